This is an optimization exercise on Yosys and OpenROAD, whose aim is small area and a short achievable clock period, not a production implementation.
Where RTL was checked, it was by simulation tests only, not by an equivalence proof against the original.
Runs are listed by start time; runs that overlapped did not see each other's results, and the first one shown may already differ from the original design.
The series may have gaps, and a smaller design here may also do less where the tests do not look.
No functional check of the RTL was part of runs 2 to 12, 14 to 17, 24 to 27, 35, 36, 42 and 45.
The flow treats the clock pin as an ideal source, which a real chip does not have.
Power figures rest on the tool's default switching activity, not on a simulated workload.

### flow/run.sh
#!/bin/bash
# synth_recipe.tcl (not shown) runs the flow's synth.tcl, then flattens the netlist and writes it again
# the make line also repeats each setting of config.mk as NAME=value (left out here)
make -C /OpenROAD-flow-scripts/flow DESIGN_CONFIG=/design/flow/config.mk WORK_HOME=/design/flow/orfs CLKGATE_MAP_FILE= SYNTH_SCRIPT=/design/flow/synth_recipe.tcl finish
### flow/config.mk
export PLATFORM = sky130hd
export DESIGN_NAME = mips_exec_stage
export DESIGN_NICKNAME = mips_exec_stage
export VERILOG_FILES = /design/flow/design.v
export SDC_FILE = /design/flow/constraint.sdc
export NUM_CORES = 4
export LEC_CHECK = 0
export CAP_MARGIN = 20
export CORE_MARGIN = 2
export CORE_UTILIZATION = 25
export SLEW_MARGIN = 20
### flow/constraint.sdc
create_clock -name core_clock -period 8.0 [get_ports {clk}]
set_input_delay 1.6000 -clock core_clock [delete_from_list [all_inputs] [get_ports {clk}]]
set_output_delay 1.6000 -clock core_clock [all_outputs]
set_load 0.01 [all_outputs]
### flow/design.v
package mips_pkg;
  localparam int WORD_W     = 32;
  localparam int REG_ADDR_W = 5;
  localparam int PC_W       = 30;   
  localparam logic [REG_ADDR_W-1:0] LINK_REG = 5'd31;
  typedef enum logic [5:0] {
    OP_RTYPE  = 6'b000000,
    OP_REGIMM = 6'b000001,   
    OP_J      = 6'b000010,
    OP_JAL    = 6'b000011,
    OP_BEQ    = 6'b000100,
    OP_BNE    = 6'b000101,
    OP_BLEZ   = 6'b000110,
    OP_BGTZ   = 6'b000111,
    OP_ADDI   = 6'b001000,
    OP_ADDIU  = 6'b001001,
    OP_SLTI   = 6'b001010,
    OP_SLTIU  = 6'b001011,
    OP_ANDI   = 6'b001100,
    OP_ORI    = 6'b001101,
    OP_XORI   = 6'b001110,
    OP_LUI    = 6'b001111
  } opcode_e;
  typedef enum logic [5:0] {
    FN_SLL  = 6'b000000,
    FN_SRL  = 6'b000010,
    FN_SRA  = 6'b000011,
    FN_SLLV = 6'b000100,
    FN_SRLV = 6'b000110,
    FN_SRAV = 6'b000111,
    FN_JR   = 6'b001000,
    FN_JALR = 6'b001001,
    FN_ADD  = 6'b100000,
    FN_ADDU = 6'b100001,
    FN_SUB  = 6'b100010,
    FN_SUBU = 6'b100011,
    FN_AND  = 6'b100100,
    FN_OR   = 6'b100101,
    FN_XOR  = 6'b100110,
    FN_NOR  = 6'b100111,
    FN_SLT  = 6'b101010,
    FN_SLTU = 6'b101011
  } func_e;
  typedef enum logic [3:0] {
    ALU_ADD, ALU_SUB, ALU_SLL, ALU_SRL, ALU_SRA, ALU_AND,
    ALU_OR, ALU_XOR, ALU_NOR, ALU_SLT, ALU_SLTU, ALU_LUI
  } alu_mode_e;
  typedef enum logic [3:0] {
    BR_NONE, BR_BEQ, BR_BNE, BR_BLEZ, BR_BGTZ, BR_BLTZ,
    BR_BGEZ, BR_J, BR_JAL, BR_JR, BR_JALR
  } branch_e;
  typedef enum logic [3:0] {
    EXC_RI = 4'd10,
    EXC_OV = 4'd12
  } excode_e;
endpackage
`timescale 1ns/1ns
import mips_pkg::*;
module mips_field_decode
(
  input  logic [WORD_W-1:0]     instr,
  input  logic [WORD_W-1:0]     rs_data,
  input  logic [WORD_W-1:0]     rt_data,
  output logic [3:0]             alu_mode,
  output logic [WORD_W-1:0]     alu_a,
  output logic [WORD_W-1:0]     alu_b,
  output logic [4:0]            shamt,
  output logic [3:0]               branch_kind,
  output logic [15:0]           branch_offset,
  output logic                  writes_reg,
  output logic [REG_ADDR_W-1:0] waddr,
  output logic                  checks_ov,
  output logic                  reserved
);
  localparam logic [4:0] RT_BLTZ = 5'd0;
  localparam logic [4:0] RT_BGEZ = 5'd1;
  logic [5:0]            opcode;
  logic [5:0]            funct;
  logic [REG_ADDR_W-1:0] f_rt;
  logic [REG_ADDR_W-1:0] f_rd;
  logic [4:0]            f_shamt;
  logic [15:0]           f_imm;
  logic [WORD_W-1:0]     imm_sext;
  logic [WORD_W-1:0]     imm_zext;
  logic                  imm_op;
  logic [REG_ADDR_W-1:0] dest;
  logic                  wr;
  assign opcode   = instr[31:26];
  assign f_rt     = instr[20:16];
  assign f_rd     = instr[15:11];
  assign f_shamt  = instr[10:6];
  assign funct    = instr[5:0];
  assign f_imm    = instr[15:0];
  assign imm_sext = {{(WORD_W-16){f_imm[15]}}, f_imm};
  assign imm_zext = {{(WORD_W-16){1'b0}}, f_imm};
  assign imm_op   = (instr[31:29] == 3'b001);   
  assign branch_offset = f_imm;
  always_comb
  begin
    alu_mode    = ALU_ADD;
    alu_a       = rs_data;
    alu_b       = rt_data;
    shamt       = f_shamt;
    branch_kind = BR_NONE;
    dest        = f_rd;
    wr          = 1'b0;
    checks_ov   = 1'b0;
    reserved    = 1'b0;
    case (opcode)
      OP_RTYPE:
      begin
        wr = 1'b1;
        case (funct)
          FN_SLL:  alu_mode = ALU_SLL;
          FN_SRL:  alu_mode = ALU_SRL;
          FN_SRA:  alu_mode = ALU_SRA;
          FN_SLLV:
          begin
            alu_mode = ALU_SLL;
            shamt    = rs_data[4:0];
          end
          FN_SRLV:
          begin
            alu_mode = ALU_SRL;
            shamt    = rs_data[4:0];
          end
          FN_SRAV:
          begin
            alu_mode = ALU_SRA;
            shamt    = rs_data[4:0];
          end
          FN_JR:
          begin
            branch_kind = BR_JR;
            wr          = 1'b0;
          end
          FN_JALR: branch_kind = BR_JALR;   
          FN_ADD:  checks_ov = 1'b1;
          FN_ADDU: alu_mode = ALU_ADD;
          FN_SUB:
          begin
            alu_mode  = ALU_SUB;
            checks_ov = 1'b1;
          end
          FN_SUBU: alu_mode = ALU_SUB;
          FN_AND:  alu_mode = ALU_AND;
          FN_OR:   alu_mode = ALU_OR;
          FN_XOR:  alu_mode = ALU_XOR;
          FN_NOR:  alu_mode = ALU_NOR;
          FN_SLT:  alu_mode = ALU_SLT;
          FN_SLTU: alu_mode = ALU_SLTU;
          default:
          begin
            wr       = 1'b0;
            reserved = 1'b1;
          end
        endcase
      end
      OP_REGIMM:
      begin
        case (f_rt)
          RT_BLTZ: branch_kind = BR_BLTZ;
          RT_BGEZ: branch_kind = BR_BGEZ;
          default: reserved = 1'b1;
        endcase
      end
      OP_J:    branch_kind = BR_J;
      OP_JAL:
      begin
        branch_kind = BR_JAL;
        dest        = LINK_REG;
        wr          = 1'b1;
      end
      OP_BEQ:  branch_kind = BR_BEQ;
      OP_BNE:  branch_kind = BR_BNE;
      OP_BLEZ: branch_kind = BR_BLEZ;
      OP_BGTZ: branch_kind = BR_BGTZ;
      OP_ADDI:  checks_ov = 1'b1;
      OP_ADDIU: alu_mode = ALU_ADD;
      OP_SLTI:  alu_mode = ALU_SLT;
      OP_SLTIU: alu_mode = ALU_SLTU;   
      OP_ANDI:  alu_mode = ALU_AND;
      OP_ORI:   alu_mode = ALU_OR;
      OP_XORI:  alu_mode = ALU_XOR;
      OP_LUI:   alu_mode = ALU_LUI;
      default:  reserved = 1'b1;
    endcase
    if (imm_op)
    begin
      dest  = f_rt;
      wr    = 1'b1;
      alu_b = instr[28] ? imm_zext : imm_sext;
    end
  end
  assign waddr      = dest;
  assign writes_reg = wr & (dest != '0);
endmodule
`timescale 1ns/1ns
import mips_pkg::*;
module mips_alu
(
  input  logic [3:0]         alu_mode,
  input  logic [WORD_W-1:0] alu_a,
  input  logic [WORD_W-1:0] alu_b,
  input  logic [4:0]        shamt,
  output logic [WORD_W-1:0] result,
  output logic              overflow
);
  localparam int MSB = WORD_W - 1;
  logic [WORD_W-1:0] sum;
  logic [WORD_W-1:0] diff;
  assign sum  = alu_a + alu_b;
  assign diff = alu_a - alu_b;
  always_comb
  begin
    case (alu_mode)
      ALU_ADD:  result = sum;
      ALU_SUB:  result = diff;
      ALU_SLL:  result = alu_b << shamt;
      ALU_SRL:  result = alu_b >> shamt;
      ALU_SRA:  result = $signed(alu_b) >>> shamt;
      ALU_AND:  result = alu_a & alu_b;
      ALU_OR:   result = alu_a | alu_b;
      ALU_XOR:  result = alu_a ^ alu_b;
      ALU_NOR:  result = ~(alu_a | alu_b);
      ALU_SLT:  result = {{MSB{1'b0}}, $signed(alu_a) < $signed(alu_b)};
      ALU_SLTU: result = {{MSB{1'b0}}, alu_a < alu_b};
      ALU_LUI:  result = {alu_b[WORD_W/2-1:0], {(WORD_W/2){1'b0}}};
      default:  result = sum;
    endcase
  end
  always_comb
  begin
    case (alu_mode)
      ALU_ADD: overflow = (alu_a[MSB] == alu_b[MSB]) & (sum[MSB] != alu_a[MSB]);
      ALU_SUB: overflow = (alu_a[MSB] != alu_b[MSB]) & (diff[MSB] != alu_a[MSB]);
      default: overflow = 1'b0;
    endcase
  end
endmodule
`timescale 1ns/1ns
import mips_pkg::*;
module mips_branch_unit
(
  input  logic [3:0]           branch_kind,
  input  logic [WORD_W-1:0] rs_data,
  input  logic [WORD_W-1:0] rt_data,
  input  logic [15:0]       branch_offset,
  input  logic [25:0]       jump_index,
  input  logic [PC_W-1:0]   pc_crnt,
  input  logic [PC_W-1:0]   pc_next,
  output logic              taken,
  output logic [PC_W-1:0]   target,
  output logic              link,
  output logic [WORD_W-1:0] link_data
);
  logic            rs_neg;
  logic            rs_zero;
  logic [PC_W-1:0] bta;
  logic [PC_W-1:0] jta;
  assign rs_neg  = rs_data[WORD_W-1];   
  assign rs_zero = (rs_data == '0);
  assign bta = pc_next + {{(PC_W-16){branch_offset[15]}}, branch_offset};
  assign jta = {pc_crnt[PC_W-1:PC_W-4], jump_index};   
  always_comb
  begin
    taken  = 1'b0;
    target = bta;
    case (branch_kind)
      BR_BEQ:  taken = (rs_data == rt_data);
      BR_BNE:  taken = (rs_data != rt_data);
      BR_BLEZ: taken = rs_neg | rs_zero;
      BR_BGTZ: taken = ~rs_neg & ~rs_zero;
      BR_BLTZ: taken = rs_neg;
      BR_BGEZ: taken = ~rs_neg;
      BR_J, BR_JAL:
      begin
        taken  = 1'b1;
        target = jta;
      end
      BR_JR, BR_JALR:
      begin
        taken  = 1'b1;
        target = rs_data[WORD_W-1:2];
      end
      default: taken = 1'b0;
    endcase
  end
  assign link      = (branch_kind == BR_JAL) | (branch_kind == BR_JALR);
  assign link_data = {pc_crnt, 2'b00};
endmodule
`timescale 1ns/1ns
import mips_pkg::*;
module mips_commit
#(
  parameter logic [31:0] EXCEPT_VEC = 32'h8000_0000
)
(
  input  logic                  clk,
  input  logic                  rst_n,
  input  logic                  instr_valid,
  input  logic                  writes_reg,
  input  logic [REG_ADDR_W-1:0] waddr,
  input  logic                  checks_ov,
  input  logic                  reserved,
  input  logic [WORD_W-1:0]     alu_result,
  input  logic                  overflow,
  input  logic                  taken,
  input  logic [PC_W-1:0]       target,
  input  logic                  link,
  input  logic [WORD_W-1:0]     link_data,
  input  logic [PC_W-1:0]       pc_crnt,
  input  logic                  cause_bd,
  input  logic                  exl,
  output logic                  greg_wen,
  output logic [REG_ADDR_W-1:0] greg_waddr,
  output logic [WORD_W-1:0]     greg_wdata,
  output logic                  pcreg_wen,
  output logic [PC_W-1:0]       pcreg_wdata,
  output logic                  exception,
  output logic                  cause_wen,
  output logic [3:0]               cause_excode,
  output logic                  epc_wen,
  output logic [WORD_W-1:0]     epc_data
);
  logic            exc;
  logic [PC_W-1:0] epc_word;
  assign exc = instr_valid & (reserved | (checks_ov & overflow));
  assign epc_word = cause_bd ? pc_crnt - PC_W'(1) : pc_crnt;
  always_ff @(posedge clk)
  begin
    if (!rst_n)
    begin
      greg_wen  <= 1'b0;
      pcreg_wen <= 1'b0;
      exception <= 1'b0;
      cause_wen <= 1'b0;
      epc_wen   <= 1'b0;
    end
    else
    begin
      greg_wen  <= instr_valid & writes_reg & ~exc;
      pcreg_wen <= exc | (instr_valid & taken);
      exception <= exc;
      cause_wen <= exc & ~exl;   
      epc_wen   <= exc & ~exl;
    end
  end
  always_ff @(posedge clk)
  begin
    greg_waddr   <= waddr;
    greg_wdata   <= link ? link_data : alu_result;
    pcreg_wdata  <= exc ? EXCEPT_VEC[WORD_W-1:2] : target;
    cause_excode <= reserved ? EXC_RI : EXC_OV;
    epc_data     <= {epc_word, 2'b00};
  end
endmodule
`timescale 1ns/1ns
import mips_pkg::*;
module mips_exec_stage
#(
  parameter logic [31:0] EXCEPT_VEC = 32'h8000_0000
)
(
  input  logic                  clk,
  input  logic                  rst_n,
  input  logic                  instr_valid,
  input  logic [WORD_W-1:0]     instr,
  input  logic [WORD_W-1:0]     rs_data,
  input  logic [WORD_W-1:0]     rt_data,
  input  logic [PC_W-1:0]       pc_crnt,
  input  logic [PC_W-1:0]       pc_next,
  input  logic                  cause_bd,
  input  logic                  exl,
  output logic                  greg_wen,
  output logic [REG_ADDR_W-1:0] greg_waddr,
  output logic [WORD_W-1:0]     greg_wdata,
  output logic                  pcreg_wen,
  output logic [PC_W-1:0]       pcreg_wdata,
  output logic                  exception,
  output logic                  cause_wen,
  output logic [3:0]            cause_excode,
  output logic                  epc_wen,
  output logic [WORD_W-1:0]     epc_data
);
  logic [3:0]            alu_mode;
  logic [WORD_W-1:0]     alu_a;
  logic [WORD_W-1:0]     alu_b;
  logic [4:0]            shamt;
  logic [3:0]            branch_kind;
  logic [15:0]           branch_offset;
  logic                  writes_reg;
  logic [REG_ADDR_W-1:0] waddr;
  logic                  checks_ov;
  logic                  reserved;
  logic [WORD_W-1:0]     alu_result;
  logic                  overflow;
  logic                  taken;
  logic [PC_W-1:0]       target;
  logic                  link;
  logic [WORD_W-1:0]     link_data;
  mips_field_decode i_decode (
    .instr         (instr),
    .rs_data       (rs_data),
    .rt_data       (rt_data),
    .alu_mode      (alu_mode),
    .alu_a         (alu_a),
    .alu_b         (alu_b),
    .shamt         (shamt),
    .branch_kind   (branch_kind),
    .branch_offset (branch_offset),
    .writes_reg    (writes_reg),
    .waddr         (waddr),
    .checks_ov     (checks_ov),
    .reserved      (reserved)
  );
  mips_alu i_alu (
    .alu_mode (alu_mode),
    .alu_a    (alu_a),
    .alu_b    (alu_b),
    .shamt    (shamt),
    .result   (alu_result),
    .overflow (overflow)
  );
  mips_branch_unit i_branch (
    .branch_kind   (branch_kind),
    .rs_data       (rs_data),
    .rt_data       (rt_data),
    .branch_offset (branch_offset),
    .jump_index    (instr[25:0]),   
    .pc_crnt       (pc_crnt),
    .pc_next       (pc_next),
    .taken         (taken),
    .target        (target),
    .link          (link),
    .link_data     (link_data)
  );
  mips_commit #(
    .EXCEPT_VEC (EXCEPT_VEC)
  ) i_commit (
    .clk          (clk),
    .rst_n        (rst_n),
    .instr_valid  (instr_valid),
    .writes_reg   (writes_reg),
    .waddr        (waddr),
    .checks_ov    (checks_ov),
    .reserved     (reserved),
    .alu_result   (alu_result),
    .overflow     (overflow),
    .taken        (taken),
    .target       (target),
    .link         (link),
    .link_data    (link_data),
    .pc_crnt      (pc_crnt),
    .cause_bd     (cause_bd),
    .exl          (exl),
    .greg_wen     (greg_wen),
    .greg_waddr   (greg_waddr),
    .greg_wdata   (greg_wdata),
    .pcreg_wen    (pcreg_wen),
    .pcreg_wdata  (pcreg_wdata),
    .exception    (exception),
    .cause_wen    (cause_wen),
    .cause_excode (cause_excode),
    .epc_wen      (epc_wen),
    .epc_data     (epc_data)
  );
endmodule
==> summary.txt, run 1 <==
mapped cell area: 0.0158 sq mm
maximum VDD drop: 0.0000946 V
Worst Path Max Fanout: 30
Die Y: 255 um
core area: 0.0627 sq mm
# IOs: 269
CP Data Arrival Time: 7.64 ns
Die Wd: 255 um
flop and latch count out of synthesis: 103
Area Growth Syn to Fin: 26.8%
Worst Hold Class: primary input to flop
cell with the most instances after synthesis: nand2_1
# hold bufs at CTS: 0
sequential area share after synthesis: 13.1%
vias per cell: 5.96
initial antenna violation count: 3
Max Slew Vio Count: 0
Post-CTS Resized: 0
Post-Synthesis Cells: 2231
post-synthesis async set-or-reset flop share: 0%
number of I/O port buffers: 264
storage element area: 0.00206 sq mm
post-synth top area cell: dfxtp_1
Post CTS Setup Buffer Count: 0
TritonCTS Buffers: 9
total gr overflow: 0
Fin Hold WS: 1.72 ns
Synth Flop Type: dfxtp_1
Multi-input gate area: 0.0127 sq mm
routed vias: 19800
final setup vio count: 0
synth unique cells: 87
pin count of the biggest net entering global routing: 38
Tightest Pin Transition: 1.05 ns
setup ws final: 0.651 ns
hold-critical path endpoint: i_commit.cause_wen$_SDFF_PN0_
final routed DRC violation total: 0
top-area cell type share of the netlist area: 13.1%
DP Worst Slack: 0.490 ns
total clock sinks: 103
Hold Fails Final Rpt: 0
first-pass GRT wire length: 141000 um
unrepaired setup endpoints after global routing: no
layout net count: 2753
WL/cell: 30.4 um
fill count: 6867
hold depth: 2
post-route ant nets: 0
CTS tree: done
root buffer cell: clkbuf_16
setup total negative slack: 0 ns
dpl cells: 3298
die area: 0.0652 sq mm
row count: 92
Final Cycle Share: 91.9%
top post-synthesis cells by area: dfxtp_1, ha_1, mux2i_1
GRT Util Overall: 30.4%
Post-synth top cells: nand2_1, a21oi_1, nor2_1
Final Non-Filler Cells: 3315
pwr dens: 134 mW/mm^2
htree depth: 3
Design Power: 2.68 mW
Worst-path clk slew: 0.09 ns
maxcap violations: 0
LEAKAGE: 8.17 nW
vias in the first global route: 18500
YS warnings: 4
HPWL after DPL: 82600 um
gpl congestion: 1.08
final worst path period need: 7.35 ns
DRT Wirelength: 101000 um
Pre-antenna DRT Iters: 6
Worst Path Required: 8.29 ns
CP Capture Type: flop
Iteration-0 DRC Markers: 2817
clk buf depth: 2
Post-synth EDFFs: 0
Critical Path Source: instr[31]
Mapped Avg Cell Area: 7.08 sq um
slew margin rel.: 29.9%
share of layout cells above drive strength 1: 7.74%
Initial Utilization: 25.2%
critical path type: primary input to flop
Startpoint Class: primary input
Worst Min Path Start: exl
status: complete, no violations
fmax: 136 MHz
[how the worst max path moves through the flow]
stage                     slack (ns)  cells after the start                             endpoint
after CTS                       0.91                     18  i_commit.pcreg_wdata[13]$_SDFF_PP0_
after global placement          0.46                     18   i_commit.pcreg_wdata[1]$_SDFF_PP0_
after detailed placement        0.49                     18  i_commit.pcreg_wdata[13]$_SDFF_PP0_
after floorplan                 1.85                     17   i_commit.pcreg_wdata[1]$_SDFF_PP0_
final                           0.65                     18  i_commit.pcreg_wdata[10]$_SDFF_PP0_
after global routing            0.62                     18  i_commit.pcreg_wdata[10]$_SDFF_PP0_
[flip-flops by register name, indices dropped and copies added (netlist names)]
signal and flops:
i_commit.cause_excode 2, i_commit.cause_wen 1, i_commit.epc_data 30, i_commit.exception 1, i_commit.greg_waddr 5, i_commit.greg_wdata 32
i_commit.greg_wen 1, i_commit.pcreg_wdata 30, i_commit.pcreg_wen 1
[layout by cell type (no fill, tap or decap), types with 103 or more instances in the layout]
master	instances
o21ai_0	110
a21oi_1	199
buf_4	103
mux2i_1	119
dfxtp_1	103
clkdlybuf4s50_1	264
inv_1	114
nor2_1	194
nand2_1	248
ha_1	126
[power breakdown]
part,switching [mW],leakage [nW],internal [mW]
sequential,0.0350,0.866,0.594
combinational,0.963,7.16,0.612
clock,0.257,0.141,0.217
[cell type report]
class	instances	area share, %
diodes	1	0.0125
clock buffers	9	1.13
clock inverters	7	0.306
inverters	114	2.14
multi-input cells	1867	63.7
flip-flops and latches	103	10.3
well taps	846	5.29
repair buffers	368	17.2
[logic make-up after synthesis]
group,count (synthesis),share of synthesized area (%)
compound gates,736,30.9
xor+xnor,126,6.99
fa+ha+maj,130,10.4
buf+inv,263,6.82
flops,103,13.1
mux,154,10.5
other cells,2,0.0476
simple gates,717,21.2
[layer usage]
| layer | GRT usage (%) | wire length (um) | share of wire (%) | vias up |
|---|---|---|---|---|
| met2 | 45.7 | 42100 | 42 | 1404 |
| met4 | 14.8 | 5790 | 5.7 | 6 |
| met5 | 0 | 34 | 0.034 | - |
| met3 | 7.32 | 10800 | 11 | 266 |
| met1 | 40.5 | 42000 | 42 | 9418 |
| li1 | - | - | - | 8678 |
[metrics by stage]
step                      cell area, sq um  util (%)
after floorplan                      15800         -
after global placement               19700      31.4
after detailed placement             19700      31.4
after CTS                            20000      31.9
after global routing                 20000      31.9
final                                20000      31.9
[critical path: stages]
cell	delay, ns
clkdlybuf4s50_1	0.61
or3b_2	0.82
nand2_1	0.15
nand2_1	0.25
inv_1	0.16
ha_1	0.37
nor3_1	0.79
o21ai_0	0.25
a41oi_1	0.31
a21oi_1	0.09
buf_4	0.19
o31a_1	0.33
or4_4	0.58
a21o_1	0.18
a2111o_1	0.41
a31oi_4	0.20
buf_12	0.21
a21oi_1	0.08
==> run 2: changes to the inputs <==
==> flow/design.v (replaced) <==
package mips_pkg;
  localparam int WORD_W     = 32;
  localparam int REG_ADDR_W = 5;
  localparam int PC_W       = 30;   
  localparam logic [REG_ADDR_W-1:0] LINK_REG = 5'd31;
  typedef enum logic [5:0] {
    OP_RTYPE  = 6'b000000,
    OP_REGIMM = 6'b000001,   
    OP_J      = 6'b000010,
    OP_JAL    = 6'b000011,
    OP_BEQ    = 6'b000100,
    OP_BNE    = 6'b000101,
    OP_BLEZ   = 6'b000110,
    OP_BGTZ   = 6'b000111,
    OP_ADDI   = 6'b001000,
    OP_ADDIU  = 6'b001001,
    OP_SLTI   = 6'b001010,
    OP_SLTIU  = 6'b001011,
    OP_ANDI   = 6'b001100,
    OP_ORI    = 6'b001101,
    OP_XORI   = 6'b001110,
    OP_LUI    = 6'b001111
  } opcode_e;
  typedef enum logic [5:0] {
    FN_SLL  = 6'b000000,
    FN_SRL  = 6'b000010,
    FN_SRA  = 6'b000011,
    FN_SLLV = 6'b000100,
    FN_SRLV = 6'b000110,
    FN_SRAV = 6'b000111,
    FN_JR   = 6'b001000,
    FN_JALR = 6'b001001,
    FN_ADD  = 6'b100000,
    FN_ADDU = 6'b100001,
    FN_SUB  = 6'b100010,
    FN_SUBU = 6'b100011,
    FN_AND  = 6'b100100,
    FN_OR   = 6'b100101,
    FN_XOR  = 6'b100110,
    FN_NOR  = 6'b100111,
    FN_SLT  = 6'b101010,
    FN_SLTU = 6'b101011
  } func_e;
  typedef enum logic [3:0] {
    ALU_ADD, ALU_SUB, ALU_SLL, ALU_SRL, ALU_SRA, ALU_AND,
    ALU_OR, ALU_XOR, ALU_NOR, ALU_SLT, ALU_SLTU, ALU_LUI
  } alu_mode_e;
  typedef enum logic [3:0] {
    BR_NONE, BR_BEQ, BR_BNE, BR_BLEZ, BR_BGTZ, BR_BLTZ,
    BR_BGEZ, BR_J, BR_JAL, BR_JR, BR_JALR
  } branch_e;
  typedef enum logic [3:0] {
    EXC_RI = 4'd10,
    EXC_OV = 4'd12
  } excode_e;
endpackage
`timescale 1ns/1ns
import mips_pkg::*;
module mips_field_decode
(
  input  logic [WORD_W-1:0]     instr,
  output logic                  imm_op,      
  output logic                  imm_sext,    
  output logic                  sub,         
  output logic                  sh_var,      
  output logic                  sh_left,
  output logic                  sh_arith,
  output logic [1:0]            lop,         
  output logic                  sel_sum,
  output logic                  sel_logic,
  output logic                  sel_less,
  output logic                  less_uns,
  output logic                  sel_sll,
  output logic                  sel_sr,
  output logic                  sel_lui,
  output logic                  sel_link,
  output logic                  br_r,        
  output logic                  br_regimm,   
  output logic                  br_j,        
  output logic                  br_eq,       
  output logic                  br_lez,      
  output logic                  br_inv,      
  output logic                  br_target,   
  output logic                  tgt_jr,
  output logic                  tgt_j,
  output logic                  writes_reg,
  output logic [REG_ADDR_W-1:0] waddr,
  output logic                  checks_ov,
  output logic                  reserved
);
  logic [5:0] op;
  logic [5:0] fn;
  logic [4:0] f_rt;
  logic [4:0] f_rd;
  logic       op_lo0;    
  logic       r_t;       
  logic       i_t;       
  logic       jal;
  logic       fn_ok;
  logic       wr;
  assign op   = instr[31:26];
  assign fn   = instr[5:0];
  assign f_rt = instr[20:16];
  assign f_rd = instr[15:11];
  assign op_lo0 = (op[3:0] == 4'b0000);
  assign r_t    = op_lo0;
  assign i_t    = op[3];
  assign jal    = (op[3:0] == 4'b0011);
  always_comb
  begin
    case (fn)
      6'h00, 6'h02, 6'h03, 6'h04, 6'h06, 6'h07, 6'h08, 6'h09,
      6'h20, 6'h21, 6'h22, 6'h23, 6'h24, 6'h25, 6'h26, 6'h27,
      6'h2a, 6'h2b: fn_ok = 1'b1;
      default:      fn_ok = 1'b0;
    endcase
  end
  always_comb
  begin
    reserved = 1'b0;
    if (op[5:4] != 2'b00)
      reserved = 1'b1;
    else if (op[3:0] == 4'b0000)
      reserved = ~fn_ok;
    else if (op[3:0] == 4'b0001)
      reserved = (f_rt[4:1] != 4'b0000);
  end
  assign imm_op   = i_t;
  assign imm_sext = ~op[2];
  assign sub      = (r_t & fn[5] & fn[1] & ~fn[2]) | (i_t & ~op[2] & op[1]);
  assign sh_var   = fn[2];
  assign sh_left  = ~fn[1];
  assign sh_arith = fn[0];
  assign lop      = i_t ? op[1:0] : fn[1:0];
  assign sel_sum   = (r_t & fn[5] & ~fn[3] & ~fn[2]) | (i_t & ~op[2] & ~op[1]);
  assign sel_logic = (r_t & fn[5] & ~fn[3] & fn[2]) | (i_t & op[2] & ~(op[1] & op[0]));
  assign sel_less  = (r_t & fn[5] & fn[3]) | (i_t & ~op[2] & op[1]);
  assign less_uns  = i_t ? op[0] : fn[0];
  assign sel_sll   = r_t & ~fn[5] & ~fn[3] & ~fn[1];
  assign sel_sr    = r_t & ~fn[5] & ~fn[3] & fn[1];
  assign sel_lui   = i_t & (op[2:0] == 3'b111);
  assign sel_link  = (r_t & ~fn[5] & fn[3]) | jal;
  assign br_r      = r_t & ~fn[5] & fn[3];
  assign br_regimm = (op[3:0] == 4'b0001);
  assign br_j      = (op[3:1] == 3'b001);
  assign br_eq     = (op[3:1] == 3'b010);
  assign br_lez    = (op[3:1] == 3'b011);
  assign br_inv    = br_regimm ? f_rt[0] : op[0];
  assign br_target = (op[5:3] == 3'b000) &
                     ((op[2:0] == 3'b000) ? (fn[5:1] == 5'b00100) :
                      (op[2:0] == 3'b001) ? (f_rt[4:1] == 4'b0000) : 1'b1);
  assign tgt_jr    = ~op[2] & ~op[1] & ~op[0];
  assign tgt_j     = ~op[2] & op[1];
  assign wr         = (r_t & ~(~fn[5] & fn[3] & ~fn[0])) | i_t | jal;
  assign waddr      = op[3] ? f_rt : (f_rd | {5{op[0]}});
  assign writes_reg = wr & (waddr != 5'd0);
  assign checks_ov  = (r_t & fn[5] & ~fn[3] & ~fn[2] & ~fn[0]) |
                      (op[3] & ~op[2] & ~op[1] & ~op[0]);
endmodule
`timescale 1ns/1ns
import mips_pkg::*;
module mips_alu
#(
  parameter int ADDER = 0    
)
(
  input  logic [WORD_W-1:0] rs_data,
  input  logic [WORD_W-1:0] rt_data,
  input  logic [15:0]       imm,
  input  logic [4:0]        sa,
  input  logic              imm_op,
  input  logic              imm_sext,
  input  logic              sub,
  input  logic              sh_var,
  input  logic              sh_left,
  input  logic              sh_arith,
  input  logic [1:0]        lop,
  input  logic              sel_sum,
  input  logic              sel_logic,
  input  logic              sel_less,
  input  logic              less_uns,
  input  logic              sel_sll,
  input  logic              sel_sr,
  input  logic              sel_lui,
  output logic [WORD_W-1:0] result,
  output logic              overflow,
  output logic              equal
);
  localparam int N = WORD_W;
  logic [N-1:0] a;
  logic [N-1:0] b;
  logic [N-1:0] bx;
  logic [N-1:0] p;
  logic [N-1:0] g;
  logic [N:0]   c;       
  logic [N-1:0] sum;
  logic         less;
  logic [N-1:0] logic_r;
  assign a = rs_data;
  assign b = imm_op ? {{16{imm_sext & imm[15]}}, imm} : rt_data;
  assign bx = b ^ {N{sub}};
  assign p  = a ^ bx;
  assign g  = a & bx;
  logic [N-1:0] gc;
  mips_prefix #(.W(N), .ARCH(ADDER)) i_prefix (
    .g  ({g[N-1:1], g[0] | (p[0] & sub)}),
    .p  (p),
    .gc (gc)
  );
  assign c[N:1] = gc;
  assign c[0] = sub;
  assign sum  = p ^ c[N-1:0];
  assign overflow = c[N-1] ^ c[N];
  assign less  = less_uns ? ~c[N] : (p[N-1] ^ c[N]);
  assign equal = ~|p;
  logic lg_g;
  logic lg_p;
  logic lg_n;
  assign lg_g = sel_logic & ~lop[1];
  assign lg_p = sel_logic & (lop[1] ^ lop[0]);
  assign lg_n = sel_logic & lop[1] & lop[0];
  assign logic_r = ({N{lg_g}} & g) | ({N{lg_p}} & p) | ({N{lg_n}} & ~(p | g));
  logic [4:0]   shamt;
  logic [N-1:0] sh_in;
  logic [N-1:0] sh_out;
  logic         fill;
  assign shamt = sh_var ? rs_data[4:0] : sa;
  assign fill  = sh_arith & rt_data[N-1];
  always_comb
  begin
    for (int i = 0; i < N; i++)
      sh_in[i] = sh_left ? rt_data[N-1-i] : rt_data[i];
  end
  logic [N-1:0] s1, s2, s3, s4;
  assign s1     = shamt[4] ? {{16{fill}}, sh_in[N-1:16]} : sh_in;
  assign s2     = shamt[3] ? {{8{fill}},  s1[N-1:8]}     : s1;
  assign s3     = shamt[2] ? {{4{fill}},  s2[N-1:4]}     : s2;
  assign s4     = shamt[1] ? {{2{fill}},  s3[N-1:2]}     : s3;
  assign sh_out = shamt[0] ? {fill,       s4[N-1:1]}     : s4;
  logic [N-1:0] sh_rev;
  always_comb
  begin
    for (int i = 0; i < N; i++)
      sh_rev[i] = sh_out[N-1-i];
  end
  assign result = ({N{sel_sum}}   & sum)
                | logic_r
                | ({N{sel_less}}  & {{(N-1){1'b0}}, less})
                | ({N{sel_sll}}   & sh_rev)
                | ({N{sel_sr}}    & sh_out)
                | ({N{sel_lui}}   & {imm, 16'h0000});
endmodule
module mips_prefix
#(
  parameter int W    = 32,
  parameter int ARCH = 0    
)
(
  input  logic [W-1:0] g,
  input  logic [W-1:0] p,
  output logic [W-1:0] gc
);
  localparam int LG = $clog2(W);
  generate
    if (ARCH == 3)
    begin : g_rip
      logic [W-1:0] r;
      assign r[0] = g[0];
      for (genvar i = 1; i < W; i++)
      begin : g_bit
        assign r[i] = g[i] | (p[i] & r[i-1]);
      end
      assign gc = r;
    end
    else if (ARCH == 1)
    begin : g_bk
      logic [W-1:0] gu [0:LG];
      logic [W-1:0] pu [0:LG];
      logic [W-1:0] gd [0:LG];
      assign gu[0] = g;
      assign pu[0] = p;
      for (genvar l = 0; l < LG; l++)
      begin : g_up
        for (genvar i = 0; i < W; i++)
        begin : g_bit
          if (((i + 1) % (2 << l)) == 0)
          begin : g_op
            assign gu[l+1][i] = gu[l][i] | (pu[l][i] & gu[l][i - (1 << l)]);
            assign pu[l+1][i] = pu[l][i] & pu[l][i - (1 << l)];
          end
          else
          begin : g_cp
            assign gu[l+1][i] = gu[l][i];
            assign pu[l+1][i] = pu[l][i];
          end
        end
      end
      assign gd[0] = gu[LG];
      for (genvar k = 0; k < LG - 1; k++)
      begin : g_dn
        localparam int L = LG - 2 - k;
        for (genvar i = 0; i < W; i++)
        begin : g_bit
          if ((i >= (3 << L) - 1) && (((i + 1 - (1 << L)) % (2 << L)) == 0))
          begin : g_op
            assign gd[k+1][i] = gd[k][i] | (pu[LG][i] & gd[k][i - (1 << L)]);
          end
          else
          begin : g_cp
            assign gd[k+1][i] = gd[k][i];
          end
        end
      end
      assign gc = gd[LG-1];
    end
    else
    begin : g_log
      logic [W-1:0] gl [0:LG];
      logic [W-1:0] pl [0:LG];
      assign gl[0] = g;
      assign pl[0] = p;
      for (genvar l = 0; l < LG; l++)
      begin : g_lvl
        for (genvar i = 0; i < W; i++)
        begin : g_bit
          localparam int J = (ARCH == 0) ? ((i >> l) << l) - 1 : i - (1 << l);
          if ((ARCH == 0) ? (((i >> l) & 1) == 1) : (i >= (1 << l)))
          begin : g_op
            assign gl[l+1][i] = gl[l][i] | (pl[l][i] & gl[l][J]);
            assign pl[l+1][i] = pl[l][i] & pl[l][J];
          end
          else
          begin : g_cp
            assign gl[l+1][i] = gl[l][i];
            assign pl[l+1][i] = pl[l][i];
          end
        end
      end
      assign gc = gl[LG];
    end
  endgenerate
endmodule
`timescale 1ns/1ns
import mips_pkg::*;
module mips_branch_unit
#(
  parameter int ADDER = 1
)
(
  input  logic [WORD_W-1:0] rs_data,
  input  logic              equal,
  input  logic [15:0]       branch_offset,
  input  logic [25:0]       jump_index,
  input  logic [PC_W-1:0]   pc_crnt,
  input  logic [PC_W-1:0]   pc_next,
  input  logic              br_r,
  input  logic              br_regimm,
  input  logic              br_j,
  input  logic              br_eq,
  input  logic              br_lez,
  input  logic              br_inv,
  input  logic              br_target,
  input  logic              tgt_jr,
  input  logic              tgt_j,
  output logic              taken,
  output logic [PC_W-1:0]   pc_wdata    
);
  logic            rs_neg;
  logic            rs_zero;
  logic [PC_W-1:0] bta;
  logic [PC_W-1:0] target;
  assign rs_neg  = rs_data[WORD_W-1];
  assign rs_zero = ~|rs_data;
  assign taken = br_r | br_j
               | (br_regimm & (rs_neg ^ br_inv))
               | (br_eq     & (equal ^ br_inv))
               | (br_lez    & ((rs_neg | rs_zero) ^ br_inv));
  logic [16:0]      lo;
  logic             up_step;
  logic [PC_W-17:0] q;
  logic [PC_W-17:0] run;
  logic [15:0]      lg;
  logic [15:0]      lp;
  logic [15:0]      lc;
  assign lg = pc_next[15:0] & branch_offset;
  assign lp = pc_next[15:0] ^ branch_offset;
  mips_prefix #(.W(16), .ARCH(ADDER)) i_prefix (
    .g  (lg),
    .p  (lp),
    .gc (lc)
  );
  assign lo      = {lc[15], lp ^ {lc[14:0], 1'b0}};
  assign up_step = lo[16] ^ branch_offset[15];
  assign q       = pc_next[PC_W-1:16] ^ {(PC_W-16){branch_offset[15]}};
  mips_prefix #(.W(PC_W-16), .ARCH(0)) i_run (
    .g  ({{(PC_W-17){1'b0}}, up_step}),
    .p  ({q[PC_W-18:0], 1'b0}),
    .gc (run)
  );
  assign bta = {pc_next[PC_W-1:16] ^ run, lo[15:0]};
  assign target = tgt_jr ? rs_data[WORD_W-1:2]
                : tgt_j  ? {pc_crnt[PC_W-1:PC_W-4], jump_index}
                :          bta;
  assign pc_wdata = br_target ? target : PC_W'(32'h2000_0000);
endmodule
`timescale 1ns/1ns
import mips_pkg::*;
module mips_commit
#(
  parameter bit MERGE_EPC = 1'b1
)
(
  input  logic                  clk,
  input  logic                  rst_n,
  input  logic                  instr_valid,
  input  logic                  writes_reg,
  input  logic [REG_ADDR_W-1:0] waddr,
  input  logic                  checks_ov,
  input  logic                  reserved,
  input  logic                  link,        
  input  logic [WORD_W-1:0]     alu_result,
  input  logic                  overflow,
  input  logic                  taken,
  input  logic [PC_W-1:0]       pc_wdata,
  input  logic [PC_W-1:0]       pc_crnt,
  input  logic                  cause_bd,
  input  logic                  exl,
  output logic                  greg_wen,
  output logic [REG_ADDR_W-1:0] greg_waddr,
  output logic [WORD_W-1:0]     greg_wdata,
  output logic                  pcreg_wen,
  output logic [PC_W-1:0]       pcreg_wdata,
  output logic                  exception,
  output logic                  cause_wen,
  output logic [3:0]            cause_excode,
  output logic                  epc_wen,
  output logic [WORD_W-1:0]     epc_data
);
  logic            trap;    
  logic            exc;
  logic [PC_W-1:0] epc_word;
  logic [PC_W-1:0] zrun;
  logic            exc_q;
  logic            xwen_q;
  logic [2:1]      excode_q;
  assign trap = reserved | (checks_ov & overflow);
  assign exc  = instr_valid & trap;
  mips_prefix #(.W(PC_W), .ARCH(0)) i_zrun (
    .g  ({{(PC_W-1){1'b0}}, cause_bd & ~(link & ~reserved)}),
    .p  ({~pc_crnt[PC_W-2:0], 1'b0}),
    .gc (zrun)
  );
  assign epc_word = pc_crnt ^ zrun;
  always_ff @(posedge clk)
  begin
    if (!rst_n)
    begin
      greg_wen  <= 1'b0;
      pcreg_wen <= 1'b0;
      exc_q     <= 1'b0;
      xwen_q    <= 1'b0;
    end
    else
    begin
      greg_wen  <= instr_valid & writes_reg & ~trap;
      pcreg_wen <= instr_valid & (trap | taken);
      exc_q     <= exc;
      xwen_q    <= exc & ~exl;   
    end
  end
  assign exception = exc_q;
  assign cause_wen = xwen_q;
  assign epc_wen   = xwen_q;
  always_ff @(posedge clk)
  begin
    greg_waddr  <= waddr;
    pcreg_wdata <= pc_wdata;
    excode_q    <= {~reserved, reserved};
  end
  assign cause_excode = {1'b1, excode_q, 1'b0};
  generate
    if (MERGE_EPC)
    begin : g_merge
      logic [WORD_W-1:0] wdata_q;
      always_ff @(posedge clk)
        wdata_q <= (trap | link) ? {epc_word, 2'b00} : alu_result;
      assign greg_wdata = wdata_q;
      assign epc_data   = wdata_q;
    end
    else
    begin : g_split
      logic [WORD_W-1:0] wdata_q;
      logic [PC_W-1:0]   epc_q;
      always_ff @(posedge clk)
      begin
        wdata_q <= link ? {pc_crnt, 2'b00} : alu_result;
        epc_q   <= epc_word;
      end
      assign greg_wdata = wdata_q;
      assign epc_data   = {epc_q, 2'b00};
    end
  endgenerate
endmodule
`timescale 1ns/1ns
import mips_pkg::*;
module mips_exec_stage
#(
  parameter logic [31:0] EXCEPT_VEC = 32'h8000_0000
)
(
  input  logic                  clk,
  input  logic                  rst_n,
  input  logic                  instr_valid,
  input  logic [WORD_W-1:0]     instr,
  input  logic [WORD_W-1:0]     rs_data,
  input  logic [WORD_W-1:0]     rt_data,
  input  logic [PC_W-1:0]       pc_crnt,
  input  logic [PC_W-1:0]       pc_next,
  input  logic                  cause_bd,
  input  logic                  exl,
  output logic                  greg_wen,
  output logic [REG_ADDR_W-1:0] greg_waddr,
  output logic [WORD_W-1:0]     greg_wdata,
  output logic                  pcreg_wen,
  output logic [PC_W-1:0]       pcreg_wdata,
  output logic                  exception,
  output logic                  cause_wen,
  output logic [3:0]            cause_excode,
  output logic                  epc_wen,
  output logic [WORD_W-1:0]     epc_data
);
  logic                  imm_op;
  logic                  imm_sext;
  logic                  sub;
  logic                  sh_var;
  logic                  sh_left;
  logic                  sh_arith;
  logic [1:0]            lop;
  logic                  sel_sum;
  logic                  sel_logic;
  logic                  sel_less;
  logic                  less_uns;
  logic                  sel_sll;
  logic                  sel_sr;
  logic                  sel_lui;
  logic                  sel_link;
  logic                  br_r;
  logic                  br_regimm;
  logic                  br_j;
  logic                  br_eq;
  logic                  br_lez;
  logic                  br_inv;
  logic                  br_target;
  logic                  tgt_jr;
  logic                  tgt_j;
  logic                  writes_reg;
  logic [REG_ADDR_W-1:0] waddr;
  logic                  checks_ov;
  logic                  reserved;
  logic [WORD_W-1:0]     alu_result;
  logic                  overflow;
  logic                  equal;
  logic                  taken;
  logic [PC_W-1:0]       pc_wdata;
  mips_field_decode i_decode (
    .instr      (instr),
    .imm_op     (imm_op),
    .imm_sext   (imm_sext),
    .sub        (sub),
    .sh_var     (sh_var),
    .sh_left    (sh_left),
    .sh_arith   (sh_arith),
    .lop        (lop),
    .sel_sum    (sel_sum),
    .sel_logic  (sel_logic),
    .sel_less   (sel_less),
    .less_uns   (less_uns),
    .sel_sll    (sel_sll),
    .sel_sr     (sel_sr),
    .sel_lui    (sel_lui),
    .sel_link   (sel_link),
    .br_r       (br_r),
    .br_regimm  (br_regimm),
    .br_j       (br_j),
    .br_eq      (br_eq),
    .br_lez     (br_lez),
    .br_inv     (br_inv),
    .br_target  (br_target),
    .tgt_jr     (tgt_jr),
    .tgt_j      (tgt_j),
    .writes_reg (writes_reg),
    .waddr      (waddr),
    .checks_ov  (checks_ov),
    .reserved   (reserved)
  );
  mips_alu i_alu (
    .rs_data   (rs_data),
    .rt_data   (rt_data),
    .imm       (instr[15:0]),
    .sa        (instr[10:6]),
    .imm_op    (imm_op),
    .imm_sext  (imm_sext),
    .sub       (sub),
    .sh_var    (sh_var),
    .sh_left   (sh_left),
    .sh_arith  (sh_arith),
    .lop       (lop),
    .sel_sum   (sel_sum),
    .sel_logic (sel_logic),
    .sel_less  (sel_less),
    .less_uns  (less_uns),
    .sel_sll   (sel_sll),
    .sel_sr    (sel_sr),
    .sel_lui   (sel_lui),
    .result    (alu_result),
    .overflow  (overflow),
    .equal     (equal)
  );
  mips_branch_unit i_branch (
    .rs_data       (rs_data),
    .equal         (equal),
    .branch_offset (instr[15:0]),
    .jump_index    (instr[25:0]),   
    .pc_crnt       (pc_crnt),
    .pc_next       (pc_next),
    .br_r          (br_r),
    .br_regimm     (br_regimm),
    .br_j          (br_j),
    .br_eq         (br_eq),
    .br_lez        (br_lez),
    .br_inv        (br_inv),
    .br_target     (br_target),
    .tgt_jr        (tgt_jr),
    .tgt_j         (tgt_j),
    .taken         (taken),
    .pc_wdata      (pc_wdata)
  );
  mips_commit i_commit (
    .clk          (clk),
    .rst_n        (rst_n),
    .instr_valid  (instr_valid),
    .writes_reg   (writes_reg),
    .waddr        (waddr),
    .checks_ov    (checks_ov),
    .reserved     (reserved),
    .link         (sel_link),
    .alu_result   (alu_result),
    .overflow     (overflow),
    .taken        (taken),
    .pc_wdata     (pc_wdata),
    .pc_crnt      (pc_crnt),
    .cause_bd     (cause_bd),
    .exl          (exl),
    .greg_wen     (greg_wen),
    .greg_waddr   (greg_waddr),
    .greg_wdata   (greg_wdata),
    .pcreg_wen    (pcreg_wen),
    .pcreg_wdata  (pcreg_wdata),
    .exception    (exception),
    .cause_wen    (cause_wen),
    .cause_excode (cause_excode),
    .epc_wen      (epc_wen),
    .epc_data     (epc_data)
  );
endmodule
==> run 2 against run 1 <==
  * Flip-flop and latch count fell by 30
  * Worst setup slack better by 0.68 ns
  * Critical endpoint is now i_commit.g_merge.wdata_q[31]$_DFF_P_
  * Synthesized area down 32%
  * Largest power group unchanged
  * Core utilization increased by 1.1 points
  * Final cell count shrank 34%
  * Hold slack better by 0.081 ns
  * Still clean
  * Combinational power down 35%
  * Largest cell class unchanged
==> summary.txt, run 2 <==
Post-CTS Resized: 0 (unchanged)
core area: 0.0429 sq mm (was 0.0627 sq mm)
met3 Resource Use GR: 4.06% (was 7.32%)
mapped cell area: 0.0108 sq mm (was 0.0158 sq mm)
sequential area share after synthesis: 13.5% (was 13.1%)
HPWL after DPL: 43500 um (was 82600 um)
row count: 76 (was 92)
slew margin rel.: 23.7% (was 29.9%)
Top Registers: i_commit.g_merge.wdata_q: 32 flops, i_commit.pcreg_wdata: 30 flops, i_commit.greg_waddr: 5 flops (was i_commit.greg_wdata: 32 flops, i_commit.epc_data: 30 flops, i_commit.pcreg_wdata: 30 flops)
final setup vio count: 0 (unchanged)
Die Wd: 212 um (was 255 um)
Multi-input gate area: 0.00841 sq mm (was 0.0127 sq mm)
first-pass GRT wire length: 76700 um (was 141000 um)
Pre-antenna DRT Iters: 6 (unchanged)
storage element area: 0.00146 sq mm (was 0.00206 sq mm)
clock share of power: 25.2% (was 17.7%)
number of I/O port buffers: 266 (was 264)
Largest register FFs: 32 (unchanged)
top-area cell type share of the netlist area: 13.5% (was 13.1%)
Startpoint Class: primary input (unchanged)
CTS tree: done (unchanged)
Combinational Power Share: 53.5% (was 58.8%)
setup total negative slack: 0 ns (unchanged)
total clock sinks: 73 (was 103)
flop and latch count out of synthesis: 73 (was 103)
Post-Synthesis Cells: 1426 (was 2231)
htree depth: 3 (unchanged)
YS warnings: 16 (was 4)
status: complete, no violations (unchanged)
grt met1 use: 30.7% (was 40.5%)
share of layout cells above drive strength 1: 7.43% (was 7.74%)
CP Capture Type: flop (unchanged)
synth unique cells: 85 (was 87)
Initial Utilization: 25.2% (about the same)
Post CTS Setup Buffer Count: 0 (unchanged)
fmax: 150 MHz (was 136 MHz)
layout net count: 1868 (was 2753)
TritonCTS Buffers: 9 (unchanged)
pwr dens: 135 mW/mm^2 (was 134 mW/mm^2)
# hold bufs at CTS: 0 (unchanged)
DRT Wirelength: 53100 um (was 101000 um)
routed vias: 12100 (was 19800)
Worst Hold Class: primary input to flop (unchanged)
Post-synth EDFFs: 0 (unchanged)
post-route ant nets: 0 (unchanged)
Worst Path Max Fanout: 24 (was 30)
Seq pwr share: 21.3% (was 23.5%)
final routed DRC violation total: 0 (unchanged)
sw frac: 41.3% (was 46.9%)
most frequent cells in the layout: clkdlybuf4s50_1, nand2_1, nor2_1, mux2i_1, o21ai_0 (was clkdlybuf4s50_1, nand2_1, a21oi_1, nor2_1, ha_1)
post-synth top area cell: dfxtp_1 (unchanged)
Tightest Pin Transition: 1.14 ns (was 1.05 ns)
Area Growth Syn to Fin: 31.1% (was 26.8%)
Die Y: 212 um (was 255 um)
Cell Int Power: 1.12 mW (was 1.42 mW)
Hold Fails Final Rpt: 0 (unchanged)
GRT Util Overall: 23.2% (was 30.4%)
commonest non-fill, non-tap cell in the layout: clkdlybuf4s50_1 (unchanged)
# diodes: 0 (was 1)
Synth Flop Type: dfxtp_1 (unchanged)
vias per cell: 5.49 (was 5.96)
die area: 0.0449 sq mm (was 0.0652 sq mm)
Worst-path clk slew: 0.06 ns (was 0.09 ns)
pin count of the biggest net entering global routing: 39 (was 38)
critical path type: primary input to flop (unchanged)
vias in the first global route: 11500 (was 18500)
Post-synth top cells: nand2_1, nor2_1, mux2i_1 (was nand2_1, a21oi_1, nor2_1)
Final Cycle Share: 83.4% (was 91.9%)
WL/cell: 24.1 um (was 30.4 um)
initial antenna violation count: 1 (was 3)
Largest Register: i_commit.g_merge.wdata_q (was i_commit.greg_wdata)
Worst Path Required: 8.24 ns (was 8.29 ns)
clk buf depth: 2 (unchanged)
unrepaired setup endpoints after global routing: no (unchanged)
Iteration-0 DRC Markers: 1242 (was 2817)
switching power: 0.788 mW (was 1.26 mW)
Most Used Layer, Global Route: met2 (unchanged)
Max Slew Vio Count: 0 (unchanged)
maximum VDD drop: 0.0000865 V (was 0.0000946 V)
final worst path period need: 6.67 ns (was 7.35 ns)
maxcap violations: 0 (unchanged)
fill count: 4524 (was 6867)
# IOs: 269 (unchanged)
CP Data Arrival Time: 6.90 ns (was 7.64 ns)
cell with the most instances after synthesis: nand2_1 (unchanged)
top post-synthesis cells by area: dfxtp_1, ha_1, mux2i_1 (unchanged)
post-synthesis async set-or-reset flop share: 0% (unchanged)
gpl congestion: 1.02 (was 1.08)
Design Power: 1.91 mW (was 2.68 mW)
LEAKAGE: 5.71 nW (was 8.17 nW)
GR Util met2: 37.5% (was 45.7%)
Mapped Avg Cell Area: 7.58 sq um (was 7.08 sq um)
root buffer cell: clkbuf_16 (unchanged)
total gr overflow: 0 (unchanged)
## run 2: worst paths after layout
path	start	to	slack, ns	cells after the start
min	exl	i_commit.xwen_q$_SDFF_PN0_	1.80	2
max	instr[27]	i_commit.g_merge.wdata_q[31]$_DFF_P_	1.33	20
## run 2: cell families (layout without fill, tap and decap cells)
group	Yosys count	in the layout	share of synthesized area, %
compound gates	439	439	27.8
simple gates	387	387	17.0
buf+inv	211	399	9.31
mux	135	135	13.5
fa+ha+maj	97	97	12.1
xor+xnor	82	82	6.64
flops	73	73	13.5
other cells	2	2	0.0695
## run 2: power groups by stage
stage	combinational, mW	sequential (mW)	clock [mW]
floorplan	0.575	0.422	0
global placement	0.999	0.416	0
detailed placement	1.00	0.416	0
CTS	1.01	0.408	0.492
global route	1.09	0.409	0.504
finish	1.02	0.406	0.481
## run 2: worst max-delay path, cell delays in order
cell and delay [ns]:
clkdlybuf4s50_1 0.72, or3_1 0.21, buf_4 0.31, nor3_2 0.13
o21ai_1 0.17, a21oi_1 0.09, nor3b_1 0.28, nor3_1 0.15
a21boi_0 0.59, ha_1 0.31, nor3b_2 0.28, nand4b_1 0.20
nor4_2 0.41, and3_1 0.31, nand2_1 0.12, nor3_1 0.23
nand2b_1 0.17, nor3_1 0.24, xor2_1 0.10, mux2_2 0.27
## run 2: area by class of cell
type                    count  share of cell area, %
multi-input cells        1142                   59.3
inverters                  86                   2.28
clock buffers              10                   1.69
flip-flops and latches     73                   10.3
well taps                 585                   5.16
repair buffers            298                   20.5
clock inverters             5                  0.733
## run 2: per-layer routing
| metal | vias to the layer above | wire length [um] | share of wire [%] |
|---|---|---|---|
| li1 | 5554 | - | - |
| met5 | - | 0 | 0 |
| met1 | 5818 | 22600 | 43 |
| met2 | 609 | 24300 | 46 |
| met3 | 85 | 4170 | 7.9 |
| met4 | 0 | 1940 | 3.7 |
## run 2: per-stage QoR
stage               std cells  hold slack (ns)  instance area [sq um]  utilization, %  setup slack, ns
finish                   2199             1.80                  14200            33.0             1.33
global route             2199             1.82                  14200            33.0            0.888
CTS                      2199             1.79                  14200            33.0             1.38
detailed placement       2184             2.17                  13800            32.2             1.03
global placement         2184             2.16                  13800            32.2             1.13
floorplan                1426             1.68                  10800               -             2.10
==> run 3: changes to the inputs <==
==> flow/flow/run.sh (new file) <==
#!/bin/bash
set -e
echo "export BUFFER_PORTS_ARGS = -buffer_cell sky130_fd_sc_hd__buf_1" >> config.mk
export BUFFER_PORTS_ARGS="-buffer_cell sky130_fd_sc_hd__buf_1"
bash standard.sh > standard.log 2>&1
==> flow/standard.sh (new file) <==
#!/bin/bash
# synth_recipe.tcl (not shown) runs the flow's synth.tcl, then flattens the netlist and writes it again
# the make line also repeats each setting of config.mk as NAME=value (left out here)
make -C /OpenROAD-flow-scripts/flow DESIGN_CONFIG=/design/flow/config.mk WORK_HOME=/design/flow/orfs CLKGATE_MAP_FILE= SYNTH_SCRIPT=/design/flow/synth_recipe.tcl "${@:-finish}"
--- a/flow/config.mk
+++ b/flow/config.mk
@@ -11 +11,2 @@
 export SLEW_MARGIN = 20
+export BUFFER_PORTS_ARGS = -buffer_cell sky130_fd_sc_hd__buf_1
removed: flow/run.sh
==> run 3 against run 2 <==
  * Final cell count hardly changed
  * Global-route usage is 0.53 points lower
  * Routed wire length is 1.6% lower
  * Non-clock buffer count is 2 higher
  * Combinational power is about 10% lower
  * Critical path depth is 2 lower
  * Largest cell class unchanged
  * Still clean on timing, DRC and antenna
  * Via count is 0.65% higher
  * Core utilization is 3.8 points lower
  * Critical path type unchanged
  * Clock power is 4.4% higher
  * Total power is 4.4% lower
  * Clock-buffer cell count stayed put
==> summary.txt, run 3 <==
status: complete, no violations (unchanged)
final routed DRC violation total: 0 (unchanged)
flop and latch count out of synthesis: 73 (unchanged)
# diodes: 0 (unchanged)
YS warnings: 16 (unchanged)
number of I/O port buffers: 266 (unchanged)
Fin Hold WS: 1.41 ns (was 1.80 ns)
pin count of the biggest net entering global routing: 42 (was 39)
Post CTS Setup Buffer Count: 0 (unchanged)
Worst-path clk slew: 0.06 ns (about the same)
critical path type: primary input to flop (unchanged)
most frequent cells in the layout: buf_1, nand2_1, nor2_1, mux2i_1, o21ai_0 (was clkdlybuf4s50_1, nand2_1, nor2_1, mux2i_1, o21ai_0)
Critical Path End: i_commit.g_merge.wdata_q[27]$_DFF_P_ (was i_commit.g_merge.wdata_q[31]$_DFF_P_)
post-route ant nets: 0 (unchanged)
Top Registers: i_commit.g_merge.wdata_q: 32 flops, i_commit.pcreg_wdata: 30 flops, i_commit.greg_waddr: 5 flops (unchanged)
initial antenna violation count: 0 (was 1)
routed vias: 12100 (about the same)
Post-synth EDFFs: 0 (unchanged)
final worst path period need: 6.54 ns (was 6.67 ns)
pwr dens: 146 mW/mm^2 (was 135 mW/mm^2)
slew margin rel.: 25.0% (was 23.7%)
GRT Util Overall: 22.7% (was 23.2%)
Multi-input gate area: 0.00840 sq mm (was 0.00841 sq mm)
fill count: 4687 (was 4524)
first-pass GRT wire length: 74900 um (was 76700 um)
post-synth top area cell: dfxtp_1 (unchanged)
Post-synth top cells: nand2_1, nor2_1, mux2i_1 (unchanged)
Max Slew Vio Count: 0 (unchanged)
Mapped Avg Cell Area: 7.58 sq um (unchanged)
htree depth: 3 (unchanged)
core area: 0.0429 sq mm (unchanged)
Die Wd: 212 um (unchanged)
unrepaired setup endpoints after global routing: no (unchanged)
CP Capture Type: flop (unchanged)
# hold bufs at CTS: 0 (unchanged)
Design Power: 1.83 mW (was 1.91 mW)
top post-synthesis cells by area: dfxtp_1, ha_1, mux2i_1 (unchanged)
Synth Flop Type: dfxtp_1 (unchanged)
root buffer cell: clkbuf_16 (unchanged)
CTS tree: done (unchanged)
Worst Path Required: 8.28 ns (was 8.24 ns)
Pre-antenna DRT Iters: 7 (was 6)
Post-CTS Resized: 0 (unchanged)
sequential area share after synthesis: 13.5% (unchanged)
vias per cell: 5.52 (was 5.49)
top-area cell type share of the netlist area: 13.5% (unchanged)
clk buf depth: 2 (unchanged)
CP Data Arrival Time: 6.82 ns (was 6.90 ns)
mapped cell area: 0.0108 sq mm (unchanged)
maxcap violations: 0 (unchanged)
total gr overflow: 0 (unchanged)
Post-Synthesis Cells: 1426 (unchanged)
post-synthesis async set-or-reset flop share: 0% (unchanged)
Startpoint Class: primary input (unchanged)
setup total negative slack: 0 ns (unchanged)
final setup vio count: 0 (unchanged)
commonest non-fill, non-tap cell in the layout: buf_1 (was clkdlybuf4s50_1)
Tightest Pin Transition: 1.12 ns (was 1.14 ns)
Initial Utilization: 25.2% (unchanged)
cell with the most instances after synthesis: nand2_1 (unchanged)
die area: 0.0449 sq mm (unchanged)
Iteration-0 DRC Markers: 1156 (was 1242)
synth unique cells: 85 (unchanged)
fmax: 153 MHz (was 150 MHz)
Die Y: 212 um (unchanged)
maximum VDD drop: 0.000103 V (was 0.0000865 V)
row count: 76 (unchanged)
Critical Path Source: instr[27] (unchanged)
WL/cell: 23.7 um (was 24.1 um)
Worst Hold Class: primary input to flop (unchanged)
vias in the first global route: 11500 (about the same)
HPWL after DPL: 43000 um (was 43500 um)
Area Growth Syn to Fin: 16.1% (was 31.1%)
gpl congestion: 0.978 (was 1.02)
Worst Path Max Fanout: 39 (was 24)
DRT Wirelength: 52200 um (was 53100 um)
layout net count: 1870 (was 1868)
Hold Fails Final Rpt: 0 (unchanged)
Largest register FFs: 32 (unchanged)
total clock sinks: 73 (unchanged)
storage element area: 0.00146 sq mm (unchanged)
LEAKAGE: 5.03 nW (was 5.71 nW)
Largest Register: i_commit.g_merge.wdata_q (unchanged)
share of layout cells above drive strength 1: 7.67% (was 7.43%)
Final Cycle Share: 81.7% (was 83.4%)
TritonCTS Buffers: 9 (unchanged)
# IOs: 269 (unchanged)
==> run 3: cell count changes in the layout (fill, tap and decap cells not counted), sizes merged <==
cell	before	now
buf	34	297
bufinv	3	4
clkbuf	10	13
clkdlybuf4s50	264	0
clkinv	2	1
==> run 3: logic make-up after synthesis <==
kind of cell / Yosys count / share of synthesized area [%]
xor+xnor: 82 / 6.64
buf+inv: 211 / 9.31
compound gates: 439 / 27.8
fa+ha+maj: 97 / 12.1
simple gates: 387 / 17.0
other cells: 2 / 0.0695
flops: 73 / 13.5
mux: 135 / 13.5
==> run 3: worst min-delay path by stage <==
stage,cells past startpoint,end,slack [ns],startpoint
finish,2,i_commit.xwen_q$_SDFF_PN0_,1.41,exl
global route,2,i_commit.xwen_q$_SDFF_PN0_,1.41,exl
CTS,2,i_commit.xwen_q$_SDFF_PN0_,1.40,exl
detailed placement,2,i_commit.xwen_q$_SDFF_PN0_,1.78,exl
global placement,2,i_commit.xwen_q$_SDFF_PN0_,1.77,exl
floorplan,1,i_commit.xwen_q$_SDFF_PN0_,1.68,exl
==> run 3: through the flow <==
stage,worst slack (ns),utilization (%),instance area [sq um],instances
2_1_floorplan,2.10,-,10800,1426
3_3_place_gp,1.33,28.4,12200,2186
3_5_place_dp,1.22,28.4,12200,2186
4_1_cts,1.57,29.2,12500,2201
5_1_grt,1.08,29.3,12500,2201
6_report,1.46,29.3,12500,2201
==> run 3: report_power, final <==
group	internal [mW]	total, mW	switching [mW]
clock network	0.335	0.502	0.167
logic	0.318	0.918	0.600
registers	0.390	0.406	0.0158
total	1.04	1.83	0.783
==> run 3: layout make-up <==
cell class / count / area share [%]
Multi-Input combinational cell: 1142 / 67.0
Tap cell: 585 / 5.83
Clock inverter: 5 / 1.03
Inverter: 86 / 2.57
Timing Repair Buffer: 300 / 10.1
Sequential cell: 73 / 11.6
Clock buffer: 10 / 1.82
==> run 3: critical path: stages <==
cell,delay [ns]
buf_1,0.23
or3_1,0.47
nor4b_2,0.34
a22oi_2,0.25
xor2_1,0.38
inv_1,0.09
ha_1,0.36
a211oi_1,0.40
o21ai_1,0.18
and4_1,0.26
o211ai_2,0.26
a211oi_2,0.15
o221ai_2,0.28
a21oi_2,0.16
o211ai_4,0.86
buf_4,0.30
a211oi_1,0.06
a21oi_1,0.18
==> run 3: metal layers <==
layer  share of wire, %  GRT usage [%]  vias up  wire [um]
li1                   -              -     5581          -
met1                 41           29.3     5911      21600
met2                 47           37.3      580      24400
met3                8.4           4.32       71       4400
met4                3.3           8.31        2       1720
met5               0.16           1.45        -         86
==> run 4: changes to the inputs <==
==> flow/run.sh (new file) <==
#!/bin/bash
# synth_recipe.tcl (not shown) runs the flow's synth.tcl, then flattens the netlist and writes it again
# the make line also repeats each setting of config.mk as NAME=value (left out here)
make -C /OpenROAD-flow-scripts/flow DESIGN_CONFIG=/design/flow/config.mk WORK_HOME=/design/flow/orfs CLKGATE_MAP_FILE= SYNTH_SCRIPT=/design/flow/synth_recipe.tcl finish
--- a/flow/config.mk
+++ b/flow/config.mk
@@ -7,2 +7,3 @@
 export LEC_CHECK = 0
+export ABC_AREA = 1
 export CAP_MARGIN = 20
@@ -11,2 +12 @@
 export SLEW_MARGIN = 20
-export BUFFER_PORTS_ARGS = -buffer_cell sky130_fd_sc_hd__buf_1
removed: flow/flow/run.sh
removed: flow/standard.sh
==> run 4 against run 3 <==
  * Sequential share of layout area down 2.0 points
  * Synthesized cell count increased by 47%
  * Fmax is 2.3% higher
  * Routed wire length rose by 7.8%
  * Flip-flop and latch count is the same
  * Design area is 21% higher
  * Core utilization grew 2.5 points
  * Sequential power about the same
  * Final cell count increased by 31%
  * Global-route usage decreased by 0.87 points
  * Critical path depth is 7 higher
  * Largest cell class unchanged
  * Critical endpoint is now i_commit.g_merge.wdata_q[22]$_DFF_P_
  * Die area is 11% higher
==> summary.txt, run 4 <==
Post-Synthesis Cells: 2099 (was 1426)
Critical Path Source: instr[28] (was instr[27])
maxcap violations: 0 (unchanged)
Post-synth EDFFs: 0 (unchanged)
commonest non-fill, non-tap cell in the layout: nand2_1 (was buf_1)
maximum VDD drop: 0.0000970 V (was 0.000103 V)
initial antenna violation count: 5 (was 0)
Multi-input gate area: 0.00878 sq mm (was 0.00840 sq mm)
flop and latch count out of synthesis: 73 (unchanged)
share of layout cells above drive strength 1: 4.59% (was 7.67%)
top-area cell type share of the netlist area: 19.4% (was 13.5%)
CP Capture Type: flop (unchanged)
fill count: 5319 (was 4687)
Final Cycle Share: 79.9% (was 81.7%)
adder and majority cell fraction of the synthesized area: 10.9% (was 12.1%)
core area: 0.0476 sq mm (was 0.0429 sq mm)
fmax: 157 MHz (was 153 MHz)
unrepaired setup endpoints after global routing: no (unchanged)
Startpoint Class: primary input (unchanged)
post-route ant nets: 0 (unchanged)
first-pass GRT wire length: 82400 um (was 74900 um)
Critical Path End: i_commit.g_merge.wdata_q[22]$_DFF_P_ (was i_commit.g_merge.wdata_q[27]$_DFF_P_)
vias in the first global route: 13600 (was 11500)
compound-gate portion of the synthesized area: 12.2% (was 27.8%)
mux share of post-synthesis cell area: 0% (was 13.5%)
Area Growth Syn to Fin: 25.8% (was 16.1%)
Worst Path Required: 8.29 ns (was 8.28 ns)
routed vias: 14700 (was 12100)
# IOs: 269 (unchanged)
Initial Utilization: 25.2% (about the same)
final worst path period need: 6.39 ns (was 6.54 ns)
mapped cell area: 0.0120 sq mm (was 0.0108 sq mm)
Die Wd: 223 um (was 212 um)
htree depth: 3 (unchanged)
most frequent cells in the layout: nand2_1, nand3_1, clkdlybuf4s50_1, inv_1, nor2_1 (was buf_1, nand2_1, nor2_1, mux2i_1, o21ai_0)
Post CTS Setup Buffer Count: 0 (unchanged)
GRT Util Overall: 21.8% (was 22.7%)
WL/cell: 19.5 um (was 23.7 um)
Post-synth top cells: nand2_1, nand3_1, inv_1 (was nand2_1, nor2_1, mux2i_1)
CTS tree: done (unchanged)
sequential area share after synthesis: 12.2% (was 13.5%)
cell with the most instances after synthesis: nand2_1 (unchanged)
xor/xnor cell area share of the yosys netlist: 4.73% (was 6.64%)
total gr overflow: 0 (unchanged)
post-synthesis async set-or-reset flop share: 0% (unchanged)
pwr dens: 126 mW/mm^2 (was 146 mW/mm^2)
number of I/O port buffers: 266 (unchanged)
post-synth top area cell: nand2_1 (was dfxtp_1)
post-synthesis simple-gate area fraction: 45.0% (was 17.0%)
Iteration-0 DRC Markers: 1568 (was 1156)
YS warnings: 16 (unchanged)
vias per cell: 5.10 (was 5.52)
DRT Wirelength: 56300 um (was 52200 um)
status: complete, no violations (unchanged)
CP Data Arrival Time: 6.68 ns (was 6.82 ns)
Worst Path Max Fanout: 33 (was 39)
Post-CTS Resized: 0 (unchanged)
Worst-path clk slew: 0.06 ns (about the same)
Pre-antenna DRT Iters: 6 (was 7)
gpl congestion: 0.997 (was 0.978)
total clock sinks: 73 (unchanged)
Largest register FFs: 32 (unchanged)
storage element area: 0.00146 sq mm (unchanged)
Mapped Avg Cell Area: 5.73 sq um (was 7.58 sq um)
critical path type: primary input to flop (unchanged)
Largest Register: i_commit.g_merge.wdata_q (unchanged)
layout net count: 2521 (was 1870)
pin count of the biggest net entering global routing: 58 (was 42)
slew margin rel.: 24.9% (was 25.0%)
root buffer cell: clkbuf_16 (unchanged)
top post-synthesis cells by area: nand2_1, nand3_1, dfxtp_1 (was dfxtp_1, ha_1, mux2i_1)
Synth Flop Type: dfxtp_1 (unchanged)
row count: 80 (was 76)
Hold Fails Final Rpt: 0 (unchanged)
final setup vio count: 0 (unchanged)
Worst Hold Class: primary input to flop (unchanged)
clk buf depth: 2 (unchanged)
Max Slew Vio Count: 0 (unchanged)
die area: 0.0499 sq mm (was 0.0449 sq mm)
Tightest Pin Transition: 1.12 ns (about the same)
Top Registers: i_commit.g_merge.wdata_q: 32 flops, i_commit.pcreg_wdata: 30 flops, i_commit.greg_waddr: 5 flops (unchanged)
setup total negative slack: 0 ns (unchanged)
Fin Hold WS: 1.79 ns (was 1.41 ns)
synth unique cells: 54 (was 85)
# hold bufs at CTS: 0 (unchanged)
final routed DRC violation total: 0 (unchanged)
TritonCTS Buffers: 9 (unchanged)
HPWL after DPL: 46000 um (was 43000 um)
largest family of logic cells by synthesized area: simple AND/OR/NAND/NOR gates (was compound AO/OA/AOI/OAI gates)
Die Y: 223 um (was 212 um)
Design Power: 1.91 mW (was 1.83 mW)
LEAKAGE: 7.25 nW (was 5.03 nW)
## run 4: cell count changes after synthesis, sizes merged, moves of 30 or more
| cell | change |
|---|---|
| nand2 | +523 |
| nand3 | +326 |
| inv | +173 |
| mux2i | -98 |
| nand4 | +45 |
| nor2 | +39 |
| mux2 | -33 |
| a22oi | -30 |
## run 4: final cells by class
cell class / count / area share [%]
diodes: 3 / 0.0496
clock buffers: 12 / 1.70
clock inverters: 4 / 0.653
inverters: 263 / 6.56
multi-input cells: 1636 / 58.1
flip-flops and latches: 73 / 9.66
well taps: 615 / 5.09
repair buffers: 280 / 18.2
## run 4: per-layer routing
layer / vias up / GRT usage [%] / part of all wire, %
met5: - / 0 / 0.023
met4: 2 / 10.1 / 4.3
met3: 105 / 4.19 / 8.2
met2: 707 / 35.0 / 45
met1: 6774 / 28.2 / 42
li1: 7128 / - / -
## run 4: how the worst min path moves through the flow
stage               from                          to  slack [ns]  cells after the start
finish               exl  i_commit.xwen_q$_SDFF_PN0_        1.79                      2
detailed placement   exl  i_commit.xwen_q$_SDFF_PN0_        2.15                      2
global route         exl  i_commit.xwen_q$_SDFF_PN0_        1.79                      2
global placement     exl  i_commit.xwen_q$_SDFF_PN0_        2.14                      2
CTS                  exl  i_commit.xwen_q$_SDFF_PN0_        1.78                      2
floorplan            exl  i_commit.xwen_q$_SDFF_PN0_        1.67                      1
## run 4: critical path: stages
cell	delay (ns)
clkdlybuf4s50_1	0.59
nor2_4	0.19
nand2_2	0.30
nor2_4	0.24
nand3_1	0.11
nand2_1	0.10
buf_4	0.24
buf_4	0.43
xor2_1	0.24
ha_1	0.33
nand2_1	0.11
nand2_1	0.09
nand3_1	0.08
nand2_1	0.07
a21oi_1	0.16
nand2_2	0.27
nand2_1	0.18
nand2_2	0.07
inv_1	0.05
nand2_1	0.06
nand3_2	0.10
nand3_4	0.31
inv_2	0.51
nand2_1	0.12
nand2_1	0.08
## run 4: power breakdown
part	internal (mW)	switching [mW]
Combinational	0.382	0.640
Clock	0.322	0.165
Sequential	0.389	0.0154
## run 4: cell families after synthesis
group	Yosys count
XOR/XNOR	65
buffers and inverters	390
AND/OR/NAND/NOR	1224
adder cells (fa/ha/maj)	97
AO/OA/AOI/OAI	248
flip-flops	73
other	2
## run 4: stage by stage
stage | utilization (%) | cells | cell area, sq um | setup WS, ns
2_1_floorplan | - | 2099 | 12000 | 3.16
3_3_place_gp | 31.0 | 2867 | 14800 | 1.55
3_5_place_dp | 31.0 | 2867 | 14800 | 1.33
4_1_cts | 31.7 | 2883 | 15100 | 1.68
5_1_grt | 31.7 | 2885 | 15100 | 1.16
6_report | 31.7 | 2886 | 15100 | 1.61
==> run 5: changes to the inputs <==
==> flow/flow/run.sh (new file) <==
#!/bin/bash
set -e
echo "export BUFFER_PORTS_ARGS = -buffer_cell sky130_fd_sc_hd__buf_1" >> config.mk
export BUFFER_PORTS_ARGS="-buffer_cell sky130_fd_sc_hd__buf_1"
bash standard.sh > standard.log 2>&1
==> flow/standard.sh (new file) <==
#!/bin/bash
# synth_recipe.tcl (not shown) runs the flow's synth.tcl, then flattens the netlist and writes it again
# the make line also repeats each setting of config.mk as NAME=value (left out here)
make -C /OpenROAD-flow-scripts/flow DESIGN_CONFIG=/design/flow/config.mk WORK_HOME=/design/flow/orfs CLKGATE_MAP_FILE= SYNTH_SCRIPT=/design/flow/synth_recipe.tcl "${@:-finish}"
--- a/flow/config.mk
+++ b/flow/config.mk
@@ -7,3 +7,2 @@
 export LEC_CHECK = 0
-export ABC_AREA = 1
 export CAP_MARGIN = 20
@@ -11,2 +10,4 @@
 export CORE_UTILIZATION = 25
+export SETUP_SLACK_MARGIN = 2.5
 export SLEW_MARGIN = 20
+export BUFFER_PORTS_ARGS = -buffer_cell sky130_fd_sc_hd__buf_1
removed: flow/run.sh
==> run 5 against run 4 <==
  * Total power shrank 0.96%
  * Global-route usage grew 0.73 points
  * Critical path depth shrank 4
  * Worst setup slack gained 0.95 ns
  * Fmax grew 17%
  * First-iteration DRC count shrank 13%
  * Critical endpoint is now i_commit.g_merge.wdata_q[19]$_DFF_P_
  * Largest power group unchanged
==> summary.txt, run 5 <==
Hold Fails Final Rpt: 0 (unchanged)
total clock sinks: 73 (unchanged)
Pre-antenna DRT Iters: 7 (was 6)
Post-Synthesis Cells: 1426 (was 2099)
fmax: 184 MHz (was 157 MHz)
GRT Util Overall: 22.5% (was 21.8%)
slew margin rel.: 26.8% (was 24.9%)
core area: 0.0429 sq mm (was 0.0476 sq mm)
Cell Int Power: 1.07 mW (was 1.09 mW)
Tightest Pin Transition: 1.09 ns (was 1.12 ns)
total gr overflow: 0 (unchanged)
Initial Utilization: 25.2% (about the same)
sequential area share after synthesis: 13.5% (was 12.2%)
layout net count: 1916 (was 2521)
pin count of the biggest net entering global routing: 37 (was 58)
synth unique cells: 85 (was 54)
Die Wd: 212 um (was 223 um)
sw frac: 43.3% (was 42.9%)
Startpoint Class: primary input (unchanged)
final setup vio count: 0 (unchanged)
Final Cycle Share: 68.0% (was 79.9%)
Worst Hold Class: primary input to flop (unchanged)
WL/cell: 23.1 um (was 19.5 um)
mapped cell area: 0.0108 sq mm (was 0.0120 sq mm)
unrepaired setup endpoints after global routing: yes (was no)
HPWL after DPL: 41300 um (was 46000 um)
Largest Register: i_commit.g_merge.wdata_q (unchanged)
hold-critical path endpoint: i_commit.xwen_q$_SDFF_PN0_ (unchanged)
CP Capture Type: flop (unchanged)
final worst path period need: 5.44 ns (was 6.39 ns)
Worst Min Path Start: exl (unchanged)
Mapped Avg Cell Area: 7.58 sq um (was 5.73 sq um)
Die Y: 212 um (was 223 um)
storage element area: 0.00146 sq mm (unchanged)
Post-synth EDFFs: 0 (unchanged)
Seq pwr share: 21.3% (was 21.2%)
status: complete, no violations (unchanged)
post-synth top area cell: dfxtp_1 (was nand2_1)
vias in the first global route: 11800 (was 13600)
Post-synth top cells: nand2_1, nor2_1, mux2i_1 (was nand2_1, nand3_1, inv_1)
final routed DRC violation total: 0 (unchanged)
row count: 76 (was 80)
critical path type: primary input to flop (unchanged)
CP Data Arrival Time: 5.68 ns (was 6.68 ns)
pwr dens: 139 mW/mm^2 (was 126 mW/mm^2)
Largest register FFs: 32 (unchanged)
setup total negative slack: 0 ns (unchanged)
Iteration-0 DRC Markers: 1359 (was 1568)
post-route ant nets: 0 (unchanged)
htree depth: 3 (unchanged)
Worst Path Max Fanout: 8 (was 33)
# diodes: 0 (was 3)
cell with the most instances after synthesis: nand2_1 (unchanged)
# IOs: 269 (unchanged)
Area Growth Syn to Fin: 25.9% (was 25.8%)
# hold bufs at CTS: 0 (unchanged)
top-area cell type share of the netlist area: 13.5% (was 19.4%)
initial antenna violation count: 0 (was 5)
YS warnings: 16 (unchanged)
DRT Wirelength: 52000 um (was 56300 um)
share of layout cells above drive strength 1: 15.1% (was 4.59%)
Worst Path Required: 8.24 ns (was 8.29 ns)
maxcap violations: 0 (unchanged)
clk buf depth: 2 (unchanged)
number of I/O port buffers: 266 (unchanged)
root buffer cell: clkbuf_16 (unchanged)
commonest non-fill, non-tap cell in the layout: buf_1 (was nand2_1)
switching power: 0.821 mW (was 0.820 mW)
Synth Flop Type: dfxtp_1 (unchanged)
gpl congestion: 1.01 (was 0.997)
flop and latch count out of synthesis: 73 (unchanged)
first-pass GRT wire length: 75100 um (was 82400 um)
post-synthesis async set-or-reset flop share: 0% (unchanged)
Worst-path clk slew: 0.06 ns (about the same)
routed vias: 12400 (was 14700)
clock share of power: 24.8% (was 25.5%)
vias per cell: 5.53 (was 5.10)
Combinational Power Share: 53.9% (was 53.4%)
maximum VDD drop: 0.0000967 V (was 0.0000970 V)
Max Slew Vio Count: 0 (unchanged)
die area: 0.0449 sq mm (was 0.0499 sq mm)
top post-synthesis cells by area: dfxtp_1, ha_1, mux2i_1 (was nand2_1, nand3_1, dfxtp_1)
Top Registers: i_commit.g_merge.wdata_q: 32 flops, i_commit.pcreg_wdata: 30 flops, i_commit.greg_waddr: 5 flops (unchanged)
Final Util: 31.7% (about the same)
TritonCTS Buffers: 9 (unchanged)
Multi-input gate area: 0.00908 sq mm (was 0.00878 sq mm)
fill count: 4575 (was 5319)
most frequent cells in the layout: buf_1, nand2_1, nor2_1, mux2i_1, o21ai_0 (was nand2_1, nand3_1, clkdlybuf4s50_1, inv_1, nor2_1)
hold depth: 2 (unchanged)
CTS tree: done (unchanged)
LEAKAGE: 5.36 nW (was 7.25 nW)
-- run 5: power groups by stage --
stage               clock, mW  combinational, mW  sequential (mW)
floorplan                   0              0.595            0.422
global placement            0              0.901            0.413
detailed placement          0              0.904            0.414
CTS                     0.483              0.972            0.406
global route            0.497               1.09            0.408
finish                  0.469               1.02            0.404
-- run 5: critical path, cell delays in order --
cell and delay [ns]:
buf_6 0.09, buf_6 0.11, or3_4 0.35, nor4b_4 0.25, a22oi_2 0.11, buf_12 0.18
buf_12 0.16, xor2_4 0.18, inv_2 0.09, ha_4 0.21, a21oi_2 0.13, nand2_1 0.07
a221o_1 0.43, o211ai_4 0.25, a211oi_4 0.10, o221ai_4 0.24, a21oi_4 0.11, buf_6 0.15
o211ai_4 0.35, buf_6 0.18, mux2_4 0.30
-- run 5: cell families after synthesis --
family / count (synthesis) / synth area share (%)
adder cells (fa/ha/maj): 97 / 12.1
flip-flops: 73 / 13.5
AO/OA/AOI/OAI: 439 / 27.8
buffers and inverters: 211 / 9.31
XOR/XNOR: 82 / 6.64
multiplexers: 135 / 13.5
AND/OR/NAND/NOR: 387 / 17.0
other: 2 / 0.0695
-- run 5: cell type report --
cell class                      count  share of cell area [%]
Clock buffer                       10                    1.68
Clock inverter                      5                   0.772
Inverter                           86                    2.40
Multi-Input combinational cell   1145                    66.7
Sequential cell                    73                    10.7
Tap cell                          585                    5.38
Timing Repair Buffer              343                    12.4
-- run 5: worst max-delay path by stage --
stage / to / slack, ns / startpoint
floorplan: i_commit.g_merge.wdata_q[19]$_DFF_P_ / 2.50 / instr[28]
global placement: i_commit.g_merge.wdata_q[14]$_DFF_P_ / 1.31 / instr[27]
detailed placement: i_commit.g_merge.wdata_q[5]$_DFF_P_ / 1.16 / instr[27]
CTS: i_commit.g_merge.wdata_q[31]$_DFF_P_ / 2.49 / instr[27]
global route: i_commit.g_merge.wdata_q[19]$_DFF_P_ / 2.46 / instr[26]
finish: i_commit.g_merge.wdata_q[19]$_DFF_P_ / 2.56 / instr[26]
-- run 5: metal layers --
layer	track usage [%]	part of all wire [%]	vias up
li1	-	-	5661
met1	29.3	42	5981
met2	35.0	44	657
met3	4.30	8.6	122
met4	12.4	5.6	0
met5	0	0	-
-- run 5: timing repair --
item | CTS | global route
setup endpoints to repair | 36 | 36
gates resized for setup | 61 | 42
setup buffers | 27 | 9
pin swaps | 25 | 24
cloned | 2 | 1
-- run 5: metrics by stage --
step	cells	area [sq um]	setup slack, ns	power (mW)	hold slack (ns)
floorplan	1426	11100	2.50	1.02	1.68
global placement	2192	12400	1.31	1.31	1.77
detailed placement	2192	12400	1.16	1.32	1.77
CTS	2236	13300	2.49	1.86	1.39
global route	2247	13600	2.46	2.00	1.40
finish	2247	13600	2.56	1.89	1.41
==> run 6: changes to the inputs <==
--- a/flow/config.mk
+++ b/flow/config.mk
@@ -10,3 +10,3 @@
 export CORE_UTILIZATION = 25
-export SETUP_SLACK_MARGIN = 2.5
+export SETUP_SLACK_MARGIN = 4
 export SLEW_MARGIN = 20
==> run 6 against run 5 <==
  * Largest cell class unchanged
  * Routed wire length rose by 1.1%
  * Highest routed layer is now met5
  * Hold slack got worse by 0.0043 ns
  * Die area did not move
  * First-iteration DRC count fell by 1.9%
  * Synthesized cell count did not move
  * Still clean on timing, DRC and antenna
  * Critical path type unchanged
  * Non-clock buffer count rose by 20
  * Combinational power rose by 8%
  * Worst setup slack got worse by 0.034 ns
  * Global-route usage fell by 0.18 points
==> summary.txt, run 6 <==
status: complete, no violations (unchanged)
total gr overflow: 0 (unchanged)
Mapped Avg Cell Area: 7.58 sq um (unchanged)
CP Capture Type: flop (unchanged)
top post-synthesis cells by area: dfxtp_1, ha_1, mux2i_1 (unchanged)
Hold Fails Final Rpt: 0 (unchanged)
most frequent cells in the layout: buf_1, nor2_1, nand2_1, mux2i_1, inv_1 (was buf_1, nand2_1, nor2_1, mux2i_1, o21ai_0)
commonest non-fill, non-tap cell in the layout: buf_1 (unchanged)
cell family with most CP delay: compound AO/OA/AOI/OAI gates (unchanged)
clk buf depth: 2 (unchanged)
Die Wd: 212 um (unchanged)
Iteration-0 DRC Markers: 1333 (was 1359)
dpl cells: 2183 (was 2192)
Post-Synthesis Cells: 1426 (unchanged)
Die Y: 212 um (unchanged)
final setup vio count: 0 (unchanged)
Post-synth EDFFs: 0 (unchanged)
post-synthesis async set-or-reset flop share: 0% (unchanged)
Fin Hold WS: 1.40 ns (was 1.41 ns)
setup ws final: 2.53 ns (was 2.56 ns)
maxcap violations: 0 (unchanged)
WL/cell: 23.2 um (was 23.1 um)
die area: 0.0449 sq mm (unchanged)
# diodes: 0 (unchanged)
LEAKAGE: 5.68 nW (was 5.36 nW)
Area Growth Syn to Fin: 34.3% (was 25.9%)
GRT Util Overall: 22.4% (was 22.5%)
Largest Register: i_commit.g_merge.wdata_q (unchanged)
synth unique cells: 85 (unchanged)
Pre-antenna DRT Iters: 5 (was 7)
layout net count: 1934 (was 1916)
vias per cell: 5.54 (was 5.53)
Startpoint Class: primary input (unchanged)
core area: 0.0429 sq mm (unchanged)
CTS tree: done (unchanged)
Worst-path clk slew: 0.06 ns (about the same)
DRT Wirelength: 52600 um (was 52000 um)
post-route ant nets: 0 (unchanged)
Post-synth top cells: nand2_1, nor2_1, mux2i_1 (unchanged)
first-pass GRT wire length: 74400 um (was 75100 um)
critical path type: primary input to flop (unchanged)
pwr dens: 134 mW/mm^2 (was 139 mW/mm^2)
vias in the first global route: 11500 (was 11800)
final routed DRC violation total: 0 (unchanged)
routed vias: 12500 (was 12400)
total clock sinks: 73 (unchanged)
gpl congestion: 1.01 (about the same)
sequential area share after synthesis: 13.5% (unchanged)
htree depth: 3 (unchanged)
Crit path largest cell delay: 0.41 ns (was 0.43 ns)
initial antenna violation count: 1 (was 0)
CP Data Arrival Time: 5.71 ns (was 5.68 ns)
Placed Area: 0.0124 sq mm (about the same)
post-synth top area cell: dfxtp_1 (unchanged)
unrepaired setup endpoints after global routing: yes (unchanged)
number of I/O port buffers: 266 (unchanged)
slew margin rel.: 28.6% (was 26.8%)
share of layout cells above drive strength 1: 20.5% (was 15.1%)
row count: 76 (unchanged)
final worst path period need: 5.47 ns (was 5.44 ns)
setup total negative slack: 0 ns (unchanged)
crit path buf inv count: 3 (was 7)
Synth Flop Type: dfxtp_1 (unchanged)
pin count of the biggest net entering global routing: 41 (was 37)
Max Slew Vio Count: 0 (unchanged)
# IOs: 269 (unchanged)
cell with the most instances after synthesis: nand2_1 (unchanged)
flop and latch count out of synthesis: 73 (unchanged)
Final Cell Area: 0.0145 sq mm (was 0.0136 sq mm)
YS warnings: 16 (unchanged)
Worst Hold Class: primary input to flop (unchanged)
slowest stage cell on the critical path: or3_4 (was a221o_1)
TritonCTS Buffers: 9 (unchanged)
root buffer cell: clkbuf_16 (unchanged)
Final Util: 33.9% (was 31.7%)
Final Non-Filler Cells: 2265 (was 2247)
Top Registers: i_commit.g_merge.wdata_q: 32 flops, i_commit.pcreg_wdata: 30 flops, i_commit.greg_waddr: 5 flops (unchanged)
Initial Utilization: 25.2% (unchanged)
Worst Path Required: 8.24 ns (about the same)
Design Power: 1.94 mW (was 1.89 mW)
crit path cell chain: buf_12 -> or3_4 -> nor4b_4 -> a22oi_2 -> buf_4 -> buf_12 -> xor2_4 -> fa_2 -> a211oi_4 -> o21ai_2 -> and4_4 -> nor2_4 -> o31a_1 -> fa_2 -> nor3_2 -> a221o_1 -> a221oi_4 -> o21ai_1 -> a211oi_2 -> a21oi_1 (was buf_6 -> buf_6 -> or3_4 -> nor4b_4 -> a22oi_2 -> buf_12 -> buf_12 -> xor2_4 -> inv_2 -> ha_4 -> a21oi_2 -> nand2_1 -> a221o_1 -> o211ai_4 -> a211oi_4 -> o221ai_4 -> a21oi_4 -> buf_6 -> o211ai_4 -> buf_6 -> mux2_4)
top-area cell type share of the netlist area: 13.5% (unchanged)
HPWL after DPL: 40600 um (was 41300 um)
DP Worst Slack: 1.05 ns (was 1.16 ns)
maximum VDD drop: 0.000120 V (was 0.0000967 V)
Worst Path Max Fanout: 5 (was 8)
Tightest Pin Transition: 1.07 ns (was 1.09 ns)
Largest register FFs: 32 (unchanged)
fmax: 183 MHz (was 184 MHz)
Final Cycle Share: 68.4% (was 68.0%)
mapped cell area: 0.0108 sq mm (unchanged)
==> run 6: where the power goes <==
| part | leakage (nW) | switching [mW] | internal [mW] |
|---|---|---|---|
| sequential | 0.605 | 0.0135 | 0.390 |
| clock | 0.149 | 0.170 | 0.271 |
| combinational | 4.93 | 0.676 | 0.425 |
==> run 6: path summary, 6_finish.rpt <==
path	from	end	slack (ns)	cells past startpoint
min	exl	i_commit.xwen_q$_SDFF_PN0_	1.40	2
max	instr[26]	i_commit.g_merge.wdata_q[17]$_DFF_P_	2.53	20
==> run 6: routing by layer <==
| layer | vias to the layer above | wire length, um | part of all wire [%] | global-route usage [%] |
|---|---|---|---|---|
| met5 | - | 13 | 0.025 | 0 |
| met4 | 2 | 2360 | 4.5 | 10.9 |
| met3 | 105 | 4500 | 8.6 | 3.87 |
| met2 | 670 | 24100 | 46 | 35.7 |
| met1 | 6068 | 21600 | 41 | 29.0 |
| li1 | 5694 | - | - | - |
==> run 6: cells by family after synthesis <==
logic type	synth area share, %
buffers and inverters	9.31
AO/OA/AOI/OAI	27.8
multiplexers	13.5
AND/OR/NAND/NOR	17.0
flip-flops	13.5
XOR/XNOR	6.64
adder cells (fa/ha/maj)	12.1
other	0.0695
==> run 6: area by class of cell <==
cell class                      count  area (sq um)
Clock buffer                       10           229
Tap cell                          585           732
Fill cell                        4561         28400
Inverter                           86           330
Multi-Input combinational cell   1143          9520
Clock inverter                      5          81.3
Sequential cell                    73          1460
Timing Repair Buffer              363          2170
==> run 6: repair_timing <==
item	4_1_cts	5_1_grt
resized for setup	145	86
hold buffers	0	0
endpoints found under the setup margin	57	57
gates cloned	8	2
pin swaps	40	46
setup buffers	41	15
==> run 7: changes to the inputs <==
--- a/flow/design.v
+++ b/flow/design.v
@@ -409,3 +409,3 @@
 #(
-  parameter bit MERGE_EPC = 1'b1
+  parameter bit MERGE_EPC = 1'b0
 )
--- a/flow/config.mk
+++ b/flow/config.mk
@@ -10,3 +10,3 @@
 export CORE_UTILIZATION = 25
-export SETUP_SLACK_MARGIN = 4
+export SETUP_SLACK_MARGIN = 2.5
 export SLEW_MARGIN = 20
==> run 7 against run 6 <==
  * Final cell count increased by 3.7%
  * First-iteration DRC count rose by 20%
  * Total power increased by 5.4%
  * Hold slack improved by 0.030 ns
  * Fmax decreased by 0.49%
  * Combinational power down 9%
  * Via count up 8.4%
  * Sequential share of layout area grew 4.5 points
  * Non-clock buffer count fell by 54
  * Clock power up 7.7%
  * Still clean on timing, DRC and antenna
  * Sequential power is 43% higher
  * Core utilization is 3.7 points lower
==> summary.txt, run 7 <==
status: complete, no violations (unchanged)
routed vias: 13600 (was 12500)
sequential area share after synthesis: 17.3% (was 13.5%)
synth unique cells: 89 (was 85)
most frequent cells in the layout: buf_1, nor2_1, nand2_1, dfxtp_1, inv_1 (was buf_1, nor2_1, nand2_1, mux2i_1, inv_1)
Pre-antenna DRT Iters: 6 (was 5)
unrepaired setup endpoints after global routing: yes (unchanged)
total gr overflow: 0 (unchanged)
Tightest Pin Transition: 1.14 ns (was 1.07 ns)
root buffer cell: clkbuf_16 (unchanged)
post-route ant nets: 0 (unchanged)
CTS tree: done (unchanged)
top-area cell type share of the netlist area: 17.3% (was 13.5%)
slew margin rel.: 24.0% (was 28.6%)
storage element area: 0.00206 sq mm (was 0.00146 sq mm)
htree depth: 3 (unchanged)
CP Data Arrival Time: 5.77 ns (was 5.71 ns)
final worst path period need: 5.50 ns (was 5.47 ns)
# diodes: 0 (unchanged)
row count: 79 (was 76)
vias per cell: 5.79 (was 5.54)
gpl congestion: 1.02 (was 1.01)
Final Util: 30.2% (was 33.9%)
die area: 0.0493 sq mm (was 0.0449 sq mm)
first-pass GRT wire length: 86600 um (was 74400 um)
Largest Register: i_commit.g_split.wdata_q (was i_commit.g_merge.wdata_q)
Die Wd: 222 um (was 212 um)
top post-synthesis cells by area: dfxtp_1, ha_1, mux2i_1 (unchanged)
Post-synth EDFFs: 0 (unchanged)
hold depth: 2 (unchanged)
final setup vio count: 0 (unchanged)
post-synth top area cell: dfxtp_1 (unchanged)
pwr dens: 145 mW/mm^2 (was 134 mW/mm^2)
GRT Util Overall: 23.5% (was 22.4%)
Worst Path Max Fanout: 9 (was 5)
critical path type: primary input to flop (unchanged)
Worst Min Path Start: exl (unchanged)
Final Non-Filler Cells: 2349 (was 2265)
setup ws final: 2.50 ns (was 2.53 ns)
fill count: 5101 (was 4561)
Initial Utilization: 25.4% (was 25.2%)
dpl cells: 2316 (was 2183)
Startpoint Class: primary input (unchanged)
clk buf depth: 2 (unchanged)
cell with the most instances after synthesis: nor2_1 (was nand2_1)
Worst Path Required: 8.27 ns (was 8.24 ns)
# IOs: 269 (unchanged)
vias in the first global route: 12900 (was 11500)
flop and latch count out of synthesis: 103 (was 73)
HPWL after DPL: 47100 um (was 40600 um)
Iteration-0 DRC Markers: 1598 (was 1333)
Max Slew Vio Count: 0 (unchanged)
WL/cell: 25.5 um (was 23.2 um)
YS warnings: 16 (unchanged)
Largest register FFs: 32 (unchanged)
Hold Fails Final Rpt: 0 (unchanged)
fmax: 182 MHz (was 183 MHz)
post-synthesis async set-or-reset flop share: 0% (unchanged)
Post-synth top cells: nor2_1, nand2_1, dfxtp_1 (was nand2_1, nor2_1, mux2i_1)
CP Capture Type: flop (unchanged)
Synth Flop Type: dfxtp_1 (unchanged)
Die Y: 222 um (was 212 um)
Top Registers: i_commit.g_split.wdata_q: 32 flops, i_commit.g_split.epc_q: 30 flops, i_commit.pcreg_wdata: 30 flops (was i_commit.g_merge.wdata_q: 32 flops, i_commit.pcreg_wdata: 30 flops, i_commit.greg_waddr: 5 flops)
LEAKAGE: 5.56 nW (was 5.68 nW)
core area: 0.0468 sq mm (was 0.0429 sq mm)
Design Power: 2.05 mW (was 1.94 mW)
Mapped Avg Cell Area: 7.81 sq um (was 7.58 sq um)
DP Worst Slack: 1.37 ns (was 1.05 ns)
TritonCTS Buffers: 9 (unchanged)
Area Growth Syn to Fin: 18.6% (was 34.3%)
total clock sinks: 103 (was 73)
layout net count: 1995 (was 1934)
hold-critical path endpoint: i_commit.xwen_q$_SDFF_PN0_ (unchanged)
Worst Hold Class: primary input to flop (unchanged)
mapped cell area: 0.0119 sq mm (was 0.0108 sq mm)
share of layout cells above drive strength 1: 9.30% (was 20.5%)
maxcap violations: 0 (unchanged)
initial antenna violation count: 0 (was 1)
pin count of the biggest net entering global routing: 53 (was 41)
Critical Path Source: instr[3] (was instr[26])
DRT Wirelength: 60000 um (was 52600 um)
Worst-path clk slew: 0.09 ns (was 0.06 ns)
number of I/O port buffers: 264 (was 266)
Multi-input gate area: 0.00926 sq mm (was 0.00952 sq mm)
maximum VDD drop: 0.0000918 V (was 0.000120 V)
Final Cycle Share: 68.7% (was 68.4%)
commonest non-fill, non-tap cell in the layout: buf_1 (unchanged)
setup total negative slack: 0 ns (unchanged)
Post-Synthesis Cells: 1523 (was 1426)
final routed DRC violation total: 0 (unchanged)
## run 7: worst max path at each step
stage	end	slack (ns)	cells past startpoint
after floorplan	i_commit.g_split.wdata_q[27]$_DFF_P_	2.54	15
after global placement	i_commit.g_split.epc_q[29]$_DFF_P_	1.43	15
after detailed placement	i_commit.g_split.epc_q[29]$_DFF_P_	1.37	15
after CTS	i_commit.g_split.epc_q[29]$_DFF_P_	2.51	15
after global routing	i_commit.g_split.epc_q[29]$_DFF_P_	2.39	16
final	i_commit.g_split.epc_q[29]$_DFF_P_	2.50	16
## run 7: kinds of logic (layout without fill, tap and decap cells)
family,count (synthesis),after routing,synth area share [%]
other cells,2,4,0.0631
mux,130,130,13.1
fa+ha+maj,97,97,11.0
xor+xnor,82,82,6.10
flops,103,103,17.3
compound gates,457,457,26.8
simple gates,455,455,18.7
buf+inv,197,414,6.89
## run 7: report_power, final
group | switching, mW | internal, mW | leakage (nW)
logic | 0.650 | 0.350 | 4.56
clock network | 0.251 | 0.224 | 0.150
registers | 0.0195 | 0.557 | 0.854
## run 7: per-layer routing
metal / vias to the layer above / wire length [um] / global-route usage [%]
met5: - / 0 / 0
met4: 0 / 2960 / 10.8
met3: 127 / 5890 / 5.14
met2: 861 / 25200 / 34.9
met1: 6513 / 25900 / 32.1
li1: 6091 / - / -
## run 7: what timing repair did
item / CTS / global route
hold buffers: 0 / 0
pin swaps: 3 / 8
setup buffers: 2 / 15
endpoints found under the setup margin: 40 / 17
resized for setup: 22 / 30
## run 7: critical path: stages
cell and delay, ns:
buf_1 0.09, buf_6 0.18, clkinvlp_4 0.15, and3_1 0.21
o21ai_1 0.22, a21oi_2 0.11, o31ai_4 0.45, o21a_1 0.20
ha_1 0.19, or3b_4 0.41, nor4b_4 0.38, nor4b_4 0.36
nand3_4 0.16, or4_4 0.53, or3_4 0.36, xnor2_2 0.13
## run 7: cell type report
class / instances / share of cell area [%]
Clock inverter: 7 / 0.612
Tap cell: 607 / 5.38
Sequential cell: 103 / 14.6
Clock buffer: 9 / 1.60
Multi-Input combinational cell: 1225 / 65.7
Inverter: 89 / 2.40
Timing Repair Buffer: 309 / 9.74
## run 7: metrics by stage
stage	instance area (sq um)	hold slack (ns)
after floorplan	11900	1.68
after detailed placement	13500	1.85
after CTS	13900	1.43
final	14100	1.43
after global routing	14100	1.43
after global placement	13500	1.85
==> run 8: changes to the inputs <==
--- a/flow/design.v
+++ b/flow/design.v
@@ -129,3 +129,3 @@
   assign imm_sext = ~op[2];
-  assign sub      = (r_t & fn[5] & fn[1] & ~fn[2]) | (i_t & ~op[2] & op[1]);
+  assign sub      = i_t ? op[1] : (fn[1] & ~op[2]);
   assign sh_var   = fn[2];
@@ -216,8 +216,11 @@
   logic lg_g;
-  logic lg_p;
+  logic lg_o;
+  logic lg_x;
   logic lg_n;
-  assign lg_g = sel_logic & ~lop[1];
-  assign lg_p = sel_logic & (lop[1] ^ lop[0]);
-  assign lg_n = sel_logic & lop[1] & lop[0];
-  assign logic_r = ({N{lg_g}} & g) | ({N{lg_p}} & p) | ({N{lg_n}} & ~(p | g));
+  assign lg_g = sel_logic & (lop == 2'b00);
+  assign lg_o = sel_logic & (lop == 2'b01);
+  assign lg_x = sel_logic & (lop == 2'b10);
+  assign lg_n = sel_logic & (lop == 2'b11);
+  assign logic_r = ({N{lg_g}} & g) | ({N{lg_o}} & (p | g)) | ({N{lg_x}} & ~p)
+                 | ({N{lg_n}} & ~(a | b));
   logic [4:0]   shamt;
@@ -409,3 +412,3 @@
 #(
-  parameter bit MERGE_EPC = 1'b0
+  parameter bit MERGE_EPC = 1'b1
 )
==> run 8 against run 7 <==
  * Total power decreased by 4.4%
  * Final cell count decreased by 1.4%
  * Synthesized area down 4.1%
  * First-iteration DRC count is 0.38% higher
  * Core utilization down 0.49 points
  * Routed wire length decreased by 3.0%
  * Critical path depth fell by 1
  * Sequential share of layout area down 3.7 points
  * Clock-buffer cell count up 1
  * Clock power is essentially flat
  * Critical path type unchanged
  * Largest power group unchanged
==> summary.txt, run 8 <==
status: complete, no violations (unchanged)
synth unique cells: 81 (was 89)
Worst Hold Class: primary input to flop (unchanged)
initial antenna violation count: 1 (was 0)
vias in the first global route: 12500 (was 12900)
Initial Utilization: 25.2% (was 25.4%)
GRT Util Overall: 23.8% (was 23.5%)
Final Cycle Share: 67.9% (was 68.7%)
LEAKAGE: 5.28 nW (was 5.56 nW)
CTS tree: done (unchanged)
maxcap violations: 0 (unchanged)
Die Y: 218 um (was 222 um)
Largest register FFs: 32 (unchanged)
final setup vio count: 0 (unchanged)
commonest non-fill, non-tap cell in the layout: buf_1 (unchanged)
core area: 0.0452 sq mm (was 0.0468 sq mm)
Worst Path Required: 8.23 ns (was 8.27 ns)
total gr overflow: 0 (unchanged)
Post-Synthesis Cells: 1522 (was 1523)
Max Slew Vio Count: 0 (unchanged)
layout net count: 1970 (was 1995)
Synth Flop Type: dfxtp_1 (unchanged)
clk buf depth: 2 (unchanged)
# IOs: 269 (unchanged)
pwr dens: 146 mW/mm^2 (was 145 mW/mm^2)
Startpoint Class: primary input (unchanged)
# diodes: 0 (unchanged)
setup total negative slack: 0 ns (unchanged)
total clock sinks: 73 (was 103)
Tightest Pin Transition: 1.17 ns (was 1.14 ns)
pin count of the biggest net entering global routing: 59 (was 53)
CP Data Arrival Time: 5.67 ns (was 5.77 ns)
Post-synth top cells: nand2_1, nor2_1, mux2i_1, o21ai_0, a21oi_1 (was nor2_1, nand2_1, dfxtp_1)
HPWL after DPL: 46600 um (was 47100 um)
Hold Fails Final Rpt: 0 (unchanged)
Worst-path clk slew: 0.06 ns (was 0.09 ns)
# hold bufs at CTS: 0 (unchanged)
share of layout cells above drive strength 1: 10.4% (was 9.30%)
most frequent cells in the layout: buf_1, nand2_1, nor2_1, o21ai_0, mux2i_1 (was buf_1, nor2_1, nand2_1, dfxtp_1, inv_1)
post-synthesis async set-or-reset flop share: 0% (unchanged)
post-route ant nets: 0 (unchanged)
Met1 Wirelength: 23200 um (was 25900 um)
number of I/O port buffers: 266 (was 264)
Worst Path Max Fanout: 8 (was 9)
final routed DRC violation total: 0 (unchanged)
YS warnings: 16 (unchanged)
vias per cell: 5.77 (was 5.79)
Top Registers: i_commit.g_merge.wdata_q: 32 flops, i_commit.pcreg_wdata: 30 flops, i_commit.greg_waddr: 5 flops (was i_commit.g_split.wdata_q: 32 flops, i_commit.g_split.epc_q: 30 flops, i_commit.pcreg_wdata: 30 flops)
Largest Register: i_commit.g_merge.wdata_q (was i_commit.g_split.wdata_q)
WL/cell: 25.1 um (was 25.5 um)
first-pass GRT wire length: 82600 um (was 86600 um)
unrepaired setup endpoints after global routing: no (was yes)
TritonCTS Buffers: 9 (unchanged)
gpl congestion: 0.961 (was 1.02)
Mapped Avg Cell Area: 7.49 sq um (was 7.81 sq um)
Final Non-Filler Cells: 2317 (was 2349)
Die Wd: 218 um (was 222 um)
WL met3: 5950 um (was 5890 um)
Area Growth Syn to Fin: 17.6% (was 18.6%)
root buffer cell: clkbuf_16 (unchanged)
top post-synthesis cells by area: dfxtp_1, ha_1, mux2i_1 (unchanged)
DRT Wirelength: 58200 um (was 60000 um)
fmax: 184 MHz (was 182 MHz)
Iteration-0 DRC Markers: 1604 (was 1598)
sequential area share after synthesis: 12.8% (was 17.3%)
critical path type: primary input to flop (unchanged)
routed vias: 13400 (was 13600)
Pre-antenna DRT Iters: 9 (was 6)
flop and latch count out of synthesis: 73 (was 103)
top layer in use: met4 (unchanged)
die area: 0.0473 sq mm (was 0.0493 sq mm)
top-area cell type share of the netlist area: 12.8% (was 17.3%)
htree depth: 3 (unchanged)
CP Capture Type: flop (unchanged)
dpl cells: 2278 (was 2316)
Post-synth EDFFs: 0 (unchanged)
row count: 78 (was 79)
maximum VDD drop: 0.000144 V (was 0.0000918 V)
slew margin rel.: 20.1% (was 24.0%)
final worst path period need: 5.43 ns (was 5.50 ns)
cell with the most instances after synthesis: nand2_1 (was nor2_1)
mapped cell area: 0.0114 sq mm (was 0.0119 sq mm)
met2 wire len: 26300 um (was 25200 um)
post-synth top area cell: dfxtp_1 (unchanged)
==> run 8: metal layers <==
metal / up-vias / global-route usage (%)
met1: 6423 / 30.2
li1: 5955 / -
met4: 0 / 10.5
met3: 140 / 5.59
met2: 844 / 38.2
met5: - / 0
==> run 8: worst max-delay path, stage by stage <==
cell      delay (ns)
clkbuf_4        0.19
nand2b_1        0.23
o21a_4          0.28
buf_4           0.16
xor2_1          0.19
fa_1            0.50
a211oi_1        0.24
o21bai_1        0.14
o21ai_2         0.30
inv_1           0.11
fa_1            0.41
a211oi_1        0.24
o21ai_0         0.30
a211oi_1        0.60
mux2i_1         0.16
==> run 8: path summary, 6_finish.rpt <==
check       from                                   to  cells past startpoint  slack, ns
max    instr[29]  i_commit.g_merge.wdata_q[9]$_DFF_P_                     15       2.57
min          exl           i_commit.xwen_q$_SDFF_PN0_                      2       1.39
==> run 8: metrics by stage <==
stage	hold WS, ns	cell area, sq um	worst slack, ns	power (mW)	utilization, %
5_1_grt	1.39	13400	2.52	2.06	29.7
3_3_place_gp	1.77	12800	1.92	1.44	28.2
4_1_cts	1.37	13100	2.52	1.93	29.1
2_1_floorplan	1.68	11400	2.50	1.09	-
3_5_place_dp	1.77	12800	1.76	1.44	28.2
6_report	1.39	13400	2.57	1.96	29.7
==> run 8: report_power, final <==
group	leakage, nW	switching (mW)	internal [mW]
registers	0.604	0.0173	0.390
logic	4.52	0.701	0.377
clock network	0.159	0.193	0.282
total	5.28	0.912	1.05
==> run 8: kinds of logic after synthesis <==
logic type / Yosys count / synth area share (%)
AOI/OAI and AO/OA: 451 / 26.7
xor gates and xnor gates: 93 / 7.14
adders and majority gates: 97 / 11.5
buffers and inverters: 226 / 8.92
DFF: 73 / 12.8
muxes: 148 / 14.7
other: 2 / 0.0659
and+or+nand+nor: 432 / 18.2
==> run 8: area by class of cell <==
type	count	area [sq um]
fillers	4925	31800
multi-input cells	1223	9060
repair buffers	320	1490
flip-flops and latches	73	1460
well taps	600	751
inverters	85	323
clock buffers	10	239
clock inverters	6	90.1
==> run 8: repair_timing <==
item                                    CTS  global route
pin swaps                                 0             4
gates resized for setup                   9            28
endpoints found under the setup margin   32            32
gates cloned                              0             2
setup buffers                             3            18
==> run 9: changes to the inputs <==
==> flow/flow/run.sh (replaced) <==
#!/bin/bash
set -euo pipefail
here=$(pwd)
rm -rf "$here/scripts"
cp -r "$FLOW_HOME/scripts" "$here/scripts"
cp "$here/flow/abc.script" "$here/scripts/abc_speed.script"
sed -e "s#SYNTH_SCRIPT=#SCRIPTS_DIR=$here/scripts BUFFER_PORTS_ARGS='-buffer_cell sky130_fd_sc_hd__buf_1' SYNTH_SCRIPT=#" standard.sh > flow_standard.sh
grep -q "SCRIPTS_DIR=$here/scripts" flow_standard.sh
bash flow_standard.sh > standard.log 2>&1
==> flow/flow/abc.script (new file) <==
strash
dch
amap
topo
stime -c
--- a/flow/config.mk
+++ b/flow/config.mk
@@ -12,2 +12 @@
 export SLEW_MARGIN = 20
-export BUFFER_PORTS_ARGS = -buffer_cell sky130_fd_sc_hd__buf_1
==> run 9 against run 8 <==
  * Clock-buffer cell count did not move
  * Final cell count down 0.52%
  * Routed wire length decreased by 4.6%
  * Largest power group unchanged
  * Design area is 3.0% higher
  * Synthesized cell count down 8.1%
  * Sequential power is essentially flat
  * First-iteration DRC count shrank 4.6%
  * Hold slack better by 0.0012 ns
  * Critical path type unchanged
  * Flip-flop and latch count did not move
  * Combinational power barely moved
  * Sequential share of layout area decreased by 0.31 points
  * Clock power decreased by 18%
==> summary.txt, run 9 <==
storage element area: 0.00146 sq mm (unchanged)
WL/cell: 24.1 um (was 25.1 um)
Post-Synthesis Cells: 1399 (was 1522)
TritonCTS Buffers: 9 (unchanged)
Die Y: 202 um (was 218 um)
slew margin rel.: 33.8% (was 20.1%)
final worst path period need: 5.82 ns (was 5.43 ns)
# IOs: 269 (unchanged)
vias per cell: 5.82 (was 5.77)
Seq pwr share: 21.4% (was 20.8%)
post-synthesis async set-or-reset flop share: 0% (unchanged)
pin count of the biggest net entering global routing: 35 (was 59)
maximum VDD drop: 0.0000875 V (was 0.000144 V)
fill count: 4163 (was 4925)
sw frac: 45.5% (was 46.5%)
Synth Flop Type: dfxtp_1 (unchanged)
post-route ant nets: 0 (unchanged)
switching power: 0.861 mW (was 0.912 mW)
first-pass GRT wire length: 79200 um (was 82600 um)
status: complete, no violations (unchanged)
LEAKAGE: 4.75 nW (was 5.28 nW)
Critical Path Source: instr[29] (unchanged)
Post-synth EDFFs: 0 (unchanged)
final setup vio count: 0 (unchanged)
total gr overflow: 0 (unchanged)
unrepaired setup endpoints after global routing: yes (was no)
mapped cell area: 0.00979 sq mm (was 0.0114 sq mm)
top-area cell type share of the netlist area: 14.9% (was 12.8%)
final routed DRC violation total: 0 (unchanged)
post-synth top area cell: dfxtp_1 (unchanged)
row count: 72 (was 78)
Largest Register: i_commit.g_merge.wdata_q (unchanged)
setup total negative slack: 0 ns (unchanged)
GRT Util Overall: 25.7% (was 23.8%)
most frequent cells in the layout: buf_1, clkinv_1, nor2_1, o22ai_1, o22a_1 (was buf_1, nand2_1, nor2_1, o21ai_0, mux2i_1)
Largest register FFs: 32 (unchanged)
# hold bufs at CTS: 0 (unchanged)
CP Data Arrival Time: 6.07 ns (was 5.67 ns)
core area: 0.0386 sq mm (was 0.0452 sq mm)
Final Util: 35.7% (was 29.7%)
Iteration-0 DRC Markers: 1530 (was 1604)
Die Wd: 202 um (was 218 um)
cell with the most instances after synthesis: clkinv_1 (was nand2_1)
root buffer cell: clkbuf_16 (unchanged)
sequential area share after synthesis: 14.9% (was 12.8%)
gpl congestion: 1.01 (was 0.961)
share of layout cells above drive strength 1: 16.6% (was 10.4%)
fmax: 172 MHz (was 184 MHz)
layout net count: 2038 (was 1970)
slowest stage cell on the critical path: o32ai_4 (was a211oi_1)
Worst Path Required: 8.26 ns (was 8.23 ns)
Pre-antenna DRT Iters: 5 (was 9)
maxcap violations: 0 (unchanged)
Hold Fails Final Rpt: 0 (unchanged)
vias in the first global route: 12200 (was 12500)
Worst Hold Class: primary input to flop (unchanged)
cell family with most CP delay: compound AO/OA/AOI/OAI gates (unchanged)
clock share of power: 20.5% (was 24.3%)
Initial Utilization: 25.3% (was 25.2%)
CTS tree: done (unchanged)
htree depth: 3 (unchanged)
CP Capture Type: flop (unchanged)
Final Cycle Share: 72.7% (was 67.9%)
number of I/O port buffers: 266 (unchanged)
Final Cell Area: 0.0138 sq mm (was 0.0134 sq mm)
top post-synthesis cells by area: dfxtp_1, ha_1, o22a_1 (was dfxtp_1, ha_1, mux2i_1)
Multi-input gate area: 0.00817 sq mm (was 0.00906 sq mm)
Cell Int Power: 1.03 mW (was 1.05 mW)
Crit path largest cell delay: 0.41 ns (was 0.60 ns)
synth unique cells: 48 (was 81)
pwr dens: 137 mW/mm^2 (was 146 mW/mm^2)
Area Growth Syn to Fin: 41.1% (was 17.6%)
die area: 0.0408 sq mm (was 0.0473 sq mm)
crit path buf inv count: 10 (was 3)
total clock sinks: 73 (unchanged)
clk buf depth: 2 (unchanged)
commonest non-fill, non-tap cell in the layout: buf_1 (unchanged)
Post-synth top cells: clkinv_1, nor2_1, o22ai_1 (was nand2_1, nor2_1, mux2i_1, o21ai_0, a21oi_1)
Worst Min Path Start: exl (unchanged)
critical path type: primary input to flop (unchanged)
Fin Hold WS: 1.39 ns (about the same)
HPWL after DPL: 41200 um (was 46600 um)
YS warnings: 16 (unchanged)
Max Slew Vio Count: 0 (unchanged)
Mapped Avg Cell Area: 7.00 sq um (was 7.49 sq um)
Worst Path Max Fanout: 8 (unchanged)
initial antenna violation count: 4 (was 1)
Tightest Pin Transition: 0.990 ns (was 1.17 ns)
Startpoint Class: primary input (unchanged)
routed vias: 13400 (about the same)
Combinational Power Share: 58.1% (was 55.0%)
flop and latch count out of synthesis: 73 (unchanged)
DRT Wirelength: 55500 um (was 58200 um)
Placed Area: 0.0117 sq mm (was 0.0128 sq mm)
Worst-path clk slew: 0.07 ns (was 0.06 ns)
Top Registers: i_commit.g_merge.wdata_q: 32 flops, i_commit.pcreg_wdata: 30 flops, i_commit.greg_waddr: 5 flops (unchanged)
==> run 9: repair_timing <==
| item | in CTS | in global routing |
|---|---|---|
| pin swaps | 33 | 34 |
| setup endpoints to repair | 45 | 43 |
| gates resized for setup | 138 | 67 |
| setup buffers | 65 | 16 |
| cloned | 10 | 5 |
==> run 9: final timing paths <==
check	to	slack [ns]	depth (start not counted)
setup / recovery	i_commit.g_merge.wdata_q[28]$_DFF_P_	2.18	28
hold / removal	i_commit.xwen_q$_SDFF_PN0_	1.39	2
==> run 9: metrics by stage <==
stage / setup slack, ns / instances / power, mW
global placement: 0.843 / 2191 / 1.30
finish: 2.18 / 2305 / 1.89
detailed placement: 0.821 / 2191 / 1.30
floorplan: 1.50 / 1399 / 0.989
global route: 2.01 / 2303 / 1.99
CTS: 2.37 / 2282 / 1.83
==> run 9: kinds of logic (layout without fill, tap and decap cells) <==
logic type,Yosys count,in the layout,share of synthesized area (%)
buffers and inverters,238,622,10.5
XOR/XNOR,9,9,0.805
flip-flops,73,73,14.9
AND/OR/NAND/NOR,393,395,17.8
adder cells (fa/ha/maj),97,97,13.4
AO/OA/AOI/OAI,587,587,42.5
other,2,4,0.0767
==> run 9: metal layers <==
layer / GRT usage [%] / up-vias / wire (um)
met5: 0 / - / 29
met4: 13.8 / 4 / 3350
met3: 5.35 / 153 / 5640
met2: 39.7 / 806 / 23800
met1: 33.6 / 6294 / 22800
li1: - / 6150 / -
==> run 9: power groups by stage <==
stage | Clock, mW | Sequential [mW] | Combinational [mW]
2_1_floorplan | 0 | 0.422 | 0.567
3_3_place_gp | 0 | 0.414 | 0.886
3_5_place_dp | 0 | 0.413 | 0.888
4_1_cts | 0.397 | 0.406 | 1.02
5_1_grt | 0.414 | 0.407 | 1.17
6_report | 0.389 | 0.404 | 1.10
==> run 9: layout make-up <==
| type | count | share of cell area (%) |
|---|---|---|
| antenna | 2 | 0.0362 |
| clock buffer | 10 | 1.66 |
| clock inverter | 6 | 0.308 |
| inverter | 203 | 6.11 |
| multi-input combinational | 1090 | 59.1 |
| sequential | 73 | 10.6 |
| tap | 518 | 4.69 |
| timing repair buffer | 399 | 17.1 |
| timing repair inverter | 4 | 0.417 |
==> run 10: changes to the inputs <==
==> flow/flow/run.sh (replaced) <==
#!/bin/bash
set -e
echo "export BUFFER_PORTS_ARGS = -buffer_cell sky130_fd_sc_hd__buf_1" >> config.mk
export BUFFER_PORTS_ARGS="-buffer_cell sky130_fd_sc_hd__buf_1"
bash standard.sh > standard.log 2>&1
--- a/flow/config.mk
+++ b/flow/config.mk
@@ -10,3 +10,4 @@
 export CORE_UTILIZATION = 25
-export SETUP_SLACK_MARGIN = 2.5
+export SETUP_SLACK_MARGIN = 3.0
 export SLEW_MARGIN = 20
+export BUFFER_PORTS_ARGS = -buffer_cell sky130_fd_sc_hd__buf_1
removed: flow/flow/abc.script
==> run 10 against run 9 <==
  * Still clean
  * Sequential power is essentially flat
  * Flip-flop and latch count unchanged
  * Total power grew 4.9%
==> summary.txt, run 10 <==
Largest register FFs: 32 (unchanged)
Startpoint Class: primary input (unchanged)
clk buf depth: 2 (unchanged)
Hold Fails Final Rpt: 0 (unchanged)
mapped cell area: 0.0114 sq mm (was 0.00979 sq mm)
Worst-path clk slew: 0.06 ns (was 0.07 ns)
Worst Hold Class: primary input to flop (unchanged)
final worst path period need: 5.08 ns (was 5.82 ns)
post-synth top area cell: dfxtp_1 (unchanged)
post-synthesis async set-or-reset flop share: 0% (unchanged)
CTS tree: done (unchanged)
HPWL after DPL: 45600 um (was 41200 um)
DRT Wirelength: 58500 um (was 55500 um)
gpl congestion: 0.988 (was 1.01)
total clock sinks: 73 (unchanged)
top-area cell type share of the netlist area: 12.8% (was 14.9%)
Crit path largest cell delay: 0.84 ns (was 0.41 ns)
setup total negative slack: 0 ns (unchanged)
htree depth: 3 (unchanged)
post-route ant nets: 0 (unchanged)
sequential area share after synthesis: 12.8% (was 14.9%)
Final Cycle Share: 63.5% (was 72.7%)
# hold bufs at CTS: 0 (unchanged)
# IOs: 269 (unchanged)
Die Y: 218 um (was 202 um)
CP Capture Type: flop (unchanged)
vias per cell: 5.77 (was 5.82)
slew margin rel.: 21.8% (was 33.8%)
hold-critical path endpoint: i_commit.xwen_q$_SDFF_PN0_ (unchanged)
pin count of the biggest net entering global routing: 46 (was 35)
Post-synth EDFFs: 0 (unchanged)
number of I/O port buffers: 266 (unchanged)
Initial Utilization: 25.2% (was 25.3%)
Worst Path Max Fanout: 8 (unchanged)
maxcap violations: 0 (unchanged)
top post-synthesis cells by area: dfxtp_1, ha_1, mux2i_1 (was dfxtp_1, ha_1, o22a_1)
Post-synth top cells: nand2_1, nor2_1, mux2i_1, o21ai_0, a21oi_1 (was clkinv_1, nor2_1, o22ai_1)
crit path cell chain: clkbuf_16 -> nand2b_4 -> o21a_4 -> buf_8 -> xor2_4 -> fa_2 -> a211oi_2 -> o21bai_2 -> o21ai_4 -> o21bai_1 -> a21oi_1 -> xnor2_1 -> a222oi_1 -> o211ai_1 -> mux2_4
final setup vio count: 0 (unchanged)
flop and latch count out of synthesis: 73 (unchanged)
Tightest Pin Transition: 1.17 ns (was 0.990 ns)
Worst Min Path Start: exl (unchanged)
CP Data Arrival Time: 5.33 ns (was 6.07 ns)
synth unique cells: 81 (was 48)
unrepaired setup endpoints after global routing: yes (unchanged)
Post-Synthesis Cells: 1522 (was 1399)
Placed Area: 0.0129 sq mm (was 0.0117 sq mm)
Synth Flop Type: dfxtp_1 (unchanged)
Worst Path Required: 8.25 ns (was 8.26 ns)
Final Cell Area: 0.0143 sq mm (was 0.0138 sq mm)
die area: 0.0473 sq mm (was 0.0408 sq mm)
YS warnings: 16 (unchanged)
routed vias: 13600 (was 13400)
critical path type: primary input to flop (unchanged)
Design Power: 1.98 mW (was 1.89 mW)
layout net count: 2001 (was 2038)
row count: 78 (was 72)
most frequent cells in the layout: buf_1, nand2_1, nor2_1, o21ai_0, mux2i_1 (was buf_1, clkinv_1, nor2_1, o22ai_1, o22a_1)
total gr overflow: 0 (unchanged)
status: complete, no violations (unchanged)
Pre-antenna DRT Iters: 8 (was 5)
Combinational Power Share: 59.2% (was 58.1%)
root buffer cell: clkbuf_16 (unchanged)
WL/cell: 24.9 um (was 24.1 um)
initial antenna violation count: 0 (was 4)
switching power: 0.934 mW (was 0.861 mW)
Iteration-0 DRC Markers: 1745 (was 1530)
LEAKAGE: 5.59 nW (was 4.75 nW)
Die Wd: 218 um (was 202 um)
Cell Int Power: 1.05 mW (was 1.03 mW)
Area Growth Syn to Fin: 25.6% (was 41.1%)
maximum VDD drop: 0.000127 V (was 0.0000875 V)
Fin Hold WS: 1.42 ns (was 1.39 ns)
pwr dens: 139 mW/mm^2 (was 137 mW/mm^2)
vias in the first global route: 12700 (was 12200)
clock share of power: 20.3% (was 20.5%)
first-pass GRT wire length: 84200 um (was 79200 um)
hold depth: 2 (unchanged)
cell family with most CP delay: compound AO/OA/AOI/OAI gates (unchanged)
Seq pwr share: 20.5% (was 21.4%)
crit path buf inv count: 2 (was 10)
core area: 0.0452 sq mm (was 0.0386 sq mm)
share of layout cells above drive strength 1: 15.4% (was 16.6%)
Max Slew Vio Count: 0 (unchanged)
TritonCTS Buffers: 9 (unchanged)
sw frac: 47.1% (was 45.5%)
Top Registers: i_commit.g_merge.wdata_q: 32 flops, i_commit.pcreg_wdata: 30 flops, i_commit.greg_waddr: 5 flops (unchanged)
GRT Util Overall: 24.0% (was 25.7%)
commonest non-fill, non-tap cell in the layout: buf_1 (unchanged)
slowest stage cell on the critical path: a222oi_1 (was o32ai_4)
cell with the most instances after synthesis: nand2_1 (was clkinv_1)
Mapped Avg Cell Area: 7.49 sq um (was 7.00 sq um)
fmax: 197 MHz (was 172 MHz)
final routed DRC violation total: 0 (unchanged)
Largest Register: i_commit.g_merge.wdata_q (unchanged)
[run 10: repair_timing]
action,CTS,global route
setup endpoints to repair,36,32
cloned,3,2
resized for setup,81,58
setup buffers,29,17
pin swaps,20,13
[run 10: worst max path at each step]
stage	from	endpoint	depth (start not counted)
after CTS	instr[3]	i_commit.g_merge.wdata_q[29]$_DFF_P_	20
after detailed placement	instr[29]	i_commit.g_merge.wdata_q[17]$_DFF_P_	17
after floorplan	instr[29]	i_commit.g_merge.wdata_q[18]$_DFF_P_	19
after global routing	instr[3]	i_commit.g_merge.wdata_q[29]$_DFF_P_	20
after global placement	instr[29]	i_commit.g_merge.wdata_q[17]$_DFF_P_	17
final	instr[29]	i_commit.g_merge.wdata_q[13]$_DFF_P_	15
[run 10: cell families after synthesis]
family / Yosys count / synth area share (%)
AO/OA/AOI/OAI: 451 / 26.7
AND/OR/NAND/NOR: 432 / 18.2
buffers and inverters: 226 / 8.92
multiplexers: 148 / 14.7
adder cells (fa/ha/maj): 97 / 11.5
XOR/XNOR: 93 / 7.14
flip-flops: 73 / 12.8
other: 2 / 0.0659
[run 10: through the flow]
stage | std cells | worst slack, ns | util (%)
floorplan | 1522 | 2.75 | -
global placement | 2281 | 1.37 | 28.6
CTS | 2329 | 2.77 | 30.7
detailed placement | 2281 | 1.24 | 28.6
finish | 2349 | 2.92 | 31.7
global route | 2348 | 2.85 | 31.7
[run 10: layout make-up]
| class | instances | area, sq um |
|---|---|---|
| Inverter | 85 | 332 |
| Clock buffer | 10 | 239 |
| Multi-Input combinational cell | 1223 | 9570 |
| Fill cell | 4871 | 30900 |
| Timing Repair Buffer | 351 | 1920 |
| Tap cell | 600 | 751 |
| Sequential cell | 73 | 1460 |
| Antenna cell | 1 | 2.50 |
| Clock inverter | 6 | 42.5 |
[run 10: per-layer routing]
layer | global-route usage (%) | wire, um | vias up
met3 | 4.90 | 5960 | 142
met1 | 31.2 | 23600 | 6505
met5 | 0 | 0 | -
met4 | 10.1 | 2640 | 0
li1 | - | - | 6024
met2 | 38.5 | 26300 | 880
[run 10: power groups by stage]
stage | registers (mW) | logic, mW | clock network (mW)
after detailed placement | 0.415 | 1.03 | 0
final | 0.407 | 1.17 | 0.404
after CTS | 0.408 | 1.09 | 0.411
after floorplan | 0.422 | 0.685 | 0
after global placement | 0.415 | 1.02 | 0
after global routing | 0.409 | 1.25 | 0.425
==> run 11: changes to the inputs <==
--- a/flow/config.mk
+++ b/flow/config.mk
@@ -10,3 +10,3 @@
 export CORE_UTILIZATION = 25
-export SETUP_SLACK_MARGIN = 3.0
+export SETUP_SLACK_MARGIN = 3.5
 export SLEW_MARGIN = 20
==> run 11 against run 10 <==
  * Still clean
  * Routed wire length increased by 1.8%
  * Sequential share of layout area shrank 0.21 points
  * Global-route usage up 0.50 points
  * Fmax is 0.41% higher
  * Design area grew 2.1%
  * Non-clock buffer count is 10 higher
  * Die area did not move
  * Core utilization increased by 0.66 points
  * Synthesized cell count did not move
  * Flip-flop and latch count unchanged
==> summary.txt, run 11 <==
status: complete, no violations (unchanged)
YS warnings: 16 (unchanged)
vias per cell: 5.70 (was 5.77)
Startpoint Class: primary input (unchanged)
Initial Utilization: 25.2% (unchanged)
Tightest Pin Transition: 1.13 ns (was 1.17 ns)
routed vias: 13400 (was 13600)
HPWL after DPL: 46000 um (was 45600 um)
vias in the first global route: 12800 (was 12700)
Worst Path Max Fanout: 6 (was 8)
Hold Fails Final Rpt: 0 (unchanged)
Post-Synthesis Cells: 1522 (unchanged)
row count: 78 (unchanged)
CP Data Arrival Time: 5.30 ns (was 5.33 ns)
pwr dens: 143 mW/mm^2 (was 139 mW/mm^2)
post-synth top area cell: dfxtp_1 (unchanged)
Mapped Avg Cell Area: 7.49 sq um (unchanged)
top-area cell type share of the netlist area: 12.8% (unchanged)
critical path type: primary input to flop (unchanged)
htree depth: 3 (unchanged)
Max Slew Vio Count: 0 (unchanged)
initial antenna violation count: 0 (unchanged)
root buffer cell: clkbuf_16 (unchanged)
Worst-path clk slew: 0.06 ns (about the same)
Synth Flop Type: dfxtp_1 (unchanged)
Worst Hold Class: primary input to flop (unchanged)
setup total negative slack: 0 ns (unchanged)
fmax: 198 MHz (was 197 MHz)
DRT Wirelength: 59600 um (was 58500 um)
Die Wd: 218 um (unchanged)
flop and latch count out of synthesis: 73 (unchanged)
dpl cells: 2277 (was 2281)
Final Cycle Share: 63.2% (was 63.5%)
total clock sinks: 73 (unchanged)
Die Y: 218 um (unchanged)
fill count: 4835 (was 4871)
die area: 0.0473 sq mm (unchanged)
final worst path period need: 5.06 ns (was 5.08 ns)
Top Registers: i_commit.g_merge.wdata_q: 32 flops, i_commit.pcreg_wdata: 30 flops, i_commit.greg_waddr: 5 flops (unchanged)
maxcap violations: 0 (unchanged)
setup ws final: 2.94 ns (was 2.92 ns)
post-route ant nets: 0 (unchanged)
Post-synth EDFFs: 0 (unchanged)
switching power: 0.943 mW (was 0.934 mW)
most frequent cells in the layout: buf_1, nand2_1, nor2_1, o21ai_0, mux2i_1 (unchanged)
layout net count: 2012 (was 2001)
core area: 0.0452 sq mm (unchanged)
maximum VDD drop: 0.000130 V (was 0.000127 V)
Iteration-0 DRC Markers: 1584 (was 1745)
CTS tree: done (unchanged)
LEAKAGE: 5.69 nW (was 5.59 nW)
top post-synthesis cells by area: dfxtp_1, ha_1, mux2i_1 (unchanged)
clk buf depth: 2 (unchanged)
Area Growth Syn to Fin: 28.2% (was 25.6%)
Largest Register: i_commit.g_merge.wdata_q (unchanged)
# IOs: 269 (unchanged)
total gr overflow: 0 (unchanged)
Final Util: 32.4% (was 31.7%)
DP Worst Slack: 0.985 ns (was 1.24 ns)
Placed Area: 0.0129 sq mm (about the same)
share of layout cells above drive strength 1: 17.1% (was 15.4%)
Worst Path Required: 8.24 ns (was 8.25 ns)
Post-synth top cells: nand2_1, nor2_1, mux2i_1, o21ai_0, a21oi_1 (unchanged)
WL/cell: 25.3 um (was 24.9 um)
clock share of power: 23.2% (was 20.3%)
Final Non-Filler Cells: 2358 (was 2349)
# diodes: 0 (was 1)
Cell Int Power: 1.14 mW (was 1.05 mW)
Final Cell Area: 0.0146 sq mm (was 0.0143 sq mm)
Combinational Power Share: 57.3% (was 59.2%)
Design Power: 2.09 mW (was 1.98 mW)
GRT Util Overall: 24.5% (was 24.0%)
Seq pwr share: 19.5% (was 20.5%)
# hold bufs at CTS: 0 (unchanged)
slew margin rel.: 24.6% (was 21.8%)
first-pass GRT wire length: 85300 um (was 84200 um)
mapped cell area: 0.0114 sq mm (unchanged)
post-synthesis async set-or-reset flop share: 0% (unchanged)
gpl congestion: 0.988 (about the same)
cell with the most instances after synthesis: nand2_1 (unchanged)
synth unique cells: 81 (unchanged)
Pre-antenna DRT Iters: 9 (was 8)
unrepaired setup endpoints after global routing: yes (unchanged)
Fin Hold WS: 1.45 ns (was 1.42 ns)
final routed DRC violation total: 0 (unchanged)
Largest register FFs: 32 (unchanged)
pin count of the biggest net entering global routing: 46 (unchanged)
final setup vio count: 0 (unchanged)
TritonCTS Buffers: 9 (unchanged)
sequential area share after synthesis: 12.8% (unchanged)
number of I/O port buffers: 266 (unchanged)
sw frac: 45.2% (was 47.1%)
commonest non-fill, non-tap cell in the layout: buf_1 (unchanged)
CP Capture Type: flop (unchanged)
## run 11: cell types whose count changed in the layout (fill, tap and decap cells not counted), sizes merged
cell    before  now
buf        343  354
bufinv       0    3
clkinv       4    1
clkbuf      15   14
diode        1    0
inv         85   84
nor2b        8    9
## run 11: per-layer routing
metal	up-vias	global-route usage [%]	wire length (um)
met5	-	0	0
met4	0	13.0	3290
met3	153	6.07	5860
met2	819	38.5	26600
met1	6433	30.8	23900
li1	6024	-	-
## run 11: cell type report
type	count	area, sq um	area share [%]
inverters	85	332	2.27
multi-input cells	1224	9680	66.2
well taps	600	751	5.14
clock inverters	5	105	0.719
flip-flops and latches	73	1460	10.0
clock buffers	10	229	1.57
repair buffers	361	2060	14.1
## run 11: power by group through the flow
| stage | Clock, mW | Sequential (mW) | Combinational [mW] |
|---|---|---|---|
| 5_1_grt | 0.506 | 0.409 | 1.27 |
| 2_1_floorplan | 0 | 0.422 | 0.685 |
| 6_report | 0.484 | 0.406 | 1.20 |
| 3_5_place_dp | 0 | 0.415 | 1.03 |
| 4_1_cts | 0.495 | 0.407 | 1.12 |
| 3_3_place_gp | 0 | 0.415 | 1.03 |
## run 11: kinds of logic after synthesis
| group | Yosys count | synth area share [%] |
|---|---|---|
| AOI/OAI and AO/OA | 451 | 26.7 |
| xor gates and xnor gates | 93 | 7.14 |
| adders and majority gates | 97 | 11.5 |
| buffers and inverters | 226 | 8.92 |
| DFF | 73 | 12.8 |
| muxes | 148 | 14.7 |
| other | 2 | 0.0659 |
| and+or+nand+nor | 432 | 18.2 |
## run 11: final timing paths
check	end	cells past startpoint	from
hold / removal	i_commit.xwen_q$_SDFF_PN0_	2	exl
setup / recovery	i_commit.g_merge.wdata_q[29]$_DFF_P_	18	instr[1]
## run 11: critical path, cell delays in order
cell,delay (ns)
clkbuf_16,0.11
buf_6,0.11
nand2b_4,0.06
o21a_4,0.25
buf_12,0.16
xor2_4,0.19
fa_2,0.42
a211oi_2,0.18
o21bai_1,0.13
o21ai_2,0.26
o31ai_4,0.11
buf_6,0.13
a21o_4,0.23
buf_4,0.14
a32oi_1,0.34
mux2i_1,0.12
a221oi_1,0.57
mux2i_1,0.16
## run 11: repair_timing
item / 4_1_cts / 5_1_grt
setup buffers: 43 / 18
setup endpoints to repair: 53 / 46
cloned: 4 / 1
resized for setup: 118 / 58
pin swaps: 25 / 31
==> run 12: changes to the inputs <==
--- a/flow/config.mk
+++ b/flow/config.mk
@@ -9,4 +9,4 @@
 export CORE_MARGIN = 2
-export CORE_UTILIZATION = 25
-export SETUP_SLACK_MARGIN = 3.5
+export CORE_UTILIZATION = 50
+export SETUP_SLACK_MARGIN = 3.0
 export SLEW_MARGIN = 20
==> run 12 against run 11 <==
  * Still clean
  * Non-clock buffer count is 8 lower
  * Routed wire length is 15% lower
  * Sequential power is 1% lower
  * Synthesized cell count stayed put
  * Combinational power is 3% lower
  * Sequential share of layout area is 0.48 points higher
  * Global-route usage is 16 points higher
  * Worst setup slack better by 0.092 ns
  * Hold slack worse by 0.022 ns
  * Largest cell class unchanged
==> summary.txt, run 12 <==
Worst Path Max Fanout: 7 (was 6)
sw frac: 47.0% (was 45.2%)
Max Slew Vio Count: 0 (unchanged)
Cell Int Power: 1.06 mW (was 1.14 mW)
core area: 0.0225 sq mm (was 0.0452 sq mm)
Multi-input gate area: 0.00951 sq mm (was 0.00968 sq mm)
Area Growth Syn to Fin: 22.4% (was 28.2%)
routed vias: 13300 (was 13400)
Seq/total area: 10.5% (was 10.0%)
total clock sinks: 73 (unchanged)
largest family of logic cells by synthesized area: compound AO/OA/AOI/OAI gates (unchanged)
total gr overflow: 0 (unchanged)
invs w/o clock: 85 (unchanged)
switching power: 0.938 mW (was 0.943 mW)
maxcap violations: 0 (unchanged)
slowest stage cell on the critical path: ha_1 (was a221oi_1)
Initial Utilization: 50.7% (was 25.2%)
TritonCTS Buffers: 9 (unchanged)
xor/xnor cell area share of the yosys netlist: 7.14% (unchanged)
Critical Path End: i_commit.g_merge.wdata_q[16]$_DFF_P_ (was i_commit.g_merge.wdata_q[29]$_DFF_P_)
Crit path largest cell delay: 0.36 ns (was 0.57 ns)
DRT Wirelength: 50800 um (was 59600 um)
maximum VDD drop: 0.000107 V (was 0.000130 V)
Combinational Power Share: 58.1% (was 57.3%)
DP Worst Slack: 1.16 ns (was 0.985 ns)
compound-gate portion of the synthesized area: 26.7% (unchanged)
first-pass GRT wire length: 73700 um (was 85300 um)
vias in the first global route: 12100 (was 12800)
root buffer cell: clkbuf_16 (unchanged)
num sequential: 73 (unchanged)
Worst Path Required: 8.25 ns (was 8.24 ns)
pin count of the biggest net entering global routing: 46 (unchanged)
slew margin rel.: 18.4% (was 24.6%)
Clock buffers and inverters, area share: 2.04% (was 2.29%)
bufs w/o clock: 353 (was 361)
die area: 0.0240 sq mm (was 0.0473 sq mm)
htree depth: 3 (unchanged)
fmax: 201 MHz (was 198 MHz)
post-route ant nets: 0 (unchanged)
adder and majority cell fraction of the synthesized area: 11.5% (unchanged)
CP Capture Type: flop (unchanged)
top post-synthesis cells by area: dfxtp_1, ha_1, mux2i_1 (unchanged)
setup total negative slack: 0 ns (unchanged)
Final Cycle Share: 62.1% (was 63.2%)
synth unique cells: 81 (unchanged)
final routed DRC violation total: 0 (unchanged)
clock share of power: 21.8% (was 23.2%)
clk buf depth: 2 (unchanged)
cell with the most instances after synthesis: nand2_1 (unchanged)
status: complete, no violations (unchanged)
Startpoint Class: primary input (unchanged)
Top Registers: i_commit.g_merge.wdata_q: 32 flops, i_commit.pcreg_wdata: 30 flops, i_commit.greg_waddr: 5 flops (unchanged)
Largest register FFs: 32 (unchanged)
fraction of area in multi-input gates: 68.2% (was 66.2%)
Post-synth EDFFs: 0 (unchanged)
Die Y: 155 um (was 218 um)
Pre-antenna DRT Iters: 8 (was 9)
crit path cell chain: clkbuf_16 -> buf_4 -> nand2b_4 -> o21a_4 -> buf_12 -> buf_12 -> xor2_1 -> inv_1 -> ha_1 -> a21oi_1 -> o21ai_1 -> a21oi_2 -> o31ai_4 -> a21o_4 -> a21o_4 -> a211oi_4 -> nor2b_4 -> buf_6 -> mux2_2 (was clkbuf_16 -> buf_6 -> nand2b_4 -> o21a_4 -> buf_12 -> xor2_4 -> fa_2 -> a211oi_2 -> o21bai_1 -> o21ai_2 -> o31ai_4 -> buf_6 -> a21o_4 -> buf_4 -> a32oi_1 -> mux2i_1 -> a221oi_1 -> mux2i_1)
Seq pwr share: 20.1% (was 19.5%)
mapped cell area: 0.0114 sq mm (unchanged)
Iteration-0 DRC Markers: 1393 (was 1584)
Largest Register: i_commit.g_merge.wdata_q (unchanged)
Post-Synthesis Cells: 1522 (unchanged)
Mapped Avg Cell Area: 7.49 sq um (unchanged)
Non-clock buffering overhead: 14.4% (was 14.1%)
WL/cell: 25.0 um (was 25.3 um)
unrepaired setup endpoints after global routing: yes (unchanged)
# diodes: 0 (unchanged)
final setup vio count: 0 (unchanged)
flop and latch count out of synthesis: 73 (unchanged)
most frequent cells in the layout: buf_1, nand2_1, nor2_1, o21ai_0, mux2i_1 (unchanged)
top-area cell type share of the netlist area: 12.8% (unchanged)
fill count: 2044 (was 4835)
# IOs: 269 (unchanged)
Tap Count: 285 (was 600)
sequential area share after synthesis: 12.8% (unchanged)
CTS tree: done (unchanged)
final worst path period need: 4.97 ns (was 5.06 ns)
number of I/O port buffers: 266 (unchanged)
critical path type: primary input to flop (unchanged)
HPWL after DPL: 38400 um (was 46000 um)
CP Data Arrival Time: 5.22 ns (was 5.30 ns)
setup ws final: 3.03 ns (was 2.94 ns)
Leading cell kind: multi-input combinational cells (unchanged)
post-synthesis simple-gate area fraction: 18.2% (unchanged)
initial antenna violation count: 1 (was 0)
comb_multi_in: 1223 (was 1224)
Synth Flop Type: dfxtp_1 (unchanged)
LEAKAGE: 5.61 nW (was 5.69 nW)
gpl congestion: 0.988 (unchanged)
vias per cell: 6.52 (was 5.70)
Critical Path Source: instr[1] (unchanged)
Tightest Pin Transition: 1.22 ns (was 1.13 ns)
Worst Hold Class: primary input to flop (unchanged)
YS warnings: 16 (unchanged)
Die Wd: 155 um (was 218 um)
share of layout cells above drive strength 1: 15.8% (was 17.1%)
pwr dens: 143 mW/mm^2 (about the same)
layout net count: 2003 (was 2012)
mux share of post-synthesis cell area: 14.7% (unchanged)
Hold Fails Final Rpt: 0 (unchanged)
storage element area: 0.00146 sq mm (unchanged)
run 12: worst min path at each step:
stage | startpoint | end | slack, ns | cells past startpoint
after floorplan | exl | i_commit.xwen_q$_SDFF_PN0_ | 1.68 | 1
after global placement | exl | i_commit.xwen_q$_SDFF_PN0_ | 1.79 | 2
after detailed placement | exl | i_commit.xwen_q$_SDFF_PN0_ | 1.80 | 2
after CTS | exl | i_commit.xwen_q$_SDFF_PN0_ | 1.42 | 2
after global routing | exl | i_commit.xwen_q$_SDFF_PN0_ | 1.41 | 2
final | exl | i_commit.xwen_q$_SDFF_PN0_ | 1.42 | 2
run 12: cell families after synthesis:
| family | Yosys count |
|---|---|
| AND/OR/NAND/NOR | 432 |
| adder cells (fa/ha/maj) | 97 |
| AO/OA/AOI/OAI | 451 |
| flip-flops | 73 |
| multiplexers | 148 |
| XOR/XNOR | 93 |
| buffers and inverters | 226 |
| other | 2 |
run 12: per-stage QoR:
| stage | util, % | cell area [sq um] | hold WS, ns | cells | power (mW) |
|---|---|---|---|---|---|
| floorplan | - | 11700 | 1.68 | 1522 | 1.11 |
| global placement | 55.4 | 12500 | 1.79 | 1960 | 1.41 |
| detailed placement | 55.4 | 12500 | 1.80 | 1960 | 1.41 |
| CTS | 59.9 | 13500 | 1.42 | 2013 | 1.89 |
| global route | 62.0 | 14000 | 1.41 | 2035 | 2.08 |
| finish | 62.0 | 14000 | 1.42 | 2035 | 1.99 |
run 12: repair_timing:
item	4_1_cts	5_1_grt
cloned	3	2
pin swaps	15	28
setup buffers	34	20
resized for setup	80	67
hold buffers	0	0
endpoints found under the setup margin	38	35
run 12: metal layers:
layer / GRT usage [%] / part of all wire (%) / up-vias
met5: 0 / 0.026 / -
met4: 21.6 / 6.3 / 2
met3: 9.97 / 11 / 179
met2: 64.0 / 44 / 842
met1: 51.4 / 39 / 6220
li1: - / - / 6027
run 12: power by group through the flow:
| stage | clock (mW) | sequential [mW] | combinational, mW |
|---|---|---|---|
| floorplan | 0 | 0.422 | 0.685 |
| global placement | 0 | 0.409 | 0.996 |
| CTS | 0.432 | 0.401 | 1.06 |
| finish | 0.435 | 0.401 | 1.16 |
| detailed placement | 0 | 0.409 | 0.996 |
| global route | 0.445 | 0.403 | 1.23 |
run 12: worst max-delay path: cells and delay by family:
kind,cells,cell delay (ns)
fa+ha+maj,1,0.36
xor+xnor,1,0.19
compound gates,8,1.68
buf+inv,6,0.71
mux,1,0.32
simple gates,2,0.34
==> run 13: changes to the inputs <==
--- a/flow/design.v
+++ b/flow/design.v
@@ -265,3 +265,3 @@
 );
-  localparam int LG = $clog2(W);
+  localparam int LG = (W <= 2) ? 1 : (W <= 4) ? 2 : (W <= 8) ? 3 : (W <= 16) ? 4 : (W <= 32) ? 5 : 6;
   generate
==> run 13 against run 12 <==
  * Still clean on timing, DRC and antenna
  * Via count stayed put
  * Synthesized cell count did not move
  * Clock-buffer cell count is the same
  * Critical endpoint unchanged
==> summary.txt, run 13 <==
fmax: 201 MHz (unchanged)
vias in the first global route: 12100 (unchanged)
die area: 0.0240 sq mm (unchanged)
Met1 Wirelength: 19900 um (unchanged)
clk buf depth: 2 (unchanged)
DRT Wirelength: 50800 um (unchanged)
top layer in use: met5 (unchanged)
Top Registers: i_commit.g_merge.wdata_q: 32 flops, i_commit.pcreg_wdata: 30 flops, i_commit.greg_waddr: 5 flops (unchanged)
met2 wire len: 22200 um (unchanged)
Post-synth top cells: nand2_1, nor2_1, mux2i_1, o21ai_0, a21oi_1 (unchanged)
WL/cell: 25.0 um (unchanged)
Area Growth Syn to Fin: 22.4% (unchanged)
Largest Register: i_commit.g_merge.wdata_q (unchanged)
WL met3: 5520 um (unchanged)
first-pass GRT wire length: 73700 um (unchanged)
Tightest Pin Transition: 1.22 ns (unchanged)
total gr overflow: 0 (unchanged)
Worst Hold Class: primary input to flop (unchanged)
Final Non-Filler Cells: 2035 (unchanged)
slew margin rel.: 18.4% (unchanged)
# diodes: 0 (unchanged)
cell with the most instances after synthesis: nand2_1 (unchanged)
most frequent cells in the layout: buf_1, nand2_1, nor2_1, o21ai_0, mux2i_1 (unchanged)
core area: 0.0225 sq mm (unchanged)
Worst-path clk slew: 0.08 ns (about the same)
row count: 55 (unchanged)
Max Slew Vio Count: 0 (unchanged)
pwr dens: 143 mW/mm^2 (unchanged)
post-synthesis simple-gate area fraction: 18.2% (unchanged)
share of layout cells above drive strength 1: 15.8% (unchanged)
sequential area share after synthesis: 12.8% (unchanged)
Hold Fails Final Rpt: 0 (unchanged)
number of I/O port buffers: 266 (unchanged)
CP Capture Type: flop (unchanged)
status: complete, no violations (unchanged)
initial antenna violation count: 1 (unchanged)
final routed DRC violation total: 0 (unchanged)
GRT Util Overall: 40.6% (unchanged)
CP Data Arrival Time: 5.22 ns (about the same)
critical path type: primary input to flop (unchanged)
Initial Utilization: 50.7% (unchanged)
final worst path period need: 4.97 ns (unchanged)
largest family of logic cells by synthesized area: compound AO/OA/AOI/OAI gates (unchanged)
layout net count: 2003 (unchanged)
synth unique cells: 81 (unchanged)
Pre-antenna DRT Iters: 8 (unchanged)
gpl congestion: 0.988 (unchanged)
CTS tree: done (unchanged)
TritonCTS Buffers: 9 (unchanged)
setup ws final: 3.03 ns (unchanged)
Worst Path Required: 8.25 ns (about the same)
dpl cells: 1960 (unchanged)
Post-Synthesis Cells: 1522 (unchanged)
post-route ant nets: 0 (unchanged)
total clock sinks: 73 (unchanged)
Synth Flop Type: dfxtp_1 (unchanged)
pin count of the biggest net entering global routing: 46 (unchanged)
mux share of post-synthesis cell area: 14.7% (unchanged)
root buffer cell: clkbuf_16 (unchanged)
final setup vio count: 0 (unchanged)
Post-synth EDFFs: 0 (unchanged)
Design Power: 1.99 mW (unchanged)
post-synthesis async set-or-reset flop share: 0% (unchanged)
compound-gate portion of the synthesized area: 26.7% (unchanged)
Final Util: 62.0% (unchanged)
Largest register FFs: 32 (unchanged)
commonest non-fill, non-tap cell in the layout: buf_1 (unchanged)
Worst Path Max Fanout: 7 (unchanged)
DP Worst Slack: 1.16 ns (unchanged)
mapped cell area: 0.0114 sq mm (unchanged)
unrepaired setup endpoints after global routing: yes (unchanged)
# IOs: 269 (unchanged)
Startpoint Class: primary input (unchanged)
YS warnings: 16 (unchanged)
Iteration-0 DRC Markers: 1393 (unchanged)
maxcap violations: 0 (unchanged)
Die Y: 155 um (unchanged)
LEAKAGE: 5.61 nW (unchanged)
adder and majority cell fraction of the synthesized area: 11.5% (unchanged)
top post-synthesis cells by area: dfxtp_1, ha_1, mux2i_1 (unchanged)
Die Wd: 155 um (unchanged)
Final Cycle Share: 62.1% (unchanged)
post-synth top area cell: dfxtp_1 (unchanged)
Mapped Avg Cell Area: 7.49 sq um (unchanged)
routed vias: 13300 (unchanged)
htree depth: 3 (unchanged)
flop and latch count out of synthesis: 73 (unchanged)
vias per cell: 6.52 (unchanged)
xor/xnor cell area share of the yosys netlist: 7.14% (unchanged)
top-area cell type share of the netlist area: 12.8% (unchanged)
HPWL after DPL: 38400 um (unchanged)
setup total negative slack: 0 ns (unchanged)
maximum VDD drop: 0.000107 V (unchanged)
-- run 13: cell counts after synthesis --
No cell type changed its count.
-- run 13: metal layers --
layer  up-vias  global-route usage (%)
met2       842                    64.0
met1      6220                    51.4
met4         2                    21.6
li1       6027                       -
met5         -                       0
met3       179                    9.97
-- run 13: repair_timing --
action                                  CTS  global route
endpoints found under the setup margin   38            35
resized for setup                        80            67
hold buffers                              0             0
cloned                                    3             2
pin swaps                                15            28
setup buffers                            34            20
-- run 13: stage by stage --
step | instance area [sq um] | hold slack, ns
finish | 14000 | 1.42
global route | 14000 | 1.41
CTS | 13500 | 1.42
detailed placement | 12500 | 1.80
global placement | 12500 | 1.79
floorplan | 11700 | 1.68
-- run 13: cells by family after synthesis --
group | count (synthesis)
AO/OA/AOI/OAI | 451
AND/OR/NAND/NOR | 432
buffers and inverters | 226
adder cells (fa/ha/maj) | 97
flip-flops | 73
multiplexers | 148
XOR/XNOR | 93
other | 2
-- run 13: final cells by class --
type | count | area, sq um
Fill cell | 2044 | 8550
Sequential cell | 73 | 1460
Clock buffer | 9 | 225
Multi-Input combinational cell | 1223 | 9510
Inverter | 85 | 332
Tap cell | 285 | 357
Clock inverter | 7 | 60.1
Timing Repair Buffer | 353 | 2010
-- run 13: report_power, final --
| group | leakage [nW] | internal (mW) | switching [mW] |
|---|---|---|---|
| Combinational | 4.87 | 0.450 | 0.708 |
| Sequential | 0.604 | 0.390 | 0.0111 |
| Clock | 0.131 | 0.217 | 0.219 |
| Total | 5.61 | 1.06 | 0.938 |
-- run 13: critical path, stage by stage --
cell and delay (ns):
clkbuf_16 0.11, buf_4 0.12, nand2b_4 0.06, o21a_4 0.26, buf_12 0.14, buf_12 0.12, xor2_1 0.19, inv_1 0.06
ha_1 0.36, a21oi_1 0.20, o21ai_1 0.16, a21oi_2 0.22, o31ai_4 0.12, a21o_4 0.25, a21o_4 0.24, a211oi_4 0.23
nor2b_4 0.28, buf_6 0.16, mux2_2 0.32
-- run 13: final timing paths --
path / start / slack, ns / cells after the start / endpoint
setup / recovery: instr[1] / 3.03 / 19 / i_commit.g_merge.wdata_q[16]$_DFF_P_
hold / removal: exl / 1.42 / 2 / i_commit.xwen_q$_SDFF_PN0_
==> run 14: changes to the inputs <==
--- a/flow/design.v
+++ b/flow/design.v
@@ -129,3 +129,3 @@
   assign imm_sext = ~op[2];
-  assign sub      = i_t ? op[1] : (fn[1] & ~op[2]);
+  assign sub      = i_t ? op[1] : fn[1];
   assign sh_var   = fn[2];
@@ -212,5 +212,5 @@
   assign sum  = p ^ c[N-1:0];
-  assign overflow = c[N-1] ^ c[N];
+  assign overflow = ~p[N-1] & (a[N-1] ^ c[N-1]);
   assign less  = less_uns ? ~c[N] : (p[N-1] ^ c[N]);
-  assign equal = ~|p;
+  assign equal = sub ? &p : ~|p;
   logic lg_g;
==> run 14 against run 13 <==
  * Via count is 10% higher
  * Non-clock buffer count fell by 10
  * Synthesized area rose by 3.6%
  * First-iteration DRC count rose by 29%
  * Synthesized cell count increased by 6.0%
  * Sequential power hardly changed
  * Routed wire length increased by 10%
  * Fmax shrank 3.0%
==> summary.txt, run 14 <==
die area: 0.0249 sq mm (was 0.0240 sq mm)
fill count: 2215 (was 2044)
unrepaired setup endpoints after global routing: yes (unchanged)
commonest non-fill, non-tap cell in the layout: buf_1 (unchanged)
Hold Fails Final Rpt: 0 (unchanged)
setup total negative slack: 0 ns (unchanged)
slew margin rel.: 29.7% (was 18.4%)
most frequent cells in the layout: buf_1, nand2_1, nor2_1, mux2i_1, a21oi_1 (was buf_1, nand2_1, nor2_1, o21ai_0, mux2i_1)
Top Registers: i_commit.g_merge.wdata_q: 32 flops, i_commit.pcreg_wdata: 30 flops, i_commit.greg_waddr: 5 flops (unchanged)
Pre-antenna DRT Iters: 7 (was 8)
Final Cycle Share: 64.0% (was 62.1%)
LEAKAGE: 5.80 nW (was 5.61 nW)
Die Wd: 158 um (was 155 um)
routed vias: 14600 (was 13300)
core area: 0.0233 sq mm (was 0.0225 sq mm)
Worst-path clk slew: 0.07 ns (was 0.08 ns)
post-synthesis async set-or-reset flop share: 0% (unchanged)
top-area cell type share of the netlist area: 12.4% (was 12.8%)
top post-synthesis cells by area: dfxtp_1, mux2i_1, ha_1 (was dfxtp_1, ha_1, mux2i_1)
final worst path period need: 5.12 ns (was 4.97 ns)
Worst Path Required: 8.23 ns (was 8.25 ns)
pin count of the biggest net entering global routing: 42 (was 46)
Largest Register: i_commit.g_merge.wdata_q (unchanged)
Placed Area: 0.0129 sq mm (was 0.0125 sq mm)
fmax: 195 MHz (was 201 MHz)
Design Power: 2.02 mW (was 1.99 mW)
HPWL after DPL: 41700 um (was 38400 um)
xor/xnor cell area share of the yosys netlist: 6.00% (was 7.14%)
dpl cells: 2087 (was 1960)
adder and majority cell fraction of the synthesized area: 11.1% (was 11.5%)
row count: 56 (was 55)
WL/cell: 26.0 um (was 25.0 um)
Area Growth Syn to Fin: 22.4% (about the same)
Final Cell Area: 0.0145 sq mm (was 0.0140 sq mm)
initial antenna violation count: 1 (unchanged)
Synth Flop Type: dfxtp_1 (unchanged)
vias in the first global route: 13100 (was 12100)
gpl congestion: 1.09 (was 0.988)
post-synthesis simple-gate area fraction: 20.6% (was 18.2%)
Fin Hold WS: 1.39 ns (was 1.42 ns)
status: complete, no violations (unchanged)
mux share of post-synthesis cell area: 13.4% (was 14.7%)
post-synth top area cell: dfxtp_1 (unchanged)
synth unique cells: 83 (was 81)
TritonCTS Buffers: 9 (unchanged)
Largest register FFs: 32 (unchanged)
cell with the most instances after synthesis: nand2_1 (unchanged)
DRT Wirelength: 56000 um (was 50800 um)
GRT Util Overall: 43.6% (was 40.6%)
final routed DRC violation total: 0 (unchanged)
first-pass GRT wire length: 81600 um (was 73700 um)
sequential area share after synthesis: 12.4% (was 12.8%)
Mapped Avg Cell Area: 7.32 sq um (was 7.49 sq um)
post-route ant nets: 0 (unchanged)
CP Data Arrival Time: 5.35 ns (was 5.22 ns)
Die Y: 158 um (was 155 um)
pwr dens: 139 mW/mm^2 (was 143 mW/mm^2)
Worst Hold Class: primary input to flop (unchanged)
compound-gate portion of the synthesized area: 27.9% (was 26.7%)
Startpoint Class: primary input (unchanged)
CP Capture Type: flop (unchanged)
Post-Synthesis Cells: 1614 (was 1522)
htree depth: 3 (unchanged)
layout net count: 2085 (was 2003)
maximum VDD drop: 0.0000925 V (was 0.000107 V)
maxcap violations: 0 (unchanged)
Post-synth top cells: nand2_1, nor2_1, mux2i_1 (was nand2_1, nor2_1, mux2i_1, o21ai_0, a21oi_1)
total gr overflow: 0 (unchanged)
share of layout cells above drive strength 1: 14.0% (was 15.8%)
Initial Utilization: 50.6% (was 50.7%)
Iteration-0 DRC Markers: 1791 (was 1393)
# diodes: 0 (unchanged)
Worst Path Max Fanout: 40 (was 7)
Final Non-Filler Cells: 2151 (was 2035)
flop and latch count out of synthesis: 73 (unchanged)
number of I/O port buffers: 266 (unchanged)
total clock sinks: 73 (unchanged)
CTS tree: done (unchanged)
# IOs: 269 (unchanged)
root buffer cell: clkbuf_16 (unchanged)
clk buf depth: 2 (unchanged)
Tightest Pin Transition: 1.05 ns (was 1.22 ns)
mapped cell area: 0.0118 sq mm (was 0.0114 sq mm)
final setup vio count: 0 (unchanged)
Max Slew Vio Count: 0 (unchanged)
YS warnings: 16 (unchanged)
critical path type: primary input to flop (unchanged)
largest family of logic cells by synthesized area: compound AO/OA/AOI/OAI gates (unchanged)
Post-synth EDFFs: 0 (unchanged)
vias per cell: 6.79 (was 6.52)
[run 14: cell count changes in the layout (fill, tap and decap cells not counted), moves of 18 or more]
cell     delta
xor2_1     -25
nand2_1    +24
o21ai_0    -24
nor2_1     +22
mux2i_1    +19
mux2_2     -18
[run 14: metrics by stage]
stage          util, %  setup WS (ns)
2_1_floorplan        -           2.81
3_3_place_gp      55.5           1.37
3_5_place_dp      55.5           1.30
4_1_cts           59.9           2.94
5_1_grt           62.0           2.79
6_report          62.0           2.88
[run 14: where the power goes]
group / total (mW) / internal (mW) / switching, mW
combinational: 1.17 / 0.443 / 0.732
clock: 0.440 / 0.217 / 0.223
sequential: 0.402 / 0.390 / 0.0119
total: 2.02 / 1.05 / 0.966
[run 14: metal layers]
metal  global-route usage [%]  wire length, um  part of all wire [%]
met1                     56.0            21100                    38
met2                     67.7            24100                    43
met3                     9.06             6730                    12
met4                     25.4             4130                   7.4
met5                        0                0                     0
[run 14: path summary, 6_finish.rpt]
path | from | end | cells past startpoint
worst min-delay path | exl | i_commit.xwen_q$_SDFF_PN0_ | 2
worst max-delay path | instr[1] | i_commit.g_merge.wdata_q[26]$_DFF_P_ | 10
[run 14: layout make-up]
type	instances	area, sq um	share of cell area [%]
timing repair buffer	343	1950	13.4
multi-input combinational	1314	10000	69.4
clock inverter	7	60.1	0.415
inverter	86	332	2.29
sequential	73	1460	10.1
tap	319	399	2.76
clock buffer	9	225	1.56
[run 14: worst max-delay path, stage by stage]
cell and delay [ns]:
clkbuf_16 0.12, buf_4 0.49, mux2i_1 0.64, mux2i_1 0.39
mux2i_1 0.45, nand2_1 0.11, a31oi_1 0.66, mux2i_1 0.24
a221oi_1 0.50, mux2i_1 0.12
[run 14: repair_timing]
item,in CTS,in global routing
resized for setup,84,69
cloned,7,1
endpoints found under the hold margin,0,0
setup buffers,28,12
pin swaps,19,28
hold buffers,0,0
endpoints found under the setup margin,36,37
[run 14: logic make-up after synthesis]
family,count (synthesis)
buf+inv,229
xor+xnor,81
mux,142
flops,73
other cells,2
simple gates,508
fa+ha+maj,97
compound gates,482
==> run 15: changes to the inputs <==
--- a/flow/design.v
+++ b/flow/design.v
@@ -191,3 +191,2 @@
   logic [N-1:0] b;
-  logic [N-1:0] bx;
   logic [N-1:0] p;
@@ -200,5 +199,8 @@
   assign b = imm_op ? {{16{imm_sext & imm[15]}}, imm} : rt_data;
-  assign bx = b ^ {N{sub}};
-  assign p  = a ^ bx;
-  assign g  = a & bx;
+  logic [N-1:0] x;
+  logic [N-1:0] h;
+  assign x = a ^ b;
+  assign h = a & b;
+  assign p = x ^ {N{sub}};
+  assign g = a & ~p;
   logic [N-1:0] gc;
@@ -212,10 +214,12 @@
   assign sum  = p ^ c[N-1:0];
-  assign overflow = ~p[N-1] & (a[N-1] ^ c[N-1]);
+  assign overflow = c[N-1] ^ c[N];
   assign less  = less_uns ? ~c[N] : (p[N-1] ^ c[N]);
-  assign equal = sub ? &p : ~|p;
-  logic lg_g;
-  logic lg_o;
-  logic lg_x;
-  logic lg_n;
-  assign lg_g = sel_logic & (lop == 2'b00);
+  assign equal = ~|x;
+  logic [N-1:0] o;
+  logic         lg_h;
+  logic         lg_o;
+  logic         lg_x;
+  logic         lg_n;
+  assign o    = x | h;
+  assign lg_h = sel_logic & (lop == 2'b00);
   assign lg_o = sel_logic & (lop == 2'b01);
@@ -223,4 +227,3 @@
   assign lg_n = sel_logic & (lop == 2'b11);
-  assign logic_r = ({N{lg_g}} & g) | ({N{lg_o}} & (p | g)) | ({N{lg_x}} & ~p)
-                 | ({N{lg_n}} & ~(a | b));
+  assign logic_r = ({N{lg_h}} & h) | ({N{lg_o}} & o) | ({N{lg_x}} & x) | ({N{lg_n}} & ~o);
   logic [4:0]   shamt;
==> flow/flow/run.sh (replaced) <==
#!/bin/bash
# The standard layout (standard.sh) with two changes:
#  - the port buffers are plain sky130_fd_sc_hd__buf_1 cells (BUFFER_PORTS_ARGS)
#  - ABC maps with flow/abc.script, a delay-targeted area-recovering script,
#    in place of ORFS's abc_speed.script
# Everything else, synthesis included, runs from an unchanged copy of ORFS's
# scripts folder, so the registers and their names are the standard ones.
# Tool output goes to standard.log here and to ORFS's logs under orfs/logs.
set -euo pipefail
here=$(pwd)
rm -rf "$here/scripts"
cp -r "$FLOW_HOME/scripts" "$here/scripts"
cp "$here/flow/abc.script" "$here/scripts/abc_speed.script"
sed -e "s#SYNTH_SCRIPT=#SCRIPTS_DIR=$here/scripts BUFFER_PORTS_ARGS='-buffer_cell sky130_fd_sc_hd__buf_1' SYNTH_SCRIPT=#" standard.sh > flow_standard.sh
grep -q "SCRIPTS_DIR=$here/scripts" flow_standard.sh
bash flow_standard.sh > standard.log 2>&1
==> flow/flow/abc.script (new file) <==
strash
dch
map -D 2000
topo
stime -c
buffer -c
upsize -c -D 2000
dnsize -c -D 2000
--- a/flow/config.mk
+++ b/flow/config.mk
@@ -12,2 +12 @@
 export SLEW_MARGIN = 20
-export BUFFER_PORTS_ARGS = -buffer_cell sky130_fd_sc_hd__buf_1
==> run 15 against run 14 <==
  * Flip-flop and latch count unchanged
  * Hold slack improved by 0.026 ns
  * Synthesized cell count increased by 9.4%
  * Synthesized area decreased by 8.9%
  * Worst setup slack improved by 0.054 ns
  * Total power decreased by 4.8%
  * Global-route usage decreased by 1.9 points
  * First-iteration DRC count decreased by 6.5%
  * Clock power increased by 3%
  * Clock-buffer cell count unchanged
  * Sequential share of layout area increased by 0.42 points
  * Die area decreased by 8.7%
  * Critical endpoint is now i_commit.g_merge.wdata_q[28]$_DFF_P_
  * Largest cell class unchanged
==> summary.txt, run 15 <==
# hold bufs at CTS: 0 (unchanged)
status: complete, no violations (unchanged)
top post-synthesis cells by area: dfxtp_1, nand2_1, o21ai_0 (was dfxtp_1, mux2i_1, ha_1)
maxcap violations: 0 (unchanged)
CP Capture Type: flop (unchanged)
Comb power: 1.07 mW (was 1.17 mW)
unrepaired setup endpoints after global routing: yes (unchanged)
sw frac: 47.3% (was 47.9%)
DRT Wirelength: 50000 um (was 56000 um)
vias per cell: 6.16 (was 6.79)
Max Slew Vio Count: 0 (unchanged)
GRT Util Overall: 41.7% (was 43.6%)
post-route ant nets: 0 (unchanged)
routed vias: 14300 (was 14600)
Pre-antenna DRT Iters: 10 (was 7)
Clk power: 0.454 mW (was 0.440 mW)
Area Growth Syn to Fin: 29.0% (was 22.4%)
Cell Int Power: 1.01 mW (was 1.05 mW)
Final Cycle Share: 63.3% (was 64.0%)
Post-Synthesis Cells: 1765 (was 1614)
total clock sinks: 73 (unchanged)
Final Cell Area: 0.0139 sq mm (was 0.0145 sq mm)
pin count of the biggest net entering global routing: 58 (was 42)
Largest register FFs: 32 (unchanged)
Mapped Avg Cell Area: 6.10 sq um (was 7.32 sq um)
commonest non-fill, non-tap cell in the layout: nand2_1 (was buf_1)
sequential area share after synthesis: 13.6% (was 12.4%)
# IOs: 269 (unchanged)
most frequent cells in the layout: nand2_1, buf_1, o21ai_0, inv_1, nor2_1 (was buf_1, nand2_1, nor2_1, mux2i_1, a21oi_1)
xor/xnor cell area share of the yosys netlist: 4.73% (was 6.00%)
Die Wd: 151 um (was 158 um)
flop and latch count out of synthesis: 73 (unchanged)
CTS tree: done (unchanged)
Worst Hold Class: primary input to flop (unchanged)
TritonCTS Buffers: 9 (unchanged)
HPWL after DPL: 36000 um (was 41700 um)
# diodes: 0 (unchanged)
Worst Path Required: 8.24 ns (was 8.23 ns)
post-synthesis simple-gate area fraction: 24.2% (was 20.6%)
first-pass GRT wire length: 71700 um (was 81600 um)
critical path type: primary input to flop (unchanged)
Largest Register: i_commit.g_merge.wdata_q (unchanged)
YS warnings: 16 (unchanged)
Die Y: 151 um (was 158 um)
Seq pwr share: 20.8% (was 19.9%)
post-synthesis async set-or-reset flop share: 0% (unchanged)
Combinational Power Share: 55.5% (was 58.3%)
setup total negative slack: 0 ns (unchanged)
layout net count: 2299 (was 2085)
Synth Flop Type: dfxtp_1 (unchanged)
row count: 53 (was 56)
share of layout cells above drive strength 1: 15.9% (was 14.0%)
cell with the most instances after synthesis: nand2_1 (unchanged)
Top Registers: i_commit.g_merge.wdata_q: 32 flops, i_commit.pcreg_wdata: 30 flops, i_commit.greg_waddr: 5 flops (unchanged)
Hold Fails Final Rpt: 0 (unchanged)
Worst Path Max Fanout: 8 (was 40)
gpl congestion: 1.04 (was 1.09)
Post-synth top cells: nand2_1, o21ai_0, inv_1 (was nand2_1, nor2_1, mux2i_1)
WL/cell: 21.5 um (was 26.0 um)
die area: 0.0227 sq mm (was 0.0249 sq mm)
number of I/O port buffers: 266 (unchanged)
Startpoint Class: primary input (unchanged)
Tightest Pin Transition: 0.922 ns (was 1.05 ns)
clk buf depth: 2 (unchanged)
final worst path period need: 5.06 ns (was 5.12 ns)
Design Power: 1.92 mW (was 2.02 mW)
initial antenna violation count: 0 (was 1)
adder and majority cell fraction of the synthesized area: 11.3% (was 11.1%)
root buffer cell: clkbuf_16 (unchanged)
fmax: 197 MHz (was 195 MHz)
total gr overflow: 0 (unchanged)
final routed DRC violation total: 0 (unchanged)
core area: 0.0211 sq mm (was 0.0233 sq mm)
mux share of post-synthesis cell area: 1.21% (was 13.4%)
Placed Area: 0.0117 sq mm (was 0.0129 sq mm)
largest family of logic cells by synthesized area: compound AO/OA/AOI/OAI gates (unchanged)
clock share of power: 23.7% (was 21.8%)
LEAKAGE: 6.06 nW (was 5.80 nW)
CP Data Arrival Time: 5.30 ns (was 5.35 ns)
Initial Utilization: 51.0% (was 50.6%)
Worst-path clk slew: 0.07 ns (about the same)
Biggest consumer: combinational logic (unchanged)
compound-gate portion of the synthesized area: 31.2% (was 27.9%)
slew margin rel.: 38.4% (was 29.7%)
P_seq: 0.400 mW (was 0.402 mW)
maximum VDD drop: 0.0000837 V (was 0.0000925 V)
top-area cell type share of the netlist area: 13.6% (was 12.4%)
vias in the first global route: 12400 (was 13100)
post-synth top area cell: dfxtp_1 (unchanged)
final setup vio count: 0 (unchanged)
mapped cell area: 0.0108 sq mm (was 0.0118 sq mm)
pwr dens: 138 mW/mm^2 (was 139 mW/mm^2)
switching power: 0.908 mW (was 0.966 mW)
synth unique cells: 69 (was 83)
Iteration-0 DRC Markers: 1674 (was 1791)
Post-synth EDFFs: 0 (unchanged)
htree depth: 3 (unchanged)
[run 15: changes by cell type in the layout (fill, tap and decap cells not counted), moves of 13 or more]
cell	delta
a211oi_1	-19
a21o_1	-14
a21oi_1	+44
buf_4	+33
ha_1	+14
inv_1	+111
inv_2	+13
mux2i_1	-93
nand2_1	+164
nor2_4	+17
o21ai_0	+130
o22ai_1	-24
xnor2_1	-37
[run 15: metal layers]
layer	global-route usage, %	wire length, um	vias to the layer above
met5	0	0	-
li1	-	-	6549
met4	22.5	3310	0
met2	64.3	21200	1053
met3	8.48	6260	212
met1	54.5	19300	6504
[run 15: path summary, 6_finish.rpt]
check / start / end / slack [ns] / depth (start not counted)
setup / recovery: instr[29] / i_commit.g_merge.wdata_q[28]$_DFF_P_ / 2.94 / 23
hold / removal: exl / i_commit.xwen_q$_SDFF_PN0_ / 1.41 / 2
[run 15: logic make-up after synthesis]
kind of cell	after synthesis
AOI/OAI and AO/OA	565
and+or+nand+nor	622
muxes	13
buffers and inverters	345
DFF	73
xor gates and xnor gates	53
other	2
adders and majority gates	92
[run 15: what timing repair did]
action,in CTS,in global routing
setup endpoints to repair,35,41
gates resized for setup,70,176
pin swaps,25,53
gates cloned,8,5
setup buffers,43,49
[run 15: layout make-up]
type	count	area (sq um)
clock buffer	9	225
clock inverter	7	82.6
fill	1983	7200
inverter	219	868
multi-input combinational	1349	8600
sequential	73	1460
tap	275	344
timing repair buffer	390	2280
timing repair inverter	4	20.0
[run 15: per-stage QoR]
| step | setup slack (ns) | std cells | utilization, % | hold WS [ns] |
|---|---|---|---|---|
| after floorplan | 3.00 | 1765 | - | 1.68 |
| after global placement | 1.35 | 2204 | 55.6 | 1.79 |
| after detailed placement | 1.12 | 2204 | 55.6 | 1.80 |
| after CTS | 3.00 | 2271 | 60.5 | 1.42 |
| after global routing | 2.80 | 2326 | 65.9 | 1.43 |
| final | 2.94 | 2326 | 65.9 | 1.41 |
[run 15: critical path, cell delays in order]
cell        delay (ns)
buf_12            0.11
clkinvlp_4        0.16
o21ai_4           0.28
buf_12            0.18
a21oi_4           0.05
inv_2             0.08
ha_4              0.21
inv_4             0.07
xor2_4            0.16
nand2_2           0.08
o21a_1            0.22
or2_1             0.23
o21a_1            0.14
o21ai_2           0.20
nand3_2           0.13
a31oi_4           0.28
o32ai_4           0.14
a31oi_4           0.24
nand3_4           0.25
buf_6             0.21
buf_12            0.14
nor2_4            0.07
a31oi_1           0.05
==> run 16: changes to the inputs <==
--- a/flow/design.v
+++ b/flow/design.v
@@ -129,3 +129,3 @@
   assign imm_sext = ~op[2];
-  assign sub      = i_t ? op[1] : fn[1];
+  assign sub      = i_t ? op[1] : (fn[1] & ~op[2]);
   assign sh_var   = fn[2];
@@ -184,4 +184,7 @@
   input  logic              sel_lui,
-  output logic [WORD_W-1:0] result,
-  output logic              overflow,
+  output logic [WORD_W-1:0] result0,
+  output logic [WORD_W-1:0] result1,
+  output logic              overflow0,
+  output logic              overflow1,
+  output logic              carry16,
   output logic              equal
@@ -191,7 +194,5 @@
   logic [N-1:0] b;
+  logic [N-1:0] bx;
   logic [N-1:0] p;
   logic [N-1:0] g;
-  logic [N:0]   c;       
-  logic [N-1:0] sum;
-  logic         less;
   logic [N-1:0] logic_r;
@@ -199,27 +200,46 @@
   assign b = imm_op ? {{16{imm_sext & imm[15]}}, imm} : rt_data;
-  logic [N-1:0] x;
-  logic [N-1:0] h;
-  assign x = a ^ b;
-  assign h = a & b;
-  assign p = x ^ {N{sub}};
-  assign g = a & ~p;
-  logic [N-1:0] gc;
-  mips_prefix #(.W(N), .ARCH(ADDER)) i_prefix (
-    .g  ({g[N-1:1], g[0] | (p[0] & sub)}),
-    .p  (p),
-    .gc (gc)
+  assign bx = b ^ {N{sub}};
+  assign p  = a ^ bx;
+  assign g  = a & bx;
+  localparam int H = N / 2;
+  logic [H-1:0] gl;
+  logic [H-1:0] gu;
+  logic [H-1:0] pu;
+  logic [N-1:0] c0;      
+  logic [N-1:0] c1;      
+  logic         cout0;
+  logic         cout1;
+  logic [N-1:0] sum0;
+  logic [N-1:0] sum1;
+  logic         less0;
+  logic         less1;
+  mips_prefix #(.W(H), .ARCH(ADDER)) i_prefix_lo (
+    .g  ({g[H-1:1], g[0] | (p[0] & sub)}),
+    .p  (p[H-1:0]),
+    .gc (gl),
+    .pc ()
   );
-  assign c[N:1] = gc;
-  assign c[0] = sub;
-  assign sum  = p ^ c[N-1:0];
-  assign overflow = c[N-1] ^ c[N];
-  assign less  = less_uns ? ~c[N] : (p[N-1] ^ c[N]);
-  assign equal = ~|x;
-  logic [N-1:0] o;
-  logic         lg_h;
-  logic         lg_o;
-  logic         lg_x;
-  logic         lg_n;
-  assign o    = x | h;
-  assign lg_h = sel_logic & (lop == 2'b00);
+  mips_prefix #(.W(H), .ARCH(ADDER)) i_prefix_hi (
+    .g  (g[N-1:H]),
+    .p  (p[N-1:H]),
+    .gc (gu),
+    .pc (pu)
+  );
+  assign carry16 = gl[H-1];
+  assign c0    = {gu[H-2:0],          1'b0, gl[H-2:0], sub};
+  assign c1    = {gu[H-2:0] | pu[H-2:0], 1'b1, gl[H-2:0], sub};
+  assign cout0 = gu[H-1];
+  assign cout1 = gu[H-1] | pu[H-1];
+  assign sum0  = p ^ c0;
+  assign sum1  = p ^ c1;
+  assign overflow0 = ~p[N-1] & (a[N-1] ^ c0[N-1]);
+  assign overflow1 = ~p[N-1] & (a[N-1] ^ c1[N-1]);
+  assign less0 = less_uns ? ~cout0 : (p[N-1] ^ cout0);
+  assign less1 = less_uns ? ~cout1 : (p[N-1] ^ cout1);
+  assign equal = ~|p;
+  logic lg_g;
+  logic lg_o;
+  logic lg_x;
+  logic lg_n;
+  assign lg_g = sel_logic & (lop == 2'b00);
   assign lg_o = sel_logic & (lop == 2'b01);
@@ -227,3 +247,4 @@
   assign lg_n = sel_logic & (lop == 2'b11);
-  assign logic_r = ({N{lg_h}} & h) | ({N{lg_o}} & o) | ({N{lg_x}} & x) | ({N{lg_n}} & ~o);
+  assign logic_r = ({N{lg_g}} & g) | ({N{lg_o}} & (p | g)) | ({N{lg_x}} & ~p)
+                 | ({N{lg_n}} & ~(a | b));
   logic [4:0]   shamt;
@@ -251,8 +272,9 @@
   end
-  assign result = ({N{sel_sum}}   & sum)
-                | logic_r
-                | ({N{sel_less}}  & {{(N-1){1'b0}}, less})
-                | ({N{sel_sll}}   & sh_rev)
-                | ({N{sel_sr}}    & sh_out)
-                | ({N{sel_lui}}   & {imm, 16'h0000});
+  logic [N-1:0] other;
+  assign other = logic_r
+               | ({N{sel_sll}} & sh_rev)
+               | ({N{sel_sr}}  & sh_out)
+               | ({N{sel_lui}} & {imm, 16'h0000});
+  assign result0 = other | ({N{sel_sum}} & sum0) | ({N{sel_less}} & {{(N-1){1'b0}}, less0});
+  assign result1 = other | ({N{sel_sum}} & sum1) | ({N{sel_less}} & {{(N-1){1'b0}}, less1});
 endmodule
@@ -266,3 +288,4 @@
   input  logic [W-1:0] p,
-  output logic [W-1:0] gc
+  output logic [W-1:0] gc,
+  output logic [W-1:0] pc    
 );
@@ -279,2 +302,3 @@
       assign gc = r;
+      assign pc = '0;
     end
@@ -320,2 +344,3 @@
       assign gc = gd[LG-1];
+      assign pc = '0;
     end
@@ -345,2 +370,3 @@
       assign gc = gl[LG];
+      assign pc = pl[LG];
     end
@@ -395,3 +421,4 @@
     .p  (lp),
-    .gc (lc)
+    .gc (lc),
+    .pc ()
   );
@@ -403,3 +430,4 @@
     .p  ({q[PC_W-18:0], 1'b0}),
-    .gc (run)
+    .gc (run),
+    .pc ()
   );
@@ -426,4 +454,7 @@
   input  logic                  link,        
-  input  logic [WORD_W-1:0]     alu_result,
-  input  logic                  overflow,
+  input  logic [WORD_W-1:0]     alu_result0,
+  input  logic [WORD_W-1:0]     alu_result1,
+  input  logic                  overflow0,
+  input  logic                  overflow1,
+  input  logic                  carry16,     
   input  logic                  taken,
@@ -451,3 +482,7 @@
   logic [2:1]      excode_q;
-  assign trap = reserved | (checks_ov & overflow);
+  logic            trap0;
+  logic            trap1;
+  assign trap0 = reserved | (checks_ov & overflow0);
+  assign trap1 = reserved | (checks_ov & overflow1);
+  assign trap  = carry16 ? trap1 : trap0;
   assign exc  = instr_valid & trap;
@@ -490,4 +525,8 @@
       logic [WORD_W-1:0] wdata_q;
+      logic [WORD_W-1:0] wdata0;
+      logic [WORD_W-1:0] wdata1;
+      assign wdata0 = (trap0 | link) ? {epc_word, 2'b00} : alu_result0;
+      assign wdata1 = (trap1 | link) ? {epc_word, 2'b00} : alu_result1;
       always_ff @(posedge clk)
-        wdata_q <= (trap | link) ? {epc_word, 2'b00} : alu_result;
+        wdata_q <= carry16 ? wdata1 : wdata0;
       assign greg_wdata = wdata_q;
@@ -501,3 +540,3 @@
       begin
-        wdata_q <= link ? {pc_crnt, 2'b00} : alu_result;
+        wdata_q <= link ? {pc_crnt, 2'b00} : (carry16 ? alu_result1 : alu_result0);
         epc_q   <= epc_word;
@@ -565,4 +604,7 @@
   logic                  reserved;
-  logic [WORD_W-1:0]     alu_result;
-  logic                  overflow;
+  logic [WORD_W-1:0]     alu_result0;
+  logic [WORD_W-1:0]     alu_result1;
+  logic                  overflow0;
+  logic                  overflow1;
+  logic                  carry16;
   logic                  equal;
@@ -620,4 +662,7 @@
     .sel_lui   (sel_lui),
-    .result    (alu_result),
-    .overflow  (overflow),
+    .result0   (alu_result0),
+    .result1   (alu_result1),
+    .overflow0 (overflow0),
+    .overflow1 (overflow1),
+    .carry16   (carry16),
     .equal     (equal)
@@ -652,4 +697,7 @@
     .link         (sel_link),
-    .alu_result   (alu_result),
-    .overflow     (overflow),
+    .alu_result0  (alu_result0),
+    .alu_result1  (alu_result1),
+    .overflow0    (overflow0),
+    .overflow1    (overflow1),
+    .carry16      (carry16),
     .taken        (taken),
==> flow/flow/run.sh (replaced) <==
#!/bin/bash
set -e
echo "export BUFFER_PORTS_ARGS = -buffer_cell sky130_fd_sc_hd__buf_1" >> config.mk
export BUFFER_PORTS_ARGS="-buffer_cell sky130_fd_sc_hd__buf_1"
bash standard.sh > standard.log 2>&1
--- a/flow/config.mk
+++ b/flow/config.mk
@@ -10,3 +10,4 @@
 export CORE_UTILIZATION = 50
-export SETUP_SLACK_MARGIN = 3.0
+export SETUP_SLACK_MARGIN = 3.5
 export SLEW_MARGIN = 20
+export BUFFER_PORTS_ARGS = -buffer_cell sky130_fd_sc_hd__buf_1
removed: flow/flow/abc.script
==> run 16 against run 15 <==
  * Still clean on timing, DRC and antenna
  * Synthesized area increased by 13%
  * Non-clock buffer count increased by 39
  * Via count increased by 6.3%
  * Worst setup slack improved by 0.021 ns
  * Fmax increased by 0.41%
  * Total power increased by 26%
  * Combinational power increased by 45%
  * Flip-flop and latch count unchanged
  * Critical path type unchanged
  * Largest cell class unchanged
  * Largest power group unchanged
==> summary.txt, run 16 <==
Max Slew Vio Count: 0 (unchanged)
# hold bufs at CTS: 0 (unchanged)
top post-synthesis cells by area: dfxtp_1, ha_1, mux2i_1 (was dfxtp_1, nand2_1, o21ai_0)
fill count: 2007 (was 1983)
root buffer cell: clkbuf_16 (unchanged)
TritonCTS Buffers: 9 (unchanged)
adder and majority cell fraction of the synthesized area: 11.3% (about the same)
setup ws final: 2.96 ns (was 2.94 ns)
Largest register FFs: 32 (unchanged)
pin count of the biggest net entering global routing: 50 (was 58)
met2 wire len: 25100 um (was 21200 um)
WL/cell: 25.9 um (was 21.5 um)
Startpoint Class: primary input (unchanged)
Post-synth top cells: nand2_1, nor2_1, a21oi_1 (was nand2_1, o21ai_0, inv_1)
fmax: 198 MHz (was 197 MHz)
Largest Register: i_commit.g_merge.wdata_q (unchanged)
WL met3: 6930 um (was 6260 um)
CP Capture Type: flop (unchanged)
critical path type: primary input to flop (unchanged)
# diodes: 0 (unchanged)
final worst path period need: 5.04 ns (was 5.06 ns)
GR Util met2: 66.1% (was 64.3%)
initial antenna violation count: 0 (unchanged)
hold depth: 2 (unchanged)
layout net count: 2195 (was 2299)
maximum VDD drop: 0.0000984 V (was 0.0000837 V)
maxcap violations: 0 (unchanged)
Pre-antenna DRT Iters: 6 (was 10)
# IOs: 269 (unchanged)
slowest stage cell on the critical path: a32oi_2 (was o21ai_4)
met3 Resource Use GR: 8.23% (was 8.48%)
final routed DRC violation total: 0 (unchanged)
Design Power: 2.42 mW (was 1.92 mW)
Worst-path clk slew: 0.07 ns (about the same)
YS warnings: 16 (unchanged)
synth unique cells: 98 (was 69)
unrepaired setup endpoints after global routing: yes (unchanged)
Worst Path Max Fanout: 12 (was 8)
sequential area share after synthesis: 12.1% (was 13.6%)
status: complete, no violations (unchanged)
Post-Synthesis Cells: 1633 (was 1765)
gpl congestion: 1.03 (was 1.04)
mapped cell area: 0.0121 sq mm (was 0.0108 sq mm)
Final Non-Filler Cells: 2258 (was 2326)
commonest non-fill, non-tap cell in the layout: buf_1 (was nand2_1)
post-synthesis simple-gate area fraction: 18.8% (was 24.2%)
Die Wd: 160 um (was 151 um)
grt met1 use: 55.9% (was 54.5%)
setup total negative slack: 0 ns (unchanged)
Synth Flop Type: dfxtp_1 (unchanged)
die area: 0.0255 sq mm (was 0.0227 sq mm)
total gr overflow: 0 (unchanged)
Mapped Avg Cell Area: 7.42 sq um (was 6.10 sq um)
post-route ant nets: 0 (unchanged)
flop and latch count out of synthesis: 73 (unchanged)
CP Data Arrival Time: 5.30 ns (about the same)
top-area cell type share of the netlist area: 12.1% (was 13.6%)
Worst Hold Class: primary input to flop (unchanged)
dpl cells: 2096 (was 2204)
Worst Min Path Start: exl (unchanged)
core area: 0.0236 sq mm (was 0.0211 sq mm)
htree depth: 3 (unchanged)
vias per cell: 6.74 (was 6.16)
crit path cell chain: buf_1 -> buf_6 -> buf_12 -> buf_4 -> nand2_1 -> a32oi_2 -> nor2_1 -> buf_4 -> and3_1 -> a221oi_1 -> o221ai_1 -> nor3_1 -> a2bb2o_1 (was buf_12 -> clkinvlp_4 -> o21ai_4 -> buf_12 -> a21oi_4 -> inv_2 -> ha_4 -> inv_4 -> xor2_4 -> nand2_2 -> o21a_1 -> or2_1 -> o21a_1 -> o21ai_2 -> nand3_2 -> a31oi_4 -> o32ai_4 -> a31oi_4 -> nand3_4 -> buf_6 -> buf_12 -> nor2_4 -> a31oi_1)
Crit path largest cell delay: 0.71 ns (was 0.28 ns)
Iteration-0 DRC Markers: 1949 (was 1674)
Initial Utilization: 51.3% (was 51.0%)
number of I/O port buffers: 266 (unchanged)
xor/xnor cell area share of the yosys netlist: 7.01% (was 4.73%)
most frequent CP cell: buf_4 (was buf_12)
first-pass GRT wire length: 84000 um (was 71700 um)
-- run 16: cell types whose count changed in the layout (fill, tap and decap cells not counted), moves of 19 or more --
cell	previous run	this run
a21oi_1	127	89
buf_4	91	123
ha_1	79	57
inv_1	192	86
mux2_2	0	19
mux2i_1	13	64
nand2_1	322	156
o21ai_0	196	67
o22ai_1	3	29
xnor2_1	12	62
-- run 16: worst max-delay path by stage --
| stage | cells after the start | slack [ns] | end | from |
|---|---|---|---|---|
| floorplan | 20 | 2.87 | i_commit.g_merge.wdata_q[26]$_DFF_P_ | instr[1] |
| CTS | 20 | 3.28 | i_commit.g_merge.wdata_q[21]$_DFF_P_ | instr[15] |
| detailed placement | 17 | 1.43 | i_commit.g_merge.wdata_q[22]$_DFF_P_ | instr[15] |
| global route | 13 | 2.99 | i_commit.g_merge.wdata_q[23]$_DFF_P_ | instr[26] |
| finish | 13 | 2.96 | i_commit.g_merge.wdata_q[23]$_DFF_P_ | instr[26] |
| global placement | 17 | 1.48 | i_commit.g_merge.wdata_q[22]$_DFF_P_ | instr[15] |
-- run 16: kinds of logic (layout without fill, tap and decap cells) --
| family | Yosys count | after routing |
|---|---|---|
| and+or+nand+nor | 485 | 489 |
| buffers and inverters | 236 | 536 |
| AOI/OAI and AO/OA | 525 | 526 |
| xor gates and xnor gates | 97 | 97 |
| other | 2 | 2 |
| muxes | 115 | 116 |
| DFF | 73 | 73 |
| adders and majority gates | 100 | 100 |
-- run 16: metrics by stage --
step / hold WS [ns] / area (sq um) / utilization (%)
after floorplan: 1.68 / 12400 / -
after global placement: 1.76 / 13100 / 55.4
after detailed placement: 1.77 / 13100 / 55.4
after CTS: 1.40 / 15300 / 64.6
after global routing: 1.43 / 16100 / 68.0
final: 1.41 / 16100 / 68.0
-- run 16: power breakdown --
part           internal, mW  leakage, nW  total [mW]  switching, mW
Clock                 0.261        0.148       0.450          0.189
Combinational         0.623         5.54        1.55          0.922
Sequential            0.403        0.605       0.421         0.0178
Total                  1.29         6.30        2.42           1.13
-- run 16: timing repair --
| action | CTS | global route |
|---|---|---|
| endpoints found under the setup margin | 43 | 42 |
| endpoints found under the hold margin | 0 | 0 |
| gates cloned | 12 | 2 |
| gates resized for setup | 206 | 83 |
| setup buffers | 83 | 49 |
| pin swaps | 65 | 83 |
-- run 16: cell type report --
type                            instances  share of cell area (%)
Sequential cell                        73                    9.10
Clock inverter                          5                   0.389
Tap cell                              319                    2.48
Inverter                               91                    2.15
Multi-Input combinational cell       1330                    67.8
Clock buffer                           11                    1.57
Timing Repair Buffer                  429                    16.5
==> run 17: changes to the inputs <==
--- a/flow/config.mk
+++ b/flow/config.mk
@@ -10,3 +10,3 @@
 export CORE_UTILIZATION = 50
-export SETUP_SLACK_MARGIN = 3.5
+export SETUP_SLACK_MARGIN = 3.0
 export SLEW_MARGIN = 20
==> run 17 against run 16 <==
  * Worst setup slack gained 0.058 ns
  * Combinational power is 15% lower
  * Highest routed layer unchanged
  * Largest power group unchanged
  * Synthesized area unchanged
  * Synthesized cell count unchanged
  * Hold slack worse by 0.0097 ns
  * Sequential share of layout area grew 1.0 points
  * Critical endpoint is now i_commit.g_merge.wdata_q[31]$_DFF_P_
==> summary.txt, run 17 <==
YS warnings: 16 (unchanged)
WL/cell: 25.3 um (was 25.9 um)
Post-Synthesis Cells: 1633 (unchanged)
Final Util: 61.2% (was 68.0%)
met3 Resource Use GR: 9.17% (was 8.23%)
fmax: 201 MHz (was 198 MHz)
Iteration-0 DRC Markers: 1825 (was 1949)
final routed DRC violation total: 0 (unchanged)
DP Worst Slack: 1.46 ns (was 1.43 ns)
Worst Hold Class: primary input to flop (unchanged)
Startpoint Class: primary input (unchanged)
slew margin rel.: 28.7% (was 31.0%)
Synth Flop Type: dfxtp_1 (unchanged)
Largest Register: i_commit.g_merge.wdata_q (unchanged)
most frequent cells in the layout: buf_1, nand2_1, nor2_1, a21oi_1, inv_1 (was buf_1, nand2_1, nor2_1, buf_4, a21oi_1)
htree depth: 3 (unchanged)
clk buf depth: 2 (unchanged)
row count: 56 (unchanged)
die area: 0.0255 sq mm (unchanged)
Die Y: 160 um (unchanged)
cell with the most instances after synthesis: nand2_1 (unchanged)
Max Slew Vio Count: 0 (unchanged)
commonest non-fill, non-tap cell in the layout: buf_1 (unchanged)
status: complete, no violations (unchanged)
Area Growth Syn to Fin: 19.2% (was 32.6%)
post-synthesis async set-or-reset flop share: 0% (unchanged)
Top Registers: i_commit.g_merge.wdata_q: 32 flops, i_commit.pcreg_wdata: 30 flops, i_commit.greg_waddr: 5 flops (unchanged)
Mapped Avg Cell Area: 7.42 sq um (unchanged)
CP Capture Type: flop (unchanged)
final worst path period need: 4.99 ns (was 5.04 ns)
crit path cell chain: buf_12 -> buf_16 -> nor4_4 -> buf_4 -> a32o_1 -> nand3_1 -> o22ai_1 -> a211oi_1 -> o221ai_1 -> a21oi_1 -> a22oi_1 (was buf_1 -> buf_6 -> buf_12 -> buf_4 -> nand2_1 -> a32oi_2 -> nor2_1 -> buf_4 -> and3_1 -> a221oi_1 -> o221ai_1 -> nor3_1 -> a2bb2o_1)
Initial Utilization: 51.3% (unchanged)
routed vias: 14300 (was 15200)
maximum VDD drop: 0.0000854 V (was 0.0000984 V)
sequential area share after synthesis: 12.1% (unchanged)
top post-synthesis cells by area: dfxtp_1, ha_1, mux2i_1 (unchanged)
total clock sinks: 73 (unchanged)
synth unique cells: 98 (unchanged)
pwr dens: 152 mW/mm^2 (was 150 mW/mm^2)
Largest register FFs: 32 (unchanged)
Post-synth top cells: nand2_1, nor2_1, a21oi_1 (unchanged)
Pre-antenna DRT Iters: 8 (was 6)
Most Used Layer, Global Route: met2 (unchanged)
Worst-path clk slew: 0.07 ns (about the same)
Tightest Pin Transition: 1.07 ns (was 1.03 ns)
CP Data Arrival Time: 5.26 ns (was 5.30 ns)
Worst Path Required: 8.28 ns (was 8.25 ns)
# IOs: 269 (unchanged)
CTS tree: done (unchanged)
flop and latch count out of synthesis: 73 (unchanged)
first-pass GRT wire length: 79400 um (was 84000 um)
GRT Util Overall: 40.4% (was 42.6%)
critical path type: primary input to flop (unchanged)
grt met1 use: 53.2% (was 55.9%)
core area: 0.0236 sq mm (unchanged)
setup ws final: 3.01 ns (was 2.96 ns)
Crit path largest cell delay: 0.89 ns (was 0.71 ns)
setup total negative slack: 0 ns (unchanged)
Die Wd: 160 um (unchanged)
Worst Path Max Fanout: 23 (was 12)
post-route ant nets: 0 (unchanged)
layout net count: 2105 (was 2195)
root buffer cell: clkbuf_16 (unchanged)
vias in the first global route: 13100 (was 13800)
top-area cell type share of the netlist area: 12.1% (unchanged)
Post-synth EDFFs: 0 (unchanged)
GR Util met2: 61.9% (was 66.1%)
HPWL after DPL: 41200 um (was 41100 um)
Placed Area: 0.0131 sq mm (about the same)
gpl congestion: 1.03 (about the same)
post-synth top area cell: dfxtp_1 (unchanged)
pin count of the biggest net entering global routing: 49 (was 50)
initial antenna violation count: 1 (was 0)
number of I/O port buffers: 266 (unchanged)
Hold Fails Final Rpt: 0 (unchanged)
final setup vio count: 0 (unchanged)
maxcap violations: 0 (unchanged)
Final Cell Area: 0.0144 sq mm (was 0.0161 sq mm)
total gr overflow: 0 (unchanged)
DRT Wirelength: 54900 um (was 58500 um)
TritonCTS Buffers: 9 (unchanged)
vias per cell: 6.60 (was 6.74)
Final Cycle Share: 62.3% (was 63.0%)
mapped cell area: 0.0121 sq mm (unchanged)
unrepaired setup endpoints after global routing: yes (unchanged)
share of layout cells above drive strength 1: 14.2% (was 22.7%)
LEAKAGE: 5.64 nW (was 6.30 nW)
slowest stage cell on the critical path: nand3_1 (was a32oi_2)
## run 17: metal layers
layer	wire length [um]	up-vias	part of all wire [%]
met3	6160	170	11
li1	-	6456	-
met5	0	-	0
met2	23600	965	43
met1	21900	6732	40
met4	3220	0	5.9
## run 17: through the flow
stage / hold slack (ns) / std cells / power (mW)
6_report: 1.40 / 2169 / 2.19
2_1_floorplan: 1.68 / 1633 / 1.25
3_3_place_gp: 1.77 / 2096 / 1.56
5_1_grt: 1.41 / 2168 / 2.28
3_5_place_dp: 1.78 / 2096 / 1.56
4_1_cts: 1.41 / 2132 / 2.06
## run 17: what timing repair did
action                                  in CTS  in global routing
gates resized for setup                     58                 77
setup buffers                               18                 32
pin swaps                                   11                 38
gates cloned                                 2                  4
endpoints found under the setup margin      36                 36
hold endpoints to repair                     0                  0
hold buffers                                 0                  0
## run 17: logic make-up after synthesis
family / count (synthesis) / share of synthesized area [%]
compound gates: 525 / 30.0
simple gates: 485 / 18.8
buf+inv: 236 / 9.48
mux: 115 / 11.2
fa+ha+maj: 100 / 11.3
xor+xnor: 97 / 7.01
flops: 73 / 12.1
other cells: 2 / 0.0620
## run 17: layout make-up
cell class                 instances  area [sq um]
multi-input combinational       1327         10100
clock inverter                     4          76.3
sequential                        73          1460
clock buffer                      12           246
tap                              319           399
inverter                          91           345
antenna                            1          2.50
timing repair buffer             342          1770
fill                            2176          9170
## run 17: worst paths after layout
| check | from | to | cells past startpoint |
|---|---|---|---|
| worst max-delay path | instr[29] | i_commit.g_merge.wdata_q[31]$_DFF_P_ | 11 |
| worst min-delay path | exl | i_commit.xwen_q$_SDFF_PN0_ | 2 |
## run 17: worst max-delay path, delay by kind of cell
family	cells	cell delay, ns
AOI/OAI and AO/OA	6	1.84
and+or+nand+nor	2	1.30
buffers and inverters	3	0.50
## run 17: power by group
part           total, mW  internal (mW)  switching (mW)  leakage, nW
Clock              0.461          0.283           0.178        0.153
Combinational       1.31          0.487           0.822         4.88
Sequential         0.420          0.403          0.0170        0.605
==> run 18: changes to the inputs <==
==> flow/design.v: back to that of run 13 <==
--- a/flow/config.mk
+++ b/flow/config.mk
@@ -10,2 +10,3 @@
 export CORE_UTILIZATION = 50
+export PLACE_DENSITY = 0.75
 export SETUP_SLACK_MARGIN = 3.0
==> run 18 against run 17 <==
  * Synthesized area decreased by 5.9%
  * Global-route usage up 1.7 points
  * Fmax shrank 0.62%
  * Final cell count fell by 6.5%
  * Non-clock buffer count is 3 higher
  * Die area fell by 5.7%
  * Sequential power down 4%
  * Highest routed layer unchanged
==> summary.txt, run 18 <==
fmax: 199 MHz (was 201 MHz)
slowest stage cell on the critical path: a222oi_1 (was nand3_1)
# IOs: 269 (unchanged)
crit path cell chain: buf_8 -> nand2b_4 -> o21a_4 -> buf_8 -> xor2_4 -> fa_2 -> a211oi_2 -> o21bai_1 -> o21ai_2 -> buf_4 -> o21bai_1 -> a21oi_2 -> xnor2_1 -> a222oi_1 -> o211ai_1 -> mux2_2 (was buf_12 -> buf_16 -> nor4_4 -> buf_4 -> a32o_1 -> nand3_1 -> o22ai_1 -> a211oi_1 -> o221ai_1 -> a21oi_1 -> a22oi_1)
post-synthesis async set-or-reset flop share: 0% (unchanged)
HPWL after DPL: 39200 um (was 41200 um)
Synth Flop Type: dfxtp_1 (unchanged)
share of layout cells above drive strength 1: 14.8% (was 14.2%)
slew margin rel.: 27.0% (was 28.7%)
final worst path period need: 5.02 ns (was 4.99 ns)
pwr dens: 142 mW/mm^2 (was 152 mW/mm^2)
routed vias: 13600 (was 14300)
CP Data Arrival Time: 5.25 ns (was 5.26 ns)
Top Registers: i_commit.g_merge.wdata_q: 32 flops, i_commit.pcreg_wdata: 30 flops, i_commit.greg_waddr: 5 flops (unchanged)
die area: 0.0240 sq mm (was 0.0255 sq mm)
gpl congestion: 1.01 (was 1.03)
Largest Register: i_commit.g_merge.wdata_q (unchanged)
flop and latch count out of synthesis: 73 (unchanged)
Startpoint Class: primary input (unchanged)
mapped cell area: 0.0114 sq mm (was 0.0121 sq mm)
total clock sinks: 73 (unchanged)
WL/cell: 25.7 um (was 25.3 um)
Initial Utilization: 50.7% (was 51.3%)
unrepaired setup endpoints after global routing: yes (unchanged)
# diodes: 0 (was 1)
Worst Path Max Fanout: 15 (was 23)
Post-Synthesis Cells: 1522 (was 1633)
initial antenna violation count: 2 (was 1)
TritonCTS Buffers: 9 (unchanged)
Iteration-0 DRC Markers: 1702 (was 1825)
synth unique cells: 81 (was 98)
GR Util met2: 65.2% (was 61.9%)
Worst Path Required: 8.24 ns (was 8.28 ns)
Die Y: 155 um (was 160 um)
maxcap violations: 0 (unchanged)
setup total negative slack: 0 ns (unchanged)
Pre-antenna DRT Iters: 8 (unchanged)
total gr overflow: 0 (unchanged)
Post-synth top cells: nand2_1, nor2_1, mux2i_1, o21ai_0, a21oi_1 (was nand2_1, nor2_1, a21oi_1)
row count: 55 (was 56)
Tightest Pin Transition: 1.09 ns (was 1.07 ns)
Crit path largest cell delay: 0.75 ns (was 0.89 ns)
final setup vio count: 0 (unchanged)
DRT Wirelength: 52100 um (was 54900 um)
first-pass GRT wire length: 77000 um (was 79400 um)
top-area cell type share of the netlist area: 12.8% (was 12.1%)
most frequent cells in the layout: buf_1, nand2_1, nor2_1, o21ai_0, mux2i_1 (was buf_1, nand2_1, nor2_1, a21oi_1, inv_1)
commonest non-fill, non-tap cell in the layout: buf_1 (unchanged)
LEAKAGE: 5.51 nW (was 5.64 nW)
Area Growth Syn to Fin: 20.4% (was 19.2%)
Worst Hold Class: primary input to flop (unchanged)
Final Cycle Share: 62.7% (was 62.3%)
maximum VDD drop: 0.0000987 V (was 0.0000854 V)
Post-synth EDFFs: 0 (unchanged)
Hold Fails Final Rpt: 0 (unchanged)
grt met1 use: 52.7% (was 53.2%)
number of I/O port buffers: 266 (unchanged)
critical path type: primary input to flop (unchanged)
pin count of the biggest net entering global routing: 66 (was 49)
CP Capture Type: flop (unchanged)
post-route ant nets: 0 (unchanged)
cell with the most instances after synthesis: nand2_1 (unchanged)
met3 Resource Use GR: 11.0% (was 9.17%)
Max Slew Vio Count: 0 (unchanged)
vias in the first global route: 12600 (was 13100)
post-synth top area cell: dfxtp_1 (unchanged)
Fin Hold WS: 1.46 ns (was 1.40 ns)
CTS tree: done (unchanged)
Die Wd: 155 um (was 160 um)
vias per cell: 6.68 (was 6.60)
GRT Util Overall: 42.1% (was 40.4%)
Most Used Layer, Global Route: met2 (unchanged)
sequential area share after synthesis: 12.8% (was 12.1%)
status: complete, no violations (unchanged)
core area: 0.0225 sq mm (was 0.0236 sq mm)
top post-synthesis cells by area: dfxtp_1, ha_1, mux2i_1 (unchanged)
final routed DRC violation total: 0 (unchanged)
Mapped Avg Cell Area: 7.49 sq um (was 7.42 sq um)
Largest register FFs: 32 (unchanged)
clk buf depth: 2 (unchanged)
YS warnings: 16 (unchanged)
htree depth: 3 (unchanged)
layout net count: 1995 (was 2105)
root buffer cell: clkbuf_16 (unchanged)
Worst-path clk slew: 0.07 ns (about the same)
[run 18: worst paths after layout]
check | startpoint | end | slack (ns) | cells after the start
max | instr[29] | i_commit.g_merge.wdata_q[13]$_DFF_P_ | 2.98 | 16
min | exl | i_commit.xwen_q$_SDFF_PN0_ | 1.46 | 2
[run 18: repair_timing]
action                                  CTS  global route
pin swaps                                13            23
hold endpoints to repair                  0             0
setup buffers                            31            16
gates resized for setup                  56            76
hold buffers                              0             0
cloned                                    3             0
endpoints found under the setup margin   38            42
[run 18: power by group]
group	total (mW)	switching [mW]	internal [mW]
Clock	0.429	0.212	0.217
Sequential	0.402	0.0121	0.390
Combinational	1.12	0.696	0.424
[run 18: critical path: cells and delay by family]
kind,cells,cell delay [ns]
xor gates and xnor gates,2,0.27
and+or+nand+nor,1,0.16
buffers and inverters,3,0.46
AOI/OAI and AO/OA,8,2.05
muxes,1,0.32
adders and majority gates,1,0.38
[run 18: area by class of cell]
type | count | area [sq um]
Sequential cell | 73 | 1460
Fill cell | 2048 | 8770
Timing Repair Buffer | 345 | 1830
Multi-Input combinational cell | 1223 | 9460
Clock buffer | 9 | 225
Clock inverter | 7 | 60.1
Inverter | 85 | 332
Tap cell | 285 | 357
[run 18: metrics by stage]
stage,utilization [%],area [sq um],std cells,power (mW),setup slack (ns)
after floorplan,-,11700,1522,1.11,2.75
final,61.0,13700,2027,1.95,2.98
after global routing,61.0,13700,2027,2.04,2.88
after global placement,55.4,12500,1961,1.40,1.48
after CTS,59.1,13300,2011,1.87,2.94
after detailed placement,55.4,12500,1961,1.40,1.34
[run 18: logic make-up after synthesis]
kind of cell / count (synthesis) / synth area share, %
compound gates: 451 / 26.7
xor+xnor: 93 / 7.14
fa+ha+maj: 97 / 11.5
buf+inv: 226 / 8.92
flops: 73 / 12.8
mux: 148 / 14.7
other cells: 2 / 0.0659
simple gates: 432 / 18.2
[run 18: per-layer routing]
metal	share of wire [%]	vias to the layer above
li1	-	6012
met3	12	204
met2	44	986
met4	7.0	0
met5	0	-
met1	37	6348
==> run 19: changes to the inputs <==
--- a/flow/design.v
+++ b/flow/design.v
@@ -134,9 +134,9 @@
   assign lop      = i_t ? op[1:0] : fn[1:0];
-  assign sel_sum   = (r_t & fn[5] & ~fn[3] & ~fn[2]) | (i_t & ~op[2] & ~op[1]);
-  assign sel_logic = (r_t & fn[5] & ~fn[3] & fn[2]) | (i_t & op[2] & ~(op[1] & op[0]));
-  assign sel_less  = (r_t & fn[5] & fn[3]) | (i_t & ~op[2] & op[1]);
+  assign sel_sum   = i_t ? (~op[2] & ~op[1]) : (fn[5] & ~fn[3] & ~fn[2]);
+  assign sel_logic = i_t ? (op[2] & ~(op[1] & op[0])) : (fn[5] & fn[2]);
+  assign sel_less  = i_t ? (~op[2] & op[1]) : (fn[5] & fn[3]);
   assign less_uns  = i_t ? op[0] : fn[0];
-  assign sel_sll   = r_t & ~fn[5] & ~fn[3] & ~fn[1];
-  assign sel_sr    = r_t & ~fn[5] & ~fn[3] & fn[1];
-  assign sel_lui   = i_t & (op[2:0] == 3'b111);
+  assign sel_sll   = ~i_t & ~fn[5] & ~fn[1];
+  assign sel_sr    = ~i_t & ~fn[5] & fn[1];
+  assign sel_lui   = i_t & op[2] & op[1] & op[0];
   assign sel_link  = (r_t & ~fn[5] & fn[3]) | jal;
==> run 19 against run 18 <==
  * Core utilization shrank 1.8 points
  * First-iteration DRC count is 20% higher
  * Clock-buffer cell count increased by 1
  * Total power is 7.6% higher
  * Flip-flop and latch count unchanged
  * Final cell count grew 4.5%
  * Worst setup slack better by 0.093 ns
  * Non-clock buffer count is 15 lower
  * Still clean on timing, DRC and antenna
==> summary.txt, run 19 <==
crit path cell chain: clkbuf_16 -> nand2b_4 -> o21ai_4 -> buf_12 -> xnor2_1 -> inv_1 -> ha_2 -> and4_2 -> nand2_1 -> a211oi_4 -> a211oi_4 -> buf_4 -> o21ai_4 -> nand4b_4 -> and3_1 -> a21oi_1 (was buf_8 -> nand2b_4 -> o21a_4 -> buf_8 -> xor2_4 -> fa_2 -> a211oi_2 -> o21bai_1 -> o21ai_2 -> buf_4 -> o21bai_1 -> a21oi_2 -> xnor2_1 -> a222oi_1 -> o211ai_1 -> mux2_2)
HPWL after DPL: 44000 um (was 39200 um)
routed vias: 14300 (was 13600)
Die Wd: 159 um (was 155 um)
vias in the first global route: 13100 (was 12600)
Worst Path Max Fanout: 38 (was 15)
Iteration-0 DRC Markers: 2047 (was 1702)
clock share of power: 22.0% (about the same)
sw frac: 48.6% (was 47.2%)
Crit path largest cell delay: 0.43 ns (was 0.75 ns)
# IOs: 269 (unchanged)
Area Growth Syn to Fin: 16.2% (was 20.4%)
htree depth: 3 (unchanged)
pwr dens: 150 mW/mm^2 (was 142 mW/mm^2)
final setup vio count: 0 (unchanged)
row count: 56 (was 55)
Met1 Wirelength: 21500 um (was 19400 um)
top-area cell type share of the netlist area: 12.2% (was 12.8%)
WL met3: 7300 um (was 6300 um)
Initial Utilization: 51.0% (was 50.7%)
Final Util: 59.3% (was 61.0%)
YS warnings: 16 (unchanged)
initial antenna violation count: 0 (was 2)
Seq pwr share: 19.4% (was 20.6%)
total clock sinks: 73 (unchanged)
top layer in use: met4 (unchanged)
fmax: 203 MHz (was 199 MHz)
CP Capture Type: flop (unchanged)
share of layout cells above drive strength 1: 11.7% (was 14.8%)
Largest register FFs: 32 (unchanged)
Cell Int Power: 1.08 mW (was 1.03 mW)
Post-synth top cells: nand2_1, mux2i_1, nor2_1 (was nand2_1, nor2_1, mux2i_1, o21ai_0, a21oi_1)
Top Registers: i_commit.g_merge.wdata_q: 32 flops, i_commit.pcreg_wdata: 30 flops, i_commit.greg_waddr: 5 flops (unchanged)
LEAKAGE: 5.65 nW (was 5.51 nW)
final routed DRC violation total: 0 (unchanged)
Worst Path Required: 8.23 ns (was 8.24 ns)
gpl congestion: 1.08 (was 1.01)
pin count of the biggest net entering global routing: 39 (was 66)
CTS tree: done (unchanged)
sequential area share after synthesis: 12.2% (was 12.8%)
core area: 0.0235 sq mm (was 0.0225 sq mm)
mapped cell area: 0.0120 sq mm (was 0.0114 sq mm)
Worst Hold Class: primary input to flop (unchanged)
maxcap violations: 0 (unchanged)
Mapped Avg Cell Area: 7.51 sq um (was 7.49 sq um)
Worst-path clk slew: 0.07 ns (about the same)
# diodes: 0 (unchanged)
unrepaired setup endpoints after global routing: yes (unchanged)
slowest stage cell on the critical path: ha_2 (was a222oi_1)
Largest Register: i_commit.g_merge.wdata_q (unchanged)
die area: 0.0253 sq mm (was 0.0240 sq mm)
maximum VDD drop: 0.000107 V (was 0.0000987 V)
Die Y: 159 um (was 155 um)
slew margin rel.: 28.8% (was 27.0%)
layout net count: 2052 (was 1995)
most frequent cells in the layout: buf_1, nand2_1, mux2i_1, nor2_1, a21oi_1 (was buf_1, nand2_1, nor2_1, o21ai_0, mux2i_1)
commonest non-fill, non-tap cell in the layout: buf_1 (unchanged)
Tightest Pin Transition: 1.07 ns (was 1.09 ns)
Post-Synthesis Cells: 1599 (was 1522)
root buffer cell: clkbuf_16 (unchanged)
TritonCTS Buffers: 9 (unchanged)
vias per cell: 6.74 (was 6.68)
Post-synth EDFFs: 0 (unchanged)
Combinational Power Share: 58.6% (was 57.4%)
first-pass GRT wire length: 82100 um (was 77000 um)
# hold bufs at CTS: 0 (unchanged)
fill count: 2237 (was 2048)
synth unique cells: 84 (was 81)
dpl cells: 2071 (was 1961)
Synth Flop Type: dfxtp_1 (unchanged)
post-synthesis async set-or-reset flop share: 0% (unchanged)
Hold Fails Final Rpt: 0 (unchanged)
setup total negative slack: 0 ns (unchanged)
post-synth top area cell: dfxtp_1 (unchanged)
DRT Wirelength: 56700 um (was 52100 um)
Pre-antenna DRT Iters: 7 (was 8)
number of I/O port buffers: 266 (unchanged)
Worst Min Path Start: exl (unchanged)
met2 wire len: 24100 um (was 22800 um)
CP Data Arrival Time: 5.16 ns (was 5.25 ns)
Final Cycle Share: 61.6% (was 62.7%)
Startpoint Class: primary input (unchanged)
flop and latch count out of synthesis: 73 (unchanged)
post-route ant nets: 0 (unchanged)
Final Non-Filler Cells: 2118 (was 2027)
WL/cell: 26.8 um (was 25.7 um)
top post-synthesis cells by area: dfxtp_1, mux2i_1, ha_1 (was dfxtp_1, ha_1, mux2i_1)
total gr overflow: 0 (unchanged)
switching power: 1.02 mW (was 0.920 mW)
GRT Util Overall: 42.7% (was 42.1%)
status: complete, no violations (unchanged)
clk buf depth: 2 (unchanged)
cell with the most instances after synthesis: nand2_1 (unchanged)
Critical Path Source: instr[29] (unchanged)
Max Slew Vio Count: 0 (unchanged)
critical path type: primary input to flop (unchanged)
final worst path period need: 4.92 ns (was 5.02 ns)
[run 19: cell count changes after synthesis, moves of 16 or more]
cell / previous run / this run
xor2_1: 56 / 22
xnor2_1: 37 / 64
mux2i_1: 103 / 128
a21oi_1: 87 / 111
nand2_1: 136 / 157
o21ai_0: 103 / 84
nor3_1: 20 / 38
mux2_2: 32 / 16
[run 19: per-layer routing]
| layer | global-route usage (%) | vias up |
|---|---|---|
| met2 | 65.1 | 1142 |
| li1 | - | 6294 |
| met5 | 0 | - |
| met4 | 24.8 | 0 |
| met3 | 9.04 | 183 |
| met1 | 56.0 | 6647 |
[run 19: timing repair]
action	CTS	global route
gates resized for setup	34	43
endpoints found under the hold margin	0	0
cloned	1	1
setup buffers	8	21
endpoints found under the setup margin	36	36
pin swaps	2	13
[run 19: worst paths after layout]
check / to / slack, ns / depth (start not counted)
setup / recovery: i_commit.pcreg_wen$_SDFF_PN0_ / 3.08 / 16
hold / removal: i_commit.xwen_q$_SDFF_PN0_ / 1.40 / 2
[run 19: cell type report]
class	count	area [sq um]	share of cell area, %
clock buffer	10	229	1.64
clock inverter	6	67.6	0.484
inverter	81	304	2.18
multi-input combinational	1299	9880	70.8
sequential	73	1460	10.5
tap	319	399	2.86
timing repair buffer	330	1610	11.5
[run 19: logic make-up after synthesis]
group                      after synthesis  synth area share (%)
AOI/OAI and AO/OA                      478                  27.2
DFF                                     73                  12.2
other                                    2                0.0626
muxes                                  162                  15.4
buffers and inverters                  228                  9.09
and+or+nand+nor                        473                  18.9
xor gates and xnor gates                86                  6.27
adders and majority gates               97                  10.9
[run 19: through the flow]
| stage | worst slack, ns | power, mW | hold WS (ns) | instance area, sq um |
|---|---|---|---|---|
| CTS | 3.00 | 2.02 | 1.40 | 13600 |
| global placement | 1.93 | 1.54 | 1.77 | 13100 |
| detailed placement | 1.73 | 1.54 | 1.78 | 13100 |
| finish | 3.08 | 2.10 | 1.40 | 13900 |
| global route | 2.98 | 2.18 | 1.43 | 13900 |
| floorplan | 3.03 | 1.18 | 1.68 | 12200 |
[run 19: power groups by stage]
stage / logic (mW) / clock network (mW) / registers [mW]
final: 1.23 / 0.462 / 0.407
after global routing: 1.30 / 0.471 / 0.410
after CTS: 1.15 / 0.457 / 0.407
after detailed placement: 1.13 / 0 / 0.415
after global placement: 1.13 / 0 / 0.414
after floorplan: 0.757 / 0 / 0.428
[run 19: worst max-delay path, delay by kind of cell]
kind	cells	cell delay, ns
AND/OR/NAND/NOR	5	1.29
XOR/XNOR	1	0.17
adder cells (fa/ha/maj)	1	0.43
buffers and inverters	4	0.67
AO/OA/AOI/OAI	5	0.95
==> run 20: changes to the inputs <==
--- a/flow/config.mk
+++ b/flow/config.mk
@@ -9,3 +9,3 @@
 export CORE_MARGIN = 2
-export CORE_UTILIZATION = 50
+export CORE_UTILIZATION = 60
 export PLACE_DENSITY = 0.75
==> run 20 against run 19 <==
  * Still clean
  * Sequential share of layout area is 0.072 points lower
  * Worst setup slack worse by 0.029 ns
  * Critical path depth is 1 higher
  * Combinational power hardly changed
  * Flip-flop and latch count stayed put
  * Total power is 0.64% lower
  * Global-route usage is 5.3 points higher
  * Critical endpoint is now i_commit.g_merge.wdata_q[8]$_DFF_P_
  * Largest power group unchanged
==> summary.txt, run 20 <==
most frequent cells in the layout: buf_1, nand2_1, mux2i_1, nor2_1, a21oi_1 (unchanged)
row count: 51 (was 56)
crit path cell chain: buf_8 -> nand2b_4 -> o21ai_4 -> buf_12 -> xnor2_4 -> inv_1 -> ha_4 -> a21o_1 -> nand4_1 -> a21boi_2 -> or2_4 -> a21o_1 -> fa_2 -> a32oi_1 -> o21ai_0 -> a21oi_1 -> mux2i_1 (was clkbuf_16 -> nand2b_4 -> o21ai_4 -> buf_12 -> xnor2_1 -> inv_1 -> ha_2 -> and4_2 -> nand2_1 -> a211oi_4 -> a211oi_4 -> buf_4 -> o21ai_4 -> nand4b_4 -> and3_1 -> a21oi_1)
Worst Hold Class: primary input to flop (unchanged)
fill count: 1564 (was 2237)
met3 Resource Use GR: 15.0% (was 9.04%)
HPWL after DPL: 39800 um (was 44000 um)
# IOs: 269 (unchanged)
Seq pwr share: 19.5% (was 19.4%)
post-synthesis async set-or-reset flop share: 0% (unchanged)
htree depth: 3 (unchanged)
sequential area share after synthesis: 12.2% (unchanged)
Startpoint Class: primary input (unchanged)
crit path buf inv count: 3 (was 4)
grt met1 use: 58.4% (was 56.0%)
initial antenna violation count: 2 (was 0)
Cell Int Power: 1.09 mW (was 1.08 mW)
WL/cell: 26.0 um (was 26.8 um)
pwr dens: 148 mW/mm^2 (was 150 mW/mm^2)
unrepaired setup endpoints after global routing: yes (unchanged)
Mapped Avg Cell Area: 7.51 sq um (unchanged)
YS warnings: 16 (unchanged)
CTS tree: done (unchanged)
Worst Path Required: 8.27 ns (was 8.23 ns)
GRT Util Overall: 48.0% (was 42.7%)
Hold Fails Final Rpt: 0 (unchanged)
clk buf depth: 2 (unchanged)
number of I/O port buffers: 266 (unchanged)
gpl congestion: 1.10 (was 1.08)
TritonCTS Buffers: 9 (unchanged)
critical path type: primary input to flop (unchanged)
mapped cell area: 0.0120 sq mm (unchanged)
maximum VDD drop: 0.000117 V (was 0.000107 V)
Synth Flop Type: dfxtp_1 (unchanged)
post-synth top area cell: dfxtp_1 (unchanged)
LEAKAGE: 5.69 nW (was 5.65 nW)
Final Cycle Share: 61.9% (was 61.6%)
setup total negative slack: 0 ns (unchanged)
Post-synth EDFFs: 0 (unchanged)
top post-synthesis cells by area: dfxtp_1, mux2i_1, ha_1 (unchanged)
GR Util met2: 72.4% (was 65.1%)
Combinational Power Share: 58.0% (was 58.6%)
DRT Wirelength: 53700 um (was 56700 um)
sw frac: 47.8% (was 48.6%)
Final Cell Area: 0.0140 sq mm (was 0.0139 sq mm)
Max Slew Vio Count: 0 (unchanged)
final setup vio count: 0 (unchanged)
core area: 0.0195 sq mm (was 0.0235 sq mm)
Post-synth top cells: nand2_1, mux2i_1, nor2_1 (unchanged)
synth unique cells: 84 (unchanged)
Die Y: 145 um (was 159 um)
clock share of power: 22.5% (was 22.0%)
flop and latch count out of synthesis: 73 (unchanged)
layout net count: 2051 (was 2052)
Post-Synthesis Cells: 1599 (unchanged)
most frequent CP cell: a21o_1
first-pass GRT wire length: 78300 um (was 82100 um)
Most Used Layer, Global Route: met2 (unchanged)
Top Registers: i_commit.g_merge.wdata_q: 32 flops, i_commit.pcreg_wdata: 30 flops, i_commit.greg_waddr: 5 flops (unchanged)
commonest non-fill, non-tap cell in the layout: buf_1 (unchanged)
total gr overflow: 0 (unchanged)
cell with the most instances after synthesis: nand2_1 (unchanged)
Die Wd: 145 um (was 159 um)
share of layout cells above drive strength 1: 11.7% (about the same)
Crit path largest cell delay: 0.43 ns (about the same)
Worst-path clk slew: 0.08 ns (was 0.07 ns)
fmax: 202 MHz (was 203 MHz)
status: complete, no violations (unchanged)
top-area cell type share of the netlist area: 12.2% (unchanged)
switching power: 0.997 mW (was 1.02 mW)
pin count of the biggest net entering global routing: 47 (was 39)
Worst Path Max Fanout: 24 (was 38)
Largest Register: i_commit.g_merge.wdata_q (unchanged)
slowest stage cell on the critical path: fa_2 (was ha_2)
routed vias: 14500 (was 14300)
CP Data Arrival Time: 5.22 ns (was 5.16 ns)
post-route ant nets: 0 (unchanged)
die area: 0.0212 sq mm (was 0.0253 sq mm)
vias per cell: 7.04 (was 6.74)
Placed Area: 0.0129 sq mm (was 0.0131 sq mm)
maxcap violations: 0 (unchanged)
final routed DRC violation total: 0 (unchanged)
vias in the first global route: 13100 (about the same)
CP Capture Type: flop (unchanged)
total clock sinks: 73 (unchanged)
Pre-antenna DRT Iters: 6 (was 7)
Largest register FFs: 32 (unchanged)
cell family with most CP delay: compound AO/OA/AOI/OAI gates (was simple AND/OR/NAND/NOR gates)
Iteration-0 DRC Markers: 2216 (was 2047)
final worst path period need: 4.95 ns (was 4.92 ns)
Tightest Pin Transition: 1.20 ns (was 1.07 ns)
Initial Utilization: 61.5% (was 51.0%)
root buffer cell: clkbuf_16 (unchanged)
slew margin rel.: 20.3% (was 28.8%)
Area Growth Syn to Fin: 17.0% (was 16.2%)
run 20: worst paths after layout:
check	from	to	slack (ns)	cells after the start
setup / recovery	instr[29]	i_commit.g_merge.wdata_q[8]$_DFF_P_	3.05	17
hold / removal	exl	i_commit.xwen_q$_SDFF_PN0_	1.39	2
run 20: layer usage:
metal	vias up	part of all wire, %
li1	6309	-
met1	6642	35
met2	1265	42
met3	305	14
met4	4	8.5
met5	-	0.047
run 20: per-stage QoR:
step | hold WS (ns) | instances | util [%] | power (mW) | setup slack [ns]
2_1_floorplan | 1.68 | 1599 | - | 1.18 | 3.03
3_3_place_gp | 1.76 | 2007 | 66.3 | 1.49 | 2.05
3_5_place_dp | 1.77 | 2007 | 66.3 | 1.50 | 1.86
4_1_cts | 1.39 | 2041 | 69.7 | 1.99 | 3.00
5_1_grt | 1.41 | 2064 | 71.9 | 2.16 | 2.92
6_report | 1.39 | 2064 | 71.9 | 2.08 | 3.05
run 20: repair_timing:
| action | 4_1_cts | 5_1_grt |
|---|---|---|
| setup buffers | 14 | 19 |
| gates resized for setup | 40 | 54 |
| hold buffers | 0 | 0 |
| pin swaps | 7 | 19 |
| setup endpoints to repair | 36 | 36 |
| cloned | 4 | 3 |
run 20: power groups by stage:
stage | Combinational, mW | Clock (mW) | Sequential [mW]
after floorplan | 0.757 | 0 | 0.428
after global placement | 1.08 | 0 | 0.414
after detailed placement | 1.09 | 0 | 0.415
after CTS | 1.12 | 0.459 | 0.406
after global routing | 1.28 | 0.476 | 0.410
final | 1.21 | 0.468 | 0.407
run 20: area by class of cell:
class | count | area [sq um] | area share [%]
multi-input combinational | 1300 | 10000 | 71.2
sequential | 73 | 1460 | 10.4
timing repair buffer | 328 | 1630 | 11.6
clock inverter | 5 | 63.8 | 0.454
inverter | 81 | 310 | 2.21
clock buffer | 11 | 243 | 1.73
antenna | 1 | 2.50 | 0.0178
tap | 265 | 332 | 2.36
run 20: kinds of logic after synthesis:
family	share of synthesized area, %
compound gates	27.2
fa+ha+maj	10.9
xor+xnor	6.27
mux	15.4
flops	12.2
simple gates	18.9
other cells	0.0626
buf+inv	9.09
==> run 21: changes to the inputs <==
==> flow/flow/run.sh (replaced) <==
#!/bin/bash
set -e
echo "export BUFFER_PORTS_ARGS = -buffer_cell sky130_fd_sc_hd__buf_2" >> config.mk
export BUFFER_PORTS_ARGS="-buffer_cell sky130_fd_sc_hd__buf_2"
bash standard.sh > standard.log 2>&1
--- a/flow/config.mk
+++ b/flow/config.mk
@@ -9,3 +9,3 @@
 export CORE_MARGIN = 2
-export CORE_UTILIZATION = 60
+export CORE_UTILIZATION = 50
 export PLACE_DENSITY = 0.75
@@ -13,2 +13,2 @@
 export SLEW_MARGIN = 20
-export BUFFER_PORTS_ARGS = -buffer_cell sky130_fd_sc_hd__buf_1
+export BUFFER_PORTS_ARGS = -buffer_cell sky130_fd_sc_hd__buf_2
==> run 21 against run 20 <==
  * Die area grew 19%
  * Worst setup slack gained 0.0024 ns
  * Critical path depth shrank 1
  * Clock power shrank 2%
  * Still clean
  * Synthesized cell count is the same
  * Largest cell class unchanged
==> summary.txt, run 21 <==
cell with the most instances after synthesis: nand2_1 (unchanged)
post-synth top area cell: dfxtp_1 (unchanged)
Hold Fails Final Rpt: 0 (unchanged)
Largest Register: i_commit.g_merge.wdata_q (unchanged)
critical path type: primary input to flop (unchanged)
Area Growth Syn to Fin: 17.6% (was 17.0%)
Die Y: 159 um (was 145 um)
pin count of the biggest net entering global routing: 47 (unchanged)
row count: 56 (was 51)
flop and latch count out of synthesis: 73 (unchanged)
number of I/O port buffers: 266 (unchanged)
clk buf depth: 2 (unchanged)
met2 wire len: 23800 um (was 22700 um)
LEAKAGE: 6.34 nW (was 5.69 nW)
post-synthesis async set-or-reset flop share: 0% (unchanged)
YS warnings: 16 (unchanged)
Top Registers: i_commit.g_merge.wdata_q: 32 flops, i_commit.pcreg_wdata: 30 flops, i_commit.greg_waddr: 5 flops (unchanged)
HPWL after DPL: 42800 um (was 39800 um)
Startpoint Class: primary input (unchanged)
# diodes: 0 (was 1)
Post-synth top cells: nand2_1, mux2i_1, nor2_1 (unchanged)
top layer in use: met5 (unchanged)
htree depth: 3 (unchanged)
Design Power: 2.08 mW (about the same)
Worst Hold Class: primary input to flop (unchanged)
fmax: 202 MHz (about the same)
Met1 Wirelength: 21100 um (was 18600 um)
Fin Hold WS: 1.41 ns (was 1.39 ns)
Placed Area: 0.0134 sq mm (was 0.0129 sq mm)
top-area cell type share of the netlist area: 12.2% (unchanged)
final worst path period need: 4.95 ns (about the same)
Worst-path clk slew: 0.07 ns (was 0.08 ns)
commonest non-fill, non-tap cell in the layout: buf_2 (was buf_1)
CTS tree: done (unchanged)
routed vias: 14100 (was 14500)
Largest register FFs: 32 (unchanged)
Final Cell Area: 0.0141 sq mm (was 0.0140 sq mm)
synth unique cells: 84 (unchanged)
final routed DRC violation total: 0 (unchanged)
TritonCTS Buffers: 9 (unchanged)
Max Slew Vio Count: 0 (unchanged)
total gr overflow: 0 (unchanged)
unrepaired setup endpoints after global routing: no (was yes)
vias per cell: 6.72 (was 7.04)
# IOs: 269 (unchanged)
gpl congestion: 1.08 (was 1.10)
core area: 0.0235 sq mm (was 0.0195 sq mm)
Synth Flop Type: dfxtp_1 (unchanged)
Initial Utilization: 51.0% (was 61.5%)
maxcap violations: 0 (unchanged)
Worst Path Max Fanout: 16 (was 24)
status: complete, no violations (unchanged)
total clock sinks: 73 (unchanged)
DRT Wirelength: 55100 um (was 53700 um)
Post-Synthesis Cells: 1599 (unchanged)
# hold bufs at CTS: 0 (unchanged)
die area: 0.0253 sq mm (was 0.0212 sq mm)
slew margin rel.: 20.3% (about the same)
setup total negative slack: 0 ns (unchanged)
final setup vio count: 0 (unchanged)
mapped cell area: 0.0120 sq mm (unchanged)
GRT Util Overall: 42.1% (was 48.0%)
CP Capture Type: flop (unchanged)
vias in the first global route: 13100 (about the same)
Tightest Pin Transition: 1.17 ns (was 1.20 ns)
Iteration-0 DRC Markers: 1682 (was 2216)
WL/cell: 26.2 um (was 26.0 um)
first-pass GRT wire length: 81700 um (was 78300 um)
maximum VDD drop: 0.0000983 V (was 0.000117 V)
most frequent cells in the layout: buf_2, nand2_1, mux2i_1, nor2_1, a21oi_1 (was buf_1, nand2_1, mux2i_1, nor2_1, a21oi_1)
Die Wd: 159 um (was 145 um)
WL met3: 6540 um (was 7780 um)
CP Data Arrival Time: 5.19 ns (was 5.22 ns)
pwr dens: 148 mW/mm^2 (about the same)
Worst Path Required: 8.24 ns (was 8.27 ns)
initial antenna violation count: 1 (was 2)
sequential area share after synthesis: 12.2% (unchanged)
Post-synth EDFFs: 0 (unchanged)
layout net count: 2036 (was 2051)
post-route ant nets: 0 (unchanged)
top post-synthesis cells by area: dfxtp_1, mux2i_1, ha_1 (unchanged)
Final Cycle Share: 61.9% (about the same)
root buffer cell: clkbuf_16 (unchanged)
share of layout cells above drive strength 1: 24.8% (was 11.7%)
Pre-antenna DRT Iters: 5 (was 6)
Mapped Avg Cell Area: 7.51 sq um (unchanged)
==> run 21: cell counts after synthesis <==
No cell type changed its count.
==> run 21: path summary, 6_finish.rpt <==
kind / startpoint / to / slack [ns] / depth (start not counted)
setup / recovery: instr[15] / i_commit.g_merge.wdata_q[22]$_DFF_P_ / 3.05 / 16
hold / removal: exl / i_commit.xwen_q$_SDFF_PN0_ / 1.41 / 2
==> run 21: layout make-up <==
class,instances,area (sq um)
flip-flops and latches,73,1460
clock buffers,10,239
repair buffers,314,1760
inverters,81,308
fillers,2249,9430
well taps,319,399
clock inverters,6,75.1
multi-input cells,1299,9870
==> run 21: metrics by stage <==
| step | util (%) | std cells | setup slack [ns] |
|---|---|---|---|
| 2_1_floorplan | - | 1599 | 3.03 |
| 3_3_place_gp | 56.7 | 2064 | 2.00 |
| 3_5_place_dp | 56.7 | 2064 | 1.91 |
| 4_1_cts | 58.8 | 2089 | 3.00 |
| 5_1_grt | 60.0 | 2102 | 2.99 |
| 6_report | 60.0 | 2102 | 3.05 |
==> run 21: timing repair <==
| item | 4_1_cts | 5_1_grt |
|---|---|---|
| pin swaps | 5 | 10 |
| setup endpoints to repair | 36 | 36 |
| setup buffers | 8 | 13 |
| cloned | 1 | 0 |
| gates resized for setup | 25 | 36 |
==> run 21: power by group <==
| group | internal, mW | leakage, nW | switching, mW |
|---|---|---|---|
| combinational | 0.451 | 5.59 | 0.770 |
| sequential | 0.393 | 0.605 | 0.0119 |
| clock | 0.255 | 0.151 | 0.204 |
==> run 21: worst max-delay path, stage by stage <==
cell and delay, ns:
buf_6 0.19, clkinvlp_4 0.14, o21ai_1 0.15, buf_6 0.18, o21ai_0 0.21, xnor2_1 0.31, inv_1 0.15, ha_4 0.27
and3_1 0.18, a221o_1 0.40, nor2_1 0.18, nand4_1 0.25, a41oi_2 0.28, xor2_1 0.21, o221ai_1 0.16, mux2_2 0.31
==> run 21: per-layer routing <==
metal / up-vias / global-route usage, %
met5: - / 0
met4: 2 / 23.3
met1: 6627 / 53.8
li1: 6270 / -
met3: 184 / 9.30
met2: 1048 / 65.9
==> run 21: cell families after synthesis <==
| group | share of synthesized area [%] |
|---|---|
| AO/OA/AOI/OAI | 27.2 |
| AND/OR/NAND/NOR | 18.9 |
| buffers and inverters | 9.09 |
| multiplexers | 15.4 |
| adder cells (fa/ha/maj) | 10.9 |
| XOR/XNOR | 6.27 |
| flip-flops | 12.2 |
| other | 0.0626 |
==> run 22: changes to the inputs <==
==> flow/flow/run.sh (replaced) <==
#!/bin/bash
set -e
echo "export BUFFER_PORTS_ARGS = -buffer_cell sky130_fd_sc_hd__buf_1" >> config.mk
export BUFFER_PORTS_ARGS="-buffer_cell sky130_fd_sc_hd__buf_1"
bash standard.sh > standard.log 2>&1
--- a/flow/config.mk
+++ b/flow/config.mk
@@ -11,4 +11,4 @@
 export PLACE_DENSITY = 0.75
-export SETUP_SLACK_MARGIN = 3.0
+export SETUP_SLACK_MARGIN = 3.25
 export SLEW_MARGIN = 20
-export BUFFER_PORTS_ARGS = -buffer_cell sky130_fd_sc_hd__buf_2
+export BUFFER_PORTS_ARGS = -buffer_cell sky130_fd_sc_hd__buf_1
==> run 22 against run 21 <==
  * Core utilization up 3.0 points
  * Largest cell class unchanged
  * Worst setup slack improved by 0.14 ns
  * First-iteration DRC count grew 2.2%
  * Still clean
  * Critical path type unchanged
  * Die area stayed put
  * Hold slack got worse by 0.012 ns
==> summary.txt, run 22 <==
status: complete, no violations (unchanged)
maxcap violations: 0 (unchanged)
Die Wd: 159 um (unchanged)
pwr dens: 147 mW/mm^2 (was 148 mW/mm^2)
commonest non-fill, non-tap cell in the layout: buf_1 (was buf_2)
HPWL after DPL: 43500 um (was 42800 um)
Crit path depth: 19 (was 16)
clk buf depth: 2 (unchanged)
setup ws final: 3.19 ns (was 3.05 ns)
CP Data Arrival Time: 5.06 ns (was 5.19 ns)
Hold Fails Final Rpt: 0 (unchanged)
cell family with most CP delay: compound AO/OA/AOI/OAI gates (unchanged)
row count: 56 (unchanged)
synth unique cells: 84 (unchanged)
Max Slew Vio Count: 0 (unchanged)
root buffer cell: clkbuf_16 (unchanged)
Largest Register: i_commit.g_merge.wdata_q (unchanged)
final routed DRC violation total: 0 (unchanged)
CTS tree: done (unchanged)
LEAKAGE: 5.99 nW (was 6.34 nW)
Final Cycle Share: 60.2% (was 61.9%)
Final Non-Filler Cells: 2152 (was 2102)
layout net count: 2086 (was 2036)
flop and latch count out of synthesis: 73 (unchanged)
total gr overflow: 0 (unchanged)
sequential area share after synthesis: 12.2% (unchanged)
Worst Hold Class: primary input to flop (unchanged)
Iteration-0 DRC Markers: 1719 (was 1682)
Largest register FFs: 32 (unchanged)
GRT Util Overall: 42.7% (was 42.1%)
fill count: 2119 (was 2249)
number of I/O port buffers: 266 (unchanged)
first-pass GRT wire length: 82800 um (was 81700 um)
vias in the first global route: 13400 (was 13100)
final setup vio count: 0 (unchanged)
Critical Path Source: instr[29] (was instr[15])
crit path buf inv count: 4 (unchanged)
setup total negative slack: 0 ns (unchanged)
# hold bufs at CTS: 0 (unchanged)
slowest stage cell on the critical path: fa_2 (was a221o_1)
Worst-path clk slew: 0.07 ns (about the same)
final worst path period need: 4.81 ns (was 4.95 ns)
dpl cells: 2065 (was 2064)
Startpoint Class: primary input (unchanged)
die area: 0.0253 sq mm (unchanged)
# IOs: 269 (unchanged)
cell with the most instances after synthesis: nand2_1 (unchanged)
most frequent cells in the layout: buf_1, nand2_1, mux2i_1, nor2_1, a21oi_1 (was buf_2, nand2_1, mux2i_1, nor2_1, a21oi_1)
vias per cell: 6.74 (was 6.72)
mapped cell area: 0.0120 sq mm (unchanged)
Crit path largest cell delay: 0.38 ns (was 0.40 ns)
top-area cell type share of the netlist area: 12.2% (unchanged)
gpl congestion: 1.07 (was 1.08)
Critical Path End: i_commit.g_merge.wdata_q[9]$_DFF_P_ (was i_commit.g_merge.wdata_q[22]$_DFF_P_)
critical path type: primary input to flop (unchanged)
Die Y: 159 um (unchanged)
fmax: 208 MHz (was 202 MHz)
core area: 0.0235 sq mm (unchanged)
# diodes: 0 (unchanged)
post-synthesis async set-or-reset flop share: 0% (unchanged)
Post-synth top cells: nand2_1, mux2i_1, nor2_1 (unchanged)
Post-synth EDFFs: 0 (unchanged)
routed vias: 14500 (was 14100)
CP Capture Type: flop (unchanged)
share of layout cells above drive strength 1: 16.0% (was 24.8%)
Placed Area: 0.0132 sq mm (was 0.0134 sq mm)
total clock sinks: 73 (unchanged)
Post-Synthesis Cells: 1599 (unchanged)
Worst Path Max Fanout: 8 (was 16)
Pre-antenna DRT Iters: 6 (was 5)
DP Worst Slack: 1.65 ns (was 1.91 ns)
Area Growth Syn to Fin: 23.5% (was 17.6%)
Top Registers: i_commit.g_merge.wdata_q: 32 flops, i_commit.pcreg_wdata: 30 flops, i_commit.greg_waddr: 5 flops (unchanged)
WL/cell: 26.7 um (was 26.2 um)
Final Cell Area: 0.0148 sq mm (was 0.0141 sq mm)
post-route ant nets: 0 (unchanged)
pin count of the biggest net entering global routing: 47 (unchanged)
initial antenna violation count: 0 (was 1)
Synth Flop Type: dfxtp_1 (unchanged)
TritonCTS Buffers: 9 (unchanged)
DRT Wirelength: 57500 um (was 55100 um)
YS warnings: 16 (unchanged)
Initial Utilization: 51.0% (unchanged)
Worst Path Required: 8.25 ns (was 8.24 ns)
maximum VDD drop: 0.0000850 V (was 0.0000983 V)
slew margin rel.: 26.5% (was 20.3%)
Mapped Avg Cell Area: 7.51 sq um (unchanged)
unrepaired setup endpoints after global routing: yes (was no)
htree depth: 3 (unchanged)
post-synth top area cell: dfxtp_1 (unchanged)
top post-synthesis cells by area: dfxtp_1, mux2i_1, ha_1 (unchanged)
Tightest Pin Transition: 1.10 ns (was 1.17 ns)
crit path cell chain: clkbuf_16 -> nand2b_4 -> o21ai_4 -> buf_12 -> buf_12 -> xnor2_4 -> inv_2 -> ha_4 -> a21o_1 -> a21oi_4 -> a21boi_4 -> or2_4 -> a21o_1 -> fa_2 -> xnor2_2 -> o22ai_2 -> a221oi_2 -> o21a_1 -> mux2i_1 (was buf_6 -> clkinvlp_4 -> o21ai_1 -> buf_6 -> o21ai_0 -> xnor2_1 -> inv_1 -> ha_4 -> and3_1 -> a221o_1 -> nor2_1 -> nand4_1 -> a41oi_2 -> xor2_1 -> o221ai_1 -> mux2_2)
## run 22: cells by family after synthesis
logic type / after synthesis / share of synthesized area, %
adder cells (fa/ha/maj): 97 / 10.9
AND/OR/NAND/NOR: 473 / 18.9
buffers and inverters: 228 / 9.09
AO/OA/AOI/OAI: 478 / 27.2
XOR/XNOR: 86 / 6.27
multiplexers: 162 / 15.4
other: 2 / 0.0626
flip-flops: 73 / 12.2
## run 22: worst min-delay path by stage
stage                     slack (ns)                    endpoint  depth (start not counted)  from
after floorplan                 1.68  i_commit.xwen_q$_SDFF_PN0_                          1   exl
after global placement          1.77  i_commit.xwen_q$_SDFF_PN0_                          2   exl
after detailed placement        1.77  i_commit.xwen_q$_SDFF_PN0_                          2   exl
after CTS                       1.40  i_commit.xwen_q$_SDFF_PN0_                          2   exl
after global routing            1.40  i_commit.xwen_q$_SDFF_PN0_                          2   exl
final                           1.40  i_commit.xwen_q$_SDFF_PN0_                          2   exl
## run 22: timing repair
action,CTS,global route
hold endpoints to repair,0,0
pin swaps,9,39
gates cloned,1,5
setup endpoints to repair,36,36
setup buffers,35,30
gates resized for setup,54,91
## run 22: per-layer routing
layer	GRT usage [%]	share of wire (%)	vias up	routed length (um)
li1	-	-	6362	-
met1	55.5	38	6830	22100
met2	67.2	44	1088	25100
met5	0	0	-	0
met4	24.8	7.1	0	4060
met3	7.03	11	215	6270
## run 22: stage by stage
| step | util [%] | power (mW) | hold WS, ns |
|---|---|---|---|
| 5_1_grt | 63.0 | 2.27 | 1.40 |
| 3_5_place_dp | 56.1 | 1.55 | 1.77 |
| 4_1_cts | 59.7 | 2.04 | 1.40 |
| 3_3_place_gp | 56.1 | 1.54 | 1.77 |
| 6_report | 63.0 | 2.17 | 1.40 |
| 2_1_floorplan | - | 1.20 | 1.68 |
## run 22: layout make-up
type	instances	area (sq um)	share of cell area, %
clock inverter	6	72.6	0.490
sequential	73	1460	9.86
timing repair buffer	364	2050	13.8
inverter	81	310	2.09
tap	319	399	2.69
multi-input combinational	1299	10300	69.4
clock buffer	10	239	1.61
## run 22: power by group
group / internal (mW) / switching (mW) / leakage, nW
clock: 0.255 / 0.200 / 0.150
combinational: 0.500 / 0.812 / 5.23
sequential: 0.393 / 0.0144 / 0.605
total: 1.15 / 1.03 / 5.99
==> run 23: changes to the inputs <==
==> flow/flow/run.sh (replaced) <==
#!/bin/bash
# The standard layout (standard.sh) with two changes:
#  - the port buffers are plain sky130_fd_sc_hd__buf_1 cells (BUFFER_PORTS_ARGS)
#  - ABC maps with flow/abc.script, ORFS's speed script without its final buffering and sizing (buffer -c, upsize -c, dnsize -c), which the layout's repair steps redo with placement information,
#    in place of ORFS's abc_speed.script
# Everything else, synthesis included, runs from an unchanged copy of ORFS's
# scripts folder, so the registers and their names are the standard ones.
# Tool output goes to standard.log here and to ORFS's logs under orfs/logs.
set -euo pipefail
here=$(pwd)
rm -rf "$here/scripts"
cp -r "$FLOW_HOME/scripts" "$here/scripts"
cp "$here/flow/abc.script" "$here/scripts/abc_speed.script"
sed -e "s#SYNTH_SCRIPT=#SCRIPTS_DIR=$here/scripts BUFFER_PORTS_ARGS='-buffer_cell sky130_fd_sc_hd__buf_1' SYNTH_SCRIPT=#" standard.sh > flow_standard.sh
grep -q "SCRIPTS_DIR=$here/scripts" flow_standard.sh
bash flow_standard.sh > standard.log 2>&1
==> flow/flow/abc.script (new file) <==
&get -n
&st
&dch
&nf
&st
&syn2
&if -g -K 6
&synch2
&nf
&st
&syn2
&if -g -K 6
&synch2
&nf
&st
&syn2
&if -g -K 6
&synch2
&nf
&st
&syn2
&if -g -K 6
&synch2
&nf
&st
&syn2
&if -g -K 6
&synch2
&nf
&put
topo
stime -c
--- a/flow/config.mk
+++ b/flow/config.mk
@@ -11,4 +11,3 @@
 export PLACE_DENSITY = 0.75
-export SETUP_SLACK_MARGIN = 3.25
+export SETUP_SLACK_MARGIN = 3.0
 export SLEW_MARGIN = 20
-export BUFFER_PORTS_ARGS = -buffer_cell sky130_fd_sc_hd__buf_1
==> run 23 against run 22 <==
  * Global-route usage about the same
  * Combinational power shrank 6%
  * Clock power shrank 13%
  * Die area is 5.1% lower
  * Sequential power about the same
  * Design area fell by 5.0%
  * Core utilization decreased by 0.41 points
  * Critical path depth shrank 1
  * Routed wire length decreased by 6.7%
  * Critical path type unchanged
  * Largest cell class unchanged
==> summary.txt, run 23 <==
cell family with most CP delay: compound AO/OA/AOI/OAI gates (unchanged)
pin count of the biggest net entering global routing: 47 (unchanged)
Cell Int Power: 1.05 mW (was 1.15 mW)
flop and latch count out of synthesis: 73 (unchanged)
cell with the most instances after synthesis: nand2_1 (unchanged)
HPWL after DPL: 39800 um (was 43500 um)
fmax: 199 MHz (was 208 MHz)
first-pass GRT wire length: 78500 um (was 82800 um)
grt met1 use: 54.9% (was 55.5%)
Final Cycle Share: 62.7% (was 60.2%)
core area: 0.0225 sq mm (was 0.0235 sq mm)
CP Capture Type: flop (unchanged)
Most Used Layer, Global Route: met2 (unchanged)
gpl congestion: 1.15 (was 1.07)
number of I/O port buffers: 266 (unchanged)
most frequent cells in the layout: buf_1, nand2_1, mux2i_1, nor2_1, a21oi_1 (unchanged)
Final Cell Area: 0.0141 sq mm (was 0.0148 sq mm)
synth unique cells: 63 (was 84)
Crit path largest cell delay: 0.40 ns (was 0.38 ns)
Post-Synthesis Cells: 1487 (was 1599)
slowest stage cell on the critical path: fa_2 (unchanged)
Largest register FFs: 32 (unchanged)
Synth Flop Type: dfxtp_1 (unchanged)
initial antenna violation count: 3 (was 0)
Worst Hold Class: primary input to flop (unchanged)
Hold Fails Final Rpt: 0 (unchanged)
Final Util: 62.6% (was 63.0%)
Post-synth EDFFs: 0 (unchanged)
post-synth top area cell: dfxtp_1 (unchanged)
Multi-input gate area: 0.0100 sq mm (was 0.0103 sq mm)
post-synthesis async set-or-reset flop share: 0% (unchanged)
DRT Wirelength: 53700 um (was 57500 um)
final setup vio count: 0 (unchanged)
htree depth: 3 (unchanged)
Worst Path Max Fanout: 19 (was 8)
sw frac: 48.2% (was 47.2%)
sequential area share after synthesis: 12.9% (was 12.2%)
Die Wd: 155 um (was 159 um)
LEAKAGE: 5.40 nW (was 5.99 nW)
slew margin rel.: 13.8% (was 26.5%)
crit path cell chain: clkbuf_4 -> buf_12 -> mux2i_1 -> xnor2_2 -> fa_2 -> a21o_1 -> nand4_1 -> buf_4 -> a21o_1 -> nand3_2 -> a221oi_2 -> fa_1 -> nor2_1 -> nor2_1 -> o21ai_0 -> a211oi_2 -> o21a_1 -> mux2i_1 (was clkbuf_16 -> nand2b_4 -> o21ai_4 -> buf_12 -> buf_12 -> xnor2_4 -> inv_2 -> ha_4 -> a21o_1 -> a21oi_4 -> a21boi_4 -> or2_4 -> a21o_1 -> fa_2 -> xnor2_2 -> o22ai_2 -> a221oi_2 -> o21a_1 -> mux2i_1)
Area Growth Syn to Fin: 23.8% (was 23.5%)
mapped cell area: 0.0114 sq mm (was 0.0120 sq mm)
CTS tree: done (unchanged)
Initial Utilization: 50.5% (was 51.0%)
maxcap violations: 0 (unchanged)
vias in the first global route: 13000 (was 13400)
GRT Util Overall: 42.7% (about the same)
commonest non-fill, non-tap cell in the layout: buf_1 (unchanged)
Mapped Avg Cell Area: 7.65 sq um (was 7.51 sq um)
Combinational Power Share: 60.4% (about the same)
YS warnings: 16 (unchanged)
status: complete, no violations (unchanged)
maximum VDD drop: 0.0000987 V (was 0.0000850 V)
DP Worst Slack: 1.50 ns (was 1.65 ns)
root buffer cell: clkbuf_16 (unchanged)
share of layout cells above drive strength 1: 11.0% (was 16.0%)
top-area cell type share of the netlist area: 12.9% (was 12.2%)
layout net count: 2055 (was 2086)
WL/cell: 25.7 um (was 26.7 um)
final routed DRC violation total: 0 (unchanged)
Iteration-0 DRC Markers: 2112 (was 1719)
top post-synthesis cells by area: dfxtp_1, mux2i_1, ha_1 (unchanged)
GR Util met2: 64.1% (was 67.2%)
Worst-path clk slew: 0.07 ns (about the same)
routed vias: 14600 (was 14500)
clk buf depth: 2 (unchanged)
Max Slew Vio Count: 0 (unchanged)
Die Y: 155 um (was 159 um)
# IOs: 269 (unchanged)
total clock sinks: 73 (unchanged)
Worst Path Required: 8.24 ns (was 8.25 ns)
Post-synth top cells: nand2_1, mux2i_1, a21oi_1 (was nand2_1, mux2i_1, nor2_1)
total gr overflow: 0 (unchanged)
final worst path period need: 5.02 ns (was 4.81 ns)
TritonCTS Buffers: 9 (unchanged)
row count: 55 (was 56)
met3 Resource Use GR: 12.8% (was 7.03%)
clock share of power: 19.5% (was 20.9%)
pwr dens: 144 mW/mm^2 (was 147 mW/mm^2)
setup total negative slack: 0 ns (unchanged)
Largest Register: i_commit.g_merge.wdata_q (unchanged)
vias per cell: 7.00 (was 6.74)
crit path buf inv count: 3 (was 4)
post-route ant nets: 0 (unchanged)
fill count: 2058 (was 2119)
setup ws final: 2.98 ns (was 3.19 ns)
critical path type: primary input to flop (unchanged)
Pre-antenna DRT Iters: 7 (was 6)
Placed Area: 0.0131 sq mm (was 0.0132 sq mm)
Tightest Pin Transition: 1.29 ns (was 1.10 ns)
Top Registers: i_commit.g_merge.wdata_q: 32 flops, i_commit.pcreg_wdata: 30 flops, i_commit.greg_waddr: 5 flops (unchanged)
switching power: 0.979 mW (was 1.03 mW)
storage element area: 0.00146 sq mm (unchanged)
CP Data Arrival Time: 5.26 ns (was 5.06 ns)
Seq pwr share: 20.1% (was 18.7%)
die area: 0.0240 sq mm (was 0.0253 sq mm)
unrepaired setup endpoints after global routing: no (was yes)
Startpoint Class: primary input (unchanged)
-- run 23: cell types whose count changed in the layout (fill, tap and decap cells not counted), sizes merged --
cell / change
clkinvlp: -1
buf: -25
diode: +3
bufinv: -1
inv: -80
bufbuf: +1
o21ai: +1
clkbuf: -6
clkinv: +82
clkdlybuf4s15: -2
-- run 23: through the flow --
stage	hold slack [ns]	std cells	power, mW
after floorplan	1.68	1487	1.15
after global placement	1.77	2039	1.50
after detailed placement	1.77	2039	1.51
after CTS	1.40	2075	1.94
after global routing	1.42	2087	2.11
final	1.40	2090	2.03
-- run 23: layout make-up --
type | instances | area share (%)
clock buffer | 10 | 1.63
multi-input combinational | 1300 | 71.2
timing repair buffer | 332 | 11.7
sequential | 73 | 10.4
tap | 285 | 2.53
inverter | 81 | 2.23
clock inverter | 6 | 0.311
antenna | 3 | 0.0533
-- run 23: worst paths after layout --
check	start	to	slack (ns)	depth (start not counted)
worst max-delay path	instr[1]	i_commit.g_merge.wdata_q[17]$_DFF_P_	2.98	18
worst min-delay path	exl	i_commit.xwen_q$_SDFF_PN0_	1.40	2
-- run 23: cell families after synthesis --
family | synth area share (%)
flops | 12.9
mux | 16.0
compound gates | 28.2
xor+xnor | 6.62
buf+inv | 4.98
fa+ha+maj | 11.5
other cells | 0.0660
simple gates | 19.8
-- run 23: power by group through the flow --
stage | Sequential, mW | Clock, mW | Combinational [mW]
after detailed placement | 0.416 | 0 | 1.10
after global routing | 0.411 | 0.408 | 1.29
after global placement | 0.416 | 0 | 1.09
final | 0.409 | 0.396 | 1.23
after CTS | 0.409 | 0.393 | 1.14
after floorplan | 0.428 | 0 | 0.719
-- run 23: per-layer routing --
layer | share of wire, % | up-vias | wire length [um]
met1 | 38 | 6776 | 20400
met2 | 41 | 1231 | 22200
li1 | - | 6324 | -
met5 | 0 | - | 0
met3 | 14 | 298 | 7250
met4 | 7.1 | 0 | 3830
-- run 23: what timing repair did --
action / CTS / global route
resized for setup: 56 / 41
setup buffers: 17 / 11
pin swaps: 6 / 8
cloned: 3 / 1
hold buffers: 0 / 0
endpoints found under the setup margin: 38 / 36
endpoints found under the hold margin: 0 / 0
==> run 24: changes to the inputs <==
--- a/flow/design.v
+++ b/flow/design.v
@@ -184,4 +184,7 @@
   input  logic              sel_lui,
-  output logic [WORD_W-1:0] result,
-  output logic              overflow,
+  output logic [WORD_W-1:0] result0,
+  output logic [WORD_W-1:0] result1,
+  output logic              overflow0,
+  output logic              overflow1,
+  output logic              carry16,
   output logic              equal
@@ -194,5 +197,2 @@
   logic [N-1:0] g;
-  logic [N:0]   c;       
-  logic [N-1:0] sum;
-  logic         less;
   logic [N-1:0] logic_r;
@@ -203,13 +203,37 @@
   assign g  = a & bx;
-  logic [N-1:0] gc;
-  mips_prefix #(.W(N), .ARCH(ADDER)) i_prefix (
-    .g  ({g[N-1:1], g[0] | (p[0] & sub)}),
-    .p  (p),
-    .gc (gc)
+  localparam int H = N / 2;
+  logic [H-1:0] gl;
+  logic [H-1:0] gu;
+  logic [H-1:0] pu;
+  logic [N-1:0] c0;      
+  logic [N-1:0] c1;      
+  logic         cout0;
+  logic         cout1;
+  logic [N-1:0] sum0;
+  logic [N-1:0] sum1;
+  logic         less0;
+  logic         less1;
+  mips_prefix #(.W(H), .ARCH(ADDER)) i_prefix_lo (
+    .g  ({g[H-1:1], g[0] | (p[0] & sub)}),
+    .p  (p[H-1:0]),
+    .gc (gl),
+    .pc ()
   );
-  assign c[N:1] = gc;
-  assign c[0] = sub;
-  assign sum  = p ^ c[N-1:0];
-  assign overflow = c[N-1] ^ c[N];
-  assign less  = less_uns ? ~c[N] : (p[N-1] ^ c[N]);
+  mips_prefix #(.W(H), .ARCH(ADDER)) i_prefix_hi (
+    .g  (g[N-1:H]),
+    .p  (p[N-1:H]),
+    .gc (gu),
+    .pc (pu)
+  );
+  assign carry16 = gl[H-1];
+  assign c0    = {gu[H-2:0],          1'b0, gl[H-2:0], sub};
+  assign c1    = {gu[H-2:0] | pu[H-2:0], 1'b1, gl[H-2:0], sub};
+  assign cout0 = gu[H-1];
+  assign cout1 = gu[H-1] | pu[H-1];
+  assign sum0  = p ^ c0;
+  assign sum1  = p ^ c1;
+  assign overflow0 = ~p[N-1] & (a[N-1] ^ c0[N-1]);
+  assign overflow1 = ~p[N-1] & (a[N-1] ^ c1[N-1]);
+  assign less0 = less_uns ? ~cout0 : (p[N-1] ^ cout0);
+  assign less1 = less_uns ? ~cout1 : (p[N-1] ^ cout1);
   assign equal = ~|p;
@@ -248,8 +272,9 @@
   end
-  assign result = ({N{sel_sum}}   & sum)
-                | logic_r
-                | ({N{sel_less}}  & {{(N-1){1'b0}}, less})
-                | ({N{sel_sll}}   & sh_rev)
-                | ({N{sel_sr}}    & sh_out)
-                | ({N{sel_lui}}   & {imm, 16'h0000});
+  logic [N-1:0] other;
+  assign other = logic_r
+               | ({N{sel_sll}} & sh_rev)
+               | ({N{sel_sr}}  & sh_out)
+               | ({N{sel_lui}} & {imm, 16'h0000});
+  assign result0 = other | ({N{sel_sum}} & sum0) | ({N{sel_less}} & {{(N-1){1'b0}}, less0});
+  assign result1 = other | ({N{sel_sum}} & sum1) | ({N{sel_less}} & {{(N-1){1'b0}}, less1});
 endmodule
@@ -263,3 +288,4 @@
   input  logic [W-1:0] p,
-  output logic [W-1:0] gc
+  output logic [W-1:0] gc,
+  output logic [W-1:0] pc    
 );
@@ -276,2 +302,3 @@
       assign gc = r;
+      assign pc = '0;
     end
@@ -317,2 +344,3 @@
       assign gc = gd[LG-1];
+      assign pc = '0;
     end
@@ -342,2 +370,3 @@
       assign gc = gl[LG];
+      assign pc = pl[LG];
     end
@@ -392,3 +421,4 @@
     .p  (lp),
-    .gc (lc)
+    .gc (lc),
+    .pc ()
   );
@@ -400,3 +430,4 @@
     .p  ({q[PC_W-18:0], 1'b0}),
-    .gc (run)
+    .gc (run),
+    .pc ()
   );
@@ -423,4 +454,7 @@
   input  logic                  link,        
-  input  logic [WORD_W-1:0]     alu_result,
-  input  logic                  overflow,
+  input  logic [WORD_W-1:0]     alu_result0,
+  input  logic [WORD_W-1:0]     alu_result1,
+  input  logic                  overflow0,
+  input  logic                  overflow1,
+  input  logic                  carry16,     
   input  logic                  taken,
@@ -448,3 +482,7 @@
   logic [2:1]      excode_q;
-  assign trap = reserved | (checks_ov & overflow);
+  logic            trap0;
+  logic            trap1;
+  assign trap0 = reserved | (checks_ov & overflow0);
+  assign trap1 = reserved | (checks_ov & overflow1);
+  assign trap  = carry16 ? trap1 : trap0;
   assign exc  = instr_valid & trap;
@@ -487,4 +525,8 @@
       logic [WORD_W-1:0] wdata_q;
+      logic [WORD_W-1:0] wdata0;
+      logic [WORD_W-1:0] wdata1;
+      assign wdata0 = (trap0 | link) ? {epc_word, 2'b00} : alu_result0;
+      assign wdata1 = (trap1 | link) ? {epc_word, 2'b00} : alu_result1;
       always_ff @(posedge clk)
-        wdata_q <= (trap | link) ? {epc_word, 2'b00} : alu_result;
+        wdata_q <= carry16 ? wdata1 : wdata0;
       assign greg_wdata = wdata_q;
@@ -498,3 +540,3 @@
       begin
-        wdata_q <= link ? {pc_crnt, 2'b00} : alu_result;
+        wdata_q <= link ? {pc_crnt, 2'b00} : (carry16 ? alu_result1 : alu_result0);
         epc_q   <= epc_word;
@@ -562,4 +604,7 @@
   logic                  reserved;
-  logic [WORD_W-1:0]     alu_result;
-  logic                  overflow;
+  logic [WORD_W-1:0]     alu_result0;
+  logic [WORD_W-1:0]     alu_result1;
+  logic                  overflow0;
+  logic                  overflow1;
+  logic                  carry16;
   logic                  equal;
@@ -617,4 +662,7 @@
     .sel_lui   (sel_lui),
-    .result    (alu_result),
-    .overflow  (overflow),
+    .result0   (alu_result0),
+    .result1   (alu_result1),
+    .overflow0 (overflow0),
+    .overflow1 (overflow1),
+    .carry16   (carry16),
     .equal     (equal)
@@ -649,4 +697,7 @@
     .link         (sel_link),
-    .alu_result   (alu_result),
-    .overflow     (overflow),
+    .alu_result0  (alu_result0),
+    .alu_result1  (alu_result1),
+    .overflow0    (overflow0),
+    .overflow1    (overflow1),
+    .carry16      (carry16),
     .taken        (taken),
==> flow/flow/run.sh (replaced) <==
#!/bin/bash
set -e
echo "export BUFFER_PORTS_ARGS = -buffer_cell sky130_fd_sc_hd__buf_1" >> config.mk
export BUFFER_PORTS_ARGS="-buffer_cell sky130_fd_sc_hd__buf_1"
bash standard.sh > standard.log 2>&1
--- a/flow/config.mk
+++ b/flow/config.mk
@@ -13 +13,2 @@
 export SLEW_MARGIN = 20
+export BUFFER_PORTS_ARGS = -buffer_cell sky130_fd_sc_hd__buf_1
removed: flow/flow/abc.script
==> run 24 against run 23 <==
  * Global-route usage grew 0.16 points
  * Via count increased by 2.2%
  * Largest power group unchanged
  * Routed wire length grew 6.9%
  * Sequential share of layout area down 0.81 points
  * Still clean
  * Critical endpoint is now i_commit.g_merge.wdata_q[10]$_DFF_P_
  * Critical path depth down 7
  * Clock power is 18% higher
  * Flip-flop and latch count stayed put
==> summary.txt, run 24 <==
status: complete, no violations (unchanged)
fmax: 200 MHz (was 199 MHz)
Worst-path clk slew: 0.07 ns (about the same)
flop and latch count out of synthesis: 73 (unchanged)
Design Power: 2.35 mW (was 2.03 mW)
Die Y: 159 um (was 155 um)
Top Registers: i_commit.g_merge.wdata_q: 32 flops, i_commit.pcreg_wdata: 30 flops, i_commit.greg_waddr: 5 flops (unchanged)
Worst Hold Class: primary input to flop (unchanged)
initial antenna violation count: 2 (was 3)
GRT Util Overall: 42.9% (was 42.7%)
Critical Path Source: instr[2] (was instr[1])
Die Wd: 159 um (was 155 um)
LEAKAGE: 5.97 nW (was 5.40 nW)
Pre-antenna DRT Iters: 8 (was 7)
vias per cell: 6.82 (was 7.00)
Crit path largest cell delay: 0.83 ns (was 0.40 ns)
post-synthesis async set-or-reset flop share: 0% (unchanged)
maximum VDD drop: 0.000103 V (was 0.0000987 V)
crit path cell chain: buf_1 -> buf_4 -> nand2_1 -> o22ai_1 -> nand3_1 -> nor2_1 -> a21oi_1 -> o311ai_0 -> a221o_1 -> a211oi_2 -> a21oi_1 (was clkbuf_4 -> buf_12 -> mux2i_1 -> xnor2_2 -> fa_2 -> a21o_1 -> nand4_1 -> buf_4 -> a21o_1 -> nand3_2 -> a221oi_2 -> fa_1 -> nor2_1 -> nor2_1 -> o21ai_0 -> a211oi_2 -> o21a_1 -> mux2i_1)
# hold bufs at CTS: 0 (unchanged)
sequential area share after synthesis: 12.1% (was 12.9%)
share of layout cells above drive strength 1: 17.1% (was 11.0%)
sw frac: 46.7% (was 48.2%)
HPWL after DPL: 42600 um (was 39800 um)
clock share of power: 19.8% (was 19.5%)
Max Slew Vio Count: 0 (unchanged)
synth unique cells: 96 (was 63)
final routed DRC violation total: 0 (unchanged)
number of I/O port buffers: 266 (unchanged)
row count: 56 (was 55)
post-route ant nets: 0 (unchanged)
Tightest Pin Transition: 1.32 ns (was 1.29 ns)
maxcap violations: 0 (unchanged)
DRT Wirelength: 57300 um (was 53700 um)
root buffer cell: clkbuf_16 (unchanged)
CP Capture Type: flop (unchanged)
core area: 0.0236 sq mm (was 0.0225 sq mm)
Worst Path Required: 8.29 ns (was 8.24 ns)
gpl congestion: 1.05 (was 1.15)
Area Growth Syn to Fin: 26.3% (was 23.8%)
post-synth top area cell: dfxtp_1 (unchanged)
layout net count: 2128 (was 2055)
final setup vio count: 0 (unchanged)
Initial Utilization: 51.2% (was 50.5%)
fill count: 2080 (was 2058)
top post-synthesis cells by area: dfxtp_1, ha_1, mux2i_1 (was dfxtp_1, mux2i_1, ha_1)
total clock sinks: 73 (unchanged)
Most Used Layer, Global Route: met2 (unchanged)
most frequent CP cell: a21oi_1
routed vias: 15000 (was 14600)
top-area cell type share of the netlist area: 12.1% (was 12.9%)
Cell Int Power: 1.25 mW (was 1.05 mW)
GR Util met2: 65.7% (was 64.1%)
# IOs: 269 (unchanged)
CP Data Arrival Time: 5.30 ns (was 5.26 ns)
CTS tree: done (unchanged)
Final Non-Filler Cells: 2192 (was 2090)
YS warnings: 16 (unchanged)
Synth Flop Type: dfxtp_1 (unchanged)
critical path type: primary input to flop (unchanged)
clk buf depth: 2 (unchanged)
TritonCTS Buffers: 9 (unchanged)
Combinational Power Share: 62.0% (was 60.4%)
total gr overflow: 0 (unchanged)
WL/cell: 26.2 um (was 25.7 um)
pin count of the biggest net entering global routing: 45 (was 47)
Worst Path Max Fanout: 23 (was 19)
Largest register FFs: 32 (unchanged)
cell with the most instances after synthesis: nand2_1 (unchanged)
commonest non-fill, non-tap cell in the layout: buf_1 (unchanged)
Iteration-0 DRC Markers: 1848 (was 2112)
Hold Fails Final Rpt: 0 (unchanged)
switching power: 1.10 mW (was 0.979 mW)
most frequent cells in the layout: buf_1, nand2_1, a21oi_1, nor2_1, inv_1 (was buf_1, nand2_1, mux2i_1, nor2_1, a21oi_1)
Mapped Avg Cell Area: 7.39 sq um (was 7.65 sq um)
pwr dens: 154 mW/mm^2 (was 144 mW/mm^2)
htree depth: 3 (unchanged)
mapped cell area: 0.0121 sq mm (was 0.0114 sq mm)
vias in the first global route: 13800 (was 13000)
slew margin rel.: 10.9% (was 13.8%)
Post-synth EDFFs: 0 (unchanged)
Seq pwr share: 18.1% (was 20.1%)
first-pass GRT wire length: 84000 um (was 78500 um)
met3 Resource Use GR: 11.6% (was 12.8%)
setup total negative slack: 0 ns (unchanged)
dpl cells: 2094 (was 2039)
Post-Synthesis Cells: 1634 (was 1487)
die area: 0.0254 sq mm (was 0.0240 sq mm)
Final Cycle Share: 62.6% (was 62.7%)
grt met1 use: 56.4% (was 54.9%)
Largest Register: i_commit.g_merge.wdata_q (unchanged)
Post-synth top cells: nand2_1, a21oi_1, nor2_1 (was nand2_1, mux2i_1, a21oi_1)
unrepaired setup endpoints after global routing: no (unchanged)
Worst Min Path Start: exl (unchanged)
slowest stage cell on the critical path: nand3_1 (was fa_2)
Startpoint Class: primary input (unchanged)
final worst path period need: 5.01 ns (was 5.02 ns)
## run 24: cell types whose count changed in the layout (fill, tap and decap cells not counted), moves of 16 or more
cell	previous run	this run
clkinv_1	75	0
nand3_1	30	56
mux2i_1	117	79
inv_1	0	85
nor3_1	36	20
buf_4	56	83
a221oi_1	30	14
## run 24: critical path, delay by kind of cell
kind	cells	cell delay, ns
AO/OA/AOI/OAI	6	1.71
buffers and inverters	2	0.74
AND/OR/NAND/NOR	3	1.24
## run 24: area by class of cell
cell class / instances / area, sq um / share of cell area (%)
timing repair buffer: 370 / 2190 / 14.3
clock buffer: 10 / 229 / 1.50
clock inverter: 6 / 90.1 / 0.590
tap: 319 / 399 / 2.62
inverter: 89 / 339 / 2.22
antenna: 1 / 2.50 / 0.0164
multi-input combinational: 1324 / 10600 / 69.2
sequential: 73 / 1460 / 9.58
## run 24: power by group through the flow
| stage | sequential [mW] | clock (mW) | combinational (mW) |
|---|---|---|---|
| floorplan | 0.452 | 0 | 0.822 |
| CTS | 0.426 | 0.466 | 1.29 |
| detailed placement | 0.434 | 0 | 1.18 |
| global route | 0.429 | 0.479 | 1.53 |
| finish | 0.425 | 0.466 | 1.46 |
| global placement | 0.432 | 0 | 1.18 |
## run 24: kinds of logic after synthesis
group                      after synthesis  share of synthesized area (%)
muxes                                  124                           12.0
other                                    2                         0.0622
adders and majority gates              100                           11.4
buffers and inverters                  239                           9.03
DFF                                     73                           12.1
xor gates and xnor gates                90                           6.53
AOI/OAI and AO/OA                      530                           30.2
and+or+nand+nor                        476                           18.7
## run 24: what timing repair did
action                                  4_1_cts  5_1_grt
endpoints found under the setup margin       36       36
resized for setup                            97      110
setup buffers                                41       30
cloned                                        7        3
pin swaps                                    25       45
## run 24: through the flow
stage / cell area (sq um) / utilization, % / hold slack, ns / worst slack [ns]
finish: 15300 / 64.6 / 1.40 / 2.99
global route: 15300 / 64.6 / 1.40 / 2.96
CTS: 14400 / 61.2 / 1.39 / 2.99
detailed placement: 13100 / 55.7 / 1.77 / 1.38
global placement: 13100 / 55.7 / 1.76 / 1.44
floorplan: 12400 / - / 1.67 / 2.80
## run 24: path summary, 6_finish.rpt
check | slack [ns] | endpoint | cells after the start
min | 1.40 | i_commit.xwen_q$_SDFF_PN0_ | 2
max | 2.99 | i_commit.g_merge.wdata_q[10]$_DFF_P_ | 11
## run 24: metal layers
metal  vias up  share of wire [%]
li1       6535                  -
met1      7030                 39
met3       228                 13
met5         -                  0
met4         0                6.2
met2      1160                 42
==> run 25: changes to the inputs <==
--- a/flow/design.v
+++ b/flow/design.v
@@ -163,3 +163,3 @@
 #(
-  parameter int ADDER = 0    
+  parameter int ADDER = 2    
 )
@@ -184,7 +184,4 @@
   input  logic              sel_lui,
-  output logic [WORD_W-1:0] result0,
-  output logic [WORD_W-1:0] result1,
-  output logic              overflow0,
-  output logic              overflow1,
-  output logic              carry16,
+  output logic [WORD_W-1:0] result,
+  output logic              overflow,
   output logic              equal
@@ -197,2 +194,5 @@
   logic [N-1:0] g;
+  logic [N:0]   c;       
+  logic [N-1:0] sum;
+  logic         less;
   logic [N-1:0] logic_r;
@@ -203,37 +203,13 @@
   assign g  = a & bx;
-  localparam int H = N / 2;
-  logic [H-1:0] gl;
-  logic [H-1:0] gu;
-  logic [H-1:0] pu;
-  logic [N-1:0] c0;      
-  logic [N-1:0] c1;      
-  logic         cout0;
-  logic         cout1;
-  logic [N-1:0] sum0;
-  logic [N-1:0] sum1;
-  logic         less0;
-  logic         less1;
-  mips_prefix #(.W(H), .ARCH(ADDER)) i_prefix_lo (
-    .g  ({g[H-1:1], g[0] | (p[0] & sub)}),
-    .p  (p[H-1:0]),
-    .gc (gl),
-    .pc ()
+  logic [N-1:0] gc;
+  mips_prefix #(.W(N), .ARCH(ADDER)) i_prefix (
+    .g  ({g[N-1:1], g[0] | (p[0] & sub)}),
+    .p  (p),
+    .gc (gc)
   );
-  mips_prefix #(.W(H), .ARCH(ADDER)) i_prefix_hi (
-    .g  (g[N-1:H]),
-    .p  (p[N-1:H]),
-    .gc (gu),
-    .pc (pu)
-  );
-  assign carry16 = gl[H-1];
-  assign c0    = {gu[H-2:0],          1'b0, gl[H-2:0], sub};
-  assign c1    = {gu[H-2:0] | pu[H-2:0], 1'b1, gl[H-2:0], sub};
-  assign cout0 = gu[H-1];
-  assign cout1 = gu[H-1] | pu[H-1];
-  assign sum0  = p ^ c0;
-  assign sum1  = p ^ c1;
-  assign overflow0 = ~p[N-1] & (a[N-1] ^ c0[N-1]);
-  assign overflow1 = ~p[N-1] & (a[N-1] ^ c1[N-1]);
-  assign less0 = less_uns ? ~cout0 : (p[N-1] ^ cout0);
-  assign less1 = less_uns ? ~cout1 : (p[N-1] ^ cout1);
+  assign c[N:1] = gc;
+  assign c[0] = sub;
+  assign sum  = p ^ c[N-1:0];
+  assign overflow = c[N-1] ^ c[N];
+  assign less  = less_uns ? ~c[N] : (p[N-1] ^ c[N]);
   assign equal = ~|p;
@@ -272,9 +248,8 @@
   end
-  logic [N-1:0] other;
-  assign other = logic_r
-               | ({N{sel_sll}} & sh_rev)
-               | ({N{sel_sr}}  & sh_out)
-               | ({N{sel_lui}} & {imm, 16'h0000});
-  assign result0 = other | ({N{sel_sum}} & sum0) | ({N{sel_less}} & {{(N-1){1'b0}}, less0});
-  assign result1 = other | ({N{sel_sum}} & sum1) | ({N{sel_less}} & {{(N-1){1'b0}}, less1});
+  assign result = ({N{sel_sum}}   & sum)
+                | logic_r
+                | ({N{sel_less}}  & {{(N-1){1'b0}}, less})
+                | ({N{sel_sll}}   & sh_rev)
+                | ({N{sel_sr}}    & sh_out)
+                | ({N{sel_lui}}   & {imm, 16'h0000});
 endmodule
@@ -288,4 +263,3 @@
   input  logic [W-1:0] p,
-  output logic [W-1:0] gc,
-  output logic [W-1:0] pc    
+  output logic [W-1:0] gc
 );
@@ -302,3 +276,2 @@
       assign gc = r;
-      assign pc = '0;
     end
@@ -344,3 +317,2 @@
       assign gc = gd[LG-1];
-      assign pc = '0;
     end
@@ -370,3 +342,2 @@
       assign gc = gl[LG];
-      assign pc = pl[LG];
     end
@@ -421,4 +392,3 @@
     .p  (lp),
-    .gc (lc),
-    .pc ()
+    .gc (lc)
   );
@@ -430,4 +400,3 @@
     .p  ({q[PC_W-18:0], 1'b0}),
-    .gc (run),
-    .pc ()
+    .gc (run)
   );
@@ -454,7 +423,4 @@
   input  logic                  link,        
-  input  logic [WORD_W-1:0]     alu_result0,
-  input  logic [WORD_W-1:0]     alu_result1,
-  input  logic                  overflow0,
-  input  logic                  overflow1,
-  input  logic                  carry16,     
+  input  logic [WORD_W-1:0]     alu_result,
+  input  logic                  overflow,
   input  logic                  taken,
@@ -482,7 +448,3 @@
   logic [2:1]      excode_q;
-  logic            trap0;
-  logic            trap1;
-  assign trap0 = reserved | (checks_ov & overflow0);
-  assign trap1 = reserved | (checks_ov & overflow1);
-  assign trap  = carry16 ? trap1 : trap0;
+  assign trap = reserved | (checks_ov & overflow);
   assign exc  = instr_valid & trap;
@@ -525,8 +487,4 @@
       logic [WORD_W-1:0] wdata_q;
-      logic [WORD_W-1:0] wdata0;
-      logic [WORD_W-1:0] wdata1;
-      assign wdata0 = (trap0 | link) ? {epc_word, 2'b00} : alu_result0;
-      assign wdata1 = (trap1 | link) ? {epc_word, 2'b00} : alu_result1;
       always_ff @(posedge clk)
-        wdata_q <= carry16 ? wdata1 : wdata0;
+        wdata_q <= (trap | link) ? {epc_word, 2'b00} : alu_result;
       assign greg_wdata = wdata_q;
@@ -540,3 +498,3 @@
       begin
-        wdata_q <= link ? {pc_crnt, 2'b00} : (carry16 ? alu_result1 : alu_result0);
+        wdata_q <= link ? {pc_crnt, 2'b00} : alu_result;
         epc_q   <= epc_word;
@@ -604,7 +562,4 @@
   logic                  reserved;
-  logic [WORD_W-1:0]     alu_result0;
-  logic [WORD_W-1:0]     alu_result1;
-  logic                  overflow0;
-  logic                  overflow1;
-  logic                  carry16;
+  logic [WORD_W-1:0]     alu_result;
+  logic                  overflow;
   logic                  equal;
@@ -662,7 +617,4 @@
     .sel_lui   (sel_lui),
-    .result0   (alu_result0),
-    .result1   (alu_result1),
-    .overflow0 (overflow0),
-    .overflow1 (overflow1),
-    .carry16   (carry16),
+    .result    (alu_result),
+    .overflow  (overflow),
     .equal     (equal)
@@ -697,7 +649,4 @@
     .link         (sel_link),
-    .alu_result0  (alu_result0),
-    .alu_result1  (alu_result1),
-    .overflow0    (overflow0),
-    .overflow1    (overflow1),
-    .carry16      (carry16),
+    .alu_result   (alu_result),
+    .overflow     (overflow),
     .taken        (taken),
==> run 25 against run 24 <==
  * Still clean on timing, DRC and antenna
  * First-iteration DRC count down 4.6%
  * Core utilization fell by 2.6 points
  * Sequential power down 3%
  * Worst setup slack worse by 0.65 ns
  * Combinational power decreased by 9.6%
  * Total power down 7.7%
  * Final cell count fell by 3.1%
  * Synthesized area shrank 3.2%
  * Clock power decreased by 7.9%
  * Flip-flop and latch count did not move
  * Via count shrank 4.9%
  * Highest routed layer unchanged
==> summary.txt, run 25 <==
status: complete, no violations (unchanged)
Area Growth Syn to Fin: 20.8% (was 26.3%)
Worst Hold Class: primary input to flop (unchanged)
slew margin rel.: 33.8% (was 10.9%)
final routed DRC violation total: 0 (unchanged)
dpl cells: 2073 (was 2094)
Worst Path Max Fanout: 3 (was 23)
clk buf depth: 2 (unchanged)
root buffer cell: clkbuf_16 (unchanged)
Worst Path Required: 8.21 ns (was 8.29 ns)
switching power: 1.07 mW (was 1.10 mW)
TritonCTS Buffers: 9 (unchanged)
Largest Register: i_commit.g_merge.wdata_q (unchanged)
Combinational Power Share: 61.1% (was 62.0%)
Design Power: 2.17 mW (was 2.35 mW)
Cell Int Power: 1.10 mW (was 1.25 mW)
CP Data Arrival Time: 5.87 ns (was 5.30 ns)
vias in the first global route: 13200 (was 13800)
die area: 0.0246 sq mm (was 0.0254 sq mm)
unrepaired setup endpoints after global routing: yes (was no)
YS warnings: 16 (unchanged)
LEAKAGE: 5.58 nW (was 5.97 nW)
post-route ant nets: 0 (unchanged)
core area: 0.0228 sq mm (was 0.0236 sq mm)
top post-synthesis cells by area: dfxtp_1, mux2i_1, ha_1 (was dfxtp_1, ha_1, mux2i_1)
Seq pwr share: 19.1% (was 18.1%)
routed vias: 14200 (was 15000)
top-area cell type share of the netlist area: 12.5% (was 12.1%)
# hold bufs at CTS: 0 (unchanged)
Die Y: 157 um (was 159 um)
Post-synth EDFFs: 0 (unchanged)
setup total negative slack: 0 ns (unchanged)
mapped cell area: 0.0117 sq mm (was 0.0121 sq mm)
number of I/O port buffers: 266 (unchanged)
Initial Utilization: 51.4% (was 51.2%)
Worst-path clk slew: 0.07 ns (about the same)
pin count of the biggest net entering global routing: 35 (was 45)
maximum VDD drop: 0.0000913 V (was 0.000103 V)
total clock sinks: 73 (unchanged)
vias per cell: 6.70 (was 6.82)
maxcap violations: 0 (unchanged)
HPWL after DPL: 42200 um (was 42600 um)
Post-Synthesis Cells: 1606 (was 1634)
layout net count: 2059 (was 2128)
flop and latch count out of synthesis: 73 (unchanged)
Die Wd: 157 um (was 159 um)
CTS tree: done (unchanged)
Iteration-0 DRC Markers: 1763 (was 1848)
Largest register FFs: 32 (unchanged)
# IOs: 269 (unchanged)
critical path type: primary input to flop (unchanged)
pwr dens: 153 mW/mm^2 (was 154 mW/mm^2)
sequential area share after synthesis: 12.5% (was 12.1%)
CP Capture Type: flop (unchanged)
Final Non-Filler Cells: 2124 (was 2192)
Pre-antenna DRT Iters: 6 (was 8)
share of layout cells above drive strength 1: 13.6% (was 17.1%)
DRT Wirelength: 54800 um (was 57300 um)
first-pass GRT wire length: 79900 um (was 84000 um)
Hold Fails Final Rpt: 0 (unchanged)
clock share of power: 19.8% (about the same)
total gr overflow: 0 (unchanged)
commonest non-fill, non-tap cell in the layout: buf_1 (unchanged)
Post-synth top cells: nand2_1, nor2_1, mux2i_1 (was nand2_1, a21oi_1, nor2_1)
gpl congestion: 1.06 (was 1.05)
final setup vio count: 0 (unchanged)
Final Cycle Share: 70.7% (was 62.6%)
Synth Flop Type: dfxtp_1 (unchanged)
Tightest Pin Transition: 0.987 ns (was 1.32 ns)
GRT Util Overall: 43.4% (was 42.9%)
row count: 55 (was 56)
Worst Min Path Start: exl (unchanged)
htree depth: 3 (unchanged)
initial antenna violation count: 0 (was 2)
most frequent cells in the layout: buf_1, nand2_1, nor2_1, mux2i_1, a21oi_1 (was buf_1, nand2_1, a21oi_1, nor2_1, inv_1)
final worst path period need: 5.66 ns (was 5.01 ns)
sw frac: 49.4% (was 46.7%)
Startpoint Class: primary input (unchanged)
synth unique cells: 80 (was 96)
Max Slew Vio Count: 0 (unchanged)
fmax: 177 MHz (was 200 MHz)
Critical Path Source: instr[26] (was instr[2])
post-synth top area cell: dfxtp_1 (unchanged)
Fin Hold WS: 1.40 ns (about the same)
Top Registers: i_commit.g_merge.wdata_q: 32 flops, i_commit.pcreg_wdata: 30 flops, i_commit.greg_waddr: 5 flops (unchanged)
WL/cell: 25.8 um (was 26.2 um)
post-synthesis async set-or-reset flop share: 0% (unchanged)
Mapped Avg Cell Area: 7.28 sq um (was 7.39 sq um)
cell with the most instances after synthesis: nand2_1 (unchanged)
-- run 25: cells by family after synthesis --
| group | share of synthesized area (%) |
|---|---|
| compound gates | 28.0 |
| xor+xnor | 7.49 |
| fa+ha+maj | 10.5 |
| buf+inv | 9.03 |
| flops | 12.5 |
| mux | 15.0 |
| other cells | 0.0642 |
| simple gates | 17.4 |
-- run 25: repair_timing --
item / in CTS / in global routing
gates resized for setup: 94 / 52
setup buffers: 22 / 9
pin swaps: 19 / 18
gates cloned: 3 / 0
setup endpoints to repair: 36 / 36
-- run 25: area by class of cell --
type                       count  area [sq um]
inverter                      94           355
timing repair buffer         339          1750
sequential                    73          1460
multi-input combinational   1288          9890
tap                          313           392
fill                        2102          8650
antenna                        1          2.50
clock inverter                 7          60.1
clock buffer                   9           225
-- run 25: path summary, 6_finish.rpt --
| path | cells past startpoint | end |
|---|---|---|
| worst max-delay path | 19 | i_commit.g_merge.wdata_q[30]$_DFF_P_ |
| worst min-delay path | 2 | i_commit.xwen_q$_SDFF_PN0_ |
-- run 25: stage by stage --
step           cell area, sq um  util, %  setup WS (ns)
6_report                  14100     62.0           2.34
4_1_cts                   13800     60.5           2.28
3_5_place_dp              12800     56.3           1.33
5_1_grt                   14100     62.0           2.17
3_3_place_gp              12800     56.3           1.48
2_1_floorplan             12000        -           1.96
-- run 25: critical path: stages --
cell and delay [ns]:
buf_1 0.08, buf_6 0.11, or3_4 0.38, nor2_4 0.11, o21a_1 0.14, nor2_2 0.05, a21oi_4 0.26, inv_2 0.07
a21boi_2 0.13, ha_2 0.19, or3b_4 0.38, or4b_4 0.52, nor4b_4 0.30, nand2_2 0.10, or3_4 0.36, or4_4 0.52
or3_4 0.35, a21oi_2 0.13, mux2i_1 0.08
-- run 25: layer usage --
metal	wire [um]	global-route usage [%]	share of wire, %	vias up
met5	0	0	0	-
met4	3940	26.9	7.2	0
met3	6380	9.72	12	210
met2	23300	67.0	42	1047
met1	21200	55.0	39	6698
li1	-	-	-	6269
-- run 25: power by group through the flow --
stage          combinational, mW  clock (mW)  sequential, mW
6_report                    1.32       0.429           0.414
4_1_cts                     1.24       0.426           0.414
5_1_grt                     1.39       0.437           0.418
2_1_floorplan              0.799           0           0.437
3_3_place_gp                1.17           0           0.421
3_5_place_dp                1.18           0           0.422
==> run 26: changes to the inputs <==
--- a/flow/design.v
+++ b/flow/design.v
@@ -163,3 +163,3 @@
 #(
-  parameter int ADDER = 2    
+  parameter int ADDER = 0    
 )
@@ -248,8 +248,9 @@
   end
-  assign result = ({N{sel_sum}}   & sum)
-                | logic_r
-                | ({N{sel_less}}  & {{(N-1){1'b0}}, less})
-                | ({N{sel_sll}}   & sh_rev)
-                | ({N{sel_sr}}    & sh_out)
-                | ({N{sel_lui}}   & {imm, 16'h0000});
+  logic [N-1:0] other;
+  assign other = logic_r
+               | ({N{sel_sll}} & sh_rev)
+               | ({N{sel_sr}}  & sh_out)
+               | ({N{sel_lui}} & {imm, 16'h0000});
+  assign result[N-1:1] = sel_sum ? sum[N-1:1] : other[N-1:1];
+  assign result[0]     = sel_sum ? sum[0] : (sel_less ? less : other[0]);
 endmodule
==> run 26 against run 25 <==
  * Total power fell by 5.7%
  * Clock power about the same
  * Highest routed layer unchanged
  * Die area down 2.5%
  * Final cell count decreased by 3.1%
  * Critical path depth down 3
  * Combinational power decreased by 8%
  * Largest power group unchanged
==> summary.txt, run 26 <==
storage element area: 0.00146 sq mm (unchanged)
commonest non-fill, non-tap cell in the layout: buf_1 (unchanged)
Worst-path clk slew: 0.07 ns (about the same)
Worst Path Required: 8.20 ns (was 8.21 ns)
Max Slew Vio Count: 0 (unchanged)
Hold Fails Final Rpt: 0 (unchanged)
core area: 0.0225 sq mm (was 0.0228 sq mm)
total clock sinks: 73 (unchanged)
Top Registers: i_commit.g_merge.wdata_q: 32 flops, i_commit.pcreg_wdata: 30 flops, i_commit.greg_waddr: 5 flops (unchanged)
number of I/O port buffers: 266 (unchanged)
gpl congestion: 1.06 (about the same)
cell with the most instances after synthesis: nand2_1 (unchanged)
HPWL after DPL: 39700 um (was 42200 um)
maximum VDD drop: 0.000117 V (was 0.0000913 V)
Design Power: 2.04 mW (was 2.17 mW)
die area: 0.0240 sq mm (was 0.0246 sq mm)
Clk power: 0.428 mW (was 0.429 mW)
most frequent cells in the layout: buf_1, nand2_1, nor2_1, inv_1, a21oi_1 (was buf_1, nand2_1, nor2_1, mux2i_1, a21oi_1)
slew margin rel.: 32.5% (was 33.8%)
YS warnings: 16 (unchanged)
Synth Flop Type: dfxtp_1 (unchanged)
P_seq: 0.405 mW (was 0.414 mW)
clk buf depth: 2 (unchanged)
Worst Min Path Start: exl (unchanged)
TritonCTS Buffers: 9 (unchanged)
root buffer cell: clkbuf_16 (unchanged)
maxcap violations: 0 (unchanged)
post-synthesis async set-or-reset flop share: 0% (unchanged)
share of layout cells above drive strength 1: 13.7% (was 13.6%)
Iteration-0 DRC Markers: 1994 (was 1763)
# hold bufs at CTS: 0 (unchanged)
final worst path period need: 5.07 ns (was 5.66 ns)
clock share of power: 20.9% (was 19.8%)
first-pass GRT wire length: 77600 um (was 79900 um)
layout net count: 2026 (was 2059)
setup total negative slack: 0 ns (unchanged)
Largest register FFs: 32 (unchanged)
Largest Register: i_commit.g_merge.wdata_q (unchanged)
DRT Wirelength: 52800 um (was 54800 um)
unrepaired setup endpoints after global routing: yes (unchanged)
Mapped Avg Cell Area: 7.28 sq um (about the same)
Initial Utilization: 50.6% (was 51.4%)
CP Capture Type: flop (unchanged)
synth unique cells: 80 (unchanged)
vias in the first global route: 12800 (was 13200)
Post-synth EDFFs: 0 (unchanged)
hold depth: 2 (unchanged)
# IOs: 269 (unchanged)
sequential area share after synthesis: 12.8% (was 12.5%)
Tightest Pin Transition: 1.01 ns (was 0.987 ns)
Final Util: 61.7% (was 62.0%)
status: complete, no violations (unchanged)
CP Data Arrival Time: 5.27 ns (was 5.87 ns)
fmax: 197 MHz (was 177 MHz)
Die Y: 155 um (was 157 um)
WL/cell: 25.6 um (was 25.8 um)
row count: 55 (unchanged)
LEAKAGE: 5.55 nW (was 5.58 nW)
Comb power: 1.21 mW (was 1.32 mW)
post-route ant nets: 0 (unchanged)
Die Wd: 155 um (was 157 um)
GRT Util Overall: 42.6% (was 43.4%)
Final Cell Area: 0.0139 sq mm (was 0.0141 sq mm)
sw frac: 48.1% (was 49.4%)
Final Cycle Share: 63.4% (was 70.7%)
Area Growth Syn to Fin: 21.8% (was 20.8%)
pwr dens: 147 mW/mm^2 (was 153 mW/mm^2)
post-synth top area cell: dfxtp_1 (unchanged)
Seq pwr share: 19.8% (was 19.1%)
Worst Path Max Fanout: 4 (was 3)
switching power: 0.983 mW (was 1.07 mW)
initial antenna violation count: 1 (was 0)
top-area cell type share of the netlist area: 12.8% (was 12.5%)
Placed Area: 0.0125 sq mm (was 0.0128 sq mm)
Post-Synthesis Cells: 1566 (was 1606)
top post-synthesis cells by area: dfxtp_1, ha_1, mux2i_1 (was dfxtp_1, mux2i_1, ha_1)
Worst Hold Class: primary input to flop (unchanged)
total gr overflow: 0 (unchanged)
Startpoint Class: primary input (unchanged)
final routed DRC violation total: 0 (unchanged)
vias per cell: 6.78 (was 6.70)
Pre-antenna DRT Iters: 6 (unchanged)
Multi-input gate area: 0.00943 sq mm (was 0.00989 sq mm)
Cell Int Power: 1.06 mW (was 1.10 mW)
mapped cell area: 0.0114 sq mm (was 0.0117 sq mm)
pin count of the biggest net entering global routing: 39 (was 35)
Combinational Power Share: 59.3% (was 61.1%)
flop and latch count out of synthesis: 73 (unchanged)
hold-critical path endpoint: i_commit.xwen_q$_SDFF_PN0_ (unchanged)
CTS tree: done (unchanged)
htree depth: 3 (unchanged)
routed vias: 14000 (was 14200)
final setup vio count: 0 (unchanged)
fill count: 2037 (was 2102)
Post-synth top cells: nand2_1, nor2_1, a21oi_1, o21ai_0, clkbuf_1 (was nand2_1, nor2_1, mux2i_1)
Biggest consumer: combinational logic (unchanged)
critical path type: primary input to flop (unchanged)
[run 26: changes by cell type after synthesis, moves of 9 or more]
cell,delta
o21ai_0,+36
nor2_1,-21
o211ai_1,+13
mux2i_1,-41
a31oi_1,+18
o21ai_1,-38
a21oi_1,-9
nand3_1,+12
xor2_1,+9
xnor2_1,-15
[run 26: cells by family after synthesis]
| kind of cell | share of synthesized area (%) |
|---|---|
| AND/OR/NAND/NOR | 17.6 |
| multiplexers | 11.2 |
| adder cells (fa/ha/maj) | 11.5 |
| flip-flops | 12.8 |
| XOR/XNOR | 7.22 |
| AO/OA/AOI/OAI | 30.3 |
| other | 0.0659 |
| buffers and inverters | 9.34 |
[run 26: how the worst max path moves through the flow]
stage | slack [ns] | endpoint | cells past startpoint | startpoint
global placement | 1.50 | i_commit.g_merge.wdata_q[31]$_DFF_P_ | 16 | instr[26]
floorplan | 2.71 | i_commit.g_merge.wdata_q[31]$_DFF_P_ | 16 | instr[26]
global route | 2.85 | i_commit.g_merge.wdata_q[30]$_DFF_P_ | 16 | instr[18]
CTS | 2.98 | i_commit.g_merge.wdata_q[30]$_DFF_P_ | 15 | instr[27]
finish | 2.93 | i_commit.g_merge.wdata_q[30]$_DFF_P_ | 16 | instr[18]
detailed placement | 1.35 | i_commit.g_merge.wdata_q[30]$_DFF_P_ | 16 | instr[26]
[run 26: timing repair]
action,in CTS,in global routing
pin swaps,21,19
cloned,8,1
gates resized for setup,72,62
setup buffers,25,8
setup endpoints to repair,36,36
[run 26: stage by stage]
step	cells	setup slack (ns)	hold slack [ns]
after global placement	2000	1.50	1.77
after CTS	2049	2.98	1.40
after floorplan	1566	2.71	1.68
after global routing	2058	2.85	1.41
final	2059	2.93	1.40
after detailed placement	2000	1.35	1.77
[run 26: layout make-up]
class	count	area share (%)
diodes	1	0.0180
clock buffers	9	1.62
clock inverters	7	0.460
inverters	98	2.70
multi-input cells	1245	68.0
flip-flops and latches	73	10.5
well taps	285	2.57
repair buffers	341	14.1
[run 26: metal layers]
metal	GRT usage (%)	part of all wire, %	vias to the layer above
met2	64.0	42	1142
met1	52.9	37	6422
met3	11.9	13	250
li1	-	-	6150
met5	0	0	-
met4	28.9	8.6	0
[run 26: worst max-delay path, cell delays in order]
cell and delay, ns:
buf_1 0.24, or4_1 0.18, nand3_1 0.14, o21ai_2 0.10, a211oi_2 0.11, a21boi_2 0.31
ha_2 0.24, nor3b_4 0.25, nand4b_4 0.16, nor4_4 0.20, or4b_4 0.50, or3_4 0.41
or3_4 0.44, nor2_4 0.15, xnor2_2 0.13, mux2i_1 0.10
==> run 27: changes to the inputs <==
--- a/flow/design.v
+++ b/flow/design.v
@@ -129,3 +129,3 @@
   assign imm_sext = ~op[2];
-  assign sub      = i_t ? op[1] : (fn[1] & ~op[2]);
+  assign sub      = i_t ? op[1] : fn[1];
   assign sh_var   = fn[2];
@@ -191,3 +191,2 @@
   logic [N-1:0] b;
-  logic [N-1:0] bx;
   logic [N-1:0] p;
@@ -200,5 +199,8 @@
   assign b = imm_op ? {{16{imm_sext & imm[15]}}, imm} : rt_data;
-  assign bx = b ^ {N{sub}};
-  assign p  = a ^ bx;
-  assign g  = a & bx;
+  logic [N-1:0] x;
+  logic [N-1:0] h;
+  assign x = a ^ b;
+  assign h = a & b;
+  assign p = x ^ {N{sub}};
+  assign g = sub ? (a & ~b) : h;
   logic [N-1:0] gc;
@@ -214,8 +216,10 @@
   assign less  = less_uns ? ~c[N] : (p[N-1] ^ c[N]);
-  assign equal = ~|p;
-  logic lg_g;
-  logic lg_o;
-  logic lg_x;
-  logic lg_n;
-  assign lg_g = sel_logic & (lop == 2'b00);
+  assign equal = ~|x;
+  logic [N-1:0] o;
+  logic         lg_h;
+  logic         lg_o;
+  logic         lg_x;
+  logic         lg_n;
+  assign o    = x | h;
+  assign lg_h = sel_logic & (lop == 2'b00);
   assign lg_o = sel_logic & (lop == 2'b01);
@@ -223,4 +227,3 @@
   assign lg_n = sel_logic & (lop == 2'b11);
-  assign logic_r = ({N{lg_g}} & g) | ({N{lg_o}} & (p | g)) | ({N{lg_x}} & ~p)
-                 | ({N{lg_n}} & ~(a | b));
+  assign logic_r = ({N{lg_h}} & h) | ({N{lg_o}} & o) | ({N{lg_x}} & x) | ({N{lg_n}} & ~o);
   logic [4:0]   shamt;
==> run 27 against run 26 <==
  * Design area increased by 5.8%
  * Total power is 4.3% lower
  * Synthesized area rose by 9.9%
  * Global-route usage shrank 3.7 points
  * Combinational power shrank 6%
  * Sequential power about the same
  * Core utilization fell by 1.6 points
  * Synthesized cell count rose by 9.5%
==> summary.txt, run 27 <==
dpl cells: 2165 (was 2000)
post-synthesis async set-or-reset flop share: 0% (unchanged)
HPWL after DPL: 40700 um (was 39700 um)
Area Growth Syn to Fin: 17.2% (was 21.8%)
routed vias: 14600 (was 14000)
DRT Wirelength: 54500 um (was 52800 um)
final setup vio count: 0 (unchanged)
Combinational Power Share: 58.2% (was 59.3%)
Final Non-Filler Cells: 2237 (was 2059)
Tightest Pin Transition: 1.21 ns (was 1.01 ns)
number of I/O port buffers: 266 (unchanged)
Final Cycle Share: 62.2% (was 63.4%)
WL/cell: 24.4 um (was 25.6 um)
most frequent cells in the layout: buf_1, nand2_1, nor2_1, a21oi_1, ha_1 (was buf_1, nand2_1, nor2_1, inv_1, a21oi_1)
Largest Register: i_commit.g_merge.wdata_q (unchanged)
# hold bufs at CTS: 0 (unchanged)
hold-critical path endpoint: i_commit.xwen_q$_SDFF_PN0_ (unchanged)
CP Data Arrival Time: 5.20 ns (was 5.27 ns)
initial antenna violation count: 0 (was 1)
post-synth top area cell: ha_1 (was dfxtp_1)
critical path type: primary input to flop (unchanged)
Initial Utilization: 51.2% (was 50.6%)
setup total negative slack: 0 ns (unchanged)
Worst Path Required: 8.23 ns (was 8.20 ns)
clk buf depth: 2 (unchanged)
fmax: 201 MHz (was 197 MHz)
CTS tree: done (unchanged)
share of layout cells above drive strength 1: 12.8% (was 13.7%)
YS warnings: 16 (unchanged)
total clock sinks: 73 (unchanged)
synth unique cells: 94 (was 80)
pin count of the biggest net entering global routing: 91 (was 39)
flop and latch count out of synthesis: 73 (unchanged)
hold depth: 2 (unchanged)
layout net count: 2197 (was 2026)
Worst Hold Class: primary input to flop (unchanged)
Hold Fails Final Rpt: 0 (unchanged)
switching power: 0.931 mW (was 0.983 mW)
root buffer cell: clkbuf_16 (unchanged)
htree depth: 3 (unchanged)
Top Registers: i_commit.g_merge.wdata_q: 32 flops, i_commit.pcreg_wdata: 30 flops, i_commit.greg_waddr: 5 flops (unchanged)
fill count: 2316 (was 2037)
Post-Synthesis Cells: 1715 (was 1566)
Post-synth top cells: nand2_1, nor2_1, a21oi_1 (was nand2_1, nor2_1, a21oi_1, o21ai_0, clkbuf_1)
Multi-input gate area: 0.0104 sq mm (was 0.00943 sq mm)
sw frac: 47.6% (was 48.1%)
clock share of power: 21.2% (was 20.9%)
Post-synth EDFFs: 0 (unchanged)
maximum VDD drop: 0.0000935 V (was 0.000117 V)
Worst Min Path Start: exl (unchanged)
vias per cell: 6.52 (was 6.78)
Worst-path clk slew: 0.07 ns (about the same)
crit path buf inv count: 1 (unchanged)
most frequent CP cell: or4_4 (was or3_4)
status: complete, no violations (unchanged)
sequential area share after synthesis: 11.7% (was 12.8%)
# IOs: 269 (unchanged)
slowest stage cell on the critical path: or4_4 (was or4b_4)
row count: 57 (was 55)
vias in the first global route: 13100 (was 12800)
core area: 0.0245 sq mm (was 0.0225 sq mm)
Startpoint Class: primary input (unchanged)
cell family with most CP delay: simple AND/OR/NAND/NOR gates (unchanged)
die area: 0.0263 sq mm (was 0.0240 sq mm)
Cell Int Power: 1.03 mW (was 1.06 mW)
CP Capture Type: flop (unchanged)
Synth Flop Type: dfxtp_1 (unchanged)
Iteration-0 DRC Markers: 1920 (was 1994)
maxcap violations: 0 (unchanged)
Largest register FFs: 32 (unchanged)
GRT Util Overall: 38.8% (was 42.6%)
first-pass GRT wire length: 78000 um (was 77600 um)
unrepaired setup endpoints after global routing: yes (unchanged)
Mapped Avg Cell Area: 7.31 sq um (was 7.28 sq um)
LEAKAGE: 6.01 nW (was 5.55 nW)
top post-synthesis cells by area: ha_1, dfxtp_1, mux2i_1 (was dfxtp_1, ha_1, mux2i_1)
storage element area: 0.00146 sq mm (unchanged)
Crit path largest cell delay: 0.56 ns (was 0.50 ns)
crit path cell chain: clkbuf_8 -> or3b_4 -> a31oi_4 -> a211o_4 -> o21a_1 -> ha_2 -> nor3b_4 -> nand4b_4 -> or2_4 -> or4_4 -> nor2_4 -> nand4b_1 -> or4_4 -> xnor2_1 -> nand2_1 -> o21ai_0 (was buf_1 -> or4_1 -> nand3_1 -> o21ai_2 -> a211oi_2 -> a21boi_2 -> ha_2 -> nor3b_4 -> nand4b_4 -> nor4_4 -> or4b_4 -> or3_4 -> or3_4 -> nor2_4 -> xnor2_2 -> mux2i_1)
Die Y: 162 um (was 155 um)
slew margin rel.: 17.9% (was 32.5%)
final routed DRC violation total: 0 (unchanged)
total gr overflow: 0 (unchanged)
Seq pwr share: 20.7% (was 19.8%)
Fin Hold WS: 1.39 ns (was 1.40 ns)
final worst path period need: 4.97 ns (was 5.07 ns)
Max Slew Vio Count: 0 (unchanged)
Pre-antenna DRT Iters: 10 (was 6)
cell with the most instances after synthesis: nand2_1 (unchanged)
top-area cell type share of the netlist area: 12.0% (was 12.8%)
pwr dens: 133 mW/mm^2 (was 147 mW/mm^2)
TritonCTS Buffers: 9 (unchanged)
commonest non-fill, non-tap cell in the layout: buf_1 (unchanged)
gpl congestion: 1.06 (about the same)
post-route ant nets: 0 (unchanged)
Die Wd: 162 um (was 155 um)
Worst Path Max Fanout: 11 (was 4)
# diodes: 0 (was 1)
mapped cell area: 0.0125 sq mm (was 0.0114 sq mm)
-- run 27: cells by family (layout without fill, tap and decap cells) --
family | after synthesis | count (layout) | share of synthesized area [%]
AND/OR/NAND/NOR | 511 | 516 | 19.3
multiplexers | 146 | 148 | 13.3
other | 2 | 2 | 0.0599
adder cells (fa/ha/maj) | 128 | 128 | 13.3
buffers and inverters | 256 | 447 | 9.34
XOR/XNOR | 87 | 87 | 6.08
flip-flops | 73 | 73 | 11.7
AO/OA/AOI/OAI | 512 | 512 | 27.0
-- run 27: power by group through the flow --
stage | sequential (mW) | combinational [mW] | clock, mW
floorplan | 0.424 | 0.714 | 0
global placement | 0.413 | 1.02 | 0
detailed placement | 0.413 | 1.02 | 0
CTS | 0.405 | 1.05 | 0.417
global route | 0.407 | 1.21 | 0.428
finish | 0.404 | 1.14 | 0.414
-- run 27: timing repair --
item | CTS | global route
setup buffers | 24 | 20
gates cloned | 5 | 7
endpoints found under the setup margin | 39 | 37
pin swaps | 10 | 18
resized for setup | 45 | 51
-- run 27: worst max-delay path by stage --
stage / startpoint / to / cells after the start
floorplan: instr[29] / i_commit.g_merge.wdata_q[17]$_DFF_P_ / 22
global placement: instr[26] / i_commit.g_merge.wdata_q[31]$_DFF_P_ / 17
detailed placement: instr[26] / i_commit.g_merge.wdata_q[26]$_DFF_P_ / 17
CTS: instr[0] / i_commit.g_merge.wdata_q[26]$_DFF_P_ / 17
global route: instr[15] / i_commit.xwen_q$_SDFF_PN0_ / 18
finish: instr[1] / i_commit.g_merge.wdata_q[31]$_DFF_P_ / 16
-- run 27: routing by layer --
| metal | up-vias | wire length, um | GRT usage (%) |
|---|---|---|---|
| li1 | 6550 | - | - |
| met1 | 6776 | 20900 | 50.1 |
| met4 | 2 | 3420 | 20.4 |
| met5 | - | 74 | 0 |
| met3 | 204 | 7210 | 10.3 |
| met2 | 1049 | 22900 | 59.4 |
-- run 27: layout make-up --
type	count	area share, %
Multi-Input combinational cell	1393	71.1
Clock buffer	9	1.53
Tap cell	324	2.76
Timing Repair Buffer	336	11.7
Sequential cell	73	9.95
Clock inverter	7	0.418
Inverter	95	2.48
-- run 27: per-stage QoR --
stage	instance area [sq um]	setup WS (ns)	utilization, %	total power [mW]
floorplan	12800	2.75	-	1.14
global placement	13500	1.91	55.1	1.43
detailed placement	13500	1.76	55.1	1.44
global route	14700	2.97	60.0	2.04
CTS	14200	2.96	58.1	1.88
finish	14700	3.03	60.0	1.96
==> run 28: changes to the inputs <==
--- a/flow/design.v
+++ b/flow/design.v
@@ -129,3 +129,3 @@
   assign imm_sext = ~op[2];
-  assign sub      = i_t ? op[1] : fn[1];
+  assign sub      = i_t ? op[1] : (fn[1] & ~op[2]);
   assign sh_var   = fn[2];
@@ -191,2 +191,3 @@
   logic [N-1:0] b;
+  logic [N-1:0] bx;
   logic [N-1:0] p;
@@ -199,8 +200,5 @@
   assign b = imm_op ? {{16{imm_sext & imm[15]}}, imm} : rt_data;
-  logic [N-1:0] x;
-  logic [N-1:0] h;
-  assign x = a ^ b;
-  assign h = a & b;
-  assign p = x ^ {N{sub}};
-  assign g = sub ? (a & ~b) : h;
+  assign bx = b ^ {N{sub}};
+  assign p  = a ^ bx;
+  assign g  = a & bx;
   logic [N-1:0] gc;
@@ -216,10 +214,8 @@
   assign less  = less_uns ? ~c[N] : (p[N-1] ^ c[N]);
-  assign equal = ~|x;
-  logic [N-1:0] o;
-  logic         lg_h;
-  logic         lg_o;
-  logic         lg_x;
-  logic         lg_n;
-  assign o    = x | h;
-  assign lg_h = sel_logic & (lop == 2'b00);
+  assign equal = ~|p;
+  logic lg_g;
+  logic lg_o;
+  logic lg_x;
+  logic lg_n;
+  assign lg_g = sel_logic & (lop == 2'b00);
   assign lg_o = sel_logic & (lop == 2'b01);
@@ -227,3 +223,4 @@
   assign lg_n = sel_logic & (lop == 2'b11);
-  assign logic_r = ({N{lg_h}} & h) | ({N{lg_o}} & o) | ({N{lg_x}} & x) | ({N{lg_n}} & ~o);
+  assign logic_r = ({N{lg_g}} & g) | ({N{lg_o}} & (p | g)) | ({N{lg_x}} & ~p)
+                 | ({N{lg_n}} & ~(a | b));
   logic [4:0]   shamt;
@@ -251,9 +248,8 @@
   end
-  logic [N-1:0] other;
-  assign other = logic_r
-               | ({N{sel_sll}} & sh_rev)
-               | ({N{sel_sr}}  & sh_out)
-               | ({N{sel_lui}} & {imm, 16'h0000});
-  assign result[N-1:1] = sel_sum ? sum[N-1:1] : other[N-1:1];
-  assign result[0]     = sel_sum ? sum[0] : (sel_less ? less : other[0]);
+  assign result = ({N{sel_sum}}   & sum)
+                | logic_r
+                | ({N{sel_less}}  & {{(N-1){1'b0}}, less})
+                | ({N{sel_sll}}   & sh_rev)
+                | ({N{sel_sr}}    & sh_out)
+                | ({N{sel_lui}}   & {imm, 16'h0000});
 endmodule
--- a/flow/config.mk
+++ b/flow/config.mk
@@ -7,3 +7,3 @@
 export LEC_CHECK = 0
-export CAP_MARGIN = 20
+export CAP_MARGIN = 0
 export CORE_MARGIN = 2
@@ -12,3 +12,3 @@
 export SETUP_SLACK_MARGIN = 3.0
-export SLEW_MARGIN = 20
+export SLEW_MARGIN = 0
 export BUFFER_PORTS_ARGS = -buffer_cell sky130_fd_sc_hd__buf_1
==> run 28 against run 27 <==
  * Critical path type unchanged
  * Fmax is 0.97% higher
  * Critical path depth stayed put
  * Final cell count is 5.3% lower
  * Routed wire length is 4.0% higher
  * Hold slack better by 0.0051 ns
  * Total power is 7.2% higher
  * Worst setup slack better by 0.048 ns
==> summary.txt, run 28 <==
Startpoint Class: primary input (unchanged)
row count: 56 (was 57)
Final Cycle Share: 61.6% (was 62.2%)
mapped cell area: 0.0120 sq mm (was 0.0125 sq mm)
Worst Path Max Fanout: 38 (was 11)
crit path buf inv count: 4 (was 1)
htree depth: 3 (unchanged)
dpl cells: 2071 (was 2165)
WL/cell: 26.8 um (was 24.4 um)
die area: 0.0253 sq mm (was 0.0263 sq mm)
DRT Wirelength: 56700 um (was 54500 um)
routed vias: 14300 (was 14600)
Final Non-Filler Cells: 2118 (was 2237)
pwr dens: 150 mW/mm^2 (was 133 mW/mm^2)
total clock sinks: 73 (unchanged)
Mapped Avg Cell Area: 7.51 sq um (was 7.31 sq um)
post-synthesis async set-or-reset flop share: 0% (unchanged)
total gr overflow: 0 (unchanged)
post-route ant nets: 0 (unchanged)
status: complete, no violations (unchanged)
final worst path period need: 4.92 ns (was 4.97 ns)
Worst-path clk slew: 0.07 ns (about the same)
# hold bufs at CTS: 0 (unchanged)
LEAKAGE: 5.65 nW (was 6.01 nW)
Largest register FFs: 32 (unchanged)
final setup vio count: 0 (unchanged)
gpl congestion: 1.08 (was 1.06)
Crit path largest cell delay: 0.43 ns (was 0.56 ns)
CTS tree: done (unchanged)
Area Growth Syn to Fin: 16.2% (was 17.2%)
maxcap violations: 0 (unchanged)
Post-synth EDFFs: 0 (unchanged)
vias per cell: 6.74 (was 6.52)
top post-synthesis cells by area: dfxtp_1, mux2i_1, ha_1 (was ha_1, dfxtp_1, mux2i_1)
Pre-antenna DRT Iters: 7 (was 10)
# IOs: 269 (unchanged)
post-synth top area cell: dfxtp_1 (was ha_1)
setup total negative slack: 0 ns (unchanged)
unrepaired setup endpoints after global routing: yes (unchanged)
Iteration-0 DRC Markers: 2047 (was 1920)
critical path type: primary input to flop (unchanged)
share of layout cells above drive strength 1: 11.7% (was 12.8%)
YS warnings: 16 (unchanged)
slowest stage cell on the critical path: ha_2 (was or4_4)
Design Power: 2.10 mW (was 1.96 mW)
Placed Area: 0.0131 sq mm (was 0.0135 sq mm)
Initial Utilization: 51.0% (was 51.2%)
Post-synth top cells: nand2_1, mux2i_1, nor2_1 (was nand2_1, nor2_1, a21oi_1)
pin count of the biggest net entering global routing: 39 (was 91)
# diodes: 0 (unchanged)
CP Data Arrival Time: 5.16 ns (was 5.20 ns)
Final Cell Area: 0.0139 sq mm (was 0.0147 sq mm)
synth unique cells: 84 (was 94)
core area: 0.0235 sq mm (was 0.0245 sq mm)
Max Slew Vio Count: 0 (unchanged)
fmax: 203 MHz (was 201 MHz)
TritonCTS Buffers: 9 (unchanged)
Synth Flop Type: dfxtp_1 (unchanged)
Worst Path Required: 8.23 ns (about the same)
number of I/O port buffers: 266 (unchanged)
crit path cell chain: clkbuf_16 -> nand2b_4 -> o21ai_4 -> buf_12 -> xnor2_1 -> inv_1 -> ha_2 -> and4_2 -> nand2_1 -> a211oi_4 -> a211oi_4 -> buf_4 -> o21ai_4 -> nand4b_4 -> and3_1 -> a21oi_1 (was clkbuf_8 -> or3b_4 -> a31oi_4 -> a211o_4 -> o21a_1 -> ha_2 -> nor3b_4 -> nand4b_4 -> or2_4 -> or4_4 -> nor2_4 -> nand4b_1 -> or4_4 -> xnor2_1 -> nand2_1 -> o21ai_0)
Die Y: 159 um (was 162 um)
Tightest Pin Transition: 1.07 ns (was 1.21 ns)
slew margin rel.: 28.8% (was 17.9%)
final routed DRC violation total: 0 (unchanged)
top-area cell type share of the netlist area: 12.2% (was 12.0%)
Worst Hold Class: primary input to flop (unchanged)
flop and latch count out of synthesis: 73 (unchanged)
cell family with most CP delay: simple AND/OR/NAND/NOR gates (unchanged)
clk buf depth: 2 (unchanged)
vias in the first global route: 13100 (about the same)
first-pass GRT wire length: 82100 um (was 78000 um)
Post-Synthesis Cells: 1599 (was 1715)
Largest Register: i_commit.g_merge.wdata_q (unchanged)
maximum VDD drop: 0.000107 V (was 0.0000935 V)
layout net count: 2052 (was 2197)
Top Registers: i_commit.g_merge.wdata_q: 32 flops, i_commit.pcreg_wdata: 30 flops, i_commit.greg_waddr: 5 flops (unchanged)
GRT Util Overall: 42.7% (was 38.8%)
HPWL after DPL: 44000 um (was 40700 um)
root buffer cell: clkbuf_16 (unchanged)
Hold Fails Final Rpt: 0 (unchanged)
Die Wd: 159 um (was 162 um)
commonest non-fill, non-tap cell in the layout: buf_1 (unchanged)
sequential area share after synthesis: 12.2% (was 11.7%)
initial antenna violation count: 0 (unchanged)
most frequent cells in the layout: buf_1, nand2_1, mux2i_1, nor2_1, a21oi_1 (was buf_1, nand2_1, nor2_1, a21oi_1, ha_1)
fill count: 2237 (was 2316)
CP Capture Type: flop (unchanged)
cell with the most instances after synthesis: nand2_1 (unchanged)
run 28: repair_timing:
action                                 in CTS  in global routing
pin swaps                                   2                 13
setup endpoints to repair                  36                 36
gates resized for setup                    34                 43
gates cloned                                1                  1
setup buffers                               8                 21
endpoints found under the hold margin       0                  0
run 28: report_power, final:
group	switching [mW]	total (mW)	internal, mW	leakage [nW]
registers	0.0144	0.407	0.393	0.605
logic	0.789	1.23	0.441	4.91
clock network	0.217	0.462	0.244	0.139
total	1.02	2.10	1.08	5.65
run 28: kinds of logic (layout without fill, tap and decap cells):
group                    Yosys count  count (layout)  synth area share [%]
AO/OA/AOI/OAI                    478             478                  27.2
XOR/XNOR                          86              86                  6.27
adder cells (fa/ha/maj)           97              97                  10.9
flip-flops                        73              73                  12.2
other                              2               2                0.0626
buffers and inverters            228             427                  9.09
AND/OR/NAND/NOR                  473             474                  18.9
multiplexers                     162             162                  15.4
run 28: stage by stage:
| stage | worst slack, ns | hold WS [ns] | utilization [%] |
|---|---|---|---|
| 6_report | 3.08 | 1.40 | 59.3 |
| 4_1_cts | 3.00 | 1.40 | 57.7 |
| 3_3_place_gp | 1.93 | 1.77 | 55.6 |
| 5_1_grt | 2.98 | 1.43 | 59.3 |
| 3_5_place_dp | 1.73 | 1.78 | 55.6 |
| 2_1_floorplan | 3.03 | 1.68 | - |
run 28: path summary, 6_finish.rpt:
check | startpoint | end | depth (start not counted)
worst max-delay path | instr[29] | i_commit.pcreg_wen$_SDFF_PN0_ | 16
worst min-delay path | exl | i_commit.xwen_q$_SDFF_PN0_ | 2
run 28: routing by layer:
layer | global-route usage (%) | share of wire (%) | vias to the layer above
met1 | 56.0 | 38 | 6647
met5 | 0 | 0 | -
met2 | 65.1 | 43 | 1142
met3 | 9.04 | 13 | 183
met4 | 24.8 | 6.7 | 0
li1 | - | - | 6294
run 28: layout make-up:
cell class | count | area, sq um | area share [%]
Timing Repair Buffer | 330 | 1610 | 11.5
Inverter | 81 | 304 | 2.18
Tap cell | 319 | 399 | 2.86
Multi-Input combinational cell | 1299 | 9880 | 70.8
Clock inverter | 6 | 67.6 | 0.484
Clock buffer | 10 | 229 | 1.64
Sequential cell | 73 | 1460 | 10.5
==> run 29: changes to the inputs <==
--- a/flow/config.mk
+++ b/flow/config.mk
@@ -7,3 +7,3 @@
 export LEC_CHECK = 0
-export CAP_MARGIN = 0
+export CAP_MARGIN = 20
 export CORE_MARGIN = 2
@@ -11,4 +11,4 @@
 export PLACE_DENSITY = 0.75
-export SETUP_SLACK_MARGIN = 3.0
-export SLEW_MARGIN = 0
+export SETUP_SLACK_MARGIN = 2.75
+export SLEW_MARGIN = 20
 export BUFFER_PORTS_ARGS = -buffer_cell sky130_fd_sc_hd__buf_1
==> run 29 against run 28 <==
  * Largest cell class unchanged
  * Worst setup slack worse by 0.20 ns
  * Via count down 2.1%
  * Die area unchanged
  * Final cell count down 0.80%
  * Critical endpoint is now i_commit.g_merge.wdata_q[5]$_DFF_P_
  * Largest power group unchanged
  * Non-clock buffer count down 17
  * Sequential power about the same
  * Global-route usage down 1.1 points
  * First-iteration DRC count down 13%
  * Fmax down 3.8%
  * Total power down 0.83%
  * Critical path type unchanged
  * Still clean on timing, DRC and antenna
  * Critical path depth unchanged
==> summary.txt, run 29 <==
status: complete, no violations (unchanged)
cell with the most instances after synthesis: nand2_1 (unchanged)
Largest register FFs: 32 (unchanged)
Startpoint Class: primary input (unchanged)
final setup vio count: 0 (unchanged)
Pre-antenna DRT Iters: 7 (unchanged)
CTS tree: done (unchanged)
Fin Hold WS: 1.40 ns (about the same)
Max Slew Vio Count: 0 (unchanged)
Tightest Pin Transition: 1.17 ns (was 1.07 ns)
crit path cell chain: clkbuf_8 -> nand2b_4 -> o21ai_4 -> buf_4 -> xnor2_2 -> inv_1 -> ha_1 -> a21o_1 -> a21o_1 -> fa_1 -> nand2_1 -> a21oi_1 -> a2111oi_1 -> o21ai_0 -> a21oi_1 -> mux2i_1 (was clkbuf_16 -> nand2b_4 -> o21ai_4 -> buf_12 -> xnor2_1 -> inv_1 -> ha_2 -> and4_2 -> nand2_1 -> a211oi_4 -> a211oi_4 -> buf_4 -> o21ai_4 -> nand4b_4 -> and3_1 -> a21oi_1)
Worst-path clk slew: 0.07 ns (about the same)
hold depth: 2 (unchanged)
Post-synth top cells: nand2_1, mux2i_1, nor2_1 (unchanged)
post-route ant nets: 0 (unchanged)
final worst path period need: 5.12 ns (was 4.92 ns)
DRT Wirelength: 55000 um (was 56700 um)
layout net count: 2034 (was 2052)
sequential area share after synthesis: 12.2% (unchanged)
gpl congestion: 1.04 (was 1.08)
Final Cycle Share: 64.0% (was 61.6%)
row count: 56 (unchanged)
pwr dens: 152 mW/mm^2 (was 150 mW/mm^2)
Die Y: 159 um (unchanged)
Crit path largest cell delay: 0.77 ns (was 0.43 ns)
slowest stage cell on the critical path: a2111oi_1 (was ha_2)
htree depth: 3 (unchanged)
fill count: 2279 (was 2237)
number of I/O port buffers: 266 (unchanged)
Post-Synthesis Cells: 1599 (unchanged)
top-area cell type share of the netlist area: 12.2% (unchanged)
Multi-input gate area: 0.00968 sq mm (was 0.00988 sq mm)
setup total negative slack: 0 ns (unchanged)
WL/cell: 26.2 um (was 26.8 um)
TritonCTS Buffers: 9 (unchanged)
Worst Path Max Fanout: 37 (was 38)
flop and latch count out of synthesis: 73 (unchanged)
clk buf depth: 2 (unchanged)
first-pass GRT wire length: 80600 um (was 82100 um)
Post-synth EDFFs: 0 (unchanged)
Synth Flop Type: dfxtp_1 (unchanged)
post-synth top area cell: dfxtp_1 (unchanged)
CP Data Arrival Time: 5.34 ns (was 5.16 ns)
mapped cell area: 0.0120 sq mm (unchanged)
die area: 0.0253 sq mm (unchanged)
critical path type: primary input to flop (unchanged)
Iteration-0 DRC Markers: 1771 (was 2047)
Top Registers: i_commit.g_merge.wdata_q: 32 flops, i_commit.pcreg_wdata: 30 flops, i_commit.greg_waddr: 5 flops (unchanged)
WL met3: 6740 um (was 7300 um)
vias per cell: 6.64 (was 6.74)
most frequent cells in the layout: buf_1, nand2_1, mux2i_1, nor2_1, a21oi_1 (unchanged)
total gr overflow: 0 (unchanged)
maxcap violations: 0 (unchanged)
Placed Area: 0.0129 sq mm (was 0.0131 sq mm)
root buffer cell: clkbuf_16 (unchanged)
Die Wd: 159 um (unchanged)
storage element area: 0.00146 sq mm (unchanged)
routed vias: 14000 (was 14300)
vias in the first global route: 12900 (was 13100)
Hold Fails Final Rpt: 0 (unchanged)
Final Non-Filler Cells: 2101 (was 2118)
met2 wire len: 24200 um (was 24100 um)
fmax: 195 MHz (was 203 MHz)
pin count of the biggest net entering global routing: 47 (was 39)
slew margin rel.: 20.6% (was 28.8%)
top layer in use: met4 (unchanged)
Worst Min Path Start: exl (unchanged)
Worst Hold Class: primary input to flop (unchanged)
Area Growth Syn to Fin: 13.7% (was 16.2%)
final routed DRC violation total: 0 (unchanged)
maximum VDD drop: 0.000105 V (was 0.000107 V)
Met1 Wirelength: 20700 um (was 21500 um)
Worst Path Required: 8.22 ns (was 8.23 ns)
Largest Register: i_commit.g_merge.wdata_q (unchanged)
# IOs: 269 (unchanged)
unrepaired setup endpoints after global routing: no (was yes)
post-synthesis async set-or-reset flop share: 0% (unchanged)
cell family with most CP delay: compound AO/OA/AOI/OAI gates (was simple AND/OR/NAND/NOR gates)
core area: 0.0235 sq mm (unchanged)
CP Capture Type: flop (unchanged)
commonest non-fill, non-tap cell in the layout: buf_1 (unchanged)
share of layout cells above drive strength 1: 8.76% (was 11.7%)
total clock sinks: 73 (unchanged)
Initial Utilization: 51.0% (unchanged)
hold-critical path endpoint: i_commit.xwen_q$_SDFF_PN0_ (unchanged)
Final Cell Area: 0.0137 sq mm (was 0.0139 sq mm)
HPWL after DPL: 42800 um (was 44000 um)
Mapped Avg Cell Area: 7.51 sq um (unchanged)
initial antenna violation count: 1 (was 0)
YS warnings: 16 (unchanged)
top post-synthesis cells by area: dfxtp_1, mux2i_1, ha_1 (unchanged)
synth unique cells: 84 (unchanged)
GRT Util Overall: 41.7% (was 42.7%)
crit path buf inv count: 3 (was 4)
dpl cells: 2069 (was 2071)
LEAKAGE: 5.56 nW (was 5.65 nW)
# hold bufs at CTS: 0 (unchanged)
-- run 29: changes by cell type in the layout (fill, tap and decap cells not counted), moves of 4 or more --
cell     previous run  this run
buf_2               9         4
mux2i_2            11         6
buf_1             251       259
mux2i_1           118       124
ha_2                8         2
o21ai_0            80        76
o21ai_1             5         9
ha_1               73        82
buf_4              55        40
-- run 29: metrics by stage --
step           util, %  worst slack (ns)  total power [mW]
3_5_place_dp      54.9              1.29              1.51
5_1_grt           58.0              2.76              2.17
2_1_floorplan        -              2.76              1.17
4_1_cts           57.4              2.75              2.03
3_3_place_gp      54.9              1.39              1.51
6_report          58.0              2.88              2.08
-- run 29: area by class of cell --
class | count | area share (%)
flip-flops and latches | 73 | 10.7
clock buffers | 12 | 1.88
well taps | 319 | 2.92
repair buffers | 313 | 10.6
inverters | 81 | 2.24
multi-input cells | 1298 | 70.9
clock inverters | 4 | 0.724
diodes | 1 | 0.0183
-- run 29: kinds of logic after synthesis --
logic type      synth area share, %
flops                          12.2
mux                            15.4
xor+xnor                       6.27
simple gates                   18.9
buf+inv                        9.09
other cells                  0.0626
fa+ha+maj                      10.9
compound gates                 27.2
-- run 29: repair_timing --
item | 4_1_cts | 5_1_grt
cloned | 1 | 0
hold endpoints to repair | 0 | 0
resized for setup | 21 | 28
pin swaps | 5 | 6
setup buffers | 9 | 5
endpoints found under the setup margin | 36 | 36
-- run 29: where the power goes --
group | internal, mW | total (mW) | switching [mW]
clock network | 0.323 | 0.500 | 0.177
registers | 0.393 | 0.407 | 0.0141
logic | 0.414 | 1.17 | 0.759
total | 1.13 | 2.08 | 0.950
-- run 29: worst max-delay path by stage --
| stage | start | to | slack [ns] | cells after the start |
|---|---|---|---|---|
| final | instr[29] | i_commit.g_merge.wdata_q[5]$_DFF_P_ | 2.88 | 16 |
| after global routing | instr[1] | i_commit.g_merge.wdata_q[31]$_DFF_P_ | 2.76 | 20 |
| after CTS | instr[15] | i_commit.g_merge.wdata_q[22]$_DFF_P_ | 2.75 | 16 |
| after detailed placement | instr[29] | i_commit.g_merge.wdata_q[22]$_DFF_P_ | 1.29 | 15 |
| after global placement | instr[29] | i_commit.g_merge.wdata_q[14]$_DFF_P_ | 1.39 | 16 |
| after floorplan | instr[1] | i_commit.g_merge.wdata_q[9]$_DFF_P_ | 2.76 | 20 |
-- run 29: routing by layer --
layer	GRT usage (%)	up-vias
li1	-	6259
met1	51.6	6549
met2	66.7	968
met3	11.3	184
met4	21.4	0
met5	0	-
==> run 30: changes to the inputs <==
--- a/flow/config.mk
+++ b/flow/config.mk
@@ -9,5 +9,5 @@
 export CORE_MARGIN = 2
-export CORE_UTILIZATION = 50
+export CORE_UTILIZATION = 40
 export PLACE_DENSITY = 0.75
-export SETUP_SLACK_MARGIN = 2.75
+export SETUP_SLACK_MARGIN = 3.0
 export SLEW_MARGIN = 20
==> run 30 against run 29 <==
  * Combinational power rose by 7%
  * Sequential share of layout area shrank 0.48 points
  * Flip-flop and latch count stayed put
  * Critical path depth down 1
  * Core utilization is 9.6 points lower
  * Still clean
==> summary.txt, run 30 <==
Startpoint Class: primary input (unchanged)
gpl congestion: 1.03 (was 1.04)
Worst-path clk slew: 0.06 ns (was 0.07 ns)
final setup vio count: 0 (unchanged)
htree depth: 3 (unchanged)
LEAKAGE: 5.72 nW (was 5.56 nW)
Worst Path Max Fanout: 8 (was 37)
cell with the most instances after synthesis: nand2_1 (unchanged)
Final Util: 48.4% (was 58.0%)
CTS tree: done (unchanged)
vias in the first global route: 13400 (was 12900)
core area: 0.0296 sq mm (was 0.0235 sq mm)
sequential area share after synthesis: 12.2% (unchanged)
final worst path period need: 4.94 ns (was 5.12 ns)
HPWL after DPL: 45800 um (was 42800 um)
Mapped Avg Cell Area: 7.51 sq um (unchanged)
commonest non-fill, non-tap cell in the layout: buf_1 (unchanged)
final routed DRC violation total: 0 (unchanged)
layout net count: 2056 (was 2034)
Worst Hold Class: primary input to flop (unchanged)
slew margin rel.: 23.6% (was 20.6%)
top-area cell type share of the netlist area: 12.2% (unchanged)
synth unique cells: 84 (unchanged)
setup total negative slack: 0 ns (unchanged)
Area Growth Syn to Fin: 19.1% (was 13.7%)
status: complete, no violations (unchanged)
unrepaired setup endpoints after global routing: yes (was no)
root buffer cell: clkbuf_16 (unchanged)
WL/cell: 26.8 um (was 26.2 um)
most frequent cells in the layout: buf_1, nand2_1, mux2i_1, nor2_1, a21oi_1 (unchanged)
DRT Wirelength: 58800 um (was 55000 um)
Initial Utilization: 40.6% (was 51.0%)
critical path type: primary input to flop (unchanged)
fill count: 2936 (was 2279)
top post-synthesis cells by area: dfxtp_1, mux2i_1, ha_1 (unchanged)
Fin Hold WS: 1.40 ns (about the same)
total clock sinks: 73 (unchanged)
YS warnings: 16 (unchanged)
Post-synth EDFFs: 0 (unchanged)
maximum VDD drop: 0.000126 V (was 0.000105 V)
Final Non-Filler Cells: 2195 (was 2101)
total gr overflow: 0 (unchanged)
Post-synth top cells: nand2_1, mux2i_1, nor2_1 (unchanged)
Final Cycle Share: 61.7% (was 64.0%)
maxcap violations: 0 (unchanged)
Hold Fails Final Rpt: 0 (unchanged)
flop and latch count out of synthesis: 73 (unchanged)
Tightest Pin Transition: 1.12 ns (was 1.17 ns)
Die Wd: 177 um (was 159 um)
pin count of the biggest net entering global routing: 47 (unchanged)
Post-Synthesis Cells: 1599 (unchanged)
Top Registers: i_commit.g_merge.wdata_q: 32 flops, i_commit.pcreg_wdata: 30 flops, i_commit.greg_waddr: 5 flops (unchanged)
share of layout cells above drive strength 1: 12.7% (was 8.76%)
Synth Flop Type: dfxtp_1 (unchanged)
clk buf depth: 2 (unchanged)
# hold bufs at CTS: 0 (unchanged)
post-synthesis async set-or-reset flop share: 0% (unchanged)
Max Slew Vio Count: 0 (unchanged)
die area: 0.0314 sq mm (was 0.0253 sq mm)
routed vias: 14300 (was 14000)
pwr dens: 147 mW/mm^2 (was 152 mW/mm^2)
first-pass GRT wire length: 84800 um (was 80600 um)
post-route ant nets: 0 (unchanged)
initial antenna violation count: 3 (was 1)
CP Capture Type: flop (unchanged)
GRT Util Overall: 36.3% (was 41.7%)
Largest register FFs: 32 (unchanged)
row count: 63 (was 56)
fmax: 203 MHz (was 195 MHz)
Worst Path Required: 8.27 ns (was 8.22 ns)
Largest Register: i_commit.g_merge.wdata_q (unchanged)
Pre-antenna DRT Iters: 8 (was 7)
Iteration-0 DRC Markers: 1619 (was 1771)
post-synth top area cell: dfxtp_1 (unchanged)
# IOs: 269 (unchanged)
vias per cell: 6.51 (was 6.64)
number of I/O port buffers: 266 (unchanged)
Die Y: 177 um (was 159 um)
CP Data Arrival Time: 5.21 ns (was 5.34 ns)
dpl cells: 2139 (was 2069)
mapped cell area: 0.0120 sq mm (unchanged)
TritonCTS Buffers: 9 (unchanged)
==> run 30: cell counts after synthesis <==
Identical to the previous run, type by type.
==> run 30: area by class of cell <==
type	count	area [sq um]	share of cell area [%]
Sequential cell	73	1460	10.2
Inverter	81	310	2.17
Antenna cell	2	5.00	0.0350
Clock inverter	7	93.8	0.656
Tap cell	390	488	3.41
Timing Repair Buffer	334	1650	11.5
Clock buffer	9	225	1.58
Multi-Input combinational cell	1299	10100	70.4
==> run 30: what timing repair did <==
action	CTS	global route
pin swaps	5	18
cloned	2	1
gates resized for setup	39	72
setup endpoints to repair	36	36
setup buffers	15	20
==> run 30: stage by stage <==
stage	area [sq um]	worst slack, ns	power [mW]
after CTS	13800	3.00	2.02
after global placement	13200	1.95	1.54
final	14300	3.06	2.11
after floorplan	12200	3.03	1.18
after global routing	14300	2.93	2.20
after detailed placement	13200	1.86	1.55
==> run 30: kinds of logic after synthesis <==
group / after synthesis / share of synthesized area (%)
AO/OA/AOI/OAI: 478 / 27.2
AND/OR/NAND/NOR: 473 / 18.9
buffers and inverters: 228 / 9.09
multiplexers: 162 / 15.4
adder cells (fa/ha/maj): 97 / 10.9
XOR/XNOR: 86 / 6.27
flip-flops: 73 / 12.2
other: 2 / 0.0626
==> run 30: worst paths after layout <==
| kind | from | endpoint | slack, ns | cells after the start |
|---|---|---|---|---|
| max | instr[10] | i_commit.g_merge.wdata_q[2]$_DFF_P_ | 3.06 | 15 |
| min | exl | i_commit.xwen_q$_SDFF_PN0_ | 1.40 | 2 |
==> run 30: layer usage <==
metal	part of all wire, %	GRT usage, %	wire [um]
met5	0.022	0	13
met3	11	7.67	6280
met2	45	58.6	26200
met4	5.4	17.8	3150
met1	39	45.7	23200
==> run 30: report_power, final <==
part / internal [mW] / switching (mW)
registers: 0.393 / 0.0157
logic: 0.453 / 0.797
clock network: 0.273 / 0.175
==> run 30: critical path, cell delays in order <==
cell	delay, ns
buf_1	0.62
mux2i_1	0.36
xnor2_1	0.29
inv_1	0.07
ha_1	0.36
o21a_1	0.22
a21o_1	0.23
a211oi_4	0.20
buf_4	0.20
o21ai_4	0.08
buf_4	0.16
a21oi_4	0.16
buf_4	0.17
and3_4	0.26
mux2i_1	0.22
==> run 31: changes to the inputs <==
--- a/flow/config.mk
+++ b/flow/config.mk
@@ -9,3 +9,4 @@
 export CORE_MARGIN = 2
-export CORE_UTILIZATION = 40
+export CORE_UTILIZATION = 50
+export GPL_ROUTABILITY_DRIVEN = 0
 export PLACE_DENSITY = 0.75
==> run 31 against run 30 <==
  * Still clean on timing, DRC and antenna
  * Sequential power about the same
  * Design area decreased by 2.9%
  * Combinational power decreased by 5%
  * Critical path type unchanged
  * Largest cell class unchanged
==> summary.txt, run 31 <==
status: complete, no violations (unchanged)
Worst Path Required: 8.25 ns (was 8.27 ns)
CP Capture Type: flop (unchanged)
Iteration-0 DRC Markers: 2251 (was 1619)
die area: 0.0253 sq mm (was 0.0314 sq mm)
Die Wd: 159 um (was 177 um)
# diodes: 0 (was 2)
Combinational Power Share: 58.5% (was 59.3%)
fill count: 2156 (was 2936)
total gr overflow: 0 (unchanged)
top-area cell type share of the netlist area: 12.2% (unchanged)
post-synthesis async set-or-reset flop share: 0% (unchanged)
WL/cell: 24.5 um (was 26.8 um)
xor/xnor cell area share of the yosys netlist: 6.27% (unchanged)
Pre-antenna DRT Iters: 8 (unchanged)
Top Registers: i_commit.g_merge.wdata_q: 32 flops, i_commit.pcreg_wdata: 30 flops, i_commit.greg_waddr: 5 flops (unchanged)
Post-Synthesis Cells: 1599 (unchanged)
DRT Wirelength: 51700 um (was 58800 um)
slew margin rel.: 18.2% (was 23.6%)
number of I/O port buffers: 266 (unchanged)
Worst Path Max Fanout: 24 (was 8)
Tightest Pin Transition: 1.23 ns (was 1.12 ns)
pin count of the biggest net entering global routing: 48 (was 47)
switching power: 0.954 mW (was 0.988 mW)
Die Y: 159 um (was 177 um)
# hold bufs at CTS: 0 (unchanged)
YS warnings: 16 (unchanged)
storage element area: 0.00146 sq mm (unchanged)
# IOs: 269 (unchanged)
Hold Fails Final Rpt: 0 (unchanged)
TritonCTS Buffers: 9 (unchanged)
Largest register FFs: 32 (unchanged)
LEAKAGE: 5.61 nW (was 5.72 nW)
commonest non-fill, non-tap cell in the layout: buf_1 (unchanged)
Final Cycle Share: 62.2% (was 61.7%)
post-synthesis simple-gate area fraction: 18.9% (unchanged)
unrepaired setup endpoints after global routing: yes (unchanged)
CP Data Arrival Time: 5.23 ns (was 5.21 ns)
DP Worst Slack: 1.70 ns (was 1.86 ns)
Mapped Avg Cell Area: 7.51 sq um (unchanged)
CTS tree: done (unchanged)
top post-synthesis cells by area: dfxtp_1, mux2i_1, ha_1 (unchanged)
mux share of post-synthesis cell area: 15.4% (unchanged)
setup total negative slack: 0 ns (unchanged)
Startpoint Class: primary input (unchanged)
Worst Hold Class: primary input to flop (unchanged)
row count: 56 (was 63)
Area Growth Syn to Fin: 15.7% (was 19.1%)
routed vias: 14400 (was 14300)
clk buf depth: 2 (unchanged)
critical path type: primary input to flop (unchanged)
setup ws final: 3.02 ns (was 3.06 ns)
most frequent cells in the layout: buf_1, nand2_1, mux2i_1, nor2_1, a21oi_1 (unchanged)
Multi-input gate area: 0.00986 sq mm (was 0.0101 sq mm)
clock share of power: 21.4% (was 21.3%)
Final Util: 59.0% (was 48.4%)
Largest Register: i_commit.g_merge.wdata_q (unchanged)
final routed DRC violation total: 0 (unchanged)
Worst-path clk slew: 0.07 ns (was 0.06 ns)
final setup vio count: 0 (unchanged)
vias in the first global route: 12800 (was 13400)
initial antenna violation count: 3 (unchanged)
adder and majority cell fraction of the synthesized area: 10.9% (unchanged)
total clock sinks: 73 (unchanged)
first-pass GRT wire length: 75200 um (was 84800 um)
sw frac: 47.0% (was 46.9%)
compound-gate portion of the synthesized area: 27.2% (unchanged)
GRT Util Overall: 38.0% (was 36.3%)
HPWL after DPL: 39000 um (was 45800 um)
Synth Flop Type: dfxtp_1 (unchanged)
vias per cell: 6.82 (was 6.51)
final worst path period need: 4.98 ns (was 4.94 ns)
fmax: 201 MHz (was 203 MHz)
Fin Hold WS: 1.39 ns (was 1.40 ns)
flop and latch count out of synthesis: 73 (unchanged)
Post-synth top cells: nand2_1, mux2i_1, nor2_1 (unchanged)
Cell Int Power: 1.07 mW (was 1.12 mW)
maximum VDD drop: 0.000123 V (was 0.000126 V)
Initial Utilization: 51.0% (was 40.6%)
cell with the most instances after synthesis: nand2_1 (unchanged)
mapped cell area: 0.0120 sq mm (unchanged)
maxcap violations: 0 (unchanged)
post-synth top area cell: dfxtp_1 (unchanged)
layout net count: 2046 (was 2056)
post-route ant nets: 0 (unchanged)
root buffer cell: clkbuf_16 (unchanged)
share of layout cells above drive strength 1: 11.0% (was 12.7%)
synth unique cells: 84 (unchanged)
core area: 0.0235 sq mm (was 0.0296 sq mm)
pwr dens: 146 mW/mm^2 (was 147 mW/mm^2)
Max Slew Vio Count: 0 (unchanged)
largest family of logic cells by synthesized area: compound AO/OA/AOI/OAI gates (unchanged)
Seq pwr share: 20.1% (was 19.4%)
htree depth: 3 (unchanged)
Post-synth EDFFs: 0 (unchanged)
sequential area share after synthesis: 12.2% (unchanged)
[run 31: layout make-up]
cell class / count / area share, %
clock inverter: 6 / 0.478
inverter: 81 / 2.24
multi-input combinational: 1299 / 71.0
tap: 319 / 2.87
timing repair buffer: 324 / 11.1
clock buffer: 10 / 1.72
sequential: 73 / 10.5
[run 31: power groups by stage]
| stage | clock, mW | combinational, mW | sequential, mW |
|---|---|---|---|
| global route | 0.446 | 1.25 | 0.410 |
| floorplan | 0 | 0.757 | 0.428 |
| CTS | 0.433 | 1.10 | 0.408 |
| finish | 0.434 | 1.19 | 0.407 |
| detailed placement | 0 | 1.08 | 0.415 |
| global placement | 0 | 1.06 | 0.415 |
[run 31: per-stage QoR]
stage          power [mW]  instance area, sq um  cells
2_1_floorplan        1.18                 12200   1599
3_3_place_gp         1.48                 13000   2062
3_5_place_dp         1.50                 13000   2062
4_1_cts              1.94                 13500   2086
5_1_grt              2.11                 13900   2112
6_report             2.03                 13900   2112
[run 31: routing by layer]
metal,wire [um],up-vias,track usage (%)
met5,25,-,0
met4,4120,4,22.8
met3,7740,292,12.5
met2,21400,1240,57.6
met1,18400,6583,47.1
li1,-,6287,-
[run 31: what timing repair did]
| item | CTS | global route |
|---|---|---|
| resized for setup | 28 | 42 |
| pin swaps | 3 | 17 |
| setup buffers | 7 | 24 |
| gates cloned | 1 | 2 |
| endpoints found under the setup margin | 36 | 36 |
| endpoints found under the hold margin | 0 | 0 |
[run 31: final timing paths]
path	startpoint	endpoint	cells after the start	slack, ns
worst min-delay path	exl	i_commit.xwen_q$_SDFF_PN0_	2	1.39
worst max-delay path	instr[29]	i_commit.g_merge.wdata_q[8]$_DFF_P_	17	3.02
[run 31: logic make-up after synthesis]
family / count (synthesis)
AOI/OAI and AO/OA: 478
and+or+nand+nor: 473
buffers and inverters: 228
muxes: 162
adders and majority gates: 97
xor gates and xnor gates: 86
DFF: 73
other: 2
[run 31: critical path, stage by stage]
cell      delay, ns
buf_16         0.15
nand2b_4       0.17
o21ai_4        0.23
buf_12         0.18
buf_6          0.20
xnor2_1        0.20
inv_1          0.08
ha_1           0.37
nand4_1        0.28
a21boi_2       0.29
or2_4          0.16
a21o_1         0.12
fa_2           0.44
a32oi_2        0.29
o21ai_0        0.15
a21oi_1        0.19
mux2i_1        0.10
==> run 32: changes to the inputs <==
--- a/flow/design.v
+++ b/flow/design.v
@@ -129,3 +129,3 @@
   assign imm_sext = ~op[2];
-  assign sub      = i_t ? op[1] : (fn[1] & ~op[2]);
+  assign sub      = i_t ? op[1] : fn[1];
   assign sh_var   = fn[2];
@@ -214,3 +214,3 @@
   assign less  = less_uns ? ~c[N] : (p[N-1] ^ c[N]);
-  assign equal = ~|p;
+  assign equal = sub ? &p : ~|p;
   logic lg_g;
--- a/flow/config.mk
+++ b/flow/config.mk
@@ -10,3 +10,2 @@
 export CORE_UTILIZATION = 50
-export GPL_ROUTABILITY_DRIVEN = 0
 export PLACE_DENSITY = 0.75
==> run 32 against run 31 <==
  * Die area is essentially flat
  * Synthesized area is essentially flat
  * Critical path depth shrank 1
  * Routed wire length grew 13%
  * First-iteration DRC count grew 0.49%
==> summary.txt, run 32 <==
dpl cells: 2096 (was 2062)
Worst Path Max Fanout: 23 (was 24)
Post-synth top cells: nand2_1, nor2_1, a21oi_1 (was nand2_1, mux2i_1, nor2_1)
Mapped Avg Cell Area: 7.35 sq um (was 7.51 sq um)
Worst-path clk slew: 0.07 ns (about the same)
Initial Utilization: 51.0% (about the same)
largest family of logic cells by synthesized area: compound AO/OA/AOI/OAI gates (unchanged)
Top Registers: i_commit.g_merge.wdata_q: 32 flops, i_commit.pcreg_wdata: 30 flops, i_commit.greg_waddr: 5 flops (unchanged)
commonest non-fill, non-tap cell in the layout: buf_1 (unchanged)
GRT Util Overall: 44.0% (was 38.0%)
first-pass GRT wire length: 85500 um (was 75200 um)
final routed DRC violation total: 0 (unchanged)
adder and majority cell fraction of the synthesized area: 10.9% (about the same)
mux share of post-synthesis cell area: 12.4% (was 15.4%)
hold-critical path endpoint: i_commit.xwen_q$_SDFF_PN0_ (unchanged)
Post-synth EDFFs: 0 (unchanged)
Area Growth Syn to Fin: 17.7% (was 15.7%)
Hold Fails Final Rpt: 0 (unchanged)
mapped cell area: 0.0120 sq mm (about the same)
maxcap violations: 0 (unchanged)
Die Wd: 159 um (about the same)
cell with the most instances after synthesis: nand2_1 (unchanged)
status: complete, no violations (unchanged)
pwr dens: 147 mW/mm^2 (was 146 mW/mm^2)
LEAKAGE: 5.57 nW (was 5.61 nW)
post-route ant nets: 0 (unchanged)
Largest Register: i_commit.g_merge.wdata_q (unchanged)
flop and latch count out of synthesis: 73 (unchanged)
Synth Flop Type: dfxtp_1 (unchanged)
HPWL after DPL: 43100 um (was 39000 um)
Final Util: 60.1% (was 59.0%)
vias per cell: 6.96 (was 6.82)
unrepaired setup endpoints after global routing: yes (unchanged)
DRT Wirelength: 58600 um (was 51700 um)
Fin Hold WS: 1.40 ns (was 1.39 ns)
Final Cycle Share: 63.2% (was 62.2%)
top-area cell type share of the netlist area: 12.2% (about the same)
critical path type: primary input to flop (unchanged)
final worst path period need: 5.06 ns (was 4.98 ns)
clk buf depth: 2 (unchanged)
Max Slew Vio Count: 0 (unchanged)
most frequent cells in the layout: buf_1, nand2_1, nor2_1, a21oi_1, o21ai_0 (was buf_1, nand2_1, mux2i_1, nor2_1, a21oi_1)
final setup vio count: 0 (unchanged)
YS warnings: 16 (unchanged)
top post-synthesis cells by area: dfxtp_1, ha_1, mux2i_1 (was dfxtp_1, mux2i_1, ha_1)
slowest stage cell on the critical path: or4_4 (was fa_2)
share of layout cells above drive strength 1: 13.2% (was 11.0%)
xor/xnor cell area share of the yosys netlist: 5.83% (was 6.27%)
sequential area share after synthesis: 12.2% (about the same)
Worst Path Required: 8.20 ns (was 8.25 ns)
htree depth: 3 (unchanged)
crit path cell chain: buf_2 -> buf_12 -> and3b_1 -> a21oi_2 -> xnor2_2 -> inv_1 -> ha_1 -> and4_1 -> and3_1 -> and2_1 -> o2bb2ai_4 -> or4_4 -> and4_4 -> buf_4 -> nor3_1 -> a41oi_1 (was buf_16 -> nand2b_4 -> o21ai_4 -> buf_12 -> buf_6 -> xnor2_1 -> inv_1 -> ha_1 -> nand4_1 -> a21boi_2 -> or2_4 -> a21o_1 -> fa_2 -> a32oi_2 -> o21ai_0 -> a21oi_1 -> mux2i_1)
hold depth: 2 (unchanged)
Post-Synthesis Cells: 1634 (was 1599)
Worst Hold Class: primary input to flop (unchanged)
die area: 0.0253 sq mm (about the same)
post-synthesis simple-gate area fraction: 20.0% (was 18.9%)
row count: 56 (unchanged)
Worst Min Path Start: exl (unchanged)
Tightest Pin Transition: 1.18 ns (was 1.23 ns)
fmax: 198 MHz (was 201 MHz)
root buffer cell: clkbuf_16 (unchanged)
crit path buf inv count: 4 (unchanged)
WL/cell: 27.2 um (was 24.5 um)
post-synth top area cell: dfxtp_1 (unchanged)
core area: 0.0235 sq mm (unchanged)
post-synthesis async set-or-reset flop share: 0% (unchanged)
Pre-antenna DRT Iters: 8 (unchanged)
total gr overflow: 0 (unchanged)
# IOs: 269 (unchanged)
compound-gate portion of the synthesized area: 29.4% (was 27.2%)
synth unique cells: 92 (was 84)
setup total negative slack: 0 ns (unchanged)
Final Non-Filler Cells: 2151 (was 2112)
TritonCTS Buffers: 9 (unchanged)
CP Data Arrival Time: 5.26 ns (was 5.23 ns)
pin count of the biggest net entering global routing: 52 (was 48)
Crit path largest cell delay: 0.52 ns (was 0.44 ns)
cell family with most CP delay: simple AND/OR/NAND/NOR gates (was compound AO/OA/AOI/OAI gates)
maximum VDD drop: 0.0000983 V (was 0.000123 V)
initial antenna violation count: 1 (was 3)
Die Y: 159 um (about the same)
Placed Area: 0.0130 sq mm (about the same)
Iteration-0 DRC Markers: 2262 (was 2251)
Final Cell Area: 0.0141 sq mm (was 0.0139 sq mm)
Startpoint Class: primary input (unchanged)
gpl congestion: 1.08
CTS tree: done (unchanged)
layout net count: 2083 (was 2046)
CP Capture Type: flop (unchanged)
slew margin rel.: 20.8% (was 18.2%)
vias in the first global route: 14000 (was 12800)
number of I/O port buffers: 266 (unchanged)
total clock sinks: 73 (unchanged)
# hold bufs at CTS: 0 (unchanged)
routed vias: 15000 (was 14400)
Largest register FFs: 32 (unchanged)
## run 32: cell count changes after synthesis, sizes merged, moves of 10 or more
cell,change
a211oi,+19
a221oi,-13
and3,-12
inv,+11
mux2i,-31
nand2,-11
nor2,+18
nor3,+10
o211ai,+14
o21ai,+12
## run 32: cell type report
type	count	area, sq um
antenna	2	5.00
clock buffer	9	225
clock inverter	7	60.1
fill	2212	9400
inverter	92	345
multi-input combinational	1324	10000
sequential	73	1460
tap	319	399
timing repair buffer	325	1620
## run 32: cell families after synthesis
family | after synthesis
multiplexers | 128
adder cells (fa/ha/maj) | 97
AND/OR/NAND/NOR | 493
other | 2
buffers and inverters | 242
flip-flops | 73
XOR/XNOR | 80
AO/OA/AOI/OAI | 519
## run 32: worst max-delay path by stage
stage | from | end | depth (start not counted)
floorplan | instr[1] | i_commit.g_merge.wdata_q[15]$_DFF_P_ | 21
global placement | instr[29] | i_commit.g_merge.wdata_q[25]$_DFF_P_ | 15
detailed placement | instr[29] | i_commit.g_merge.wdata_q[20]$_DFF_P_ | 15
CTS | instr[28] | i_commit.g_merge.wdata_q[20]$_DFF_P_ | 16
global route | instr[27] | i_commit.g_merge.wdata_q[17]$_DFF_P_ | 17
finish | instr[15] | i_commit.g_merge.wdata_q[20]$_DFF_P_ | 16
## run 32: what timing repair did
| item | 4_1_cts | 5_1_grt |
|---|---|---|
| resized for setup | 70 | 57 |
| cloned | 7 | 2 |
| setup buffers | 14 | 14 |
| pin swaps | 10 | 23 |
| endpoints found under the setup margin | 36 | 33 |
## run 32: power breakdown
| group | internal, mW | switching, mW | total (mW) |
|---|---|---|---|
| logic | 0.441 | 0.806 | 1.25 |
| clock network | 0.216 | 0.207 | 0.423 |
| registers | 0.393 | 0.0134 | 0.406 |
## run 32: per-stage QoR
step                total power [mW]  setup slack, ns
floorplan                       1.17             2.57
global placement                1.50             1.48
detailed placement              1.51             1.31
CTS                             1.97             3.00
global route                    2.15             2.83
finish                          2.08             2.94
## run 32: layer usage
metal / part of all wire, % / up-vias / track usage [%] / routed length, um
met5: 0 / - / 0.568 / 0
met1: 35 / 6897 / 51.7 / 20500
met4: 9.8 / 0 / 34.7 / 5720
li1: - / 6455 / - / -
met2: 42 / 1255 / 67.3 / 24800
met3: 13 / 373 / 12.5 / 7580
==> run 33: changes to the inputs <==
--- a/flow/design.v
+++ b/flow/design.v
@@ -129,3 +129,3 @@
   assign imm_sext = ~op[2];
-  assign sub      = i_t ? op[1] : fn[1];
+  assign sub      = i_t ? op[1] : (fn[1] & ~op[2]);
   assign sh_var   = fn[2];
@@ -214,3 +214,3 @@
   assign less  = less_uns ? ~c[N] : (p[N-1] ^ c[N]);
-  assign equal = sub ? &p : ~|p;
+  assign equal = ~|p;
   logic lg_g;
--- a/flow/config.mk
+++ b/flow/config.mk
@@ -13,2 +13,3 @@
 export SLEW_MARGIN = 20
+export TNS_END_PERCENT = 5
 export BUFFER_PORTS_ARGS = -buffer_cell sky130_fd_sc_hd__buf_1
==> run 33 against run 32 <==
  * Still clean
  * Clock-buffer cell count unchanged
  * Synthesized area about the same
  * Flip-flop and latch count unchanged
  * Total power increased by 2.2%
  * Global-route usage decreased by 2.0 points
  * Non-clock buffer count increased by 4
  * Sequential power about the same
  * Sequential share of layout area about the same
  * Critical path type unchanged
  * Largest cell class unchanged
  * Largest power group unchanged
==> summary.txt, run 33 <==
post-route ant nets: 0 (unchanged)
cell with the most instances after synthesis: nand2_1 (unchanged)
# hold bufs at CTS: 0 (unchanged)
pwr dens: 151 mW/mm^2 (was 147 mW/mm^2)
Post-synth EDFFs: 0 (unchanged)
vias per cell: 6.72 (was 6.96)
total gr overflow: 0 (unchanged)
mapped cell area: 0.0120 sq mm (about the same)
Multi-input gate area: 0.00994 sq mm (was 0.0100 sq mm)
GRT Util Overall: 41.9% (was 44.0%)
commonest non-fill, non-tap cell in the layout: buf_1 (unchanged)
top post-synthesis cells by area: dfxtp_1, mux2i_1, ha_1 (was dfxtp_1, ha_1, mux2i_1)
maxcap violations: 0 (unchanged)
setup total negative slack: 0 ns (unchanged)
Worst Hold Class: primary input to flop (unchanged)
WL/cell: 26.3 um (was 27.2 um)
unrepaired setup endpoints after global routing: yes (unchanged)
Worst Path Max Fanout: 9 (was 23)
share of layout cells above drive strength 1: 11.4% (was 13.2%)
Fin Hold WS: 1.40 ns (about the same)
Mapped Avg Cell Area: 7.51 sq um (was 7.35 sq um)
clk buf depth: 2 (unchanged)
maximum VDD drop: 0.000131 V (was 0.0000983 V)
gpl congestion: 1.00 (was 1.08)
Pre-antenna DRT Iters: 7 (was 8)
Final Cell Area: 0.0141 sq mm (about the same)
Max Slew Vio Count: 0 (unchanged)
DP Worst Slack: 1.81 ns (was 1.31 ns)
number of I/O port buffers: 266 (unchanged)
fmax: 202 MHz (was 198 MHz)
# IOs: 269 (unchanged)
CP Capture Type: flop (unchanged)
Hold Fails Final Rpt: 0 (unchanged)
DRT Wirelength: 55600 um (was 58600 um)
Largest register FFs: 32 (unchanged)
final routed DRC violation total: 0 (unchanged)
Final Cycle Share: 61.8% (was 63.2%)
Worst-path clk slew: 0.07 ns (about the same)
Iteration-0 DRC Markers: 1771 (was 2262)
Critical Path Source: instr[29] (was instr[15])
initial antenna violation count: 1 (unchanged)
most frequent cells in the layout: buf_1, nand2_1, mux2i_1, nor2_1, a21oi_1 (was buf_1, nand2_1, nor2_1, a21oi_1, o21ai_0)
CP Data Arrival Time: 5.23 ns (was 5.26 ns)
Tightest Pin Transition: 1.18 ns (about the same)
pin count of the biggest net entering global routing: 67 (was 52)
routed vias: 14200 (was 15000)
HPWL after DPL: 42400 um (was 43100 um)
layout net count: 2052 (was 2083)
fill count: 2235 (was 2212)
sequential area share after synthesis: 12.2% (about the same)
Largest Register: i_commit.g_merge.wdata_q (unchanged)
top-area cell type share of the netlist area: 12.2% (about the same)
Top Registers: i_commit.g_merge.wdata_q: 32 flops, i_commit.pcreg_wdata: 30 flops, i_commit.greg_waddr: 5 flops (unchanged)
status: complete, no violations (unchanged)
flop and latch count out of synthesis: 73 (unchanged)
storage element area: 0.00146 sq mm (unchanged)
core area: 0.0235 sq mm (unchanged)
setup ws final: 3.05 ns (was 2.94 ns)
CTS tree: done (unchanged)
Initial Utilization: 51.0% (about the same)
Synth Flop Type: dfxtp_1 (unchanged)
first-pass GRT wire length: 81300 um (was 85500 um)
post-synth top area cell: dfxtp_1 (unchanged)
row count: 56 (unchanged)
vias in the first global route: 13300 (was 14000)
die area: 0.0253 sq mm (about the same)
LEAKAGE: 5.67 nW (was 5.57 nW)
Die Wd: 159 um (about the same)
Worst Min Path Start: exl (unchanged)
final worst path period need: 4.95 ns (was 5.06 ns)
Post-Synthesis Cells: 1599 (was 1634)
htree depth: 3 (unchanged)
final setup vio count: 0 (unchanged)
Die Y: 159 um (about the same)
Area Growth Syn to Fin: 17.2% (was 17.7%)
Worst Path Required: 8.28 ns (was 8.20 ns)
post-synthesis async set-or-reset flop share: 0% (unchanged)
YS warnings: 16 (unchanged)
synth unique cells: 84 (was 92)
total clock sinks: 73 (unchanged)
Placed Area: 0.0130 sq mm (about the same)
critical path type: primary input to flop (unchanged)
Post-synth top cells: nand2_1, mux2i_1, nor2_1 (was nand2_1, nor2_1, a21oi_1)
Startpoint Class: primary input (unchanged)
slew margin rel.: 21.4% (was 20.8%)
TritonCTS Buffers: 9 (unchanged)
root buffer cell: clkbuf_16 (unchanged)
Design Power: 2.12 mW (was 2.08 mW)
==> run 33: timing repair <==
action,CTS,global route
resized for setup,32,45
setup buffers,8,22
endpoints found under the setup margin,36,36
gates cloned,2,2
pin swaps,4,8
==> run 33: worst paths after layout <==
check / cells after the start / endpoint
worst max-delay path: 16 / i_commit.g_merge.wdata_q[16]$_DFF_P_
worst min-delay path: 2 / i_commit.xwen_q$_SDFF_PN0_
==> run 33: through the flow <==
step,std cells,utilization (%)
global placement,2068,55.4
CTS,2094,57.8
detailed placement,2068,55.4
finish,2119,59.8
floorplan,1599,-
global route,2118,59.8
==> run 33: worst max-delay path: stages <==
cell and delay, ns:
clkbuf_4 0.19, buf_12 0.19, buf_16 0.19, mux2i_4 0.32, xnor2_4 0.11, fa_2 0.41, a21o_1 0.20, nand4_1 0.09
buf_4 0.16, a21o_1 0.19, nand3_1 0.18, a221oi_2 0.32, fa_1 0.46, o2111ai_1 0.32, a221oi_1 0.10, mux2i_1 0.17
==> run 33: layer usage <==
metal  track usage [%]  share of wire [%]  vias up
li1                  -                  -     6305
met1              52.8                 38     6673
met2              66.6                 43     1040
met3              9.33                 12      213
met4              23.5                6.8        0
met5                 0                  0        -
==> run 33: cell type report <==
type                       count  area share (%)
antenna                        1          0.0178
timing repair buffer         329            11.4
multi-input combinational   1300            70.7
clock buffer                   9            1.60
inverter                      81            2.20
sequential                    73            10.4
clock inverter                 7           0.880
tap                          319            2.84
==> run 33: report_power, final <==
| part | internal [mW] | switching [mW] | leakage, nW |
|---|---|---|---|
| Combinational | 0.434 | 0.766 | 4.90 |
| Clock | 0.309 | 0.206 | 0.167 |
| Sequential | 0.393 | 0.0136 | 0.605 |
| Total | 1.14 | 0.986 | 5.67 |
==> run 33: kinds of logic (layout without fill, tap and decap cells) <==
logic type / count (synthesis) / after routing / share of synthesized area (%)
fa+ha+maj: 97 / 97 / 10.9
buf+inv: 228 / 426 / 9.09
other cells: 2 / 3 / 0.0626
simple gates: 473 / 474 / 18.9
xor+xnor: 86 / 86 / 6.27
flops: 73 / 73 / 12.2
compound gates: 478 / 479 / 27.2
mux: 162 / 162 / 15.4
==> run 34: changes to the inputs <==
--- a/flow/config.mk
+++ b/flow/config.mk
@@ -10,2 +10,5 @@
 export CORE_UTILIZATION = 50
+export CTS_BUF_LIST = sky130_fd_sc_hd__clkbuf_8
+export CTS_CLUSTER_DIAMETER = 40
+export CTS_CLUSTER_SIZE = 8
 export PLACE_DENSITY = 0.75
@@ -13,3 +16,2 @@
 export SLEW_MARGIN = 20
-export TNS_END_PERCENT = 5
 export BUFFER_PORTS_ARGS = -buffer_cell sky130_fd_sc_hd__buf_1
==> run 34 against run 33 <==
  * Still clean
  * Combinational power about the same
  * Sequential share of layout area increased by 0.20 points
  * Sequential power about the same
  * Total power decreased by 6.8%
  * Worst setup slack improved by 0.0021 ns
  * Non-clock buffer count unchanged
  * Critical path depth increased by 3
  * Global-route usage increased by 0.94 points
  * First-iteration DRC count increased by 14%
  * Die area unchanged
  * Synthesized cell count unchanged
==> summary.txt, run 34 <==
status: complete, no violations (unchanged)
compound-gate portion of the synthesized area: 27.2% (unchanged)
post-route ant nets: 0 (unchanged)
Hold Fails Final Rpt: 0 (unchanged)
crit path cell chain: buf_12 -> buf_4 -> o21ai_0 -> buf_4 -> buf_4 -> o21ai_0 -> xnor2_1 -> inv_1 -> ha_1 -> inv_1 -> o21ai_0 -> a21oi_1 -> o21a_1 -> o41ai_4 -> a21oi_4 -> buf_12 -> nand3_4 -> buf_4 -> mux2i_1 (was clkbuf_4 -> buf_12 -> buf_16 -> mux2i_4 -> xnor2_4 -> fa_2 -> a21o_1 -> nand4_1 -> buf_4 -> a21o_1 -> nand3_1 -> a221oi_2 -> fa_1 -> o2111ai_1 -> a221oi_1 -> mux2i_1)
most frequent cells in the layout: buf_1, nand2_1, mux2i_1, nor2_1, a21oi_1 (unchanged)
fmax: 202 MHz (about the same)
unrepaired setup endpoints after global routing: yes (unchanged)
final routed DRC violation total: 0 (unchanged)
maximum VDD drop: 0.0000825 V (was 0.000131 V)
mux share of post-synthesis cell area: 15.4% (unchanged)
row count: 56 (unchanged)
final worst path period need: 4.95 ns (about the same)
Crit path largest cell delay: 0.39 ns (was 0.46 ns)
post-synthesis simple-gate area fraction: 18.9% (unchanged)
setup total negative slack: 0 ns (unchanged)
slew margin rel.: 31.8% (was 21.4%)
LEAKAGE: 5.61 nW (was 5.67 nW)
total clock sinks: 73 (unchanged)
xor/xnor cell area share of the yosys netlist: 6.27% (unchanged)
adder and majority cell fraction of the synthesized area: 10.9% (unchanged)
total gr overflow: 0 (unchanged)
share of layout cells above drive strength 1: 11.3% (was 11.4%)
met2 wire len: 24300 um (was 24100 um)
Top Registers: i_commit.g_merge.wdata_q: 32 flops, i_commit.pcreg_wdata: 30 flops, i_commit.greg_waddr: 5 flops (unchanged)
largest family of logic cells by synthesized area: compound AO/OA/AOI/OAI gates (unchanged)
initial antenna violation count: 0 (was 1)
Placed Area: 0.0131 sq mm (was 0.0130 sq mm)
CP Capture Type: flop (unchanged)
core area: 0.0235 sq mm (unchanged)
Worst Path Max Fanout: 38 (was 9)
fill count: 2246 (was 2235)
pwr dens: 143 mW/mm^2 (was 151 mW/mm^2)
# IOs: 269 (unchanged)
top post-synthesis cells by area: dfxtp_1, mux2i_1, ha_1 (unchanged)
commonest non-fill, non-tap cell in the layout: buf_1 (unchanged)
Met1 Wirelength: 21500 um (was 21300 um)
top-area cell type share of the netlist area: 12.2% (unchanged)
Iteration-0 DRC Markers: 2025 (was 1771)
sequential area share after synthesis: 12.2% (unchanged)
pin count of the biggest net entering global routing: 39 (was 67)
final setup vio count: 0 (unchanged)
Initial Utilization: 51.0% (unchanged)
post-synthesis async set-or-reset flop share: 0% (unchanged)
hold-critical path endpoint: i_commit.xwen_q$_SDFF_PN0_ (unchanged)
root buffer cell: clkbuf_8 (was clkbuf_16)
# hold bufs at CTS: 0 (unchanged)
die area: 0.0253 sq mm (unchanged)
Die Y: 159 um (unchanged)
Worst Hold Class: primary input to flop (unchanged)
gpl congestion: 1.08 (was 1.00)
Post-synth EDFFs: 0 (unchanged)
htree depth: 3 (unchanged)
WL/cell: 26.8 um (was 26.3 um)
number of I/O port buffers: 266 (unchanged)
DRT Wirelength: 56800 um (was 55600 um)
Final Cycle Share: 61.8% (about the same)
routed vias: 14300 (was 14200)
Worst Min Path Start: exl (unchanged)
maxcap violations: 0 (unchanged)
critical path type: primary input to flop (unchanged)
mapped cell area: 0.0120 sq mm (unchanged)
Pre-antenna DRT Iters: 6 (was 7)
vias in the first global route: 13100 (was 13300)
Startpoint Class: primary input (unchanged)
flop and latch count out of synthesis: 73 (unchanged)
Tightest Pin Transition: 1.02 ns (was 1.18 ns)
dpl cells: 2071 (was 2068)
clk buf depth: 2 (unchanged)
Mapped Avg Cell Area: 7.51 sq um (unchanged)
CP Data Arrival Time: 5.26 ns (was 5.23 ns)
Worst-path clk slew: 0.10 ns (was 0.07 ns)
Largest Register: i_commit.g_merge.wdata_q (unchanged)
Area Growth Syn to Fin: 15.1% (was 17.2%)
Post-Synthesis Cells: 1599 (unchanged)
Final Non-Filler Cells: 2117 (was 2119)
slowest stage cell on the critical path: ha_1 (was fa_1)
Worst Path Required: 8.31 ns (was 8.28 ns)
vias per cell: 6.74 (was 6.72)
layout net count: 2051 (was 2052)
cell with the most instances after synthesis: nand2_1 (unchanged)
DP Worst Slack: 1.73 ns (was 1.81 ns)
HPWL after DPL: 44000 um (was 42400 um)
CTS tree: done (unchanged)
Die Wd: 159 um (unchanged)
Final Cell Area: 0.0138 sq mm (was 0.0141 sq mm)
Largest register FFs: 32 (unchanged)
WL met3: 7270 um (was 6420 um)
hold depth: 2 (unchanged)
top layer in use: met4 (unchanged)
GRT Util Overall: 42.9% (was 41.9%)
most frequent CP cell: buf_4 (was a21o_1)
post-synth top area cell: dfxtp_1 (unchanged)
setup ws final: 3.05 ns (about the same)
TritonCTS Buffers: 9 (unchanged)
Final Util: 58.7% (was 59.8%)
first-pass GRT wire length: 82300 um (was 81300 um)
YS warnings: 16 (unchanged)
Post-synth top cells: nand2_1, mux2i_1, nor2_1 (unchanged)
Max Slew Vio Count: 0 (unchanged)
Synth Flop Type: dfxtp_1 (unchanged)
# diodes: 0 (was 1)
synth unique cells: 84 (unchanged)
## run 34: cell counts after synthesis
No cell type changed its count.
## run 34: final cells by class
type	count	area, sq um	area share [%]
multi-input cells	1299	9850	71.3
clock inverters	7	71.3	0.516
clock buffers	9	124	0.897
well taps	319	399	2.89
flip-flops and latches	73	1460	10.6
repair buffers	329	1610	11.6
inverters	81	304	2.20
## run 34: worst max-delay path: cells and delay by family
kind                       cells  cell delay (ns)
AOI/OAI and AO/OA              7             1.39
xor gates and xnor gates       1             0.20
buffers and inverters          8             1.36
muxes                          1             0.21
adders and majority gates      1             0.39
and+or+nand+nor                1             0.10
## run 34: repair_timing
item	CTS	global route
setup endpoints to repair	36	36
gates resized for setup	35	32
setup buffers	4	24
pin swaps	3	10
gates cloned	1	1
## run 34: how the worst max path moves through the flow
stage	start	to	slack [ns]	cells after the start
2_1_floorplan	instr[1]	i_commit.g_merge.wdata_q[15]$_DFF_P_	3.03	17
3_3_place_gp	instr[29]	i_commit.g_merge.wdata_q[14]$_DFF_P_	1.93	15
3_5_place_dp	instr[26]	i_commit.g_merge.wdata_q[29]$_DFF_P_	1.73	17
4_1_cts	instr[29]	i_commit.g_merge.wdata_q[25]$_DFF_P_	3.00	16
5_1_grt	instr[26]	i_commit.g_merge.wdata_q[25]$_DFF_P_	2.96	17
6_report	instr[29]	i_commit.g_merge.wdata_q[23]$_DFF_P_	3.05	19
## run 34: layer usage
layer / track usage, % / up-vias
met5: 0 / -
met4: 23.0 / 0
met3: 9.51 / 195
met2: 66.1 / 1105
met1: 55.9 / 6666
li1: - / 6301
## run 34: kinds of logic (layout without fill, tap and decap cells)
group	count (synthesis)	in the layout
AOI/OAI and AO/OA	478	478
other	2	2
xor gates and xnor gates	86	86
DFF	73	73
muxes	162	162
and+or+nand+nor	473	474
buffers and inverters	228	426
adders and majority gates	97	97
## run 34: power by group
| group | switching [mW] | leakage [nW] | internal [mW] |
|---|---|---|---|
| combinational | 0.787 | 4.91 | 0.434 |
| sequential | 0.0144 | 0.605 | 0.393 |
| clock | 0.204 | 0.0970 | 0.145 |
| total | 1.01 | 5.61 | 0.972 |
## run 34: metrics by stage
| step | hold slack, ns | total power [mW] |
|---|---|---|
| floorplan | 1.68 | 1.18 |
| global placement | 1.77 | 1.54 |
| detailed placement | 1.78 | 1.54 |
| CTS | 1.36 | 1.90 |
| global route | 1.38 | 2.05 |
| finish | 1.36 | 1.98 |
==> run 35: changes to the inputs <==
--- a/flow/design.v
+++ b/flow/design.v
@@ -129,3 +129,3 @@
   assign imm_sext = ~op[2];
-  assign sub      = i_t ? op[1] : (fn[1] & ~op[2]);
+  assign sub      = i_t ? op[1] : fn[1];
   assign sh_var   = fn[2];
@@ -191,6 +191,2 @@
   logic [N-1:0] b;
-  logic [N-1:0] bx;
-  logic [N-1:0] p;
-  logic [N-1:0] g;
-  logic [N:0]   c;       
   logic [N-1:0] sum;
@@ -200,22 +196,39 @@
   assign b = imm_op ? {{16{imm_sext & imm[15]}}, imm} : rt_data;
-  assign bx = b ^ {N{sub}};
-  assign p  = a ^ bx;
-  assign g  = a & bx;
-  logic [N-1:0] gc;
-  mips_prefix #(.W(N), .ARCH(ADDER)) i_prefix (
-    .g  ({g[N-1:1], g[0] | (p[0] & sub)}),
-    .p  (p),
-    .gc (gc)
+  logic [N-1:0] x;
+  logic [N-1:0] h;
+  logic [N-1:0] gs;
+  logic [N-1:0] ca;      
+  logic [N-1:0] cs;      
+  logic [N-1:0] sum_a;
+  logic [N-1:0] sum_s;
+  logic         ovf_a;
+  logic         ovf_s;
+  assign x  = a ^ b;
+  assign h  = a & b;
+  assign gs = a & ~b;
+  mips_prefix #(.W(N), .ARCH(ADDER)) i_prefix_a (
+    .g  (h),
+    .p  (x),
+    .gc (ca)
   );
-  assign c[N:1] = gc;
-  assign c[0] = sub;
-  assign sum  = p ^ c[N-1:0];
-  assign overflow = c[N-1] ^ c[N];
-  assign less  = less_uns ? ~c[N] : (p[N-1] ^ c[N]);
-  assign equal = ~|p;
-  logic lg_g;
-  logic lg_o;
-  logic lg_x;
-  logic lg_n;
-  assign lg_g = sel_logic & (lop == 2'b00);
+  mips_prefix #(.W(N), .ARCH(ADDER)) i_prefix_s (
+    .g  ({gs[N-1:1], gs[0] | ~x[0]}),
+    .p  (~x),
+    .gc (cs)
+  );
+  assign sum_a = x ^ {ca[N-2:0], 1'b0};
+  assign sum_s = ~x ^ {cs[N-2:0], 1'b1};
+  assign sum   = sub ? sum_s : sum_a;
+  assign ovf_a    = ~x[N-1] & (a[N-1] ^ ca[N-2]);
+  assign ovf_s    = x[N-1] & (a[N-1] ^ cs[N-2]);
+  assign overflow = sub ? ovf_s : ovf_a;
+  assign less  = less_uns ? ~cs[N-1] : (~x[N-1] ^ cs[N-1]);
+  assign equal = ~|x;
+  logic [N-1:0] o;
+  logic         lg_h;
+  logic         lg_o;
+  logic         lg_x;
+  logic         lg_n;
+  assign o    = x | h;
+  assign lg_h = sel_logic & (lop == 2'b00);
   assign lg_o = sel_logic & (lop == 2'b01);
@@ -223,4 +236,3 @@
   assign lg_n = sel_logic & (lop == 2'b11);
-  assign logic_r = ({N{lg_g}} & g) | ({N{lg_o}} & (p | g)) | ({N{lg_x}} & ~p)
-                 | ({N{lg_n}} & ~(a | b));
+  assign logic_r = ({N{lg_h}} & h) | ({N{lg_o}} & o) | ({N{lg_x}} & x) | ({N{lg_n}} & ~o);
   logic [4:0]   shamt;
--- a/flow/config.mk
+++ b/flow/config.mk
@@ -10,5 +10,2 @@
 export CORE_UTILIZATION = 50
-export CTS_BUF_LIST = sky130_fd_sc_hd__clkbuf_8
-export CTS_CLUSTER_DIAMETER = 40
-export CTS_CLUSTER_SIZE = 8
 export PLACE_DENSITY = 0.75
==> run 35 against run 34 <==
  * Flip-flop and latch count stayed put
  * Sequential power hardly changed
  * Design area is 9.2% higher
  * Hold slack better by 0.036 ns
  * Routed wire length is 0.60% higher
  * Die area is 6.7% higher
  * Fmax is 0.83% lower
  * First-iteration DRC count is 6.9% lower
  * Worst setup slack worse by 0.041 ns
  * Synthesized area is 6.8% higher
  * Global-route usage is 1.9 points lower
==> summary.txt, run 35 <==
GRT Util Overall: 40.9% (was 42.9%)
final worst path period need: 4.99 ns (was 4.95 ns)
# diodes: 0 (unchanged)
Pre-antenna DRT Iters: 7 (was 6)
Cell Int Power: 1.07 mW (was 0.972 mW)
DRT Wirelength: 57200 um (was 56800 um)
top post-synthesis cells by area: dfxtp_1, ha_1, mux2i_1 (was dfxtp_1, mux2i_1, ha_1)
crit path buf inv count: 2 (was 8)
setup total negative slack: 0 ns (unchanged)
slew margin rel.: 38.3% (was 31.8%)
Tightest Pin Transition: 0.925 ns (was 1.02 ns)
Startpoint Class: primary input (unchanged)
core area: 0.0252 sq mm (was 0.0235 sq mm)
clk buf depth: 2 (unchanged)
Post-synth top cells: nand2_1, nor2_1, ha_1, mux2i_1, a21oi_1 (was nand2_1, mux2i_1, nor2_1)
gpl congestion: 1.05 (was 1.08)
HPWL after DPL: 42700 um (was 44000 um)
WL/cell: 25.6 um (was 26.8 um)
pwr dens: 135 mW/mm^2 (was 143 mW/mm^2)
status: complete, no violations (unchanged)
top layer in use: met4 (unchanged)
post-synthesis async set-or-reset flop share: 0% (unchanged)
post-synth top area cell: dfxtp_1 (unchanged)
fill count: 2307 (was 2246)
sw frac: 47.3% (was 50.9%)
Final Non-Filler Cells: 2237 (was 2117)
YS warnings: 16 (unchanged)
routed vias: 15300 (was 14300)
cell with the most instances after synthesis: nand2_1 (unchanged)
Initial Utilization: 50.9% (was 51.0%)
Max Slew Vio Count: 0 (unchanged)
row count: 58 (was 56)
Worst Hold Class: primary input to flop (unchanged)
synth unique cells: 90 (was 84)
Largest Register: i_commit.g_merge.wdata_q (unchanged)
mapped cell area: 0.0128 sq mm (was 0.0120 sq mm)
TritonCTS Buffers: 9 (unchanged)
hold depth: 2 (unchanged)
met2 wire len: 23000 um (was 24300 um)
Worst Path Required: 8.26 ns (was 8.31 ns)
Area Growth Syn to Fin: 17.6% (was 15.1%)
clock share of power: 22.7% (was 17.7%)
CP Data Arrival Time: 5.24 ns (was 5.26 ns)
Hold Fails Final Rpt: 0 (unchanged)
Crit path largest cell delay: 0.78 ns (was 0.39 ns)
Mapped Avg Cell Area: 7.52 sq um (was 7.51 sq um)
Iteration-0 DRC Markers: 1886 (was 2025)
Final Cycle Share: 62.3% (was 61.8%)
total clock sinks: 73 (unchanged)
initial antenna violation count: 0 (unchanged)
Die Wd: 164 um (was 159 um)
crit path cell chain: clkbuf_16 -> buf_12 -> mux2_2 -> nand2_1 -> o22ai_1 -> a221oi_1 -> o21ai_0 -> a311o_1 -> a21oi_1 -> mux2i_1 (was buf_12 -> buf_4 -> o21ai_0 -> buf_4 -> buf_4 -> o21ai_0 -> xnor2_1 -> inv_1 -> ha_1 -> inv_1 -> o21ai_0 -> a21oi_1 -> o21a_1 -> o41ai_4 -> a21oi_4 -> buf_12 -> nand3_4 -> buf_4 -> mux2i_1)
commonest non-fill, non-tap cell in the layout: buf_1 (unchanged)
final routed DRC violation total: 0 (unchanged)
die area: 0.0269 sq mm (was 0.0253 sq mm)
fmax: 201 MHz (was 202 MHz)
Top Registers: i_commit.g_merge.wdata_q: 32 flops, i_commit.pcreg_wdata: 30 flops, i_commit.greg_waddr: 5 flops (unchanged)
CTS tree: done (unchanged)
Worst-path clk slew: 0.08 ns (was 0.10 ns)
vias in the first global route: 13800 (was 13100)
WL met3: 8430 um (was 7270 um)
number of I/O port buffers: 266 (unchanged)
Worst Min Path Start: exl (unchanged)
switching power: 0.960 mW (was 1.01 mW)
sequential area share after synthesis: 11.4% (was 12.2%)
critical path type: primary input to flop (unchanged)
cell family with most CP delay: compound AO/OA/AOI/OAI gates (unchanged)
unrepaired setup endpoints after global routing: no (was yes)
LEAKAGE: 6.05 nW (was 5.61 nW)
Synth Flop Type: dfxtp_1 (unchanged)
layout net count: 2197 (was 2051)
share of layout cells above drive strength 1: 13.5% (was 11.3%)
hold-critical path endpoint: i_commit.xwen_q$_SDFF_PN0_ (unchanged)
Die Y: 164 um (was 159 um)
root buffer cell: clkbuf_16 (was clkbuf_8)
htree depth: 3 (unchanged)
Largest register FFs: 32 (unchanged)
maximum VDD drop: 0.000102 V (was 0.0000825 V)
Worst Path Max Fanout: 28 (was 38)
Seq pwr share: 19.9% (was 20.6%)
dpl cells: 2182 (was 2071)
top-area cell type share of the netlist area: 11.4% (was 12.2%)
maxcap violations: 0 (unchanged)
pin count of the biggest net entering global routing: 51 (was 39)
first-pass GRT wire length: 83600 um (was 82300 um)
final setup vio count: 0 (unchanged)
# IOs: 269 (unchanged)
total gr overflow: 0 (unchanged)
Post-synth EDFFs: 0 (unchanged)
Post-Synthesis Cells: 1706 (was 1599)
flop and latch count out of synthesis: 73 (unchanged)
most frequent cells in the layout: buf_1, nand2_1, nor2_1, a21oi_1, ha_1 (was buf_1, nand2_1, mux2i_1, nor2_1, a21oi_1)
vias per cell: 6.83 (was 6.74)
Combinational Power Share: 57.4% (was 61.8%)
post-route ant nets: 0 (unchanged)
Met1 Wirelength: 21800 um (was 21500 um)
CP Capture Type: flop (unchanged)
slowest stage cell on the critical path: nand2_1 (was ha_1)
run 35: through the flow:
stage / utilization, % / instance area (sq um) / hold WS [ns] / setup WS [ns] / total power [mW]
floorplan: - / 12900 / 1.68 / 2.54 / 1.13
global placement: 55.0 / 13800 / 1.76 / 1.69 / 1.44
detailed placement: 55.0 / 13800 / 1.78 / 1.57 / 1.45
global route: 59.9 / 15100 / 1.44 / 2.97 / 2.12
finish: 59.9 / 15100 / 1.40 / 3.01 / 2.03
CTS: 57.9 / 14600 / 1.40 / 2.99 / 1.94
run 35: layout make-up:
type / instances / area [sq um] / share of cell area [%]
repair buffers: 337 / 1670 / 11.1
flip-flops and latches: 73 / 1460 / 9.69
multi-input cells: 1376 / 10800 / 71.8
clock buffers: 9 / 225 / 1.49
inverters: 105 / 400 / 2.66
well taps: 330 / 413 / 2.74
clock inverters: 7 / 83.8 / 0.556
run 35: worst max-delay path by stage:
stage,from,to,cells past startpoint
2_1_floorplan,instr[29],i_commit.g_merge.wdata_q[28]$_DFF_P_,20
6_report,instr[29],i_commit.g_merge.wdata_q[29]$_DFF_P_,10
3_5_place_dp,instr[29],i_commit.g_merge.wdata_q[30]$_DFF_P_,14
3_3_place_gp,instr[29],i_commit.g_merge.wdata_q[31]$_DFF_P_,14
4_1_cts,instr[15],i_commit.g_merge.wdata_q[4]$_DFF_P_,19
5_1_grt,instr[29],i_commit.g_merge.wdata_q[16]$_DFF_P_,17
run 35: timing repair:
action                     CTS  global route
setup endpoints to repair   43            38
setup buffers               20            16
gates resized for setup     60            80
gates cloned                 2             1
hold buffers                 0             0
pin swaps                    9            21
run 35: metal layers:
metal	GRT usage [%]	vias up
met5	0	-
met4	22.8	0
met3	12.0	251
met2	59.0	1260
met1	54.3	7111
li1	-	6656
run 35: cell families after synthesis:
logic type	synth area share [%]
AOI/OAI and AO/OA	27.9
and+or+nand+nor	17.7
buffers and inverters	8.88
muxes	15.1
adders and majority gates	14.1
DFF	11.4
xor gates and xnor gates	4.77
other	0.0586
run 35: power groups by stage:
stage                     sequential, mW  combinational [mW]  clock [mW]
final                              0.404                1.16       0.461
after global routing               0.408                1.24       0.470
after CTS                          0.404                1.07       0.459
after detailed placement           0.413                1.03           0
after global placement             0.412                1.02           0
after floorplan                    0.425               0.708           0
==> run 36: changes to the inputs <==
--- a/flow/config.mk
+++ b/flow/config.mk
@@ -11,3 +11,3 @@
 export PLACE_DENSITY = 0.75
-export SETUP_SLACK_MARGIN = 3.0
+export SETUP_SLACK_MARGIN = 3.5
 export SLEW_MARGIN = 20
==> run 36 against run 35 <==
  * Sequential share of layout area decreased by 0.39 points
  * Total power increased by 2.9%
  * Still clean
  * Fmax increased by 3.6%
  * Largest power group unchanged
  * Final cell count increased by 1.2%
==> summary.txt, run 36 <==
Crit path largest cell delay: 0.66 ns (was 0.78 ns)
root buffer cell: clkbuf_16 (unchanged)
fmax: 208 MHz (was 201 MHz)
Worst Path Required: 8.26 ns (about the same)
Worst-path clk slew: 0.08 ns (about the same)
crit path cell chain: clkbuf_8 -> buf_4 -> mux2i_4 -> buf_6 -> buf_6 -> o22ai_1 -> a222oi_1 -> a21boi_0 -> o211ai_1 -> a31oi_1 -> mux2i_1 (was clkbuf_16 -> buf_12 -> mux2_2 -> nand2_1 -> o22ai_1 -> a221oi_1 -> o21ai_0 -> a311o_1 -> a21oi_1 -> mux2i_1)
top-area cell type share of the netlist area: 11.4% (unchanged)
YS warnings: 16 (unchanged)
Post-synth EDFFs: 0 (unchanged)
Die Wd: 164 um (unchanged)
# hold bufs at CTS: 0 (unchanged)
Area Growth Syn to Fin: 22.5% (was 17.6%)
Die Y: 164 um (unchanged)
layout net count: 2222 (was 2197)
post-synth top area cell: dfxtp_1 (unchanged)
Largest Register: i_commit.g_merge.wdata_q (unchanged)
slew margin rel.: 33.4% (was 38.3%)
vias per cell: 6.83 (about the same)
critical path type: primary input to flop (unchanged)
Most Used Layer, Global Route: met2 (unchanged)
GRT Util Overall: 41.9% (was 40.9%)
routed vias: 15500 (was 15300)
TritonCTS Buffers: 9 (unchanged)
core area: 0.0252 sq mm (unchanged)
initial antenna violation count: 3 (was 0)
Final Util: 62.4% (was 59.9%)
Final Cycle Share: 60.2% (was 62.3%)
mapped cell area: 0.0128 sq mm (unchanged)
row count: 58 (unchanged)
htree depth: 3 (unchanged)
number of I/O port buffers: 266 (unchanged)
Post-Synthesis Cells: 1706 (unchanged)
status: complete, no violations (unchanged)
Worst Hold Class: primary input to flop (unchanged)
total gr overflow: 0 (unchanged)
Worst Path Max Fanout: 44 (was 28)
vias in the first global route: 14000 (was 13800)
maximum VDD drop: 0.000101 V (was 0.000102 V)
Iteration-0 DRC Markers: 2141 (was 1886)
DRT Wirelength: 58800 um (was 57200 um)
Post-synth top cells: nand2_1, nor2_1, ha_1, mux2i_1, a21oi_1 (unchanged)
crit path buf inv count: 4 (was 2)
most frequent CP cell: buf_6
gpl congestion: 1.08 (was 1.05)
unrepaired setup endpoints after global routing: yes (was no)
final routed DRC violation total: 0 (unchanged)
CP Capture Type: flop (unchanged)
CP Data Arrival Time: 5.07 ns (was 5.24 ns)
met3 Resource Use GR: 12.5% (was 12.0%)
Hold Fails Final Rpt: 0 (unchanged)
pin count of the biggest net entering global routing: 51 (unchanged)
CTS tree: done (unchanged)
cell family with most CP delay: compound AO/OA/AOI/OAI gates (unchanged)
top post-synthesis cells by area: dfxtp_1, ha_1, mux2i_1 (unchanged)
final setup vio count: 0 (unchanged)
clk buf depth: 2 (unchanged)
slowest stage cell on the critical path: a222oi_1 (was nand2_1)
setup total negative slack: 0 ns (unchanged)
cell with the most instances after synthesis: nand2_1 (unchanged)
Top Registers: i_commit.g_merge.wdata_q: 32 flops, i_commit.pcreg_wdata: 30 flops, i_commit.greg_waddr: 5 flops (unchanged)
LEAKAGE: 6.28 nW (was 6.05 nW)
total clock sinks: 73 (unchanged)
final worst path period need: 4.82 ns (was 4.99 ns)
WL/cell: 26.0 um (was 25.6 um)
pwr dens: 133 mW/mm^2 (was 135 mW/mm^2)
GR Util met2: 61.1% (was 59.0%)
Mapped Avg Cell Area: 7.52 sq um (unchanged)
commonest non-fill, non-tap cell in the layout: buf_1 (unchanged)
Pre-antenna DRT Iters: 6 (was 7)
Initial Utilization: 50.9% (unchanged)
Synth Flop Type: dfxtp_1 (unchanged)
Largest register FFs: 32 (unchanged)
post-route ant nets: 0 (unchanged)
share of layout cells above drive strength 1: 17.2% (was 13.5%)
Max Slew Vio Count: 0 (unchanged)
HPWL after DPL: 43300 um (was 42700 um)
DP Worst Slack: 1.67 ns (was 1.57 ns)
maxcap violations: 0 (unchanged)
die area: 0.0269 sq mm (unchanged)
# IOs: 269 (unchanged)
sequential area share after synthesis: 11.4% (unchanged)
setup ws final: 3.18 ns (was 3.01 ns)
first-pass GRT wire length: 85200 um (was 83600 um)
flop and latch count out of synthesis: 73 (unchanged)
most frequent cells in the layout: buf_1, nand2_1, nor2_1, a21oi_1, mux2i_1 (was buf_1, nand2_1, nor2_1, a21oi_1, ha_1)
Startpoint Class: primary input (unchanged)
post-synthesis async set-or-reset flop share: 0% (unchanged)
fill count: 2240 (was 2307)
synth unique cells: 90 (unchanged)
grt met1 use: 55.3% (was 54.3%)
Tightest Pin Transition: 0.999 ns (was 0.925 ns)
[run 36: cell counts after synthesis]
Identical to the previous run, type by type.
[run 36: worst paths after layout]
kind,from,to,slack [ns],depth (start not counted)
setup / recovery,instr[29],i_commit.g_merge.wdata_q[27]$_DFF_P_,3.18,11
hold / removal,exl,i_commit.xwen_q$_SDFF_PN0_,1.45,2
[run 36: layout make-up]
type / count / area, sq um / area share (%)
Timing Repair Buffer: 362 / 1990 / 12.7
Inverter: 105 / 403 / 2.56
Sequential cell: 73 / 1460 / 9.30
Clock buffer: 9 / 225 / 1.43
Tap cell: 330 / 413 / 2.63
Clock inverter: 7 / 83.8 / 0.533
Multi-Input combinational cell: 1376 / 11100 / 70.9
Antenna cell: 2 / 5.00 / 0.0318
[run 36: cells by family (layout without fill, tap and decap cells)]
group	count (synthesis)	after routing	synth area share, %
fa+ha+maj	134	134	14.1
compound gates	522	522	27.9
other cells	2	4	0.0586
buf+inv	257	483	8.88
flops	73	73	11.4
mux	166	166	15.1
simple gates	483	483	17.7
xor+xnor	69	69	4.77
[run 36: where the power goes]
part           switching, mW  leakage [nW]  internal, mW
logic                  0.765          5.53         0.463
registers             0.0123         0.605         0.391
clock network          0.208         0.149         0.248
total                  0.985          6.28          1.10
[run 36: timing repair]
action	in CTS	in global routing
setup buffers	32	24
gates resized for setup	126	87
gates cloned	4	2
pin swaps	23	32
setup endpoints to repair	50	39
[run 36: stage by stage]
stage	total power [mW]	hold slack (ns)	cell area [sq um]	std cells
global placement	1.45	1.77	13900	2184
finish	2.09	1.45	15700	2264
detailed placement	1.46	1.78	13900	2184
floorplan	1.13	1.68	13000	1706
global route	2.17	1.47	15700	2262
CTS	1.98	1.40	15100	2236
[run 36: per-layer routing]
layer	vias to the layer above	part of all wire (%)
li1	6697	-
met1	7201	38
met2	1336	41
met3	232	14
met4	2	6.3
met5	-	0.019
==> run 37: changes to the inputs <==
--- a/flow/design.v
+++ b/flow/design.v
@@ -129,3 +129,3 @@
   assign imm_sext = ~op[2];
-  assign sub      = i_t ? op[1] : fn[1];
+  assign sub      = i_t ? op[1] : (fn[1] & ~op[2]);
   assign sh_var   = fn[2];
@@ -191,2 +191,6 @@
   logic [N-1:0] b;
+  logic [N-1:0] bx;
+  logic [N-1:0] p;
+  logic [N-1:0] g;
+  logic [N:0]   c;       
   logic [N-1:0] sum;
@@ -196,39 +200,22 @@
   assign b = imm_op ? {{16{imm_sext & imm[15]}}, imm} : rt_data;
-  logic [N-1:0] x;
-  logic [N-1:0] h;
-  logic [N-1:0] gs;
-  logic [N-1:0] ca;      
-  logic [N-1:0] cs;      
-  logic [N-1:0] sum_a;
-  logic [N-1:0] sum_s;
-  logic         ovf_a;
-  logic         ovf_s;
-  assign x  = a ^ b;
-  assign h  = a & b;
-  assign gs = a & ~b;
-  mips_prefix #(.W(N), .ARCH(ADDER)) i_prefix_a (
-    .g  (h),
-    .p  (x),
-    .gc (ca)
+  assign bx = b ^ {N{sub}};
+  assign p  = a ^ bx;
+  assign g  = a & bx;
+  logic [N-1:0] gc;
+  mips_prefix #(.W(N), .ARCH(ADDER)) i_prefix (
+    .g  ({g[N-1:1], g[0] | (p[0] & sub)}),
+    .p  (p),
+    .gc (gc)
   );
-  mips_prefix #(.W(N), .ARCH(ADDER)) i_prefix_s (
-    .g  ({gs[N-1:1], gs[0] | ~x[0]}),
-    .p  (~x),
-    .gc (cs)
-  );
-  assign sum_a = x ^ {ca[N-2:0], 1'b0};
-  assign sum_s = ~x ^ {cs[N-2:0], 1'b1};
-  assign sum   = sub ? sum_s : sum_a;
-  assign ovf_a    = ~x[N-1] & (a[N-1] ^ ca[N-2]);
-  assign ovf_s    = x[N-1] & (a[N-1] ^ cs[N-2]);
-  assign overflow = sub ? ovf_s : ovf_a;
-  assign less  = less_uns ? ~cs[N-1] : (~x[N-1] ^ cs[N-1]);
-  assign equal = ~|x;
-  logic [N-1:0] o;
-  logic         lg_h;
-  logic         lg_o;
-  logic         lg_x;
-  logic         lg_n;
-  assign o    = x | h;
-  assign lg_h = sel_logic & (lop == 2'b00);
+  assign c[N:1] = gc;
+  assign c[0] = sub;
+  assign sum  = p ^ c[N-1:0];
+  assign overflow = c[N-1] ^ c[N];
+  assign less  = less_uns ? ~c[N] : (p[N-1] ^ c[N]);
+  assign equal = ~|p;
+  logic lg_g;
+  logic lg_o;
+  logic lg_x;
+  logic lg_n;
+  assign lg_g = sel_logic & (lop == 2'b00);
   assign lg_o = sel_logic & (lop == 2'b01);
@@ -236,3 +223,4 @@
   assign lg_n = sel_logic & (lop == 2'b11);
-  assign logic_r = ({N{lg_h}} & h) | ({N{lg_o}} & o) | ({N{lg_x}} & x) | ({N{lg_n}} & ~o);
+  assign logic_r = ({N{lg_g}} & g) | ({N{lg_o}} & (p | g)) | ({N{lg_x}} & ~p)
+                 | ({N{lg_n}} & ~(a | b));
   logic [4:0]   shamt;
--- a/flow/config.mk
+++ b/flow/config.mk
@@ -10,4 +10,5 @@
 export CORE_UTILIZATION = 50
+export GPL_TIMING_DRIVEN = 0
 export PLACE_DENSITY = 0.75
-export SETUP_SLACK_MARGIN = 3.5
+export SETUP_SLACK_MARGIN = 3.0
 export SLEW_MARGIN = 20
==> run 37 against run 36 <==
  * Flip-flop and latch count unchanged
  * First-iteration DRC count down 8.1%
  * Core utilization is 2.1 points higher
  * Via count down 0.82%
  * Total power grew 5.8%
  * Die area shrank 6.2%
  * Synthesized area is 6.4% lower
  * Clock-buffer cell count did not move
  * Critical path type unchanged
  * Still clean
  * Synthesized cell count down 6.3%
  * Design area down 3.4%
  * Sequential power is essentially flat
  * Final cell count is 0.44% lower
==> summary.txt, run 37 <==
storage element area: 0.00146 sq mm (unchanged)
Worst Hold Class: primary input to flop (unchanged)
core area: 0.0235 sq mm (was 0.0252 sq mm)
Worst Path Max Fanout: 10 (was 44)
Largest register FFs: 32 (unchanged)
setup total negative slack: 0 ns (unchanged)
commonest non-fill, non-tap cell in the layout: buf_1 (unchanged)
top-area cell type share of the netlist area: 12.2% (was 11.4%)
total clock sinks: 73 (unchanged)
layout net count: 2186 (was 2222)
mapped cell area: 0.0120 sq mm (was 0.0128 sq mm)
initial antenna violation count: 2 (was 3)
GR Util met2: 69.5% (was 61.1%)
fmax: 198 MHz (was 208 MHz)
met3 Resource Use GR: 12.7% (was 12.5%)
routed vias: 15300 (was 15500)
pwr dens: 145 mW/mm^2 (was 133 mW/mm^2)
vias in the first global route: 14200 (was 14000)
critical path type: primary input to flop (unchanged)
total gr overflow: 0 (unchanged)
Post-synth top cells: nand2_1, mux2i_1, nor2_1 (was nand2_1, nor2_1, ha_1, mux2i_1, a21oi_1)
final routed DRC violation total: 0 (unchanged)
final worst path period need: 5.04 ns (was 4.82 ns)
Die Wd: 159 um (was 164 um)
maximum VDD drop: 0.000101 V (about the same)
vias per cell: 6.81 (was 6.83)
final setup vio count: 0 (unchanged)
flop and latch count out of synthesis: 73 (unchanged)
Most Used Layer, Global Route: met2 (unchanged)
Final Cycle Share: 63.0% (was 60.2%)
Startpoint Class: primary input (unchanged)
Initial Utilization: 51.0% (was 50.9%)
first-pass GRT wire length: 88200 um (was 85200 um)
Mapped Avg Cell Area: 7.51 sq um (was 7.52 sq um)
slew margin rel.: 9.47% (was 33.4%)
htree depth: 3 (unchanged)
# hold bufs at CTS: 0 (unchanged)
# IOs: 269 (unchanged)
Worst-path clk slew: 0.08 ns (about the same)
post-route ant nets: 0 (unchanged)
top post-synthesis cells by area: dfxtp_1, mux2i_1, ha_1 (was dfxtp_1, ha_1, mux2i_1)
Die Y: 159 um (was 164 um)
Post-Synthesis Cells: 1599 (was 1706)
TritonCTS Buffers: 9 (unchanged)
most frequent cells in the layout: buf_1, nand2_1, mux2i_1, nor2_1, a21oi_1 (was buf_1, nand2_1, nor2_1, a21oi_1, mux2i_1)
Max Slew Vio Count: 0 (unchanged)
root buffer cell: clkbuf_16 (unchanged)
Post-synth EDFFs: 0 (unchanged)
status: complete, no violations (unchanged)
number of I/O port buffers: 265 (was 266)
Top Registers: i_commit.g_merge.wdata_q: 32 flops, i_commit.pcreg_wdata: 30 flops, i_commit.greg_waddr: 5 flops (unchanged)
clk buf depth: 2 (unchanged)
CP Capture Type: flop (unchanged)
Worst Path Required: 8.31 ns (was 8.26 ns)
unrepaired setup endpoints after global routing: yes (unchanged)
row count: 56 (was 58)
WL/cell: 27.1 um (was 26.0 um)
CTS tree: done (unchanged)
gpl congestion: 1.07 (was 1.08)
post-synth top area cell: dfxtp_1 (unchanged)
Iteration-0 DRC Markers: 1968 (was 2141)
Final Util: 64.5% (was 62.4%)
grt met1 use: 56.9% (was 55.3%)
LEAKAGE: 6.18 nW (was 6.28 nW)
share of layout cells above drive strength 1: 16.2% (was 17.2%)
Synth Flop Type: dfxtp_1 (unchanged)
fill count: 2089 (was 2240)
post-synthesis async set-or-reset flop share: 0% (unchanged)
YS warnings: 16 (unchanged)
sequential area share after synthesis: 12.2% (was 11.4%)
maxcap violations: 0 (unchanged)
Pre-antenna DRT Iters: 8 (was 6)
GRT Util Overall: 46.0% (was 41.9%)
Largest Register: i_commit.g_merge.wdata_q (unchanged)
synth unique cells: 84 (was 90)
Area Growth Syn to Fin: 26.5% (was 22.5%)
cell with the most instances after synthesis: nand2_1 (unchanged)
Multi-input gate area: 0.0102 sq mm (was 0.0111 sq mm)
pin count of the biggest net entering global routing: 16 (was 51)
Hold Fails Final Rpt: 0 (unchanged)
die area: 0.0253 sq mm (was 0.0269 sq mm)
DRT Wirelength: 61100 um (was 58800 um)
HPWL after DPL: 47800 um (was 43300 um)
CP Data Arrival Time: 5.35 ns (was 5.07 ns)
Tightest Pin Transition: 1.36 ns (was 0.999 ns)
run 37: changes by cell type after synthesis, moves of 8 or more:
| cell | previous run | this run |
|---|---|---|
| a221oi_1 | 21 | 31 |
| inv_1 | 104 | 80 |
| a222oi_1 | 8 | 0 |
| o21bai_1 | 13 | 5 |
| mux2_2 | 29 | 16 |
| o21a_1 | 25 | 9 |
| mux2i_1 | 116 | 128 |
| clkbuf_1 | 84 | 59 |
| or3_1 | 15 | 7 |
| a32oi_1 | 5 | 16 |
| xnor2_1 | 46 | 64 |
| nor2_1 | 128 | 112 |
| ha_1 | 116 | 84 |
| buf_2 | 15 | 32 |
run 37: area by class of cell:
class | instances | share of cell area, %
Buffer | 147 | 6.58
Timing Repair Buffer | 318 | 9.94
Multi-Input combinational cell | 1298 | 67.3
Clock inverter | 7 | 0.396
Tap cell | 319 | 2.63
Clock buffer | 9 | 1.48
Sequential cell | 73 | 9.63
Antenna cell | 2 | 0.0330
Inverter | 81 | 2.00
run 37: metal layers:
metal / share of wire, % / wire length [um]
met4: 8.4 / 5120
met5: 0 / 0
met1: 37 / 22600
met2: 42 / 25300
met3: 13 / 8010
run 37: repair_timing:
item                                    CTS  global route
pin swaps                                20            24
gates resized for setup                  99            89
setup buffers                            22            28
cloned                                    0             3
endpoints found under the setup margin   36            36
run 37: final timing paths:
kind	start	to	slack, ns	cells past startpoint
max	instr[5]	i_commit.g_merge.wdata_q[31]$_DFF_P_	2.96	14
min	exl	i_commit.xwen_q$_SDFF_PN0_	1.39	2
run 37: kinds of logic after synthesis:
group / share of synthesized area [%]
and+or+nand+nor: 18.9
buffers and inverters: 9.09
muxes: 15.4
xor gates and xnor gates: 6.27
DFF: 12.2
AOI/OAI and AO/OA: 27.2
adders and majority gates: 10.9
other: 0.0626
run 37: critical path, stage by stage:
cell,delay [ns]
buf_1,0.31
buf_2,0.39
mux2i_2,0.21
xnor2_1,0.23
inv_1,0.10
ha_4,0.32
nand4_1,0.26
buf_4,0.25
a211oi_4,0.30
a211oi_4,0.10
o21ai_4,0.33
nor3b_1,0.47
o21ai_0,0.25
a31oi_1,0.21
run 37: power by group:
part / internal [mW] / total (mW) / switching, mW / leakage [nW]
clock: 0.216 / 0.446 / 0.230 / 0.131
combinational: 0.517 / 1.36 / 0.839 / 5.44
sequential: 0.393 / 0.407 / 0.0138 / 0.605
run 37: through the flow:
stage	worst slack, ns	hold WS (ns)	total power, mW	instance area, sq um	instances
6_report	2.96	1.39	2.21	15200	2254
5_1_grt	2.94	1.41	2.28	15200	2252
3_5_place_dp	1.33	1.77	1.58	13600	2183
3_3_place_gp	1.48	1.77	1.57	13600	2183
2_1_floorplan	3.03	1.68	1.18	12200	1599
4_1_cts	3.00	1.39	2.08	14500	2221
==> run 38: changes to the inputs <==
==> flow/flow/run.sh (replaced) <==
#!/bin/bash
set -euo pipefail
here=$(pwd)
sed -e "s#SYNTH_SCRIPT=#BUFFER_PORTS_ARGS='-buffer_cell sky130_fd_sc_hd__buf_1' POST_CTS_TCL=$here/flow/post_cts.tcl SYNTH_SCRIPT=#" standard.sh > flow_standard.sh
grep -q "POST_CTS_TCL=$here/flow/post_cts.tcl" flow_standard.sh
bash flow_standard.sh > standard.log 2>&1
==> flow/flow/post_cts.tcl (new file) <==
# A second timing repair pass after CTS, with the same settings as the first,
# then legalise the placement again.
repair_timing_helper
detailed_placement
check_placement -verbose
--- a/flow/config.mk
+++ b/flow/config.mk
@@ -10,3 +10,2 @@
 export CORE_UTILIZATION = 50
-export GPL_TIMING_DRIVEN = 0
 export PLACE_DENSITY = 0.75
@@ -14,2 +13 @@
 export SLEW_MARGIN = 20
-export BUFFER_PORTS_ARGS = -buffer_cell sky130_fd_sc_hd__buf_1
==> run 38 against run 37 <==
  * Still clean on timing, DRC and antenna
  * Combinational power down 9.6%
  * Critical path type unchanged
  * Highest routed layer unchanged
  * Largest cell class unchanged
  * Via count down 7.0%
  * Hold slack better by 0.0057 ns
  * Die area stayed put
  * Worst setup slack gained 0.12 ns
  * Largest power group unchanged
  * Clock-buffer cell count is 1 higher
==> summary.txt, run 38 <==
fill count: 2237 (was 2089)
Worst Path Required: 8.23 ns (was 8.31 ns)
Iteration-0 DRC Markers: 2047 (was 1968)
Tightest Pin Transition: 1.07 ns (was 1.36 ns)
slew margin rel.: 28.8% (was 9.47%)
top post-synthesis cells by area: dfxtp_1, mux2i_1, ha_1 (unchanged)
share of layout cells above drive strength 1: 11.7% (was 16.2%)
Top Registers: i_commit.g_merge.wdata_q: 32 flops, i_commit.pcreg_wdata: 30 flops, i_commit.greg_waddr: 5 flops (unchanged)
Final Cell Area: 0.0139 sq mm (was 0.0152 sq mm)
core area: 0.0235 sq mm (unchanged)
# diodes: 0 (was 2)
pwr dens: 150 mW/mm^2 (was 145 mW/mm^2)
Pre-antenna DRT Iters: 7 (was 8)
Final Util: 59.3% (was 64.5%)
Final Cycle Share: 61.6% (was 63.0%)
vias per cell: 6.74 (was 6.81)
Placed Area: 0.0131 sq mm (was 0.0136 sq mm)
Largest register FFs: 32 (unchanged)
DRT Wirelength: 56700 um (was 61100 um)
setup total negative slack: 0 ns (unchanged)
Synth Flop Type: dfxtp_1 (unchanged)
CTS tree: done (unchanged)
critical path type: primary input to flop (unchanged)
Cell Int Power: 1.08 mW (was 1.13 mW)
Startpoint Class: primary input (unchanged)
Initial Utilization: 51.0% (unchanged)
Multi-input gate area: 0.00988 sq mm (was 0.0102 sq mm)
storage element area: 0.00146 sq mm (unchanged)
switching power: 1.02 mW (was 1.08 mW)
Worst Min Path Start: exl (unchanged)
fmax: 203 MHz (was 198 MHz)
post-synth top area cell: dfxtp_1 (unchanged)
post-route ant nets: 0 (unchanged)
vias in the first global route: 13100 (was 14200)
Worst Path Max Fanout: 38 (was 10)
most frequent cells in the layout: buf_1, nand2_1, mux2i_1, nor2_1, a21oi_1 (unchanged)
status: complete, no violations (unchanged)
Seq pwr share: 19.4% (was 18.4%)
Post-synth EDFFs: 0 (unchanged)
top-area cell type share of the netlist area: 12.2% (unchanged)
flop and latch count out of synthesis: 73 (unchanged)
layout net count: 2052 (was 2186)
mapped cell area: 0.0120 sq mm (unchanged)
maximum VDD drop: 0.000107 V (was 0.000101 V)
Largest Register: i_commit.g_merge.wdata_q (unchanged)
Area Growth Syn to Fin: 16.2% (was 26.5%)
CP Data Arrival Time: 5.16 ns (was 5.35 ns)
CP Capture Type: flop (unchanged)
Max Slew Vio Count: 0 (unchanged)
Die Y: 159 um (unchanged)
gpl congestion: 1.08 (was 1.07)
die area: 0.0253 sq mm (unchanged)
final setup vio count: 0 (unchanged)
post-synthesis async set-or-reset flop share: 0% (unchanged)
Critical Path Source: instr[29] (was instr[5])
routed vias: 14300 (was 15300)
Combinational Power Share: 58.6% (was 61.4%)
Fin Hold WS: 1.40 ns (was 1.39 ns)
first-pass GRT wire length: 82100 um (was 88200 um)
HPWL after DPL: 44000 um (was 47800 um)
commonest non-fill, non-tap cell in the layout: buf_1 (unchanged)
total clock sinks: 73 (unchanged)
maxcap violations: 0 (unchanged)
cell with the most instances after synthesis: nand2_1 (unchanged)
# IOs: 269 (unchanged)
GRT Util Overall: 42.7% (was 46.0%)
Mapped Avg Cell Area: 7.51 sq um (unchanged)
Die Wd: 159 um (unchanged)
pin count of the biggest net entering global routing: 39 (was 16)
Post-synth top cells: nand2_1, mux2i_1, nor2_1 (unchanged)
YS warnings: 16 (unchanged)
Post-Synthesis Cells: 1599 (unchanged)
Worst Hold Class: primary input to flop (unchanged)
row count: 56 (unchanged)
initial antenna violation count: 0 (was 2)
sequential area share after synthesis: 12.2% (unchanged)
number of I/O port buffers: 266 (was 265)
total gr overflow: 0 (unchanged)
synth unique cells: 84 (unchanged)
final worst path period need: 4.92 ns (was 5.04 ns)
unrepaired setup endpoints after global routing: yes (unchanged)
WL/cell: 26.8 um (was 27.1 um)
final routed DRC violation total: 0 (unchanged)
LEAKAGE: 5.65 nW (was 6.18 nW)
Worst-path clk slew: 0.07 ns (was 0.08 ns)
sw frac: 48.6% (was 49.0%)
Hold Fails Final Rpt: 0 (unchanged)
clock share of power: 22.0% (was 20.2%)
==> run 38: cell counts after synthesis <==
No cell type changed its count.
==> run 38: final timing paths <==
kind,cells past startpoint,endpoint
worst max-delay path,16,i_commit.pcreg_wen$_SDFF_PN0_
worst min-delay path,2,i_commit.xwen_q$_SDFF_PN0_
==> run 38: cell families (layout without fill, tap and decap cells) <==
| family | count (synthesis) | count (layout) | synth area share (%) |
|---|---|---|---|
| adders and majority gates | 97 | 97 | 10.9 |
| and+or+nand+nor | 473 | 474 | 18.9 |
| DFF | 73 | 73 | 12.2 |
| other | 2 | 2 | 0.0626 |
| buffers and inverters | 228 | 427 | 9.09 |
| muxes | 162 | 162 | 15.4 |
| xor gates and xnor gates | 86 | 86 | 6.27 |
| AOI/OAI and AO/OA | 478 | 478 | 27.2 |
==> run 38: cell type report <==
type	count	area share, %
Inverter	81	2.18
Tap cell	319	2.86
Clock buffer	10	1.64
Multi-Input combinational cell	1299	70.8
Sequential cell	73	10.5
Timing Repair Buffer	330	11.5
Clock inverter	6	0.484
==> run 38: critical path, cell delays in order <==
cell	delay, ns
clkbuf_16	0.20
nand2b_4	0.19
o21ai_4	0.21
buf_12	0.22
xnor2_1	0.17
inv_1	0.08
ha_2	0.43
and4_2	0.30
nand2_1	0.13
a211oi_4	0.31
a211oi_4	0.06
buf_4	0.17
o21ai_4	0.25
nand4b_4	0.27
and3_1	0.40
a21oi_1	0.12
==> run 38: metal layers <==
layer	global-route usage, %	up-vias	routed length (um)
met5	0	-	0
met4	24.8	0	3800
met3	9.04	183	7300
met2	65.1	1142	24100
met1	56.0	6647	21500
li1	-	6294	-
==> run 38: metrics by stage <==
| step | total power, mW | setup slack [ns] | cells |
|---|---|---|---|
| after global placement | 1.54 | 1.93 | 2071 |
| final | 2.10 | 3.08 | 2118 |
| after global routing | 2.18 | 2.98 | 2118 |
| after floorplan | 1.18 | 3.03 | 1599 |
| after detailed placement | 1.54 | 1.73 | 2071 |
==> run 38: power by group through the flow <==
stage / Clock, mW / Combinational (mW) / Sequential [mW]
6_report: 0.462 / 1.23 / 0.407
5_1_grt: 0.471 / 1.30 / 0.410
3_5_place_dp: 0 / 1.13 / 0.415
3_3_place_gp: 0 / 1.13 / 0.414
2_1_floorplan: 0 / 0.757 / 0.428
==> run 39: changes to the inputs <==
==> flow/flow/run.sh (replaced) <==
#!/bin/bash
set -e
echo "export BUFFER_PORTS_ARGS = -buffer_cell sky130_fd_sc_hd__buf_1" >> config.mk
export BUFFER_PORTS_ARGS="-buffer_cell sky130_fd_sc_hd__buf_1"
bash standard.sh > standard.log 2>&1
--- a/flow/config.mk
+++ b/flow/config.mk
@@ -7,2 +7,3 @@
 export LEC_CHECK = 0
+export ABC_AREA = 1
 export CAP_MARGIN = 20
@@ -13 +14,2 @@
 export SLEW_MARGIN = 20
+export BUFFER_PORTS_ARGS = -buffer_cell sky130_fd_sc_hd__buf_1
removed: flow/flow/post_cts.tcl
==> run 39 against run 38 <==
  * Still clean on timing, DRC and antenna
  * Synthesized cell count grew 27%
  * Critical path depth increased by 2
  * Flip-flop and latch count stayed put
  * Clock-buffer cell count stayed put
  * Sequential power about the same
  * Via count is 7.1% higher
  * Total power shrank 3.2%
  * Core utilization decreased by 0.92 points
  * Largest power group unchanged
==> summary.txt, run 39 <==
status: complete, no violations (unchanged)
Top Registers: i_commit.g_merge.wdata_q: 32 flops, i_commit.pcreg_wdata: 30 flops, i_commit.greg_waddr: 5 flops (unchanged)
top-area cell type share of the netlist area: 16.2% (was 12.2%)
Pre-antenna DRT Iters: 14 (was 7)
initial antenna violation count: 3 (was 0)
# IOs: 269 (unchanged)
YS warnings: 16 (unchanged)
GR Util met2: 66.5% (was 65.1%)
# hold bufs at CTS: 0
pwr dens: 150 mW/mm^2 (about the same)
# diodes: 0 (unchanged)
TritonCTS Buffers: 9
HPWL after DPL: 42100 um (was 44000 um)
cell with the most instances after synthesis: nand2_1 (unchanged)
root buffer cell: clkbuf_16
unrepaired setup endpoints after global routing: no (was yes)
Die Y: 157 um (was 159 um)
top post-synthesis cells by area: nand2_1, nand3_1, dfxtp_1 (was dfxtp_1, mux2i_1, ha_1)
total gr overflow: 0 (unchanged)
sequential area share after synthesis: 12.4% (was 12.2%)
post-route ant nets: 0 (unchanged)
final routed DRC violation total: 0 (unchanged)
core area: 0.0233 sq mm (was 0.0235 sq mm)
CP Capture Type: flop (unchanged)
grt met1 use: 54.6% (was 56.0%)
Final Non-Filler Cells: 2556 (was 2118)
Largest Register: i_commit.g_merge.wdata_q (unchanged)
Area Growth Syn to Fin: 15.3% (was 16.2%)
setup ws final: 3.07 ns (was 3.08 ns)
maximum VDD drop: 0.0000943 V (was 0.000107 V)
Worst Path Max Fanout: 24 (was 38)
fmax: 203 MHz (about the same)
synth unique cells: 52 (was 84)
setup total negative slack: 0 ns (unchanged)
gpl congestion: 1.06 (was 1.08)
final setup vio count: 0 (unchanged)
Hold Fails Final Rpt: 0 (unchanged)
Largest register FFs: 32 (unchanged)
DP Worst Slack: 1.77 ns (was 1.73 ns)
mapped cell area: 0.0118 sq mm (was 0.0120 sq mm)
WL/cell: 21.1 um (was 26.8 um)
htree depth: 3
first-pass GRT wire length: 78500 um (was 82100 um)
Design Power: 2.03 mW (was 2.10 mW)
crit path cell chain: clkbuf_8 -> clkbuf_16 -> o21ai_0 -> xor2_1 -> inv_1 -> ha_1 -> nand4_1 -> o21ai_2 -> nand2_2 -> nand2_8 -> inv_1 -> fa_1 -> xor2_1 -> o221ai_2 -> nor4_4 -> nand3_1 -> nand2_1 -> nand2_1 (was clkbuf_16 -> nand2b_4 -> o21ai_4 -> buf_12 -> xnor2_1 -> inv_1 -> ha_2 -> and4_2 -> nand2_1 -> a211oi_4 -> a211oi_4 -> buf_4 -> o21ai_4 -> nand4b_4 -> and3_1 -> a21oi_1)
met3 Resource Use GR: 7.87% (was 9.04%)
dpl cells: 2511 (was 2071)
fill count: 2406 (was 2237)
post-synthesis async set-or-reset flop share: 0% (unchanged)
Post-synth EDFFs: 0 (unchanged)
Worst-path clk slew: 0.07 ns (about the same)
die area: 0.0248 sq mm (was 0.0253 sq mm)
Fin Hold WS: 1.39 ns (was 1.40 ns)
CP Data Arrival Time: 5.17 ns (was 5.16 ns)
Crit path largest cell delay: 0.46 ns (was 0.43 ns)
Iteration-0 DRC Markers: 1963 (was 2047)
share of layout cells above drive strength 1: 7.20% (was 11.7%)
Die Wd: 157 um (was 159 um)
pin count of the biggest net entering global routing: 67 (was 39)
Worst Min Path Start: exl (unchanged)
Post-synth top cells: nand2_1, nand3_1, inv_1 (was nand2_1, mux2i_1, nor2_1)
critical path type: primary input to flop (unchanged)
slowest stage cell on the critical path: o21ai_0 (was ha_2)
vias in the first global route: 13400 (was 13100)
Initial Utilization: 50.6% (was 51.0%)
GRT Util Overall: 42.3% (was 42.7%)
routed vias: 15300 (was 14300)
Post-Synthesis Cells: 2038 (was 1599)
clk buf depth: 2
final worst path period need: 4.93 ns (was 4.92 ns)
Mapped Avg Cell Area: 5.77 sq um (was 7.51 sq um)
slew margin rel.: 31.4% (was 28.8%)
flop and latch count out of synthesis: 73 (unchanged)
Worst Path Required: 8.24 ns (was 8.23 ns)
Worst Hold Class: primary input to flop (unchanged)
LEAKAGE: 6.54 nW (was 5.65 nW)
post-synth top area cell: nand2_1 (was dfxtp_1)
row count: 56 (unchanged)
most frequent cells in the layout: nand2_1, nand3_1, buf_1, inv_1, nor2_1 (was buf_1, nand2_1, mux2i_1, nor2_1, a21oi_1)
Startpoint Class: primary input (unchanged)
maxcap violations: 0 (unchanged)
total clock sinks: 73 (unchanged)
Critical Path Source: instr[29] (unchanged)
Tightest Pin Transition: 1.03 ns (was 1.07 ns)
Max Slew Vio Count: 0 (unchanged)
layout net count: 2491 (was 2052)
Final Cycle Share: 61.6% (about the same)
CTS tree: done (unchanged)
DRT Wirelength: 53800 um (was 56700 um)
number of I/O port buffers: 266 (unchanged)
Synth Flop Type: dfxtp_1 (unchanged)
commonest non-fill, non-tap cell in the layout: nand2_1 (was buf_1)
Most Used Layer, Global Route: met2 (unchanged)
vias per cell: 5.98 (was 6.74)
[run 39: changes by cell type after synthesis, sizes merged, moves of 42 or more]
cell	before	now
nand3	34	337
nand2	157	519
xnor2	64	15
o21ai	87	129
mux2i	131	0
inv	81	250
[run 39: logic make-up after synthesis]
logic type | after synthesis | share of synthesized area (%)
flops | 73 | 12.4
other cells | 2 | 0.0638
xor+xnor | 67 | 4.99
fa+ha+maj | 97 | 11.1
simple gates | 1107 | 41.7
compound gates | 309 | 15.3
buf+inv | 383 | 14.3
[run 39: area by class of cell]
class	instances	area (sq um)	area share, %
multi-input cells	1585	8960	66.0
clock buffers	10	239	1.76
clock inverters	5	104	0.765
well taps	319	399	2.94
inverters	252	962	7.09
flip-flops and latches	73	1460	10.8
repair buffers	312	1450	10.7
[run 39: final timing paths]
kind                              endpoint  slack, ns  cells past startpoint
min             i_commit.xwen_q$_SDFF_PN0_       1.39                      2
max   i_commit.g_merge.wdata_q[17]$_DFF_P_       3.07                     18
[run 39: what timing repair did]
action                     in CTS  in global routing
gates resized for setup        44                 50
gates cloned                    2                  3
setup buffers                  10                 15
pin swaps                       5                  6
setup endpoints to repair      36                 32
[run 39: routing by layer]
layer	share of wire, %	vias to the layer above	wire length [um]
li1	-	7139	-
met1	38	6952	20700
met2	43	992	23400
met3	11	193	6130
met4	6.7	2	3620
met5	0.024	-	13
[run 39: metrics by stage]
| step | cell area [sq um] | utilization, % |
|---|---|---|
| 2_1_floorplan | 11800 | - |
| 3_5_place_dp | 12600 | 54.2 |
| 4_1_cts | 13200 | 56.7 |
| 6_report | 13600 | 58.3 |
| 5_1_grt | 13600 | 58.3 |
| 3_3_place_gp | 12600 | 54.2 |
[run 39: worst max-delay path, delay by kind of cell]
family	cells	cell delay (ns)
xor gates and xnor gates	2	0.57
buffers and inverters	4	0.58
and+or+nand+nor	7	0.89
adders and majority gates	2	0.73
AOI/OAI and AO/OA	3	0.78
[run 39: where the power goes]
group / leakage (nW) / internal (mW) / switching [mW]
logic: 5.77 / 0.360 / 0.765
registers: 0.604 / 0.392 / 0.0147
clock network: 0.169 / 0.312 / 0.187
total: 6.54 / 1.06 / 0.967
==> run 40: changes to the inputs <==
--- a/flow/config.mk
+++ b/flow/config.mk
@@ -12,3 +12,3 @@
 export PLACE_DENSITY = 0.75
-export SETUP_SLACK_MARGIN = 3.0
+export SETUP_SLACK_MARGIN = 3.5
 export SLEW_MARGIN = 20
==> run 40 against run 39 <==
  * Still clean on timing, DRC and antenna
  * Global-route usage increased by 0.38 points
  * Synthesized cell count did not move
  * Flip-flop and latch count unchanged
  * Clock power down 2%
  * Final cell count up 2.1%
  * Fmax rose by 3.4%
  * Combinational power grew about 20%
  * Largest cell class unchanged
  * Largest power group unchanged
  * Highest routed layer is now met4
==> summary.txt, run 40 <==
Worst-path clk slew: 0.06 ns (was 0.07 ns)
Largest Register: i_commit.g_merge.wdata_q (unchanged)
Largest register FFs: 32 (unchanged)
final routed DRC violation total: 0 (unchanged)
CP Capture Type: flop (unchanged)
crit path cell chain: buf_1 -> inv_1 -> o21ai_1 -> xor2_4 -> inv_2 -> ha_4 -> nand4_1 -> o21ai_4 -> nand2_4 -> nand2_8 -> inv_4 -> fa_2 -> xor2_1 -> o221ai_1 -> nor4_2 -> nand3_1 -> nand2_1 -> nand2_1 (was clkbuf_8 -> clkbuf_16 -> o21ai_0 -> xor2_1 -> inv_1 -> ha_1 -> nand4_1 -> o21ai_2 -> nand2_2 -> nand2_8 -> inv_1 -> fa_1 -> xor2_1 -> o221ai_2 -> nor4_4 -> nand3_1 -> nand2_1 -> nand2_1)
top-area cell type share of the netlist area: 16.2% (unchanged)
Worst Hold Class: primary input to flop (unchanged)
Worst Path Required: 8.23 ns (was 8.24 ns)
GRT Util Overall: 42.6% (was 42.3%)
CTS tree: done (unchanged)
hold-critical path endpoint: i_commit.xwen_q$_SDFF_PN0_ (unchanged)
commonest non-fill, non-tap cell in the layout: nand2_1 (unchanged)
DRT Wirelength: 56900 um (was 53800 um)
routed vias: 16000 (was 15300)
Iteration-0 DRC Markers: 2029 (was 1963)
Critical Path Source: rt_data[6] (was instr[29])
Tightest Pin Transition: 1.05 ns (was 1.03 ns)
synth unique cells: 52 (unchanged)
setup total negative slack: 0 ns (unchanged)
vias in the first global route: 13800 (was 13400)
Final Util: 65.9% (was 58.3%)
maximum VDD drop: 0.0000907 V (was 0.0000943 V)
first-pass GRT wire length: 79500 um (was 78500 um)
Initial Utilization: 50.6% (unchanged)
core area: 0.0233 sq mm (unchanged)
top post-synthesis cells by area: nand2_1, nand3_1, dfxtp_1 (unchanged)
total gr overflow: 0 (unchanged)
cell with the most instances after synthesis: nand2_1 (unchanged)
Worst Path Max Fanout: 5 (was 24)
HPWL after DPL: 41500 um (was 42100 um)
Synth Flop Type: dfxtp_1 (unchanged)
share of layout cells above drive strength 1: 15.0% (was 7.20%)
flop and latch count out of synthesis: 73 (unchanged)
Max Slew Vio Count: 0 (unchanged)
# diodes: 0 (unchanged)
TritonCTS Buffers: 9 (unchanged)
YS warnings: 16 (unchanged)
most frequent CP cell: nand2_1
root buffer cell: clkbuf_16 (unchanged)
Top Registers: i_commit.g_merge.wdata_q: 32 flops, i_commit.pcreg_wdata: 30 flops, i_commit.greg_waddr: 5 flops (unchanged)
number of I/O port buffers: 266 (unchanged)
cell family with most CP delay: simple AND/OR/NAND/NOR gates (unchanged)
Post-Synthesis Cells: 2038 (unchanged)
Crit path largest cell delay: 0.55 ns (was 0.46 ns)
post-synth top area cell: nand2_1 (unchanged)
maxcap violations: 0 (unchanged)
LEAKAGE: 7.15 nW (was 6.54 nW)
die area: 0.0248 sq mm (unchanged)
post-route ant nets: 0 (unchanged)
row count: 56 (unchanged)
layout net count: 2544 (was 2491)
initial antenna violation count: 1 (was 3)
dpl cells: 2511 (unchanged)
unrepaired setup endpoints after global routing: yes (was no)
pwr dens: 147 mW/mm^2 (was 150 mW/mm^2)
post-synthesis async set-or-reset flop share: 0% (unchanged)
sequential area share after synthesis: 12.4% (unchanged)
WL/cell: 21.8 um (was 21.1 um)
most frequent cells in the layout: nand2_1, nand3_1, buf_1, inv_1, nor2_1 (unchanged)
Area Growth Syn to Fin: 30.4% (was 15.3%)
Startpoint Class: primary input (unchanged)
final setup vio count: 0 (unchanged)
Final Cycle Share: 59.6% (was 61.6%)
Pre-antenna DRT Iters: 7 (was 14)
Die Y: 157 um (unchanged)
Die Wd: 157 um (unchanged)
vias per cell: 6.12 (was 5.98)
CP Data Arrival Time: 5.00 ns (was 5.17 ns)
Worst Min Path Start: exl (unchanged)
critical path type: primary input to flop (unchanged)
final worst path period need: 4.77 ns (was 4.93 ns)
Mapped Avg Cell Area: 5.77 sq um (unchanged)
hold depth: 2 (unchanged)
clk buf depth: 2 (unchanged)
slowest stage cell on the critical path: o21ai_1 (was o21ai_0)
slew margin rel.: 29.8% (was 31.4%)
fmax: 210 MHz (was 203 MHz)
Hold Fails Final Rpt: 0 (unchanged)
pin count of the biggest net entering global routing: 51 (was 67)
Post-synth top cells: nand2_1, nand3_1, inv_1 (unchanged)
status: complete, no violations (unchanged)
Final Non-Filler Cells: 2609 (was 2556)
gpl congestion: 1.02 (was 1.06)
total clock sinks: 73 (unchanged)
mapped cell area: 0.0118 sq mm (unchanged)
# IOs: 269 (unchanged)
htree depth: 3 (unchanged)
crit path buf inv count: 4 (unchanged)
Post-synth EDFFs: 0 (unchanged)
## run 40: layer usage
layer  global-route usage, %  up-vias  wire length (um)
li1                        -     7230                 -
met1                    54.3     7326             20700
met2                    65.1     1173             24500
met3                    9.47      242              7410
met4                    26.9        0              4300
met5                       0        -                 0
## run 40: worst max-delay path by stage
stage	depth (start not counted)	slack, ns	end
after CTS	23	3.49	i_commit.g_merge.wdata_q[22]$_DFF_P_
after floorplan	21	3.41	i_commit.g_merge.wdata_q[17]$_DFF_P_
after global routing	19	3.08	i_commit.g_merge.wdata_q[17]$_DFF_P_
after detailed placement	19	1.91	i_commit.g_merge.wdata_q[22]$_DFF_P_
final	18	3.23	i_commit.g_merge.wdata_q[17]$_DFF_P_
after global placement	21	1.98	i_commit.g_merge.wdata_q[17]$_DFF_P_
## run 40: repair_timing
item	4_1_cts	5_1_grt
pin swaps	12	40
gates cloned	7	10
setup buffers	19	47
resized for setup	110	185
hold buffers	0	0
endpoints found under the setup margin	36	36
## run 40: area by class of cell
| cell class | count | area [sq um] |
|---|---|---|
| Multi-Input combinational cell | 1585 | 9990 |
| Timing Repair inverter | 4 | 51.3 |
| Clock buffer | 10 | 229 |
| Timing Repair Buffer | 361 | 2090 |
| Fill cell | 2227 | 7920 |
| Tap cell | 319 | 399 |
| Clock inverter | 5 | 105 |
| Inverter | 252 | 1010 |
| Sequential cell | 73 | 1460 |
## run 40: where the power goes
part           switching [mW]  internal [mW]
registers              0.0140          0.392
clock network           0.185          0.304
logic                   0.871          0.489
total                    1.07           1.18
## run 40: logic make-up after synthesis
group / count (synthesis) / synth area share [%]
AOI/OAI and AO/OA: 309 / 15.3
xor gates and xnor gates: 67 / 4.99
adders and majority gates: 97 / 11.1
buffers and inverters: 383 / 14.3
DFF: 73 / 12.4
other: 2 / 0.0638
and+or+nand+nor: 1107 / 41.7
## run 40: through the flow
step	worst slack, ns	power (mW)	hold slack [ns]	instance area (sq um)
after floorplan	3.41	1.15	1.67	12000
after CTS	3.49	2.01	1.40	13900
after global routing	3.08	2.36	1.42	15300
final	3.23	2.25	1.40	15300
after global placement	1.98	1.44	1.76	12800
after detailed placement	1.91	1.45	1.76	12800
==> run 41: changes to the inputs <==
--- a/flow/config.mk
+++ b/flow/config.mk
@@ -12,3 +12,3 @@
 export PLACE_DENSITY = 0.75
-export SETUP_SLACK_MARGIN = 3.5
+export SETUP_SLACK_MARGIN = 3.25
 export SLEW_MARGIN = 20
==> run 41 against run 40 <==
  * Still clean
  * Die area unchanged
  * Critical path depth increased by 1
  * Fmax increased by 2.2%
  * Core utilization decreased by 4.5 points
  * Largest cell class unchanged
  * Largest power group unchanged
==> summary.txt, run 41 <==
fmax: 214 MHz (was 210 MHz)
htree depth: 3 (unchanged)
hold depth: 2 (unchanged)
layout net count: 2502 (was 2544)
top post-synthesis cells by area: nand2_1, nand3_1, dfxtp_1 (unchanged)
top-area cell type share of the netlist area: 16.2% (unchanged)
Pre-antenna DRT Iters: 9 (was 7)
DRT Wirelength: 54500 um (was 56900 um)
Critical Path End: i_commit.g_merge.wdata_q[17]$_DFF_P_ (unchanged)
commonest non-fill, non-tap cell in the layout: nand2_1 (unchanged)
adder and majority cell fraction of the synthesized area: 11.1% (unchanged)
post-synthesis async set-or-reset flop share: 0% (unchanged)
Initial Utilization: 50.6% (unchanged)
# hold bufs at CTS: 0 (unchanged)
# diodes: 0 (unchanged)
DP Worst Slack: 1.89 ns (was 1.91 ns)
CP Data Arrival Time: 4.93 ns (was 5.00 ns)
Synth Flop Type: dfxtp_1 (unchanged)
fill count: 2330 (was 2227)
final setup vio count: 0 (unchanged)
sequential area share after synthesis: 12.4% (unchanged)
unrepaired setup endpoints after global routing: no (was yes)
pin count of the biggest net entering global routing: 67 (was 51)
clk buf depth: 2 (unchanged)
pwr dens: 147 mW/mm^2 (about the same)
gpl congestion: 1.05 (was 1.02)
YS warnings: 16 (unchanged)
core area: 0.0233 sq mm (unchanged)
slew margin rel.: 33.1% (was 29.8%)
routed vias: 15600 (was 16000)
total gr overflow: 0 (unchanged)
# IOs: 269 (unchanged)
critical path type: primary input to flop (unchanged)
final worst path period need: 4.66 ns (was 4.77 ns)
Post-Synthesis Cells: 2038 (unchanged)
Area Growth Syn to Fin: 21.5% (was 30.4%)
flop and latch count out of synthesis: 73 (unchanged)
maxcap violations: 0 (unchanged)
xor/xnor cell area share of the yosys netlist: 4.99% (unchanged)
post-synth top area cell: nand2_1 (unchanged)
Design Power: 2.10 mW (was 2.25 mW)
dpl cells: 2511 (unchanged)
Die Wd: 157 um (unchanged)
Startpoint Class: primary input (unchanged)
root buffer cell: clkbuf_16 (unchanged)
most frequent CP cell: nand2_1 (unchanged)
mux share of post-synthesis cell area: 0% (unchanged)
slowest stage cell on the critical path: nor4_2 (was o21ai_1)
initial antenna violation count: 0 (was 1)
Iteration-0 DRC Markers: 2219 (was 2029)
CP Capture Type: flop (unchanged)
maximum VDD drop: 0.000105 V (was 0.0000907 V)
GRT Util Overall: 42.6% (about the same)
Post-synth EDFFs: 0 (unchanged)
compound-gate portion of the synthesized area: 15.3% (unchanged)
setup total negative slack: 0 ns (unchanged)
Top Registers: i_commit.g_merge.wdata_q: 32 flops, i_commit.pcreg_wdata: 30 flops, i_commit.greg_waddr: 5 flops (unchanged)
die area: 0.0248 sq mm (unchanged)
Worst-path clk slew: 0.07 ns (was 0.06 ns)
WL/cell: 21.2 um (was 21.8 um)
CTS tree: done (unchanged)
post-synthesis simple-gate area fraction: 41.7% (unchanged)
Die Y: 157 um (unchanged)
mapped cell area: 0.0118 sq mm (unchanged)
HPWL after DPL: 42100 um (was 41500 um)
Mapped Avg Cell Area: 5.77 sq um (unchanged)
Largest register FFs: 32 (unchanged)
largest family of logic cells by synthesized area: simple AND/OR/NAND/NOR gates (unchanged)
share of layout cells above drive strength 1: 10.4% (was 15.0%)
vias per cell: 6.07 (was 6.12)
post-route ant nets: 0 (unchanged)
Post-synth top cells: nand2_1, nand3_1, inv_1 (unchanged)
setup ws final: 3.34 ns (was 3.23 ns)
Crit path largest cell delay: 0.40 ns (was 0.55 ns)
Worst Hold Class: primary input to flop (unchanged)
Worst Path Required: 8.26 ns (was 8.23 ns)
row count: 56 (unchanged)
Tightest Pin Transition: 1.00 ns (was 1.05 ns)
Critical Path Source: instr[29] (was rt_data[6])
storage element area: 0.00146 sq mm (unchanged)
Multi-input gate area: 0.00944 sq mm (was 0.00999 sq mm)
LEAKAGE: 6.71 nW (was 7.15 nW)
synth unique cells: 52 (unchanged)
most frequent cells in the layout: nand2_1, nand3_1, buf_1, inv_1, nor2_1 (unchanged)
TritonCTS Buffers: 9 (unchanged)
Final Non-Filler Cells: 2568 (was 2609)
Worst Path Max Fanout: 26 (was 5)
status: complete, no violations (unchanged)
crit path cell chain: buf_8 -> bufbuf_16 -> o21ai_2 -> xor2_2 -> fa_1 -> nand2_1 -> nand2_1 -> o21ai_2 -> o21ai_2 -> nand2_2 -> nand2_8 -> inv_1 -> fa_2 -> xor2_1 -> o221ai_1 -> nor4_2 -> nand3_1 -> nand2_1 -> nand2_1 (was buf_1 -> inv_1 -> o21ai_1 -> xor2_4 -> inv_2 -> ha_4 -> nand4_1 -> o21ai_4 -> nand2_4 -> nand2_8 -> inv_4 -> fa_2 -> xor2_1 -> o221ai_1 -> nor4_2 -> nand3_1 -> nand2_1 -> nand2_1)
number of I/O port buffers: 266 (unchanged)
Final Cycle Share: 58.3% (was 59.6%)
vias in the first global route: 13800 (about the same)
Largest Register: i_commit.g_merge.wdata_q (unchanged)
Max Slew Vio Count: 0 (unchanged)
Hold Fails Final Rpt: 0 (unchanged)
Fin Hold WS: 1.42 ns (was 1.40 ns)
final routed DRC violation total: 0 (unchanged)
cell with the most instances after synthesis: nand2_1 (unchanged)
total clock sinks: 73 (unchanged)
first-pass GRT wire length: 79500 um (unchanged)
run 41: cell counts after synthesis:
No cell type changed its count.
run 41: kinds of logic after synthesis:
kind of cell,count (synthesis)
AO/OA/AOI/OAI,309
XOR/XNOR,67
adder cells (fa/ha/maj),97
buffers and inverters,383
flip-flops,73
other,2
AND/OR/NAND/NOR,1107
run 41: report_power, final:
part,switching [mW],internal [mW]
registers,0.0144,0.392
logic,0.797,0.403
clock network,0.190,0.306
run 41: through the flow:
stage,cell area [sq um],utilization [%]
3_5_place_dp,12600,54.2
6_report,14300,61.4
2_1_floorplan,11800,-
5_1_grt,14300,61.4
3_3_place_gp,12600,54.2
4_1_cts,13600,58.5
run 41: how the worst min path moves through the flow:
stage	end	startpoint	slack (ns)
floorplan	i_commit.xwen_q$_SDFF_PN0_	exl	1.67
global placement	i_commit.xwen_q$_SDFF_PN0_	exl	1.76
detailed placement	i_commit.xwen_q$_SDFF_PN0_	exl	1.77
CTS	i_commit.xwen_q$_SDFF_PN0_	exl	1.41
global route	i_commit.xwen_q$_SDFF_PN0_	exl	1.44
finish	i_commit.xwen_q$_SDFF_PN0_	exl	1.42
run 41: final cells by class:
type | instances | area share (%)
clock buffer | 11 | 1.63
clock inverter | 5 | 0.727
inverter | 252 | 6.83
multi-input combinational | 1584 | 66.1
sequential | 73 | 10.2
tap | 319 | 2.79
timing repair buffer | 323 | 11.7
timing repair inverter | 1 | 0.0438
run 41: what timing repair did:
item	4_1_cts	5_1_grt
pin swaps	11	23
setup endpoints to repair	36	36
setup buffers	18	14
cloned	6	3
resized for setup	100	101
run 41: layer usage:
layer  global-route usage [%]  up-vias  part of all wire (%)
li1                         -     7155                     -
met1                     54.8     7202                    38
met2                     65.6     1030                    44
met3                     9.53      201                    12
met4                     24.2        0                   6.3
met5                        0        -                     0
run 41: critical path, delay by kind of cell:
| kind | cells | cell delay [ns] |
|---|---|---|
| AO/OA/AOI/OAI | 4 | 0.75 |
| XOR/XNOR | 2 | 0.43 |
| adder cells (fa/ha/maj) | 2 | 0.62 |
| buffers and inverters | 3 | 0.51 |
| AND/OR/NAND/NOR | 8 | 1.01 |
==> run 42: changes to the inputs <==
--- a/flow/design.v
+++ b/flow/design.v
@@ -248,8 +248,9 @@
   end
-  assign result = ({N{sel_sum}}   & sum)
-                | logic_r
-                | ({N{sel_less}}  & {{(N-1){1'b0}}, less})
-                | ({N{sel_sll}}   & sh_rev)
-                | ({N{sel_sr}}    & sh_out)
-                | ({N{sel_lui}}   & {imm, 16'h0000});
+  logic [N-1:0] other;
+  assign other = logic_r
+               | ({N{sel_sll}} & sh_rev)
+               | ({N{sel_sr}}  & sh_out)
+               | ({N{sel_lui}} & {imm, 16'h0000});
+  assign result[N-1:1] = sel_sum ? sum[N-1:1] : other[N-1:1];
+  assign result[0]     = sel_sum ? sum[0] : (sel_less ? less : other[0]);
 endmodule
--- a/flow/config.mk
+++ b/flow/config.mk
@@ -12,3 +12,3 @@
 export PLACE_DENSITY = 0.75
-export SETUP_SLACK_MARGIN = 3.25
+export SETUP_SLACK_MARGIN = 3.0
 export SLEW_MARGIN = 20
==> run 42 against run 41 <==
  * Critical path depth down 2
  * Final cell count is 0.43% lower
  * Still clean on timing, DRC and antenna
  * Highest routed layer unchanged
  * Flip-flop and latch count is the same
  * Global-route usage is 0.79 points lower
  * Clock-buffer cell count decreased by 2
  * Sequential power about the same
  * Largest power group unchanged
==> summary.txt, run 42 <==
status: complete, no violations (unchanged)
Worst Min Path Start: exl (unchanged)
vias in the first global route: 13700 (was 13800)
final setup vio count: 0 (unchanged)
cell family with most CP delay: simple AND/OR/NAND/NOR gates (unchanged)
total gr overflow: 0 (unchanged)
fill count: 2478 (was 2330)
Post-synth top cells: nand2_1, nand3_1, inv_1 (unchanged)
critical path type: primary input to flop (unchanged)
Worst-path clk slew: 0.06 ns (was 0.07 ns)
DP Worst Slack: 1.75 ns (was 1.89 ns)
htree depth: 3 (unchanged)
hold-critical path endpoint: i_commit.xwen_q$_SDFF_PN0_ (unchanged)
crit path buf inv count: 8 (was 3)
# diodes: 0 (unchanged)
post-synthesis async set-or-reset flop share: 0% (unchanged)
Tightest Pin Transition: 1.03 ns (was 1.00 ns)
DRT Wirelength: 54000 um (was 54500 um)
Fin Hold WS: 1.42 ns (about the same)
Final Cycle Share: 62.1% (was 58.3%)
Die Y: 158 um (was 157 um)
Worst Path Required: 8.24 ns (was 8.26 ns)
# hold bufs at CTS: 0 (unchanged)
share of layout cells above drive strength 1: 7.60% (was 10.4%)
Crit path largest cell delay: 0.85 ns (was 0.40 ns)
die area: 0.0251 sq mm (was 0.0248 sq mm)
flop and latch count out of synthesis: 73 (unchanged)
TritonCTS Buffers: 9 (unchanged)
initial antenna violation count: 1 (was 0)
WL/cell: 21.1 um (was 21.2 um)
layout net count: 2491 (was 2502)
Max Slew Vio Count: 0 (unchanged)
vias per cell: 6.03 (was 6.07)
routed vias: 15400 (was 15600)
Multi-input gate area: 0.00902 sq mm (was 0.00944 sq mm)
Worst Path Max Fanout: 24 (was 26)
pin count of the biggest net entering global routing: 57 (was 67)
Top Registers: i_commit.g_merge.wdata_q: 32 flops, i_commit.pcreg_wdata: 30 flops, i_commit.greg_waddr: 5 flops (unchanged)
YS warnings: 16 (unchanged)
Startpoint Class: primary input (unchanged)
Largest Register: i_commit.g_merge.wdata_q (unchanged)
commonest non-fill, non-tap cell in the layout: nand2_1 (unchanged)
CP Data Arrival Time: 5.21 ns (was 4.93 ns)
CTS tree: done (unchanged)
post-route ant nets: 0 (unchanged)
sequential area share after synthesis: 12.3% (was 12.4%)
Post-Synthesis Cells: 2046 (was 2038)
setup ws final: 3.03 ns (was 3.34 ns)
fmax: 201 MHz (was 214 MHz)
Post-synth EDFFs: 0 (unchanged)
Die Wd: 158 um (was 157 um)
final worst path period need: 4.97 ns (was 4.66 ns)
Synth Flop Type: dfxtp_1 (unchanged)
core area: 0.0234 sq mm (was 0.0233 sq mm)
first-pass GRT wire length: 78900 um (was 79500 um)
slew margin rel.: 31.5% (was 33.1%)
maxcap violations: 0 (unchanged)
synth unique cells: 58 (was 52)
top-area cell type share of the netlist area: 15.4% (was 16.2%)
Initial Utilization: 50.9% (was 50.6%)
crit path cell chain: clkbuf_2 -> inv_1 -> buf_6 -> o21ai_4 -> inv_1 -> a21oi_4 -> buf_4 -> buf_4 -> clkbuf_16 -> xor2_1 -> inv_1 -> ha_2 -> nor2_1 -> nor4_1 -> nand3_1 -> o21ai_1 -> nand2_1 (was buf_8 -> bufbuf_16 -> o21ai_2 -> xor2_2 -> fa_1 -> nand2_1 -> nand2_1 -> o21ai_2 -> o21ai_2 -> nand2_2 -> nand2_8 -> inv_1 -> fa_2 -> xor2_1 -> o221ai_1 -> nor4_2 -> nand3_1 -> nand2_1 -> nand2_1)
mapped cell area: 0.0119 sq mm (was 0.0118 sq mm)
pwr dens: 147 mW/mm^2 (about the same)
total clock sinks: 73 (unchanged)
hold depth: 2 (unchanged)
number of I/O port buffers: 266 (unchanged)
slowest stage cell on the critical path: nor4_1 (was nor4_2)
root buffer cell: clkbuf_16 (unchanged)
storage element area: 0.00146 sq mm (unchanged)
row count: 56 (unchanged)
post-synth top area cell: nand2_1 (unchanged)
top post-synthesis cells by area: nand2_1, nand3_1, dfxtp_1 (unchanged)
maximum VDD drop: 0.000106 V (was 0.000105 V)
GRT Util Overall: 41.8% (was 42.6%)
HPWL after DPL: 41800 um (was 42100 um)
clk buf depth: 2 (unchanged)
Iteration-0 DRC Markers: 1968 (was 2219)
LEAKAGE: 6.59 nW (was 6.71 nW)
cell with the most instances after synthesis: nand2_1 (unchanged)
most frequent cells in the layout: nand2_1, nand3_1, buf_1, inv_1, nor2_1 (unchanged)
Worst Hold Class: primary input to flop (unchanged)
# IOs: 269 (unchanged)
unrepaired setup endpoints after global routing: no (unchanged)
Pre-antenna DRT Iters: 6 (was 9)
CP Capture Type: flop (unchanged)
Mapped Avg Cell Area: 5.83 sq um (was 5.77 sq um)
Hold Fails Final Rpt: 0 (unchanged)
gpl congestion: 1.06 (was 1.05)
final routed DRC violation total: 0 (unchanged)
setup total negative slack: 0 ns (unchanged)
most frequent CP cell: inv_1 (was nand2_1)
Largest register FFs: 32 (unchanged)
Area Growth Syn to Fin: 14.5% (was 21.5%)
run 42: cell count changes in the layout (fill, tap and decap cells not counted), moves of 10 or more:
cell	before	now
nand3_1	332	363
o22ai_1	25	14
nor3_1	42	32
o21ai_2	17	5
nor4_1	13	27
inv_2	7	17
ha_4	17	3
nand2_1	497	487
run 42: cell type report:
type,count,share of cell area (%)
repair inverters,2,0.119
inverters,258,7.32
repair buffers,308,10.4
flip-flops and latches,73,10.7
well taps,319,2.93
multi-input cells,1581,66.1
clock buffers,9,1.65
clock inverters,7,0.734
run 42: metrics by stage:
step	util, %	total power [mW]	std cells	instance area (sq um)
after global placement	54.1	1.43	2512	12700
after detailed placement	54.1	1.44	2512	12700
after global routing	58.3	2.12	2557	13600
final	58.3	2.00	2557	13600
after CTS	56.2	1.92	2535	13100
after floorplan	-	1.13	2046	11900
run 42: per-layer routing:
layer | vias to the layer above | global-route usage [%] | wire (um)
met5 | - | 0 | 0
met4 | 0 | 26.0 | 4110
li1 | 7144 | - | -
met1 | 7003 | 54.5 | 21100
met2 | 1040 | 64.0 | 23100
met3 | 233 | 7.49 | 5720
run 42: worst max-delay path by stage:
stage	startpoint	end	slack [ns]	cells past startpoint
2_1_floorplan	instr[29]	i_commit.g_merge.wdata_q[17]$_DFF_P_	3.32	21
3_3_place_gp	instr[1]	i_commit.g_merge.wdata_q[3]$_DFF_P_	1.89	24
3_5_place_dp	instr[1]	i_commit.g_merge.wdata_q[25]$_DFF_P_	1.75	24
4_1_cts	instr[1]	i_commit.g_merge.wdata_q[25]$_DFF_P_	3.02	23
5_1_grt	instr[1]	i_commit.g_merge.wdata_q[5]$_DFF_P_	2.96	27
6_report	instr[1]	i_commit.g_merge.wdata_q[30]$_DFF_P_	3.03	17
run 42: where the power goes:
part           switching, mW  internal, mW
combinational          0.767         0.361
clock                  0.189         0.277
sequential            0.0130         0.392
run 42: logic make-up (layout without fill, tap and decap cells):
kind of cell	Yosys count	count (layout)	share of synthesized area (%)
xor gates and xnor gates	71	71	5.22
AOI/OAI and AO/OA	300	300	15.0
muxes	1	1	0.0840
other	2	2	0.0630
and+or+nand+nor	1109	1110	41.7
buffers and inverters	393	584	14.7
DFF	73	73	12.3
adders and majority gates	97	97	11.0
run 42: what timing repair did:
item                       CTS  global route
setup buffers                5            18
gates resized for setup     19            63
setup endpoints to repair   36            36
gates cloned                 2             4
pin swaps                    0             4
==> run 43: changes to the inputs <==
--- a/flow/design.v
+++ b/flow/design.v
@@ -129,3 +129,3 @@
   assign imm_sext = ~op[2];
-  assign sub      = i_t ? op[1] : (fn[1] & ~op[2]);
+  assign sub      = i_t ? op[1] : fn[1];
   assign sh_var   = fn[2];
@@ -214,3 +214,3 @@
   assign less  = less_uns ? ~c[N] : (p[N-1] ^ c[N]);
-  assign equal = ~|p;
+  assign equal = sub ? &p : ~|p;
   logic lg_g;
@@ -248,9 +248,8 @@
   end
-  logic [N-1:0] other;
-  assign other = logic_r
-               | ({N{sel_sll}} & sh_rev)
-               | ({N{sel_sr}}  & sh_out)
-               | ({N{sel_lui}} & {imm, 16'h0000});
-  assign result[N-1:1] = sel_sum ? sum[N-1:1] : other[N-1:1];
-  assign result[0]     = sel_sum ? sum[0] : (sel_less ? less : other[0]);
+  assign result = ({N{sel_sum}}   & sum)
+                | logic_r
+                | ({N{sel_less}}  & {{(N-1){1'b0}}, less})
+                | ({N{sel_sll}}   & sh_rev)
+                | ({N{sel_sr}}    & sh_out)
+                | ({N{sel_lui}}   & {imm, 16'h0000});
 endmodule
==> run 43 against run 42 <==
  * Via count down 0.67%
  * Non-clock buffer count down 8
  * Worst setup slack better by 0.090 ns
  * Core utilization down 1.4 points
  * Flip-flop and latch count unchanged
  * Routed wire length up 2.0%
  * Clock power down about 10%
  * Global-route usage up 1.5 points
  * Critical path type unchanged
  * Highest routed layer unchanged
==> summary.txt, run 43 <==
vias in the first global route: 13600 (was 13700)
CTS tree: done (unchanged)
post-synthesis simple-gate area fraction: 42.0% (was 41.7%)
Worst Min Path Start: exl (unchanged)
synth unique cells: 49 (was 58)
HPWL after DPL: 44300 um (was 41800 um)
WL/cell: 21.5 um (was 21.1 um)
routed vias: 15300 (was 15400)
fmax: 205 MHz (was 201 MHz)
gpl congestion: 1.05 (was 1.06)
Mapped Avg Cell Area: 5.73 sq um (was 5.83 sq um)
Worst Path Max Fanout: 7 (was 24)
clk buf depth: 2 (unchanged)
setup total negative slack: 0 ns (unchanged)
most frequent cells in the layout: nand2_1, nand3_1, buf_1, inv_1, o21ai_0 (was nand2_1, nand3_1, buf_1, inv_1, nor2_1)
core area: 0.0233 sq mm (was 0.0234 sq mm)
status: complete, no violations (unchanged)
switching power: 0.981 mW (was 0.969 mW)
Worst Path Required: 8.25 ns (was 8.24 ns)
YS warnings: 16 (unchanged)
Final Cycle Share: 61.0% (was 62.1%)
Largest register FFs: 32 (unchanged)
final setup vio count: 0 (unchanged)
Max Slew Vio Count: 0 (unchanged)
Top Registers: i_commit.g_merge.wdata_q: 32 flops, i_commit.pcreg_wdata: 30 flops, i_commit.greg_waddr: 5 flops (unchanged)
layout net count: 2499 (was 2491)
# diodes: 0 (unchanged)
post-synthesis async set-or-reset flop share: 0% (unchanged)
setup ws final: 3.12 ns (was 3.03 ns)
largest family of logic cells by synthesized area: simple AND/OR/NAND/NOR gates (unchanged)
Worst Hold Class: primary input to flop (unchanged)
Area Growth Syn to Fin: 12.6% (was 14.5%)
CP Data Arrival Time: 5.13 ns (was 5.21 ns)
Die Y: 158 um (about the same)
Cell Int Power: 0.947 mW (was 1.03 mW)
commonest non-fill, non-tap cell in the layout: nand2_1 (unchanged)
Initial Utilization: 50.5% (was 50.9%)
Iteration-0 DRC Markers: 2246 (was 1968)
post-route ant nets: 0 (unchanged)
post-synth top area cell: nand2_1 (unchanged)
GRT Util Overall: 43.4% (was 41.8%)
initial antenna violation count: 0 (was 1)
CP Capture Type: flop (unchanged)
Largest Register: i_commit.g_merge.wdata_q (unchanged)
share of layout cells above drive strength 1: 5.52% (was 7.60%)
top post-synthesis cells by area: nand2_1, nand3_1, dfxtp_1 (unchanged)
flop and latch count out of synthesis: 73 (unchanged)
xor/xnor cell area share of the yosys netlist: 4.75% (was 5.22%)
DRT Wirelength: 55100 um (was 54000 um)
root buffer cell: clkbuf_16 (unchanged)
maxcap violations: 0 (unchanged)
number of I/O port buffers: 266 (unchanged)
unrepaired setup endpoints after global routing: no (unchanged)
TritonCTS Buffers: 9 (unchanged)
Die Wd: 158 um (about the same)
Post-synth top cells: nand2_1, nand3_1, inv_1 (unchanged)
mapped cell area: 0.0118 sq mm (was 0.0119 sq mm)
hold depth: 2 (unchanged)
adder and majority cell fraction of the synthesized area: 11.1% (was 11.0%)
pin count of the biggest net entering global routing: 70 (was 57)
total clock sinks: 73 (unchanged)
Crit path largest cell delay: 0.43 ns (was 0.85 ns)
row count: 56 (unchanged)
slowest stage cell on the critical path: ha_1 (was nor4_1)
vias per cell: 5.97 (was 6.03)
Seq pwr share: 21.1% (was 20.3%)
LEAKAGE: 6.47 nW (was 6.59 nW)
Synth Flop Type: dfxtp_1 (unchanged)
hold-critical path endpoint: i_commit.xwen_q$_SDFF_PN0_ (unchanged)
crit path buf inv count: 3 (was 8)
final worst path period need: 4.88 ns (was 4.97 ns)
## run 43: cell count changes after synthesis, moves of 6 or more
cell	previous run	this run
o21ai_0	95	129
inv_1	237	267
nand2_1	489	517
a21oi_1	76	60
a211oi_1	36	21
o22ai_1	14	28
o21ai_1	21	8
nand4_1	34	44
nor2_1	125	115
xnor2_1	20	10
inv_2	19	10
nor4_1	27	18
nor3_1	34	40
## run 43: metrics by stage
stage | std cells | utilization (%) | hold slack (ns) | total power [mW] | area, sq um
finish | 2565 | 56.9 | 1.43 | 1.93 | 13300
global route | 2565 | 56.9 | 1.44 | 2.04 | 13300
CTS | 2556 | 55.8 | 1.42 | 1.85 | 13000
detailed placement | 2539 | 54.2 | 1.80 | 1.44 | 12700
global placement | 2539 | 54.2 | 1.77 | 1.43 | 12700
floorplan | 2059 | - | 1.67 | 1.12 | 11800
## run 43: what timing repair did
item,4_1_cts,5_1_grt
pin swaps,0,4
setup buffers,1,8
gates cloned,0,1
hold buffers,0,0
gates resized for setup,23,45
setup endpoints to repair,36,36
## run 43: worst max-delay path by stage
stage	start	end	slack, ns	cells past startpoint
detailed placement	instr[29]	i_commit.g_merge.wdata_q[23]$_DFF_P_	1.71	23
global placement	instr[29]	i_commit.g_merge.wdata_q[16]$_DFF_P_	1.90	23
finish	instr[9]	i_commit.g_merge.wdata_q[17]$_DFF_P_	3.12	19
CTS	instr[15]	i_commit.g_merge.wdata_q[23]$_DFF_P_	3.02	24
global route	instr[29]	i_commit.g_merge.wdata_q[17]$_DFF_P_	2.96	22
floorplan	instr[29]	i_commit.g_merge.wdata_q[16]$_DFF_P_	3.03	24
## run 43: power groups by stage
stage	Sequential, mW	Clock, mW	Combinational [mW]
floorplan	0.426	0	0.693
global placement	0.414	0	1.02
detailed placement	0.415	0	1.02
CTS	0.407	0.415	1.03
global route	0.409	0.431	1.20
finish	0.406	0.419	1.10
## run 43: layout make-up
type,count,area (sq um)
fill,2472,10100
multi-input combinational,1580,8750
sequential,73,1460
timing repair buffer,300,1310
inverter,277,1070
tap,319,399
clock buffer,9,225
clock inverter,7,61.3
## run 43: cells by family (layout without fill, tap and decap cells)
group | Yosys count | in the layout
other | 2 | 2
xor gates and xnor gates | 64 | 64
adders and majority gates | 97 | 97
DFF | 73 | 73
and+or+nand+nor | 1119 | 1120
AOI/OAI and AO/OA | 296 | 296
muxes | 1 | 1
buffers and inverters | 407 | 593
## run 43: layer usage
metal / vias up / track usage (%) / wire, um
li1: 7162 / - / -
met1: 6987 / 57.6 / 21700
met2: 978 / 63.7 / 22700
met3: 190 / 11.3 / 7160
met4: 0 / 23.9 / 3530
met5: - / 0 / 0
==> run 44: changes to the inputs <==
--- a/flow/config.mk
+++ b/flow/config.mk
@@ -12,3 +12,3 @@
 export PLACE_DENSITY = 0.75
-export SETUP_SLACK_MARGIN = 3.0
+export SETUP_SLACK_MARGIN = 3.5
 export SLEW_MARGIN = 20
==> run 44 against run 43 <==
  * Highest routed layer is now met5
  * Critical path depth rose by 1
  * Non-clock buffer count rose by 40
  * First-iteration DRC count rose by 7.5%
  * Worst setup slack improved by 0.41 ns
  * Synthesized cell count did not move
  * Sequential power barely moved
  * Core utilization rose by 4.2 points
  * Fmax rose by 9.2%
  * Flip-flop and latch count did not move
  * Clock-buffer cell count rose by 1
  * Total power rose by 8.8%
==> summary.txt, run 44 <==
status: complete, no violations (unchanged)
Tightest Pin Transition: 1.09 ns (was 0.983 ns)
top-area cell type share of the netlist area: 16.5% (unchanged)
WL/cell: 22.1 um (was 21.5 um)
Die Wd: 158 um (unchanged)
final setup vio count: 0 (unchanged)
GRT Util Overall: 44.1% (was 43.4%)
pin count of the biggest net entering global routing: 43 (was 70)
setup total negative slack: 0 ns (unchanged)
setup ws final: 3.53 ns (was 3.12 ns)
routed vias: 15900 (was 15300)
Max Slew Vio Count: 0 (unchanged)
Combinational Power Share: 57.7% (was 57.2%)
flop and latch count out of synthesis: 73 (unchanged)
Die Y: 158 um (unchanged)
Largest Register: i_commit.g_merge.wdata_q (unchanged)
# diodes: 0 (unchanged)
total gr overflow: 0 (unchanged)
Post-Synthesis Cells: 2059 (unchanged)
DRT Wirelength: 57600 um (was 55100 um)
sw frac: 48.9% (was 50.9%)
vias in the first global route: 13600 (about the same)
initial antenna violation count: 2 (was 0)
CP Capture Type: flop (unchanged)
# IOs: 269 (unchanged)
Final Cycle Share: 55.9% (was 61.0%)
Worst-path clk slew: 0.07 ns (was 0.08 ns)
Top Registers: i_commit.g_merge.wdata_q: 32 flops, i_commit.pcreg_wdata: 30 flops, i_commit.greg_waddr: 5 flops (unchanged)
number of I/O port buffers: 266 (unchanged)
cell with the most instances after synthesis: nand2_1 (unchanged)
slew margin rel.: 27.2% (was 34.4%)
final routed DRC violation total: 0 (unchanged)
first-pass GRT wire length: 81300 um (was 80200 um)
Hold Fails Final Rpt: 0 (unchanged)
switching power: 1.03 mW (was 0.981 mW)
clock share of power: 22.9% (was 21.7%)
post-synthesis async set-or-reset flop share: 0% (unchanged)
root buffer cell: clkbuf_16 (unchanged)
CP Data Arrival Time: 4.72 ns (was 5.13 ns)
Post-synth EDFFs: 0 (unchanged)
fmax: 224 MHz (was 205 MHz)
vias per cell: 6.10 (was 5.97)
Worst Path Required: 8.25 ns (about the same)
Pre-antenna DRT Iters: 10 (was 9)
Seq pwr share: 19.4% (was 21.1%)
layout net count: 2541 (was 2499)
row count: 56 (unchanged)
YS warnings: 16 (unchanged)
HPWL after DPL: 44300 um (about the same)
maximum VDD drop: 0.0000898 V (was 0.0000931 V)
Largest register FFs: 32 (unchanged)
critical path type: primary input to flop (unchanged)
core area: 0.0233 sq mm (unchanged)
Initial Utilization: 50.5% (unchanged)
most frequent cells in the layout: nand2_1, nand3_1, inv_1, buf_1 (was nand2_1, nand3_1, buf_1, inv_1, o21ai_0)
Worst Hold Class: primary input to flop (unchanged)
clk buf depth: 2 (unchanged)
Synth Flop Type: dfxtp_1 (unchanged)
synth unique cells: 49 (unchanged)
# hold bufs at CTS: 0 (unchanged)
Iteration-0 DRC Markers: 2414 (was 2246)
TritonCTS Buffers: 9 (unchanged)
Post-synth top cells: nand2_1, nand3_1, inv_1 (unchanged)
Worst Path Max Fanout: 5 (was 7)
Area Growth Syn to Fin: 20.9% (was 12.6%)
Cell Int Power: 1.07 mW (was 0.947 mW)
DP Worst Slack: 1.82 ns (was 1.71 ns)
mapped cell area: 0.0118 sq mm (unchanged)
Mapped Avg Cell Area: 5.73 sq um (unchanged)
pwr dens: 147 mW/mm^2 (was 145 mW/mm^2)
die area: 0.0248 sq mm (unchanged)
gpl congestion: 1.02 (was 1.05)
top post-synthesis cells by area: nand2_1, nand3_1, dfxtp_1 (unchanged)
CTS tree: done (unchanged)
unrepaired setup endpoints after global routing: yes (was no)
fill count: 2387 (was 2472)
htree depth: 3 (unchanged)
post-synth top area cell: nand2_1 (unchanged)
maxcap violations: 0 (unchanged)
LEAKAGE: 6.88 nW (was 6.47 nW)
commonest non-fill, non-tap cell in the layout: nand2_1 (unchanged)
post-route ant nets: 0 (unchanged)
share of layout cells above drive strength 1: 10.4% (was 5.52%)
Startpoint Class: primary input (unchanged)
sequential area share after synthesis: 12.4% (unchanged)
total clock sinks: 73 (unchanged)
final worst path period need: 4.47 ns (was 4.88 ns)
run 44: critical path, cell delays in order:
cell       delay, ns
buf_1           0.29
inv_1           0.24
o21ai_0         0.21
o21ai_1         0.08
nand3_1         0.08
o2111ai_1       0.12
nand2_1         0.16
o21ai_0         0.09
inv_1           0.19
ha_1            0.23
nand2_2         0.13
inv_1           0.11
nand3b_1        0.21
nor3_2          0.26
nand2_2         0.12
nor3_2          0.17
nand4_1         0.16
xnor2_1         0.16
nand2_1         0.06
nand2_1         0.05
run 44: cell families after synthesis:
group	count (synthesis)	synth area share, %
compound gates	296	14.5
mux	1	0.0849
other cells	2	0.0637
xor+xnor	64	4.75
buf+inv	407	15.1
flops	73	12.4
fa+ha+maj	97	11.1
simple gates	1119	42.0
run 44: power groups by stage:
stage	combinational (mW)	clock [mW]	sequential [mW]
2_1_floorplan	0.704	0	0.426
3_3_place_gp	1.02	0	0.415
3_5_place_dp	1.02	0	0.415
4_1_cts	1.07	0.476	0.407
5_1_grt	1.31	0.489	0.409
6_report	1.21	0.481	0.407
run 44: what timing repair did:
action,in CTS,in global routing
hold endpoints to repair,0,0
pin swaps,6,33
cloned,4,5
setup buffers,16,28
gates resized for setup,67,120
endpoints found under the setup margin,36,36
run 44: routing by layer:
layer / track usage [%] / vias up / wire length [um]
met5: 0 / - / 15
met4: 20.7 / 2 / 3270
met3: 13.0 / 200 / 7930
met2: 65.0 / 1087 / 23800
met1: 59.0 / 7348 / 22500
li1: - / 7262 / -
run 44: metrics by stage:
stage | area, sq um | power [mW] | cells | hold slack (ns) | utilization (%)
5_1_grt | 14300 | 2.21 | 2607 | 1.41 | 61.1
6_report | 14300 | 2.10 | 2607 | 1.39 | 61.1
3_5_place_dp | 12700 | 1.44 | 2538 | 1.76 | 54.5
2_1_floorplan | 11900 | 1.13 | 2059 | 1.67 | -
3_3_place_gp | 12700 | 1.43 | 2538 | 1.76 | 54.5
4_1_cts | 13500 | 1.96 | 2574 | 1.39 | 57.9
run 44: cell type report:
cell class              count  area (sq um)  area share, %
well taps                 319           399           2.80
clock inverters             6          90.1          0.632
flip-flops and latches     73          1460           10.3
repair buffers            340          1780           12.5
inverters                 277          1100           7.74
clock buffers              10           239           1.68
multi-input cells        1582          9190           64.4
run 44: final timing paths:
path     start                              endpoint  cells after the start
min        exl            i_commit.xwen_q$_SDFF_PN0_                      2
max   instr[0]  i_commit.g_merge.wdata_q[22]$_DFF_P_                     20
==> run 45: changes to the inputs <==
--- a/flow/design.v
+++ b/flow/design.v
@@ -212,3 +212,3 @@
   assign sum  = p ^ c[N-1:0];
-  assign overflow = c[N-1] ^ c[N];
+  assign overflow = ~p[N-1] & (a[N-1] ^ c[N-1]);
   assign less  = less_uns ? ~c[N] : (p[N-1] ^ c[N]);
--- a/flow/config.mk
+++ b/flow/config.mk
@@ -12,3 +12,3 @@
 export PLACE_DENSITY = 0.75
-export SETUP_SLACK_MARGIN = 3.5
+export SETUP_SLACK_MARGIN = 3.25
 export SLEW_MARGIN = 20
==> run 45 against run 44 <==
  * Total power fell by 6.6%
  * Synthesized cell count fell by 1.8%
  * Via count fell by 4.9%
  * Highest routed layer is now met4
  * First-iteration DRC count fell by 26%
  * Sequential share of layout area rose by 0.65 points
  * Design area fell by 6.0%
  * Clock-buffer cell count did not move
  * Sequential power barely moved
  * Still clean
  * Routed wire length fell by 7.9%
==> summary.txt, run 45 <==
die area: 0.0248 sq mm (about the same)
Worst Hold Class: primary input to flop (unchanged)
Tightest Pin Transition: 1.05 ns (was 1.09 ns)
slew margin rel.: 30.0% (was 27.2%)
adder and majority cell fraction of the synthesized area: 11.1% (about the same)
Multi-input gate area: 0.00883 sq mm (was 0.00919 sq mm)
compound-gate portion of the synthesized area: 16.6% (was 14.5%)
largest family of logic cells by synthesized area: simple AND/OR/NAND/NOR gates (unchanged)
htree depth: 3 (unchanged)
synth unique cells: 54 (was 49)
Design Power: 1.96 mW (was 2.10 mW)
status: complete, no violations (unchanged)
sequential area share after synthesis: 12.4% (about the same)
number of I/O port buffers: 266 (unchanged)
flop and latch count out of synthesis: 73 (unchanged)
post-synthesis simple-gate area fraction: 40.5% (was 42.0%)
Top Registers: i_commit.g_merge.wdata_q: 32 flops, i_commit.pcreg_wdata: 30 flops, i_commit.greg_waddr: 5 flops (unchanged)
setup total negative slack: 0 ns (unchanged)
Pre-antenna DRT Iters: 6 (was 10)
post-synth top area cell: nand2_1 (unchanged)
Die Y: 158 um (about the same)
cell family with most CP delay: simple AND/OR/NAND/NOR gates (unchanged)
Largest Register: i_commit.g_merge.wdata_q (unchanged)
core area: 0.0233 sq mm (unchanged)
final routed DRC violation total: 0 (unchanged)
Crit path largest cell delay: 0.43 ns (was 0.29 ns)
HPWL after DPL: 41600 um (was 44300 um)
Met1 Wirelength: 19500 um (was 22500 um)
post-route ant nets: 0 (unchanged)
pwr dens: 146 mW/mm^2 (was 147 mW/mm^2)
met2 wire len: 23500 um (was 23800 um)
Final Util: 57.4% (was 61.1%)
Initial Utilization: 50.5% (about the same)
first-pass GRT wire length: 76900 um (was 81300 um)
cell with the most instances after synthesis: nand2_1 (unchanged)
DRT Wirelength: 53000 um (was 57600 um)
top layer in use: met4 (was met5)
critical path type: primary input to flop (unchanged)
maximum VDD drop: 0.0000960 V (was 0.0000898 V)
Post-synth EDFFs: 0 (unchanged)
total gr overflow: 0 (unchanged)
maxcap violations: 0 (unchanged)
vias in the first global route: 13500 (was 13600)
commonest non-fill, non-tap cell in the layout: nand2_1 (unchanged)
Worst-path clk slew: 0.07 ns (about the same)
Startpoint Class: primary input (unchanged)
fmax: 212 MHz (was 224 MHz)
initial antenna violation count: 2 (unchanged)
most frequent CP cell: nand2_1
pin count of the biggest net entering global routing: 67 (was 43)
Largest register FFs: 32 (unchanged)
clk buf depth: 2 (unchanged)
Placed Area: 0.0126 sq mm (was 0.0127 sq mm)
Worst Path Required: 8.26 ns (was 8.25 ns)
unrepaired setup endpoints after global routing: yes (unchanged)
Hold Fails Final Rpt: 0 (unchanged)
mux share of post-synthesis cell area: 0.0849% (about the same)
total clock sinks: 73 (unchanged)
row count: 56 (unchanged)
gpl congestion: 1.04 (was 1.02)
xor/xnor cell area share of the yosys netlist: 4.83% (was 4.75%)
crit path cell chain: buf_1 -> inv_1 -> nand2_1 -> o21ai_1 -> xor2_1 -> ha_1 -> nand2_1 -> nor2_2 -> nand3_1 -> nand2_4 -> inv_1 -> fa_1 -> xor2_1 -> o221ai_1 -> nor3_2 -> nand3_1 -> nand2_1 -> nand2_1 (was buf_1 -> inv_1 -> o21ai_0 -> o21ai_1 -> nand3_1 -> o2111ai_1 -> nand2_1 -> o21ai_0 -> inv_1 -> ha_1 -> nand2_2 -> inv_1 -> nand3b_1 -> nor3_2 -> nand2_2 -> nor3_2 -> nand4_1 -> xnor2_1 -> nand2_1 -> nand2_1)
Final Cycle Share: 59.0% (was 55.9%)
Synth Flop Type: dfxtp_1 (unchanged)
Die Wd: 158 um (about the same)
Area Growth Syn to Fin: 13.7% (was 20.9%)
final setup vio count: 0 (unchanged)
most frequent cells in the layout: nand2_1, nand3_1, buf_1, inv_1, o21ai_0 (was nand2_1, nand3_1, inv_1, buf_1)
CP Capture Type: flop (unchanged)
Max Slew Vio Count: 0 (unchanged)
Post-Synthesis Cells: 2022 (was 2059)
TritonCTS Buffers: 9 (unchanged)
layout net count: 2465 (was 2541)
crit path buf inv count: 3 (was 4)
WL/cell: 20.9 um (was 22.1 um)
# hold bufs at CTS: 0 (unchanged)
LEAKAGE: 6.39 nW (was 6.88 nW)
mapped cell area: 0.0118 sq mm (about the same)
GRT Util Overall: 41.5% (was 44.1%)
YS warnings: 16 (unchanged)
Final Cell Area: 0.0134 sq mm (was 0.0143 sq mm)
CTS tree: done (unchanged)
Final Non-Filler Cells: 2531 (was 2607)
vias per cell: 5.97 (was 6.10)
slowest stage cell on the critical path: ha_1 (was buf_1)
fill count: 2404 (was 2387)
storage element area: 0.00146 sq mm (unchanged)
Mapped Avg Cell Area: 5.83 sq um (was 5.73 sq um)
Iteration-0 DRC Markers: 1783 (was 2414)
final worst path period need: 4.72 ns (was 4.47 ns)
share of layout cells above drive strength 1: 6.83% (was 10.4%)
# IOs: 269 (unchanged)
WL met3: 5900 um (was 7930 um)
dpl cells: 2492 (was 2538)
top-area cell type share of the netlist area: 16.3% (was 16.5%)
routed vias: 15100 (was 15900)
CP Data Arrival Time: 4.97 ns (was 4.72 ns)
root buffer cell: clkbuf_16 (unchanged)
Worst Path Max Fanout: 6 (was 5)
post-synthesis async set-or-reset flop share: 0% (unchanged)
Post-synth top cells: nand2_1, nand3_1, inv_1 (unchanged)
top post-synthesis cells by area: nand2_1, nand3_1, dfxtp_1 (unchanged)
-- run 45: cell types whose count changed in the layout (fill, tap and decap cells not counted), sizes merged, moves of 6 or more --
cell,change
a211oi,+7
a21oi,+6
buf,-35
inv,-27
nand2,-10
nand3,-9
nand4,-8
nor2,-6
nor3,-24
o21ai,+27
o22ai,-11
-- run 45: layer usage --
layer | vias to the layer above | global-route usage (%)
met3 | 226 | 12.0
li1 | 7087 | -
met4 | 0 | 27.8
met2 | 939 | 66.1
met1 | 6866 | 48.1
met5 | - | 0
-- run 45: layout make-up --
type                       count  share of cell area (%)
sequential                    73                    10.9
clock buffer                  10                    1.71
inverter                     252                    7.30
tap                          319                    2.98
clock inverter                 5                   0.607
timing repair buffer         303                    10.6
antenna                        1                  0.0187
multi-input combinational   1568                    65.9
-- run 45: path summary, 6_finish.rpt --
check	from	end	slack [ns]	depth (start not counted)
min	exl	i_commit.xwen_q$_SDFF_PN0_	1.39	2
max	instr[12]	i_commit.g_merge.wdata_q[17]$_DFF_P_	3.28	18
-- run 45: what timing repair did --
action,in CTS,in global routing
gates resized for setup,40,55
gates cloned,2,3
setup buffers,9,9
pin swaps,5,14
endpoints found under the setup margin,36,36
-- run 45: kinds of logic (layout without fill, tap and decap cells) --
group,count (synthesis),count (layout)
xor+xnor,65,65
mux,1,1
compound gates,330,330
other cells,2,3
buf+inv,383,570
fa+ha+maj,97,97
flops,73,73
simple gates,1071,1073
-- run 45: metrics by stage --
| step | worst slack, ns | hold slack, ns |
|---|---|---|
| after global routing | 3.15 | 1.39 |
| after floorplan | 3.27 | 1.67 |
| final | 3.28 | 1.39 |
| after global placement | 1.67 | 1.76 |
| after CTS | 3.23 | 1.39 |
| after detailed placement | 1.45 | 1.77 |
-- run 45: report_power, final --
part | switching (mW) | internal, mW
registers | 0.0128 | 0.392
clock network | 0.186 | 0.272
logic | 0.748 | 0.349
total | 0.947 | 1.01
==> run 46: changes to the inputs <==
--- a/flow/design.v
+++ b/flow/design.v
@@ -212,3 +212,3 @@
   assign sum  = p ^ c[N-1:0];
-  assign overflow = ~p[N-1] & (a[N-1] ^ c[N-1]);
+  assign overflow = c[N-1] ^ c[N];
   assign less  = less_uns ? ~c[N] : (p[N-1] ^ c[N]);
==> run 46 against run 45 <==
  * Clock power decreased by 3%
  * Flip-flop and latch count did not move
  * Highest routed layer is now met5
  * First-iteration DRC count increased by 23%
  * Worst setup slack better by 0.11 ns
  * Sequential share of layout area shrank 0.11 points
  * Fmax up 2.3%
  * Via count is 3.9% higher
  * Global-route usage grew 1.9 points
  * Still clean on timing, DRC and antenna
  * Die area about the same
==> summary.txt, run 46 <==
dpl cells: 2535 (was 2492)
Die Y: 158 um (about the same)
vias in the first global route: 13800 (was 13500)
pwr dens: 147 mW/mm^2 (was 146 mW/mm^2)
hold depth: 2 (unchanged)
Crit path largest cell delay: 0.37 ns (was 0.43 ns)
final worst path period need: 4.61 ns (was 4.72 ns)
post-synthesis async set-or-reset flop share: 0% (unchanged)
Worst Path Max Fanout: 13 (was 6)
Startpoint Class: primary input (unchanged)
CP Capture Type: flop (unchanged)
clk buf depth: 2 (unchanged)
layout net count: 2515 (was 2465)
sequential area share after synthesis: 12.4% (about the same)
Max Slew Vio Count: 0 (unchanged)
maxcap violations: 0 (unchanged)
Cell Int Power: 1.00 mW (was 1.01 mW)
commonest non-fill, non-tap cell in the layout: nand2_1 (unchanged)
Critical Path Source: instr[29] (was instr[12])
LEAKAGE: 6.61 nW (was 6.39 nW)
vias per cell: 6.09 (was 5.97)
Post-synth EDFFs: 0 (unchanged)
TritonCTS Buffers: 9 (unchanged)
Final Non-Filler Cells: 2582 (was 2531)
Worst-path clk slew: 0.06 ns (was 0.07 ns)
post-synth top area cell: nand2_1 (unchanged)
total gr overflow: 0 (unchanged)
routed vias: 15700 (was 15100)
core area: 0.0233 sq mm (unchanged)
Seq pwr share: 20.5% (was 20.7%)
top post-synthesis cells by area: nand2_1, nand3_1, dfxtp_1 (unchanged)
htree depth: 3 (unchanged)
flop and latch count out of synthesis: 73 (unchanged)
initial antenna violation count: 2 (unchanged)
synth unique cells: 49 (was 54)
crit path cell chain: buf_6 -> buf_12 -> nand2_4 -> nand2_8 -> buf_12 -> buf_4 -> xor2_1 -> ha_1 -> buf_4 -> a21oi_2 -> o21ai_0 -> a21oi_2 -> nand2_4 -> buf_12 -> buf_4 -> buf_4 -> buf_4 -> nand2_1 -> nand3_1 -> nand3_1 -> nand4_1 -> nand2_1 -> nand2_1 (was buf_1 -> inv_1 -> nand2_1 -> o21ai_1 -> xor2_1 -> ha_1 -> nand2_1 -> nor2_2 -> nand3_1 -> nand2_4 -> inv_1 -> fa_1 -> xor2_1 -> o221ai_1 -> nor3_2 -> nand3_1 -> nand2_1 -> nand2_1)
Largest Register: i_commit.g_merge.wdata_q (unchanged)
WL/cell: 21.6 um (was 20.9 um)
CTS tree: done (unchanged)
row count: 56 (unchanged)
cell with the most instances after synthesis: nand2_1 (unchanged)
most frequent cells in the layout: nand2_1, nand3_1, inv_1, buf_1, o21ai_0 (was nand2_1, nand3_1, buf_1, inv_1, o21ai_0)
# IOs: 269 (unchanged)
Synth Flop Type: dfxtp_1 (unchanged)
switching power: 0.983 mW (was 0.947 mW)
Worst Hold Class: primary input to flop (unchanged)
hold-critical path endpoint: i_commit.xwen_q$_SDFF_PN0_ (unchanged)
post-route ant nets: 0 (unchanged)
critical path type: primary input to flop (unchanged)
# hold bufs at CTS: 0 (unchanged)
final routed DRC violation total: 0 (unchanged)
Worst Path Required: 8.25 ns (was 8.26 ns)
total clock sinks: 73 (unchanged)
Post-synth top cells: nand2_1, nand3_1, inv_1 (unchanged)
setup ws final: 3.39 ns (was 3.28 ns)
Area Growth Syn to Fin: 14.8% (was 13.7%)
root buffer cell: clkbuf_16 (unchanged)
Initial Utilization: 50.5% (about the same)
pin count of the biggest net entering global routing: 70 (was 67)
Top Registers: i_commit.g_merge.wdata_q: 32 flops, i_commit.pcreg_wdata: 30 flops, i_commit.greg_waddr: 5 flops (unchanged)
fill count: 2434 (was 2404)
Hold Fails Final Rpt: 0 (unchanged)
Iteration-0 DRC Markers: 2202 (was 1783)
YS warnings: 16 (unchanged)
number of I/O port buffers: 266 (unchanged)
Tightest Pin Transition: 1.09 ns (was 1.05 ns)
gpl congestion: 1.05 (was 1.04)
DP Worst Slack: 1.79 ns (was 1.45 ns)
maximum VDD drop: 0.0000825 V (was 0.0000960 V)
final setup vio count: 0 (unchanged)
setup total negative slack: 0 ns (unchanged)
Mapped Avg Cell Area: 5.73 sq um (was 5.83 sq um)
sw frac: 49.6% (was 48.3%)
top-area cell type share of the netlist area: 16.5% (was 16.3%)
Worst Min Path Start: exl (unchanged)
status: complete, no violations (unchanged)
clock share of power: 22.3% (was 23.4%)
die area: 0.0248 sq mm (about the same)
Largest register FFs: 32 (unchanged)
Die Wd: 158 um (about the same)
first-pass GRT wire length: 80700 um (was 76900 um)
mapped cell area: 0.0118 sq mm (about the same)
Combinational Power Share: 57.3% (was 56.0%)
DRT Wirelength: 55800 um (was 53000 um)
unrepaired setup endpoints after global routing: no (was yes)
share of layout cells above drive strength 1: 6.63% (was 6.83%)
HPWL after DPL: 43600 um (was 41600 um)
slowest stage cell on the critical path: ha_1 (unchanged)
slew margin rel.: 27.2% (was 30.0%)
GRT Util Overall: 43.4% (was 41.5%)
most frequent CP cell: buf_4 (was nand2_1)
Post-Synthesis Cells: 2059 (was 2022)
Fin Hold WS: 1.40 ns (was 1.39 ns)
fmax: 217 MHz (was 212 MHz)
Pre-antenna DRT Iters: 10 (was 6)
Final Cycle Share: 57.6% (was 59.0%)
Design Power: 1.98 mW (was 1.96 mW)
CP Data Arrival Time: 4.86 ns (was 4.97 ns)
[run 46: changes by cell type after synthesis, sizes merged, moves of 8 or more]
cell,previous run,this run
inv,251,277
o22ai,17,28
nor3,17,41
o21ai,171,144
nand4,36,44
buf,83,91
clkbuf,48,39
nand3,356,366
[run 46: worst max path at each step]
stage	depth (start not counted)	slack [ns]	endpoint
6_report	23	3.39	i_commit.g_merge.wdata_q[30]$_DFF_P_
5_1_grt	20	3.22	i_commit.g_merge.wdata_q[15]$_DFF_P_
4_1_cts	25	3.25	i_commit.g_merge.wdata_q[17]$_DFF_P_
3_5_place_dp	21	1.79	i_commit.g_merge.wdata_q[8]$_DFF_P_
3_3_place_gp	21	1.91	i_commit.g_merge.wdata_q[2]$_DFF_P_
2_1_floorplan	24	3.25	i_commit.g_merge.wdata_q[16]$_DFF_P_
[run 46: logic make-up after synthesis]
logic type,after synthesis,share of synthesized area [%]
compound gates,296,14.5
xor+xnor,64,4.75
fa+ha+maj,97,11.1
buf+inv,407,15.1
flops,73,12.4
mux,1,0.0849
other cells,2,0.0637
simple gates,1119,42.0
[run 46: area by class of cell]
class	count	area (sq um)	area share, %
diodes	1	2.50	0.0185
clock buffers	10	239	1.76
clock inverters	6	66.3	0.490
inverters	277	1070	7.88
multi-input cells	1582	8820	65.1
flip-flops and latches	73	1460	10.8
well taps	319	399	2.95
repair buffers	314	1490	11.0
[run 46: what timing repair did]
action,4_1_cts,5_1_grt
setup buffers,11,13
gates resized for setup,32,51
setup endpoints to repair,36,36
pin swaps,1,5
cloned,2,4
[run 46: power by group through the flow]
stage / clock (mW) / sequential (mW) / combinational (mW)
floorplan: 0 / 0.426 / 0.698
global placement: 0 / 0.415 / 1.01
detailed placement: 0 / 0.414 / 1.02
CTS: 0.442 / 0.406 / 1.04
global route: 0.457 / 0.410 / 1.24
finish: 0.442 / 0.406 / 1.14
[run 46: worst max-delay path, delay by kind of cell]
kind | cells | cell delay (ns)
and+or+nand+nor | 9 | 0.94
AOI/OAI and AO/OA | 3 | 0.52
adders and majority gates | 1 | 0.37
xor gates and xnor gates | 1 | 0.17
buffers and inverters | 9 | 1.25
[run 46: through the flow]
step           util (%)  cell area (sq um)
3_3_place_gp       54.3              12700
4_1_cts            56.5              13200
5_1_grt            58.0              13500
3_5_place_dp       54.3              12700
6_report           58.0              13500
2_1_floorplan         -              11800
[run 46: per-layer routing]
metal | track usage (%) | vias to the layer above | wire length [um]
li1 | - | 7223 | -
met2 | 64.6 | 1088 | 23000
met5 | 0 | - | 10
met1 | 56.9 | 7186 | 21700
met4 | 22.3 | 2 | 3430
met3 | 12.1 | 216 | 7660
==> run 47: changes to the inputs <==
--- a/flow/design.v
+++ b/flow/design.v
@@ -248,8 +248,9 @@
   end
-  assign result = ({N{sel_sum}}   & sum)
-                | logic_r
-                | ({N{sel_less}}  & {{(N-1){1'b0}}, less})
-                | ({N{sel_sll}}   & sh_rev)
-                | ({N{sel_sr}}    & sh_out)
-                | ({N{sel_lui}}   & {imm, 16'h0000});
+  logic [N-1:0] other;
+  assign other = logic_r
+               | ({N{sel_sll}} & sh_rev)
+               | ({N{sel_sr}}  & sh_out)
+               | ({N{sel_lui}} & {imm, 16'h0000});
+  assign result[N-1:1] = sel_sum ? sum[N-1:1] : other[N-1:1];
+  assign result[0]     = sel_sum ? sum[0] : (sel_less ? less : other[0]);
 endmodule
==> run 47 against run 46 <==
  * Clock power down 6.1%
  * Synthesized cell count is 0.34% lower
  * Sequential share of layout area is 0.13 points higher
  * Via count shrank 2.9%
  * Synthesized area grew 0.59%
  * Flip-flop and latch count unchanged
  * Combinational power down 4%
  * Die area is 0.58% higher
  * Total power is 3.5% lower
  * Critical path depth rose by 2
  * Critical path type unchanged
  * Clock-buffer cell count unchanged
  * Routed wire length is 4.3% lower
==> summary.txt, run 47 <==
clk buf depth: 2 (unchanged)
# diodes: 0 (was 1)
mapped cell area: 0.0119 sq mm (was 0.0118 sq mm)
TritonCTS Buffers: 9 (unchanged)
maximum VDD drop: 0.000103 V (was 0.0000825 V)
root buffer cell: clkbuf_16 (unchanged)
final setup vio count: 0 (unchanged)
Largest register FFs: 32 (unchanged)
GRT Util Overall: 41.5% (was 43.4%)
synth unique cells: 57 (was 49)
Initial Utilization: 50.7% (was 50.5%)
grt met1 use: 50.9% (was 56.9%)
final worst path period need: 4.57 ns (was 4.61 ns)
pin count of the biggest net entering global routing: 54 (was 70)
YS warnings: 16 (unchanged)
GR Util met2: 65.8% (was 64.6%)
Die Y: 158 um (about the same)
final routed DRC violation total: 0 (unchanged)
Crit path largest cell delay: 0.22 ns (was 0.37 ns)
WL met3: 5510 um (was 7660 um)
Mapped Avg Cell Area: 5.78 sq um (was 5.73 sq um)
slew margin rel.: 30.8% (was 27.2%)
core area: 0.0234 sq mm (was 0.0233 sq mm)
die area: 0.0250 sq mm (was 0.0248 sq mm)
Final Cycle Share: 57.2% (was 57.6%)
Largest Register: i_commit.g_merge.wdata_q (unchanged)
maxcap violations: 0 (unchanged)
Iteration-0 DRC Markers: 1991 (was 2202)
row count: 56 (unchanged)
Area Growth Syn to Fin: 12.8% (was 14.8%)
hold-critical path endpoint: i_commit.xwen_q$_SDFF_PN0_ (unchanged)
htree depth: 3 (unchanged)
Top Registers: i_commit.g_merge.wdata_q: 32 flops, i_commit.pcreg_wdata: 30 flops, i_commit.greg_waddr: 5 flops (unchanged)
share of layout cells above drive strength 1: 6.39% (was 6.63%)
vias in the first global route: 13700 (was 13800)
Synth Flop Type: dfxtp_1 (unchanged)
Worst Path Required: 8.25 ns (about the same)
Startpoint Class: primary input (unchanged)
first-pass GRT wire length: 77900 um (was 80700 um)
Most Used Layer, Global Route: met2 (unchanged)
# hold bufs at CTS: 0 (unchanged)
post-route ant nets: 0 (unchanged)
HPWL after DPL: 42100 um (was 43600 um)
dpl cells: 2523 (was 2535)
Post-synth top cells: nand2_1, nand3_1, inv_1 (unchanged)
total gr overflow: 0 (unchanged)
routed vias: 15300 (was 15700)
Post-Synthesis Cells: 2052 (was 2059)
LEAKAGE: 6.52 nW (was 6.61 nW)
top layer in use: met5 (unchanged)
critical path type: primary input to flop (unchanged)
hold depth: 2 (unchanged)
Max Slew Vio Count: 0 (unchanged)
fmax: 219 MHz (was 217 MHz)
Worst Min Path Start: exl (unchanged)
most frequent CP cell: nand2_1 (was buf_4)
total clock sinks: 73 (unchanged)
vias per cell: 5.97 (was 6.09)
gpl congestion: 1.09 (was 1.05)
met3 Resource Use GR: 8.68% (was 12.1%)
# IOs: 269 (unchanged)
setup total negative slack: 0 ns (unchanged)
number of I/O port buffers: 266 (unchanged)
Die Wd: 158 um (about the same)
Hold Fails Final Rpt: 0 (unchanged)
most frequent cells in the layout: nand2_1, nand3_1, buf_1, inv_1, nor2_1 (was nand2_1, nand3_1, inv_1, buf_1, o21ai_0)
CTS tree: done (unchanged)
slowest stage cell on the critical path: clkbuf_4 (was ha_1)
status: complete, no violations (unchanged)
met2 wire len: 23600 um (was 23000 um)
pwr dens: 143 mW/mm^2 (was 147 mW/mm^2)
Worst Hold Class: primary input to flop (unchanged)
sequential area share after synthesis: 12.3% (was 12.4%)
CP Data Arrival Time: 4.82 ns (was 4.86 ns)
Post-synth EDFFs: 0 (unchanged)
Worst-path clk slew: 0.07 ns (was 0.06 ns)
cell with the most instances after synthesis: nand2_1 (unchanged)
Tightest Pin Transition: 1.03 ns (was 1.09 ns)
Pre-antenna DRT Iters: 8 (was 10)
top-area cell type share of the netlist area: 17.3% (was 16.5%)
WL/cell: 20.9 um (was 21.6 um)
initial antenna violation count: 2 (unchanged)
commonest non-fill, non-tap cell in the layout: nand2_1 (unchanged)
flop and latch count out of synthesis: 73 (unchanged)
layout net count: 2491 (was 2515)
CP Capture Type: flop (unchanged)
post-synthesis async set-or-reset flop share: 0% (unchanged)
top post-synthesis cells by area: nand2_1, nand3_1, dfxtp_1 (unchanged)
Met1 Wirelength: 20300 um (was 21700 um)
unrepaired setup endpoints after global routing: no (unchanged)
post-synth top area cell: nand2_1 (unchanged)
Final Non-Filler Cells: 2557 (was 2582)
DRT Wirelength: 53400 um (was 55800 um)
Worst Path Max Fanout: 28 (was 13)
run 47: cell types whose count changed in the layout (fill, tap and decap cells not counted), sizes merged, moves of 6 or more:
cell	before	now
a211oi	21	32
a21oi	60	71
buf	308	290
inv	276	254
nand2	526	557
nand3	367	361
nand4	44	30
nor3	41	31
o21ai	144	125
o22ai	28	21
xnor2	10	20
xor2	54	48
run 47: cells by family after synthesis:
logic type,Yosys count,synth area share (%)
AO/OA/AOI/OAI,302,15.1
flip-flops,73,12.3
AND/OR/NAND/NOR,1128,42.5
other,2,0.0633
adder cells (fa/ha/maj),97,11.1
XOR/XNOR,68,5.02
buffers and inverters,382,13.9
run 47: what timing repair did:
| action | in CTS | in global routing |
|---|---|---|
| gates cloned | 2 | 4 |
| gates resized for setup | 23 | 49 |
| setup endpoints to repair | 36 | 36 |
| setup buffers | 3 | 9 |
| pin swaps | 2 | 4 |
run 47: critical path: cells and delay by family:
kind            cells  cell delay, ns
fa+ha+maj           1            0.17
buf+inv             6            0.91
simple gates       16            1.80
compound gates      2            0.30
run 47: where the power goes:
part           leakage (nW)  switching, mW  internal, mW  total, mW
Clock                 0.136          0.193         0.222      0.415
Sequential            0.604         0.0133         0.392      0.405
Combinational          5.78          0.756         0.339       1.09
run 47: worst max path at each step:
stage                          from                                    to  slack (ns)  depth (start not counted)
final                      instr[1]  i_commit.g_merge.wdata_q[23]$_DFF_P_        3.43                         25
after global routing      instr[15]  i_commit.g_merge.wdata_q[15]$_DFF_P_        3.23                         22
after CTS                 instr[29]  i_commit.g_merge.wdata_q[23]$_DFF_P_        3.26                         24
after detailed placement  instr[29]  i_commit.g_merge.wdata_q[30]$_DFF_P_        1.61                         20
after global placement    instr[29]  i_commit.g_merge.wdata_q[30]$_DFF_P_        1.74                         20
after floorplan            instr[1]  i_commit.g_merge.wdata_q[16]$_DFF_P_        3.27                         16
run 47: final cells by class:
class,count,area (sq um)
fill,2493,10000
timing repair buffer,295,1330
inverter,253,976
multi-input combinational,1600,8910
timing repair inverter,1,8.76
tap,319,399
sequential,73,1460
clock inverter,6,50.0
clock buffer,10,239
run 47: through the flow:
stage          util, %  worst slack (ns)  area, sq um  hold WS, ns  power, mW
6_report          57.2              3.43        13400         1.38       1.91
3_3_place_gp      54.2              1.74        12700         1.76       1.43
5_1_grt           57.2              3.23        13400         1.39       2.03
2_1_floorplan        -              3.27        11900         1.67       1.12
4_1_cts           56.0              3.26        13100         1.38       1.85
3_5_place_dp      54.2              1.61        12700         1.76       1.43
==> run 48: changes to the inputs <==
--- a/flow/config.mk
+++ b/flow/config.mk
@@ -12,3 +12,3 @@
 export PLACE_DENSITY = 0.75
-export SETUP_SLACK_MARGIN = 3.25
+export SETUP_SLACK_MARGIN = 3.4
 export SLEW_MARGIN = 20
==> run 48 against run 47 <==
  * Still clean
  * Synthesized cell count did not move
  * Largest cell class unchanged
  * Worst setup slack got worse by 0.060 ns
  * Via count rose by 3.1%
  * Highest routed layer unchanged
  * Sequential share of layout area fell by 0.40 points
  * Total power rose by 3.3%
  * Global-route usage barely moved
  * Core utilization rose by 2.1 points
==> summary.txt, run 48 <==
CP Capture Type: flop (unchanged)
Die Y: 158 um (unchanged)
Final Util: 59.3% (was 57.2%)
post-synthesis async set-or-reset flop share: 0% (unchanged)
HPWL after DPL: 41800 um (was 42100 um)
pin count of the biggest net entering global routing: 53 (was 54)
Worst Hold Class: primary input to flop (unchanged)
final routed DRC violation total: 0 (unchanged)
fmax: 216 MHz (was 219 MHz)
Largest register FFs: 32 (unchanged)
status: complete, no violations (unchanged)
top-area cell type share of the netlist area: 17.3% (unchanged)
layout net count: 2512 (was 2491)
fill count: 2421 (was 2493)
Worst-path clk slew: 0.07 ns (about the same)
htree depth: 3 (unchanged)
flop and latch count out of synthesis: 73 (unchanged)
final setup vio count: 0 (unchanged)
CP Data Arrival Time: 4.89 ns (was 4.82 ns)
first-pass GRT wire length: 78500 um (was 77900 um)
post-route ant nets: 0 (unchanged)
Hold Fails Final Rpt: 0 (unchanged)
Largest Register: i_commit.g_merge.wdata_q (unchanged)
DRT Wirelength: 54000 um (was 53400 um)
setup total negative slack: 0 ns (unchanged)
CTS tree: done (unchanged)
Pre-antenna DRT Iters: 6 (was 8)
mapped cell area: 0.0119 sq mm (unchanged)
final worst path period need: 4.63 ns (was 4.57 ns)
YS warnings: 16 (unchanged)
core area: 0.0234 sq mm (unchanged)
TritonCTS Buffers: 9 (unchanged)
Worst Path Required: 8.26 ns (was 8.25 ns)
Top Registers: i_commit.g_merge.wdata_q: 32 flops, i_commit.pcreg_wdata: 30 flops, i_commit.greg_waddr: 5 flops (unchanged)
GRT Util Overall: 41.5% (about the same)
Placed Area: 0.0127 sq mm (about the same)
Initial Utilization: 50.7% (unchanged)
LEAKAGE: 6.69 nW (was 6.52 nW)
hold depth: 2 (unchanged)
Design Power: 1.98 mW (was 1.91 mW)
most frequent cells in the layout: nand2_1, nand3_1, buf_1, inv_1, nor2_1 (unchanged)
row count: 56 (unchanged)
post-synth top area cell: nand2_1 (unchanged)
# IOs: 269 (unchanged)
routed vias: 15700 (was 15300)
Mapped Avg Cell Area: 5.78 sq um (unchanged)
storage element area: 0.00146 sq mm (unchanged)
Post-synth top cells: nand2_1, nand3_1, inv_1 (unchanged)
total gr overflow: 0 (unchanged)
vias per cell: 6.10 (was 5.97)
initial antenna violation count: 1 (was 2)
Final Cycle Share: 57.9% (was 57.2%)
Iteration-0 DRC Markers: 2021 (was 1991)
sequential area share after synthesis: 12.3% (unchanged)
cell with the most instances after synthesis: nand2_1 (unchanged)
Multi-input gate area: 0.00912 sq mm (was 0.00891 sq mm)
Startpoint Class: primary input (unchanged)
critical path type: primary input to flop (unchanged)
Post-Synthesis Cells: 2052 (unchanged)
share of layout cells above drive strength 1: 9.30% (was 6.39%)
Synth Flop Type: dfxtp_1 (unchanged)
root buffer cell: clkbuf_16 (unchanged)
Die Wd: 158 um (unchanged)
unrepaired setup endpoints after global routing: no (unchanged)
clk buf depth: 2 (unchanged)
Post-synth EDFFs: 0 (unchanged)
slew margin rel.: 25.6% (was 30.8%)
number of I/O port buffers: 266 (unchanged)
commonest non-fill, non-tap cell in the layout: nand2_1 (unchanged)
Tightest Pin Transition: 1.11 ns (was 1.03 ns)
WL/cell: 20.9 um (about the same)
maxcap violations: 0 (unchanged)
pwr dens: 142 mW/mm^2 (was 143 mW/mm^2)
maximum VDD drop: 0.000108 V (was 0.000103 V)
total clock sinks: 73 (unchanged)
Worst Path Max Fanout: 21 (was 28)
vias in the first global route: 13900 (was 13700)
Area Growth Syn to Fin: 17.0% (was 12.8%)
synth unique cells: 57 (unchanged)
top post-synthesis cells by area: nand2_1, nand3_1, dfxtp_1 (unchanged)
gpl congestion: 1.09 (about the same)
Final Cell Area: 0.0139 sq mm (was 0.0134 sq mm)
Max Slew Vio Count: 0 (unchanged)
die area: 0.0250 sq mm (unchanged)
## run 48: changes by cell type in the layout (fill, tap and decap cells not counted), moves of 6 or more
cell,before,now
o21ai_2,11,18
buf_4,22,36
o21ai_0,88,81
ha_2,5,12
ha_1,79,67
nand2_2,9,15
## run 48: worst paths after layout
check             startpoint                                   end  slack, ns
setup / recovery   instr[29]  i_commit.g_merge.wdata_q[29]$_DFF_P_       3.37
hold / removal           exl            i_commit.xwen_q$_SDFF_PN0_       1.38
## run 48: layout make-up
class	count	share of cell area, %
antenna	2	0.0361
timing repair inverter	1	0.117
timing repair buffer	318	11.5
sequential	73	10.5
inverter	253	7.16
tap	319	2.88
multi-input combinational	1598	65.7
clock buffer	10	1.72
clock inverter	6	0.361
## run 48: report_power, final
group	switching, mW	total [mW]	internal [mW]	leakage, nW
Clock	0.191	0.413	0.223	0.136
Sequential	0.0131	0.405	0.392	0.604
Combinational	0.779	1.16	0.380	5.95
Total	0.983	1.98	0.995	6.69
## run 48: critical path, stage by stage
cell and delay, ns:
clkbuf_4 0.18, buf_12 0.17, nand2_1 0.10, o21ai_4 0.11, buf_12 0.18, clkinv_8 0.12, nand3_1 0.86, nor2_1 0.09
nor4_1 0.74, nand3_1 0.47, nand3_1 0.20, nand2_1 0.05
## run 48: layer usage
layer | vias to the layer above | share of wire, % | global-route usage, %
li1 | 7200 | - | -
met1 | 7134 | 37 | 49.9
met2 | 1134 | 44 | 66.4
met3 | 262 | 11 | 10.1
met4 | 2 | 7.5 | 26.1
met5 | - | 0.022 | 0
## run 48: timing repair
action,CTS,global route
hold buffers,0,0
cloned,3,6
endpoints found under the setup margin,36,36
resized for setup,40,108
pin swaps,1,20
setup buffers,3,26
## run 48: stage by stage
| stage | setup WS (ns) | cells | hold slack (ns) |
|---|---|---|---|
| floorplan | 3.47 | 2052 | 1.67 |
| global placement | 2.04 | 2524 | 1.76 |
| detailed placement | 1.92 | 2524 | 1.77 |
| CTS | 3.40 | 2546 | 1.39 |
| global route | 3.34 | 2578 | 1.40 |
| finish | 3.37 | 2580 | 1.38 |
## run 48: cells by family (layout without fill, tap and decap cells)
| kind of cell | after synthesis | after routing | share of synthesized area [%] |
|---|---|---|---|
| simple gates | 1128 | 1129 | 42.5 |
| compound gates | 302 | 302 | 15.1 |
| buf+inv | 382 | 588 | 13.9 |
| flops | 73 | 73 | 12.3 |
| fa+ha+maj | 97 | 97 | 11.1 |
| xor+xnor | 68 | 68 | 5.02 |
| other cells | 2 | 4 | 0.0633 |

## separate check: timing with driven ports
Ports are ideal in the flow. The routed layouts listed here were re-timed in OpenROAD. Step 1 sets driving cells, clkbuf_16 on the clock port and buf_2 on the other inputs (assumed; they add their load-dependent delay and slew). Step 2, shift: input delay + t, output delay - t, t = (earliest + latest rising clock arrival at the registers) / 2. This alone moves slack from input paths to output paths. Slacks: ideal ports / drivers / drivers and shift; pairs: ideal ports / drivers.
| run | t (ns) | setup slack, ns | hold WS [ns] | worst data-port slew with drivers (ns) |
|---|---|---|---|---|
| run 1 | 0.471 | 0.651 / 0.682 / 0.212 | 1.720 / 1.691 / 2.162 | 0.08 |
| run 2 | 0.402 | 1.331 / 1.335 / 0.933 | 1.802 / 1.792 / 2.194 | 0.06 |
| run 3 | 0.409 | 1.462 / 1.485 / 1.076 | 1.412 / 1.383 / 1.793 | 0.07 |
| run 4 | 0.401 | 1.612 / 1.610 / 1.209 | 1.787 / 1.765 / 2.167 | 0.08 |
| run 5 | 0.399 | 2.562 / 2.572 / 2.173 | 1.408 / 1.388 / 1.787 | 0.06 |
| run 6 | 0.403 | 2.528 / 2.521 / 2.118 | 1.403 / 1.385 / 1.788 | 0.09 |
| run 7 | 0.436 | 2.501 / 2.527 / 2.091 | 1.434 / 1.433 / 1.869 | 0.07 |
| run 8 | 0.435 | 2.566 / 2.570 / 2.135 | 1.389 / 1.363 / 1.798 | 0.08 |
| run 9 | 0.409 | 2.184 / 2.167 / 1.758 | 1.391 / 1.372 / 1.781 | 0.10 |
| run 10 | 0.420 | 2.921 / 2.913 / 2.493 | 1.416 / 1.401 / 1.821 | 0.08 |
| run 11 | 0.441 | 2.942 / 2.937 / 2.496 | 1.447 / 1.414 / 1.855 | 0.07 |
| run 12 | 0.410 | 3.033 / 3.017 / 2.607 | 1.425 / 1.395 / 1.805 | 0.07 |
| run 13 | 0.410 | 3.033 / 3.017 / 2.607 | 1.425 / 1.395 / 1.805 | 0.07 |
| run 14 | 0.416 | 2.882 / 2.870 / 2.454 | 1.387 / 1.361 / 1.777 | 0.06 |
| run 15 | 0.410 | 2.935 / 2.919 / 2.509 | 1.413 / 1.396 / 1.806 | 0.06 |
| run 16 | 0.402 | 2.956 / 2.984 / 2.582 | 1.415 / 1.385 / 1.788 | 0.05 |
| run 17 | 0.400 | 3.014 / 3.018 / 2.617 | 1.405 / 1.378 / 1.778 | 0.06 |
| run 18 | 0.401 | 2.983 / 2.985 / 2.584 | 1.463 / 1.442 / 1.843 | 0.07 |
| run 19 | 0.410 | 3.076 / 3.084 / 2.674 | 1.399 / 1.375 / 1.785 | 0.06 |
| run 20 | 0.423 | 3.047 / 3.045 / 2.621 | 1.385 / 1.361 / 1.785 | 0.07 |
| run 21 | 0.411 | 3.049 / 3.063 / 2.652 | 1.409 / 1.380 / 1.791 | 0.06 |
| run 22 | 0.407 | 3.187 / 3.090 / 2.683 | 1.397 / 1.370 / 1.777 | 0.14 |
| run 23 | 0.402 | 2.980 / 3.007 / 2.604 | 1.398 / 1.372 / 1.774 | 0.05 |
| run 24 | 0.408 | 2.988 / 3.019 / 2.611 | 1.398 / 1.372 / 1.781 | 0.09 |
| run 25 | 0.404 | 2.340 / 2.366 / 1.962 | 1.401 / 1.385 / 1.789 | 0.06 |
| run 26 | 0.407 | 2.929 / 2.938 / 2.531 | 1.402 / 1.380 / 1.787 | 0.06 |
| run 27 | 0.407 | 3.028 / 3.018 / 2.610 | 1.394 / 1.367 / 1.775 | 0.12 |
| run 28 | 0.410 | 3.076 / 3.084 / 2.674 | 1.399 / 1.375 / 1.785 | 0.06 |
| run 29 | 0.394 | 2.880 / 2.862 / 2.468 | 1.400 / 1.376 / 1.770 | 0.06 |
| run 30 | 0.406 | 3.064 / 3.081 / 2.675 | 1.398 / 1.374 / 1.780 | 0.06 |
| run 31 | 0.407 | 3.022 / 2.956 / 2.549 | 1.395 / 1.372 / 1.779 | 0.18 |
| run 32 | 0.408 | 2.944 / 2.866 / 2.457 | 1.396 / 1.369 / 1.777 | 0.12 |
| run 33 | 0.405 | 3.052 / 3.075 / 2.670 | 1.395 / 1.372 / 1.777 | 0.05 |
| run 34 | 0.438 | 3.055 / 3.038 / 2.600 | 1.360 / 1.340 / 1.777 | 0.06 |
| run 35 | 0.409 | 3.013 / 2.954 / 2.544 | 1.396 / 1.374 / 1.783 | 0.10 |
| run 36 | 0.414 | 3.185 / 3.060 / 2.646 | 1.452 / 1.440 / 1.854 | 0.17 |
| run 37 | 0.423 | 2.956 / 2.964 / 2.541 | 1.393 / 1.376 / 1.799 | 0.08 |
| run 38 | 0.410 | 3.076 / 3.084 / 2.674 | 1.399 / 1.375 / 1.785 | 0.06 |
| run 39 | 0.398 | 3.070 / 3.091 / 2.693 | 1.391 / 1.370 / 1.768 | 0.07 |
| run 40 | 0.392 | 3.233 / 3.208 / 2.817 | 1.402 / 1.380 / 1.771 | 0.14 |
| run 41 | 0.408 | 3.337 / 3.332 / 2.924 | 1.415 / 1.395 / 1.803 | 0.06 |
| run 42 | 0.403 | 3.029 / 3.056 / 2.653 | 1.422 / 1.394 / 1.797 | 0.07 |
| run 43 | 0.402 | 3.118 / 3.136 / 2.733 | 1.426 / 1.403 / 1.805 | 0.07 |
| run 44 | 0.402 | 3.531 / 3.545 / 3.142 | 1.386 / 1.362 / 1.765 | 0.07 |
| run 45 | 0.404 | 3.284 / 3.306 / 2.902 | 1.389 / 1.365 / 1.770 | 0.08 |
| run 46 | 0.398 | 3.389 / 3.397 / 2.999 | 1.398 / 1.394 / 1.791 | 0.07 |
| run 47 | 0.407 | 3.426 / 3.451 / 3.044 | 1.382 / 1.354 / 1.762 | 0.06 |
| run 48 | 0.411 | 3.367 / 3.391 / 2.980 | 1.383 / 1.356 / 1.768 | 0.06 |
After both steps every run listed still meets setup and hold. The setup slack of run 36, which loses most, moves by -0.125 ns with the drivers and by -0.539 ns with both steps.
